Context: an optimization exercise on an open-source flow, tuned for small area, a short achievable clock period and few clock cycles per item. The choices shown serve that exercise and are no tape-out recipe.
RTL that was checked went through simulation tests only; none was proved equivalent to the original.
The runs stand in the order in which they began. Some may have run side by side, so a run need not build on the results above it, and the first need not be the original design.
Not every run is shown, and edits may drop behaviour that the tests do not exercise.
For runs 1, 5, 6, 8 to 12, 16 to 18, 22, 29 and 33, only the layout was checked, not whether the RTL still works.
No activity file was given, so power comes from the tool's default toggle rates.

## flow/design.v

```verilog
package mada_pkg;
  localparam int WINDOW_SIZE_DEFAULT = 20;
  localparam int SAMPLE_W            = 12;
  localparam int PERIOD_W            = 8;
  localparam int CFG_INDEX_W         = 4;
  localparam int CFG_DATA_W          = 12;
endpackage
module moving_average_deviation_alarm #(
  parameter int WINDOW_SIZE = mada_pkg::WINDOW_SIZE_DEFAULT
) (
  input  logic        clk,
  input  logic        rst,
  input  logic        in_valid,
  output logic        in_stall,
  input  logic [11:0] sample,
  output logic        out_valid,
  input  logic        out_stall,
  output logic [11:0] average,
  output logic [11:0] deviation,
  output logic        alarm,
  output logic        report_due,
  output logic        initialized,
  input  logic        cfg_valid,
  output logic        cfg_ready,
  input  logic [3:0]  cfg_index,
  input  logic [11:0] cfg_data
);
  logic [11:0] thr, vlo, vhi;
  logic [7:0]  per;
  assign cfg_ready = 1'b1;
  always_ff @(posedge clk) begin
    if (rst) begin
      thr <= 12'd32;
      vlo <= 12'd16;
      vhi <= 12'd1600;
      per <= 8'd10;
    end else if (cfg_valid) begin
      case (cfg_index)
        4'd0: thr <= cfg_data;
        4'd1: vlo <= cfg_data;
        4'd2: vhi <= cfg_data;
        4'd3: per <= cfg_data[7:0];
        default: ;
      endcase
    end
  end
  logic        adv;
  logic        acc;
  logic        skid_v;
  logic [11:0] skid_d;
  logic [11:0] win [0:20];
  logic        v0;
  assign adv      = !(out_valid && out_stall);
  assign in_stall = skid_v;
  assign acc      = in_valid && !skid_v;
  always_ff @(posedge clk) begin
    if (rst) begin
      skid_v <= 1'b0;
      v0     <= 1'b0;
    end else begin
      skid_v <= !adv && (skid_v || acc);
      if (adv) v0 <= skid_v || acc;
    end
  end
  always_ff @(posedge clk) begin
    if (!skid_v) skid_d <= sample;
  end
  always_ff @(posedge clk) begin
    if (adv && (skid_v || acc)) begin
      win[0] <= skid_v ? skid_d : sample;
      for (int i = 1; i <= 20; i++) win[i] <= win[i-1];
    end
  end
  logic signed [11:0] s0;
  logic signed [16:0] sum;
  logic               filled;
  logic [4:0]         kcnt;
  logic [11:0]        fill_val;
  logic [7:0]         cnt;
  logic [11:0]        rem;
  logic               in_range, fill, upd, rep;
  assign s0       = $signed(win[0]);
  assign in_range = (s0 > $signed(vlo)) && (s0 < $signed(vhi));
  assign fill     = v0 && !filled && in_range;
  assign upd      = v0 && filled;
  assign rem      = (kcnt == 5'd20) ? win[20] : fill_val;
  assign rep      = (cnt >= per);
  logic        v1, upd1, init1, rep1;
  logic [11:0] s1;
  always_ff @(posedge clk) begin
    if (rst) begin
      filled <= 1'b0;
      cnt    <= 8'd0;
      v1     <= 1'b0;
    end else if (adv) begin
      if (fill) filled <= 1'b1;
      if (v0) cnt <= rep ? 8'd1 : cnt + 8'd1;
      v1 <= v0;
    end
  end
  always_ff @(posedge clk) begin
    if (adv) begin
      if (fill) begin
        sum      <= 17'(s0) * 17'sd20;
        fill_val <= win[0];
        kcnt     <= 5'd0;
      end else if (upd) begin
        sum <= sum + 17'(s0) - 17'($signed(rem));
        if (kcnt != 5'd20) kcnt <= kcnt + 5'd1;
      end
      s1    <= win[0];
      upd1  <= upd;
      init1 <= filled || fill;
      rep1  <= rep;
    end
  end
  logic signed [31:0] prod;
  logic [11:0]        quot;
  logic [11:0]        avg;
  logic               v2, init2, rep2;
  logic [11:0]        s2;
  assign prod = sum * 32'sd26215;
  assign quot = prod[30:19] + {11'd0, sum[16]};
  always_ff @(posedge clk) begin
    if (rst) begin
      avg <= 12'd0;
      v2  <= 1'b0;
    end else if (adv) begin
      if (v1 && upd1) avg <= quot;
      v2 <= v1;
    end
  end
  always_ff @(posedge clk) begin
    if (adv) begin
      s2    <= s1;
      init2 <= init1;
      rep2  <= rep1;
    end
  end
  logic signed [12:0] diff;
  logic [11:0]        dev;
  assign diff = $signed({s2[11], s2}) - $signed({avg[11], avg});
  assign dev  = (s2 == 12'd0 || avg == 12'd0) ? 12'd0
              : (diff[12] ? 12'(-diff) : diff[11:0]);
  always_ff @(posedge clk) begin
    if (rst) begin
      out_valid <= 1'b0;
    end else if (adv) begin
      out_valid <= v2;
    end
  end
  always_ff @(posedge clk) begin
    if (adv) begin
      average     <= avg;
      deviation   <= dev;
      alarm       <= (dev >= thr);
      report_due  <= rep2;
      initialized <= init2;
    end
  end
endmodule
```

## flow/run.sh

```bash
#!/bin/bash
# synth_recipe.tcl (not shown) runs the flow's synth.tcl, then flattens the netlist and writes it again
# the make line also repeats each setting of config.mk as NAME=value (left out here)
make -C /OpenROAD-flow-scripts/flow DESIGN_CONFIG=/design/flow/config.mk WORK_HOME=/design/flow/orfs CLKGATE_MAP_FILE= SYNTH_SCRIPT=/design/flow/synth_recipe.tcl finish
```

## flow/config.mk

```make
export PLATFORM = sky130hd
export DESIGN_NAME = moving_average_deviation_alarm
export DESIGN_NICKNAME = moving_average_deviation_alarm
export VERILOG_FILES = /design/flow/design.v
export SDC_FILE = /design/flow/constraint.sdc
export NUM_CORES = 4
export LEC_CHECK = 0
export CAP_MARGIN = 20
export CORE_MARGIN = 2
export CORE_UTILIZATION = 40
export SLEW_MARGIN = 20
```

## flow/constraint.sdc

```tcl
create_clock -name core_clock -period 5.5 [get_ports {clk}]
set_input_delay 1.1000 -clock core_clock [delete_from_list [all_inputs] [get_ports {clk}]]
set_output_delay 1.1000 -clock core_clock [all_outputs]
set_load 0.01 [all_outputs]
```

==> impl_metrics.json, run 1 <==
{
  "finalWeightedCongestion": 0.864,
  "drive_above_1_share": 0.171,
  "swShare": 0.388,
  "place_hpwl_um": 33600,
  "setup_violations": 10,
  "drv_slew": 0,
  "cp-start-kind": "register",
  "fill_cells": 4978,
  "hold_slack_ps": 406,
  "largest_reg_flops": 252,
  "yosysSeqAreaShare": 0.527,
  "boundaryPins": 63,
  "rr_worst_depth": 24,
  "synthCells": 1788,
  "cts_inserted_buffers": 41,
  "ys_warn_count": 2,
  "relSlewSlack": 0.331,
  "maxCapViolCount": 0,
  "die_w_um": 242,
  "syn_nets": 2144,
  "setup_ws_ps": -715,
  "utilization": 0.489,
  "hold_buffers": 0,
  "cp.required_ps": 5940,
  "row_count": 87,
  "firstDrtPassIters": 5,
  "intPower_uw": 10000,
  "syn_avg_cell_area_um2": 12.6,
  "so_faults": "negative setup slack",
  "synth_edf_count": 342,
  "cts_htree_levels": 2,
  "grt_pass1_wl_um": 73200,
  "fin_skew_ps": 18.7,
  "worstHoldPathCells": 0,
  "clk_pin_slew_ps": 70,
  "dieArea_um2": 58400,
  "synth_area_um2": 22600,
  "period_needed_ps": 6220,
  "clock_path_buffers": 3,
  "ys_ff_latch": 424,
  "synth_area_leaders": "edfxtp_1 45%, ha_1 12%, fa_1 10%, dfxtp_1 7.3%, inv_1 5.4%",
  "slowest_stage": "fa_1",
  "grt_max_degree": 97,
  "hold_violations": 0,
  "core_area_um2": 56200,
  "numPortBuffers": 61,
  "areaGrowthSynthToFinish_pct": 21.5,
  "cts_tree": "done",
  "crit_type": "reg -> reg",
  "vias_per_cell": 4.80,
  "grt.overflow.total": 0,
  "worstPathMaxFanout": 4,
  "initial_core_util": 0.403,
  "max_freq_mhz": 161,
  "antenna_found_initial": 2,
  "drtIter0Drc": 755,
  "detail-route-antenna-nets": 0,
  "critPathBufInv": 3,
  "top_regs": "win x252, sum x17",
  "synthArstFlopShare": 0,
  "cts_sinks": 424,
  "drc": 0,
  "status": "complete, but fails checks",
  "power_density_nw_per_um2": 598,
  "nets": 2393,
  "grt_pass1_vias": 13900,
  "p_sw_uw": 6380,
  "synth_top_area_share": 0.454,
  "p_seq_frac": 0.229,
  "cp-end-kind": "register",
  "globalRouteTotalUtil": 0.156,
  "totalWireLength_um": 45800,
  "detail_route.wl_per_cell_um": 16.2,
  "clock_power_share": 0.167,
  "clock_latency_ps": 560,
  "arrival_ps": 6650,
  "register_area_um2": 11900,
  "ir_drop_mv": 0.706,
  "power_frac_comb": 0.604,
  "largest-register": "win",
  "via_count": 13600,
  "period_share": 1.13,
  "root_buffer": "clkbuf_16",
  "power_leakage_uw": 0.0114,
  "multi_input_area_um2": 10100,
  "fp.dieH_um": 242,
  "synth_cell_types": 68,
  "tightestPinTransition_ps": 989,
  "path_delay_family": "adder cells",
  "synth_flop_cell": "edfxtp_1",
  "max_stage_delay_ps": 520,
  "rsz0062_at_grt": "true",
  "hp-class": "reg -> reg",
  "yosys.area.top_type": "edfxtp_1",
  "cp.depth": 24,
  "crit_chain": "buf_6 -> ha_4 -> xor2_4 -> ha_4 -> fa_1 -> fa_2 -> fa_1 -> inv_1 -> fa_1 -> inv_2 -> ha_4 -> a21o_1 -> a31o_4 -> a211oi_4 -> o21a_1 -> xnor2_2 -> ha_2 -> nand2_1 -> and4bb_2 -> nand3_4 -> a211oi_4 -> and3_4 -> nor3_2 -> o31a_1"
}
layout by cell type, fill, tap and decap left out, types with 39 or more instances in the layout:
master | Yosys | layout
buf_4 | 1 | 156
fa_1 | 113 | 112
inv_1 | 325 | 318
edfxtp_1 | 342 | 342
ha_1 | 210 | 184
clkdlybuf4s50_1 | 0 | 60
nand2_1 | 54 | 53
xnor2_1 | 51 | 48
a21oi_1 | 71 | 67
clkbuf_16 | 0 | 41
xor2_1 | 43 | 39
mux2i_1 | 42 | 42
nor2_1 | 112 | 108
dfxtp_1 | 82 | 82
power by group through the flow:
stage	clock [uW]	sequential, uW	combinational, uW
CTS	2830	3760	8640
finish	2750	3760	9930
global placement	0	3820	7690
floorplan	0	3810	4900
detailed placement	0	3820	7720
global route	2960	3770	10800
routing by layer:
metal / track usage / part of all wire / vias to the layer above
met2: 0.251 / 0.47 / 196
met1: 0.224 / 0.48 / 6691
met3: 0.0184 / 0.034 / 57
met5: 0 / 0 / -
li1: - / - / 6629
met4: 0.0372 / 0.017 / 0
path summary, 6_finish.rpt:
path | startpoint | end | slack [ps]
worst max-delay path | sum[3]$_DFFE_PP_ | avg[11]$_SDFFE_PP0P_ | -720
worst min-delay path | win[2][11]$_DFFE_PP_ | win[3][11]$_DFFE_PP_ | 410
worst max register to register | sum[3]$_DFFE_PP_ | avg[11]$_SDFFE_PP0P_ | -720
worst min register to register | win[2][11]$_DFFE_PP_ | win[3][11]$_DFFE_PP_ | 410
cell usage after synthesis (26+ instances only):
master / instances
a21o_1: 29
a21oi_1: 71
dfxtp_1: 82
edfxtp_1: 342
fa_1: 113
ha_1: 210
inv_1: 325
mux2i_1: 42
nand2_1: 54
nand3_1: 26
nor2_1: 112
o21ai_0: 31
xnor2_1: 51
xor2_1: 43
what timing repair did:
item	CTS	global route
resized for setup	52	50
pin swaps	37	41
setup endpoints to repair	11	12
setup buffers	21	14
area by class of cell:
type,instances,share of cell area
tap,756,0.0344
multi-input combinational,1013,0.368
clock inverter,28,0.0101
inverter,326,0.0445
timing repair buffer,231,0.0713
antenna,1,0.0000911
sequential,424,0.433
clock buffer,48,0.0383
through the flow:
| stage | std cells | TNS (ps) | instance area [um2] | setup slack [ps] | power, uW |
|---|---|---|---|---|---|
| after global placement | 2718 | -5500 | 25200 | -756 | 11500 |
| after floorplan | 1788 | -15060 | 22700 | -592 | 8710 |
| after global routing | 2826 | -7990 | 27500 | -957 | 17600 |
| after detailed placement | 2718 | -6850 | 25200 | -852 | 11500 |
| final | 2827 | -5360 | 27500 | -715 | 16400 |
| after CTS | 2815 | -4760 | 27100 | -659 | 15200 |
kinds of logic (layout without fill, tap and decap cells):
family,Yosys count,count (layout),share of synthesized area
buf+inv,351,633,0.0584
flops,424,424,0.527
fa+ha+maj,323,323,0.216
mux,67,67,0.0310
other cells,1,2,0.000166
simple gates,300,300,0.0642
xor+xnor,94,94,0.0364
compound gates,228,228,0.0666
==> inputs of run 2 (changes only) <==
--- a/flow/design.v
+++ b/flow/design.v
@@ -72,7 +72,7 @@
     end
   end
   logic signed [11:0] s0;
-  logic signed [16:0] sum;
+  logic [16:0]        sum;
   logic               filled;
   logic [4:0]         kcnt;
   logic [11:0]        fill_val;
@@ -101,7 +101,7 @@
   always_ff @(posedge clk) begin
     if (adv) begin
       if (fill) begin
-        sum      <= 17'(s0) * 17'sd20;
+        sum      <= {1'b0, ~s0[11], s0[10:0], 4'd0} + {3'b0, ~s0[11], s0[10:0], 2'd0};
         fill_val <= win[0];
         kcnt     <= 5'd0;
       end else if (upd) begin
@@ -114,13 +114,22 @@
       rep1  <= rep;
     end
   end
-  logic signed [31:0] prod;
+  logic               sneg, snz;
+  logic [14:0]        v0q;
+  logic [19:0]        bq;
+  logic [8:0]         k2;
+  logic [20:0]        tq;
   logic [11:0]        quot;
   logic [11:0]        avg;
   logic               v2, init2, rep2;
   logic [11:0]        s2;
-  assign prod = sum * 32'sd26215;
-  assign quot = prod[30:19] + {11'd0, sum[16]};
+  assign sneg = sum < 17'd40960;
+  assign snz  = |sum[1:0];
+  assign v0q  = sum[16:2];
+  assign bq   = {v0q, 5'd0} + {v0q, 4'd0} + {v0q, 1'b0} + v0q;
+  assign k2   = {sneg & snz, sneg & !snz, sneg & !snz, 1'b1, 5'd0};
+  assign tq   = bq + (bq >> 8) + k2;
+  assign quot = tq[19:8] ^ 12'h800;
   always_ff @(posedge clk) begin
     if (rst) begin
       avg <= 12'd0;
==> run 2 against run 1 <==
  * The run now finishes clean
  * Cell count fell by 21%
  * Sequential cell count did not move
  * Global-route usage fell by 0.36 points
  * Sequential share of layout area rose by 8.2 points
  * Die area fell by 14%
  * Maximum frequency rose by 16%
  * Routed wire length fell by 19%
  * Worst setup slack improved by 840 ps
  * First-iteration DRC count fell by 3.2%
  * Utilization fell by 0.57 points
  * Clock power rose by 7.6%
  * Synthesized area fell by 14%
  * Critical endpoint is now avg[5]$_SDFFE_PP0P_
  * Largest power group is now sequential cells
==> impl_metrics.json, run 2 <==
{
  "hold_buffers": 0,
  "synth_edf_count": 342,
  "relSlewSlack": 0.338,
  "initial_core_util": 0.405,
  "top_regs": "win x252, sum x17",
  "clk_pin_slew_ps": 60,
  "row_count": 80,
  "syn_nets": 1632,
  "detail_route.wl_per_cell_um": 16.6,
  "setup_violations": 0,
  "synthCells": 1419,
  "largest_reg_flops": 252,
  "grt_max_degree": 64,
  "period_needed_ps": 5370,
  "dp.cells": 2150,
  "clock_path_buffers": 3,
  "synthArstFlopShare": 0,
  "cts_htree_levels": 2,
  "cts_inserted_buffers": 44,
  "grt_pass1_vias": 11100,
  "min_to": "win[7][8]$_DFFE_PP_",
  "reg2reg_from": "sum[3]$_DFFE_PP_",
  "tightestPinTransition_ps": 990,
  "synth_area_um2": 19300,
  "detail-route-antenna-nets": 0,
  "cp-start-kind": "register",
  "die_w_um": 224,
  "ys_ff_latch": 424,
  "instances_no_fill": 2239,
  "synth_top_area_share": 0.531,
  "placed_cell_area_um2": 21300,
  "final_cell_mix": "342 x edfxtp_1, 154 x inv_1, 126 x ha_1",
  "clock_latency_ps": 580,
  "ys_top_cells_by_count": "342 x edfxtp_1, 162 x inv_1, 137 x ha_1, 107 x nor2_1, 82 x dfxtp_1",
  "layout_commonest_cell": "edfxtp_1",
  "grt_pass1_wl_um": 59600,
  "utilization": 0.484,
  "worstPathMaxFanout": 3,
  "syn_avg_cell_area_um2": 13.6,
  "place_hpwl_um": 26000,
  "cp-end-kind": "register",
  "synth_flop_cell": "edfxtp_1",
  "synth_cell_types": 80,
  "power_density_nw_per_um2": 428,
  "ir_drop_mv": 0.294,
  "drtIter0Drc": 731,
  "hp-start": "win[6][8]$_DFFE_PP_",
  "cts_sinks": 424,
  "rsz0062_at_grt": "true",
  "drv_slew": 0,
  "arrival_ps": 5780,
  "yosysMostFrequentCell": "edfxtp_1",
  "cts_tree": "done",
  "hold_violations": 0,
  "dieArea_um2": 50100,
  "worstHoldPathCells": 0,
  "hp-class": "reg -> reg",
  "fin_skew_ps": 53.5,
  "largest-register": "win",
  "status": "timing/DRC/antenna clean",
  "cp.required_ps": 5910,
  "r2r_end": "avg[5]$_SDFFE_PP0P_",
  "antenna_found_initial": 0,
  "via_count": 11000,
  "n_antenna_cell": 0,
  "maxCapViolCount": 0,
  "finalWeightedCongestion": 0.814,
  "crit_type": "reg -> reg",
  "firstDrtPassIters": 5,
  "globalRouteTotalUtil": 0.152,
  "yosysSeqAreaShare": 0.616,
  "boundaryPins": 63,
  "numPortBuffers": 61,
  "core_area_um2": 47700,
  "yosys.area.top_type": "edfxtp_1",
  "vias_per_cell": 4.92,
  "synth_area_leaders": "edfxtp_1 53%, ha_1 8.9%, dfxtp_1 8.5%, fa_1 4.5%, inv_1 3.1%",
  "fp.dieH_um": 224,
  "fin_area_um2": 23100,
  "root_buffer": "clkbuf_16",
  "nets": 1804,
  "power_leakage_uw": 0.00901,
  "fill_cells": 4126,
  "drive_above_1_share": 0.158,
  "ys_warn_count": 2,
  "grt.overflow.total": 0,
  "drc": 0,
  "max_freq_mhz": 186,
  "rr_worst_depth": 22,
  "totalWireLength_um": 37200,
  "period_share": 0.977,
  "areaGrowthSynthToFinish_pct": 19.4,
  "reg2reg_slack_ps": 130
}
-- run 2: how the worst max path moves through the flow --
stage	startpoint	end	slack, ps	cells after the start
floorplan	out_stall	win[0][0]$_DFFE_PP_	-10	3
global placement	sum[7]$_DFFE_PP_	avg[5]$_SDFFE_PP0P_	-2	22
detailed placement	sum[6]$_DFFE_PP_	avg[5]$_SDFFE_PP0P_	-150	22
CTS	sum[6]$_DFFE_PP_	avg[5]$_SDFFE_PP0P_	7	24
global route	sum[7]$_DFFE_PP_	avg[5]$_SDFFE_PP0P_	-80	24
finish	sum[3]$_DFFE_PP_	avg[5]$_SDFFE_PP0P_	130	22
-- run 2: report_power, final --
part	internal (uW)	total, uW	switching, uW	leakage (uW)
clock network	1740	2960	1210	0.000695
logic	1540	3170	1630	0.00423
registers	3680	3740	65.7	0.00408
total	6960	9870	2910	0.00901
-- run 2: metrics by stage --
step	setup slack (ps)	hold WS (ps)	TNS (ps)	power, uW
2_1_floorplan	-11.9	400	-3010	5720
3_3_place_gp	-1.74	400	-1.74	6570
3_5_place_dp	-146	405	-615	6610
4_1_cts	6.99	413	0	9680
5_1_grt	-75.1	416	-158	10500
6_report	128	407	0	9870
-- run 2: what timing repair did --
action | 4_1_cts | 5_1_grt
pin swaps | 8 | 26
setup endpoints to repair | 8 | 10
setup buffers | 1 | 9
gates resized for setup | 15 | 33
-- run 2: layer usage --
metal | track usage | share of wire | vias to the layer above
met2 | 0.235 | 0.45 | 191
met4 | 0.0508 | 0.020 | 0
met1 | 0.221 | 0.49 | 5353
met5 | 0 | 0 | -
li1 | - | - | 5427
met3 | 0.0216 | 0.042 | 46
-- run 2: area by class of cell --
class	count	area, um2	area share
clock buffers	56	1160	0.0501
flip-flops and latches	424	11900	0.516
well taps	615	769	0.0333
multi-input cells	807	7000	0.303
clock inverters	23	302	0.0131
repair buffers	150	1340	0.0579
inverters	164	616	0.0267
-- run 2: cells by family (layout without fill, tap and decap cells) --
family	count (synthesis)	in the layout	synth area share
multiplexers	63	63	0.0342
adder cells (fa/ha/maj)	180	180	0.133
buffers and inverters	188	393	0.0375
AND/OR/NAND/NOR	295	295	0.0751
flip-flops	424	424	0.616
AO/OA/AOI/OAI	199	199	0.0711
XOR/XNOR	69	69	0.0326
other	1	1	0.000194
-- run 2: critical path: stages, from the launching register on --
cell and delay (ps):
edfxtp_1 370, inv_2 70, fa_1 530, inv_1 50, fa_1 550, ha_4 220
o21ai_1 220, o21ai_2 120, a21oi_2 200, a21oi_2 90, a21oi_2 160, o21bai_2 90
xor2_2 170, fa_1 600, ha_4 220, a21o_2 180, a21o_2 200, a221o_1 430
a21oi_2 190, nor2b_1 80, or3_1 340, nand3_2 100, a21oi_2 70
Testbench counts for the RTL of run 2, summed over its fixed seeds: cycles 3,232, items 3,200.
==> inputs of run 3 (changes only) <==
==> flow/design.v (replaced) <==
package mada_pkg;
  localparam int WINDOW_SIZE_DEFAULT = 20;
  localparam int SAMPLE_W            = 12;
  localparam int PERIOD_W            = 8;
  localparam int CFG_INDEX_W         = 4;
  localparam int CFG_DATA_W          = 12;
endpackage
module moving_average_deviation_alarm #(
  parameter int WINDOW_SIZE = mada_pkg::WINDOW_SIZE_DEFAULT
) (
  input  logic        clk,
  input  logic        rst,
  input  logic        in_valid,
  output logic        in_stall,
  input  logic [11:0] sample,
  output logic        out_valid,
  input  logic        out_stall,
  output logic [11:0] average,
  output logic [11:0] deviation,
  output logic        alarm,
  output logic        report_due,
  output logic        initialized,
  input  logic        cfg_valid,
  output logic        cfg_ready,
  input  logic [3:0]  cfg_index,
  input  logic [11:0] cfg_data
);
  function automatic logic [10:0] div_hi(input logic [4:0] x);
    case (x)
      5'd0: div_hi = {8'd0, 3'd0};
      5'd1: div_hi = {8'd6, 3'd2};
      5'd2: div_hi = {8'd12, 3'd4};
      5'd3: div_hi = {8'd19, 3'd1};
      5'd4: div_hi = {8'd25, 3'd3};
      5'd5: div_hi = {8'd32, 3'd0};
      5'd6: div_hi = {8'd38, 3'd2};
      5'd7: div_hi = {8'd44, 3'd4};
      5'd8: div_hi = {8'd51, 3'd1};
      5'd9: div_hi = {8'd57, 3'd3};
      5'd10: div_hi = {8'd64, 3'd0};
      5'd11: div_hi = {8'd70, 3'd2};
      5'd12: div_hi = {8'd76, 3'd4};
      5'd13: div_hi = {8'd83, 3'd1};
      5'd14: div_hi = {8'd89, 3'd3};
      5'd15: div_hi = {8'd96, 3'd0};
      5'd16: div_hi = {8'd102, 3'd2};
      5'd17: div_hi = {8'd108, 3'd4};
      5'd18: div_hi = {8'd115, 3'd1};
      5'd19: div_hi = {8'd121, 3'd3};
      5'd20: div_hi = {8'd128, 3'd0};
      5'd21: div_hi = {8'd134, 3'd2};
      5'd22: div_hi = {8'd140, 3'd4};
      5'd23: div_hi = {8'd147, 3'd1};
      5'd24: div_hi = {8'd153, 3'd3};
      5'd25: div_hi = {8'd160, 3'd0};
      5'd26: div_hi = {8'd166, 3'd2};
      5'd27: div_hi = {8'd172, 3'd4};
      5'd28: div_hi = {8'd179, 3'd1};
      5'd29: div_hi = {8'd185, 3'd3};
      5'd30: div_hi = {8'd192, 3'd0};
      5'd31: div_hi = {8'd198, 3'd2};
      default: div_hi = '0;
    endcase
  endfunction
  function automatic logic [10:0] div_lo(input logic [4:0] x);
    case (x)
      5'd0: div_lo = {8'd0, 3'd0};
      5'd1: div_lo = {8'd0, 3'd1};
      5'd2: div_lo = {8'd0, 3'd2};
      5'd3: div_lo = {8'd0, 3'd3};
      5'd4: div_lo = {8'd0, 3'd4};
      5'd5: div_lo = {8'd1, 3'd0};
      5'd6: div_lo = {8'd1, 3'd1};
      5'd7: div_lo = {8'd1, 3'd2};
      5'd8: div_lo = {8'd1, 3'd3};
      5'd9: div_lo = {8'd1, 3'd4};
      5'd10: div_lo = {8'd2, 3'd0};
      5'd11: div_lo = {8'd2, 3'd1};
      5'd12: div_lo = {8'd2, 3'd2};
      5'd13: div_lo = {8'd2, 3'd3};
      5'd14: div_lo = {8'd2, 3'd4};
      5'd15: div_lo = {8'd3, 3'd0};
      5'd16: div_lo = {8'd3, 3'd1};
      5'd17: div_lo = {8'd3, 3'd2};
      5'd18: div_lo = {8'd3, 3'd3};
      5'd19: div_lo = {8'd3, 3'd4};
      5'd20: div_lo = {8'd4, 3'd0};
      5'd21: div_lo = {8'd4, 3'd1};
      5'd22: div_lo = {8'd4, 3'd2};
      5'd23: div_lo = {8'd4, 3'd3};
      5'd24: div_lo = {8'd4, 3'd4};
      5'd25: div_lo = {8'd5, 3'd0};
      5'd26: div_lo = {8'd5, 3'd1};
      5'd27: div_lo = {8'd5, 3'd2};
      5'd28: div_lo = {8'd5, 3'd3};
      5'd29: div_lo = {8'd5, 3'd4};
      5'd30: div_lo = {8'd6, 3'd0};
      5'd31: div_lo = {8'd6, 3'd1};
      default: div_lo = '0;
    endcase
  endfunction
  logic [11:0] thr, vlo, vhi;
  logic [7:0]  per;
  assign cfg_ready = 1'b1;
  always_ff @(posedge clk) begin
    if (rst) begin
      thr <= 12'd32;
      vlo <= 12'd16;
      vhi <= 12'd1600;
      per <= 8'd10;
    end else if (cfg_valid) begin
      case (cfg_index)
        4'd0: thr <= cfg_data;
        4'd1: vlo <= cfg_data;
        4'd2: vhi <= cfg_data;
        4'd3: per <= cfg_data[7:0];
        default: ;
      endcase
    end
  end
  logic        adv, acc;
  logic        skid_v;
  logic [11:0] skid_d;
  assign adv      = !(out_valid && out_stall);
  assign in_stall = skid_v;
  assign acc      = in_valid && !skid_v;
  always_ff @(posedge clk) begin
    if (rst) skid_v <= 1'b0;
    else     skid_v <= !adv && (skid_v || acc);
  end
  always_ff @(posedge clk) begin
    if (!skid_v) skid_d <= sample;
  end
  logic        v0;
  logic [11:0] s0;
  logic [7:0]  cnt;
  logic [11:0] sb0;
  logic [10:0] dh, dl;
  logic [3:0]  rr0;
  logic        rc0;
  logic [7:0]  q0;
  logic [4:0]  r0;
  logic        inr0, rep0;
  always_ff @(posedge clk) begin
    if (rst) v0 <= 1'b0;
    else if (adv) v0 <= skid_v || acc;
  end
  always_ff @(posedge clk) begin
    if (adv) s0 <= skid_v ? skid_d : sample;
  end
  assign sb0 = {~s0[11], s0[10:0]};
  assign dh  = div_hi(sb0[11:7]);
  assign dl  = div_lo(sb0[6:2]);
  assign rr0 = {1'b0, dh[2:0]} + {1'b0, dl[2:0]};
  assign rc0 = (rr0 >= 4'd5);
  assign q0  = dh[10:3] + dl[10:3] + {7'd0, rc0};
  assign r0  = {rc0 ? 3'(rr0 - 4'd5) : rr0[2:0], sb0[1:0]};
  assign inr0 = ($signed(s0) > $signed(vlo)) && ($signed(s0) < $signed(vhi));
  assign rep0 = (cnt >= per);
  always_ff @(posedge clk) begin
    if (rst) cnt <= 8'd0;
    else if (adv && v0) cnt <= rep0 ? 8'd1 : cnt + 8'd1;
  end
  logic        v1, inr1, rep1;
  logic [7:0]  q1;
  logic [4:0]  r1;
  logic [11:0] s1;
  always_ff @(posedge clk) begin
    if (rst) v1 <= 1'b0;
    else if (adv) v1 <= v0;
  end
  always_ff @(posedge clk) begin
    if (adv) begin
      q1   <= q0;
      r1   <= r0;
      s1   <= s0;
      inr1 <= inr0;
      rep1 <= rep0;
    end
  end
  logic [7:0]        wq [0:19];
  logic [4:0]        wr [0:19];
  logic [7:0]        fq;
  logic [4:0]        fr;
  logic [4:0]        kcnt;
  logic              filled;
  logic [4:0]        R;
  logic              fill, upd, kfull;
  logic [7:0]        qrem;
  logic [4:0]        rrem;
  logic signed [6:0] rx;
  logic              cp, cn;
  logic [4:0]        rn;
  logic [8:0]        x1;
  assign fill  = v1 && !filled && inr1;
  assign upd   = v1 && filled;
  assign kfull = (kcnt == 5'd19);
  assign qrem  = kfull ? wq[19] : fq;
  assign rrem  = kfull ? wr[19] : fr;
  assign rx    = $signed({2'b0, R}) + $signed({2'b0, r1}) - $signed({2'b0, rrem});
  assign cn    = rx[6];
  assign cp    = !rx[6] && (rx >= 7'sd20);
  assign rn    = cn ? 5'(rx + 7'sd20) : (cp ? 5'(rx - 7'sd20) : rx[4:0]);
  assign x1    = {1'b0, q1} - {1'b0, qrem};
  always_ff @(posedge clk) begin
    if (adv && v1) begin
      wq[0] <= q1;
      wr[0] <= r1;
      for (int i = 1; i < 20; i++) begin
        wq[i] <= wq[i-1];
        wr[i] <= wr[i-1];
      end
    end
  end
  always_ff @(posedge clk) begin
    if (rst) filled <= 1'b0;
    else if (adv && fill) filled <= 1'b1;
  end
  always_ff @(posedge clk) begin
    if (adv) begin
      if (fill) begin
        fq   <= q1;
        fr   <= r1;
        kcnt <= 5'd0;
        R    <= 5'd0;
      end else if (upd) begin
        R <= rn;
        if (!kfull) kcnt <= kcnt + 5'd1;
      end
    end
  end
  logic        v2, fill2, upd2, cp2, cn2, rep2, init2;
  logic [8:0]  x2;
  logic [11:0] s2;
  logic [11:0] Q;
  always_ff @(posedge clk) begin
    if (rst) v2 <= 1'b0;
    else if (adv) v2 <= v1;
  end
  always_ff @(posedge clk) begin
    if (adv) begin
      fill2 <= fill;
      upd2  <= upd;
      x2    <= x1;
      cp2   <= cp;
      cn2   <= cn;
      s2    <= s1;
      rep2  <= rep1;
      init2 <= filled || fill;
    end
  end
  always_ff @(posedge clk) begin
    if (adv) begin
      if (fill2) Q <= {~s2[11], s2[10:0]};
      else if (upd2) Q <= Q + {{3{x2[8]}}, x2} + {11'd0, cp2} - {11'd0, cn2};
    end
  end
  logic        v3, upd3, rep3, init3, rnz3;
  logic [11:0] s3;
  always_ff @(posedge clk) begin
    if (rst) v3 <= 1'b0;
    else if (adv) v3 <= v2;
  end
  always_ff @(posedge clk) begin
    if (adv) begin
      upd3  <= upd2;
      s3    <= s2;
      rep3  <= rep2;
      init3 <= init2;
      rnz3  <= (R != 5'd0);
    end
  end
  logic        corr;
  logic [11:0] sb3, avgb;
  logic [12:0] dpos, dabs;
  logic        zero;
  logic [11:0] dev;
  assign corr = !Q[11] && rnz3;
  assign sb3  = {~s3[11], s3[10:0]};
  assign avgb = Q + {11'd0, corr};
  assign dpos = {1'b0, sb3} + {1'b1, ~Q} + {12'd0, !corr};
  assign dabs = dpos[12] ? (~dpos + 13'd1) : dpos;
  assign zero = !upd3 || (s3 == 12'd0) || (Q == 12'h800 && !corr) || (Q == 12'h7FF && corr);
  assign dev  = zero ? 12'd0 : dabs[11:0];
  always_ff @(posedge clk) begin
    if (rst) out_valid <= 1'b0;
    else if (adv) out_valid <= v3;
  end
  always_ff @(posedge clk) begin
    if (adv) begin
      average     <= upd3 ? (avgb ^ 12'h800) : 12'd0;
      deviation   <= dev;
      alarm       <= (dev >= thr);
      report_due  <= rep3;
      initialized <= init3;
    end
  end
endmodule
==> run 3 against run 2 <==
  * Critical path type unchanged
  * Via count is 1.2% higher
  * Count of clock-buffer cells in the layout is 4 higher
  * Worst setup slack better by 400 ps
  * Sequential power is 17% higher
==> impl_metrics.json, run 3 <==
{
  "clock_path_buffers": 3,
  "drive_above_1_share": 0.0843,
  "worstPathMaxFanout": 11,
  "critPathBufInv": 2,
  "p_sw_uw": 2510,
  "setup_ws_ps": 530,
  "yosys.area.top_type": "edfxtp_1",
  "cp-end-kind": "register",
  "dp.cells": 2179,
  "max_stage_delay_ps": 560,
  "slowest_stage": "edfxtp_1",
  "ys_warn_count": 3,
  "crit_type": "reg -> reg",
  "synth_top_area_share": 0.598,
  "power_frac_comb": 0.179,
  "synth_adder_area_share": 0.0823,
  "core_area_um2": 50000,
  "synth_area_um2": 20200,
  "synth_comb_area_leader": "compound AO/OA/AOI/OAI gates",
  "clock_latency_ps": 590,
  "fp.dieH_um": 229,
  "root_buffer": "clkbuf_16",
  "ys_top_cells_by_count": "402 x edfxtp_1, 136 x inv_1, 120 x nand2_1, 112 x ha_1, 92 x a21oi_1",
  "final_cell_mix": "402 x edfxtp_1, 135 x inv_1, 119 x nand2_1",
  "largest_reg_flops": 160,
  "cp-start-kind": "register",
  "finalPower_uw": 9340,
  "dpl_worst_slack_ps": 575,
  "maxCapViolCount": 0,
  "drtIter0Drc": 827,
  "boundaryPins": 63,
  "rr_worst_depth": 17,
  "tightestPinTransition_ps": 1020,
  "synth_edf_count": 402,
  "synthXorXnorAreaFrac": 0.0247,
  "detail_route.wl_per_cell_um": 16.1,
  "hold_violations": 0,
  "clk_pin_slew_ps": 60,
  "ys_ff_latch": 479,
  "utilization": 0.466,
  "n_antenna_cell": 0,
  "finalWeightedCongestion": 0.864,
  "yosysSeqAreaShare": 0.674,
  "cts_tree": "done",
  "via_count": 11200,
  "worstHoldPathCells": 0,
  "cts_resized": 0,
  "largest-register": "wq",
  "row_count": 82,
  "period_needed_ps": 4970,
  "relSlewSlack": 0.318,
  "cp.depth": 17,
  "power_leakage_uw": 0.00854,
  "numPortBuffers": 61,
  "synthCells": 1469,
  "synth_compound_area_frac": 0.0842,
  "cts_htree_levels": 2,
  "post_cts_buffers": 0,
  "cts_inserted_buffers": 50,
  "r2r_end": "q1[6]$_DFFE_PN_",
  "status": "timing/DRC/antenna clean",
  "clock_power_share": 0.353,
  "grt.overflow.total": 0,
  "instances_no_fill": 2273,
  "hp-start": "wq[14][6]$_DFFE_PP_",
  "syn_avg_cell_area_um2": 13.7,
  "synthArstFlopShare": 0,
  "synth_cell_types": 73,
  "intPower_uw": 6830,
  "cts_sinks": 479,
  "period_share": 0.904,
  "reg2reg_from": "s0[8]$_DFFE_PN_",
  "min_to": "wq[15][6]$_DFFE_PP_",
  "setup_violations": 0,
  "rsz0062_at_grt": "false",
  "drv_slew": 0,
  "dieArea_um2": 52300,
  "grt_pass1_vias": 10800,
  "antenna_found_initial": 1,
  "critPathLaunch": "s0[8]$_DFFE_PN_",
  "ir_drop_mv": 0.229,
  "areaGrowthSynthToFinish_pct": 15.2,
  "grt_max_degree": 171,
  "vias_per_cell": 4.91,
  "grt_pass1_wl_um": 57700,
  "p_seq_frac": 0.469,
  "globalRouteTotalUtil": 0.139,
  "crit_chain": "inv_1 -> ha_1 -> nand2_1 -> a211oi_1 -> nor3_1 -> a31oi_1 -> ha_1 -> inv_1 -> fa_1 -> ha_1 -> a21oi_1 -> nor3_1 -> fa_1 -> fa_1 -> nor2b_1 -> o2111ai_1 -> xor2_1",
  "synth_mux_area_frac": 0.0258,
  "hold_buffers": 0,
  "synth_area_leaders": "edfxtp_1 60%, dfxtp_1 7.6%, ha_1 6.9%, inv_1 2.5%, a21oi_1 2.3%",
  "detail-route-antenna-nets": 0,
  "synth_flop_cell": "edfxtp_1",
  "firstDrtPassIters": 5,
  "yosysMostFrequentCell": "edfxtp_1",
  "hp-class": "reg -> reg",
  "fin_skew_ps": 18.4,
  "layout_commonest_cell": "edfxtp_1",
  "initial_core_util": 0.404,
  "top_regs": "wq x160, wr x100",
  "nets": 1717,
  "arrival_ps": 5310,
  "cp.required_ps": 5840,
  "reg2reg_slack_ps": 530,
  "syn_nets": 1627,
  "totalWireLength_um": 36600,
  "yosys.area_share.simple": 0.0761,
  "power_density_nw_per_um2": 401,
  "swShare": 0.268,
  "path_delay_family": "adder cells",
  "place_hpwl_um": 24500,
  "max_freq_mhz": 201,
  "die_w_um": 229,
  "drc": 0
}
## run 3: cell types whose count changed after synthesis, sizes merged, moves of 7 or more
| cell | before | now |
|---|---|---|
| nor2 | 108 | 70 |
| o211ai | 5 | 18 |
| xnor2 | 43 | 32 |
| edfxtp | 342 | 402 |
| inv | 162 | 137 |
| and2 | 10 | 20 |
| mux2i | 39 | 28 |
| fa | 43 | 13 |
| ha | 137 | 112 |
| nand3 | 27 | 20 |
| nand2 | 51 | 120 |
| a21oi | 61 | 92 |
| o21ai | 38 | 48 |
## run 3: cells by family after synthesis
kind of cell / Yosys count
DFF: 479
and+or+nand+nor: 327
AOI/OAI and AO/OA: 260
buffers and inverters: 171
adders and majority gates: 125
xor gates and xnor gates: 57
muxes: 49
other: 1
## run 3: layout make-up
class | instances | area (um2)
well taps | 672 | 841
fillers | 4400 | 26700
inverters | 138 | 529
clock inverters | 34 | 310
flip-flops and latches | 479 | 13600
clock buffers | 60 | 1320
multi-input cells | 819 | 5960
repair buffers | 71 | 693
## run 3: worst max-delay path by stage
stage | slack (ps) | endpoint
floorplan | -540 | wq[0][0]$_DFFE_PP_
global placement | 690 | q1[6]$_DFFE_PN_
detailed placement | 570 | q1[6]$_DFFE_PN_
CTS | 540 | q1[6]$_DFFE_PN_
global route | 30 | q1[7]$_DFFE_PN_
finish | 530 | q1[6]$_DFFE_PN_
## run 3: per-stage QoR
stage                     setup TNS, ps  instance area (um2)  hold slack [ps]
final                                 0                23300              411
after global routing                  0                23300              419
after CTS                             0                23300              413
after detailed placement              0                21600              405
after global placement                0                21600              400
after floorplan                 -139520                20300              400
## run 3: worst register-to-register path: stages (launching register included)
cell       delay (ps)
edfxtp_1          560
inv_1             200
ha_1              300
nand2_1           150
a211oi_1          310
nor3_1             70
a31oi_1           420
ha_1              270
inv_1              60
fa_1              500
ha_1              270
a21oi_1           150
nor3_1            110
fa_1              430
fa_1              420
nor2b_1           150
o2111ai_1         140
xor2_1            200
## run 3: power by group through the flow
stage / Combinational, uW / Sequential [uW] / Clock, uW
after global placement: 1620 / 4450 / 0
after global routing: 1900 / 4400 / 3540
final: 1670 / 4380 / 3300
after detailed placement: 1650 / 4460 / 0
after CTS: 1670 / 4380 / 3400
after floorplan: 1300 / 4380 / 0
## run 3: metal layers
metal | wire length, um | up-vias | global-route usage
met5 | 0 | - | 0
met1 | 18000 | 5362 | 0.202
met4 | 894 | 0 | 0.0504
li1 | - | 5533 | -
met3 | 1640 | 61 | 0.0247
met2 | 16100 | 196 | 0.209
Testbench counts for the RTL of run 3, summed over its fixed seeds: cycles 3,240, items 3,200.
==> inputs of run 4 (changes only) <==
--- a/flow/config.mk
+++ b/flow/config.mk
@@ -8,4 +8,5 @@
 export CAP_MARGIN = 20
 export CORE_MARGIN = 2
 export CORE_UTILIZATION = 40
+export SETUP_SLACK_MARGIN = 1.0
 export SLEW_MARGIN = 20
==> run 4 against run 3 <==
  * Final area is 0.60% higher
  * Still clean
  * Routed wire length is 0.60% higher
  * Register-to-register slack better by 650 ps
==> impl_metrics.json, run 4 <==
{
  "yosysMostFrequentCell": "edfxtp_1",
  "hp-class": "reg -> reg",
  "hold_violations": 0,
  "synth_flop_cell": "edfxtp_1",
  "power_leakage_uw": 0.00858,
  "cts_inserted_buffers": 50,
  "hold_buffers": 0,
  "cts_tree": "done",
  "finalWeightedCongestion": 0.864,
  "final_cell_mix": "402 x edfxtp_1, 132 x inv_1, 119 x nand2_1",
  "fin_skew_ps": 18.1,
  "areaGrowthSynthToFinish_pct": 15.9,
  "setup_violations": 0,
  "period_share": 0.786,
  "totalWireLength_um": 36900,
  "numPortBuffers": 61,
  "cts_sinks": 479,
  "layout_commonest_cell": "edfxtp_1",
  "crit_type": "reg -> reg",
  "drc": 0,
  "syn_nets": 1627,
  "drv_slew": 0,
  "hold_slack_ps": 411,
  "antenna_found_initial": 1,
  "max_freq_mhz": 231,
  "fp.dieH_um": 229,
  "grt_pass1_wl_um": 57900,
  "die_w_um": 229,
  "worstPathMaxFanout": 10,
  "via_count": 11200,
  "place_hpwl_um": 24500,
  "largest-register": "wq",
  "globalRouteTotalUtil": 0.139,
  "row_count": 82,
  "maxCapViolCount": 0,
  "ir_drop_mv": 0.229,
  "top_regs": "wq x160, wr x100",
  "cts_htree_levels": 2,
  "power_density_nw_per_um2": 401,
  "synth_area_leaders": "edfxtp_1 60%, dfxtp_1 7.6%, ha_1 6.9%, inv_1 2.5%, a21oi_1 2.3%",
  "drive_above_1_share": 0.0970,
  "yosys.area.top_type": "edfxtp_1",
  "cp-start-kind": "register",
  "grt_pass1_vias": 10800,
  "largest_reg_flops": 160,
  "firstDrtPassIters": 5,
  "clk_pin_slew_ps": 60,
  "clock_latency_ps": 590,
  "yosysSeqAreaShare": 0.674,
  "syn_avg_cell_area_um2": 13.7,
  "finalPower_uw": 9380,
  "clock_path_buffers": 3,
  "arrival_ps": 4660,
  "ys_warn_count": 3,
  "dieArea_um2": 52300,
  "n_antenna_cell": 0,
  "boundaryPins": 63,
  "synth_top_area_share": 0.598,
  "period_needed_ps": 4320,
  "synthCells": 1469,
  "relSlewSlack": 0.317,
  "grt_max_degree": 171,
  "vias_per_cell": 4.89,
  "cp-end-kind": "register",
  "tightestPinTransition_ps": 1030,
  "synthArstFlopShare": 0,
  "synth_area_um2": 20200,
  "initial_core_util": 0.404,
  "cp.required_ps": 5840,
  "rsz0062_at_grt": "false",
  "ys_ff_latch": 479,
  "nets": 1725,
  "synth_cell_types": 73,
  "detail-route-antenna-nets": 0,
  "detail_route.wl_per_cell_um": 16.2,
  "synth_edf_count": 402,
  "core_area_um2": 50000,
  "root_buffer": "clkbuf_16",
  "drtIter0Drc": 817,
  "grt.overflow.total": 0,
  "status": "timing/DRC/antenna clean",
  "ys_top_cells_by_count": "402 x edfxtp_1, 136 x inv_1, 120 x nand2_1, 112 x ha_1, 92 x a21oi_1"
}
[run 4: changes by cell type in the layout (fill, tap and decap cells not counted), sizes merged]
| cell | before | now |
|---|---|---|
| buf | 11 | 19 |
[run 4: layer usage]
| metal | vias to the layer above | GRT usage | part of all wire |
|---|---|---|---|
| met5 | - | 0 | 0 |
| li1 | 5554 | - | - |
| met2 | 165 | 0.210 | 0.44 |
| met1 | 5376 | 0.203 | 0.49 |
| met3 | 55 | 0.0247 | 0.043 |
| met4 | 0 | 0.0502 | 0.024 |
[run 4: stage by stage]
stage	utilization	setup TNS (ps)	instance area (um2)	instances	setup WS [ps]
floorplan	-	-139520	20300	1469	-537
global placement	0.433	0	21600	2179	695
detailed placement	0.433	0	21600	2179	575
CTS	0.466	0	23300	2278	1030
global route	0.468	0	23400	2281	952
finish	0.468	0	23400	2281	1180
[run 4: kinds of logic (layout without fill, tap and decap cells)]
logic type                 Yosys count  in the layout  share of synthesized area
muxes                               49             49                     0.0258
adders and majority gates          125            125                     0.0823
DFF                                479            479                      0.674
and+or+nand+nor                    327            327                     0.0761
buffers and inverters              171            311                     0.0327
AOI/OAI and AO/OA                  260            260                     0.0842
other                                1              1                   0.000186
xor gates and xnor gates            57             57                     0.0247
[run 4: path summary, 6_finish.rpt]
| check | slack, ps | endpoint | start | cells past startpoint |
|---|---|---|---|---|
| max | 1180 | q1[6]$_DFFE_PN_ | s0[8]$_DFFE_PN_ | 18 |
| min | 410 | wq[15][6]$_DFFE_PP_ | wq[14][6]$_DFFE_PP_ | 0 |
| max reg2reg | 1180 | q1[6]$_DFFE_PN_ | s0[8]$_DFFE_PN_ | 18 |
| min reg2reg | 410 | wq[15][6]$_DFFE_PP_ | wq[14][6]$_DFFE_PP_ | 0 |
[run 4: final cells by class]
type	instances	area, um2
fillers	4394	26600
multi-input cells	819	6040
flip-flops and latches	479	13600
inverters	138	529
well taps	672	841
clock inverters	34	310
repair buffers	79	753
clock buffers	60	1320
[run 4: critical path: stages, from the launching register on]
cell,delay [ps]
edfxtp_1,410
buf_4,200
ha_4,180
nor2_1,170
a211oi_2,80
nor3_1,190
a31oi_2,50
buf_4,170
ha_1,190
inv_1,80
fa_2,470
ha_1,250
a21oi_1,200
nor3_2,90
fa_1,420
fa_1,420
nor2b_1,150
o2111ai_1,140
xor2_1,180
[run 4: repair_timing]
item | 4_1_cts | 5_1_grt
hold endpoints to repair | 0 | 0
resized for setup | 2 | 16
setup buffers | 5 | 3
setup endpoints to repair | 8 | 8
pin swaps | 0 | 2
[run 4: power breakdown]
part | leakage (uW) | switching (uW) | internal [uW]
registers | 0.00452 | 149 | 4230
logic | 0.00326 | 963 | 750
clock network | 0.000799 | 1410 | 1880
total | 0.00858 | 2520 | 6860
==> inputs of run 5 (changes only) <==
--- a/flow/design.v
+++ b/flow/design.v
@@ -25,8 +25,8 @@
   input  logic [3:0]  cfg_index,
   input  logic [11:0] cfg_data
 );
-  function automatic logic [10:0] div_hi(input logic [4:0] x);
-    case (x)
+  function automatic logic [10:0] div_hi(input logic [4:0] h);
+    case (h)
       5'd0: div_hi = {8'd0, 3'd0};
       5'd1: div_hi = {8'd6, 3'd2};
       5'd2: div_hi = {8'd12, 3'd4};
@@ -62,41 +62,45 @@
       default: div_hi = '0;
     endcase
   endfunction
-  function automatic logic [10:0] div_lo(input logic [4:0] x);
-    case (x)
-      5'd0: div_lo = {8'd0, 3'd0};
-      5'd1: div_lo = {8'd0, 3'd1};
-      5'd2: div_lo = {8'd0, 3'd2};
-      5'd3: div_lo = {8'd0, 3'd3};
-      5'd4: div_lo = {8'd0, 3'd4};
-      5'd5: div_lo = {8'd1, 3'd0};
-      5'd6: div_lo = {8'd1, 3'd1};
-      5'd7: div_lo = {8'd1, 3'd2};
-      5'd8: div_lo = {8'd1, 3'd3};
-      5'd9: div_lo = {8'd1, 3'd4};
-      5'd10: div_lo = {8'd2, 3'd0};
-      5'd11: div_lo = {8'd2, 3'd1};
-      5'd12: div_lo = {8'd2, 3'd2};
-      5'd13: div_lo = {8'd2, 3'd3};
-      5'd14: div_lo = {8'd2, 3'd4};
-      5'd15: div_lo = {8'd3, 3'd0};
-      5'd16: div_lo = {8'd3, 3'd1};
-      5'd17: div_lo = {8'd3, 3'd2};
-      5'd18: div_lo = {8'd3, 3'd3};
-      5'd19: div_lo = {8'd3, 3'd4};
-      5'd20: div_lo = {8'd4, 3'd0};
-      5'd21: div_lo = {8'd4, 3'd1};
-      5'd22: div_lo = {8'd4, 3'd2};
-      5'd23: div_lo = {8'd4, 3'd3};
-      5'd24: div_lo = {8'd4, 3'd4};
-      5'd25: div_lo = {8'd5, 3'd0};
-      5'd26: div_lo = {8'd5, 3'd1};
-      5'd27: div_lo = {8'd5, 3'd2};
-      5'd28: div_lo = {8'd5, 3'd3};
-      5'd29: div_lo = {8'd5, 3'd4};
-      5'd30: div_lo = {8'd6, 3'd0};
-      5'd31: div_lo = {8'd6, 3'd1};
-      default: div_lo = '0;
+  function automatic logic [5:0] div_y(input logic [5:0] y);
+    case (y)
+      6'd0: div_y = {3'd0, 3'd0};
+      6'd1: div_y = {3'd0, 3'd1};
+      6'd2: div_y = {3'd0, 3'd2};
+      6'd3: div_y = {3'd0, 3'd3};
+      6'd4: div_y = {3'd0, 3'd4};
+      6'd5: div_y = {3'd1, 3'd0};
+      6'd6: div_y = {3'd1, 3'd1};
+      6'd7: div_y = {3'd1, 3'd2};
+      6'd8: div_y = {3'd1, 3'd3};
+      6'd9: div_y = {3'd1, 3'd4};
+      6'd10: div_y = {3'd2, 3'd0};
+      6'd11: div_y = {3'd2, 3'd1};
+      6'd12: div_y = {3'd2, 3'd2};
+      6'd13: div_y = {3'd2, 3'd3};
+      6'd14: div_y = {3'd2, 3'd4};
+      6'd15: div_y = {3'd3, 3'd0};
+      6'd16: div_y = {3'd3, 3'd1};
+      6'd17: div_y = {3'd3, 3'd2};
+      6'd18: div_y = {3'd3, 3'd3};
+      6'd19: div_y = {3'd3, 3'd4};
+      6'd20: div_y = {3'd4, 3'd0};
+      6'd21: div_y = {3'd4, 3'd1};
+      6'd22: div_y = {3'd4, 3'd2};
+      6'd23: div_y = {3'd4, 3'd3};
+      6'd24: div_y = {3'd4, 3'd4};
+      6'd25: div_y = {3'd5, 3'd0};
+      6'd26: div_y = {3'd5, 3'd1};
+      6'd27: div_y = {3'd5, 3'd2};
+      6'd28: div_y = {3'd5, 3'd3};
+      6'd29: div_y = {3'd5, 3'd4};
+      6'd30: div_y = {3'd6, 3'd0};
+      6'd31: div_y = {3'd6, 3'd1};
+      6'd32: div_y = {3'd6, 3'd2};
+      6'd33: div_y = {3'd6, 3'd3};
+      6'd34: div_y = {3'd6, 3'd4};
+      6'd35: div_y = {3'd7, 3'd0};
+      default: div_y = '0;
     endcase
   endfunction
   logic [11:0] thr, vlo, vhi;
@@ -135,11 +139,8 @@
   logic [11:0] s0;
   logic [7:0]  cnt;
   logic [11:0] sb0;
-  logic [10:0] dh, dl;
-  logic [3:0]  rr0;
-  logic        rc0;
-  logic [7:0]  q0;
-  logic [4:0]  r0;
+  logic [10:0] dh;
+  logic [5:0]  y0;
   logic        inr0, rep0;
   always_ff @(posedge clk) begin
     if (rst) v0 <= 1'b0;
@@ -150,11 +151,7 @@
   end
   assign sb0 = {~s0[11], s0[10:0]};
   assign dh  = div_hi(sb0[11:7]);
-  assign dl  = div_lo(sb0[6:2]);
-  assign rr0 = {1'b0, dh[2:0]} + {1'b0, dl[2:0]};
-  assign rc0 = (rr0 >= 4'd5);
-  assign q0  = dh[10:3] + dl[10:3] + {7'd0, rc0};
-  assign r0  = {rc0 ? 3'(rr0 - 4'd5) : rr0[2:0], sb0[1:0]};
+  assign y0  = {3'd0, dh[2:0]} + {1'b0, sb0[6:2]};
   assign inr0 = ($signed(s0) > $signed(vlo)) && ($signed(s0) < $signed(vhi));
   assign rep0 = (cnt >= per);
   always_ff @(posedge clk) begin
@@ -162,8 +159,8 @@
     else if (adv && v0) cnt <= rep0 ? 8'd1 : cnt + 8'd1;
   end
   logic        v1, inr1, rep1;
-  logic [7:0]  q1;
-  logic [4:0]  r1;
+  logic [7:0]  qh1;
+  logic [5:0]  y1;
   logic [11:0] s1;
   always_ff @(posedge clk) begin
     if (rst) v1 <= 1'b0;
@@ -171,44 +168,64 @@
   end
   always_ff @(posedge clk) begin
     if (adv) begin
-      q1   <= q0;
-      r1   <= r0;
+      qh1  <= dh[10:3];
+      y1   <= y0;
       s1   <= s0;
       inr1 <= inr0;
       rep1 <= rep0;
     end
   end
-  logic [7:0]        wq [0:19];
-  logic [4:0]        wr [0:19];
+  logic [5:0]        dy;
+  logic [7:0]        q1;
+  logic [2:0]        r51;
+  logic [1:0]        lo1;
+  logic [7:0]        wq  [0:19];
+  logic [2:0]        wr5 [0:19];
+  logic [1:0]        wlo [0:19];
   logic [7:0]        fq;
-  logic [4:0]        fr;
+  logic [2:0]        fr5;
+  logic [1:0]        flo;
   logic [4:0]        kcnt;
   logic              filled;
-  logic [4:0]        R;
+  logic [2:0]        R5;
+  logic [1:0]        RL;
   logic              fill, upd, kfull;
   logic [7:0]        qrem;
-  logic [4:0]        rrem;
-  logic signed [6:0] rx;
-  logic              cp, cn;
-  logic [4:0]        rn;
+  logic [2:0]        r5rem;
+  logic [1:0]        lorem;
+  logic signed [3:0] ls;
+  logic signed [4:0] hs;
+  logic              cl_p, cl_n, cp, cn;
+  logic [2:0]        r5n;
   logic [8:0]        x1;
+  assign dy  = div_y(y1);
+  assign q1  = qh1 + {5'd0, dy[5:3]};
+  assign r51 = dy[2:0];
+  assign lo1 = s1[1:0];
   assign fill  = v1 && !filled && inr1;
   assign upd   = v1 && filled;
   assign kfull = (kcnt == 5'd19);
-  assign qrem  = kfull ? wq[19] : fq;
-  assign rrem  = kfull ? wr[19] : fr;
-  assign rx    = $signed({2'b0, R}) + $signed({2'b0, r1}) - $signed({2'b0, rrem});
-  assign cn    = rx[6];
-  assign cp    = !rx[6] && (rx >= 7'sd20);
-  assign rn    = cn ? 5'(rx + 7'sd20) : (cp ? 5'(rx - 7'sd20) : rx[4:0]);
-  assign x1    = {1'b0, q1} - {1'b0, qrem};
+  assign qrem  = kfull ? wq[19]  : fq;
+  assign r5rem = kfull ? wr5[19] : fr5;
+  assign lorem = kfull ? wlo[19] : flo;
+  assign ls   = $signed({2'b0, RL}) + $signed({2'b0, lo1}) - $signed({2'b0, lorem});
+  assign cl_n = ls[3];
+  assign cl_p = !ls[3] && ls[2];
+  assign hs   = $signed({2'b0, R5}) + $signed({2'b0, r51}) - $signed({2'b0, r5rem})
+              + $signed({4'd0, cl_p}) - $signed({4'd0, cl_n});
+  assign cn   = hs[4];
+  assign cp   = !hs[4] && (hs >= 5'sd5);
+  assign r5n  = cn ? 3'(hs + 5'sd5) : (cp ? 3'(hs - 5'sd5) : hs[2:0]);
+  assign x1   = {1'b0, qh1} + {6'd0, dy[5:3]} - {1'b0, qrem};
   always_ff @(posedge clk) begin
     if (adv && v1) begin
-      wq[0] <= q1;
-      wr[0] <= r1;
+      wq[0]  <= q1;
+      wr5[0] <= r51;
+      wlo[0] <= lo1;
       for (int i = 1; i < 20; i++) begin
-        wq[i] <= wq[i-1];
-        wr[i] <= wr[i-1];
+        wq[i]  <= wq[i-1];
+        wr5[i] <= wr5[i-1];
+        wlo[i] <= wlo[i-1];
       end
     end
   end
@@ -220,11 +237,14 @@
     if (adv) begin
       if (fill) begin
         fq   <= q1;
-        fr   <= r1;
+        fr5  <= r51;
+        flo  <= lo1;
         kcnt <= 5'd0;
-        R    <= 5'd0;
+        R5   <= 3'd0;
+        RL   <= 2'd0;
       end else if (upd) begin
-        R <= rn;
+        R5 <= r5n;
+        RL <= ls[1:0];
         if (!kfull) kcnt <= kcnt + 5'd1;
       end
     end
@@ -267,21 +287,23 @@
       s3    <= s2;
       rep3  <= rep2;
       init3 <= init2;
-      rnz3  <= (R != 5'd0);
+      rnz3  <= (R5 != 3'd0) || (RL != 2'd0);
     end
   end
-  logic        corr;
-  logic [11:0] sb3, avgb;
-  logic [12:0] dpos, dabs;
-  logic        zero;
+  logic        corr, dneg, zero, thr0;
+  logic [11:0] sb3, avgb, dx, tsel;
+  logic [12:0] d;
   logic [11:0] dev;
   assign corr = !Q[11] && rnz3;
   assign sb3  = {~s3[11], s3[10:0]};
   assign avgb = Q + {11'd0, corr};
-  assign dpos = {1'b0, sb3} + {1'b1, ~Q} + {12'd0, !corr};
-  assign dabs = dpos[12] ? (~dpos + 13'd1) : dpos;
+  assign d    = {1'b0, sb3} + {1'b1, ~Q} + {12'd0, !corr};
+  assign dneg = d[12];
+  assign dx   = dneg ? ~d[11:0] : d[11:0];
+  assign tsel = dneg ? thr - 12'd1 : thr;
+  assign thr0 = (thr == 12'd0);
   assign zero = !upd3 || (s3 == 12'd0) || (Q == 12'h800 && !corr) || (Q == 12'h7FF && corr);
-  assign dev  = zero ? 12'd0 : dabs[11:0];
+  assign dev  = zero ? 12'd0 : dx + {11'd0, dneg};
   always_ff @(posedge clk) begin
     if (rst) out_valid <= 1'b0;
     else if (adv) out_valid <= v3;
@@ -290,7 +312,7 @@
     if (adv) begin
       average     <= upd3 ? (avgb ^ 12'h800) : 12'd0;
       deviation   <= dev;
-      alarm       <= (dev >= thr);
+      alarm       <= thr0 || (!zero && (dx >= tsel));
       report_due  <= rep3;
       initialized <= init3;
     end
--- a/flow/config.mk
+++ b/flow/config.mk
@@ -8,5 +8,5 @@
 export CAP_MARGIN = 20
 export CORE_MARGIN = 2
 export CORE_UTILIZATION = 40
-export SETUP_SLACK_MARGIN = 1.0
+export SETUP_SLACK_MARGIN = 2.0
 export SLEW_MARGIN = 20
==> run 5 against run 4 <==
  * Final area up 5.7%
  * Utilization up 1.4 points
  * Worst setup slack worse by 1100 ps
  * Sequential power about the same
  * Combinational power up 41%
  * Via count up 6.2%
  * Count of clock-buffer cells in the layout up 9
  * Register-to-register slack worse by 1100 ps
  * Die area up 2.6%
  * Cell count up 5.3%
==> impl_metrics.json, run 5 <==
{
  "syn_nets": 1707,
  "fin_skew_ps": 20.9,
  "cts_inserted_buffers": 49,
  "detail_route.wl_per_cell_um": 16.2,
  "drtIter0Drc": 844,
  "cts_sinks": 481,
  "placed_cell_area_um2": 22400,
  "areaGrowthSynthToFinish_pct": 19.3,
  "syn_avg_cell_area_um2": 13.5,
  "cp-start-kind": "register",
  "finalWeightedCongestion": 0.834,
  "worstHoldPathCells": 0,
  "worstPathMaxFanout": 3,
  "row_count": 83,
  "clk_pin_slew_ps": 60,
  "grt.overflow.total": 0,
  "crit_type": "reg -> reg",
  "ys_warn_count": 4,
  "ys_ff_latch": 481,
  "multi_input_area_um2": 6920,
  "place_hpwl_um": 25500,
  "nets": 1851,
  "top_regs": "wq x160, wr5 x60, wlo x40",
  "grt_max_degree": 78,
  "swShare": 0.278,
  "intPower_uw": 7240,
  "relSlewSlack": 0.317,
  "ys_top_cells_by_count": "404 x edfxtp_1, 140 x inv_1, 136 x nand2_1, 118 x ha_1, 91 x nor2_1",
  "cts_tree": "done",
  "detail-route-antenna-nets": 0,
  "yosys.area.top_type": "edfxtp_1",
  "clock_path_buffers": 3,
  "totalWireLength_um": 38900,
  "largest-register": "wq",
  "drc": 0,
  "max_freq_mhz": 185,
  "cp-end-kind": "register",
  "final_cell_mix": "404 x edfxtp_1, 130 x inv_1, 130 x nand2_1",
  "yosysMostFrequentCell": "edfxtp_1",
  "fin_area_um2": 24700,
  "fill_cells": 4494,
  "yosysSeqAreaShare": 0.659,
  "dpl_worst_slack_ps": -60.9,
  "power_density_nw_per_um2": 405,
  "p_sw_uw": 2780,
  "vias_per_cell": 4.93,
  "instances_no_fill": 2401,
  "core_area_um2": 51300,
  "synth_area_um2": 20700,
  "layout_commonest_cell": "edfxtp_1",
  "globalRouteTotalUtil": 0.145,
  "ir_drop_mv": 0.240,
  "boundaryPins": 63,
  "cp.required_ps": 5830,
  "die_w_um": 232,
  "initial_core_util": 0.404,
  "firstDrtPassIters": 7,
  "register_area_um2": 13700,
  "drv_slew": 0,
  "fp.dieH_um": 232,
  "power_frac_comb": 0.241,
  "fin_tns_setup_ps": 0,
  "synth_cell_types": 75,
  "grt_pass1_vias": 11600,
  "cts_htree_levels": 2,
  "clock_latency_ps": 590,
  "synth_top_area_share": 0.585,
  "hold_violations": 0,
  "synthArstFlopShare": 0,
  "hp-class": "reg -> reg",
  "root_buffer": "clkbuf_16",
  "dieArea_um2": 53700,
  "rr_worst_depth": 20,
  "synth_flop_cell": "edfxtp_1",
  "tightestPinTransition_ps": 1020,
  "rsz0062_at_grt": "true",
  "drive_above_1_share": 0.153,
  "arrival_ps": 5730,
  "dp.cells": 2265,
  "synth_edf_count": 404,
  "synth_area_leaders": "edfxtp_1 59%, dfxtp_1 7.4%, ha_1 7.1%, inv_1 2.5%, nand2_1 2.5%",
  "clock_power_share": 0.323,
  "finalPower_uw": 10000,
  "power_leakage_uw": 0.00914,
  "via_count": 11800,
  "maxCapViolCount": 0,
  "grt_pass1_wl_um": 61900,
  "period_needed_ps": 5400,
  "p_seq_frac": 0.437,
  "antenna_found_initial": 2,
  "setup_violations": 0,
  "synthCells": 1539,
  "largest_reg_flops": 160,
  "status": "timing/DRC/antenna clean",
  "numPortBuffers": 61,
  "setup_ws_ps": 104,
  "period_share": 0.981
}
[run 5: changes by cell type in the layout (fill, tap and decap cells not counted), sizes merged, moves of 7 or more]
| cell | change |
|---|---|
| a21o | -8 |
| clkbuf | +9 |
| xnor2 | +23 |
| xor2 | +7 |
| nor2 | +22 |
| nand2 | +16 |
| clkinv | -8 |
| o21ai | +11 |
| buf | +48 |
[run 5: final cells by class]
| type | count | area share |
|---|---|---|
| Multi-Input combinational cell | 881 | 0.280 |
| Sequential cell | 481 | 0.553 |
| Timing Repair Buffer | 127 | 0.0467 |
| Clock inverter | 19 | 0.00885 |
| Antenna cell | 1 | 0.000101 |
| Tap cell | 680 | 0.0344 |
| Clock buffer | 69 | 0.0550 |
| Inverter | 143 | 0.0223 |
[run 5: cells by family after synthesis]
logic type,Yosys count,synth area share
fa+ha+maj,136,0.0881
compound gates,241,0.0731
buf+inv,177,0.0328
mux,48,0.0252
simple gates,367,0.0830
other cells,1,0.000181
flops,481,0.659
xor+xnor,88,0.0382
[run 5: timing repair]
| action | in CTS | in global routing |
|---|---|---|
| pin swaps | 20 | 21 |
| hold buffers | 0 | 0 |
| resized for setup | 37 | 58 |
| endpoints found under the setup margin | 27 | 172 |
| setup buffers | 31 | 16 |
[run 5: critical path, stage by stage (launching register included)]
cell and delay (ps):
edfxtp_1 350, ha_2 190, nand2_2 70, nor3_4 160, mux2_4 330, fa_1 520
inv_2 50, ha_4 220, a211oi_4 210, fa_1 460, fa_1 480, fa_2 370
fa_2 450, ha_2 180, or3_4 370, a211oi_2 190, o221a_2 230, buf_4 120
nand2_1 40, o211ai_1 70, a21oi_1 60
[run 5: power groups by stage]
stage          sequential (uW)  combinational [uW]  clock, uW
2_1_floorplan             4390                1650          0
3_3_place_gp              4450                2060          0
3_5_place_dp              4450                2130          0
4_1_cts                   4380                2260       3340
5_1_grt                   4400                2700       3490
6_report                  4380                2410       3230
[run 5: final timing paths]
path                         start                  end  slack, ps
min reg2reg    wq[14][2]$_DFFE_PP_  wq[15][2]$_DFFE_PP_        400
max          kcnt[1]$_SDFFCE_PP0P_  R5[1]$_SDFFCE_PP0P_        100
max reg2reg  kcnt[1]$_SDFFCE_PP0P_  R5[1]$_SDFFCE_PP0P_        100
min            wq[14][2]$_DFFE_PP_  wq[15][2]$_DFFE_PP_        400
[run 5: through the flow]
step,util,hold WS (ps)
after floorplan,-,400
after global placement,0.436,401
after detailed placement,0.436,405
after CTS,0.475,405
after global routing,0.482,402
final,0.482,400
[run 5: metal layers]
| metal | up-vias | global-route usage | part of all wire |
|---|---|---|---|
| met1 | 5785 | 0.216 | 0.50 |
| met5 | - | 0 | 0 |
| met2 | 187 | 0.216 | 0.44 |
| li1 | 5805 | - | - |
| met3 | 67 | 0.0242 | 0.039 |
| met4 | 0 | 0.0481 | 0.023 |
==> inputs of run 6 (changes only) <==
--- a/flow/config.mk
+++ b/flow/config.mk
@@ -8,5 +8,5 @@
 export CAP_MARGIN = 20
 export CORE_MARGIN = 2
 export CORE_UTILIZATION = 40
-export SETUP_SLACK_MARGIN = 2.0
+export SETUP_SLACK_MARGIN = 3.0
 export SLEW_MARGIN = 20
==> run 6 against run 5 <==
  * Register-to-register slack hardly changed
  * Routed wire length rose by 4.2%
  * First-iteration DRC count is 2.1% lower
  * Total power up 5.8%
  * Final area increased by 4.3%
  * Clock power is 7.4% higher
  * Count of clock-buffer cells in the layout shrank 11
  * Die area unchanged
  * Hold slack gained 14 ps
  * Largest cell class unchanged
  * Non-clock buffer count increased by 54
  * Highest routed layer unchanged
  * Sequential share of layout area is 2.3 points lower
  * Clock skew up 38 ps
==> impl_metrics.json, run 6 <==
{
  "status": "timing/DRC/antenna clean",
  "numPortBuffers": 61,
  "synth_top_area_share": 0.585,
  "crit_path_end": "R5[2]$_SDFFCE_PP0P_",
  "largest_reg_flops": 160,
  "synth_mux_area_frac": 0.0252,
  "critPathLaunch": "kcnt[0]$_SDFFCE_PP0P_",
  "synth_edf_count": 404,
  "areaGrowthSynthToFinish_pct": 24.5,
  "finalWeightedCongestion": 0.802,
  "slowest_stage": "fa_1",
  "clock_path_buffers": 3,
  "reg2reg_from": "kcnt[0]$_SDFFCE_PP0P_",
  "drtIter0Drc": 826,
  "synth_area_um2": 20700,
  "dp.cells": 2265,
  "hp-start": "wlo[6][1]$_DFFE_PP_",
  "yosysMostFrequentCell": "edfxtp_1",
  "ys_ff_latch": 481,
  "syn_avg_cell_area_um2": 13.5,
  "synth_comb_area_leader": "adder cells",
  "period_share": 0.983,
  "swShare": 0.282,
  "reg2reg_slack_ps": 90,
  "totalWireLength_um": 40500,
  "rr_worst_depth": 20,
  "vias_per_cell": 4.96,
  "layout_commonest_cell": "edfxtp_1",
  "yosys.area.top_type": "edfxtp_1",
  "globalRouteTotalUtil": 0.150,
  "cts_inserted_buffers": 50,
  "cts_tree": "done",
  "arrival_ps": 5720,
  "synth_adder_area_share": 0.0881,
  "synthXorXnorAreaFrac": 0.0382,
  "ir_drop_mv": 0.278,
  "max_freq_mhz": 185,
  "nets": 1907,
  "dieArea_um2": 53700,
  "cp-start-kind": "register",
  "detail-route-antenna-nets": 0,
  "max_stage_delay_ps": 510,
  "synth_flop_cell": "edfxtp_1",
  "initial_core_util": 0.404,
  "critPathMostFrequentCell": "fa_1",
  "synth_cell_types": 75,
  "clock_latency_ps": 620,
  "power_leakage_uw": 0.00978,
  "core_area_um2": 51300,
  "rsz0062_at_grt": "true",
  "row_count": 83,
  "firstDrtPassIters": 5,
  "tightestPinTransition_ps": 867,
  "register_area_um2": 13700,
  "largest-register": "wq",
  "final_cell_mix": "404 x edfxtp_1, 130 x nand2_1, 126 x inv_1",
  "yosysSeqAreaShare": 0.659,
  "yosys.area_share.simple": 0.0830,
  "period_needed_ps": 5410,
  "fp.dieH_um": 232,
  "boundaryPins": 63,
  "crit_chain": "ha_2 -> nand2_2 -> nor3_4 -> mux2_4 -> fa_1 -> inv_2 -> ha_4 -> a211oi_4 -> fa_1 -> fa_1 -> fa_2 -> fa_2 -> ha_2 -> or3_4 -> a211oi_2 -> o221a_2 -> o21ai_1 -> nand2_1 -> xnor2_1 -> nor2_1",
  "ys_top_cells_by_count": "404 x edfxtp_1, 140 x inv_1, 136 x nand2_1, 118 x ha_1, 91 x nor2_1",
  "maxCapViolCount": 0,
  "r2r_end": "R5[2]$_SDFFCE_PP0P_",
  "grt.overflow.total": 0,
  "die_w_um": 232,
  "cp-end-kind": "register",
  "syn_nets": 1707,
  "drc": 0,
  "fin_skew_ps": 58.7,
  "utilization": 0.503,
  "hold_buffers": 0,
  "synth_area_leaders": "edfxtp_1 59%, dfxtp_1 7.4%, ha_1 7.1%, inv_1 2.5%, nand2_1 2.5%",
  "drv_slew": 0,
  "multi_input_area_um2": 7210,
  "p_seq_frac": 0.412,
  "antenna_found_initial": 1,
  "hold_violations": 0,
  "instances_no_fill": 2459,
  "drive_above_1_share": 0.212,
  "synth_compound_area_frac": 0.0731,
  "worstPathMaxFanout": 3,
  "relSlewSlack": 0.418,
  "clock_power_share": 0.327,
  "ys_warn_count": 4,
  "hp-class": "reg -> reg",
  "grt_pass1_wl_um": 63500,
  "grt_max_degree": 75,
  "grt_pass1_vias": 12000,
  "p_sw_uw": 2990,
  "root_buffer": "clkbuf_16",
  "cp.required_ps": 5820,
  "power_frac_comb": 0.261,
  "via_count": 12200,
  "intPower_uw": 7620,
  "n_antenna_cell": 0,
  "detail_route.wl_per_cell_um": 16.5,
  "cts_htree_levels": 2,
  "cts_sinks": 481,
  "clk_pin_slew_ps": 60,
  "setup_violations": 0,
  "fill_cells": 4358,
  "synthCells": 1539,
  "place_hpwl_um": 25800,
  "crit_type": "reg -> reg",
  "top_regs": "wq x160, wr5 x60, wlo x40",
  "synthArstFlopShare": 0,
  "power_density_nw_per_um2": 411
}
==> run 6: cell counts after synthesis <==
No cell type changed its count.
==> run 6: area by class of cell <==
class,instances,share of cell area
Clock buffer,58,0.0500
Clock inverter,34,0.0164
Inverter,143,0.0219
Multi-Input combinational cell,881,0.280
Sequential cell,481,0.530
Tap cell,680,0.0330
Timing Repair Buffer,181,0.0689
Timing Repair inverter,1,0.000291
==> run 6: how the worst min path moves through the flow <==
| stage | to | depth (start not counted) |
|---|---|---|
| after floorplan | init3$_DFFE_PN_ | 0 |
| after global placement | wq[1][7]$_DFFE_PP_ | 0 |
| after detailed placement | s2[10]$_DFFE_PN_ | 0 |
| after CTS | wlo[15][1]$_DFFE_PP_ | 0 |
| after global routing | wr5[16][2]$_DFFE_PP_ | 0 |
| final | wlo[7][1]$_DFFE_PP_ | 0 |
==> run 6: worst max-delay path: cells and delay by family, from the launching register on <==
kind / cells / cell delay (ps)
simple gates: 5 / 720
mux: 1 / 330
fa+ha+maj: 8 / 2850
compound gates: 4 / 700
buf+inv: 1 / 50
xor+xnor: 1 / 110
flops: 1 / 360
==> run 6: logic make-up after synthesis <==
kind of cell             after synthesis
adder cells (fa/ha/maj)              136
multiplexers                          48
AND/OR/NAND/NOR                      367
XOR/XNOR                              88
AO/OA/AOI/OAI                        241
buffers and inverters                177
flip-flops                           481
other                                  1
==> run 6: power by group through the flow <==
stage | clock network [uW] | logic, uW | registers, uW
finish | 3470 | 2760 | 4370
global route | 3720 | 3060 | 4390
CTS | 3570 | 2470 | 4370
detailed placement | 0 | 2200 | 4450
global placement | 0 | 2130 | 4450
floorplan | 0 | 1700 | 4400
==> run 6: stage by stage <==
step | hold WS (ps) | power, uW | instance area [um2] | worst slack, ps | setup TNS, ps
final | 414 | 10600 | 25800 | 93.5 | 0
after detailed placement | 405 | 6650 | 22500 | -107 | -299
after floorplan | 400 | 6100 | 21000 | -443 | -115240
after global routing | 419 | 11200 | 25800 | -94.3 | -231
after global placement | 402 | 6580 | 22500 | 32.8 | 0
after CTS | 415 | 10400 | 25100 | 79.8 | 0
==> run 6: timing repair <==
| action | in CTS | in global routing |
|---|---|---|
| cloned | 2 | 3 |
| setup endpoints to repair | 335 | 331 |
| setup buffers | 61 | 36 |
| pin swaps | 48 | 48 |
| resized for setup | 123 | 86 |
==> run 6: metal layers <==
metal / global-route usage / vias to the layer above / part of all wire
li1: - / 5922 / -
met1: 0.212 / 5979 / 0.47
met2: 0.231 / 235 / 0.46
met3: 0.0262 / 72 / 0.042
met4: 0.0551 / 0 / 0.027
met5: 0 / - / 0
==> inputs of run 7 (changes only) <==
==> flow/design.v: back to that of run 3 <==
--- a/flow/config.mk
+++ b/flow/config.mk
@@ -8,5 +8,5 @@
 export CAP_MARGIN = 20
 export CORE_MARGIN = 2
 export CORE_UTILIZATION = 40
-export SETUP_SLACK_MARGIN = 3.0
+export SETUP_SLACK_MARGIN = 2.0
 export SLEW_MARGIN = 20
==> run 7 against run 6 <==
  * Critical path depth shrank 2
  * Final area shrank 7.3%
  * Utilization shrank 2.4 points
  * Still clean
  * Highest routed layer unchanged
  * Worst setup slack gained 1400 ps
  * Synthesized cell count shrank 4.5%
  * Sequential cell count shrank 2
  * Die area shrank 2.5%
  * Cell count shrank 6.1%
  * Largest power group unchanged
  * Sequential power is essentially flat
==> impl_metrics.json, run 7 <==
{
  "hold_violations": 0,
  "synth_edf_count": 402,
  "largest_reg_flops": 160,
  "grt_pass1_vias": 11200,
  "detail_route.wl_per_cell_um": 15.9,
  "power_leakage_uw": 0.00881,
  "rr_worst_depth": 18,
  "cts_tree": "done",
  "cp.required_ps": 5820,
  "rsz0062_at_grt": "true",
  "intPower_uw": 7120,
  "areaGrowthSynthToFinish_pct": 18.4,
  "drc": 0,
  "vias_per_cell": 4.91,
  "cts_inserted_buffers": 48,
  "synth_cell_types": 73,
  "setup_ws_ps": 1450,
  "hold_buffers": 0,
  "core_area_um2": 50000,
  "boundaryPins": 63,
  "via_count": 11300,
  "synth_area_leaders": "edfxtp_1 60%, dfxtp_1 7.6%, ha_1 6.9%, inv_1 2.5%, a21oi_1 2.3%",
  "antenna_found_initial": 0,
  "synth_top_area_share": 0.598,
  "setup_violations": 0,
  "n_antenna_cell": 0,
  "layout_commonest_cell": "edfxtp_1",
  "critPathLaunch": "s0[7]$_DFFE_PN_",
  "grt_pass1_wl_um": 58600,
  "clock_latency_ps": 600,
  "synth_area_um2": 20200,
  "grt_max_degree": 153,
  "reg2reg_slack_ps": 1450,
  "crit_chain": "inv_2 -> ha_4 -> inv_2 -> a221oi_2 -> nor3_2 -> a31oi_2 -> ha_2 -> inv_2 -> fa_2 -> ha_4 -> inv_2 -> a21oi_4 -> nor3_4 -> fa_2 -> fa_2 -> nor2b_4 -> o2111ai_2 -> xor2_1",
  "die_w_um": 229,
  "synthCells": 1469,
  "top_regs": "wq x160, wr x100",
  "grt.overflow.total": 0,
  "finalWeightedCongestion": 0.851,
  "power_density_nw_per_um2": 407,
  "drive_above_1_share": 0.143,
  "worstPathMaxFanout": 4,
  "synthArstFlopShare": 0,
  "max_stage_delay_ps": 580,
  "yosys.area.top_type": "edfxtp_1",
  "crit_type": "reg -> reg",
  "p_sw_uw": 2620,
  "drtIter0Drc": 703,
  "root_buffer": "clkbuf_16",
  "swShare": 0.269,
  "firstDrtPassIters": 6,
  "clk_pin_slew_ps": 60,
  "max_freq_mhz": 247,
  "syn_avg_cell_area_um2": 13.7,
  "power_frac_comb": 0.207,
  "totalWireLength_um": 36700,
  "p_seq_frac": 0.449,
  "numPortBuffers": 61,
  "worstHoldPathCells": 0,
  "status": "timing/DRC/antenna clean",
  "fin_skew_ps": 28.6,
  "clock_power_share": 0.344,
  "cts_htree_levels": 2,
  "critPathMostFrequentCell": "inv_2",
  "initial_core_util": 0.404,
  "reg2reg_from": "s0[7]$_DFFE_PN_",
  "period_needed_ps": 4050,
  "syn_nets": 1627,
  "ys_ff_latch": 479,
  "synth_flop_cell": "edfxtp_1",
  "final_cell_mix": "402 x edfxtp_1, 128 x inv_1, 113 x nand2_1",
  "dieArea_um2": 52300,
  "place_hpwl_um": 24000,
  "relSlewSlack": 0.354,
  "ys_top_cells_by_count": "402 x edfxtp_1, 136 x inv_1, 120 x nand2_1, 112 x ha_1, 92 x a21oi_1",
  "yosysSeqAreaShare": 0.674,
  "cp-start-kind": "register",
  "ys_warn_count": 3,
  "finalPower_uw": 9740,
  "crit_path_end": "q1[6]$_DFFE_PN_",
  "arrival_ps": 4370,
  "yosysMostFrequentCell": "edfxtp_1",
  "ir_drop_mv": 0.244,
  "globalRouteTotalUtil": 0.140,
  "slowest_stage": "fa_2",
  "drv_slew": 0,
  "maxCapViolCount": 0,
  "detail-route-antenna-nets": 0,
  "tightestPinTransition_ps": 969,
  "r2r_end": "q1[6]$_DFFE_PN_",
  "dpl_worst_slack_ps": 837,
  "row_count": 82,
  "hp-class": "reg -> reg",
  "fp.dieH_um": 229,
  "clock_path_buffers": 3,
  "nets": 1757,
  "cp-end-kind": "register",
  "cts_sinks": 479,
  "largest-register": "wq",
  "period_share": 0.737
}
==> run 7: cell types whose count changed after synthesis, moves of 5 or more <==
| cell | before | now |
|---|---|---|
| xor2_1 | 32 | 25 |
| o21ai_0 | 57 | 43 |
| nor2_1 | 91 | 70 |
| xnor2_1 | 54 | 32 |
| nor4_1 | 13 | 8 |
| buf_2 | 1 | 6 |
| a21oi_1 | 86 | 92 |
| ha_1 | 118 | 112 |
| a21o_1 | 18 | 24 |
| nand2_1 | 136 | 120 |
==> run 7: worst min path at each step <==
| stage | startpoint | endpoint |
|---|---|---|
| after detailed placement | s1[5]$_DFFE_PN_ | s2[5]$_DFFE_PN_ |
| after floorplan | init2$_DFFE_PN_ | init3$_DFFE_PN_ |
| after global placement | wq[15][2]$_DFFE_PP_ | wq[16][2]$_DFFE_PP_ |
| after global routing | wr[5][2]$_DFFE_PP_ | wr[6][2]$_DFFE_PP_ |
| final | wq[12][2]$_DFFE_PP_ | wq[13][2]$_DFFE_PP_ |
| after CTS | wq[10][7]$_DFFE_PP_ | wq[11][7]$_DFFE_PP_ |
==> run 7: layer usage <==
layer,vias to the layer above,part of all wire,global-route usage
li1,5603,-,-
met5,-,0,0
met4,0,0.023,0.0496
met2,186,0.45,0.214
met1,5502,0.49,0.201
met3,56,0.036,0.0237
==> run 7: cell type report <==
class / instances / area (um2)
Inverter: 138 / 529
Sequential cell: 479 / 13600
Clock buffer: 58 / 1280
Timing Repair Buffer: 113 / 1030
Clock inverter: 31 / 364
Multi-Input combinational cell: 819 / 6270
Fill cell: 4358 / 26000
Tap cell: 672 / 841
==> run 7: power groups by stage <==
stage	clock (uW)	combinational, uW	sequential [uW]
after floorplan	0	1350	4380
after global placement	0	1650	4450
after detailed placement	0	1680	4450
after CTS	3440	1860	4370
after global routing	3580	2260	4390
final	3350	2020	4370
==> run 7: logic make-up after synthesis <==
family,share of synthesized area
AOI/OAI and AO/OA,0.0842
muxes,0.0258
xor gates and xnor gates,0.0247
and+or+nand+nor,0.0761
buffers and inverters,0.0327
DFF,0.674
other,0.000186
adders and majority gates,0.0823
==> run 7: repair_timing <==
item,CTS,global route
cloned,0,0
resized for setup,26,19
endpoints found under the setup margin,15,13
setup buffers,34,9
pin swaps,28,12
==> run 7: stage by stage <==
step | hold slack, ps | TNS (ps) | instances | util | instance area, um2
global placement | 401 | 0 | 2178 | 0.435 | 21700
detailed placement | 405 | 0 | 2178 | 0.435 | 21800
floorplan | 400 | -139520 | 1469 | - | 20400
CTS | 411 | 0 | 2301 | 0.476 | 23800
finish | 412 | 0 | 2310 | 0.479 | 23900
global route | 421 | 0 | 2310 | 0.479 | 23900
==> run 7: critical path, delay by kind of cell, from the launching register on <==
kind	cells	cell delay [ps]
flops	1	470
buf+inv	4	240
xor+xnor	1	160
simple gates	3	280
compound gates	4	780
fa+ha+maj	6	1880
Testbench counts for the RTL of run 7, summed over its fixed seeds: cycles 3,240, items 3,200.
==> inputs of run 8 (changes only) <==
==> flow/design.v (replaced) <==
package mada_pkg;
  localparam int WINDOW_SIZE_DEFAULT = 20;
  localparam int SAMPLE_W            = 12;
  localparam int PERIOD_W            = 8;
  localparam int CFG_INDEX_W         = 4;
  localparam int CFG_DATA_W          = 12;
endpackage
module moving_average_deviation_alarm #(
  parameter int WINDOW_SIZE = mada_pkg::WINDOW_SIZE_DEFAULT
) (
  input  logic        clk,
  input  logic        rst,
  input  logic        in_valid,
  output logic        in_stall,
  input  logic [11:0] sample,
  output logic        out_valid,
  input  logic        out_stall,
  output logic [11:0] average,
  output logic [11:0] deviation,
  output logic        alarm,
  output logic        report_due,
  output logic        initialized,
  input  logic        cfg_valid,
  output logic        cfg_ready,
  input  logic [3:0]  cfg_index,
  input  logic [11:0] cfg_data
);
  localparam logic [351:0] DIV_HI = 352'b1100011001011000000000101110010111011001100110101100100101001100101010000000010011001011100100110011000110010010000110010100000000000111100101101110011001011011001000110011001001100000000010110010110101001100101001100100010001100100100000000000111001011001100110010010110010000100110010001000000000001100101100010011001000011001000000011001000000000000;
  localparam logic [383:0] DIV_Y = 384'b000000000000000000000000000000000000000000000000000000000000000000000000000000000000000000000000000000000000000000000000000000000000000000000000000000000000000000000000111000110100110011110010110001110000101100101011101010101001101000100100100011100010100001100000011100011011011010011001011000010100010011010010010001010000001100001011001010001001001000000100000011000010000001000000;
  logic [11:0] thr, vlo, vhi;
  logic [7:0]  per;
  assign cfg_ready = 1'b1;
  always_ff @(posedge clk) begin
    if (rst) begin
      thr <= 12'd32;
      vlo <= 12'd16;
      vhi <= 12'd1600;
      per <= 8'd10;
    end else if (cfg_valid) begin
      case (cfg_index)
        4'd0: thr <= cfg_data;
        4'd1: vlo <= cfg_data;
        4'd2: vhi <= cfg_data;
        4'd3: per <= cfg_data[7:0];
        default: ;
      endcase
    end
  end
  logic        adv, acc;
  logic        skid_v;
  logic [11:0] skid_d;
  logic [11:0] in_w, sbi;
  logic [10:0] dhi;
  logic [5:0]  yi;
  assign adv      = !(out_valid && out_stall);
  assign in_stall = skid_v;
  assign acc      = in_valid && !skid_v;
  always_ff @(posedge clk) begin
    if (rst) skid_v <= 1'b0;
    else     skid_v <= !adv && (skid_v || acc);
  end
  always_ff @(posedge clk) begin
    if (!skid_v) skid_d <= sample;
  end
  assign in_w = skid_v ? skid_d : sample;
  assign sbi  = {~in_w[11], in_w[10:0]};
  assign dhi  = DIV_HI[11*sbi[11:7] +: 11];
  assign yi   = {3'd0, dhi[2:0]} + {1'b0, sbi[6:2]};
  logic        v0;
  logic [11:0] s0;
  logic [7:0]  qh0;
  logic [5:0]  y0;
  logic [7:0]  cnt;
  logic [5:0]  dy;
  logic [7:0]  q0;
  logic [4:0]  r0;
  logic        inr0, rep0;
  always_ff @(posedge clk) begin
    if (rst) v0 <= 1'b0;
    else if (adv) v0 <= skid_v || acc;
  end
  always_ff @(posedge clk) begin
    if (adv) begin
      s0  <= in_w;
      qh0 <= dhi[10:3];
      y0  <= yi;
    end
  end
  assign dy = DIV_Y[6*y0 +: 6];
  assign q0 = qh0 + {5'd0, dy[5:3]};
  assign r0 = {dy[2:0], s0[1:0]};
  assign inr0 = ($signed(s0) > $signed(vlo)) && ($signed(s0) < $signed(vhi));
  assign rep0 = (cnt >= per);
  always_ff @(posedge clk) begin
    if (rst) cnt <= 8'd0;
    else if (adv && v0) cnt <= rep0 ? 8'd1 : cnt + 8'd1;
  end
  logic        v1, inr1, rep1;
  logic [7:0]  q1;
  logic [4:0]  r1;
  logic [11:0] s1;
  always_ff @(posedge clk) begin
    if (rst) v1 <= 1'b0;
    else if (adv) v1 <= v0;
  end
  always_ff @(posedge clk) begin
    if (adv) begin
      q1   <= q0;
      r1   <= r0;
      s1   <= s0;
      inr1 <= inr0;
      rep1 <= rep0;
    end
  end
  logic [7:0]        wq [0:19];
  logic [4:0]        wr [0:19];
  logic [7:0]        fq;
  logic [4:0]        fr;
  logic [4:0]        kcnt;
  logic              kfull;
  logic              filled;
  logic [4:0]        R;
  logic              fill, upd;
  logic [7:0]        qrem;
  logic [4:0]        rrem;
  logic signed [6:0] rx;
  logic              cp, cn;
  logic [4:0]        rn;
  logic [8:0]        x1;
  assign fill  = v1 && !filled && inr1;
  assign upd   = v1 && filled;
  assign qrem  = kfull ? wq[19] : fq;
  assign rrem  = kfull ? wr[19] : fr;
  assign rx    = $signed({2'b0, R}) + $signed({2'b0, r1}) - $signed({2'b0, rrem});
  assign cn    = rx[6];
  assign cp    = !rx[6] && (rx >= 7'sd20);
  assign rn    = cn ? 5'(rx + 7'sd20) : (cp ? 5'(rx - 7'sd20) : rx[4:0]);
  assign x1    = {1'b0, q1} - {1'b0, qrem};
  always_ff @(posedge clk) begin
    if (adv && v1) begin
      wq[0] <= q1;
      wr[0] <= r1;
      for (int i = 1; i < 20; i++) begin
        wq[i] <= wq[i-1];
        wr[i] <= wr[i-1];
      end
    end
  end
  always_ff @(posedge clk) begin
    if (rst) filled <= 1'b0;
    else if (adv && fill) filled <= 1'b1;
  end
  always_ff @(posedge clk) begin
    if (adv) begin
      if (fill) begin
        fq    <= q1;
        fr    <= r1;
        kcnt  <= 5'd0;
        kfull <= 1'b0;
        R     <= 5'd0;
      end else if (upd) begin
        R <= rn;
        if (!kfull) kcnt <= kcnt + 5'd1;
        if (kcnt == 5'd18) kfull <= 1'b1;
      end
    end
  end
  logic        v2, fill2, upd2, cp2, cn2, rep2, init2;
  logic [8:0]  x2;
  logic [11:0] s2;
  logic [11:0] Q;
  always_ff @(posedge clk) begin
    if (rst) v2 <= 1'b0;
    else if (adv) v2 <= v1;
  end
  always_ff @(posedge clk) begin
    if (adv) begin
      fill2 <= fill;
      upd2  <= upd;
      x2    <= x1;
      cp2   <= cp;
      cn2   <= cn;
      s2    <= s1;
      rep2  <= rep1;
      init2 <= filled || fill;
    end
  end
  always_ff @(posedge clk) begin
    if (adv) begin
      if (fill2) Q <= {~s2[11], s2[10:0]};
      else if (upd2) Q <= Q + {{3{x2[8]}}, x2} + {11'd0, cp2} - {11'd0, cn2};
    end
  end
  logic        v3, upd3, rep3, init3, rnz3;
  logic [11:0] s3;
  always_ff @(posedge clk) begin
    if (rst) v3 <= 1'b0;
    else if (adv) v3 <= v2;
  end
  always_ff @(posedge clk) begin
    if (adv) begin
      upd3  <= upd2;
      s3    <= s2;
      rep3  <= rep2;
      init3 <= init2;
      rnz3  <= (R != 5'd0);
    end
  end
  logic        corr, dneg, zero, thr0;
  logic [11:0] sb3, avgb, dx, tsel;
  logic [12:0] d;
  logic [11:0] dev;
  assign corr = !Q[11] && rnz3;
  assign sb3  = {~s3[11], s3[10:0]};
  assign avgb = Q + {11'd0, corr};
  assign d    = {1'b0, sb3} + {1'b1, ~Q} + {12'd0, !corr};
  assign dneg = d[12];
  assign dx   = dneg ? ~d[11:0] : d[11:0];
  assign tsel = dneg ? thr - 12'd1 : thr;
  assign thr0 = (thr == 12'd0);
  assign zero = !upd3 || (s3 == 12'd0) || (Q == 12'h800 && !corr) || (Q == 12'h7FF && corr);
  assign dev  = zero ? 12'd0 : dx + {11'd0, dneg};
  always_ff @(posedge clk) begin
    if (rst) out_valid <= 1'b0;
    else if (adv) out_valid <= v3;
  end
  always_ff @(posedge clk) begin
    if (adv) begin
      average     <= upd3 ? (avgb ^ 12'h800) : 12'd0;
      deviation   <= dev;
      alarm       <= thr0 || (!zero && (dx >= tsel));
      report_due  <= rep3;
      initialized <= init3;
    end
  end
endmodule
--- a/flow/config.mk
+++ b/flow/config.mk
@@ -8,5 +8,5 @@
 export CAP_MARGIN = 20
 export CORE_MARGIN = 2
 export CORE_UTILIZATION = 40
-export SETUP_SLACK_MARGIN = 2.0
+export SETUP_SLACK_MARGIN = 2.5
 export SLEW_MARGIN = 20
==> run 8 against run 7 <==
  * Total power rose by 7.9%
  * Maximum frequency is 6.8% higher
  * Combinational power is 24% higher
  * Sequential cell count up 8
  * Utilization is 1.4 points higher
  * First-iteration DRC count increased by 22%
  * Sequential power increased by 2%
  * Worst setup slack improved by 260 ps
  * Sequential share of layout area fell by 2.0 points
  * Register-to-register slack better by 260 ps
  * Global-route usage increased by 0.59 points
  * Die area rose by 3.0%
==> impl_metrics.json, run 8 <==
{
  "cp-start-kind": "register",
  "layout_commonest_cell": "edfxtp_1",
  "largest_reg_flops": 160,
  "largest-register": "wq",
  "register_area_um2": 13900,
  "n_antenna_cell": 0,
  "fill_cells": 4381,
  "arrival_ps": 4140,
  "detail-route-antenna-nets": 0,
  "slowest_stage": "fa_2",
  "fp.dieH_um": 232,
  "synth_flop_cell": "edfxtp_1",
  "cts_inserted_buffers": 51,
  "fin_area_um2": 25300,
  "wl_met2_um": 17400,
  "hold_violations": 0,
  "ys_warn_count": 3,
  "synth_edf_count": 416,
  "synth_area_um2": 20800,
  "rsz0062_at_grt": "true",
  "p_seq_frac": 0.425,
  "power_density_nw_per_um2": 415,
  "hp-class": "reg -> reg",
  "grt_pass1_vias": 11400,
  "power_frac_comb": 0.239,
  "areaGrowthSynthToFinish_pct": 21.8,
  "yosys.area.top_type": "edfxtp_1",
  "clock_latency_ps": 590,
  "drv_slew": 0,
  "drc": 0,
  "synthArstFlopShare": 0,
  "ir_drop_mv": 0.232,
  "clock_power_share": 0.336,
  "syn_avg_cell_area_um2": 13.9,
  "setup_violations": 0,
  "cp-end-kind": "register",
  "nets": 1826,
  "synthCells": 1494,
  "totalWireLength_um": 39300,
  "top_regs": "wq x160, wr x100",
  "synth_cell_types": 76,
  "initial_core_util": 0.405,
  "clk_pin_slew_ps": 60,
  "multi_input_area_um2": 6960,
  "drtIter0Drc": 859,
  "cts_sinks": 487,
  "period_share": 0.690,
  "fin_skew_ps": 19.4,
  "worstPathMaxFanout": 6,
  "ys_ff_latch": 487,
  "hold_buffers": 0,
  "wl_met3_um": 1410,
  "globalRouteTotalUtil": 0.146,
  "max_freq_mhz": 264,
  "placed_cell_area_um2": 22500,
  "intPower_uw": 7610,
  "firstDrtPassIters": 5,
  "place_hpwl_um": 25300,
  "power_leakage_uw": 0.00957,
  "synth_area_leaders": "edfxtp_1 60%, ha_1 6.9%, dfxtp_1 6.8%, mux2i_1 2.5%, nor2_1 2.5%",
  "antenna_found_initial": 0,
  "period_needed_ps": 3790,
  "row_count": 83,
  "max_stage_delay_ps": 400,
  "yosysMostFrequentCell": "edfxtp_1",
  "cts_tree": "done",
  "finalWeightedCongestion": 0.838,
  "clock_path_buffers": 3,
  "numPortBuffers": 61,
  "crit_chain": "nor2b_4 -> fa_2 -> fa_2 -> nor2b_4 -> o31a_4 -> o2111ai_4 -> nand3_4 -> inv_8 -> ha_4 -> ha_4 -> nand2b_4 -> a21o_1 -> a21o_1 -> a211oi_2 -> o21bai_1 -> a211oi_2 -> o21a_1 -> o21ai_1",
  "via_count": 12000,
  "met1_length_um": 19600,
  "p_sw_uw": 2900,
  "dieArea_um2": 53900,
  "boundaryPins": 63,
  "tightestPinTransition_ps": 786,
  "cts_htree_levels": 2,
  "maxCapViolCount": 0,
  "detail_route.wl_per_cell_um": 16.5,
  "drive_above_1_share": 0.186,
  "yosysSeqAreaShare": 0.669,
  "grt_max_degree": 147,
  "syn_nets": 1654,
  "swShare": 0.276,
  "ys_top_cells_by_count": "416 x edfxtp_1, 136 x nor2_1, 133 x inv_1, 115 x ha_1, 71 x dfxtp_1",
  "root_buffer": "clkbuf_16",
  "fin_tns_setup_ps": 0,
  "final_cell_mix": "416 x edfxtp_1, 132 x nor2_1, 120 x inv_1",
  "status": "timing/DRC/antenna clean",
  "relSlewSlack": 0.474,
  "core_area_um2": 51400,
  "synth_top_area_share": 0.600,
  "topRoutingLayerUsed": "met4",
  "crit_type": "reg -> reg",
  "cp.required_ps": 5840,
  "die_w_um": 232,
  "grt.overflow.total": 0,
  "grt_pass1_wl_um": 62000,
  "vias_per_cell": 5.01
}
## run 8: cell count changes in the layout (fill, tap and decap cells not counted), moves of 24 or more
cell / previous run / this run
nand2_1: 113 / 52
nor2_1: 69 / 132
a21oi_1: 82 / 44
mux2i_1: 26 / 50
buf_4: 48 / 75
## run 8: cell families after synthesis
logic type,after synthesis,synth area share
flip-flops,487,0.669
multiplexers,71,0.0360
AO/OA/AOI/OAI,220,0.0721
other,1,0.000180
buffers and inverters,168,0.0307
adder cells (fa/ha/maj),128,0.0812
XOR/XNOR,80,0.0337
AND/OR/NAND/NOR,339,0.0777
## run 8: power by group through the flow
stage / registers (uW) / clock network [uW] / logic, uW
after CTS: 4480 / 3630 / 2240
after floorplan: 4470 / 0 / 1600
after global placement: 4560 / 0 / 1960
after global routing: 4490 / 3770 / 2800
final: 4470 / 3530 / 2510
after detailed placement: 4560 / 0 / 2000
## run 8: layer usage
layer / GRT usage / vias to the layer above
met5: 0 / -
met4: 0.0463 / 0
met3: 0.0232 / 67
met2: 0.219 / 195
met1: 0.216 / 5878
li1: - / 5813
## run 8: critical path, delay by kind of cell (launching register included)
family | cells | cell delay [ps]
compound gates | 9 | 1290
flops | 1 | 380
fa+ha+maj | 4 | 1230
simple gates | 4 | 590
buf+inv | 1 | 70
## run 8: per-stage QoR
step                      hold WS (ps)  power, uW   util  setup WS, ps  instances
after floorplan                    400       6070      -         -2440       1494
after global placement             400       6520  0.438          1370       2214
after detailed placement           405       6550  0.438          1240       2214
after CTS                          415      10300  0.483          1730       2352
after global routing               421      11100  0.493          1570       2387
final                              405      10500  0.493          1710       2387
## run 8: cell type report
cell class	count	share of cell area
sequential	487	0.549
multi-input combinational	839	0.275
clock buffer	61	0.0535
timing repair buffer	150	0.0529
tap	680	0.0336
inverter	136	0.0212
clock inverter	33	0.0150
timing repair inverter	1	0.000197
## run 8: worst paths after layout
path | start | to | slack, ps | cells past startpoint
setup reg to reg | rnz3$_DFFE_PN_ | alarm$_DFFE_PN_ | 1710 | 18
hold reg to reg | wq[7][1]$_DFFE_PP_ | wq[8][1]$_DFFE_PP_ | 410 | 0
setup / recovery | rnz3$_DFFE_PN_ | alarm$_DFFE_PN_ | 1710 | 18
hold / removal | wq[7][1]$_DFFE_PP_ | wq[8][1]$_DFFE_PP_ | 410 | 0
## run 8: what timing repair did
action                     in CTS  in global routing
setup endpoints to repair     342                 26
resized for setup              57                 55
pin swaps                      33                 50
gates cloned                    1                  0
setup buffers                  43                 35
==> inputs of run 9 (changes only) <==
--- a/flow/design.v
+++ b/flow/design.v
@@ -89,6 +89,9 @@
   assign dy = DIV_Y[6*y0 +: 6];
   assign q0 = qh0 + {5'd0, dy[5:3]};
   assign r0 = {dy[2:0], s0[1:0]};
+  logic [4:0]        rtail_n;
+  logic signed [5:0] dr0;
+  assign dr0  = $signed({1'b0, r0}) - $signed({1'b0, rtail_n});
   assign inr0 = ($signed(s0) > $signed(vlo)) && ($signed(s0) < $signed(vhi));
   assign rep0 = (cnt >= per);
   always_ff @(posedge clk) begin
@@ -98,6 +101,7 @@
   logic        v1, inr1, rep1;
   logic [7:0]  q1;
   logic [4:0]  r1;
+  logic signed [5:0] dr1;
   logic [11:0] s1;
   always_ff @(posedge clk) begin
     if (rst) v1 <= 1'b0;
@@ -107,6 +111,7 @@
     if (adv) begin
       q1   <= q0;
       r1   <= r0;
+      dr1  <= dr0;
       s1   <= s0;
       inr1 <= inr0;
       rep1 <= rep0;
@@ -114,36 +119,36 @@
   end
   logic [7:0]        wq [0:19];
   logic [4:0]        wr [0:19];
-  logic [7:0]        fq;
-  logic [4:0]        fr;
   logic [4:0]        kcnt;
   logic              kfull;
   logic              filled;
   logic [4:0]        R;
-  logic              fill, upd;
-  logic [7:0]        qrem;
-  logic [4:0]        rrem;
+  logic              fill, upd, push;
+  logic [7:0]        qt_n;
   logic signed [6:0] rx;
   logic              cp, cn;
   logic [4:0]        rn;
   logic [8:0]        x1;
   assign fill  = v1 && !filled && inr1;
   assign upd   = v1 && filled;
-  assign qrem  = kfull ? wq[19] : fq;
-  assign rrem  = kfull ? wr[19] : fr;
-  assign rx    = $signed({2'b0, R}) + $signed({2'b0, r1}) - $signed({2'b0, rrem});
+  assign push  = adv && v1;
+  assign qt_n    = !push ? wq[19] : (fill ? q1 : (kfull ? wq[18] : wq[19]));
+  assign rtail_n = !push ? wr[19] : (fill ? r1 : (kfull ? wr[18] : wr[19]));
+  assign rx    = $signed({2'b0, R}) + 7'(dr1);
   assign cn    = rx[6];
   assign cp    = !rx[6] && (rx >= 7'sd20);
   assign rn    = cn ? 5'(rx + 7'sd20) : (cp ? 5'(rx - 7'sd20) : rx[4:0]);
-  assign x1    = {1'b0, q1} - {1'b0, qrem};
-  always_ff @(posedge clk) begin
-    if (adv && v1) begin
+  assign x1    = {1'b0, q1} - {1'b0, wq[19]};
+  always_ff @(posedge clk) begin
+    if (push) begin
       wq[0] <= q1;
       wr[0] <= r1;
-      for (int i = 1; i < 20; i++) begin
+      for (int i = 1; i < 19; i++) begin
         wq[i] <= wq[i-1];
         wr[i] <= wr[i-1];
       end
+      wq[19] <= qt_n;
+      wr[19] <= rtail_n;
     end
   end
   always_ff @(posedge clk) begin
@@ -153,8 +158,6 @@
   always_ff @(posedge clk) begin
     if (adv) begin
       if (fill) begin
-        fq    <= q1;
-        fr    <= r1;
         kcnt  <= 5'd0;
         kfull <= 1'b0;
         R     <= 5'd0;
@@ -206,20 +209,32 @@
       rnz3  <= (R != 5'd0);
     end
   end
-  logic        corr, dneg, zero, thr0;
-  logic [11:0] sb3, avgb, dx, tsel;
+  logic        corr, dneg, zero, thr0, junk0, junk1, junk2;
+  logic [11:0] sb3, avgb, dx;
   logic [12:0] d;
   logic [11:0] dev;
+  logic [13:0] ua, ub, uc, va, vb, vc, s1v, c1v, s2v, c2v, t1, t2;
   assign corr = !Q[11] && rnz3;
   assign sb3  = {~s3[11], s3[10:0]};
   assign avgb = Q + {11'd0, corr};
-  assign d    = {1'b0, sb3} + {1'b1, ~Q} + {12'd0, !corr};
+  assign {d, junk0} = {1'b0, sb3, 1'b1} + {1'b1, ~Q, !corr};
   assign dneg = d[12];
   assign dx   = dneg ? ~d[11:0] : d[11:0];
-  assign tsel = dneg ? thr - 12'd1 : thr;
   assign thr0 = (thr == 12'd0);
   assign zero = !upd3 || (s3 == 12'd0) || (Q == 12'h800 && !corr) || (Q == 12'h7FF && corr);
   assign dev  = zero ? 12'd0 : dx + {11'd0, dneg};
+  assign ua  = {2'b00, sb3};
+  assign ub  = {2'b11, ~Q};
+  assign uc  = {2'b11, ~thr};
+  assign s1v = ua ^ ub ^ uc;
+  assign c1v = (ua & ub) | (ua & uc) | (ub & uc);
+  assign {t1, junk1} = {s1v, 1'b1} + {c1v[12:0], !corr, 1'b1};
+  assign va  = {2'b00, avgb};
+  assign vb  = {2'b11, ~sb3};
+  assign vc  = {2'b11, ~thr};
+  assign s2v = va ^ vb ^ vc;
+  assign c2v = (va & vb) | (va & vc) | (vb & vc);
+  assign {t2, junk2} = {s2v, 1'b1} + {c2v[12:0], 1'b1, 1'b1};
   always_ff @(posedge clk) begin
     if (rst) out_valid <= 1'b0;
     else if (adv) out_valid <= v3;
@@ -228,7 +243,7 @@
     if (adv) begin
       average     <= upd3 ? (avgb ^ 12'h800) : 12'd0;
       deviation   <= dev;
-      alarm       <= thr0 || (!zero && (dx >= tsel));
+      alarm       <= thr0 || (!zero && (!t1[13] || !t2[13]));
       report_due  <= rep3;
       initialized <= init3;
     end
--- a/flow/config.mk
+++ b/flow/config.mk
@@ -8,5 +8,5 @@
 export CAP_MARGIN = 20
 export CORE_MARGIN = 2
 export CORE_UTILIZATION = 40
-export SETUP_SLACK_MARGIN = 2.5
+export SETUP_SLACK_MARGIN = 3.0
 export SLEW_MARGIN = 20
==> run 9 against run 8 <==
  * Cell count rose by 6.5%
  * Sequential cell count fell by 7
  * Sequential power fell by 1%
  * Die area rose by 1.8%
  * Critical path type unchanged
==> impl_metrics.json, run 9 <==
{
  "status": "timing/DRC/antenna clean",
  "largest-register": "wq",
  "synth_top_area_share": 0.580,
  "power_density_nw_per_um2": 387,
  "arrival_ps": 3550,
  "hp-start": "wq[0][3]$_DFFE_PP_",
  "worstHoldPathCells": 0,
  "synth_edf_count": 409,
  "layout_commonest_cell": "edfxtp_1",
  "clock_path_buffers": 3,
  "vias_per_cell": 4.98,
  "cp.required_ps": 5830,
  "min_to": "wq[1][3]$_DFFE_PP_",
  "dp.cells": 2289,
  "fin_tns_setup_ps": 0,
  "via_count": 12700,
  "crit_type": "reg -> reg",
  "n_antenna_cell": 0,
  "finalWeightedCongestion": 0.888,
  "place_hpwl_um": 27400,
  "ys_warn_count": 3,
  "drv_slew": 0,
  "synth_cell_types": 76,
  "rsz0062_at_grt": "true",
  "core_area_um2": 52400,
  "reg2reg_from": "Q[11]$_DFFE_PP_",
  "firstDrtPassIters": 7,
  "areaGrowthSynthToFinish_pct": 25.5,
  "cts_inserted_buffers": 51,
  "yosysMostFrequentCell": "edfxtp_1",
  "cts_tree": "done",
  "period_needed_ps": 3220,
  "fp.dieH_um": 234,
  "detail_route.wl_per_cell_um": 17.1,
  "drc": 0,
  "synthCells": 1566,
  "grt_pass1_vias": 12400,
  "hold_violations": 0,
  "fin_skew_ps": 12.2,
  "ir_drop_mv": 0.218,
  "utilization": 0.507,
  "rr_worst_depth": 15,
  "period_share": 0.586,
  "top_regs": "wq x160, wr x100",
  "synth_flop_cell": "edfxtp_1",
  "cp-start-kind": "register",
  "initial_core_util": 0.404,
  "yosysSeqAreaShare": 0.647,
  "drtIter0Drc": 820,
  "globalRouteTotalUtil": 0.159,
  "largest_reg_flops": 160,
  "grt_pass1_wl_um": 67800,
  "synth_area_leaders": "edfxtp_1 58%, ha_1 7.6%, dfxtp_1 6.7%, fa_1 2.9%, inv_1 2.8%",
  "row_count": 84,
  "totalWireLength_um": 43400,
  "syn_avg_cell_area_um2": 13.5,
  "tightestPinTransition_ps": 985,
  "reg2reg_slack_ps": 2280,
  "power_leakage_uw": 0.0103,
  "final_cell_mix": "409 x edfxtp_1, 137 x inv_1, 134 x buf_4",
  "ys_ff_latch": 480,
  "cts_sinks": 480,
  "yosys.area.top_type": "edfxtp_1",
  "synth_area_um2": 21200,
  "slowest_stage": "fa_1",
  "synthArstFlopShare": 0,
  "root_buffer": "clkbuf_16",
  "worstPathMaxFanout": 4,
  "grt_max_degree": 93,
  "antenna_found_initial": 0,
  "clk_pin_slew_ps": 60,
  "finalPower_uw": 10300,
  "cp-end-kind": "register",
  "cts_htree_levels": 2,
  "hp-class": "reg -> reg",
  "grt.overflow.total": 0,
  "hold_buffers": 0,
  "instances_no_fill": 2542,
  "syn_nets": 1758,
  "critPathMostFrequentCell": "ha_4",
  "r2r_end": "alarm$_DFFE_PN_",
  "ys_top_cells_by_count": "409 x edfxtp_1, 160 x inv_1, 130 x nor2_1, 128 x ha_1, 97 x nand2_1",
  "nets": 2004,
  "detail-route-antenna-nets": 0,
  "dieArea_um2": 54800,
  "drive_above_1_share": 0.244,
  "crit_chain": "nor2b_4 -> ha_4 -> ha_4 -> nand2_1 -> nor2_2 -> nand2_2 -> xnor2_2 -> fa_1 -> inv_1 -> ha_1 -> a21oi_2 -> o221ai_1 -> a21oi_1 -> o2111ai_1 -> a2bb2oi_1",
  "maxCapViolCount": 0,
  "numPortBuffers": 61,
  "relSlewSlack": 0.344,
  "boundaryPins": 63,
  "max_stage_delay_ps": 510,
  "max_freq_mhz": 310,
  "setup_violations": 0,
  "die_w_um": 234,
  "clock_latency_ps": 590
}
## run 9: cell types whose count changed in the layout (fill, tap and decap cells not counted), moves of 15 or more
cell / before / now
buf_4: 75 / 134
clkdlybuf4s50_1: 56 / 25
dlygate4sd2_1: 1 / 31
nand2_1: 52 / 82
a21oi_2: 7 / 26
fa_1: 6 / 24
inv_1: 120 / 137
ha_4: 10 / 25
## run 9: area by class of cell
cell class                      instances  area [um2]
Fill cell                            4477       25800
Sequential cell                       480       13700
Multi-Input combinational cell        892        7750
Timing Repair Buffer                  224        1990
Clock buffer                           61        1350
Tap cell                              688         861
Inverter                              161         654
Clock inverter                         34         251
Timing Repair inverter                  2        10.0
## run 9: layer usage
metal  GRT usage  vias up  wire, um
met5           0        -         0
met4      0.0542        0      1150
met3      0.0242       84      1800
met2       0.251      246     20200
met1       0.224     6194     20200
li1            -     6141         -
## run 9: how the worst max path moves through the flow
stage	start	to	cells past startpoint
after floorplan	out_stall	dr1[4]$_DFFE_PN_	12
after global placement	out_stall	wq[18][5]$_DFFE_PP_	6
after detailed placement	out_stall	wq[18][6]$_DFFE_PP_	6
after CTS	s3[5]$_DFFE_PN_	deviation[10]$_SDFFCE_PN0N_	14
after global routing	s3[5]$_DFFE_PN_	deviation[6]$_SDFFCE_PN0N_	14
final	Q[11]$_DFFE_PP_	alarm$_DFFE_PN_	15
## run 9: cell families after synthesis
family	share of synthesized area
other cells	0.000177
buf+inv	0.0350
mux	0.0281
fa+ha+maj	0.105
compound gates	0.0775
xor+xnor	0.0309
flops	0.647
simple gates	0.0766
## run 9: per-stage QoR
step                      setup WS [ps]  hold WS, ps  instance area (um2)
final                              2280          411                26600
after global routing               2120          422                26600
after CTS                          2200          416                25900
after detailed placement           1330          405                23000
after global placement             1430          401                23000
after floorplan                   -1670          400                21600
## run 9: repair_timing
item,4_1_cts,5_1_grt
pin swaps,80,80
gates resized for setup,160,74
cloned,8,0
setup endpoints to repair,425,51
setup buffers,101,49
## run 9: where the power goes
part / leakage, uW / switching, uW / total, uW / internal, uW
Clock: 0.000791 / 1410 / 3260 / 1860
Combinational: 0.00495 / 1340 / 2610 / 1270
Sequential: 0.00457 / 156 / 4420 / 4270
Total: 0.0103 / 2910 / 10300 / 7390
## run 9: critical path, delay by kind of cell, from the launching register on
kind / cells / cell delay (ps)
compound gates: 5 / 670
xor+xnor: 1 / 160
fa+ha+maj: 4 / 1130
buf+inv: 1 / 50
flops: 1 / 450
simple gates: 4 / 480
==> inputs of run 10 (changes only) <==
--- a/flow/config.mk
+++ b/flow/config.mk
@@ -8,5 +8,5 @@
 export CAP_MARGIN = 20
 export CORE_MARGIN = 2
 export CORE_UTILIZATION = 40
-export SETUP_SLACK_MARGIN = 3.0
+export SETUP_SLACK_MARGIN = 2.5
 export SLEW_MARGIN = 20
==> run 10 against run 9 <==
  * First-iteration DRC count fell by 2.7%
  * Largest power group unchanged
  * Critical endpoint is now deviation[10]$_SDFFCE_PN0N_
  * Critical path depth did not move
  * Die area did not move
  * Synthesized cell count did not move
  * Clock skew rose by 17 ps
  * Sequential cell count did not move
  * Combinational power fell by 17%
  * Synthesized area did not move
==> impl_metrics.json, run 10 <==
{
  "status": "timing/DRC/antenna clean",
  "rr_worst_depth": 15,
  "synth_edf_count": 409,
  "hold_slack_ps": 414,
  "cts_tree": "done",
  "synth_top_area_share": 0.580,
  "synthXorXnorAreaFrac": 0.0309,
  "drtIter0Drc": 798,
  "synthArstFlopShare": 0,
  "drc": 0,
  "synth_adder_area_share": 0.105,
  "dieArea_um2": 54800,
  "cp-end-kind": "register",
  "register_area_um2": 13700,
  "boundaryPins": 63,
  "syn_avg_cell_area_um2": 13.5,
  "syn_nets": 1758,
  "yosysMostFrequentCell": "edfxtp_1",
  "numPortBuffers": 61,
  "synth_comb_area_leader": "adder cells",
  "die_w_um": 234,
  "fill_cells": 4552,
  "hold_violations": 0,
  "clock_latency_ps": 610,
  "core_area_um2": 52400,
  "multi_input_area_um2": 7340,
  "hp-class": "reg -> reg",
  "synth_cell_types": 76,
  "cts_sinks": 480,
  "synth_area_leaders": "edfxtp_1 58%, ha_1 7.6%, dfxtp_1 6.7%, fa_1 2.9%, inv_1 2.8%",
  "cts_htree_levels": 2,
  "power_leakage_uw": 0.00976,
  "worstHoldPathCells": 0,
  "period_needed_ps": 3330,
  "ys_top_cells_by_count": "409 x edfxtp_1, 160 x inv_1, 130 x nor2_1, 128 x ha_1, 97 x nand2_1",
  "synthCells": 1566,
  "fp.dieH_um": 234,
  "detail_route.wl_per_cell_um": 16.9,
  "synth_area_um2": 21200,
  "initial_core_util": 0.404,
  "largest_reg_flops": 160,
  "yosys.area.top_type": "edfxtp_1",
  "cp.required_ps": 5830,
  "final_cell_mix": "409 x edfxtp_1, 139 x inv_1, 126 x nor2_1",
  "n_antenna_cell": 0,
  "vias_per_cell": 4.97,
  "grt_pass1_vias": 12000,
  "cts_inserted_buffers": 50,
  "top_regs": "wq x160, wr x100",
  "areaGrowthSynthToFinish_pct": 20.9,
  "fin_skew_ps": 29.6,
  "synth_compound_area_frac": 0.0775,
  "instances_no_fill": 2480,
  "drive_above_1_share": 0.176,
  "ys_warn_count": 3,
  "totalWireLength_um": 42000,
  "placed_cell_area_um2": 22900,
  "worstPathMaxFanout": 4,
  "clk_pin_slew_ps": 70,
  "arrival_ps": 3660,
  "crit_type": "reg -> reg",
  "clock_path_buffers": 3,
  "root_buffer": "clkbuf_16",
  "setup_violations": 0,
  "fin_area_um2": 25600,
  "drv_slew": 0,
  "via_count": 12300,
  "cp-start-kind": "register",
  "row_count": 84,
  "synth_flop_cell": "edfxtp_1",
  "tightestPinTransition_ps": 902,
  "grt_pass1_wl_um": 65300,
  "maxCapViolCount": 0,
  "globalRouteTotalUtil": 0.154,
  "grt_max_degree": 180,
  "reg2reg_slack_ps": 2170,
  "antenna_found_initial": 0,
  "ir_drop_mv": 0.236,
  "nets": 1945,
  "detail-route-antenna-nets": 0,
  "yosysSeqAreaShare": 0.647,
  "layout_commonest_cell": "edfxtp_1",
  "grt.overflow.total": 0,
  "dp.cells": 2289,
  "largest-register": "wq",
  "synth_mux_area_frac": 0.0281,
  "period_share": 0.605,
  "rsz0062_at_grt": "true",
  "finalWeightedCongestion": 0.870,
  "power_density_nw_per_um2": 386,
  "ys_ff_latch": 480,
  "firstDrtPassIters": 5,
  "max_freq_mhz": 300,
  "yosys.area_share.simple": 0.0766,
  "place_hpwl_um": 27600,
  "relSlewSlack": 0.399
}
run 10: cell types whose count changed in the layout (fill, tap and decap cells not counted), sizes merged:
cell           previous run  this run
bufbuf                    3         0
inv                     160       157
clkinv                   26        27
dlymetal6s2s              0         3
clkdlybuf4s50            25        56
bufinv                    2         4
buf                     165       107
clkbuf                   61        59
clkinvlp                  9         7
dlygate4sd2              31         0
run 10: power breakdown:
part,total (uW),switching [uW],leakage (uW),internal [uW]
sequential,4430,164,0.00457,4270
combinational,2160,1150,0.00440,1010
clock,3290,1410,0.000790,1870
run 10: worst max-delay path: stages, from the launching register on:
cell and delay, ps:
edfxtp_1 400, inv_2 110, ha_4 240, a21oi_4 190, o21ai_4 100, a311oi_4 340, o31ai_4 140, buf_6 150
nor2_4 100, ha_4 150, inv_2 40, or4_4 540, nor3_4 140, nand4_1 160, a21oi_2 210, nor3_2 40
run 10: layout make-up:
type / count / area share
clock buffer: 58 / 0.0500
sequential: 480 / 0.535
clock inverter: 33 / 0.0127
multi-input combinational: 892 / 0.287
timing repair inverter: 1 / 0.000195
tap: 688 / 0.0336
timing repair buffer: 167 / 0.0564
inverter: 161 / 0.0251
run 10: per-layer routing:
layer / GRT usage / share of wire
met5: 0 / 0
met4: 0.0419 / 0.021
met3: 0.0321 / 0.043
met2: 0.242 / 0.46
met1: 0.216 / 0.47
run 10: path summary, 6_finish.rpt:
| path | start | to |
|---|---|---|
| setup / recovery | Q[1]$_DFFE_PP_ | deviation[10]$_SDFFCE_PN0N_ |
| setup reg to reg | Q[1]$_DFFE_PP_ | deviation[10]$_SDFFCE_PN0N_ |
| hold / removal | wr[17][2]$_DFFE_PP_ | wr[18][2]$_DFFE_PP_ |
| hold reg to reg | wr[17][2]$_DFFE_PP_ | wr[18][2]$_DFFE_PP_ |
run 10: cell families after synthesis:
kind of cell    count (synthesis)
flops                         480
simple gates                  350
compound gates                250
buf+inv                       195
fa+ha+maj                     159
xor+xnor                       74
mux                            57
other cells                     1
run 10: timing repair:
item / in CTS / in global routing
pin swaps: 13 / 31
setup buffers: 46 / 52
gates cloned: 2 / 0
resized for setup: 39 / 52
hold buffers: 0 / 0
setup endpoints to repair: 90 / 25
run 10: per-stage QoR:
stage | power, uW | utilization | TNS [ps] | worst slack (ps)
after floorplan | 5930 | - | -134720 | -1670
after global placement | 6350 | 0.437 | 0 | 1420
after detailed placement | 6420 | 0.437 | 0 | 1370
after CTS | 9890 | 0.477 | 0 | 2150
after global routing | 10400 | 0.488 | 0 | 2020
final | 9880 | 0.488 | 0 | 2170
==> inputs of run 11 (changes only) <==
--- a/flow/config.mk
+++ b/flow/config.mk
@@ -7,6 +7,6 @@
 export LEC_CHECK = 0
 export CAP_MARGIN = 20
 export CORE_MARGIN = 2
-export CORE_UTILIZATION = 40
+export CORE_UTILIZATION = 65
 export SETUP_SLACK_MARGIN = 2.5
 export SLEW_MARGIN = 20
==> run 11 against run 10 <==
  * Synthesized area did not move
  * Die area is 38% lower
  * Synthesized cell count is the same
  * Sequential cell count is the same
  * Worst setup slack improved by 66 ps
  * First-iteration DRC count is 23% higher
  * Still clean
  * Routed wire length down 1.9%
  * Combinational power increased by 4%
  * Final area is 1.6% lower
  * Maximum frequency is 2.0% higher
==> impl_metrics.json, run 11 <==
{
  "cp.required_ps": 5820,
  "crit_chain": "nor2b_4 -> ha_4 -> ha_4 -> nand2_1 -> nor2_2 -> nand4_1 -> xnor2_2 -> fa_1 -> inv_1 -> ha_1 -> nand4_1 -> o221ai_1 -> a21oi_1 -> o2111ai_1 -> a2bb2oi_1",
  "place_hpwl_um": 25500,
  "nets": 1937,
  "synth_area_um2": 21200,
  "core_area_um2": 32300,
  "yosysMostFrequentCell": "edfxtp_1",
  "yosysSeqAreaShare": 0.647,
  "hold_violations": 0,
  "initial_core_util": 0.656,
  "fp.dieH_um": 185,
  "placed_cell_area_um2": 22600,
  "critPathBufInv": 1,
  "cts_inserted_buffers": 48,
  "n_antenna_cell": 0,
  "setup_violations": 0,
  "cp-start-kind": "register",
  "cts_sinks": 480,
  "cts_htree_levels": 2,
  "synthXorXnorAreaFrac": 0.0309,
  "ys_warn_count": 3,
  "ys_top_cells_by_count": "409 x edfxtp_1, 160 x inv_1, 130 x nor2_1, 128 x ha_1, 97 x nand2_1",
  "vias_per_cell": 5.58,
  "firstDrtPassIters": 4,
  "arrival_ps": 3580,
  "max_stage_delay_ps": 490,
  "synth_top_area_share": 0.580,
  "drive_above_1_share": 0.168,
  "synth_adder_area_share": 0.105,
  "numPortBuffers": 61,
  "period_needed_ps": 3260,
  "relSlewSlack": 0.454,
  "synth_area_leaders": "edfxtp_1 58%, ha_1 7.6%, dfxtp_1 6.7%, fa_1 2.9%, inv_1 2.8%",
  "clock_latency_ps": 590,
  "root_buffer": "clkbuf_16",
  "drtIter0Drc": 985,
  "grt_pass1_wl_um": 64100,
  "synth_edf_count": 409,
  "drc": 0,
  "power_density_nw_per_um2": 391,
  "worstPathMaxFanout": 4,
  "synth_comb_area_leader": "adder cells",
  "rsz0062_at_grt": "true",
  "final_cell_mix": "409 x edfxtp_1, 139 x inv_1, 126 x nor2_1",
  "ys_ff_latch": 480,
  "yosys.area_share.simple": 0.0766,
  "top_regs": "wq x160, wr x100",
  "synthArstFlopShare": 0,
  "die_w_um": 185,
  "power_leakage_uw": 0.00970,
  "utilization": 0.780,
  "yosys.area.top_type": "edfxtp_1",
  "synth_flop_cell": "edfxtp_1",
  "path_delay_family": "adder cells",
  "boundaryPins": 63,
  "finalWeightedCongestion": 0.884,
  "syn_nets": 1758,
  "status": "timing/DRC/antenna clean",
  "finalPower_uw": 9850,
  "ir_drop_mv": 0.286,
  "grt.overflow.total": 0,
  "tightestPinTransition_ps": 819,
  "synth_mux_area_frac": 0.0281,
  "totalWireLength_um": 41200,
  "largest-register": "wq",
  "fin_skew_ps": 12.0,
  "layout_commonest_cell": "edfxtp_1",
  "globalRouteTotalUtil": 0.246,
  "syn_avg_cell_area_um2": 13.5,
  "cts_tree": "done",
  "period_share": 0.593,
  "largest_reg_flops": 160,
  "fin_area_um2": 25200,
  "row_count": 66,
  "synth_cell_types": 76,
  "grt_pass1_vias": 12000,
  "hp-class": "reg -> reg",
  "areaGrowthSynthToFinish_pct": 18.9,
  "drv_slew": 0,
  "dieArea_um2": 34100,
  "crit_type": "reg -> reg",
  "detail_route.wl_per_cell_um": 18.5,
  "fill_cells": 1929,
  "cp-end-kind": "register",
  "slowest_stage": "fa_1",
  "antenna_found_initial": 0,
  "detail-route-antenna-nets": 0,
  "grt_max_degree": 146,
  "max_freq_mhz": 307,
  "maxCapViolCount": 0,
  "clock_path_buffers": 3,
  "clk_pin_slew_ps": 60,
  "synthCells": 1566,
  "synth_compound_area_frac": 0.0775,
  "via_count": 12400
}
[run 11: cell counts after synthesis]
Identical to the previous run, type by type.
[run 11: cell families after synthesis]
family | after synthesis
and+or+nand+nor | 350
adders and majority gates | 159
other | 1
buffers and inverters | 195
DFF | 480
AOI/OAI and AO/OA | 250
muxes | 57
xor gates and xnor gates | 74
[run 11: final timing paths]
kind,slack (ps),cells after the start,start,to
worst max-delay path,2240,15,Q[11]$_DFFE_PP_,alarm$_DFFE_PN_
worst min-delay path,410,0,wq[4][2]$_DFFE_PP_,wq[5][2]$_DFFE_PP_
worst max register to register,2240,15,Q[11]$_DFFE_PP_,alarm$_DFFE_PN_
worst min register to register,410,0,wq[4][2]$_DFFE_PP_,wq[5][2]$_DFFE_PP_
[run 11: per-stage QoR]
stage | hold WS (ps) | setup WS (ps) | instances | TNS, ps
3_5_place_dp | 405 | 1370 | 2044 | 0
2_1_floorplan | 400 | -1670 | 1566 | -134720
3_3_place_gp | 400 | 1460 | 2044 | 0
4_1_cts | 408 | 2160 | 2177 | 0
5_1_grt | 418 | 2050 | 2223 | 0
6_report | 411 | 2240 | 2223 | 0
[run 11: layout make-up]
class | count | area [um2] | area share
Multi-Input combinational cell | 892 | 7370 | 0.292
Sequential cell | 480 | 13700 | 0.544
Tap cell | 442 | 553 | 0.0220
Inverter | 161 | 634 | 0.0252
Clock inverter | 24 | 253 | 0.0100
Timing Repair Buffer | 162 | 1400 | 0.0557
Clock buffer | 62 | 1270 | 0.0506
[run 11: where the power goes]
group | internal, uW | leakage (uW) | switching, uW
sequential | 4270 | 0.00457 | 165
clock | 1830 | 0.000734 | 1350
combinational | 1040 | 0.00440 | 1200
[run 11: metal layers]
| metal | global-route usage | up-vias | routed length [um] |
|---|---|---|---|
| met5 | 0 | - | 0 |
| met4 | 0.0851 | 0 | 1090 |
| met3 | 0.0371 | 74 | 1860 |
| met2 | 0.404 | 290 | 19900 |
| met1 | 0.339 | 6045 | 18400 |
| li1 | - | 5995 | - |
[run 11: what timing repair did]
item / 4_1_cts / 5_1_grt
pin swaps: 18 / 37
gates cloned: 1 / 1
hold buffers: 0 / 0
endpoints found under the setup margin: 127 / 29
gates resized for setup: 42 / 53
setup buffers: 46 / 45
==> inputs of run 12 (changes only) <==
--- a/flow/config.mk
+++ b/flow/config.mk
@@ -8,5 +8,6 @@
 export CAP_MARGIN = 20
 export CORE_MARGIN = 2
 export CORE_UTILIZATION = 65
+export CTS_BUF_LIST = sky130_fd_sc_hd__clkbuf_4 sky130_fd_sc_hd__clkbuf_8
 export SETUP_SLACK_MARGIN = 2.5
 export SLEW_MARGIN = 20
==> run 12 against run 11 <==
  * Critical endpoint unchanged
  * Via count is essentially flat
  * Combinational power shrank 3%
  * Routed wire length shrank 4.6%
  * Sequential cell count is the same
  * Sequential power is essentially flat
  * Largest cell class unchanged
  * Final area shrank 0.53%
==> impl_metrics.json, run 12 <==
{
  "synth_area_leaders": "edfxtp_1 58%, ha_1 7.6%, dfxtp_1 6.7%, fa_1 2.9%, inv_1 2.8%",
  "row_count": 66,
  "final_cell_mix": "409 x edfxtp_1, 139 x inv_1, 126 x nor2_1",
  "synth_area_um2": 21200,
  "synthCells": 1566,
  "clock_latency_ps": 620,
  "period_share": 0.595,
  "drc": 0,
  "setup_violations": 0,
  "fin_skew_ps": 42.6,
  "n_antenna_cell": 0,
  "core_area_um2": 32300,
  "globalRouteTotalUtil": 0.235,
  "drv_slew": 0,
  "crit_type": "reg -> reg",
  "multi_input_area_um2": 7300,
  "period_needed_ps": 3270,
  "grt_pass1_vias": 11800,
  "ir_drop_mv": 0.306,
  "antenna_found_initial": 0,
  "cts_tree": "done",
  "grt_max_degree": 146,
  "ys_top_cells_by_count": "409 x edfxtp_1, 160 x inv_1, 130 x nor2_1, 128 x ha_1, 97 x nand2_1",
  "rsz0062_at_grt": "true",
  "yosysSeqAreaShare": 0.647,
  "maxCapViolCount": 0,
  "cts_sinks": 480,
  "synthArstFlopShare": 0,
  "largest-register": "wq",
  "relSlewSlack": 0.459,
  "fill_cells": 1947,
  "cp-end-kind": "register",
  "synth_edf_count": 409,
  "firstDrtPassIters": 7,
  "hold_violations": 0,
  "vias_per_cell": 5.49,
  "largest_reg_flops": 160,
  "yosys.area.top_type": "edfxtp_1",
  "totalWireLength_um": 39300,
  "hold_slack_ps": 405,
  "nets": 1958,
  "fin_tns_setup_ps": 0,
  "ys_ff_latch": 480,
  "detail-route-antenna-nets": 0,
  "cts_htree_levels": 3,
  "cp-start-kind": "register",
  "syn_nets": 1758,
  "cts_inserted_buffers": 76,
  "clock_path_buffers": 3,
  "dieArea_um2": 34100,
  "top_regs": "wq x160, wr x100",
  "hp-class": "reg -> reg",
  "max_freq_mhz": 306,
  "grt.overflow.total": 0,
  "register_area_um2": 13700,
  "tightestPinTransition_ps": 811,
  "worstPathMaxFanout": 4,
  "synth_top_area_share": 0.580,
  "boundaryPins": 63,
  "layout_commonest_cell": "edfxtp_1",
  "finalWeightedCongestion": 0.884,
  "detail_route.wl_per_cell_um": 17.4,
  "place_hpwl_um": 25500,
  "cp.required_ps": 5850,
  "arrival_ps": 3620,
  "fp.dieH_um": 185,
  "power_leakage_uw": 0.00969,
  "initial_core_util": 0.656,
  "clk_pin_slew_ps": 70,
  "areaGrowthSynthToFinish_pct": 18.3,
  "grt_pass1_wl_um": 61500,
  "yosysMostFrequentCell": "edfxtp_1",
  "drive_above_1_share": 0.191,
  "synth_cell_types": 76,
  "via_count": 12400,
  "die_w_um": 185,
  "root_buffer": "clkbuf_8",
  "status": "timing/DRC/antenna clean",
  "synth_flop_cell": "edfxtp_1",
  "ys_warn_count": 3,
  "numPortBuffers": 61,
  "syn_avg_cell_area_um2": 13.5,
  "drtIter0Drc": 915,
  "power_density_nw_per_um2": 382
}
==> run 12: cell count changes in the layout (fill, tap and decap cells not counted), moves of 5 or more <==
cell / change
clkbuf_16: -49
clkbuf_8: +81
clkbuf_4: +26
clkbuf_1: -13
buf_4: -5
==> run 12: area by class of cell <==
class | instances | share of cell area
Clock buffer | 107 | 0.0523
Clock inverter | 23 | 0.00784
Tap cell | 442 | 0.0221
Inverter | 161 | 0.0253
Sequential cell | 480 | 0.547
Timing Repair Buffer | 156 | 0.0544
Multi-Input combinational cell | 891 | 0.291
==> run 12: power breakdown <==
part / internal, uW / switching, uW
registers: 4270 / 163
clock network: 1670 / 1310
logic: 1010 / 1160
total: 6950 / 2620
==> run 12: final timing paths <==
path	start	endpoint	slack, ps	depth (start not counted)
setup / recovery	Q[11]$_DFFE_PP_	alarm$_DFFE_PN_	2230	15
setup reg to reg	Q[11]$_DFFE_PP_	alarm$_DFFE_PN_	2230	15
hold reg to reg	wq[12][1]$_DFFE_PP_	wq[13][1]$_DFFE_PP_	400	0
hold / removal	wq[12][1]$_DFFE_PP_	wq[13][1]$_DFFE_PP_	400	0
==> run 12: logic make-up after synthesis <==
family / count (synthesis) / share of synthesized area
buffers and inverters: 195 / 0.0350
adder cells (fa/ha/maj): 159 / 0.105
other: 1 / 0.000177
flip-flops: 480 / 0.647
AO/OA/AOI/OAI: 250 / 0.0775
multiplexers: 57 / 0.0281
XOR/XNOR: 74 / 0.0309
AND/OR/NAND/NOR: 350 / 0.0766
==> run 12: repair_timing <==
action / CTS / global route
gates cloned: 0 / 1
setup buffers: 44 / 41
hold buffers: 0 / 0
endpoints found under the setup margin: 126 / 169
gates resized for setup: 37 / 47
pin swaps: 16 / 34
==> run 12: through the flow <==
stage	util	total power, uW	instance area (um2)	std cells	worst slack [ps]
6_report	0.776	9580	25100	2260	2230
5_1_grt	0.776	10100	25100	2260	2100
4_1_cts	0.761	9520	24600	2218	2160
3_5_place_dp	0.701	6390	22600	2044	1370
3_3_place_gp	0.701	6330	22600	2044	1460
2_1_floorplan	-	5930	21500	1566	-1670
==> run 12: worst max-delay path, cell delays in order, from the launching register on <==
cell,delay (ps)
edfxtp_1,460
nor2b_4,230
ha_4,180
ha_4,140
nand2_1,80
nor2_2,120
nand2_1,120
xnor2_2,180
fa_1,490
inv_1,40
ha_1,300
a21oi_2,160
o221ai_2,110
a21oi_1,120
o2111ai_1,120
a2bb2oi_1,160
==> run 12: layer usage <==
metal / part of all wire / vias to the layer above / GRT usage
met1: 0.46 / 6007 / 0.330
li1: - / 6043 / -
met4: 0.024 / 0 / 0.0880
met3: 0.045 / 74 / 0.0417
met2: 0.47 / 287 / 0.373
met5: 0 / - / 0
==> inputs of run 13 (changes only) <==
--- a/flow/design.v
+++ b/flow/design.v
@@ -209,32 +209,36 @@
       rnz3  <= (R != 5'd0);
     end
   end
-  logic        corr, dneg, zero, thr0, junk0, junk1, junk2;
-  logic [11:0] sb3, avgb, dx;
-  logic [12:0] d;
+  logic        corr, zero, thr0, junk0;
+  logic [11:0] sb3, avgb;
+  logic [12:0] dpos, dng;
   logic [11:0] dev;
-  logic [13:0] ua, ub, uc, va, vb, vc, s1v, c1v, s2v, c2v, t1, t2;
+  logic [13:0] ua, ub, uc, s1v, c1v, t1;
+  logic [13:0] va, vb, vc, vd, s2v, c2v, p2v, g2v, t2;
+  logic        junk1, junk2;
   assign corr = !Q[11] && rnz3;
   assign sb3  = {~s3[11], s3[10:0]};
   assign avgb = Q + {11'd0, corr};
-  assign {d, junk0} = {1'b0, sb3, 1'b1} + {1'b1, ~Q, !corr};
-  assign dneg = d[12];
-  assign dx   = dneg ? ~d[11:0] : d[11:0];
+  assign {dpos, junk0} = {1'b0, sb3, 1'b1} + {1'b1, ~Q, !corr};
+  assign dng  = {1'b0, Q} + {1'b1, ~sb3} + {11'd0, corr, !corr};
   assign thr0 = (thr == 12'd0);
   assign zero = !upd3 || (s3 == 12'd0) || (Q == 12'h800 && !corr) || (Q == 12'h7FF && corr);
-  assign dev  = zero ? 12'd0 : dx + {11'd0, dneg};
+  assign dev  = zero ? 12'd0 : (dpos[12] ? dng[11:0] : dpos[11:0]);
   assign ua  = {2'b00, sb3};
   assign ub  = {2'b11, ~Q};
   assign uc  = {2'b11, ~thr};
   assign s1v = ua ^ ub ^ uc;
   assign c1v = (ua & ub) | (ua & uc) | (ub & uc);
   assign {t1, junk1} = {s1v, 1'b1} + {c1v[12:0], !corr, 1'b1};
-  assign va  = {2'b00, avgb};
+  assign va  = {2'b00, Q};
   assign vb  = {2'b11, ~sb3};
   assign vc  = {2'b11, ~thr};
   assign s2v = va ^ vb ^ vc;
   assign c2v = (va & vb) | (va & vc) | (vb & vc);
-  assign {t2, junk2} = {s2v, 1'b1} + {c2v[12:0], 1'b1, 1'b1};
+  assign vd  = {c2v[12:0], 1'b0};
+  assign p2v = s2v ^ vd ^ {12'd0, corr, !corr};
+  assign g2v = (s2v & vd) | (s2v & {12'd0, corr, !corr}) | (vd & {12'd0, corr, !corr});
+  assign {t2, junk2} = {p2v, 1'b1} + {g2v[12:0], 1'b0, 1'b1};
   always_ff @(posedge clk) begin
     if (rst) out_valid <= 1'b0;
     else if (adv) out_valid <= v3;
--- a/flow/config.mk
+++ b/flow/config.mk
@@ -8,6 +8,5 @@
 export CAP_MARGIN = 20
 export CORE_MARGIN = 2
 export CORE_UTILIZATION = 65
-export CTS_BUF_LIST = sky130_fd_sc_hd__clkbuf_4 sky130_fd_sc_hd__clkbuf_8
 export SETUP_SLACK_MARGIN = 2.5
 export SLEW_MARGIN = 20
==> run 13 against run 12 <==
  * Utilization is 0.83 points lower
  * First-iteration DRC count is 0.55% higher
  * Worst setup slack improved by 95 ps
  * Clock power increased by 5%
  * Critical endpoint is now deviation[11]$_SDFFCE_PN0N_
  * Critical path depth down 3
  * Sequential cell count did not move
  * Maximum frequency grew 3.0%
  * Combinational power about the same
  * Non-clock buffer count shrank 25
  * Largest cell class unchanged
  * Global-route usage increased by 0.55 points
  * Register-to-register slack better by 95 ps
==> impl_metrics.json, run 13 <==
{
  "status": "timing/DRC/antenna clean",
  "rr_worst_depth": 12,
  "r2r_end": "deviation[11]$_SDFFCE_PN0N_",
  "place_hpwl_um": 26300,
  "firstDrtPassIters": 5,
  "max_freq_mhz": 315,
  "cp-start-kind": "register",
  "yosysSeqAreaShare": 0.632,
  "synth_cell_types": 72,
  "boundaryPins": 63,
  "largest_reg_flops": 160,
  "placed_cell_area_um2": 22900,
  "power_leakage_uw": 0.00976,
  "hold_buffers": 0,
  "core_area_um2": 32700,
  "synthCells": 1645,
  "critPathLaunch": "rnz3$_DFFE_PN_",
  "largest-register": "wq",
  "hp-class": "reg -> reg",
  "path_delay_family": "adder cells",
  "relSlewSlack": 0.505,
  "drc": 0,
  "cp.required_ps": 5810,
  "hold_violations": 0,
  "drtIter0Drc": 920,
  "dieArea_um2": 34800,
  "synth_area_um2": 21700,
  "clk_pin_slew_ps": 70,
  "totalWireLength_um": 42700,
  "rsz0062_at_grt": "true",
  "via_count": 12900,
  "worstPathMaxFanout": 6,
  "worstHoldPathCells": 0,
  "grt_max_degree": 90,
  "period_share": 0.578,
  "critPathBufInv": 1,
  "crit_chain": "nor2b_4 -> fa_1 -> ha_2 -> inv_2 -> fa_2 -> nor2b_4 -> o2111ai_2 -> a31oi_1 -> nor2_1 -> o311ai_1 -> mux2i_1 -> mux2i_1",
  "top_regs": "wq x160, wr x100",
  "crit_type": "reg -> reg",
  "synthArstFlopShare": 0,
  "ys_warn_count": 3,
  "reg2reg_slack_ps": 2320,
  "row_count": 66,
  "min_to": "wq[13][2]$_DFFE_PP_",
  "synth_area_leaders": "edfxtp_1 57%, ha_1 9.2%, dfxtp_1 6.6%, fa_1 3.3%, nand2_1 2.9%",
  "finalWeightedCongestion": 0.910,
  "globalRouteTotalUtil": 0.241,
  "arrival_ps": 3480,
  "detail-route-antenna-nets": 0,
  "reg2reg_from": "rnz3$_DFFE_PN_",
  "cp-end-kind": "register",
  "drive_above_1_share": 0.120,
  "n_antenna_cell": 0,
  "syn_avg_cell_area_um2": 13.2,
  "areaGrowthSynthToFinish_pct": 15.8,
  "ys_ff_latch": 480,
  "cts_tree": "done",
  "period_needed_ps": 3180,
  "drv_slew": 0,
  "cts_htree_levels": 2,
  "hp-start": "wq[12][2]$_DFFE_PP_",
  "cts_sinks": 480,
  "ys_top_cells_by_count": "409 x edfxtp_1, 170 x nand2_1, 165 x inv_1, 159 x ha_1, 101 x a21oi_1",
  "maxCapViolCount": 0,
  "fin_area_um2": 25100,
  "antenna_found_initial": 1,
  "numPortBuffers": 61,
  "yosysMostFrequentCell": "edfxtp_1",
  "die_w_um": 187,
  "root_buffer": "clkbuf_16",
  "initial_core_util": 0.663,
  "max_stage_delay_ps": 500,
  "nets": 2020,
  "grt.overflow.total": 0,
  "cts_inserted_buffers": 47,
  "power_density_nw_per_um2": 388,
  "setup_violations": 0,
  "detail_route.wl_per_cell_um": 18.8,
  "clock_latency_ps": 560,
  "synth_top_area_share": 0.567,
  "synth_edf_count": 409,
  "grt_pass1_vias": 12600,
  "slowest_stage": "fa_1",
  "syn_nets": 1873,
  "fin_tns_setup_ps": 0,
  "layout_commonest_cell": "edfxtp_1",
  "final_cell_mix": "409 x edfxtp_1, 166 x nand2_1, 153 x inv_1",
  "tightestPinTransition_ps": 736,
  "fp.dieH_um": 187,
  "clock_path_buffers": 3,
  "ir_drop_mv": 0.255,
  "fin_skew_ps": 24.2,
  "synth_flop_cell": "edfxtp_1",
  "grt_pass1_wl_um": 66000,
  "vias_per_cell": 5.67,
  "yosys.area.top_type": "edfxtp_1"
}
## run 13: per-stage QoR
step	setup slack (ps)	total power, uW	hold WS (ps)	util	std cells
after floorplan	-1670	5930	400	-	1645
after global placement	1410	6350	401	0.700	2119
after detailed placement	1310	6420	405	0.700	2119
after CTS	2400	9690	414	0.759	2246
after global routing	2240	10200	420	0.768	2272
final	2320	9730	412	0.768	2272
## run 13: area by class of cell
cell class | count | area, um2
clock buffer | 62 | 1250
clock inverter | 25 | 243
fill | 2060 | 7590
inverter | 167 | 653
multi-input combinational | 964 | 7490
sequential | 480 | 13700
tap | 442 | 553
timing repair buffer | 131 | 1200
timing repair inverter | 1 | 5.00
## run 13: power breakdown
part	total, uW	internal (uW)	switching [uW]
Sequential	4430	4270	169
Clock	3120	1800	1320
Combinational	2170	988	1190
Total	9730	7050	2680
## run 13: worst max-delay path by stage
stage | to | slack (ps) | depth (start not counted)
floorplan | dr1[4]$_DFFE_PN_ | -1670 | 12
global placement | wr[0][4]$_DFFE_PP_ | 1410 | 6
detailed placement | wq[0][2]$_DFFE_PP_ | 1310 | 6
CTS | deviation[11]$_SDFFCE_PN0N_ | 2400 | 12
global route | alarm$_DFFE_PN_ | 2240 | 11
finish | deviation[11]$_SDFFCE_PN0N_ | 2320 | 12
## run 13: logic make-up after synthesis
group                    synth area share
XOR/XNOR                           0.0267
multiplexers                       0.0201
other                            0.000173
adder cells (fa/ha/maj)             0.125
flip-flops                          0.632
buffers and inverters              0.0360
AND/OR/NAND/NOR                    0.0814
AO/OA/AOI/OAI                      0.0785
## run 13: layer usage
| metal | up-vias | GRT usage | wire [um] |
|---|---|---|---|
| li1 | 6180 | - | - |
| met1 | 6228 | 0.338 | 18700 |
| met2 | 378 | 0.392 | 20200 |
| met3 | 95 | 0.0361 | 2380 |
| met4 | 2 | 0.0791 | 1360 |
| met5 | - | 0 | 12 |
## run 13: repair_timing
action	CTS	global route
cloned	3	2
resized for setup	32	38
setup buffers	37	24
endpoints found under the setup margin	180	82
pin swaps	18	28
Testbench counts for the RTL of run 13, summed over its fixed seeds: cycles 3,240, items 3,200.
==> inputs of run 14 (changes only) <==
--- a/flow/config.mk
+++ b/flow/config.mk
@@ -8,5 +8,5 @@
 export CAP_MARGIN = 20
 export CORE_MARGIN = 2
 export CORE_UTILIZATION = 65
-export SETUP_SLACK_MARGIN = 2.5
+export SETUP_SLACK_MARGIN = 3.0
 export SLEW_MARGIN = 20
==> run 14 against run 13 <==
  * Register-to-register slack gained 120 ps
  * Sequential cell count is the same
  * Highest routed layer is now met4
  * Clock power is 2% lower
  * First-iteration DRC count is 0.33% lower
  * Largest cell class unchanged
  * Sequential share of layout area is 1.8 points lower
  * Non-clock buffer count grew 58
  * Routed wire length increased by 3.1%
  * Hold slack better by 1.8 ps
  * Total power rose by 5.1%
  * Critical endpoint unchanged
  * Final area increased by 3.4%
  * Sequential power barely moved
  * Combinational power grew 26%
==> impl_metrics.json, run 14 <==
{
  "synth_edf_count": 409,
  "row_count": 66,
  "synthCells": 1645,
  "r2r_end": "deviation[11]$_SDFFCE_PN0N_",
  "arrival_ps": 3360,
  "placed_cell_area_um2": 23000,
  "max_freq_mhz": 327,
  "cp-end-kind": "register",
  "numPortBuffers": 61,
  "path_delay_family": "adder cells",
  "detail-route-antenna-nets": 0,
  "tightestPinTransition_ps": 902,
  "clock_latency_ps": 570,
  "drv_slew": 0,
  "status": "timing/DRC/antenna clean",
  "detail_route.wl_per_cell_um": 19.0,
  "largest-register": "wq",
  "top_regs": "wq x160, wr x100",
  "place_hpwl_um": 26800,
  "drtIter0Drc": 917,
  "cp-start-kind": "register",
  "yosysSeqAreaShare": 0.632,
  "crit_chain": "buf_4 -> fa_1 -> ha_2 -> inv_2 -> fa_2 -> nor2b_4 -> o2111ai_2 -> a31oi_2 -> nor2_1 -> o311ai_1 -> mux2i_1 -> mux2i_1",
  "n_antenna_cell": 0,
  "ys_warn_count": 3,
  "synth_flop_cell": "edfxtp_1",
  "root_buffer": "clkbuf_16",
  "fill_cells": 1935,
  "critPathBufInv": 2,
  "syn_nets": 1873,
  "slowest_stage": "fa_1",
  "grt.overflow.total": 0,
  "layout_commonest_cell": "edfxtp_1",
  "period_needed_ps": 3060,
  "totalWireLength_um": 44000,
  "rr_worst_depth": 12,
  "period_share": 0.556,
  "ys_top_cells_by_count": "409 x edfxtp_1, 170 x nand2_1, 165 x inv_1, 159 x ha_1, 101 x a21oi_1",
  "cts_tree": "done",
  "reg2reg_from": "Q[1]$_DFFE_PP_",
  "instances_no_fill": 2323,
  "ir_drop_mv": 0.307,
  "grt_pass1_wl_um": 67200,
  "antenna_found_initial": 1,
  "fin_skew_ps": 30.8,
  "power_density_nw_per_um2": 394,
  "yosys.area.top_type": "edfxtp_1",
  "rsz0062_at_grt": "true",
  "cp.required_ps": 5810,
  "vias_per_cell": 5.63,
  "clk_pin_slew_ps": 60,
  "utilization": 0.794,
  "hp-start": "wq[10][3]$_DFFE_PP_",
  "maxCapViolCount": 0,
  "synth_area_leaders": "edfxtp_1 57%, ha_1 9.2%, dfxtp_1 6.6%, fa_1 3.3%, nand2_1 2.9%",
  "worstPathMaxFanout": 2,
  "relSlewSlack": 0.399,
  "hp-class": "reg -> reg",
  "ys_ff_latch": 480,
  "power_leakage_uw": 0.0102,
  "core_area_um2": 32700,
  "reg2reg_slack_ps": 2440,
  "fp.dieH_um": 187,
  "die_w_um": 187,
  "crit_type": "reg -> reg",
  "cp.depth": 12,
  "dp.cells": 2121,
  "crit_path_end": "deviation[11]$_SDFFCE_PN0N_",
  "fin_tns_setup_ps": 0,
  "yosysMostFrequentCell": "edfxtp_1",
  "clock_path_buffers": 3,
  "hold_buffers": 0,
  "drc": 0,
  "drive_above_1_share": 0.192,
  "synth_area_um2": 21700,
  "setup_ws_ps": 2440,
  "grt_max_degree": 100,
  "initial_core_util": 0.663,
  "cts_inserted_buffers": 45,
  "globalRouteTotalUtil": 0.245,
  "boundaryPins": 63,
  "synthArstFlopShare": 0,
  "via_count": 13100,
  "syn_avg_cell_area_um2": 13.2,
  "synth_top_area_share": 0.567,
  "finalWeightedCongestion": 0.874,
  "final_cell_mix": "409 x edfxtp_1, 162 x nand2_1, 141 x inv_1",
  "critPathMostFrequentCell": "mux2i_1",
  "dpl_worst_slack_ps": 1510,
  "nets": 2076,
  "synth_cell_types": 72,
  "critPathLaunch": "Q[1]$_DFFE_PP_",
  "setup_violations": 0,
  "cts_htree_levels": 2,
  "firstDrtPassIters": 6,
  "areaGrowthSynthToFinish_pct": 19.8,
  "largest_reg_flops": 160,
  "dieArea_um2": 34800,
  "hold_violations": 0,
  "fin_area_um2": 26000,
  "grt_pass1_vias": 12700,
  "max_stage_delay_ps": 540,
  "cts_sinks": 480
}
## run 14: cell types whose count changed in the layout (fill, tap and decap cells not counted), sizes merged, moves of 2 or more
cell / change
inv: +3
dlygate4sd2: +28
clkdlybuf4s50: -30
clkbuf: -11
clkinv: +2
buf: +62
## run 14: where the power goes
group / internal, uW / switching (uW) / total, uW
logic: 1330 / 1410 / 2740
registers: 4270 / 168 / 4430
clock network: 1730 / 1320 / 3050
## run 14: cells by family (layout without fill, tap and decap cells)
| kind of cell | after synthesis | count (layout) | synth area share |
|---|---|---|---|
| AO/OA/AOI/OAI | 273 | 274 | 0.0785 |
| XOR/XNOR | 66 | 66 | 0.0267 |
| adder cells (fa/ha/maj) | 195 | 195 | 0.125 |
| buffers and inverters | 203 | 437 | 0.0360 |
| flip-flops | 480 | 480 | 0.632 |
| multiplexers | 40 | 40 | 0.0201 |
| other | 1 | 1 | 0.000173 |
| AND/OR/NAND/NOR | 387 | 388 | 0.0814 |
## run 14: worst register-to-register path, cell delays in order (launching register included)
cell and delay, ps:
edfxtp_1 410, buf_4 170, fa_1 540, ha_2 190, inv_2 50, fa_2 370
nor2b_4 140, o2111ai_2 140, a31oi_2 200, nor2_1 90, o311ai_1 240, mux2i_1 130
mux2i_1 130
## run 14: layout make-up
class | count | area, um2 | area share
inverters | 167 | 649 | 0.0250
well taps | 442 | 553 | 0.0213
clock buffers | 51 | 1170 | 0.0451
repair inverters | 1 | 5.00 | 0.000193
multi-input cells | 964 | 7970 | 0.307
clock inverters | 29 | 280 | 0.0108
repair buffers | 189 | 1620 | 0.0624
flip-flops and latches | 480 | 13700 | 0.528
## run 14: what timing repair did
item / CTS / global route
setup buffers: 75 / 43
gates cloned: 4 / 0
endpoints found under the setup margin: 406 / 94
pin swaps: 50 / 65
gates resized for setup: 116 / 87
## run 14: how the worst min path moves through the flow
stage / endpoint / cells after the start
after global placement: report_due$_DFFE_PN_ / 0
after CTS: wq[11][3]$_DFFE_PP_ / 0
final: wq[11][3]$_DFFE_PP_ / 0
after global routing: wq[16][5]$_DFFE_PP_ / 0
after floorplan: init3$_DFFE_PN_ / 0
after detailed placement: rep3$_DFFE_PN_ / 0
## run 14: per-stage QoR
stage          hold slack, ps  total power, uW
2_1_floorplan             400             6030
3_3_place_gp              401             6460
3_5_place_dp              405             6520
4_1_cts                   415             9920
5_1_grt                   425            10700
6_report                  414            10200
## run 14: per-layer routing
metal	wire, um	part of all wire	global-route usage
met1	18600	0.42	0.336
met4	1190	0.027	0.0739
met5	0	0	0
met2	21800	0.50	0.408
met3	2490	0.056	0.0384
==> inputs of run 15 (changes only) <==
--- a/flow/design.v
+++ b/flow/design.v
@@ -196,6 +196,7 @@
   end
   logic        v3, upd3, rep3, init3, rnz3;
   logic [11:0] s3;
+  logic [12:0] nsb3;
   always_ff @(posedge clk) begin
     if (rst) v3 <= 1'b0;
     else if (adv) v3 <= v2;
@@ -204,23 +205,23 @@
     if (adv) begin
       upd3  <= upd2;
       s3    <= s2;
+      nsb3  <= 13'd0 - {1'b0, ~s2[11], s2[10:0]};
       rep3  <= rep2;
       init3 <= init2;
       rnz3  <= (R != 5'd0);
     end
   end
-  logic        corr, zero, thr0, junk0;
+  logic        corr, zero, thr0, junk0, junk1, junk2, junk3;
   logic [11:0] sb3, avgb;
   logic [12:0] dpos, dng;
   logic [11:0] dev;
   logic [13:0] ua, ub, uc, s1v, c1v, t1;
-  logic [13:0] va, vb, vc, vd, s2v, c2v, p2v, g2v, t2;
-  logic        junk1, junk2;
+  logic [13:0] va, vb, vc, s2v, c2v, t2;
   assign corr = !Q[11] && rnz3;
   assign sb3  = {~s3[11], s3[10:0]};
   assign avgb = Q + {11'd0, corr};
   assign {dpos, junk0} = {1'b0, sb3, 1'b1} + {1'b1, ~Q, !corr};
-  assign dng  = {1'b0, Q} + {1'b1, ~sb3} + {11'd0, corr, !corr};
+  assign {dng, junk3}  = {1'b0, Q, corr} + {nsb3, corr};
   assign thr0 = (thr == 12'd0);
   assign zero = !upd3 || (s3 == 12'd0) || (Q == 12'h800 && !corr) || (Q == 12'h7FF && corr);
   assign dev  = zero ? 12'd0 : (dpos[12] ? dng[11:0] : dpos[11:0]);
@@ -231,14 +232,11 @@
   assign c1v = (ua & ub) | (ua & uc) | (ub & uc);
   assign {t1, junk1} = {s1v, 1'b1} + {c1v[12:0], !corr, 1'b1};
   assign va  = {2'b00, Q};
-  assign vb  = {2'b11, ~sb3};
+  assign vb  = {nsb3[12], nsb3};
   assign vc  = {2'b11, ~thr};
   assign s2v = va ^ vb ^ vc;
   assign c2v = (va & vb) | (va & vc) | (vb & vc);
-  assign vd  = {c2v[12:0], 1'b0};
-  assign p2v = s2v ^ vd ^ {12'd0, corr, !corr};
-  assign g2v = (s2v & vd) | (s2v & {12'd0, corr, !corr}) | (vd & {12'd0, corr, !corr});
-  assign {t2, junk2} = {p2v, 1'b1} + {g2v[12:0], 1'b0, 1'b1};
+  assign {t2, junk2} = {s2v, corr} + {c2v[12:0], 1'b1, corr};
   always_ff @(posedge clk) begin
     if (rst) out_valid <= 1'b0;
     else if (adv) out_valid <= v3;
--- a/flow/config.mk
+++ b/flow/config.mk
@@ -8,5 +8,7 @@
 export CAP_MARGIN = 20
 export CORE_MARGIN = 2
 export CORE_UTILIZATION = 65
+export CTS_CLUSTER_DIAMETER = 80
+export CTS_CLUSTER_SIZE = 30
 export SETUP_SLACK_MARGIN = 3.0
 export SLEW_MARGIN = 20
==> run 15 against run 14 <==
  * Still clean
  * Routed wire length increased by 4.5%
  * Sequential share of layout area increased by 1.2 points
  * Worst setup slack improved by 200 ps
  * Synthesized cell count about the same
  * Maximum frequency increased by 6.9%
  * Sequential power increased by 2%
  * Count of clock-buffer cells in the layout decreased by 22
  * Total power decreased by 6.7%
  * Combinational power increased by 1%
  * Register-to-register slack improved by 250 ps
  * Highest routed layer is now met5
==> impl_metrics.json, run 15 <==
{
  "cts_htree_levels": 1,
  "grt.overflow.total": 0,
  "numPortBuffers": 61,
  "clock_path_buffers": 3,
  "place_hpwl_um": 28700,
  "detail-route-antenna-nets": 0,
  "initial_core_util": 0.660,
  "yosysSeqAreaShare": 0.635,
  "row_count": 67,
  "n_antenna_cell": 0,
  "ys_warn_count": 3,
  "syn_avg_cell_area_um2": 13.5,
  "hp-class": "reg -> reg",
  "finalWeightedCongestion": 0.863,
  "reg2reg_from": "cn2$_DFFE_PN_",
  "drtIter0Drc": 1001,
  "clock_latency_ps": 570,
  "cts_sinks": 492,
  "globalRouteTotalUtil": 0.255,
  "hold_violations": 0,
  "clk_pin_slew_ps": 110,
  "totalWireLength_um": 46000,
  "maxCapViolCount": 0,
  "largest-register": "wq",
  "detail_route.wl_per_cell_um": 20.0,
  "instances_no_fill": 2306,
  "synthArstFlopShare": 0,
  "die_w_um": 189,
  "tightestPinTransition_ps": 1050,
  "boundaryPins": 63,
  "final_cell_mix": "421 x edfxtp_1, 143 x inv_1, 117 x ha_1",
  "setup_violations": 0,
  "grt_pass1_wl_um": 70300,
  "hp-start": "s1[8]$_DFFE_PN_",
  "via_count": 13300,
  "worstPathMaxFanout": 4,
  "cp-end-kind": "register",
  "cp.required_ps": 5800,
  "drc": 0,
  "yosysMostFrequentCell": "edfxtp_1",
  "layout_commonest_cell": "edfxtp_1",
  "synth_area_um2": 22100,
  "synth_flop_cell": "edfxtp_1",
  "power_density_nw_per_um2": 366,
  "grt_pass1_vias": 12900,
  "synthCells": 1644,
  "synth_cell_types": 75,
  "fill_cells": 1994,
  "fp.dieH_um": 189,
  "utilization": 0.777,
  "grt_max_degree": 141,
  "areaGrowthSynthToFinish_pct": 17.8,
  "syn_nets": 1852,
  "max_freq_mhz": 349,
  "crit_type": "in -> reg",
  "dieArea_um2": 35500,
  "dpl_worst_slack_ps": 1440,
  "synth_edf_count": 421,
  "cts_inserted_buffers": 25,
  "rsz0062_at_grt": "true",
  "cts_tree": "done",
  "status": "timing/DRC/antenna clean",
  "power_leakage_uw": 0.0102,
  "core_area_um2": 33500,
  "vias_per_cell": 5.79,
  "drv_slew": 0,
  "dp.cells": 2130,
  "hold_buffers": 0,
  "largest_reg_flops": 160,
  "synth_top_area_share": 0.571,
  "synth_area_leaders": "edfxtp_1 57%, ha_1 8.0%, dfxtp_1 6.4%, fa_1 3.0%, inv_1 2.9%",
  "nets": 2049,
  "critPathLaunch": "sample[8]",
  "root_buffer": "clkbuf_16",
  "arrival_ps": 3170,
  "yosys.area.top_type": "edfxtp_1",
  "ys_top_cells_by_count": "421 x edfxtp_1, 170 x inv_1, 142 x ha_1, 124 x nor2_1, 88 x nand2_1",
  "period_needed_ps": 2860,
  "finalPower_uw": 9540,
  "setup_ws_ps": 2640,
  "cp-start-kind": "primary input",
  "top_regs": "wq x160, wr x100",
  "drive_above_1_share": 0.198,
  "firstDrtPassIters": 7,
  "antenna_found_initial": 1,
  "period_share": 0.520,
  "ir_drop_mv": 0.326,
  "fin_tns_setup_ps": 0,
  "relSlewSlack": 0.297,
  "ys_ff_latch": 492,
  "fin_skew_ps": 21.7
}
-- run 15: changes by cell type in the layout (fill, tap and decap cells not counted), moves of 15 or more --
cell,change
clkbuf_16,-21
mux2i_1,+23
ha_1,-15
nand2_1,-84
nor2_1,+39
a21oi_1,-25
-- run 15: worst max-delay path, stage by stage --
cell and delay (ps):
buf_6 100, mux2i_4 260, inv_4 100, ha_4 170, nand2_2 70, o21ai_4 60, o211ai_1 200, o21ai_2 120
ha_2 210, fa_2 420, a21oi_2 140, nor2_1 60, xnor2_1 160
-- run 15: layer usage --
layer	GRT usage	wire length [um]	vias up
met3	0.0326	2260	108
met1	0.357	19900	6538
met4	0.0715	1450	2
met5	0	13	-
met2	0.428	22500	399
li1	-	-	6296
-- run 15: final timing paths --
path	end	slack, ps	depth (start not counted)
worst max register to register	Q[11]$_DFFE_PP_	2690	12
worst min register to register	s2[8]$_DFFE_PN_	420	0
worst min-delay path	s2[8]$_DFFE_PN_	420	0
worst max-delay path	y0[4]$_DFFE_PN_	2640	13
-- run 15: through the flow --
step / hold slack [ps] / instance area, um2
after global routing: 419 / 26100
after global placement: 400 / 23500
after CTS: 421 / 25500
final: 417 / 26100
after floorplan: 400 / 22400
after detailed placement: 405 / 23500
-- run 15: logic make-up (layout without fill, tap and decap cells) --
logic type                 after synthesis  in the layout  synth area share
DFF                                    492            492             0.635
and+or+nand+nor                        366            369            0.0785
AOI/OAI and AO/OA                      264            265            0.0786
buffers and inverters                  205            415            0.0360
adders and majority gates              175            175             0.110
xor gates and xnor gates                81             81            0.0329
muxes                                   60             60            0.0282
other                                    1              1          0.000169
-- run 15: area by class of cell --
| cell class | count | area (um2) | share of cell area |
|---|---|---|---|
| Clock buffer | 29 | 641 | 0.0246 |
| Clock inverter | 15 | 236 | 0.00907 |
| Inverter | 173 | 704 | 0.0270 |
| Multi-Input combinational cell | 951 | 8110 | 0.311 |
| Sequential cell | 492 | 14100 | 0.540 |
| Tap cell | 448 | 561 | 0.0215 |
| Timing Repair Buffer | 198 | 1740 | 0.0669 |
-- run 15: power by group --
| group | internal (uW) | switching [uW] |
|---|---|---|
| Combinational | 1310 | 1470 |
| Clock | 965 | 1260 |
| Sequential | 4370 | 174 |
| Total | 6640 | 2900 |
-- run 15: timing repair --
item / 4_1_cts / 5_1_grt
hold endpoints to repair: 0 / 0
setup buffers: 97 / 31
pin swaps: 75 / 64
resized for setup: 165 / 79
endpoints found under the setup margin: 407 / 97
cloned: 4 / 0
Testbench counts for the RTL of run 15, summed over its fixed seeds: cycles 3,240, items 3,200.
==> inputs of run 16 (changes only) <==
--- a/flow/design.v
+++ b/flow/design.v
@@ -26,7 +26,8 @@
   input  logic [11:0] cfg_data
 );
   localparam logic [351:0] DIV_HI = 352'b1100011001011000000000101110010111011001100110101100100101001100101010000000010011001011100100110011000110010010000110010100000000000111100101101110011001011011001000110011001001100000000010110010110101001100101001100100010001100100100000000000111001011001100110010010110010000100110010001000000000001100101100010011001000011001000000011001000000000000;
-  localparam logic [383:0] DIV_Y = 384'b000000000000000000000000000000000000000000000000000000000000000000000000000000000000000000000000000000000000000000000000000000000000000000000000000000000000000000000000111000110100110011110010110001110000101100101011101010101001101000100100100011100010100001100000011100011011011010011001011000010100010011010010010001010000001100001011001010001001001000000100000011000010000001000000;
+  localparam logic [191:0] DIV_LO = 192'b110001110000101100101011101010101001101000100100100011100010100001100000011100011011011010011001011000010100010011010010010001010000001100001011001010001001001000000100000011000010000001000000;
+  localparam logic [255:0] DIV_C = 256'b0000000000000000000000000000000000000000000000000000000000000000000000000000000000000000000000000000000000001011101010011000010000000000000010101001100001000011000000000000100110000100001100100000000000001000010000110010000100000000000001000011001000010000;
   logic [11:0] thr, vlo, vhi;
   logic [7:0]  per;
   assign cfg_ready = 1'b1;
@@ -51,7 +52,7 @@
   logic [11:0] skid_d;
   logic [11:0] in_w, sbi;
   logic [10:0] dhi;
-  logic [5:0]  yi;
+  logic [5:0]  dli;
   assign adv      = !(out_valid && out_stall);
   assign in_stall = skid_v;
   assign acc      = in_valid && !skid_v;
@@ -65,13 +66,14 @@
   assign in_w = skid_v ? skid_d : sample;
   assign sbi  = {~in_w[11], in_w[10:0]};
   assign dhi  = DIV_HI[11*sbi[11:7] +: 11];
-  assign yi   = {3'd0, dhi[2:0]} + {1'b0, sbi[6:2]};
+  assign dli  = DIV_LO[6*sbi[6:2] +: 6];
   logic        v0;
   logic [11:0] s0;
   logic [7:0]  qh0;
-  logic [5:0]  y0;
+  logic [2:0]  rh0, lq0, lr0;
   logic [7:0]  cnt;
-  logic [5:0]  dy;
+  logic [3:0]  dc;
+  logic        junkq;
   logic [7:0]  q0;
   logic [4:0]  r0;
   logic        inr0, rep0;
@@ -83,15 +85,19 @@
     if (adv) begin
       s0  <= in_w;
       qh0 <= dhi[10:3];
-      y0  <= yi;
-    end
-  end
-  assign dy = DIV_Y[6*y0 +: 6];
-  assign q0 = qh0 + {5'd0, dy[5:3]};
-  assign r0 = {dy[2:0], s0[1:0]};
+      rh0 <= dhi[2:0];
+      lq0 <= dli[5:3];
+      lr0 <= dli[2:0];
+    end
+  end
+  assign dc = DIV_C[4*{rh0, lr0} +: 4];
+  assign {q0, junkq} = {qh0, dc[3]} + {5'd0, lq0, dc[3]};
+  assign r0 = {dc[2:0], s0[1:0]};
   logic [4:0]        rtail_n;
   logic signed [5:0] dr0;
+  logic signed [6:0] dm0;
   assign dr0  = $signed({1'b0, r0}) - $signed({1'b0, rtail_n});
+  assign dm0  = $signed({2'b0, r0}) - $signed({2'b0, rtail_n}) - 7'sd20;
   assign inr0 = ($signed(s0) > $signed(vlo)) && ($signed(s0) < $signed(vhi));
   assign rep0 = (cnt >= per);
   always_ff @(posedge clk) begin
@@ -102,6 +108,7 @@
   logic [7:0]  q1;
   logic [4:0]  r1;
   logic signed [5:0] dr1;
+  logic signed [6:0] dm1;
   logic [11:0] s1;
   always_ff @(posedge clk) begin
     if (rst) v1 <= 1'b0;
@@ -112,6 +119,7 @@
       q1   <= q0;
       r1   <= r0;
       dr1  <= dr0;
+      dm1  <= dm0;
       s1   <= s0;
       inr1 <= inr0;
       rep1 <= rep0;
@@ -125,20 +133,24 @@
   logic [4:0]        R;
   logic              fill, upd, push;
   logic [7:0]        qt_n;
-  logic signed [6:0] rx;
+  logic signed [6:0] rx, rxm;
   logic              cp, cn;
   logic [4:0]        rn;
-  logic [8:0]        x1;
+  logic [8:0]        xm, x0, xp, x1;
   assign fill  = v1 && !filled && inr1;
   assign upd   = v1 && filled;
   assign push  = adv && v1;
   assign qt_n    = !push ? wq[19] : (fill ? q1 : (kfull ? wq[18] : wq[19]));
   assign rtail_n = !push ? wr[19] : (fill ? r1 : (kfull ? wr[18] : wr[19]));
   assign rx    = $signed({2'b0, R}) + 7'(dr1);
+  assign rxm   = $signed({2'b0, R}) + dm1;
   assign cn    = rx[6];
-  assign cp    = !rx[6] && (rx >= 7'sd20);
-  assign rn    = cn ? 5'(rx + 7'sd20) : (cp ? 5'(rx - 7'sd20) : rx[4:0]);
-  assign x1    = {1'b0, q1} - {1'b0, wq[19]};
+  assign cp    = !rxm[6];
+  assign rn    = cn ? 5'(rx + 7'sd20) : (cp ? rxm[4:0] : rx[4:0]);
+  assign xm    = {1'b0, q1} + {1'b1, ~wq[19]};
+  assign x0    = {1'b0, q1} - {1'b0, wq[19]};
+  assign xp    = {1'b0, q1} - {1'b0, wq[19]} + 9'd1;
+  assign x1    = cn ? xm : (cp ? xp : x0);
   always_ff @(posedge clk) begin
     if (push) begin
       wq[0] <= q1;
@@ -168,7 +180,7 @@
       end
     end
   end
-  logic        v2, fill2, upd2, cp2, cn2, rep2, init2;
+  logic        v2, fill2, upd2, rep2, init2;
   logic [8:0]  x2;
   logic [11:0] s2;
   logic [11:0] Q;
@@ -181,8 +193,6 @@
       fill2 <= fill;
       upd2  <= upd;
       x2    <= x1;
-      cp2   <= cp;
-      cn2   <= cn;
       s2    <= s1;
       rep2  <= rep1;
       init2 <= filled || fill;
@@ -191,7 +201,7 @@
   always_ff @(posedge clk) begin
     if (adv) begin
       if (fill2) Q <= {~s2[11], s2[10:0]};
-      else if (upd2) Q <= Q + {{3{x2[8]}}, x2} + {11'd0, cp2} - {11'd0, cn2};
+      else if (upd2) Q <= Q + {{3{x2[8]}}, x2};
     end
   end
   logic        v3, upd3, rep3, init3, rnz3;
==> run 16 against run 15 <==
  * Still clean
  * Cell count rose by 3.3%
  * Critical path depth rose by 1
  * Clock skew rose by 3.4 ps
  * Critical endpoint is now dm1[4]$_DFFE_PN_
==> impl_metrics.json, run 16 <==
{
  "status": "timing/DRC/antenna clean",
  "ys_warn_count": 3,
  "layout_commonest_cell": "edfxtp_1",
  "n_antenna_cell": 0,
  "firstDrtPassIters": 5,
  "worstPathMaxFanout": 4,
  "yosysMostFrequentCell": "edfxtp_1",
  "totalWireLength_um": 46100,
  "power_leakage_uw": 0.0103,
  "drc": 0,
  "ys_top_cells_by_count": "426 x edfxtp_1, 149 x inv_1, 142 x nor2_1, 135 x ha_1, 104 x a21oi_1",
  "top_regs": "wq x160, wr x100",
  "globalRouteTotalUtil": 0.247,
  "clock_latency_ps": 570,
  "detail-route-antenna-nets": 0,
  "relSlewSlack": 0.292,
  "areaGrowthSynthToFinish_pct": 16.8,
  "crit_type": "reg -> reg",
  "boundaryPins": 63,
  "largest_reg_flops": 160,
  "cp-start-kind": "register",
  "synth_cell_types": 73,
  "grt_pass1_vias": 13100,
  "reg2reg_slack_ps": 2650,
  "synthCells": 1731,
  "tightestPinTransition_ps": 1060,
  "synth_area_um2": 22700,
  "hold_slack_ps": 415,
  "ys_ff_latch": 497,
  "grt_pass1_wl_um": 70100,
  "syn_avg_cell_area_um2": 13.1,
  "rsz0062_at_grt": "true",
  "finalWeightedCongestion": 0.895,
  "power_density_nw_per_um2": 337,
  "clk_pin_slew_ps": 110,
  "drv_slew": 0,
  "drtIter0Drc": 1091,
  "fill_cells": 2099,
  "hold_violations": 0,
  "vias_per_cell": 5.90,
  "numPortBuffers": 61,
  "synth_area_leaders": "edfxtp_1 56%, ha_1 7.4%, dfxtp_1 6.3%, fa_1 2.8%, mux2i_1 2.6%",
  "cts_inserted_buffers": 23,
  "clock_path_buffers": 3,
  "clock_power_share": 0.226,
  "antenna_found_initial": 0,
  "fp.dieH_um": 191,
  "setup_violations": 0,
  "swShare": 0.291,
  "cp-end-kind": "register",
  "hp-class": "reg -> reg",
  "syn_nets": 1931,
  "grt_max_degree": 93,
  "synthArstFlopShare": 0,
  "intPower_uw": 6330,
  "detail_route.wl_per_cell_um": 19.4,
  "ir_drop_mv": 0.362,
  "final_cell_mix": "426 x edfxtp_1, 139 x nor2_1, 122 x inv_1",
  "arrival_ps": 3170,
  "cts_htree_levels": 1,
  "fin_skew_ps": 25.2,
  "yosys.area.top_type": "edfxtp_1",
  "drive_above_1_share": 0.183,
  "p_sw_uw": 2590,
  "die_w_um": 191,
  "synth_flop_cell": "edfxtp_1",
  "dieArea_um2": 36400,
  "finalPower_uw": 8920,
  "grt.overflow.total": 0,
  "maxCapViolCount": 0,
  "core_area_um2": 34500,
  "synth_top_area_share": 0.564,
  "largest-register": "wq",
  "root_buffer": "clkbuf_16",
  "via_count": 14100,
  "nets": 2116,
  "place_hpwl_um": 28800,
  "cts_tree": "done",
  "initial_core_util": 0.659,
  "p_seq_frac": 0.511,
  "period_needed_ps": 2850,
  "yosysSeqAreaShare": 0.626,
  "max_freq_mhz": 351,
  "row_count": 68,
  "period_share": 0.518,
  "cp.required_ps": 5820,
  "cts_sinks": 497,
  "synth_edf_count": 426,
  "power_frac_comb": 0.262
}
[run 16: cell types whose count changed after synthesis, sizes merged, moves of 6 or more]
cell / delta
mux2i: +7
nand2: +10
xor2: +6
buf: +6
inv: -22
nor2: +16
o22ai: -6
a21oi: +31
xnor2: +7
ha: -7
[run 16: layout make-up]
| cell class | count | area, um2 | area share |
|---|---|---|---|
| Sequential cell | 497 | 14200 | 0.536 |
| Multi-Input combinational cell | 1042 | 8600 | 0.324 |
| Timing Repair Buffer | 200 | 1780 | 0.0672 |
| Clock inverter | 11 | 164 | 0.00618 |
| Inverter | 151 | 591 | 0.0223 |
| Timing Repair inverter | 1 | 5.00 | 0.000189 |
| Clock buffer | 25 | 583 | 0.0220 |
| Tap cell | 455 | 569 | 0.0215 |
[run 16: worst paths after layout]
check,cells past startpoint,to,start
worst max register to register,14,dm1[4]$_DFFE_PN_,lr0[1]$_DFFE_PN_
worst max-delay path,14,dm1[4]$_DFFE_PN_,lr0[1]$_DFFE_PN_
worst min register to register,0,wq[3][0]$_DFFE_PN_,wq[2][0]$_DFFE_PN_
worst min-delay path,0,wq[3][0]$_DFFE_PN_,wq[2][0]$_DFFE_PN_
[run 16: logic make-up after synthesis]
group                      count (synthesis)  synth area share
DFF                                      497             0.626
adders and majority gates                167             0.103
and+or+nand+nor                          412            0.0861
muxes                                     67            0.0305
buffers and inverters                    194            0.0344
xor gates and xnor gates                  94            0.0363
AOI/OAI and AO/OA                        299            0.0835
other                                      1          0.000165
[run 16: through the flow]
step / setup WS (ps) / cell area [um2] / util / TNS [ps] / cells
final: 2650 / 26500 / 0.769 / 0 / 2382
after global routing: 2550 / 26500 / 0.769 / 0 / 2382
after CTS: 2710 / 25700 / 0.745 / 0 / 2337
after detailed placement: 1070 / 23900 / 0.693 / 0 / 2213
after global placement: 1290 / 23900 / 0.693 / 0 / 2213
after floorplan: -2190 / 22800 / - / -164530 / 1731
[run 16: metal layers]
metal	global-route usage	routed length (um)	up-vias	share of wire
met4	0.0596	1300	0	0.028
met1	0.361	20000	6856	0.43
met5	0	0	-	0
met3	0.0225	2610	91	0.057
li1	-	-	6627	-
met2	0.404	22200	487	0.48
[run 16: power by group through the flow]
stage / registers [uW] / logic, uW / clock network [uW]
after floorplan: 4570 / 1360 / 0
after global placement: 4650 / 1660 / 0
after detailed placement: 4650 / 1710 / 0
after CTS: 4550 / 1970 / 2070
after global routing: 4580 / 2560 / 2190
final: 4560 / 2340 / 2020
[run 16: critical path, stage by stage (launching register included)]
cell	delay, ps
edfxtp_1	520
inv_2	110
ha_2	200
mux2i_1	150
nor2_1	50
a21oi_1	130
nor2_1	80
mux2_4	320
ha_4	290
inv_2	30
o21ai_2	140
xor2_1	210
buf_4	150
nor2_1	50
xnor2_1	140
[run 16: what timing repair did]
| item | 4_1_cts | 5_1_grt |
|---|---|---|
| resized for setup | 141 | 110 |
| setup buffers | 84 | 45 |
| setup endpoints to repair | 453 | 78 |
| pin swaps | 40 | 49 |
| gates cloned | 4 | 0 |
| endpoints found under the hold margin | 0 | 0 |
| hold buffers | 0 | 0 |
==> inputs of run 17 (changes only) <==
--- a/flow/design.v
+++ b/flow/design.v
@@ -26,8 +26,7 @@
   input  logic [11:0] cfg_data
 );
   localparam logic [351:0] DIV_HI = 352'b1100011001011000000000101110010111011001100110101100100101001100101010000000010011001011100100110011000110010010000110010100000000000111100101101110011001011011001000110011001001100000000010110010110101001100101001100100010001100100100000000000111001011001100110010010110010000100110010001000000000001100101100010011001000011001000000011001000000000000;
-  localparam logic [191:0] DIV_LO = 192'b110001110000101100101011101010101001101000100100100011100010100001100000011100011011011010011001011000010100010011010010010001010000001100001011001010001001001000000100000011000010000001000000;
-  localparam logic [255:0] DIV_C = 256'b0000000000000000000000000000000000000000000000000000000000000000000000000000000000000000000000000000000000001011101010011000010000000000000010101001100001000011000000000000100110000100001100100000000000001000010000110010000100000000000001000011001000010000;
+  localparam logic [383:0] DIV_Y = 384'b000000000000000000000000000000000000000000000000000000000000000000000000000000000000000000000000000000000000000000000000000000000000000000000000000000000000000000000000111000110100110011110010110001110000101100101011101010101001101000100100100011100010100001100000011100011011011010011001011000010100010011010010010001010000001100001011001010001001001000000100000011000010000001000000;
   logic [11:0] thr, vlo, vhi;
   logic [7:0]  per;
   assign cfg_ready = 1'b1;
@@ -52,7 +51,7 @@
   logic [11:0] skid_d;
   logic [11:0] in_w, sbi;
   logic [10:0] dhi;
-  logic [5:0]  dli;
+  logic [5:0]  yi;
   assign adv      = !(out_valid && out_stall);
   assign in_stall = skid_v;
   assign acc      = in_valid && !skid_v;
@@ -66,14 +65,13 @@
   assign in_w = skid_v ? skid_d : sample;
   assign sbi  = {~in_w[11], in_w[10:0]};
   assign dhi  = DIV_HI[11*sbi[11:7] +: 11];
-  assign dli  = DIV_LO[6*sbi[6:2] +: 6];
+  assign yi   = {3'd0, dhi[2:0]} + {1'b0, sbi[6:2]};
   logic        v0;
   logic [11:0] s0;
   logic [7:0]  qh0;
-  logic [2:0]  rh0, lq0, lr0;
+  logic [5:0]  y0;
   logic [7:0]  cnt;
-  logic [3:0]  dc;
-  logic        junkq;
+  logic [5:0]  dy;
   logic [7:0]  q0;
   logic [4:0]  r0;
   logic        inr0, rep0;
@@ -85,14 +83,12 @@
     if (adv) begin
       s0  <= in_w;
       qh0 <= dhi[10:3];
-      rh0 <= dhi[2:0];
-      lq0 <= dli[5:3];
-      lr0 <= dli[2:0];
-    end
-  end
-  assign dc = DIV_C[4*{rh0, lr0} +: 4];
-  assign {q0, junkq} = {qh0, dc[3]} + {5'd0, lq0, dc[3]};
-  assign r0 = {dc[2:0], s0[1:0]};
+      y0  <= yi;
+    end
+  end
+  assign dy = DIV_Y[6*y0 +: 6];
+  assign q0 = qh0 + {5'd0, dy[5:3]};
+  assign r0 = {dy[2:0], s0[1:0]};
   logic [4:0]        rtail_n;
   logic signed [5:0] dr0;
   logic signed [6:0] dm0;
==> run 17 against run 16 <==
  * Largest cell class unchanged
  * Largest power group unchanged
  * Worst setup slack lost 580 ps
  * Still clean on timing, DRC and antenna
  * Critical path depth grew 1
  * Non-clock buffer count grew 15
  * Clock skew shrank 4.3 ps
  * Utilization grew 1.6 points
  * Sequential power is essentially flat
==> impl_metrics.json, run 17 <==
{
  "power_leakage_uw": 0.0105,
  "synth_adder_area_share": 0.103,
  "period_share": 0.623,
  "syn_avg_cell_area_um2": 13.1,
  "fin_skew_ps": 20.9,
  "power_frac_comb": 0.300,
  "setup_ws_ps": 2070,
  "vias_per_cell": 5.92,
  "row_count": 68,
  "synth_flop_cell": "edfxtp_1",
  "status": "timing/DRC/antenna clean",
  "setup_violations": 0,
  "cp.required_ps": 5910,
  "worstPathMaxFanout": 4,
  "arrival_ps": 3840,
  "period_needed_ps": 3430,
  "largest-register": "wq",
  "drive_above_1_share": 0.204,
  "finalPower_uw": 9770,
  "top_regs": "wq x160, wr x100",
  "ys_warn_count": 3,
  "synth_compound_area_frac": 0.0859,
  "cts_inserted_buffers": 26,
  "nets": 2153,
  "final_cell_mix": "424 x edfxtp_1, 129 x inv_1, 124 x buf_4",
  "synth_mux_area_frac": 0.0305,
  "clock_power_share": 0.230,
  "layout_commonest_cell": "edfxtp_1",
  "via_count": 14300,
  "largest_reg_flops": 160,
  "synth_edf_count": 424,
  "cts_htree_levels": 1,
  "clk_pin_slew_ps": 100,
  "reg2reg_slack_ps": 2070,
  "grt_pass1_wl_um": 71900,
  "tightestPinTransition_ps": 1060,
  "maxCapViolCount": 0,
  "synthCells": 1744,
  "core_area_um2": 34500,
  "finalWeightedCongestion": 0.863,
  "n_antenna_cell": 0,
  "antenna_found_initial": 0,
  "yosys.area.top_type": "edfxtp_1",
  "synthArstFlopShare": 0,
  "fill_cells": 2022,
  "r2r_end": "dm1[5]$_DFFE_PN_",
  "areaGrowthSynthToFinish_pct": 18.9,
  "globalRouteTotalUtil": 0.254,
  "totalWireLength_um": 48000,
  "grt_pass1_vias": 13600,
  "drv_slew": 0,
  "p_sw_uw": 3030,
  "yosys.area_share.simple": 0.0947,
  "grt.overflow.total": 0,
  "rr_worst_depth": 15,
  "hp-class": "reg -> reg",
  "fp.dieH_um": 191,
  "root_buffer": "clkbuf_16",
  "worstHoldPathCells": 0,
  "synth_cell_types": 83,
  "min_to": "wr[17][0]$_DFFE_PN_",
  "yosysSeqAreaShare": 0.620,
  "die_w_um": 191,
  "place_hpwl_um": 30300,
  "reg2reg_from": "y0[1]$_DFFE_PN_",
  "fin_tns_setup_ps": 0,
  "relSlewSlack": 0.292,
  "ir_drop_mv": 0.359,
  "clock_latency_ps": 590,
  "hold_violations": 0,
  "boundaryPins": 63,
  "synthXorXnorAreaFrac": 0.0336,
  "initial_core_util": 0.661,
  "ys_ff_latch": 495,
  "dieArea_um2": 36600,
  "numPortBuffers": 61,
  "dpl_worst_slack_ps": 864,
  "cp-end-kind": "register",
  "synth_area_um2": 22800,
  "detail_route.wl_per_cell_um": 19.8,
  "yosysMostFrequentCell": "edfxtp_1",
  "detail-route-antenna-nets": 0,
  "cts_sinks": 495,
  "synth_area_leaders": "edfxtp_1 56%, ha_1 7.5%, dfxtp_1 6.2%, fa_1 2.9%, inv_1 2.4%",
  "hp-start": "wr[16][0]$_DFFE_PN_",
  "rsz0062_at_grt": "true",
  "cp-start-kind": "register",
  "p_seq_frac": 0.469,
  "clock_path_buffers": 3,
  "power_density_nw_per_um2": 360,
  "cts_tree": "done",
  "syn_nets": 1946,
  "ys_top_cells_by_count": "424 x edfxtp_1, 148 x inv_1, 136 x ha_1, 125 x nor2_1, 105 x nand2_1",
  "crit_type": "reg -> reg",
  "placed_cell_area_um2": 24200,
  "grt_max_degree": 92,
  "firstDrtPassIters": 5,
  "drc": 0,
  "max_freq_mhz": 292,
  "utilization": 0.786,
  "intPower_uw": 6750,
  "synth_top_area_share": 0.558,
  "swShare": 0.310,
  "fin_area_um2": 27100,
  "drtIter0Drc": 1021,
  "synth_comb_area_leader": "adder cells"
}
[run 17: worst max path at each step]
stage	startpoint	end	slack (ps)	cells after the start
global route	y0[1]$_DFFE_PN_	dm1[5]$_DFFE_PN_	1890	15
detailed placement	out_stall	dm1[5]$_DFFE_PN_	860	17
CTS	v1$_SDFFE_PP0N_	dm1[5]$_DFFE_PN_	2170	15
finish	y0[1]$_DFFE_PN_	dm1[5]$_DFFE_PN_	2070	15
global placement	out_stall	dm1[5]$_DFFE_PN_	930	17
floorplan	out_stall	dm1[5]$_DFFE_PN_	840	15
[run 17: cell type report]
cell class              instances  area [um2]  share of cell area
well taps                     455         569              0.0210
clock inverters                17         253             0.00931
clock buffers                  27         654              0.0241
flip-flops and latches        495       14200               0.522
inverters                     154         612              0.0225
repair buffers                215        1880              0.0694
multi-input cells            1059        9000               0.332
[run 17: cell families (layout without fill, tap and decap cells)]
family	Yosys count	in the layout
flip-flops	495	495
AND/OR/NAND/NOR	438	438
AO/OA/AOI/OAI	301	302
buffers and inverters	191	413
adder cells (fa/ha/maj)	169	169
XOR/XNOR	84	84
multiplexers	65	65
other	1	1
[run 17: routing by layer]
metal	up-vias	wire [um]	track usage
met5	-	0	0
met4	0	1520	0.0725
met3	112	2500	0.0303
met2	449	23400	0.418
met1	7002	20600	0.359
li1	6785	-	-
[run 17: worst max-delay path, stage by stage, from the launching register on]
cell,delay (ps)
edfxtp_1,400
inv_2,80
ha_4,270
nand2_2,60
nor3b_4,170
a21oi_2,110
nor2_1,60
a211oi_2,260
o22ai_2,150
ha_4,320
a21oi_4,50
or4b_4,480
o211a_4,160
o21ai_4,200
xor2_4,140
a2111oi_4,350
[run 17: power groups by stage]
stage / Combinational (uW) / Sequential (uW) / Clock [uW]
after floorplan: 1610 / 4590 / 0
after global placement: 1970 / 4700 / 0
after detailed placement: 2030 / 4700 / 0
after CTS: 2510 / 4580 / 2300
after global routing: 3170 / 4610 / 2430
final: 2930 / 4590 / 2250
[run 17: repair_timing]
action / CTS / global route
pin swaps: 61 / 87
hold buffers: 0 / 0
endpoints found under the setup margin: 431 / 197
cloned: 0 / 2
resized for setup: 168 / 115
setup buffers: 94 / 49
[run 17: per-stage QoR]
step	instances	hold WS, ps
floorplan	1744	400
global placement	2233	400
detailed placement	2233	405
CTS	2371	422
global route	2422	430
finish	2422	418
==> inputs of run 18 (changes only) <==
--- a/flow/design.v
+++ b/flow/design.v
@@ -26,7 +26,8 @@
   input  logic [11:0] cfg_data
 );
   localparam logic [351:0] DIV_HI = 352'b1100011001011000000000101110010111011001100110101100100101001100101010000000010011001011100100110011000110010010000110010100000000000111100101101110011001011011001000110011001001100000000010110010110101001100101001100100010001100100100000000000111001011001100110010010110010000100110010001000000000001100101100010011001000011001000000011001000000000000;
-  localparam logic [383:0] DIV_Y = 384'b000000000000000000000000000000000000000000000000000000000000000000000000000000000000000000000000000000000000000000000000000000000000000000000000000000000000000000000000111000110100110011110010110001110000101100101011101010101001101000100100100011100010100001100000011100011011011010011001011000010100010011010010010001010000001100001011001010001001001000000100000011000010000001000000;
+  localparam logic [191:0] DIV_LO = 192'b110001110000101100101011101010101001101000100100100011100010100001100000011100011011011010011001011000010100010011010010010001010000001100001011001010001001001000000100000011000010000001000000;
+  localparam logic [255:0] DIV_C = 256'b0000000000000000000000000000000000000000000000000000000000000000000000000000000000000000000000000000000000001011101010011000010000000000000010101001100001000011000000000000100110000100001100100000000000001000010000110010000100000000000001000011001000010000;
   logic [11:0] thr, vlo, vhi;
   logic [7:0]  per;
   assign cfg_ready = 1'b1;
@@ -51,7 +52,7 @@
   logic [11:0] skid_d;
   logic [11:0] in_w, sbi;
   logic [10:0] dhi;
-  logic [5:0]  yi;
+  logic [5:0]  dli;
   assign adv      = !(out_valid && out_stall);
   assign in_stall = skid_v;
   assign acc      = in_valid && !skid_v;
@@ -65,13 +66,14 @@
   assign in_w = skid_v ? skid_d : sample;
   assign sbi  = {~in_w[11], in_w[10:0]};
   assign dhi  = DIV_HI[11*sbi[11:7] +: 11];
-  assign yi   = {3'd0, dhi[2:0]} + {1'b0, sbi[6:2]};
+  assign dli  = DIV_LO[6*sbi[6:2] +: 6];
   logic        v0;
   logic [11:0] s0;
   logic [7:0]  qh0;
-  logic [5:0]  y0;
+  logic [2:0]  rh0, lq0, lr0;
   logic [7:0]  cnt;
-  logic [5:0]  dy;
+  logic [3:0]  dc;
+  logic        junkq;
   logic [7:0]  q0;
   logic [4:0]  r0;
   logic        inr0, rep0;
@@ -83,12 +85,14 @@
     if (adv) begin
       s0  <= in_w;
       qh0 <= dhi[10:3];
-      y0  <= yi;
-    end
-  end
-  assign dy = DIV_Y[6*y0 +: 6];
-  assign q0 = qh0 + {5'd0, dy[5:3]};
-  assign r0 = {dy[2:0], s0[1:0]};
+      rh0 <= dhi[2:0];
+      lq0 <= dli[5:3];
+      lr0 <= dli[2:0];
+    end
+  end
+  assign dc = DIV_C[4*{rh0, lr0} +: 4];
+  assign {q0, junkq} = {qh0, dc[3]} + {5'd0, lq0, dc[3]};
+  assign r0 = {dc[2:0], s0[1:0]};
   logic [4:0]        rtail_n;
   logic signed [5:0] dr0;
   logic signed [6:0] dm0;
@@ -136,8 +140,8 @@
   assign fill  = v1 && !filled && inr1;
   assign upd   = v1 && filled;
   assign push  = adv && v1;
-  assign qt_n    = !push ? wq[19] : (fill ? q1 : (kfull ? wq[18] : wq[19]));
-  assign rtail_n = !push ? wr[19] : (fill ? r1 : (kfull ? wr[18] : wr[19]));
+  assign qt_n    = fill ? q1 : (kfull ? wq[18] : wq[19]);
+  assign rtail_n = !v1 ? wr[19] : (fill ? r1 : (kfull ? wr[18] : wr[19]));
   assign rx    = $signed({2'b0, R}) + 7'(dr1);
   assign rxm   = $signed({2'b0, R}) + dm1;
   assign cn    = rx[6];
@@ -179,7 +183,8 @@
   logic        v2, fill2, upd2, rep2, init2;
   logic [8:0]  x2;
   logic [11:0] s2;
-  logic [11:0] Q;
+  logic [11:0] Q, qn;
+  assign qn = fill2 ? {~s2[11], s2[10:0]} : (upd2 ? Q + {{3{x2[8]}}, x2} : Q);
   always_ff @(posedge clk) begin
     if (rst) v2 <= 1'b0;
     else if (adv) v2 <= v1;
@@ -196,11 +201,10 @@
   end
   always_ff @(posedge clk) begin
     if (adv) begin
-      if (fill2) Q <= {~s2[11], s2[10:0]};
-      else if (upd2) Q <= Q + {{3{x2[8]}}, x2};
-    end
-  end
-  logic        v3, upd3, rep3, init3, rnz3;
+      Q <= qn;
+    end
+  end
+  logic        v3, upd3, rep3, init3, corr;
   logic [11:0] s3;
   logic [12:0] nsb3;
   always_ff @(posedge clk) begin
@@ -214,16 +218,15 @@
       nsb3  <= 13'd0 - {1'b0, ~s2[11], s2[10:0]};
       rep3  <= rep2;
       init3 <= init2;
-      rnz3  <= (R != 5'd0);
-    end
-  end
-  logic        corr, zero, thr0, junk0, junk1, junk2, junk3;
+      corr  <= !qn[11] && (R != 5'd0);
+    end
+  end
+  logic        zero, thr0, junk0, junk1, junk2, junk3;
   logic [11:0] sb3, avgb;
   logic [12:0] dpos, dng;
   logic [11:0] dev;
   logic [13:0] ua, ub, uc, s1v, c1v, t1;
   logic [13:0] va, vb, vc, s2v, c2v, t2;
-  assign corr = !Q[11] && rnz3;
   assign sb3  = {~s3[11], s3[10:0]};
   assign avgb = Q + {11'd0, corr};
   assign {dpos, junk0} = {1'b0, sb3, 1'b1} + {1'b1, ~Q, !corr};
==> run 18 against run 17 <==
  * Still clean on timing, DRC and antenna
  * Hold slack got worse by 15 ps
  * Clock skew rose by 8.2 ps
  * Register-to-register slack improved by 480 ps
  * Sequential power fell by 0.9%
  * Global-route usage fell by 0.59 points
  * Worst setup slack improved by 480 ps
  * Final area fell by 1.8%
  * Via count fell by 1.8%
  * Critical path type unchanged
  * Critical endpoint is now dm1[6]$_DFFE_PN_
  * Largest cell class unchanged
  * Highest routed layer unchanged
==> impl_metrics.json, run 18 <==
{
  "cts_tree": "done",
  "drive_above_1_share": 0.177,
  "placed_cell_area_um2": 24100,
  "synth_area_leaders": "edfxtp_1 56%, ha_1 7.5%, dfxtp_1 6.2%, fa_1 2.9%, inv_1 2.4%",
  "arrival_ps": 3290,
  "n_antenna_cell": 0,
  "rsz0062_at_grt": "true",
  "ys_ff_latch": 497,
  "drtIter0Drc": 1053,
  "swShare": 0.294,
  "core_area_um2": 34500,
  "clock_path_buffers": 3,
  "detail-route-antenna-nets": 0,
  "instances_no_fill": 2389,
  "multi_input_area_um2": 8680,
  "maxCapViolCount": 0,
  "grt.overflow.total": 0,
  "hp-start": "wr[16][2]$_DFFE_PP_",
  "ys_warn_count": 3,
  "nets": 2123,
  "drc": 0,
  "layout_commonest_cell": "edfxtp_1",
  "yosysMostFrequentCell": "edfxtp_1",
  "ir_drop_mv": 0.362,
  "synth_area_um2": 22800,
  "clk_pin_slew_ps": 110,
  "grt.busiest_layer": "met2",
  "register_area_um2": 14200,
  "numPortBuffers": 61,
  "status": "timing/DRC/antenna clean",
  "root_buffer": "clkbuf_16",
  "reg2reg_from": "inr1$_DFFE_PN_",
  "crit_type": "reg -> reg",
  "clock_latency_ps": 570,
  "antenna_found_initial": 0,
  "relSlewSlack": 0.527,
  "synth_top_area_share": 0.562,
  "hp-class": "reg -> reg",
  "clock_power_share": 0.235,
  "min_to": "wr[17][2]$_DFFE_PP_",
  "syn_nets": 1940,
  "hold_violations": 0,
  "die_w_um": 191,
  "drv_slew": 0,
  "boundaryPins": 63,
  "areaGrowthSynthToFinish_pct": 17.0,
  "detail_route.wl_per_cell_um": 19.6,
  "power_leakage_uw": 0.0103,
  "grt_use_met3": 0.0275,
  "finalWeightedCongestion": 0.897,
  "firstDrtPassIters": 6,
  "synth_flop_cell": "edfxtp_1",
  "grt_max_degree": 93,
  "grt_pass1_vias": 13300,
  "cp-end-kind": "register",
  "fill_cells": 2130,
  "ys_top_cells_by_count": "426 x edfxtp_1, 148 x inv_1, 136 x ha_1, 127 x nor2_1, 105 x a21oi_1",
  "rr_worst_depth": 15,
  "yosys.area.top_type": "edfxtp_1",
  "syn_avg_cell_area_um2": 13.1,
  "intPower_uw": 6400,
  "p_sw_uw": 2660,
  "top_regs": "wq x160, wr x100",
  "fin_skew_ps": 29.1,
  "period_share": 0.537,
  "r2r_end": "dm1[6]$_DFFE_PN_",
  "cts_sinks": 497,
  "setup_violations": 0,
  "place_hpwl_um": 29600,
  "dp.cells": 2220,
  "initial_core_util": 0.659,
  "cp.required_ps": 5840,
  "power_frac_comb": 0.262,
  "worstPathMaxFanout": 6,
  "grt_util_met1": 0.364,
  "row_count": 68,
  "grt_pass1_wl_um": 70300,
  "totalWireLength_um": 46800,
  "reg2reg_slack_ps": 2550,
  "synth_cell_types": 80,
  "vias_per_cell": 5.90,
  "cts_inserted_buffers": 24,
  "period_needed_ps": 2950,
  "dieArea_um2": 36500,
  "fin_tns_setup_ps": 0,
  "max_freq_mhz": 339,
  "largest_reg_flops": 160,
  "synthCells": 1738,
  "worstHoldPathCells": 0,
  "p_seq_frac": 0.503,
  "power_density_nw_per_um2": 340,
  "synthArstFlopShare": 0,
  "largest-register": "wq",
  "hold_buffers": 0,
  "cts_htree_levels": 1,
  "tightestPinTransition_ps": 709,
  "fin_area_um2": 26600,
  "globalRouteTotalUtil": 0.248,
  "yosysSeqAreaShare": 0.624,
  "synth_edf_count": 426,
  "via_count": 14100,
  "met2_usage": 0.402,
  "cp-start-kind": "register",
  "fp.dieH_um": 191,
  "final_cell_mix": "426 x edfxtp_1, 129 x inv_1, 122 x ha_1"
}
## run 18: cell types whose count changed in the layout (fill, tap and decap cells not counted), sizes merged, moves of 7 or more
cell / before / now
mux2: 13 / 3
a211oi: 17 / 6
a21oi: 81 / 107
and2: 19 / 10
nor2b: 21 / 13
buf: 158 / 134
a22o: 0 / 7
nand2: 107 / 100
inv: 161 / 153
and3: 13 / 6
## run 18: repair_timing
action                                  4_1_cts  5_1_grt
setup buffers                                72       53
gates cloned                                  3        2
endpoints found under the setup margin      367      136
pin swaps                                    50       48
gates resized for setup                     106      105
## run 18: layer usage
layer / routed length [um] / share of wire
met1: 20800 / 0.44
met2: 22200 / 0.48
met3: 2640 / 0.056
met4: 1150 / 0.024
met5: 0 / 0
## run 18: power by group through the flow
stage / Combinational [uW] / Clock (uW) / Sequential [uW]
2_1_floorplan: 1360 / 0 / 4550
3_3_place_gp: 1650 / 0 / 4650
3_5_place_dp: 1690 / 0 / 4650
4_1_cts: 2010 / 2190 / 4550
5_1_grt: 2560 / 2300 / 4580
6_report: 2380 / 2130 / 4550
## run 18: worst max path at each step
stage                     slack (ps)  cells past startpoint                     to      startpoint
after floorplan                 -660                      5     R[0]$_SDFFCE_PP0P_       out_stall
after global placement          1940                      7       rh0[1]$_DFFE_PN_      sample[10]
after detailed placement        1810                      6  kcnt[3]$_SDFFCE_PP0P_       out_stall
after CTS                       2570                     12        alarm$_DFFE_PN_  Q[1]$_DFFE_PP_
after global routing            2450                     15       dm1[6]$_DFFE_PN_  inr1$_DFFE_PN_
final                           2550                     15       dm1[6]$_DFFE_PN_  inr1$_DFFE_PN_
## run 18: cells by family after synthesis
| group | synth area share |
|---|---|
| flops | 0.624 |
| simple gates | 0.0844 |
| compound gates | 0.0925 |
| buf+inv | 0.0334 |
| fa+ha+maj | 0.104 |
| xor+xnor | 0.0349 |
| mux | 0.0268 |
| other cells | 0.000165 |
## run 18: metrics by stage
step	total power, uW	hold WS [ps]	worst slack [ps]	utilization
after CTS	8740	424	2570	0.745
after floorplan	5910	400	-664	-
after global placement	6300	401	1940	0.697
after global routing	9430	421	2450	0.771
after detailed placement	6340	405	1810	0.697
final	9060	403	2550	0.771
## run 18: final cells by class
class / instances / share of cell area
flip-flops and latches: 497 / 0.534
well taps: 455 / 0.0214
clock inverters: 13 / 0.00836
repair inverters: 2 / 0.000517
repair buffers: 195 / 0.0648
multi-input cells: 1048 / 0.326
inverters: 153 / 0.0223
clock buffers: 26 / 0.0228
## run 18: critical path, stage by stage, from the launching register on
cell and delay, ps:
edfxtp_1 400, nand2_2 70, or2_4 280, inv_8 70
nor3b_2 40, o21ai_1 110, o21a_1 170, inv_2 70
ha_4 260, nor2b_4 130, nor2_1 50, a211o_1 300
o211ai_4 110, a21o_1 190, a21oi_2 80, or3b_1 380
==> inputs of run 19 (changes only) <==
==> flow/design.v: back to that of run 15 <==
--- a/flow/config.mk
+++ b/flow/config.mk
@@ -10,5 +10,5 @@
 export CORE_UTILIZATION = 65
 export CTS_CLUSTER_DIAMETER = 80
 export CTS_CLUSTER_SIZE = 30
-export SETUP_SLACK_MARGIN = 3.0
+export SETUP_SLACK_MARGIN = 3.3
 export SLEW_MARGIN = 20
==> run 19 against run 18 <==
  * Largest power group unchanged
  * Hold slack improved by 19 ps
  * Global-route usage rose by 0.57 points
  * Register-to-register slack improved by 130 ps
  * Highest routed layer unchanged
==> impl_metrics.json, run 19 <==
{
  "cp-start-kind": "primary input",
  "initial_core_util": 0.660,
  "nets": 2075,
  "cts_sinks": 492,
  "via_count": 13500,
  "root_buffer": "clkbuf_16",
  "arrival_ps": 3190,
  "row_count": 67,
  "clock_latency_ps": 570,
  "max_stage_delay_ps": 370,
  "period_needed_ps": 2890,
  "synth_area_um2": 22100,
  "areaGrowthSynthToFinish_pct": 19.3,
  "setup_ws_ps": 2610,
  "synth_area_leaders": "edfxtp_1 57%, ha_1 8.0%, dfxtp_1 6.4%, fa_1 3.0%, inv_1 2.9%",
  "crit_type": "in -> reg",
  "detail_route.wl_per_cell_um": 20.2,
  "dp.cells": 2127,
  "finalPower_uw": 9430,
  "cts_tree": "done",
  "fin_skew_ps": 33.7,
  "syn_nets": 1852,
  "top_regs": "wq x160, wr x100",
  "wl_met3_um": 2220,
  "syn_avg_cell_area_um2": 13.5,
  "clock_path_buffers": 3,
  "drv_slew": 0,
  "relSlewSlack": 0.292,
  "cp.depth": 12,
  "core_area_um2": 33500,
  "path_delay_family": "adder cells",
  "power_leakage_uw": 0.0103,
  "tightestPinTransition_ps": 1060,
  "totalWireLength_um": 46900,
  "setup_violations": 0,
  "finalWeightedCongestion": 0.907,
  "crit_chain": "buf_6 -> mux2_4 -> ha_4 -> nand2_2 -> o21ai_2 -> o211ai_1 -> o21ai_1 -> ha_2 -> fa_2 -> a21oi_2 -> nor2_2 -> xnor2_1",
  "hp-class": "reg -> reg",
  "synthArstFlopShare": 0,
  "rr_worst_depth": 13,
  "power_density_nw_per_um2": 357,
  "largest_reg_flops": 160,
  "worstHoldPathCells": 0,
  "detail-route-antenna-nets": 0,
  "fp.dieH_um": 189,
  "instances_no_fill": 2324,
  "utilization": 0.787,
  "drtIter0Drc": 1114,
  "firstDrtPassIters": 6,
  "yosysMostFrequentCell": "edfxtp_1",
  "drive_above_1_share": 0.238,
  "hold_buffers": 0,
  "grt_max_degree": 81,
  "wl_met2_um": 23100,
  "grt_pass1_wl_um": 70400,
  "synth_top_area_share": 0.571,
  "synthCells": 1644,
  "n_antenna_cell": 0,
  "dpl_worst_slack_ps": 1260,
  "die_w_um": 189,
  "final_cell_mix": "421 x edfxtp_1, 142 x inv_1, 117 x buf_4",
  "synth_edf_count": 421,
  "synth_flop_cell": "edfxtp_1",
  "reg2reg_from": "skid_v$_SDFF_PP0_",
  "largest-register": "wq",
  "rsz0062_at_grt": "true",
  "crit_path_end": "y0[4]$_DFFE_PN_",
  "dieArea_um2": 35500,
  "cp.required_ps": 5810,
  "status": "timing/DRC/antenna clean",
  "cp-end-kind": "register",
  "ys_warn_count": 3,
  "place_hpwl_um": 28000,
  "layout_commonest_cell": "edfxtp_1",
  "critPathLaunch": "sample[7]",
  "cts_htree_levels": 1,
  "critPathBufInv": 1,
  "ys_top_cells_by_count": "421 x edfxtp_1, 170 x inv_1, 142 x ha_1, 124 x nor2_1, 88 x nand2_1",
  "boundaryPins": 63,
  "vias_per_cell": 5.81,
  "slowest_stage": "fa_2",
  "antenna_found_initial": 0,
  "worstPathMaxFanout": 6,
  "reg2reg_slack_ps": 2680,
  "period_share": 0.525,
  "globalRouteTotalUtil": 0.254,
  "hold_violations": 0,
  "grt_pass1_vias": 13200,
  "yosysSeqAreaShare": 0.635,
  "synth_cell_types": 75,
  "numPortBuffers": 61,
  "drc": 0,
  "maxCapViolCount": 0,
  "ir_drop_mv": 0.315,
  "cts_inserted_buffers": 23,
  "topRoutingLayerUsed": "met4",
  "grt.overflow.total": 0,
  "max_freq_mhz": 346,
  "clk_pin_slew_ps": 110,
  "ys_ff_latch": 492,
  "met1_length_um": 20400,
  "yosys.area.top_type": "edfxtp_1",
  "r2r_end": "y0[4]$_DFFE_PN_"
}
## run 19: cell count changes after synthesis, moves of 6 or more
| cell | previous run | this run |
|---|---|---|
| clkbuf_1 | 27 | 21 |
| a21boi_0 | 9 | 1 |
| a22o_1 | 7 | 0 |
| nand2_1 | 99 | 88 |
| nand3_1 | 32 | 26 |
| ha_1 | 136 | 142 |
| inv_1 | 148 | 170 |
| o21ai_0 | 66 | 55 |
| mux2_2 | 2 | 8 |
| a21oi_1 | 105 | 71 |
| and2_1 | 10 | 23 |
| or3_1 | 12 | 4 |
| a211oi_1 | 6 | 13 |
## run 19: final cells by class
class                      instances  area [um2]
sequential                       492       14100
multi-input combinational        951        8360
fill                            1958        7140
timing repair buffer             226        1970
inverter                         173         704
clock buffer                      25         583
tap                              448         561
clock inverter                     9         139
## run 19: power breakdown
part | leakage, uW | total (uW) | internal, uW | switching, uW
clock network | 0.000346 | 2000 | 822 | 1170
logic | 0.00522 | 2890 | 1400 | 1490
registers | 0.00469 | 4550 | 4370 | 182
## run 19: kinds of logic (layout without fill, tap and decap cells)
logic type / count (synthesis) / count (layout) / synth area share
multiplexers: 60 / 60 / 0.0282
AND/OR/NAND/NOR: 366 / 369 / 0.0785
XOR/XNOR: 81 / 81 / 0.0329
buffers and inverters: 205 / 433 / 0.0360
flip-flops: 492 / 492 / 0.635
AO/OA/AOI/OAI: 264 / 265 / 0.0786
adder cells (fa/ha/maj): 175 / 175 / 0.110
other: 1 / 1 / 0.000169
## run 19: worst min-delay path by stage
stage	from	to	slack (ps)
after floorplan	init2$_DFFE_PN_	init3$_DFFE_PN_	400
after global placement	wq[8][3]$_DFFE_PP_	wq[9][3]$_DFFE_PP_	400
after detailed placement	rep3$_DFFE_PN_	report_due$_DFFE_PN_	400
after CTS	s1[10]$_DFFE_PN_	s2[10]$_DFFE_PN_	420
after global routing	s1[10]$_DFFE_PN_	s2[10]$_DFFE_PN_	420
final	wr[12][1]$_DFFE_PP_	wr[13][1]$_DFFE_PP_	420
## run 19: stage by stage
step | hold slack (ps) | area (um2) | setup TNS (ps)
2_1_floorplan | 400 | 22500 | -133010
4_1_cts | 421 | 25800 | 0
3_3_place_gp | 403 | 23600 | 0
6_report | 422 | 26400 | 0
3_5_place_dp | 405 | 23600 | 0
5_1_grt | 422 | 26400 | 0
## run 19: metal layers
layer | track usage | vias up
li1 | - | 6350
met5 | 0 | -
met3 | 0.0250 | 92
met2 | 0.426 | 392
met4 | 0.0649 | 0
met1 | 0.361 | 6670
## run 19: repair_timing
action | in CTS | in global routing
cloned | 5 | 1
gates resized for setup | 280 | 83
endpoints found under the setup margin | 497 | 179
pin swaps | 84 | 69
setup buffers | 129 | 28
hold endpoints to repair | 0 | 0
Testbench counts for the RTL of run 19, summed over its fixed seeds: cycles 3,240, items 3,200.
==> inputs of run 20 (changes only) <==
--- a/flow/config.mk
+++ b/flow/config.mk
@@ -10,5 +10,5 @@
 export CORE_UTILIZATION = 65
 export CTS_CLUSTER_DIAMETER = 80
 export CTS_CLUSTER_SIZE = 30
-export SETUP_SLACK_MARGIN = 3.3
+export SETUP_SLACK_MARGIN = 2.5
 export SLEW_MARGIN = 20
==> run 20 against run 19 <==
  * Largest power group unchanged
  * Worst setup slack worse by 35 ps
  * Combinational power shrank 26%
  * Final area decreased by 6.1%
  * Total power fell by 6.1%
  * Synthesized area unchanged
  * Synthesized cell count is the same
  * Clock skew down 13 ps
  * Utilization fell by 4.8 points
  * Via count down 6.6%
  * Sequential power about the same
  * Clock power increased by 9%
==> impl_metrics.json, run 20 <==
{
  "cts_inserted_buffers": 24,
  "syn_avg_cell_area_um2": 13.5,
  "period_needed_ps": 2920,
  "boundaryPins": 63,
  "dieArea_um2": 35500,
  "totalWireLength_um": 41200,
  "worstPathMaxFanout": 4,
  "cts_tree": "done",
  "cts_sinks": 492,
  "synthArstFlopShare": 0,
  "arrival_ps": 3230,
  "numPortBuffers": 61,
  "max_freq_mhz": 342,
  "synth_area_um2": 22100,
  "n_antenna_cell": 0,
  "synth_area_leaders": "edfxtp_1 57%, ha_1 8.0%, dfxtp_1 6.4%, fa_1 3.0%, inv_1 2.9%",
  "largest-register": "wq",
  "power_density_nw_per_um2": 357,
  "yosys.area.top_type": "edfxtp_1",
  "grt_max_degree": 184,
  "firstDrtPassIters": 5,
  "place_hpwl_um": 28100,
  "clk_pin_slew_ps": 100,
  "row_count": 67,
  "core_area_um2": 33500,
  "clock_latency_ps": 570,
  "status": "timing/DRC/antenna clean",
  "cp.required_ps": 5810,
  "initial_core_util": 0.660,
  "cp-end-kind": "register",
  "areaGrowthSynthToFinish_pct": 12.0,
  "synthCells": 1644,
  "detail_route.wl_per_cell_um": 18.6,
  "final_cell_mix": "421 x edfxtp_1, 162 x inv_1, 136 x ha_1",
  "antenna_found_initial": 0,
  "via_count": 12600,
  "ys_top_cells_by_count": "421 x edfxtp_1, 170 x inv_1, 142 x ha_1, 124 x nor2_1, 88 x nand2_1",
  "ys_warn_count": 3,
  "rsz0062_at_grt": "true",
  "root_buffer": "clkbuf_16",
  "nets": 1965,
  "layout_commonest_cell": "edfxtp_1",
  "largest_reg_flops": 160,
  "setup_violations": 0,
  "synth_top_area_share": 0.571,
  "globalRouteTotalUtil": 0.234,
  "die_w_um": 189,
  "yosysMostFrequentCell": "edfxtp_1",
  "clock_path_buffers": 3,
  "tightestPinTransition_ps": 1040,
  "drive_above_1_share": 0.0925,
  "maxCapViolCount": 0,
  "power_leakage_uw": 0.00953,
  "syn_nets": 1852,
  "grt.overflow.total": 0,
  "drtIter0Drc": 978,
  "detail-route-antenna-nets": 0,
  "relSlewSlack": 0.305,
  "yosysSeqAreaShare": 0.635,
  "drc": 0,
  "cts_htree_levels": 1,
  "drv_slew": 0,
  "ir_drop_mv": 0.316,
  "grt_pass1_wl_um": 65000,
  "synth_cell_types": 75,
  "synth_edf_count": 421,
  "rr_worst_depth": 11,
  "hp-class": "reg -> reg",
  "ys_ff_latch": 492,
  "synth_flop_cell": "edfxtp_1",
  "fin_skew_ps": 20.8,
  "hold_buffers": 0,
  "hold_violations": 0,
  "top_regs": "wq x160, wr x100",
  "fin_tns_setup_ps": 0,
  "utilization": 0.739,
  "cp-start-kind": "primary input",
  "finalWeightedCongestion": 0.861,
  "crit_type": "in -> reg",
  "grt_pass1_vias": 12300,
  "fill_cells": 2184,
  "vias_per_cell": 5.68,
  "period_share": 0.531,
  "worstHoldPathCells": 0,
  "fp.dieH_um": 189
}
[run 20: changes by cell type in the layout (fill, tap and decap cells not counted), moves of 12 or more]
| cell | change |
|---|---|
| buf_4 | -69 |
| buf_6 | -38 |
| clkdlybuf4s50_1 | +31 |
| buf_2 | -30 |
| ha_1 | +24 |
| ha_4 | -21 |
| inv_1 | +20 |
| o21ai_0 | +19 |
| a21oi_1 | +18 |
| a21oi_2 | -15 |
| nand2_1 | +15 |
| inv_2 | -13 |
| o21ai_2 | -12 |
[run 20: area by class of cell]
class | instances | area [um2] | share of cell area
well taps | 448 | 561 | 0.0226
clock buffers | 30 | 644 | 0.0260
inverters | 173 | 681 | 0.0275
multi-input cells | 948 | 7500 | 0.303
flip-flops and latches | 492 | 14100 | 0.568
clock inverters | 12 | 216 | 0.00874
repair buffers | 118 | 1110 | 0.0446
[run 20: final timing paths]
check / startpoint / end / slack [ps]
min reg2reg: wr[1][1]$_DFFE_PP_ / wr[2][1]$_DFFE_PP_ / 420
max reg2reg: Q[3]$_DFFE_PP_ / Q[11]$_DFFE_PP_ / 2580
min: wr[1][1]$_DFFE_PP_ / wr[2][1]$_DFFE_PP_ / 420
max: sample[7] / y0[4]$_DFFE_PN_ / 2580
[run 20: kinds of logic (layout without fill, tap and decap cells)]
kind of cell | count (synthesis) | in the layout | synth area share
DFF | 492 | 492 | 0.635
and+or+nand+nor | 366 | 367 | 0.0785
AOI/OAI and AO/OA | 264 | 264 | 0.0786
buffers and inverters | 205 | 333 | 0.0360
adders and majority gates | 175 | 175 | 0.110
xor gates and xnor gates | 81 | 81 | 0.0329
muxes | 60 | 60 | 0.0282
other | 1 | 1 | 0.000169
[run 20: per-stage QoR]
stage               setup slack, ps  hold slack (ps)  cell area (um2)  std cells  power [uW]
floorplan                     -1240              400            22300       1644        6060
global placement               1460              400            23400       2130        6500
detailed placement             1400              405            23400       2131        6570
CTS                            2510              417            24500       2197        8800
global route                   2420              426            24800       2221        9310
finish                         2580              418            24800       2221        8860
[run 20: routing by layer]
metal,part of all wire,GRT usage
met1,0.46,0.341
met3,0.047,0.0281
met5,0,0
met4,0.022,0.0571
met2,0.47,0.383
[run 20: critical path, stage by stage]
cell and delay [ps]:
dlygate4sd2_1 230, mux2_4 340, buf_12 150, ha_2 190, nor2_2 120, nor2_2 60, a211oi_2 210, a31oi_2 90
fa_2 390, a21oi_2 150, nor2_1 70, xnor2_1 130
[run 20: timing repair]
action / in CTS / in global routing
cloned: 1 / 0
pin swaps: 10 / 16
gates resized for setup: 19 / 28
endpoints found under the setup margin: 94 / 93
setup buffers: 23 / 24
endpoints found under the hold margin: 0 / 0
[run 20: report_power, final]
| group | internal [uW] | switching [uW] | total (uW) |
|---|---|---|---|
| clock network | 973 | 1210 | 2180 |
| registers | 4370 | 179 | 4550 |
| logic | 949 | 1180 | 2130 |
==> inputs of run 21 (changes only) <==
--- a/flow/config.mk
+++ b/flow/config.mk
@@ -10,5 +10,5 @@
 export CORE_UTILIZATION = 65
 export CTS_CLUSTER_DIAMETER = 80
 export CTS_CLUSTER_SIZE = 30
-export SETUP_SLACK_MARGIN = 2.5
+export SETUP_SLACK_MARGIN = 2.7
 export SLEW_MARGIN = 20
==> run 21 against run 20 <==
  * Still clean
  * Clock power fell by 8%
  * Hold slack got worse by 3.8 ps
  * Global-route usage rose by 0.34 points
  * Utilization rose by 0.74 points
  * Sequential share of layout area fell by 0.55 points
  * Critical endpoint is now alarm$_DFFE_PN_
  * Largest cell class unchanged
  * Highest routed layer unchanged
==> impl_metrics.json, run 21 <==
{
  "status": "timing/DRC/antenna clean",
  "p_seq_frac": 0.513,
  "die_w_um": 189,
  "power_density_nw_per_um2": 353,
  "reg2reg_slack_ps": 2630,
  "ys_ff_latch": 492,
  "ys_warn_count": 3,
  "hold_violations": 0,
  "cp-start-kind": "register",
  "largest_reg_flops": 160,
  "detail_route.wl_per_cell_um": 18.9,
  "cp.required_ps": 5780,
  "intPower_uw": 6260,
  "detail-route-antenna-nets": 0,
  "syn_nets": 1852,
  "grt_pass1_wl_um": 66000,
  "utilization": 0.746,
  "cts_inserted_buffers": 23,
  "finalWeightedCongestion": 0.900,
  "vias_per_cell": 5.71,
  "totalWireLength_um": 42600,
  "synth_cell_types": 75,
  "syn_avg_cell_area_um2": 13.5,
  "hp-class": "reg -> reg",
  "place_hpwl_um": 27700,
  "worstHoldPathCells": 0,
  "synthCells": 1644,
  "power_leakage_uw": 0.00962,
  "initial_core_util": 0.660,
  "maxCapViolCount": 0,
  "max_freq_mhz": 348,
  "clock_latency_ps": 560,
  "via_count": 12900,
  "fp.dieH_um": 189,
  "globalRouteTotalUtil": 0.238,
  "grt_pass1_vias": 12500,
  "period_needed_ps": 2870,
  "synth_area_um2": 22100,
  "hold_buffers": 0,
  "rr_worst_depth": 12,
  "setup_violations": 0,
  "drc": 0,
  "grt.overflow.total": 0,
  "yosysMostFrequentCell": "edfxtp_1",
  "synthArstFlopShare": 0,
  "row_count": 67,
  "drive_above_1_share": 0.125,
  "drtIter0Drc": 822,
  "largest-register": "wq",
  "grt_max_degree": 175,
  "tightestPinTransition_ps": 1040,
  "swShare": 0.293,
  "p_sw_uw": 2590,
  "drv_slew": 0,
  "arrival_ps": 3160,
  "synth_flop_cell": "edfxtp_1",
  "cp-end-kind": "register",
  "reg2reg_from": "Q[1]$_DFFE_PP_",
  "yosysSeqAreaShare": 0.635,
  "layout_commonest_cell": "edfxtp_1",
  "fin_skew_ps": 27.8,
  "n_antenna_cell": 0,
  "ys_top_cells_by_count": "421 x edfxtp_1, 170 x inv_1, 142 x ha_1, 124 x nor2_1, 88 x nand2_1",
  "core_area_um2": 33500,
  "hold_slack_ps": 414,
  "yosys.area.top_type": "edfxtp_1",
  "placed_cell_area_um2": 23400,
  "synth_area_leaders": "edfxtp_1 57%, ha_1 8.0%, dfxtp_1 6.4%, fa_1 3.0%, inv_1 2.9%",
  "finalPower_uw": 8840,
  "min_to": "s2[8]$_DFFE_PN_",
  "final_cell_mix": "421 x edfxtp_1, 158 x inv_1, 131 x ha_1",
  "worstPathMaxFanout": 3,
  "crit_type": "reg -> reg",
  "antenna_found_initial": 0,
  "numPortBuffers": 61,
  "r2r_end": "alarm$_DFFE_PN_",
  "fin_area_um2": 25000,
  "power_frac_comb": 0.260,
  "synth_top_area_share": 0.571,
  "top_regs": "wq x160, wr x100",
  "clock_power_share": 0.227,
  "areaGrowthSynthToFinish_pct": 13.1,
  "root_buffer": "clkbuf_16",
  "cts_htree_levels": 1,
  "clk_pin_slew_ps": 110,
  "synth_edf_count": 421,
  "firstDrtPassIters": 5,
  "boundaryPins": 63,
  "clock_path_buffers": 3,
  "rsz0062_at_grt": "true",
  "ir_drop_mv": 0.249,
  "cts_sinks": 492,
  "hp-start": "s1[8]$_DFFE_PN_",
  "cts_tree": "done",
  "relSlewSlack": 0.304,
  "period_share": 0.522,
  "dieArea_um2": 35500,
  "nets": 1992
}
-- run 21: cells by family (layout without fill, tap and decap cells) --
kind of cell,after synthesis,after routing,synth area share
DFF,492,492,0.635
buffers and inverters,205,359,0.0360
AOI/OAI and AO/OA,264,265,0.0786
muxes,60,60,0.0282
xor gates and xnor gates,81,81,0.0329
adders and majority gates,175,175,0.110
other,1,1,0.000169
and+or+nand+nor,366,368,0.0785
-- run 21: worst max path at each step --
| stage | start | to | slack, ps |
|---|---|---|---|
| finish | Q[1]$_DFFE_PP_ | alarm$_DFFE_PN_ | 2630 |
| global route | Q[1]$_DFFE_PP_ | Q[7]$_DFFE_PP_ | 2550 |
| CTS | out_valid$_SDFFE_PP0N_ | out_valid | 2700 |
| detailed placement | sample[10] | y0[3]$_DFFE_PN_ | 1510 |
| global placement | sample[10] | y0[3]$_DFFE_PN_ | 1550 |
| floorplan | out_stall | dr1[4]$_DFFE_PN_ | -1240 |
-- run 21: layer usage --
| metal | global-route usage | wire (um) | up-vias |
|---|---|---|---|
| li1 | - | - | 6172 |
| met1 | 0.338 | 19100 | 6308 |
| met2 | 0.400 | 20600 | 306 |
| met3 | 0.0248 | 1820 | 64 |
| met4 | 0.0571 | 1030 | 0 |
| met5 | 0 | 0 | - |
-- run 21: worst max-delay path, cell delays in order (launching register included) --
cell      delay, ps
edfxtp_1        410
buf_6           130
inv_2            50
buf_12          120
fa_1            480
inv_1            40
ha_1            270
o21a_1          110
o21a_1          180
o211ai_1        170
a21o_1          150
a21oi_1          70
o41a_1          430
-- run 21: timing repair --
item,in CTS,in global routing
setup buffers,50,24
gates resized for setup,42,64
pin swaps,29,36
setup endpoints to repair,45,31
gates cloned,3,1
hold endpoints to repair,0,0
-- run 21: power groups by stage --
stage	combinational (uW)	clock [uW]	sequential (uW)
2_1_floorplan	1510	0	4550
3_3_place_gp	1850	0	4640
3_5_place_dp	1910	0	4650
4_1_cts	2120	2060	4540
5_1_grt	2560	2170	4560
6_report	2300	2000	4540
-- run 21: metrics by stage --
stage / std cells / setup TNS, ps / setup slack (ps)
after floorplan: 1644 / -133010 / -1240
after global placement: 2129 / 0 / 1550
after detailed placement: 2129 / 0 / 1510
after CTS: 2224 / 0 / 2700
after global routing: 2249 / 0 / 2550
final: 2249 / 0 / 2630
-- run 21: area by class of cell --
| cell class | instances | area (um2) |
|---|---|---|
| Sequential cell | 492 | 14100 |
| Multi-Input combinational cell | 950 | 7670 |
| Clock inverter | 9 | 134 |
| Tap cell | 448 | 561 |
| Timing Repair inverter | 1 | 7.51 |
| Fill cell | 2163 | 8510 |
| Inverter | 173 | 682 |
| Timing Repair Buffer | 143 | 1280 |
| Clock buffer | 33 | 613 |
==> inputs of run 22 (changes only) <==
--- a/flow/design.v
+++ b/flow/design.v
@@ -26,7 +26,8 @@
   input  logic [11:0] cfg_data
 );
   localparam logic [351:0] DIV_HI = 352'b1100011001011000000000101110010111011001100110101100100101001100101010000000010011001011100100110011000110010010000110010100000000000111100101101110011001011011001000110011001001100000000010110010110101001100101001100100010001100100100000000000111001011001100110010010110010000100110010001000000000001100101100010011001000011001000000011001000000000000;
-  localparam logic [383:0] DIV_Y = 384'b000000000000000000000000000000000000000000000000000000000000000000000000000000000000000000000000000000000000000000000000000000000000000000000000000000000000000000000000111000110100110011110010110001110000101100101011101010101001101000100100100011100010100001100000011100011011011010011001011000010100010011010010010001010000001100001011001010001001001000000100000011000010000001000000;
+  localparam logic [191:0] DIV_LO = 192'b110001110000101100101011101010101001101000100100100011100010100001100000011100011011011010011001011000010100010011010010010001010000001100001011001010001001001000000100000011000010000001000000;
+  localparam logic [255:0] DIV_C = 256'b0000000000000000000000000000000000000000000000000000000000000000000000000000000000000000000000000000000000001011101010011000010000000000000010101001100001000011000000000000100110000100001100100000000000001000010000110010000100000000000001000011001000010000;
   logic [11:0] thr, vlo, vhi;
   logic [7:0]  per;
   assign cfg_ready = 1'b1;
@@ -51,7 +52,7 @@
   logic [11:0] skid_d;
   logic [11:0] in_w, sbi;
   logic [10:0] dhi;
-  logic [5:0]  yi;
+  logic [5:0]  dli;
   assign adv      = !(out_valid && out_stall);
   assign in_stall = skid_v;
   assign acc      = in_valid && !skid_v;
@@ -65,13 +66,14 @@
   assign in_w = skid_v ? skid_d : sample;
   assign sbi  = {~in_w[11], in_w[10:0]};
   assign dhi  = DIV_HI[11*sbi[11:7] +: 11];
-  assign yi   = {3'd0, dhi[2:0]} + {1'b0, sbi[6:2]};
+  assign dli  = DIV_LO[6*sbi[6:2] +: 6];
   logic        v0;
   logic [11:0] s0;
   logic [7:0]  qh0;
-  logic [5:0]  y0;
+  logic [2:0]  rh0, lq0, lr0;
   logic [7:0]  cnt;
-  logic [5:0]  dy;
+  logic [3:0]  dc;
+  logic        junkq;
   logic [7:0]  q0;
   logic [4:0]  r0;
   logic        inr0, rep0;
@@ -83,12 +85,14 @@
     if (adv) begin
       s0  <= in_w;
       qh0 <= dhi[10:3];
-      y0  <= yi;
-    end
-  end
-  assign dy = DIV_Y[6*y0 +: 6];
-  assign q0 = qh0 + {5'd0, dy[5:3]};
-  assign r0 = {dy[2:0], s0[1:0]};
+      rh0 <= dhi[2:0];
+      lq0 <= dli[5:3];
+      lr0 <= dli[2:0];
+    end
+  end
+  assign dc = DIV_C[4*{rh0, lr0} +: 4];
+  assign {q0, junkq} = {qh0, dc[3]} + {5'd0, lq0, dc[3]};
+  assign r0 = {dc[2:0], s0[1:0]};
   logic [4:0]        rtail_n;
   logic signed [5:0] dr0;
   assign dr0  = $signed({1'b0, r0}) - $signed({1'b0, rtail_n});
@@ -132,8 +136,8 @@
   assign fill  = v1 && !filled && inr1;
   assign upd   = v1 && filled;
   assign push  = adv && v1;
-  assign qt_n    = !push ? wq[19] : (fill ? q1 : (kfull ? wq[18] : wq[19]));
-  assign rtail_n = !push ? wr[19] : (fill ? r1 : (kfull ? wr[18] : wr[19]));
+  assign qt_n    = fill ? q1 : (kfull ? wq[18] : wq[19]);
+  assign rtail_n = !v1 ? wr[19] : (fill ? r1 : (kfull ? wr[18] : wr[19]));
   assign rx    = $signed({2'b0, R}) + 7'(dr1);
   assign cn    = rx[6];
   assign cp    = !rx[6] && (rx >= 7'sd20);
==> run 22 against run 21 <==
  * Still clean
  * Register-to-register slack improved by 130 ps
  * Sequential share of layout area rose by 0.84 points
  * Count of clock-buffer cells in the layout fell by 4
  * Utilization fell by 1.2 points
  * Critical path type unchanged
  * Largest cell class unchanged
==> impl_metrics.json, run 22 <==
{
  "status": "timing/DRC/antenna clean",
  "crit_chain": "ha_1 -> inv_1 -> fa_2 -> fa_2 -> a21o_1 -> a21oi_2 -> o21bai_1 -> a21oi_2 -> o21ai_1 -> xnor2_1 -> o21ai_0",
  "max_freq_mhz": 365,
  "hp-start": "wr[13][2]$_DFFE_PP_",
  "vias_per_cell": 5.76,
  "dpl_worst_slack_ps": 2010,
  "grt_pass1_vias": 12200,
  "cts_inserted_buffers": 23,
  "setup_ws_ps": 2760,
  "cts_htree_levels": 1,
  "grt_max_degree": 164,
  "met2_usage": 0.383,
  "hold_violations": 0,
  "clock_path_buffers": 3,
  "die_w_um": 189,
  "totalWireLength_um": 41700,
  "setup_violations": 0,
  "drc": 0,
  "fin_tns_setup_ps": 0,
  "synthCells": 1673,
  "cp-start-kind": "register",
  "synth_cell_types": 79,
  "n_antenna_cell": 0,
  "grt_util_met1": 0.329,
  "row_count": 67,
  "firstDrtPassIters": 5,
  "worstHoldPathCells": 0,
  "period_share": 0.498,
  "yosys.area.top_type": "edfxtp_1",
  "drtIter0Drc": 890,
  "core_area_um2": 33700,
  "relSlewSlack": 0.370,
  "globalRouteTotalUtil": 0.231,
  "fp.dieH_um": 189,
  "r2r_end": "Q[8]$_DFFE_PP_",
  "yosysMostFrequentCell": "edfxtp_1",
  "layout_commonest_cell": "edfxtp_1",
  "power_leakage_uw": 0.00949,
  "synth_area_um2": 22300,
  "syn_avg_cell_area_um2": 13.4,
  "hold_slack_ps": 418,
  "synthArstFlopShare": 0,
  "numPortBuffers": 61,
  "ys_warn_count": 3,
  "clk_pin_slew_ps": 110,
  "place_hpwl_um": 27900,
  "min_to": "wr[14][2]$_DFFE_PP_",
  "ir_drop_mv": 0.371,
  "finalWeightedCongestion": 0.861,
  "cts_tree": "done",
  "areaGrowthSynthToFinish_pct": 10.8,
  "hp-class": "reg -> reg",
  "top_regs": "wq x160, wr x100",
  "tightestPinTransition_ps": 941,
  "dieArea_um2": 35900,
  "grt_use_met3": 0.0334,
  "detail-route-antenna-nets": 0,
  "grt.overflow.total": 0,
  "reg2reg_slack_ps": 2760,
  "synth_flop_cell": "edfxtp_1",
  "via_count": 12800,
  "reg2reg_from": "cn2$_DFFE_PN_",
  "worstPathMaxFanout": 3,
  "largest_reg_flops": 160,
  "drv_slew": 0,
  "yosysSeqAreaShare": 0.632,
  "final_cell_mix": "423 x edfxtp_1, 168 x inv_1, 141 x ha_1",
  "dp.cells": 2153,
  "hold_buffers": 0,
  "grt.busiest_layer": "met2",
  "maxCapViolCount": 0,
  "instances_no_fill": 2229,
  "crit_type": "reg -> reg",
  "slowest_stage": "edfxtp_1",
  "max_stage_delay_ps": 380,
  "detail_route.wl_per_cell_um": 18.7,
  "arrival_ps": 3030,
  "largest-register": "wq",
  "fin_skew_ps": 26.1,
  "initial_core_util": 0.663,
  "cts_sinks": 494,
  "synth_area_leaders": "edfxtp_1 57%, ha_1 8.0%, dfxtp_1 6.4%, inv_1 2.9%, fa_1 2.9%",
  "syn_nets": 1881,
  "grt_pass1_wl_um": 64200,
  "cp.required_ps": 5790,
  "power_density_nw_per_um2": 345,
  "clock_latency_ps": 570,
  "ys_top_cells_by_count": "423 x edfxtp_1, 173 x inv_1, 143 x ha_1, 130 x nor2_1, 82 x nand2_1",
  "synth_top_area_share": 0.568,
  "rr_worst_depth": 11,
  "synth_edf_count": 423,
  "ys_ff_latch": 494,
  "drive_above_1_share": 0.0865,
  "antenna_found_initial": 0,
  "finalPower_uw": 8540,
  "nets": 1977,
  "period_needed_ps": 2740,
  "cp-end-kind": "register",
  "root_buffer": "clkbuf_16",
  "rsz0062_at_grt": "true",
  "boundaryPins": 63
}
==> run 22: cell types whose count changed in the layout (fill, tap and decap cells not counted), sizes merged, moves of 7 or more <==
cell,previous run,this run
a21oi,73,80
and2,23,13
buf,85,43
mux2,8,15
o211ai,4,11
==> run 22: per-layer routing <==
layer / vias to the layer above / wire, um
met4: 0 / 939
met1: 6245 / 18900
met3: 51 / 1980
li1: 6229 / -
met2: 314 / 19900
met5: - / 0
==> run 22: per-stage QoR <==
step	instance area, um2	utilization
5_1_grt	24700	0.734
3_3_place_gp	23500	0.697
3_5_place_dp	23500	0.697
6_report	24700	0.734
4_1_cts	24400	0.725
2_1_floorplan	22400	-
==> run 22: critical path: cells and delay by family (launching register included) <==
kind,cells,cell delay [ps]
fa+ha+maj,3,1010
xor+xnor,1,150
buf+inv,1,50
flops,1,380
compound gates,6,890
==> run 22: area by class of cell <==
| class | instances | area [um2] |
|---|---|---|
| clock buffer | 29 | 598 |
| clock inverter | 8 | 126 |
| fill | 2310 | 8950 |
| inverter | 179 | 712 |
| multi-input combinational | 966 | 7600 |
| sequential | 494 | 14100 |
| tap | 448 | 561 |
| timing repair buffer | 104 | 1010 |
| timing repair inverter | 1 | 11.3 |
==> run 22: worst max path at each step <==
| stage | slack [ps] | end | cells after the start | from |
|---|---|---|---|---|
| after floorplan | -630 | R[0]$_SDFFCE_PP0P_ | 7 | out_stall |
| after global routing | 2660 | deviation[9]$_SDFFCE_PN0N_ | 11 | Q[9]$_DFFE_PP_ |
| after detailed placement | 2010 | wr[6][2]$_DFFE_PP_ | 6 | out_stall |
| after CTS | 2690 | in_stall | 1 | skid_v$_SDFF_PP0_ |
| final | 2760 | Q[8]$_DFFE_PP_ | 11 | cn2$_DFFE_PN_ |
| after global placement | 2030 | wr[9][3]$_DFFE_PP_ | 6 | out_stall |
==> run 22: kinds of logic (layout without fill, tap and decap cells) <==
kind of cell / Yosys count / count (layout) / share of synthesized area
flip-flops: 494 / 494 / 0.632
AND/OR/NAND/NOR: 371 / 371 / 0.0794
AO/OA/AOI/OAI: 274 / 275 / 0.0796
buffers and inverters: 214 / 321 / 0.0370
adder cells (fa/ha/maj): 175 / 175 / 0.109
multiplexers: 73 / 73 / 0.0352
XOR/XNOR: 71 / 71 / 0.0278
other: 1 / 1 / 0.000168
==> run 22: what timing repair did <==
item,CTS,global route
pin swaps,2,11
cloned,0,3
endpoints found under the setup margin,115,171
gates resized for setup,19,30
setup buffers,20,16
==> run 22: report_power, final <==
group	internal (uW)	switching, uW
clock network	825	1160
registers	4360	155
logic	910	1130
total	6100	2440
==> inputs of run 23 (changes only) <==
--- a/flow/design.v
+++ b/flow/design.v
@@ -142,7 +142,11 @@
   assign cn    = rx[6];
   assign cp    = !rx[6] && (rx >= 7'sd20);
   assign rn    = cn ? 5'(rx + 7'sd20) : (cp ? 5'(rx - 7'sd20) : rx[4:0]);
-  assign x1    = {1'b0, q1} - {1'b0, wq[19]};
+  logic [8:0]        xm, x0;
+  logic              junkx;
+  assign xm    = {1'b0, q1} + {1'b1, ~wq[19]};
+  assign {x0, junkx} = {1'b0, q1, 1'b1} + {1'b1, ~wq[19], 1'b1};
+  assign x1    = cn ? xm : x0;
   always_ff @(posedge clk) begin
     if (push) begin
       wq[0] <= q1;
@@ -172,10 +176,13 @@
       end
     end
   end
-  logic        v2, fill2, upd2, cp2, cn2, rep2, init2;
+  logic        v2, fill2, upd2, cp2, rep2, init2;
   logic [8:0]  x2;
   logic [11:0] s2;
-  logic [11:0] Q;
+  logic [11:0] Q, qn, qu;
+  logic        junkqu;
+  assign {qu, junkqu} = {Q, cp2} + {{3{x2[8]}}, x2, cp2};
+  assign qn = fill2 ? {~s2[11], s2[10:0]} : (upd2 ? qu : Q);
   always_ff @(posedge clk) begin
     if (rst) v2 <= 1'b0;
     else if (adv) v2 <= v1;
@@ -186,7 +193,6 @@
       upd2  <= upd;
       x2    <= x1;
       cp2   <= cp;
-      cn2   <= cn;
       s2    <= s1;
       rep2  <= rep1;
       init2 <= filled || fill;
@@ -194,11 +200,10 @@
   end
   always_ff @(posedge clk) begin
     if (adv) begin
-      if (fill2) Q <= {~s2[11], s2[10:0]};
-      else if (upd2) Q <= Q + {{3{x2[8]}}, x2} + {11'd0, cp2} - {11'd0, cn2};
-    end
-  end
-  logic        v3, upd3, rep3, init3, rnz3;
+      Q <= qn;
+    end
+  end
+  logic        v3, upd3, rep3, init3, corr;
   logic [11:0] s3;
   logic [12:0] nsb3;
   always_ff @(posedge clk) begin
@@ -212,16 +217,15 @@
       nsb3  <= 13'd0 - {1'b0, ~s2[11], s2[10:0]};
       rep3  <= rep2;
       init3 <= init2;
-      rnz3  <= (R != 5'd0);
-    end
-  end
-  logic        corr, zero, thr0, junk0, junk1, junk2, junk3;
+      corr  <= !qn[11] && (R != 5'd0);
+    end
+  end
+  logic        zero, thr0, junk0, junk1, junk2, junk3;
   logic [11:0] sb3, avgb;
   logic [12:0] dpos, dng;
   logic [11:0] dev;
   logic [13:0] ua, ub, uc, s1v, c1v, t1;
   logic [13:0] va, vb, vc, s2v, c2v, t2;
-  assign corr = !Q[11] && rnz3;
   assign sb3  = {~s3[11], s3[10:0]};
   assign avgb = Q + {11'd0, corr};
   assign {dpos, junk0} = {1'b0, sb3, 1'b1} + {1'b1, ~Q, !corr};
==> run 23 against run 22 <==
  * Worst setup slack worse by 30 ps
  * Hold slack worse by 1.3 ps
  * Global-route usage is 0.54 points lower
  * Still clean
  * Total power is 4.3% lower
  * Cell count is 0.81% lower
  * Clock skew is 0.91 ps lower
  * Routed wire length is 3.0% lower
  * Sequential cell count is 1 lower
==> impl_metrics.json, run 23 <==
{
  "synth_area_um2": 22200,
  "dp.cells": 2120,
  "drc": 0,
  "power_frac_comb": 0.198,
  "yosys.area_share.simple": 0.0720,
  "hold_buffers": 0,
  "cts_tree": "done",
  "firstDrtPassIters": 5,
  "cp-start-kind": "register",
  "nets": 1949,
  "grt_max_degree": 118,
  "intPower_uw": 5890,
  "syn_nets": 1840,
  "crit_chain": "clkdlybuf4s50_1",
  "clock_power_share": 0.253,
  "largest_reg_flops": 160,
  "clock_latency_ps": 570,
  "globalRouteTotalUtil": 0.226,
  "utilization": 0.735,
  "drive_above_1_share": 0.0976,
  "p_sw_uw": 2290,
  "synthArstFlopShare": 0,
  "drtIter0Drc": 946,
  "synthCells": 1640,
  "period_share": 0.504,
  "p_seq_frac": 0.549,
  "hold_violations": 0,
  "fin_skew_ps": 25.2,
  "setup_violations": 0,
  "cp-end-kind": "output pin",
  "slowest_stage": "clkdlybuf4s50_1",
  "power_leakage_uw": 0.00935,
  "die_w_um": 189,
  "detail-route-antenna-nets": 0,
  "rsz0062_at_grt": "true",
  "fill_cells": 2195,
  "antenna_found_initial": 0,
  "core_area_um2": 33600,
  "cts_inserted_buffers": 24,
  "drv_slew": 0,
  "cts_htree_levels": 1,
  "finalWeightedCongestion": 0.859,
  "synth_adder_area_share": 0.105,
  "syn_avg_cell_area_um2": 13.5,
  "n_antenna_cell": 0,
  "synth_area_leaders": "edfxtp_1 57%, ha_1 7.6%, dfxtp_1 6.4%, fa_1 3.0%, inv_1 2.4%",
  "totalWireLength_um": 40500,
  "via_count": 12800,
  "setup_ws_ps": 2730,
  "synth_comb_area_leader": "adder cells",
  "final_cell_mix": "422 x edfxtp_1, 136 x inv_1, 132 x ha_1",
  "synth_cell_types": 70,
  "synth_top_area_share": 0.571,
  "ys_ff_latch": 493,
  "ys_top_cells_by_count": "422 x edfxtp_1, 142 x inv_1, 134 x ha_1, 118 x nor2_1, 92 x a21oi_1",
  "max_freq_mhz": 361,
  "yosysSeqAreaShare": 0.635,
  "grt_pass1_vias": 12000,
  "instances_no_fill": 2211,
  "cp.required_ps": 4400,
  "top_regs": "wq x160, wr x100",
  "tightestPinTransition_ps": 993,
  "synth_flop_cell": "edfxtp_1",
  "dpl_worst_slack_ps": 1760,
  "largest-register": "wq",
  "cts_sinks": 493,
  "fp.dieH_um": 189,
  "ys_warn_count": 3,
  "reg2reg_slack_ps": 2760,
  "multi_input_area_um2": 7590,
  "relSlewSlack": 0.338,
  "yosys.area.top_type": "edfxtp_1",
  "yosysMostFrequentCell": "edfxtp_1",
  "arrival_ps": 1670,
  "synthXorXnorAreaFrac": 0.0288,
  "numPortBuffers": 61,
  "row_count": 67,
  "layout_commonest_cell": "edfxtp_1",
  "crit_type": "reg -> out",
  "clock_path_buffers": 3,
  "hp-class": "reg -> reg",
  "path_delay_family": "buffers and inverters",
  "clk_pin_slew_ps": 110,
  "synth_mux_area_frac": 0.0339,
  "place_hpwl_um": 27100,
  "maxCapViolCount": 0,
  "period_needed_ps": 2770,
  "max_stage_delay_ps": 590,
  "worstPathMaxFanout": 14,
  "power_density_nw_per_um2": 331,
  "grt_pass1_wl_um": 63300,
  "boundaryPins": 63,
  "initial_core_util": 0.661,
  "swShare": 0.280,
  "ir_drop_mv": 0.349,
  "critPathBufInv": 1,
  "synth_compound_area_frac": 0.0936,
  "status": "timing/DRC/antenna clean",
  "detail_route.wl_per_cell_um": 18.3,
  "grt.overflow.total": 0,
  "root_buffer": "clkbuf_16",
  "synth_edf_count": 422,
  "areaGrowthSynthToFinish_pct": 11.2,
  "dieArea_um2": 35700,
  "register_area_um2": 14100,
  "vias_per_cell": 5.78
}
run 23: kinds of logic after synthesis:
group | after synthesis
other | 1
AND/OR/NAND/NOR | 341
AO/OA/AOI/OAI | 317
multiplexers | 67
adder cells (fa/ha/maj) | 167
flip-flops | 493
XOR/XNOR | 73
buffers and inverters | 181
run 23: metal layers:
layer,track usage,part of all wire,wire [um],vias up
met4,0.0562,0.023,913,0
met3,0.0233,0.039,1580,60
met2,0.365,0.47,19100,294
li1,-,-,-,6190
met5,0,0,0,-
met1,0.334,0.47,18900,6230
run 23: per-stage QoR:
step | total power [uW] | cell area (um2) | setup TNS [ps] | hold WS [ps]
6_report | 8180 | 24700 | 0 | 416
5_1_grt | 8570 | 24700 | 0 | 419
4_1_cts | 8130 | 24300 | 0 | 419
3_5_place_dp | 6040 | 23300 | 0 | 405
3_3_place_gp | 5980 | 23300 | 0 | 400
2_1_floorplan | 5630 | 22200 | -81240 | 400
run 23: final timing paths:
kind,depth (start not counted),end,startpoint
worst min-delay path,0,wr[10][0]$_DFFE_PP_,wr[9][0]$_DFFE_PP_
worst min register to register,0,wr[10][0]$_DFFE_PP_,wr[9][0]$_DFFE_PP_
worst max-delay path,1,in_stall,skid_v$_SDFF_PP0_
worst max register to register,10,deviation[10]$_SDFFCE_PN0N_,Q[0]$_DFFE_PP_
run 23: cell type report:
class | count | area share
Clock buffer | 29 | 0.0251
Sequential cell | 493 | 0.571
Inverter | 147 | 0.0236
Clock inverter | 11 | 0.00719
Timing Repair Buffer | 115 | 0.0425
Multi-Input combinational cell | 966 | 0.307
Timing Repair inverter | 2 | 0.000557
Tap cell | 448 | 0.0227
run 23: timing repair:
action | 4_1_cts | 5_1_grt
resized for setup | 15 | 40
gates cloned | 2 | 0
endpoints found under the setup margin | 294 | 142
setup buffers | 18 | 31
pin swaps | 3 | 14
run 23: power by group through the flow:
stage	combinational, uW	clock, uW	sequential, uW
after global routing	1810	2250	4510
final	1620	2070	4490
after detailed placement	1450	0	4590
after CTS	1520	2120	4490
after global placement	1400	0	4580
after floorplan	1140	0	4490
Testbench counts for the RTL of run 23, summed over its fixed seeds: cycles 3,240, items 3,200.
==> inputs of run 24 (changes only) <==
--- a/flow/config.mk
+++ b/flow/config.mk
@@ -10,5 +10,5 @@
 export CORE_UTILIZATION = 65
 export CTS_CLUSTER_DIAMETER = 80
 export CTS_CLUSTER_SIZE = 30
-export SETUP_SLACK_MARGIN = 2.7
+export SETUP_SLACK_MARGIN = 3.0
 export SLEW_MARGIN = 20
==> run 24 against run 23 <==
  * Global-route usage up 1.5 points
  * Combinational power up 28%
  * Cell count up 2.7%
  * Largest cell class unchanged
  * Register-to-register slack better by 40 ps
  * Count of clock-buffer cells in the layout down 1
  * Largest power group unchanged
  * Highest routed layer unchanged
  * Total power up 5.1%
  * Final area up 4.4%
  * Sequential cell count unchanged
  * Routed wire length up 9.1%
==> impl_metrics.json, run 24 <==
{
  "drv_slew": 0,
  "die_w_um": 189,
  "ys_warn_count": 3,
  "hp-start": "wq[8][0]$_DFFE_PP_",
  "core_area_um2": 33600,
  "via_count": 13400,
  "largest-register": "wq",
  "synth_area_leaders": "edfxtp_1 57%, ha_1 7.6%, dfxtp_1 6.4%, fa_1 3.0%, inv_1 2.4%",
  "detail_route.wl_per_cell_um": 19.4,
  "top_regs": "wq x160, wr x100",
  "hold_buffers": 0,
  "drtIter0Drc": 1002,
  "dp.cells": 2120,
  "swShare": 0.290,
  "dieArea_um2": 35700,
  "firstDrtPassIters": 5,
  "synthArstFlopShare": 0,
  "fp.dieH_um": 189,
  "ir_drop_mv": 0.273,
  "grt_pass1_wl_um": 67000,
  "fin_skew_ps": 29.2,
  "path_delay_family": "compound AO/OA/AOI/OAI gates",
  "min_to": "wq[9][0]$_DFFE_PP_",
  "instances_no_fill": 2270,
  "vias_per_cell": 5.91,
  "yosys.area.top_type": "edfxtp_1",
  "cts_tree": "done",
  "fill_cells": 2024,
  "register_area_um2": 14100,
  "period_share": 0.490,
  "period_needed_ps": 2700,
  "cp-end-kind": "register",
  "numPortBuffers": 61,
  "synth_comb_area_leader": "adder cells",
  "worstPathMaxFanout": 4,
  "totalWireLength_um": 44100,
  "antenna_found_initial": 0,
  "globalRouteTotalUtil": 0.241,
  "synth_edf_count": 422,
  "power_frac_comb": 0.242,
  "tightestPinTransition_ps": 959,
  "clock_path_buffers": 3,
  "syn_avg_cell_area_um2": 13.5,
  "drive_above_1_share": 0.173,
  "status": "timing/DRC/antenna clean",
  "synthXorXnorAreaFrac": 0.0288,
  "clock_latency_ps": 570,
  "drc": 0,
  "crit_type": "reg -> reg",
  "root_buffer": "clkbuf_16",
  "r2r_end": "deviation[11]$_SDFFCE_PN0N_",
  "cts_inserted_buffers": 23,
  "clk_pin_slew_ps": 100,
  "place_hpwl_um": 27300,
  "synth_area_um2": 22200,
  "p_seq_frac": 0.523,
  "synth_cell_types": 70,
  "yosysMostFrequentCell": "edfxtp_1",
  "rsz0062_at_grt": "true",
  "hold_slack_ps": 419,
  "setup_ws_ps": 2800,
  "relSlewSlack": 0.361,
  "synth_mux_area_frac": 0.0339,
  "reg2reg_slack_ps": 2800,
  "max_freq_mhz": 371,
  "cts_sinks": 493,
  "hold_violations": 0,
  "cp-start-kind": "register",
  "nets": 2009,
  "max_stage_delay_ps": 420,
  "initial_core_util": 0.661,
  "synthCells": 1640,
  "synth_adder_area_share": 0.105,
  "syn_nets": 1840,
  "boundaryPins": 63,
  "grt_max_degree": 102,
  "rr_worst_depth": 10,
  "critPathMostFrequentCell": "buf_6",
  "reg2reg_from": "Q[0]$_DFFE_PP_",
  "slowest_stage": "edfxtp_1",
  "grt.overflow.total": 0,
  "synth_top_area_share": 0.571,
  "ys_top_cells_by_count": "422 x edfxtp_1, 142 x inv_1, 134 x ha_1, 118 x nor2_1, 92 x a21oi_1",
  "maxCapViolCount": 0,
  "placed_cell_area_um2": 23500,
  "grt_pass1_vias": 12700,
  "row_count": 67,
  "cp.required_ps": 5810,
  "critPathLaunch": "Q[0]$_DFFE_PP_",
  "power_leakage_uw": 0.00987,
  "areaGrowthSynthToFinish_pct": 16.1,
  "final_cell_mix": "422 x edfxtp_1, 126 x inv_1, 114 x ha_1",
  "largest_reg_flops": 160,
  "worstHoldPathCells": 0,
  "arrival_ps": 3010,
  "intPower_uw": 6100,
  "synth_flop_cell": "edfxtp_1",
  "hp-class": "reg -> reg",
  "detail-route-antenna-nets": 0,
  "critPathBufInv": 2,
  "dpl_worst_slack_ps": 1970,
  "setup_violations": 0,
  "power_density_nw_per_um2": 333,
  "ys_ff_latch": 493,
  "yosys.area_share.simple": 0.0720,
  "p_sw_uw": 2490,
  "multi_input_area_um2": 8230,
  "synth_compound_area_frac": 0.0936,
  "cts_htree_levels": 1,
  "yosysSeqAreaShare": 0.635,
  "fin_area_um2": 25800,
  "layout_commonest_cell": "edfxtp_1",
  "finalWeightedCongestion": 0.869,
  "clock_power_share": 0.236,
  "n_antenna_cell": 0,
  "crit_chain": "buf_6 -> buf_6 -> fa_2 -> a211oi_4 -> o21ba_4 -> nor4_2 -> o31a_1 -> or3_1 -> o211ai_1 -> a21oi_1"
}
[run 24: cell counts after synthesis]
No cell type changed its count.
[run 24: how the worst max path moves through the flow]
stage / endpoint / slack [ps] / cells past startpoint
after floorplan: R[0]$_SDFFCE_PP0P_ / -490 / 7
after detailed placement: dr1[4]$_DFFE_PN_ / 1970 / 11
after CTS: alarm$_DFFE_PN_ / 2830 / 11
after global placement: cnt[7]$_SDFFE_PP0P_ / 1990 / 9
after global routing: deviation[11]$_SDFFCE_PN0N_ / 2680 / 10
final: deviation[11]$_SDFFCE_PN0N_ / 2800 / 10
[run 24: area by class of cell]
class,instances,area share
clock buffer,28,0.0239
multi-input combinational,967,0.319
clock inverter,10,0.00524
timing repair buffer,173,0.0587
tap,448,0.0217
inverter,147,0.0233
timing repair inverter,4,0.00131
sequential,493,0.547
[run 24: metrics by stage]
step / util / setup TNS (ps) / power (uW)
floorplan: - / -81240 / 5650
global placement: 0.698 / 0 / 6010
detailed placement: 0.698 / 0 / 6060
CTS: 0.744 / 0 / 8290
global route: 0.767 / 0 / 8950
finish: 0.767 / 0 / 8600
[run 24: kinds of logic after synthesis]
family	count (synthesis)
flops	493
other cells	1
compound gates	317
mux	67
buf+inv	181
fa+ha+maj	167
simple gates	341
xor+xnor	73
[run 24: power by group through the flow]
stage               logic [uW]  registers (uW)  clock network [uW]
finish                    2080            4490                2030
detailed placement        1470            4590                   0
floorplan                 1150            4500                   0
global route              2250            4510                2190
CTS                       1730            4480                2080
global placement          1430            4580                   0
[run 24: timing repair]
item                                    CTS  global route
cloned                                    4             1
pin swaps                                30            69
setup buffers                            62            45
gates resized for setup                  99            98
endpoints found under the setup margin  360            74
[run 24: per-layer routing]
metal / GRT usage / vias to the layer above / share of wire
met4: 0.0652 / 0 / 0.026
li1: - / 6346 / -
met3: 0.0317 / 73 / 0.058
met2: 0.390 / 429 / 0.47
met5: 0 / - / 0
met1: 0.349 / 6571 / 0.44
==> inputs of run 25 (changes only) <==
--- a/flow/design.v
+++ b/flow/design.v
@@ -71,12 +71,11 @@
   logic [11:0] s0;
   logic [7:0]  qh0;
   logic [2:0]  rh0, lq0, lr0;
-  logic [7:0]  cnt;
   logic [3:0]  dc;
   logic        junkq;
   logic [7:0]  q0;
   logic [4:0]  r0;
-  logic        inr0, rep0;
+  logic        inr0;
   always_ff @(posedge clk) begin
     if (rst) v0 <= 1'b0;
     else if (adv) v0 <= skid_v || acc;
@@ -97,12 +96,7 @@
   logic signed [5:0] dr0;
   assign dr0  = $signed({1'b0, r0}) - $signed({1'b0, rtail_n});
   assign inr0 = ($signed(s0) > $signed(vlo)) && ($signed(s0) < $signed(vhi));
-  assign rep0 = (cnt >= per);
-  always_ff @(posedge clk) begin
-    if (rst) cnt <= 8'd0;
-    else if (adv && v0) cnt <= rep0 ? 8'd1 : cnt + 8'd1;
-  end
-  logic        v1, inr1, rep1;
+  logic        v1, inr1;
   logic [7:0]  q1;
   logic [4:0]  r1;
   logic signed [5:0] dr1;
@@ -118,7 +112,6 @@
       dr1  <= dr0;
       s1   <= s0;
       inr1 <= inr0;
-      rep1 <= rep0;
     end
   end
   logic [7:0]        wq [0:19];
@@ -176,7 +169,7 @@
       end
     end
   end
-  logic        v2, fill2, upd2, cp2, rep2, init2;
+  logic        v2, fill2, upd2, cp2;
   logic [8:0]  x2;
   logic [11:0] s2;
   logic [11:0] Q, qn, qu;
@@ -194,8 +187,6 @@
       x2    <= x1;
       cp2   <= cp;
       s2    <= s1;
-      rep2  <= rep1;
-      init2 <= filled || fill;
     end
   end
   always_ff @(posedge clk) begin
@@ -203,7 +194,7 @@
       Q <= qn;
     end
   end
-  logic        v3, upd3, rep3, init3, corr;
+  logic        v3, upd3, fill3, corr;
   logic [11:0] s3;
   logic [12:0] nsb3;
   always_ff @(posedge clk) begin
@@ -215,8 +206,7 @@
       upd3  <= upd2;
       s3    <= s2;
       nsb3  <= 13'd0 - {1'b0, ~s2[11], s2[10:0]};
-      rep3  <= rep2;
-      init3 <= init2;
+      fill3 <= fill2;
       corr  <= !qn[11] && (R != 5'd0);
     end
   end
@@ -245,6 +235,13 @@
   assign s2v = va ^ vb ^ vc;
   assign c2v = (va & vb) | (va & vc) | (vb & vc);
   assign {t2, junk2} = {s2v, corr} + {c2v[12:0], 1'b1, corr};
+  logic [7:0] cnt;
+  logic       rep;
+  assign rep = (cnt >= per);
+  always_ff @(posedge clk) begin
+    if (rst) cnt <= 8'd0;
+    else if (adv && v3) cnt <= rep ? 8'd1 : cnt + 8'd1;
+  end
   always_ff @(posedge clk) begin
     if (rst) out_valid <= 1'b0;
     else if (adv) out_valid <= v3;
@@ -254,8 +251,8 @@
       average     <= upd3 ? (avgb ^ 12'h800) : 12'd0;
       deviation   <= dev;
       alarm       <= thr0 || (!zero && (!t1[13] || !t2[13]));
-      report_due  <= rep3;
-      initialized <= init3;
+      report_due  <= rep;
+      initialized <= upd3 || fill3;
     end
   end
 endmodule
--- a/flow/config.mk
+++ b/flow/config.mk
@@ -10,5 +10,5 @@
 export CORE_UTILIZATION = 65
 export CTS_CLUSTER_DIAMETER = 80
 export CTS_CLUSTER_SIZE = 30
-export SETUP_SLACK_MARGIN = 3.0
+export SETUP_SLACK_MARGIN = 2.7
 export SLEW_MARGIN = 20
==> run 25 against run 24 <==
  * Global-route usage shrank 1.1 points
  * Register-to-register slack lost 90 ps
  * Routed wire length shrank 6.3%
  * Largest cell class unchanged
  * Still clean on timing, DRC and antenna
  * Sequential power shrank 1%
  * Non-clock buffer count shrank 48
  * Cell count shrank 1.5%
==> impl_metrics.json, run 25 <==
{
  "cp-start-kind": "register",
  "synthArstFlopShare": 0,
  "crit_chain": "buf_4 -> buf_4 -> fa_2 -> a211oi_4 -> o21ba_4 -> nor4_1 -> o31a_1 -> or3_1 -> o211ai_1 -> a21oi_1",
  "cp-end-kind": "register",
  "dp.cells": 2134,
  "hold_slack_ps": 417,
  "n_antenna_cell": 0,
  "largest-register": "wq",
  "finalWeightedCongestion": 0.883,
  "synth_flop_cell": "edfxtp_1",
  "worstPathMaxFanout": 3,
  "grt_max_degree": 99,
  "maxCapViolCount": 0,
  "syn_avg_cell_area_um2": 13.3,
  "drc": 0,
  "top_regs": "wq x160, wr x100",
  "yosysMostFrequentCell": "edfxtp_1",
  "synthCells": 1658,
  "grt.overflow.total": 0,
  "vias_per_cell": 5.77,
  "ys_top_cells_by_count": "418 x edfxtp_1, 144 x inv_1, 134 x ha_1, 127 x nor2_1, 91 x a21oi_1",
  "rsz0062_at_grt": "true",
  "cts_htree_levels": 1,
  "numPortBuffers": 61,
  "cts_tree": "done",
  "detail_route.wl_per_cell_um": 18.5,
  "slowest_stage": "edfxtp_1",
  "nets": 1974,
  "status": "timing/DRC/antenna clean",
  "max_freq_mhz": 359,
  "fin_tns_setup_ps": 0,
  "period_share": 0.507,
  "grt_pass1_vias": 12200,
  "synth_edf_count": 418,
  "drv_slew": 0,
  "setup_violations": 0,
  "place_hpwl_um": 27200,
  "register_area_um2": 14000,
  "drive_above_1_share": 0.0879,
  "totalWireLength_um": 41300,
  "core_area_um2": 33500,
  "fp.dieH_um": 188,
  "finalPower_uw": 8090,
  "areaGrowthSynthToFinish_pct": 11.4,
  "yosys.area.top_type": "edfxtp_1",
  "detail-route-antenna-nets": 0,
  "synth_area_um2": 22100,
  "root_buffer": "clkbuf_16",
  "antenna_found_initial": 0,
  "power_density_nw_per_um2": 329,
  "hold_violations": 0,
  "grt_pass1_wl_um": 64600,
  "row_count": 67,
  "globalRouteTotalUtil": 0.230,
  "power_leakage_uw": 0.00935,
  "topRoutingLayerUsed": "met4",
  "firstDrtPassIters": 9,
  "ys_ff_latch": 489,
  "clock_path_buffers": 3,
  "synth_cell_types": 73,
  "dieArea_um2": 35500,
  "clock_latency_ps": 550,
  "wl_met3_um": 1980,
  "largest_reg_flops": 160,
  "synth_area_leaders": "edfxtp_1 57%, ha_1 7.6%, dfxtp_1 6.4%, fa_1 3.0%, inv_1 2.4%",
  "fin_skew_ps": 18.6,
  "cts_inserted_buffers": 22,
  "period_needed_ps": 2790,
  "ir_drop_mv": 0.337,
  "multi_input_area_um2": 7590,
  "crit_type": "reg -> reg",
  "instances_no_fill": 2235,
  "synth_top_area_share": 0.568,
  "layout_commonest_cell": "edfxtp_1",
  "arrival_ps": 3060,
  "fin_area_um2": 24600,
  "max_stage_delay_ps": 420,
  "placed_cell_area_um2": 23200,
  "syn_nets": 1858,
  "fill_cells": 2245,
  "via_count": 12900,
  "ys_warn_count": 3,
  "yosysSeqAreaShare": 0.633,
  "met1_length_um": 18900,
  "final_cell_mix": "418 x edfxtp_1, 137 x inv_1, 134 x ha_1",
  "drtIter0Drc": 932,
  "hp-class": "reg -> reg",
  "initial_core_util": 0.659,
  "clk_pin_slew_ps": 100,
  "tightestPinTransition_ps": 1000,
  "critPathMostFrequentCell": "buf_4",
  "cts_sinks": 489,
  "hold_buffers": 0,
  "relSlewSlack": 0.333,
  "cp.required_ps": 5770,
  "die_w_um": 188,
  "wl_met2_um": 19400,
  "boundaryPins": 63
}
run 25: cells by family (layout without fill, tap and decap cells):
group / after synthesis / after routing / synth area share
flops: 489 / 489 / 0.633
simple gates: 366 / 366 / 0.0774
compound gates: 322 / 322 / 0.0963
buf+inv: 183 / 312 / 0.0318
fa+ha+maj: 167 / 167 / 0.106
xor+xnor: 72 / 72 / 0.0286
mux: 58 / 58 / 0.0272
other cells: 1 / 1 / 0.000170
run 25: cell type report:
cell class,instances,area share
flip-flops and latches,489,0.568
multi-input cells,986,0.309
repair buffers,125,0.0458
clock buffers,27,0.0240
inverters,147,0.0239
well taps,448,0.0228
clock inverters,10,0.00595
repair inverters,3,0.000763
run 25: report_power, final:
group | internal (uW) | total, uW | leakage (uW) | switching, uW
registers | 4270 | 4440 | 0.00466 | 175
clock network | 899 | 2010 | 0.000361 | 1110
logic | 718 | 1640 | 0.00433 | 918
total | 5890 | 8090 | 0.00935 | 2210
run 25: per-layer routing:
metal / global-route usage / up-vias
met1: 0.340 / 6260
met4: 0.0532 / 0
met5: 0 / -
met2: 0.374 / 326
met3: 0.0270 / 59
li1: - / 6255
run 25: worst paths after layout:
check | start | to | slack (ps) | cells after the start
worst max-delay path | Q[0]$_DFFE_PP_ | deviation[11]$_SDFFCE_PN0N_ | 2710 | 10
worst min-delay path | wr[15][0]$_DFFE_PP_ | wr[16][0]$_DFFE_PP_ | 420 | 0
worst max register to register | Q[0]$_DFFE_PP_ | deviation[11]$_SDFFCE_PN0N_ | 2710 | 10
worst min register to register | wr[15][0]$_DFFE_PP_ | wr[16][0]$_DFFE_PP_ | 420 | 0
run 25: through the flow:
step                worst slack, ps  utilization
finish                         2710        0.734
global route                   2600        0.734
CTS                            2700        0.721
detailed placement             1810        0.691
global placement               1890        0.691
floorplan                      -497            -
run 25: worst max-delay path, delay by kind of cell (launching register included):
kind / cells / cell delay [ps]
and+or+nand+nor: 2 / 370
buffers and inverters: 2 / 300
DFF: 1 / 420
AOI/OAI and AO/OA: 5 / 1010
adders and majority gates: 1 / 390
run 25: what timing repair did:
| action | 4_1_cts | 5_1_grt |
|---|---|---|
| endpoints found under the setup margin | 289 | 38 |
| gates resized for setup | 17 | 28 |
| setup buffers | 18 | 41 |
| pin swaps | 2 | 15 |
| gates cloned | 3 | 1 |
Testbench counts for the RTL of run 25, summed over its fixed seeds: cycles 3,240, items 3,200.
==> inputs of run 26 (changes only) <==
--- a/flow/config.mk
+++ b/flow/config.mk
@@ -5,10 +5,10 @@
 export SDC_FILE = /design/flow/constraint.sdc
 export NUM_CORES = 4
 export LEC_CHECK = 0
-export CAP_MARGIN = 20
+export CAP_MARGIN = 10
 export CORE_MARGIN = 2
 export CORE_UTILIZATION = 65
 export CTS_CLUSTER_DIAMETER = 80
 export CTS_CLUSTER_SIZE = 30
 export SETUP_SLACK_MARGIN = 2.7
-export SLEW_MARGIN = 20
+export SLEW_MARGIN = 10
==> run 26 against run 25 <==
  * Register-to-register slack better by 60 ps
  * Global-route usage stayed put
  * Total power rose by 0.15%
  * Die area did not move
  * Synthesized area stayed put
  * Critical path depth is 4 lower
  * Sequential cell count did not move
  * Count of clock-buffer cells in the layout unchanged
  * Final area about the same
  * Maximum frequency down 0.42%
  * Utilization about the same
  * Sequential share of layout area hardly changed
  * Critical path type is now in -> reg
  * Largest cell class unchanged
  * Largest power group unchanged
==> impl_metrics.json, run 26 <==
{
  "synthArstFlopShare": 0,
  "place_hpwl_um": 27200,
  "multi_input_area_um2": 7590,
  "critPathLaunch": "out_stall",
  "row_count": 67,
  "n_antenna_cell": 0,
  "rr_worst_depth": 12,
  "via_count": 12800,
  "power_density_nw_per_um2": 329,
  "root_buffer": "clkbuf_16",
  "hold_slack_ps": 417,
  "r2r_end": "alarm$_DFFE_PN_",
  "grt.overflow.total": 0,
  "vias_per_cell": 5.74,
  "top_regs": "wq x160, wr x100",
  "synth_comb_area_leader": "adder cells",
  "relSlewSlack": 0.233,
  "reg2reg_from": "Q[0]$_DFFE_PP_",
  "cts_inserted_buffers": 22,
  "ys_top_cells_by_count": "418 x edfxtp_1, 144 x inv_1, 134 x ha_1, 127 x nor2_1, 91 x a21oi_1",
  "finalWeightedCongestion": 0.883,
  "crit_type": "in -> reg",
  "detail_route.wl_per_cell_um": 18.5,
  "antenna_found_initial": 0,
  "clock_path_buffers": 3,
  "fp.dieH_um": 188,
  "grt_pass1_vias": 12200,
  "synth_area_leaders": "edfxtp_1 57%, ha_1 7.6%, dfxtp_1 6.4%, fa_1 3.0%, inv_1 2.4%",
  "ys_warn_count": 3,
  "drc": 0,
  "status": "timing/DRC/antenna clean",
  "yosys.area_share.simple": 0.0774,
  "setup_violations": 0,
  "hold_buffers": 0,
  "firstDrtPassIters": 5,
  "grt_max_degree": 99,
  "largest-register": "wq",
  "detail-route-antenna-nets": 0,
  "layout_commonest_cell": "edfxtp_1",
  "yosysMostFrequentCell": "edfxtp_1",
  "fin_skew_ps": 20.3,
  "cts_sinks": 489,
  "arrival_ps": 2990,
  "synth_cell_types": 73,
  "areaGrowthSynthToFinish_pct": 11.4,
  "synth_compound_area_frac": 0.0963,
  "drive_above_1_share": 0.0884,
  "clk_pin_slew_ps": 100,
  "final_cell_mix": "418 x edfxtp_1, 137 x inv_1, 134 x ha_1",
  "crit_path_end": "wq[13][0]$_DFFE_PP_",
  "yosysSeqAreaShare": 0.633,
  "clock_latency_ps": 560,
  "synth_edf_count": 418,
  "period_needed_ps": 2800,
  "synth_top_area_share": 0.568,
  "hold_violations": 0,
  "core_area_um2": 33500,
  "worstPathMaxFanout": 72,
  "finalPower_uw": 8110,
  "ir_drop_mv": 0.335,
  "fill_cells": 2243,
  "die_w_um": 188,
  "rsz0062_at_grt": "true",
  "boundaryPins": 63,
  "synth_flop_cell": "edfxtp_1",
  "grt_pass1_wl_um": 64600,
  "cp-start-kind": "primary input",
  "initial_core_util": 0.659,
  "max_freq_mhz": 357,
  "synthCells": 1658,
  "synth_area_um2": 22100,
  "register_area_um2": 14000,
  "maxCapViolCount": 0,
  "nets": 1974,
  "drtIter0Drc": 989,
  "cp.required_ps": 5690,
  "hp-class": "reg -> reg",
  "cts_htree_levels": 1,
  "cp-end-kind": "register",
  "numPortBuffers": 61,
  "period_share": 0.509,
  "syn_nets": 1858,
  "power_leakage_uw": 0.00936,
  "drv_slew": 0,
  "reg2reg_slack_ps": 2770,
  "yosys.area.top_type": "edfxtp_1",
  "ys_ff_latch": 489,
  "cts_tree": "done",
  "dieArea_um2": 35500,
  "tightestPinTransition_ps": 1140,
  "totalWireLength_um": 41400,
  "synthXorXnorAreaFrac": 0.0286,
  "synth_adder_area_share": 0.106,
  "synth_mux_area_frac": 0.0272,
  "syn_avg_cell_area_um2": 13.3,
  "globalRouteTotalUtil": 0.230,
  "largest_reg_flops": 160
}
run 26: cell counts after synthesis:
No cell type changed its count.
run 26: worst max-delay path, cell delays in order:
cell	delay (ps)
clkdlybuf4s50_1	400
and2_4	210
inv_16	250
nand2_4	100
clkinvlp_4	260
buf_4	570
run 26: how the worst min path moves through the flow:
stage / startpoint / endpoint / cells past startpoint
finish: wr[15][0]$_DFFE_PP_ / wr[16][0]$_DFFE_PP_ / 0
global route: wq[11][6]$_DFFE_PP_ / wq[12][6]$_DFFE_PP_ / 0
CTS: wr[15][0]$_DFFE_PP_ / wr[16][0]$_DFFE_PP_ / 0
detailed placement: s1[11]$_DFFE_PN_ / s2[11]$_DFFE_PN_ / 0
global placement: s1[5]$_DFFE_PN_ / s2[5]$_DFFE_PN_ / 0
floorplan: s1[10]$_DFFE_PN_ / s2[10]$_DFFE_PN_ / 0
run 26: layout make-up:
type / instances / area share
flip-flops and latches: 489 / 0.568
inverters: 147 / 0.0239
repair buffers: 125 / 0.0459
multi-input cells: 986 / 0.308
repair inverters: 3 / 0.000763
clock buffers: 27 / 0.0240
clock inverters: 10 / 0.00595
well taps: 448 / 0.0228
run 26: metrics by stage:
stage               TNS, ps  area (um2)  instances  setup WS [ps]  utilization
CTS                       0       24200       2192           2700        0.721
global route              0       24600       2235           2600        0.734
finish                    0       24600       2235           2700        0.734
global placement          0       23200       2134           1890        0.691
floorplan            -82710       22100       1658           -497            -
detailed placement        0       23200       2134           1810        0.691
run 26: power breakdown:
part / switching [uW] / total (uW) / internal (uW)
combinational: 921 / 1650 / 726
clock: 1120 / 2010 / 899
sequential: 175 / 4440 / 4270
run 26: logic make-up (layout without fill, tap and decap cells):
| group | after synthesis | after routing |
|---|---|---|
| AO/OA/AOI/OAI | 322 | 322 |
| XOR/XNOR | 72 | 72 |
| adder cells (fa/ha/maj) | 167 | 167 |
| buffers and inverters | 183 | 312 |
| flip-flops | 489 | 489 |
| multiplexers | 58 | 58 |
| other | 1 | 1 |
| AND/OR/NAND/NOR | 366 | 366 |
run 26: per-layer routing:
layer,wire (um),vias to the layer above,global-route usage
met2,19500,298,0.374
met4,921,0,0.0532
met5,0,-,0
met3,1880,52,0.0270
li1,-,6262,-
met1,19100,6207,0.340
run 26: what timing repair did:
item | CTS | global route
setup buffers | 18 | 42
endpoints found under the setup margin | 289 | 38
pin swaps | 2 | 18
gates cloned | 3 | 1
resized for setup | 17 | 30
==> inputs of run 27 (changes only) <==
--- a/flow/config.mk
+++ b/flow/config.mk
@@ -5,10 +5,11 @@
 export SDC_FILE = /design/flow/constraint.sdc
 export NUM_CORES = 4
 export LEC_CHECK = 0
-export CAP_MARGIN = 10
+export CAP_MARGIN = 20
 export CORE_MARGIN = 2
 export CORE_UTILIZATION = 65
+export CTS_BUF_LIST = sky130_fd_sc_hd__clkbuf_8 sky130_fd_sc_hd__clkbuf_16
 export CTS_CLUSTER_DIAMETER = 80
 export CTS_CLUSTER_SIZE = 30
 export SETUP_SLACK_MARGIN = 2.7
-export SLEW_MARGIN = 10
+export SLEW_MARGIN = 20
==> run 27 against run 26 <==
  * Hold slack got worse by 1.3 ps
  * Sequential cell count did not move
  * Via count rose by 0.26%
  * Clock power about the same
  * Combinational power hardly changed
  * Final area barely moved
  * Largest cell class unchanged
==> impl_metrics.json, run 27 <==
{
  "vias_per_cell": 5.75,
  "setup_violations": 0,
  "final_cell_mix": "418 x edfxtp_1, 141 x inv_1, 134 x ha_1",
  "fin_skew_ps": 18.5,
  "status": "timing/DRC/antenna clean",
  "period_share": 0.508,
  "drtIter0Drc": 1028,
  "largest-register": "wq",
  "clk_pin_slew_ps": 100,
  "antenna_found_initial": 0,
  "worstPathMaxFanout": 3,
  "synth_flop_cell": "edfxtp_1",
  "tightestPinTransition_ps": 1010,
  "drv_slew": 0,
  "row_count": 67,
  "synth_compound_area_frac": 0.0963,
  "max_freq_mhz": 358,
  "dieArea_um2": 35500,
  "grt_pass1_vias": 12200,
  "drive_above_1_share": 0.0879,
  "finalWeightedCongestion": 0.883,
  "hp-start": "wr[15][0]$_DFFE_PP_",
  "synth_area_um2": 22100,
  "clock_path_buffers": 3,
  "yosys.area_share.simple": 0.0774,
  "cts_tree": "done",
  "ys_top_cells_by_count": "418 x edfxtp_1, 144 x inv_1, 134 x ha_1, 127 x nor2_1, 91 x a21oi_1",
  "synth_area_leaders": "edfxtp_1 57%, ha_1 7.6%, dfxtp_1 6.4%, fa_1 3.0%, inv_1 2.4%",
  "period_needed_ps": 2790,
  "cts_inserted_buffers": 22,
  "maxCapViolCount": 0,
  "detail_route.wl_per_cell_um": 18.5,
  "largest_reg_flops": 160,
  "synthXorXnorAreaFrac": 0.0286,
  "max_stage_delay_ps": 420,
  "die_w_um": 188,
  "synth_cell_types": 73,
  "arrival_ps": 3060,
  "critPathBufInv": 2,
  "cts_sinks": 489,
  "ys_ff_latch": 489,
  "syn_avg_cell_area_um2": 13.3,
  "yosysMostFrequentCell": "edfxtp_1",
  "synth_top_area_share": 0.568,
  "ir_drop_mv": 0.337,
  "critPathLaunch": "Q[0]$_DFFE_PP_",
  "yosysSeqAreaShare": 0.633,
  "power_density_nw_per_um2": 329,
  "areaGrowthSynthToFinish_pct": 11.4,
  "synth_edf_count": 418,
  "totalWireLength_um": 41300,
  "hold_violations": 0,
  "power_leakage_uw": 0.00938,
  "critPathMostFrequentCell": "buf_4",
  "nets": 1974,
  "n_antenna_cell": 0,
  "yosys.area.top_type": "edfxtp_1",
  "cp-start-kind": "register",
  "synthCells": 1658,
  "numPortBuffers": 61,
  "cp-end-kind": "register",
  "hold_slack_ps": 415,
  "syn_nets": 1858,
  "cts_htree_levels": 1,
  "initial_core_util": 0.659,
  "layout_commonest_cell": "edfxtp_1",
  "top_regs": "wq x160, wr x100",
  "synth_adder_area_share": 0.106,
  "detail-route-antenna-nets": 0,
  "crit_type": "reg -> reg",
  "clock_latency_ps": 550,
  "cp.required_ps": 5770,
  "reg2reg_from": "Q[0]$_DFFE_PP_",
  "drc": 0,
  "root_buffer": "clkbuf_16",
  "path_delay_family": "compound AO/OA/AOI/OAI gates",
  "synth_comb_area_leader": "adder cells",
  "utilization": 0.734,
  "slowest_stage": "edfxtp_1",
  "crit_chain": "buf_4 -> buf_4 -> fa_2 -> a211oi_4 -> o21ba_4 -> nor4_1 -> o31a_1 -> or3_1 -> o211ai_1 -> a21oi_1",
  "core_area_um2": 33500,
  "relSlewSlack": 0.329,
  "synthArstFlopShare": 0,
  "reg2reg_slack_ps": 2710,
  "ys_warn_count": 3,
  "globalRouteTotalUtil": 0.230,
  "grt.overflow.total": 0,
  "hp-class": "reg -> reg",
  "fin_tns_setup_ps": 0,
  "synth_mux_area_frac": 0.0272,
  "grt_max_degree": 99,
  "boundaryPins": 63,
  "fp.dieH_um": 188,
  "via_count": 12900,
  "hold_buffers": 0,
  "place_hpwl_um": 27200,
  "rsz0062_at_grt": "true",
  "firstDrtPassIters": 5,
  "grt_pass1_wl_um": 64600
}
## run 27: cell count changes in the layout (fill, tap and decap cells not counted), sizes merged
cell,change
bufbuf,+1
buf,-2
clkbuf,-3
inv,+4
## run 27: timing repair
action                     in CTS  in global routing
pin swaps                       2                 15
cloned                          3                  1
gates resized for setup        17                 27
hold endpoints to repair        0                  0
setup buffers                  18                 41
setup endpoints to repair     289                 33
## run 27: cell families (layout without fill, tap and decap cells)
| group | count (synthesis) | after routing |
|---|---|---|
| flops | 489 | 489 |
| simple gates | 366 | 366 |
| compound gates | 322 | 322 |
| buf+inv | 183 | 312 |
| fa+ha+maj | 167 | 167 |
| xor+xnor | 72 | 72 |
| mux | 58 | 58 |
| other cells | 1 | 1 |
## run 27: final cells by class
type / count / area [um2]
well taps: 448 / 561
multi-input cells: 986 / 7590
flip-flops and latches: 489 / 14000
fillers: 2241 / 8930
repair inverters: 3 / 18.8
clock inverters: 14 / 161
clock buffers: 23 / 576
inverters: 147 / 587
repair buffers: 125 / 1130
## run 27: power by group
part	leakage, uW	internal [uW]	switching, uW
combinational	0.00433	718	918
sequential	0.00466	4270	174
clock	0.000377	891	1120
total	0.00938	5880	2210
## run 27: stage by stage
step	total power (uW)	cells	setup slack [ps]	cell area (um2)
floorplan	5560	1658	-497	22100
global placement	5910	2134	1890	23200
detailed placement	5970	2134	1810	23200
CTS	8010	2192	2700	24200
global route	8460	2235	2600	24600
finish	8090	2235	2710	24600
## run 27: final timing paths
check,to,cells after the start
min,wr[16][0]$_DFFE_PP_,0
min reg2reg,wr[16][0]$_DFFE_PP_,0
max,deviation[11]$_SDFFCE_PN0N_,10
max reg2reg,deviation[11]$_SDFFCE_PN0N_,10
## run 27: metal layers
metal  part of all wire  wire length [um]  global-route usage
met1               0.46             19100               0.340
met2               0.47             19400               0.373
met3              0.042              1720              0.0270
met4              0.024              1010              0.0535
met5                  0                 0                   0
==> inputs of run 28 (changes only) <==
--- a/flow/config.mk
+++ b/flow/config.mk
@@ -8,8 +8,8 @@
 export CAP_MARGIN = 20
 export CORE_MARGIN = 2
 export CORE_UTILIZATION = 65
-export CTS_BUF_LIST = sky130_fd_sc_hd__clkbuf_8 sky130_fd_sc_hd__clkbuf_16
 export CTS_CLUSTER_DIAMETER = 80
 export CTS_CLUSTER_SIZE = 30
+export PLACE_DENSITY = 0.75
 export SETUP_SLACK_MARGIN = 2.7
 export SLEW_MARGIN = 20
==> run 28 against run 27 <==
  * Critical path depth grew 1
  * Cell count shrank 0.31%
  * Sequential cell count is the same
  * Utilization is essentially flat
  * Final area is essentially flat
  * Worst setup slack gained 22 ps
  * Sequential share of layout area is essentially flat
  * Still clean
  * Register-to-register slack gained 20 ps
  * Largest power group unchanged
  * Maximum frequency grew 0.78%
==> impl_metrics.json, run 28 <==
{
  "status": "timing/DRC/antenna clean",
  "synth_flop_cell": "edfxtp_1",
  "synth_cell_types": 73,
  "drc": 0,
  "p_seq_frac": 0.550,
  "grt_pass1_wl_um": 64700,
  "rsz0062_at_grt": "true",
  "drtIter0Drc": 983,
  "yosys.area.top_type": "edfxtp_1",
  "detail-route-antenna-nets": 0,
  "grt.overflow.total": 0,
  "clock_latency_ps": 570,
  "die_w_um": 188,
  "synth_edf_count": 418,
  "synthCells": 1658,
  "antenna_found_initial": 0,
  "power_density_nw_per_um2": 328,
  "synth_area_leaders": "edfxtp_1 57%, ha_1 7.6%, dfxtp_1 6.4%, fa_1 3.0%, inv_1 2.4%",
  "period_needed_ps": 2770,
  "maxCapViolCount": 0,
  "via_count": 13000,
  "syn_avg_cell_area_um2": 13.3,
  "swShare": 0.277,
  "utilization": 0.734,
  "yosys.area_share.simple": 0.0774,
  "final_cell_mix": "418 x edfxtp_1, 135 x inv_1, 134 x ha_1",
  "dieArea_um2": 35500,
  "largest-register": "wq",
  "fin_skew_ps": 26.9,
  "cp-start-kind": "register",
  "synth_adder_area_share": 0.106,
  "root_buffer": "clkbuf_16",
  "firstDrtPassIters": 6,
  "clock_power_share": 0.248,
  "synthXorXnorAreaFrac": 0.0286,
  "grt_pass1_vias": 12300,
  "cp.required_ps": 5820,
  "cts_inserted_buffers": 22,
  "worstPathMaxFanout": 7,
  "synth_compound_area_frac": 0.0963,
  "p_sw_uw": 2230,
  "relSlewSlack": 0.319,
  "synth_mux_area_frac": 0.0272,
  "cts_sinks": 489,
  "ys_warn_count": 3,
  "power_leakage_uw": 0.00934,
  "synthArstFlopShare": 0,
  "drv_slew": 0,
  "hp-class": "reg -> reg",
  "crit_chain": "nand2_2 -> or2_4 -> and2_2 -> a22o_1 -> a22o_1 -> ha_1 -> fa_2 -> inv_1 -> a21o_1 -> a21oi_1 -> xnor2_1",
  "cts_htree_levels": 1,
  "globalRouteTotalUtil": 0.232,
  "fp.dieH_um": 188,
  "clock_path_buffers": 3,
  "n_antenna_cell": 0,
  "arrival_ps": 3090,
  "cp-end-kind": "register",
  "critPathBufInv": 1,
  "period_share": 0.504,
  "place_hpwl_um": 27500,
  "setup_violations": 0,
  "intPower_uw": 5840,
  "setup_ws_ps": 2730,
  "boundaryPins": 63,
  "core_area_um2": 33500,
  "detail_route.wl_per_cell_um": 18.7,
  "vias_per_cell": 5.84,
  "hold_slack_ps": 423,
  "row_count": 67,
  "grt_max_degree": 76,
  "drive_above_1_share": 0.0904,
  "cts_tree": "done",
  "ys_top_cells_by_count": "418 x edfxtp_1, 144 x inv_1, 134 x ha_1, 127 x nor2_1, 91 x a21oi_1",
  "hold_violations": 0,
  "synth_top_area_share": 0.568,
  "top_regs": "wq x160, wr x100",
  "ys_ff_latch": 489,
  "syn_nets": 1858,
  "crit_type": "reg -> reg",
  "max_freq_mhz": 361,
  "layout_commonest_cell": "edfxtp_1",
  "hold_buffers": 0,
  "path_delay_family": "simple AND/OR/NAND/NOR gates",
  "nets": 1968,
  "yosysSeqAreaShare": 0.633,
  "synth_area_um2": 22100,
  "totalWireLength_um": 41600,
  "clk_pin_slew_ps": 110,
  "numPortBuffers": 61,
  "areaGrowthSynthToFinish_pct": 11.4,
  "largest_reg_flops": 160,
  "slowest_stage": "edfxtp_1",
  "critPathMostFrequentCell": "a22o_1",
  "tightestPinTransition_ps": 1020,
  "max_stage_delay_ps": 440,
  "power_frac_comb": 0.202,
  "ir_drop_mv": 0.278,
  "yosysMostFrequentCell": "edfxtp_1",
  "synth_comb_area_leader": "adder cells",
  "dpl_worst_slack_ps": 1780,
  "initial_core_util": 0.659,
  "finalWeightedCongestion": 0.857
}
[run 28: cell count changes in the layout (fill, tap and decap cells not counted), sizes merged]
| cell | before | now |
|---|---|---|
| inv | 152 | 145 |
| or2 | 6 | 7 |
| clkinvlp | 7 | 5 |
| clkinv | 3 | 5 |
| clkbuf | 24 | 31 |
| bufinv | 2 | 0 |
| buf | 63 | 57 |
[run 28: timing repair]
action | CTS | global route
endpoints found under the setup margin | 262 | 38
gates cloned | 3 | 1
setup buffers | 24 | 30
pin swaps | 1 | 19
gates resized for setup | 17 | 41
[run 28: path summary, 6_finish.rpt]
path                             from                   to  slack [ps]  depth (start not counted)
setup / recovery       inr1$_DFFE_PN_     dr1[4]$_DFFE_PN_        2730                         11
hold / removal    wr[16][3]$_DFFE_PP_  wr[17][3]$_DFFE_PP_         420                          0
setup reg to reg       inr1$_DFFE_PN_     dr1[4]$_DFFE_PN_        2730                         11
hold reg to reg   wr[16][3]$_DFFE_PP_  wr[17][3]$_DFFE_PP_         420                          0
[run 28: logic make-up (layout without fill, tap and decap cells)]
logic type	count (synthesis)	after routing
xor+xnor	72	72
compound gates	322	322
fa+ha+maj	167	167
simple gates	366	367
mux	58	58
buf+inv	183	304
other cells	1	1
flops	489	489
[run 28: final cells by class]
cell class / count / area, um2
clock buffer: 30 / 654
clock inverter: 6 / 93.8
fill: 2248 / 8920
inverter: 147 / 584
multi-input combinational: 987 / 7600
sequential: 489 / 14000
tap: 448 / 561
timing repair buffer: 119 / 1120
timing repair inverter: 2 / 13.8
[run 28: through the flow]
step           std cells  cell area (um2)  total power [uW]  setup TNS, ps
6_report            2228            24600              8070              0
5_1_grt             2228            24600              8420              0
4_1_cts             2197            24200              8000              0
3_5_place_dp        2134            23200              5970              0
3_3_place_gp        2134            23200              5910              0
2_1_floorplan       1658            22100              5560         -82710
[run 28: power by group through the flow]
stage          sequential (uW)  clock, uW  combinational, uW
6_report                  4440       2000               1630
5_1_grt                   4460       2160               1800
4_1_cts                   4440       2050               1510
3_3_place_gp              4530          0               1370
3_5_place_dp              4540          0               1440
2_1_floorplan             4450          0               1110
[run 28: per-layer routing]
layer,GRT usage,vias to the layer above,wire [um]
met1,0.343,6319,19000
li1,-,6243,-
met5,0,-,0
met4,0.0625,0,1040
met3,0.0261,67,2250
met2,0.371,381,19300
==> inputs of run 29 (changes only) <==
--- a/flow/design.v
+++ b/flow/design.v
@@ -173,9 +173,16 @@
   logic [8:0]  x2;
   logic [11:0] s2;
   logic [11:0] Q, qn, qu;
-  logic        junkqu;
+  logic        junkqu, junkd;
+  logic [12:0] da, db, dcx, dsv, dcv, dq;
   assign {qu, junkqu} = {Q, cp2} + {{3{x2[8]}}, x2, cp2};
   assign qn = fill2 ? {~s2[11], s2[10:0]} : (upd2 ? qu : Q);
+  assign da  = {1'b0, ~s2[11], s2[10:0]};
+  assign db  = {1'b1, ~Q};
+  assign dcx = ~{{4{x2[8]}}, x2};
+  assign dsv = da ^ db ^ dcx;
+  assign dcv = (da & db) | (da & dcx) | (db & dcx);
+  assign {dq, junkd} = {dsv, 1'b1} + {dcv[11:0], !cp2, 1'b1};
   always_ff @(posedge clk) begin
     if (rst) v2 <= 1'b0;
     else if (adv) v2 <= v1;
@@ -194,9 +201,8 @@
       Q <= qn;
     end
   end
-  logic        v3, upd3, fill3, corr;
-  logic [11:0] s3;
-  logic [12:0] nsb3;
+  logic        v3, upd3, fill3, corr, sz3;
+  logic [12:0] d3;
   always_ff @(posedge clk) begin
     if (rst) v3 <= 1'b0;
     else if (adv) v3 <= v2;
@@ -204,37 +210,27 @@
   always_ff @(posedge clk) begin
     if (adv) begin
       upd3  <= upd2;
-      s3    <= s2;
-      nsb3  <= 13'd0 - {1'b0, ~s2[11], s2[10:0]};
+      d3    <= dq;
+      sz3   <= (s2 == 12'd0);
       fill3 <= fill2;
       corr  <= !qn[11] && (R != 5'd0);
     end
   end
-  logic        zero, thr0, junk0, junk1, junk2, junk3;
-  logic [11:0] sb3, avgb;
-  logic [12:0] dpos, dng;
+  logic        zero, thr0, junkv, ge1, ge2;
+  logic [11:0] avgb;
+  logic [12:0] dm, dn;
   logic [11:0] dev;
-  logic [13:0] ua, ub, uc, s1v, c1v, t1;
-  logic [13:0] va, vb, vc, s2v, c2v, t2;
-  assign sb3  = {~s3[11], s3[10:0]};
+  logic [13:0] vv, ww;
   assign avgb = Q + {11'd0, corr};
-  assign {dpos, junk0} = {1'b0, sb3, 1'b1} + {1'b1, ~Q, !corr};
-  assign {dng, junk3}  = {1'b0, Q, corr} + {nsb3, corr};
+  assign dm   = d3 + {13{corr}};
+  assign dn   = ~d3 + {11'd0, corr, !corr};
   assign thr0 = (thr == 12'd0);
-  assign zero = !upd3 || (s3 == 12'd0) || (Q == 12'h800 && !corr) || (Q == 12'h7FF && corr);
-  assign dev  = zero ? 12'd0 : (dpos[12] ? dng[11:0] : dpos[11:0]);
-  assign ua  = {2'b00, sb3};
-  assign ub  = {2'b11, ~Q};
-  assign uc  = {2'b11, ~thr};
-  assign s1v = ua ^ ub ^ uc;
-  assign c1v = (ua & ub) | (ua & uc) | (ub & uc);
-  assign {t1, junk1} = {s1v, 1'b1} + {c1v[12:0], !corr, 1'b1};
-  assign va  = {2'b00, Q};
-  assign vb  = {nsb3[12], nsb3};
-  assign vc  = {2'b11, ~thr};
-  assign s2v = va ^ vb ^ vc;
-  assign c2v = (va & vb) | (va & vc) | (vb & vc);
-  assign {t2, junk2} = {s2v, corr} + {c2v[12:0], 1'b1, corr};
+  assign zero = !upd3 || sz3 || (Q == 12'h800 && !corr) || (Q == 12'h7FF && corr);
+  assign dev  = zero ? 12'd0 : (dm[12] ? dn[11:0] : dm[11:0]);
+  assign {vv, junkv} = {d3[12], d3, 1'b1} + {2'b11, ~thr, !corr};
+  assign ww   = {d3[12], d3} + {2'b00, thr};
+  assign ge1  = !vv[13];
+  assign ge2  = ww[13] || (ww[13:1] == 13'd0 && (corr || !ww[0]));
   logic [7:0] cnt;
   logic       rep;
   assign rep = (cnt >= per);
@@ -250,7 +246,7 @@
     if (adv) begin
       average     <= upd3 ? (avgb ^ 12'h800) : 12'd0;
       deviation   <= dev;
-      alarm       <= thr0 || (!zero && (!t1[13] || !t2[13]));
+      alarm       <= thr0 || (!zero && (ge1 || ge2));
       report_due  <= rep;
       initialized <= upd3 || fill3;
     end
--- a/flow/config.mk
+++ b/flow/config.mk
@@ -10,6 +10,5 @@
 export CORE_UTILIZATION = 65
 export CTS_CLUSTER_DIAMETER = 80
 export CTS_CLUSTER_SIZE = 30
-export PLACE_DENSITY = 0.75
 export SETUP_SLACK_MARGIN = 2.7
 export SLEW_MARGIN = 20
==> run 29 against run 28 <==
  * Worst setup slack got worse by 240 ps
  * Combinational power up 120%
  * Synthesized area shrank 1.0%
  * Sequential cell count decreased by 10
  * Clock skew shrank 4.3 ps
  * Routed wire length decreased by 2.9%
  * Die area shrank 1.0%
  * Final area is 0.47% lower
  * Still clean
  * Critical path type unchanged
  * Via count rose by 0.76%
  * Sequential share of layout area down 0.96 points
  * Total power increased by 25%
  * Largest power group unchanged
  * Critical path depth is 3 higher
==> impl_metrics.json, run 29 <==
{
  "status": "timing/DRC/antenna clean",
  "dpl_worst_slack_ps": 1580,
  "place_hpwl_um": 26400,
  "row_count": 67,
  "hold_violations": 0,
  "maxCapViolCount": 0,
  "fin_skew_ps": 22.6,
  "p_sw_uw": 3310,
  "root_buffer": "clkbuf_16",
  "yosysSeqAreaShare": 0.626,
  "clock_latency_ps": 550,
  "synthArstFlopShare": 0,
  "max_freq_mhz": 333,
  "nets": 2001,
  "clock_path_buffers": 3,
  "cts_inserted_buffers": 22,
  "boundaryPins": 63,
  "layout_commonest_cell": "edfxtp_1",
  "detail-route-antenna-nets": 0,
  "relSlewSlack": 0.381,
  "synthCells": 1696,
  "cp-end-kind": "register",
  "hold_buffers": 0,
  "rsz0062_at_grt": "true",
  "synth_top_area_share": 0.561,
  "yosysMostFrequentCell": "edfxtp_1",
  "ys_ff_latch": 479,
  "hold_slack_ps": 424,
  "detail_route.wl_per_cell_um": 17.9,
  "period_needed_ps": 3010,
  "grt_pass1_wl_um": 63800,
  "synth_cell_types": 73,
  "crit_type": "reg -> reg",
  "n_antenna_cell": 0,
  "power_leakage_uw": 0.00911,
  "reg2reg_slack_ps": 2490,
  "fp.dieH_um": 187,
  "globalRouteTotalUtil": 0.226,
  "fill_cells": 2305,
  "hp-class": "reg -> reg",
  "synth_edf_count": 408,
  "synth_area_um2": 21900,
  "drtIter0Drc": 977,
  "finalWeightedCongestion": 0.886,
  "cts_sinks": 479,
  "cp-start-kind": "register",
  "power_density_nw_per_um2": 413,
  "initial_core_util": 0.655,
  "dieArea_um2": 35100,
  "synth_flop_cell": "edfxtp_1",
  "largest_reg_flops": 160,
  "final_cell_mix": "408 x edfxtp_1, 141 x ha_1, 128 x inv_1",
  "synth_area_leaders": "edfxtp_1 56%, ha_1 8.5%, dfxtp_1 6.5%, a21oi_1 2.6%, inv_1 2.3%",
  "areaGrowthSynthToFinish_pct": 12.1,
  "worstPathMaxFanout": 2,
  "syn_avg_cell_area_um2": 12.9,
  "die_w_um": 187,
  "multi_input_area_um2": 7830,
  "drv_slew": 0,
  "firstDrtPassIters": 5,
  "power_frac_comb": 0.360,
  "core_area_um2": 33400,
  "placed_cell_area_um2": 22900,
  "top_regs": "wq x160, wr x100, d3 x13",
  "syn_nets": 1899,
  "drc": 0,
  "fin_area_um2": 24500,
  "period_share": 0.547,
  "ys_warn_count": 3,
  "clock_power_share": 0.189,
  "totalWireLength_um": 40400,
  "grt.overflow.total": 0,
  "cp.required_ps": 5780,
  "clk_pin_slew_ps": 110,
  "yosys.area.top_type": "edfxtp_1",
  "via_count": 13100,
  "vias_per_cell": 5.81,
  "drive_above_1_share": 0.109,
  "ir_drop_mv": 0.301,
  "cts_htree_levels": 1,
  "antenna_found_initial": 0,
  "fin_tns_setup_ps": 0,
  "register_area_um2": 13700,
  "grt_max_degree": 100,
  "setup_ws_ps": 2490,
  "cts_tree": "done",
  "ys_top_cells_by_count": "408 x edfxtp_1, 148 x ha_1, 136 x inv_1, 131 x nand2_1, 119 x nor2_1",
  "arrival_ps": 3290,
  "intPower_uw": 6800,
  "largest-register": "wq",
  "setup_violations": 0,
  "tightestPinTransition_ps": 925,
  "p_seq_frac": 0.451,
  "numPortBuffers": 61,
  "swShare": 0.328,
  "grt_pass1_vias": 12500
}
-- run 29: cell count changes in the layout (fill, tap and decap cells not counted), moves of 12 or more --
cell	delta
a21oi_1	+19
nor2_1	-14
fa_1	-12
nand2_1	+45
mux2i_1	-26
-- run 29: worst max-delay path, cell delays in order (launching register included) --
cell      delay (ps)
edfxtp_1         410
inv_2             60
fa_1             500
inv_1             90
ha_2             180
inv_2             50
fa_2             340
a21o_1           190
a21oi_2          140
nor2b_1           80
o211ai_1         270
a21oi_2          120
nor2_1           100
a21oi_1           80
xnor2_1          130
-- run 29: routing by layer --
metal	track usage	vias up	share of wire
met5	0	-	0
met4	0.0463	0	0.019
met3	0.0250	48	0.044
met2	0.374	301	0.48
met1	0.331	6439	0.46
li1	-	6321	-
-- run 29: area by class of cell --
type,instances,area share
flip-flops and latches,479,0.559
multi-input cells,1035,0.320
repair buffers,120,0.0472
clock buffers,28,0.0244
well taps,448,0.0229
inverters,139,0.0224
clock inverters,8,0.00460
repair inverters,1,0.000358
-- run 29: power by group through the flow --
stage / registers (uW) / logic [uW] / clock network [uW]
after floorplan: 4520 / 2320 / 0
after global placement: 4630 / 2800 / 0
after detailed placement: 4630 / 2870 / 0
after CTS: 4550 / 3340 / 1970
after global routing: 4580 / 3980 / 2080
final: 4560 / 3640 / 1910
-- run 29: what timing repair did --
item | in CTS | in global routing
endpoints found under the setup margin | 289 | 98
resized for setup | 44 | 40
setup buffers | 26 | 24
gates cloned | 5 | 0
hold endpoints to repair | 0 | 0
pin swaps | 18 | 23
-- run 29: per-stage QoR --
| step | std cells | utilization | total power [uW] |
|---|---|---|---|
| 6_report | 2258 | 0.734 | 10100 |
| 5_1_grt | 2258 | 0.734 | 10600 |
| 3_5_place_dp | 2167 | 0.688 | 7500 |
| 4_1_cts | 2234 | 0.723 | 9860 |
| 3_3_place_gp | 2167 | 0.688 | 7430 |
| 2_1_floorplan | 1696 | - | 6840 |
-- run 29: cell families after synthesis --
group                      count (synthesis)  synth area share
DFF                                      479             0.626
xor gates and xnor gates                  84            0.0337
muxes                                     41            0.0200
and+or+nand+nor                          424            0.0907
other                                      1          0.000172
buffers and inverters                    182            0.0319
AOI/OAI and AO/OA                        315            0.0931
adders and majority gates                170             0.105
-- run 29: path summary, 6_finish.rpt --
kind                                            to  cells after the start          startpoint
worst max-delay path              d3[12]$_DFFE_PN_                     14     x2[0]$_DFFE_PN_
worst min-delay path            wr[7][1]$_DFFE_PP_                      0  wr[6][1]$_DFFE_PP_
worst max register to register    d3[12]$_DFFE_PN_                     14     x2[0]$_DFFE_PN_
worst min register to register  wr[7][1]$_DFFE_PP_                      0  wr[6][1]$_DFFE_PP_
==> inputs of run 30 (changes only) <==
==> flow/design.v: back to that of run 23 <==
==> flow/flow/run.sh (new file) <==
#!/bin/bash
# The standard layout (standard.sh: ORFS synthesis to finish), except that
# buffer_ports puts sky130_fd_sc_hd__buf_2 cells on the input and output ports
# instead of its default choice (sky130_fd_sc_hd__clkdlybuf4s50_1).
# make's full output goes to standard.log; ORFS keeps each step's log under
# orfs/logs/.
set -o pipefail
export BUFFER_PORTS_ARGS="-buffer_cell sky130_fd_sc_hd__buf_2"
bash standard.sh > standard.log 2>&1
==> flow/standard.sh (new file) <==
#!/bin/bash
# synth_recipe.tcl (not shown) runs the flow's synth.tcl, then flattens the netlist and writes it again
# the make line also repeats each setting of config.mk as NAME=value (left out here)
make -C /OpenROAD-flow-scripts/flow DESIGN_CONFIG=/design/flow/config.mk WORK_HOME=/design/flow/orfs CLKGATE_MAP_FILE= SYNTH_SCRIPT=/design/flow/synth_recipe.tcl "${@:-finish}"
removed: flow/run.sh
==> run 30 against run 29 <==
  * Utilization is 1.3 points lower
  * Largest power group unchanged
  * Synthesized cell count shrank 3.3%
  * Total power shrank 20%
  * Via count shrank 2.6%
  * First-iteration DRC count fell by 6.3%
  * Non-clock buffer count is 10 lower
  * Still clean on timing, DRC and antenna
  * Sequential cell count up 14
  * Critical path type unchanged
  * Critical endpoint is now rh0[0]$_DFFE_PN_
  * Critical path depth down 8
  * Combinational power down 56%
==> impl_metrics.json, run 30 <==
{
  "tightestPinTransition_ps": 1040,
  "finalWeightedCongestion": 0.899,
  "synthArstFlopShare": 0,
  "n_antenna_cell": 0,
  "hp-class": "reg -> reg",
  "ys_ff_latch": 493,
  "fill_cells": 2268,
  "synth_top_area_share": 0.571,
  "totalWireLength_um": 40100,
  "status": "timing/DRC/antenna clean",
  "drive_above_1_share": 0.120,
  "ys_top_cells_by_count": "422 x edfxtp_1, 142 x inv_1, 134 x ha_1, 118 x nor2_1, 92 x a21oi_1",
  "yosysMostFrequentCell": "edfxtp_1",
  "clock_path_buffers": 3,
  "numPortBuffers": 61,
  "globalRouteTotalUtil": 0.225,
  "cts_htree_levels": 1,
  "grt_max_degree": 148,
  "rsz0062_at_grt": "true",
  "dieArea_um2": 35700,
  "boundaryPins": 63,
  "row_count": 67,
  "drc": 0,
  "die_w_um": 189,
  "place_hpwl_um": 27100,
  "fin_tns_setup_ps": 0,
  "utilization": 0.721,
  "fin_area_um2": 24200,
  "grt_pass1_wl_um": 63300,
  "period_needed_ps": 2740,
  "worstPathMaxFanout": 14,
  "ys_warn_count": 3,
  "drtIter0Drc": 915,
  "reg2reg_from": "skid_v$_SDFF_PP0_",
  "cp.required_ps": 5800,
  "synthCells": 1640,
  "layout_commonest_cell": "edfxtp_1",
  "cp-start-kind": "register",
  "setup_violations": 0,
  "hp-start": "rep2$_DFFE_PN_",
  "detail-route-antenna-nets": 0,
  "fp.dieH_um": 189,
  "hold_slack_ps": 412,
  "syn_nets": 1840,
  "detail_route.wl_per_cell_um": 18.2,
  "core_area_um2": 33600,
  "synth_edf_count": 422,
  "maxCapViolCount": 0,
  "clk_pin_slew_ps": 110,
  "relSlewSlack": 0.308,
  "synth_cell_types": 70,
  "power_leakage_uw": 0.00933,
  "synth_area_um2": 22200,
  "largest-register": "wq",
  "via_count": 12800,
  "grt_pass1_vias": 12000,
  "cts_inserted_buffers": 23,
  "cts_sinks": 493,
  "synth_area_leaders": "edfxtp_1 57%, ha_1 7.6%, dfxtp_1 6.4%, fa_1 3.0%, inv_1 2.4%",
  "initial_core_util": 0.661,
  "firstDrtPassIters": 5,
  "multi_input_area_um2": 7560,
  "yosysSeqAreaShare": 0.635,
  "antenna_found_initial": 0,
  "register_area_um2": 14100,
  "cp-end-kind": "register",
  "vias_per_cell": 5.79,
  "root_buffer": "clkbuf_16",
  "top_regs": "wq x160, wr x100",
  "period_share": 0.499,
  "power_density_nw_per_um2": 333,
  "synth_flop_cell": "edfxtp_1",
  "ir_drop_mv": 0.313,
  "drv_slew": 0,
  "placed_cell_area_um2": 23000,
  "largest_reg_flops": 160,
  "areaGrowthSynthToFinish_pct": 9.15,
  "critPathLaunch": "skid_v$_SDFF_PP0_",
  "arrival_ps": 3040,
  "fin_skew_ps": 18.7,
  "grt.overflow.total": 0,
  "nets": 1943,
  "max_freq_mhz": 364,
  "yosys.area.top_type": "edfxtp_1",
  "finalPower_uw": 8060,
  "syn_avg_cell_area_um2": 13.5,
  "final_cell_mix": "422 x edfxtp_1, 137 x inv_1, 133 x ha_1",
  "crit_type": "reg -> reg",
  "clock_latency_ps": 560,
  "cts_tree": "done",
  "hold_violations": 0
}
run 30: changes by cell type after synthesis, moves of 10 or more:
cell      delta
ha_1        -14
mux2i_1     +18
fa_1        +11
nand2_1     -60
a21oi_1     -22
a211o_1     +11
clkbuf_1    -14
o211ai_1    -13
a21o_1      +10
edfxtp_1    +14
o21ai_0     +14
run 30: path summary, 6_finish.rpt:
check,to,slack (ps),depth (start not counted)
hold reg to reg,rep3$_DFFE_PN_,410,0
setup / recovery,rh0[0]$_DFFE_PN_,2760,6
setup reg to reg,rh0[0]$_DFFE_PN_,2760,6
hold / removal,rep3$_DFFE_PN_,410,0
run 30: cells by family (layout without fill, tap and decap cells):
family | count (synthesis) | count (layout) | share of synthesized area
AOI/OAI and AO/OA | 317 | 318 | 0.0936
xor gates and xnor gates | 73 | 73 | 0.0288
adders and majority gates | 167 | 167 | 0.105
buffers and inverters | 181 | 297 | 0.0317
DFF | 493 | 493 | 0.635
muxes | 67 | 67 | 0.0339
other | 1 | 1 | 0.000169
and+or+nand+nor | 341 | 341 | 0.0720
run 30: worst max-delay path, stage by stage (launching register included):
cell and delay, ps:
dfxtp_2 620, mux2i_1 620, inv_1 250, ha_1 310, nand2_1 100, o21ai_0 120, mux4_2 470
run 30: per-stage QoR:
stage / setup WS, ps / std cells
4_1_cts: 2600 / 2175
3_3_place_gp: 2140 / 2121
2_1_floorplan: -492 / 1640
6_report: 2760 / 2205
3_5_place_dp: 2020 / 2122
5_1_grt: 2540 / 2205
run 30: power by group:
part	internal [uW]	total [uW]	switching [uW]	leakage, uW
combinational	691	1600	908	0.00427
clock	826	1980	1150	0.000348
sequential	4310	4480	174	0.00471
total	5830	8060	2240	0.00933
run 30: cell type report:
| type | instances | share of cell area |
|---|---|---|
| multi-input cells | 967 | 0.312 |
| inverters | 147 | 0.0245 |
| flip-flops and latches | 493 | 0.582 |
| repair inverters | 1 | 0.000206 |
| repair buffers | 110 | 0.0288 |
| clock buffers | 30 | 0.0248 |
| well taps | 448 | 0.0231 |
| clock inverters | 9 | 0.00511 |
run 30: what timing repair did:
| item | 4_1_cts | 5_1_grt |
|---|---|---|
| setup buffers | 13 | 29 |
| hold endpoints to repair | 0 | 0 |
| setup endpoints to repair | 41 | 32 |
| hold buffers | 0 | 0 |
| resized for setup | 9 | 28 |
| cloned | 1 | 1 |
| pin swaps | 0 | 13 |
run 30: routing by layer:
metal	vias up	routed length, um	GRT usage
met5	-	0	0
met4	0	969	0.0535
met3	70	1920	0.0287
met2	295	18400	0.355
met1	6211	18900	0.338
li1	6191	-	-
Testbench counts for the RTL of run 30, summed over its fixed seeds: cycles 3,240, items 3,200.
==> inputs of run 31 (changes only) <==
==> flow/design.v: back to that of run 25 <==
==> run 31 against run 30 <==
  * Synthesized area is 0.55% lower
  * Hold slack better by 4.5 ps
  * Synthesized cell count is 1.1% higher
  * Sequential cell count is 4 lower
  * Count of clock-buffer cells in the layout is 2 higher
  * Maximum frequency hardly changed
  * Cell count is 1.0% higher
  * Clock power is 5% higher
  * First-iteration DRC count is 5.0% lower
  * Sequential power is 0.9% lower
  * Routed wire length is 1.4% higher
  * Largest power group unchanged
==> impl_metrics.json, run 31 <==
{
  "ys_warn_count": 3,
  "placed_cell_area_um2": 22900,
  "drtIter0Drc": 869,
  "initial_core_util": 0.659,
  "syn_avg_cell_area_um2": 13.3,
  "synth_edf_count": 418,
  "power_density_nw_per_um2": 334,
  "fill_cells": 2318,
  "ys_ff_latch": 489,
  "worstHoldPathCells": 0,
  "synthArstFlopShare": 0,
  "cts_htree_levels": 1,
  "yosysSeqAreaShare": 0.633,
  "synth_cell_types": 73,
  "synthXorXnorAreaFrac": 0.0286,
  "tightestPinTransition_ps": 1040,
  "cts_sinks": 489,
  "n_antenna_cell": 0,
  "numPortBuffers": 61,
  "drc": 0,
  "dieArea_um2": 35500,
  "totalWireLength_um": 40700,
  "synth_mux_area_frac": 0.0272,
  "via_count": 12800,
  "clock_latency_ps": 580,
  "boundaryPins": 63,
  "grt_pass1_wl_um": 62700,
  "detail_route.wl_per_cell_um": 18.3,
  "period_share": 0.499,
  "row_count": 67,
  "synth_flop_cell": "edfxtp_1",
  "nets": 1962,
  "rsz0062_at_grt": "true",
  "clock_path_buffers": 3,
  "r2r_end": "deviation[10]$_SDFFCE_PN0N_",
  "clk_pin_slew_ps": 100,
  "multi_input_area_um2": 7580,
  "drv_slew": 0,
  "synth_area_um2": 22100,
  "final_cell_mix": "418 x edfxtp_1, 138 x inv_1, 134 x ha_1",
  "reg2reg_slack_ps": 2750,
  "dpl_worst_slack_ps": 2130,
  "synth_comb_area_leader": "adder cells",
  "cp-start-kind": "register",
  "synth_area_leaders": "edfxtp_1 57%, ha_1 7.6%, dfxtp_1 6.4%, fa_1 3.0%, inv_1 2.4%",
  "vias_per_cell": 5.74,
  "antenna_found_initial": 0,
  "hp-class": "reg -> reg",
  "register_area_um2": 14000,
  "fin_tns_setup_ps": 0,
  "cp-end-kind": "register",
  "crit_chain": "buf_4 -> inv_2 -> ha_1 -> nor2b_1 -> o31a_1 -> o21ai_2 -> o21ai_2 -> a21oi_1 -> mux2_1 -> a221oi_2",
  "grt.overflow.total": 0,
  "cts_tree": "done",
  "cp.required_ps": 5890,
  "max_stage_delay_ps": 440,
  "crit_type": "reg -> reg",
  "arrival_ps": 3140,
  "core_area_um2": 33500,
  "maxCapViolCount": 0,
  "period_needed_ps": 2750,
  "yosys.area_share.simple": 0.0774,
  "min_to": "wq[13][4]$_DFFE_PP_",
  "yosysMostFrequentCell": "edfxtp_1",
  "syn_nets": 1858,
  "setup_violations": 0,
  "fin_skew_ps": 19.0,
  "synth_compound_area_frac": 0.0963,
  "setup_ws_ps": 2750,
  "drive_above_1_share": 0.115,
  "die_w_um": 188,
  "slowest_stage": "edfxtp_1",
  "worstPathMaxFanout": 3,
  "areaGrowthSynthToFinish_pct": 9.61,
  "synth_adder_area_share": 0.106,
  "max_freq_mhz": 364,
  "fin_area_um2": 24200,
  "layout_commonest_cell": "edfxtp_1",
  "top_regs": "wq x160, wr x100",
  "place_hpwl_um": 27100,
  "globalRouteTotalUtil": 0.225,
  "relSlewSlack": 0.309,
  "hold_buffers": 0,
  "critPathMostFrequentCell": "o21ai_2",
  "grt_pass1_vias": 11800,
  "grt_max_degree": 187,
  "fp.dieH_um": 188,
  "root_buffer": "clkbuf_16",
  "largest_reg_flops": 160,
  "hold_violations": 0,
  "power_leakage_uw": 0.00937,
  "yosys.area.top_type": "edfxtp_1",
  "ys_top_cells_by_count": "418 x edfxtp_1, 144 x inv_1, 134 x ha_1, 127 x nor2_1, 91 x a21oi_1",
  "utilization": 0.722,
  "hp-start": "wq[12][4]$_DFFE_PP_",
  "reg2reg_from": "Q[0]$_DFFE_PP_",
  "synthCells": 1658,
  "finalWeightedCongestion": 0.876,
  "firstDrtPassIters": 5,
  "rr_worst_depth": 10,
  "status": "timing/DRC/antenna clean",
  "ir_drop_mv": 0.254,
  "largest-register": "wq",
  "detail-route-antenna-nets": 0,
  "synth_top_area_share": 0.568,
  "cts_inserted_buffers": 23
}
## run 31: changes by cell type in the layout (fill, tap and decap cells not counted), moves of 4 or more
cell / delta
mux4_2: -4
nand2_1: +13
mux2_2: -7
buf_4: +6
nor2_1: +9
o211ai_1: +4
edfxtp_1: -4
## run 31: stage by stage
step | hold slack [ps] | total power (uW) | std cells
2_1_floorplan | 400 | 5560 | 1658
3_3_place_gp | 401 | 5910 | 2134
3_5_place_dp | 405 | 5950 | 2134
4_1_cts | 418 | 8030 | 2186
5_1_grt | 422 | 8460 | 2227
6_report | 417 | 8090 | 2227
## run 31: kinds of logic (layout without fill, tap and decap cells)
kind of cell    count (synthesis)  after routing
buf+inv                       183            304
flops                         489            489
other cells                     1              1
fa+ha+maj                     167            167
mux                            58             58
xor+xnor                       72             72
compound gates                322            322
simple gates                  366            366
## run 31: critical path, delay by kind of cell (launching register included)
kind / cells / cell delay [ps]
buffers and inverters: 2 / 250
AND/OR/NAND/NOR: 1 / 150
AO/OA/AOI/OAI: 5 / 1100
multiplexers: 1 / 360
flip-flops: 1 / 440
adder cells (fa/ha/maj): 1 / 240
## run 31: how the worst max path moves through the flow
stage,start,to,slack (ps),depth (start not counted)
global placement,sample[10],qh0[2]$_DFFE_PN_,2250,8
global route,Q[0]$_DFFE_PP_,deviation[10]$_SDFFCE_PN0N_,2620,10
finish,Q[0]$_DFFE_PP_,deviation[10]$_SDFFCE_PN0N_,2750,10
detailed placement,v1$_SDFFE_PP0N_,dr1[4]$_DFFE_PN_,2130,11
floorplan,out_stall,R[0]$_SDFFCE_PP0P_,-500,7
CTS,v1$_SDFFE_PP0N_,dr1[4]$_DFFE_PN_,2600,11
## run 31: layout make-up
| class | count | share of cell area |
|---|---|---|
| flip-flops and latches | 489 | 0.577 |
| multi-input cells | 986 | 0.313 |
| repair buffers | 114 | 0.0297 |
| clock buffers | 32 | 0.0252 |
| inverters | 147 | 0.0241 |
| well taps | 448 | 0.0232 |
| clock inverters | 10 | 0.00703 |
| repair inverters | 1 | 0.000207 |
## run 31: repair_timing
item	4_1_cts	5_1_grt
resized for setup	11	27
setup buffers	9	41
endpoints found under the setup margin	39	29
cloned	1	0
pin swaps	1	6
## run 31: routing by layer
metal,vias up,wire length (um),GRT usage
met4,0,771,0.0520
met3,46,1980,0.0304
met1,6187,19100,0.339
met2,303,18800,0.355
met5,-,0,0
li1,6239,-,-
## run 31: power breakdown
group	switching [uW]	internal (uW)	total, uW
sequential	171	4270	4440
combinational	909	677	1590
clock	1180	890	2070
total	2260	5840	8090
Testbench counts for the RTL of run 31, summed over its fixed seeds: cycles 3,240, items 3,200.
==> inputs of run 32 (changes only) <==
--- a/flow/config.mk
+++ b/flow/config.mk
@@ -10,5 +10,5 @@
 export CORE_UTILIZATION = 65
 export CTS_CLUSTER_DIAMETER = 80
 export CTS_CLUSTER_SIZE = 30
-export SETUP_SLACK_MARGIN = 2.7
+export SETUP_SLACK_MARGIN = 2.85
 export SLEW_MARGIN = 20
==> run 32 against run 31 <==
  * Maximum frequency decreased by 0.89%
  * Die area stayed put
  * Routed wire length up 2.1%
  * Still clean
  * Critical endpoint is now deviation[0]$_SDFFCE_PN0N_
  * Global-route usage grew 0.69 points
  * Count of clock-buffer cells in the layout shrank 8
==> impl_metrics.json, run 32 <==
{
  "synth_flop_cell": "edfxtp_1",
  "yosysSeqAreaShare": 0.633,
  "fin_skew_ps": 23.1,
  "core_area_um2": 33500,
  "rr_worst_depth": 10,
  "synth_area_um2": 22100,
  "nets": 1977,
  "period_needed_ps": 2770,
  "cts_sinks": 489,
  "totalWireLength_um": 41500,
  "path_delay_family": "compound AO/OA/AOI/OAI gates",
  "clock_path_buffers": 3,
  "hp-class": "reg -> reg",
  "worstPathMaxFanout": 5,
  "drv_slew": 0,
  "row_count": 67,
  "reg2reg_slack_ps": 2730,
  "numPortBuffers": 61,
  "critPathBufInv": 2,
  "placed_cell_area_um2": 22900,
  "slowest_stage": "edfxtp_1",
  "ys_warn_count": 3,
  "syn_avg_cell_area_um2": 13.3,
  "ys_top_cells_by_count": "418 x edfxtp_1, 144 x inv_1, 134 x ha_1, 127 x nor2_1, 91 x a21oi_1",
  "clk_pin_slew_ps": 100,
  "hold_slack_ps": 415,
  "synthCells": 1658,
  "yosysMostFrequentCell": "edfxtp_1",
  "rsz0062_at_grt": "true",
  "fp.dieH_um": 188,
  "arrival_ps": 3060,
  "synth_edf_count": 418,
  "cts_tree": "done",
  "final_cell_mix": "418 x edfxtp_1, 138 x inv_1, 131 x ha_1",
  "relSlewSlack": 0.310,
  "place_hpwl_um": 27400,
  "drc": 0,
  "grt_max_degree": 144,
  "finalPower_uw": 8210,
  "detail-route-antenna-nets": 0,
  "drive_above_1_share": 0.143,
  "r2r_end": "deviation[0]$_SDFFCE_PN0N_",
  "layout_commonest_cell": "edfxtp_1",
  "cp-start-kind": "register",
  "crit_chain": "buf_4 -> ha_4 -> nor2b_4 -> o31a_1 -> o21ai_2 -> o21ai_4 -> a211o_4 -> buf_6 -> a21oi_4 -> a311oi_2",
  "drtIter0Drc": 924,
  "cp-end-kind": "register",
  "globalRouteTotalUtil": 0.232,
  "grt_pass1_wl_um": 65000,
  "initial_core_util": 0.659,
  "largest-register": "wq",
  "vias_per_cell": 5.80,
  "crit_type": "reg -> reg",
  "synth_top_area_share": 0.568,
  "reg2reg_from": "s3[0]$_DFFE_PN_",
  "yosys.area.top_type": "edfxtp_1",
  "n_antenna_cell": 0,
  "antenna_found_initial": 0,
  "ys_ff_latch": 489,
  "ir_drop_mv": 0.406,
  "fin_tns_setup_ps": 0,
  "synth_area_leaders": "edfxtp_1 57%, ha_1 7.6%, dfxtp_1 6.4%, fa_1 3.0%, inv_1 2.4%",
  "boundaryPins": 63,
  "cts_htree_levels": 1,
  "root_buffer": "clkbuf_16",
  "syn_nets": 1858,
  "power_leakage_uw": 0.00946,
  "maxCapViolCount": 0,
  "max_stage_delay_ps": 530,
  "die_w_um": 188,
  "hp-start": "wq[5][3]$_DFFE_PP_",
  "grt_pass1_vias": 12300,
  "period_share": 0.504,
  "min_to": "wq[6][3]$_DFFE_PP_",
  "cp.required_ps": 5790,
  "top_regs": "wq x160, wr x100",
  "setup_ws_ps": 2730,
  "cts_inserted_buffers": 23,
  "areaGrowthSynthToFinish_pct": 10.9,
  "worstHoldPathCells": 0,
  "max_freq_mhz": 361,
  "largest_reg_flops": 160,
  "clock_latency_ps": 580,
  "firstDrtPassIters": 5,
  "dieArea_um2": 35500,
  "setup_violations": 0,
  "power_density_nw_per_um2": 335,
  "hold_violations": 0,
  "dpl_worst_slack_ps": 2100,
  "synth_cell_types": 73,
  "synthArstFlopShare": 0,
  "fin_area_um2": 24500,
  "via_count": 13000,
  "tightestPinTransition_ps": 1040,
  "hold_buffers": 0,
  "status": "timing/DRC/antenna clean",
  "detail_route.wl_per_cell_um": 18.6,
  "grt.overflow.total": 0,
  "finalWeightedCongestion": 0.894
}
[run 32: cell types whose count changed in the layout (fill, tap and decap cells not counted), sizes merged]
cell / change
buf: +14
bufinv: -1
clkbuf: -8
clkinv: +1
clkinvlp: +2
[run 32: area by class of cell]
class / instances / area (um2)
clock buffer: 24 / 579
timing repair inverter: 2 / 10.0
timing repair buffer: 128 / 847
inverter: 147 / 588
tap: 448 / 561
fill: 2270 / 9040
multi-input combinational: 986 / 7770
sequential: 489 / 14000
clock inverter: 11 / 156
[run 32: logic make-up (layout without fill, tap and decap cells)]
group           count (synthesis)  after routing  share of synthesized area
mux                            58             58                     0.0272
buf+inv                       183            312                     0.0318
xor+xnor                       72             72                     0.0286
other cells                     1              1                   0.000170
simple gates                  366            366                     0.0774
fa+ha+maj                     167            167                      0.106
flops                         489            489                      0.633
compound gates                322            322                     0.0963
[run 32: layer usage]
metal,vias to the layer above,wire [um],track usage
met4,0,916,0.0559
met1,6279,19400,0.345
met5,-,0,0
li1,6271,-,-
met2,340,19200,0.373
met3,62,2060,0.0292
[run 32: worst reg2reg max path: stages, from the launching register on]
cell      delay [ps]
edfxtp_1         530
buf_4            200
ha_4             210
nor2b_4          120
o31a_1           340
o21ai_2          250
o21ai_4          120
a211o_4          380
buf_6            150
a21oi_4          130
a311oi_2          60
[run 32: power by group]
part	switching, uW	internal, uW	total (uW)
sequential	168	4270	4440
combinational	983	786	1770
clock	1180	826	2010
total	2330	5880	8210
[run 32: worst max-delay path by stage]
stage	start	endpoint	cells after the start
floorplan	out_stall	R[0]$_SDFFCE_PP0P_	7
global placement	v1$_SDFFE_PP0N_	dr1[4]$_DFFE_PN_	11
detailed placement	v1$_SDFFE_PP0N_	dr1[4]$_DFFE_PN_	11
CTS	R[0]$_SDFFCE_PP0P_	R[3]$_SDFFCE_PP0P_	11
global route	Q[0]$_DFFE_PP_	deviation[0]$_SDFFCE_PN0N_	11
finish	s3[0]$_DFFE_PN_	deviation[0]$_SDFFCE_PN0N_	10
[run 32: metrics by stage]
stage	cells	utilization
2_1_floorplan	1658	-
3_3_place_gp	2136	0.683
3_5_place_dp	2136	0.683
4_1_cts	2209	0.716
5_1_grt	2235	0.730
6_report	2235	0.730
[run 32: repair_timing]
item,CTS,global route
endpoints found under the setup margin,48,35
resized for setup,26,63
gates cloned,1,1
pin swaps,8,36
setup buffers,37,25
==> inputs of run 33 (changes only) <==
--- a/flow/design.v
+++ b/flow/design.v
@@ -140,6 +140,9 @@
   assign xm    = {1'b0, q1} + {1'b1, ~wq[19]};
   assign {x0, junkx} = {1'b0, q1, 1'b1} + {1'b1, ~wq[19], 1'b1};
   assign x1    = cn ? xm : x0;
+  logic [12:0] sb1x, pre1;
+  assign sb1x = {1'b0, ~s1[11], s1[10:0]};
+  assign pre1 = fill ? sb1x : sb1x - {5'd0, q1} + {5'd0, wq[19]};
   always_ff @(posedge clk) begin
     if (push) begin
       wq[0] <= q1;
@@ -169,13 +172,15 @@
       end
     end
   end
-  logic        v2, fill2, upd2, cp2;
+  logic        v2, fill2, upd2, cp2, cn2, sz2;
   logic [8:0]  x2;
-  logic [11:0] s2;
+  logic [12:0] pre2;
   logic [11:0] Q, qn, qu;
   logic        junkqu;
+  logic [12:0] dq;
   assign {qu, junkqu} = {Q, cp2} + {{3{x2[8]}}, x2, cp2};
-  assign qn = fill2 ? {~s2[11], s2[10:0]} : (upd2 ? qu : Q);
+  assign qn = fill2 ? pre2[11:0] : (upd2 ? qu : Q);
+  assign dq = pre2 + {1'b1, ~Q} + {11'd0, cn2, !cn2 && !cp2};
   always_ff @(posedge clk) begin
     if (rst) v2 <= 1'b0;
     else if (adv) v2 <= v1;
@@ -186,7 +191,9 @@
       upd2  <= upd;
       x2    <= x1;
       cp2   <= cp;
-      s2    <= s1;
+      cn2   <= cn;
+      pre2  <= pre1;
+      sz2   <= (s1 == 12'd0);
     end
   end
   always_ff @(posedge clk) begin
@@ -194,9 +201,8 @@
       Q <= qn;
     end
   end
-  logic        v3, upd3, fill3, corr;
-  logic [11:0] s3;
-  logic [12:0] nsb3;
+  logic        v3, upd3, fill3, corr, sz3;
+  logic [12:0] d3;
   always_ff @(posedge clk) begin
     if (rst) v3 <= 1'b0;
     else if (adv) v3 <= v2;
@@ -204,37 +210,27 @@
   always_ff @(posedge clk) begin
     if (adv) begin
       upd3  <= upd2;
-      s3    <= s2;
-      nsb3  <= 13'd0 - {1'b0, ~s2[11], s2[10:0]};
+      d3    <= dq;
+      sz3   <= sz2;
       fill3 <= fill2;
       corr  <= !qn[11] && (R != 5'd0);
     end
   end
-  logic        zero, thr0, junk0, junk1, junk2, junk3;
-  logic [11:0] sb3, avgb;
-  logic [12:0] dpos, dng;
+  logic        zero, thr0, junkv, ge1, ge2;
+  logic [11:0] avgb;
+  logic [12:0] dm, dn;
   logic [11:0] dev;
-  logic [13:0] ua, ub, uc, s1v, c1v, t1;
-  logic [13:0] va, vb, vc, s2v, c2v, t2;
-  assign sb3  = {~s3[11], s3[10:0]};
+  logic [13:0] vv, ww;
   assign avgb = Q + {11'd0, corr};
-  assign {dpos, junk0} = {1'b0, sb3, 1'b1} + {1'b1, ~Q, !corr};
-  assign {dng, junk3}  = {1'b0, Q, corr} + {nsb3, corr};
+  assign dm   = d3 + {13{corr}};
+  assign dn   = ~d3 + {11'd0, corr, !corr};
   assign thr0 = (thr == 12'd0);
-  assign zero = !upd3 || (s3 == 12'd0) || (Q == 12'h800 && !corr) || (Q == 12'h7FF && corr);
-  assign dev  = zero ? 12'd0 : (dpos[12] ? dng[11:0] : dpos[11:0]);
-  assign ua  = {2'b00, sb3};
-  assign ub  = {2'b11, ~Q};
-  assign uc  = {2'b11, ~thr};
-  assign s1v = ua ^ ub ^ uc;
-  assign c1v = (ua & ub) | (ua & uc) | (ub & uc);
-  assign {t1, junk1} = {s1v, 1'b1} + {c1v[12:0], !corr, 1'b1};
-  assign va  = {2'b00, Q};
-  assign vb  = {nsb3[12], nsb3};
-  assign vc  = {2'b11, ~thr};
-  assign s2v = va ^ vb ^ vc;
-  assign c2v = (va & vb) | (va & vc) | (vb & vc);
-  assign {t2, junk2} = {s2v, corr} + {c2v[12:0], 1'b1, corr};
+  assign zero = !upd3 || sz3 || (Q == 12'h800 && !corr) || (Q == 12'h7FF && corr);
+  assign dev  = zero ? 12'd0 : (dm[12] ? dn[11:0] : dm[11:0]);
+  assign {vv, junkv} = {d3[12], d3, 1'b1} + {2'b11, ~thr, !corr};
+  assign ww   = {d3[12], d3} + {2'b00, thr};
+  assign ge1  = !vv[13];
+  assign ge2  = ww[13] || (ww[13:1] == 13'd0 && (corr || !ww[0]));
   logic [7:0] cnt;
   logic       rep;
   assign rep = (cnt >= per);
@@ -250,7 +246,7 @@
     if (adv) begin
       average     <= upd3 ? (avgb ^ 12'h800) : 12'd0;
       deviation   <= dev;
-      alarm       <= thr0 || (!zero && (!t1[13] || !t2[13]));
+      alarm       <= thr0 || (!zero && (ge1 || ge2));
       report_due  <= rep;
       initialized <= upd3 || fill3;
     end
--- a/flow/config.mk
+++ b/flow/config.mk
@@ -10,5 +10,5 @@
 export CORE_UTILIZATION = 65
 export CTS_CLUSTER_DIAMETER = 80
 export CTS_CLUSTER_SIZE = 30
-export SETUP_SLACK_MARGIN = 2.85
+export SETUP_SLACK_MARGIN = 2.7
 export SLEW_MARGIN = 20
==> run 33 against run 32 <==
  * Still clean on timing, DRC and antenna
  * Final area up 3.0%
  * Critical path depth grew 2
  * Non-clock buffer count is 10 higher
  * Synthesized cell count grew 9.0%
  * Maximum frequency decreased by 14%
  * Count of clock-buffer cells in the layout is 4 higher
  * Register-to-register slack got worse by 440 ps
  * Routed wire length is 7.5% higher
  * Critical endpoint is now deviation[10]$_SDFFCE_PN0N_
  * Highest routed layer unchanged
==> impl_metrics.json, run 33 <==
{
  "synth_area_um2": 22500,
  "grt.overflow.total": 0,
  "row_count": 68,
  "dieArea_um2": 36200,
  "n_antenna_cell": 0,
  "finalWeightedCongestion": 0.874,
  "relSlewSlack": 0.201,
  "vias_per_cell": 5.83,
  "power_frac_comb": 0.404,
  "tightestPinTransition_ps": 1190,
  "ys_top_cells_by_count": "411 x edfxtp_1, 184 x nand2_1, 159 x ha_1, 155 x inv_1, 121 x a21oi_1",
  "antenna_found_initial": 0,
  "cts_sinks": 482,
  "synthArstFlopShare": 0,
  "multi_input_area_um2": 8610,
  "wl_met3_um": 2230,
  "final_cell_mix": "411 x edfxtp_1, 181 x nand2_1, 148 x ha_1",
  "synth_cell_types": 76,
  "period_needed_ps": 3210,
  "layout_commonest_cell": "edfxtp_1",
  "cp-start-kind": "register",
  "status": "timing/DRC/antenna clean",
  "p_sw_uw": 3770,
  "grt_pass1_vias": 13200,
  "wl_met2_um": 20800,
  "place_hpwl_um": 28500,
  "syn_avg_cell_area_um2": 12.5,
  "via_count": 14000,
  "setup_violations": 0,
  "placed_cell_area_um2": 23400,
  "hp-class": "reg -> reg",
  "top_regs": "wq x160, wr x100",
  "max_freq_mhz": 312,
  "clock_path_buffers": 3,
  "ys_warn_count": 3,
  "ys_ff_latch": 482,
  "detail-route-antenna-nets": 0,
  "syn_nets": 2020,
  "power_density_nw_per_um2": 439,
  "clock_latency_ps": 560,
  "drc": 0,
  "firstDrtPassIters": 5,
  "cts_tree": "done",
  "cts_htree_levels": 1,
  "numPortBuffers": 61,
  "yosysMostFrequentCell": "edfxtp_1",
  "met1_length_um": 20100,
  "grt_pass1_wl_um": 69200,
  "fp.dieH_um": 190,
  "areaGrowthSynthToFinish_pct": 11.9,
  "synth_edf_count": 411,
  "boundaryPins": 63,
  "hold_violations": 0,
  "ir_drop_mv": 0.454,
  "rsz0062_at_grt": "true",
  "crit_type": "reg -> reg",
  "clock_power_share": 0.173,
  "register_area_um2": 13800,
  "swShare": 0.341,
  "drv_slew": 0,
  "synth_flop_cell": "edfxtp_1",
  "drtIter0Drc": 1054,
  "largest-register": "wq",
  "fin_skew_ps": 19.2,
  "globalRouteTotalUtil": 0.243,
  "synth_area_leaders": "edfxtp_1 55%, ha_1 8.8%, dfxtp_1 6.3%, nand2_1 3.1%, a21oi_1 2.7%",
  "clk_pin_slew_ps": 110,
  "totalWireLength_um": 44600,
  "finalPower_uw": 11100,
  "power_leakage_uw": 0.00976,
  "intPower_uw": 7300,
  "fin_area_um2": 25200,
  "p_seq_frac": 0.422,
  "period_share": 0.583,
  "drive_above_1_share": 0.152,
  "worstPathMaxFanout": 8,
  "core_area_um2": 34400,
  "maxCapViolCount": 0,
  "cts_inserted_buffers": 22,
  "initial_core_util": 0.656,
  "arrival_ps": 3570,
  "fill_cells": 2318,
  "die_w_um": 190,
  "cp.required_ps": 5870,
  "grt_max_degree": 111,
  "topRoutingLayerUsed": "met4",
  "detail_route.wl_per_cell_um": 18.6,
  "synthCells": 1808,
  "nets": 2144,
  "yosys.area.top_type": "edfxtp_1",
  "largest_reg_flops": 160,
  "root_buffer": "clkbuf_16",
  "yosysSeqAreaShare": 0.611,
  "cp-end-kind": "register",
  "synth_top_area_share": 0.548
}
## run 33: routing by layer
layer | global-route usage | vias up
li1 | - | 6744
met1 | 0.349 | 6766
met2 | 0.389 | 385
met3 | 0.0303 | 92
met4 | 0.0778 | 0
met5 | 0 | -
## run 33: path summary, 6_finish.rpt
check	slack (ps)	from	cells after the start	endpoint
worst max-delay path	2290	corr$_DFFE_PN_	12	deviation[10]$_SDFFCE_PN0N_
worst min register to register	420	wq[1][3]$_DFFE_PP_	0	wq[2][3]$_DFFE_PP_
worst min-delay path	420	wq[1][3]$_DFFE_PP_	0	wq[2][3]$_DFFE_PP_
worst max register to register	2290	corr$_DFFE_PN_	12	deviation[10]$_SDFFCE_PN0N_
## run 33: kinds of logic after synthesis
kind of cell | synth area share
and+or+nand+nor | 0.0973
xor gates and xnor gates | 0.0361
adders and majority gates | 0.106
other | 0.000166
DFF | 0.611
muxes | 0.0168
AOI/OAI and AO/OA | 0.0985
buffers and inverters | 0.0343
## run 33: cell type report
type / count / share of cell area
clock buffers: 28 / 0.0236
multi-input cells: 1129 / 0.341
repair buffers: 138 / 0.0377
repair inverters: 1 / 0.000198
flip-flops and latches: 482 / 0.546
well taps: 455 / 0.0226
clock inverters: 9 / 0.00427
inverters: 158 / 0.0243
## run 33: what timing repair did
action	CTS	global route
hold buffers	0	0
gates resized for setup	53	67
cloned	4	0
setup buffers	42	28
pin swaps	38	43
endpoints found under the setup margin	53	53
endpoints found under the hold margin	0	0
## run 33: critical path: stages (launching register included)
cell and delay, ps:
edfxtp_1 510, ha_2 240, inv_2 60, fa_2 230, nor2b_4 50, o31a_1 270, o41a_1 330, a41o_1 300
o41ai_4 270, buf_4 210, xnor2_4 110, buf_6 200, a211oi_4 230
## run 33: power groups by stage
| stage | combinational, uW | sequential, uW | clock (uW) |
|---|---|---|---|
| after global placement | 3100 | 4800 | 0 |
| after detailed placement | 3180 | 4810 | 0 |
| after floorplan | 2630 | 4640 | 0 |
| final | 4470 | 4680 | 1920 |
| after global routing | 4850 | 4700 | 2090 |
| after CTS | 3930 | 4670 | 1980 |
## run 33: metrics by stage
stage / setup slack, ps / std cells / hold WS, ps / setup TNS, ps / utilization
2_1_floorplan: -498 / 1808 / 400 / -83130 / -
3_3_place_gp: 1670 / 2289 / 401 / 0 / 0.681
3_5_place_dp: 1550 / 2289 / 405 / 0 / 0.681
4_1_cts: 2420 / 2372 / 425 / 0 / 0.719
5_1_grt: 2230 / 2400 / 431 / 0 / 0.734
6_report: 2290 / 2400 / 421 / 0 / 0.734
==> inputs of run 34 (changes only) <==
==> flow/design.v: back to that of run 25 <==
--- a/flow/config.mk
+++ b/flow/config.mk
@@ -8,7 +8,7 @@
 export CAP_MARGIN = 20
 export CORE_MARGIN = 2
 export CORE_UTILIZATION = 65
-export CTS_CLUSTER_DIAMETER = 80
-export CTS_CLUSTER_SIZE = 30
+export CTS_CLUSTER_DIAMETER = 70
+export CTS_CLUSTER_SIZE = 25
 export SETUP_SLACK_MARGIN = 2.7
 export SLEW_MARGIN = 20
==> run 34 against run 33 <==
  * Non-clock buffer count decreased by 26
  * Global-route usage down 1.5 points
  * First-iteration DRC count fell by 16%
  * Highest routed layer unchanged
  * Worst setup slack better by 460 ps
  * Critical endpoint is now alarm$_DFFE_PN_
  * Register-to-register slack improved by 460 ps
  * Still clean
==> impl_metrics.json, run 34 <==
{
  "status": "timing/DRC/antenna clean",
  "hold_buffers": 0,
  "arrival_ps": 3090,
  "power_leakage_uw": 0.00948,
  "clock_latency_ps": 590,
  "die_w_um": 188,
  "rsz0062_at_grt": "true",
  "via_count": 12800,
  "largest-register": "wq",
  "grt.overflow.total": 0,
  "grt_max_degree": 187,
  "yosys.area.top_type": "edfxtp_1",
  "synthCells": 1658,
  "areaGrowthSynthToFinish_pct": 10.7,
  "totalWireLength_um": 41300,
  "cts_inserted_buffers": 29,
  "setup_ws_ps": 2750,
  "synth_top_area_share": 0.568,
  "synthArstFlopShare": 0,
  "root_buffer": "clkbuf_16",
  "clock_path_buffers": 3,
  "hp-class": "reg -> reg",
  "firstDrtPassIters": 5,
  "hold_violations": 0,
  "cts_htree_levels": 1,
  "slowest_stage": "edfxtp_1",
  "dpl_worst_slack_ps": 2130,
  "critPathMostFrequentCell": "o21a_1",
  "grt_pass1_vias": 12000,
  "ir_drop_mv": 0.268,
  "cts_tree": "done",
  "worstPathMaxFanout": 5,
  "min_to": "wq[1][7]$_DFFE_PP_",
  "ys_warn_count": 3,
  "rr_worst_depth": 11,
  "top_regs": "wq x160, wr x100",
  "period_share": 0.500,
  "yosysMostFrequentCell": "edfxtp_1",
  "ys_ff_latch": 489,
  "hp-start": "wq[0][7]$_DFFE_PP_",
  "maxCapViolCount": 0,
  "relSlewSlack": 0.310,
  "worstHoldPathCells": 0,
  "max_freq_mhz": 364,
  "vias_per_cell": 5.74,
  "max_stage_delay_ps": 470,
  "cts_sinks": 489,
  "drtIter0Drc": 883,
  "setup_violations": 0,
  "antenna_found_initial": 0,
  "syn_avg_cell_area_um2": 13.3,
  "utilization": 0.729,
  "finalWeightedCongestion": 0.876,
  "clk_pin_slew_ps": 100,
  "reg2reg_from": "Q[0]$_DFFE_PP_",
  "initial_core_util": 0.659,
  "synth_area_leaders": "edfxtp_1 57%, ha_1 7.6%, dfxtp_1 6.4%, fa_1 3.0%, inv_1 2.4%",
  "crit_type": "reg -> reg",
  "tightestPinTransition_ps": 1040,
  "place_hpwl_um": 27100,
  "numPortBuffers": 61,
  "detail_route.wl_per_cell_um": 18.5,
  "globalRouteTotalUtil": 0.228,
  "cp.required_ps": 5840,
  "nets": 1966,
  "cp-start-kind": "register",
  "synth_flop_cell": "edfxtp_1",
  "n_antenna_cell": 0,
  "boundaryPins": 63,
  "power_density_nw_per_um2": 343,
  "reg2reg_slack_ps": 2750,
  "final_cell_mix": "418 x edfxtp_1, 139 x inv_1, 134 x ha_1",
  "syn_nets": 1858,
  "largest_reg_flops": 160,
  "dieArea_um2": 35500,
  "fin_skew_ps": 17.1,
  "row_count": 67,
  "drive_above_1_share": 0.120,
  "hold_slack_ps": 415,
  "yosysSeqAreaShare": 0.633,
  "synth_cell_types": 73,
  "detail-route-antenna-nets": 0,
  "fp.dieH_um": 188,
  "r2r_end": "alarm$_DFFE_PN_",
  "drc": 0,
  "synth_edf_count": 418,
  "grt_pass1_wl_um": 63500,
  "core_area_um2": 33500,
  "period_needed_ps": 2750,
  "ys_top_cells_by_count": "418 x edfxtp_1, 144 x inv_1, 134 x ha_1, 127 x nor2_1, 91 x a21oi_1",
  "cp-end-kind": "register",
  "drv_slew": 0,
  "synth_area_um2": 22100,
  "layout_commonest_cell": "edfxtp_1",
  "crit_chain": "buf_6 -> buf_12 -> fa_1 -> ha_1 -> o21a_1 -> o21a_1 -> o21ai_0 -> a21oi_1 -> o2111ai_1 -> a211o_1 -> nand3_1"
}
==> run 34: cells by family after synthesis <==
family,Yosys count,synth area share
compound gates,322,0.0963
buf+inv,183,0.0318
mux,58,0.0272
fa+ha+maj,167,0.106
other cells,1,0.000170
flops,489,0.633
simple gates,366,0.0774
xor+xnor,72,0.0286
==> run 34: where the power goes <==
part | switching [uW] | internal [uW] | leakage [uW]
logic | 914 | 681 | 0.00434
clock network | 1260 | 1080 | 0.000474
registers | 172 | 4270 | 0.00466
total | 2350 | 6040 | 0.00948
==> run 34: how the worst max path moves through the flow <==
stage | to | startpoint | slack [ps]
after floorplan | R[0]$_SDFFCE_PP0P_ | out_stall | -500
after global placement | qh0[2]$_DFFE_PN_ | sample[10] | 2250
after detailed placement | dr1[4]$_DFFE_PN_ | v1$_SDFFE_PP0N_ | 2130
after CTS | dr1[4]$_DFFE_PN_ | inr1$_DFFE_PN_ | 2590
after global routing | dr1[4]$_DFFE_PN_ | v1$_SDFFE_PP0N_ | 2640
final | alarm$_DFFE_PN_ | Q[0]$_DFFE_PP_ | 2750
==> run 34: area by class of cell <==
type,count,area [um2]
clock buffers,32,737
clock inverters,15,251
fillers,2276,9100
inverters,147,583
multi-input cells,986,7600
flip-flops and latches,489,14000
well taps,448,561
repair buffers,112,724
repair inverters,1,5.00
==> run 34: layer usage <==
metal | track usage | part of all wire | wire (um)
met2 | 0.364 | 0.46 | 19000
met3 | 0.0300 | 0.052 | 2130
met5 | 0 | 0 | 0
met1 | 0.338 | 0.47 | 19300
met4 | 0.0550 | 0.020 | 821
==> run 34: per-stage QoR <==
stage                     total power, uW  TNS, ps  cell area (um2)  instances
after global placement               5910        0            22900       2134
after floorplan                      5560   -82710            22100       1658
after global routing                 8760        0            24400       2230
after detailed placement             5950        0            22900       2134
final                                8380        0            24400       2230
after CTS                            8330        0            24000       2193
==> run 34: timing repair <==
action	4_1_cts	5_1_grt
gates resized for setup	14	29
setup endpoints to repair	39	29
setup buffers	11	37
pin swaps	1	16
gates cloned	1	0
==> run 34: worst max-delay path, delay by kind of cell, from the launching register on <==
kind,cells,cell delay (ps)
flops,1,470
fa+ha+maj,2,730
buf+inv,2,290
compound gates,6,930
simple gates,1,70
Testbench counts for the RTL of run 34, summed over its fixed seeds: cycles 3,240, items 3,200.
==> inputs of run 35 (changes only) <==
--- a/flow/config.mk
+++ b/flow/config.mk
@@ -7,8 +7,8 @@
 export LEC_CHECK = 0
 export CAP_MARGIN = 20
 export CORE_MARGIN = 2
-export CORE_UTILIZATION = 65
-export CTS_CLUSTER_DIAMETER = 70
-export CTS_CLUSTER_SIZE = 25
+export CORE_UTILIZATION = 70
+export CTS_CLUSTER_DIAMETER = 80
+export CTS_CLUSTER_SIZE = 30
 export SETUP_SLACK_MARGIN = 2.7
 export SLEW_MARGIN = 20
==> run 35 against run 34 <==
  * Clock power fell by 18%
  * Count of clock-buffer cells in the layout decreased by 3
  * Sequential power hardly changed
  * Worst setup slack improved by 23 ps
  * Synthesized cell count is the same
  * First-iteration DRC count rose by 34%
  * Hold slack improved by 0.76 ps
  * Die area decreased by 7.0%
  * Utilization rose by 3.8 points
  * Non-clock buffer count down 8
  * Largest power group unchanged
==> impl_metrics.json, run 35 <==
{
  "worstPathMaxFanout": 170,
  "placed_cell_area_um2": 22800,
  "synth_top_area_share": 0.568,
  "utilization": 0.766,
  "globalRouteTotalUtil": 0.243,
  "cp-end-kind": "register",
  "layout_commonest_cell": "edfxtp_1",
  "clk_pin_slew_ps": 110,
  "ys_top_cells_by_count": "418 x edfxtp_1, 144 x inv_1, 134 x ha_1, 127 x nor2_1, 91 x a21oi_1",
  "yosysMostFrequentCell": "edfxtp_1",
  "critPathBufInv": 4,
  "numPortBuffers": 61,
  "root_buffer": "clkbuf_16",
  "drtIter0Drc": 1182,
  "synthArstFlopShare": 0,
  "cts_sinks": 489,
  "boundaryPins": 63,
  "row_count": 65,
  "wl_met3_um": 2050,
  "n_antenna_cell": 0,
  "synth_area_leaders": "edfxtp_1 57%, ha_1 7.6%, dfxtp_1 6.4%, fa_1 3.0%, inv_1 2.4%",
  "cp-start-kind": "primary input",
  "initial_core_util": 0.705,
  "die_w_um": 182,
  "crit_chain": "buf_2 -> and2_4 -> inv_16 -> nand2_4 -> clkinvlp_4 -> buf_16",
  "detail-route-antenna-nets": 0,
  "cts_htree_levels": 1,
  "synthCells": 1658,
  "fin_skew_ps": 23.4,
  "slowest_stage": "buf_16",
  "core_area_um2": 31300,
  "largest-register": "wq",
  "firstDrtPassIters": 6,
  "relSlewSlack": 0.333,
  "period_share": 0.496,
  "max_stage_delay_ps": 500,
  "ys_warn_count": 3,
  "maxCapViolCount": 0,
  "clock_path_buffers": 3,
  "synth_cell_types": 73,
  "tightestPinTransition_ps": 973,
  "synth_edf_count": 418,
  "cts_inserted_buffers": 22,
  "rsz0062_at_grt": "true",
  "areaGrowthSynthToFinish_pct": 8.67,
  "hold_violations": 0,
  "wl_met2_um": 18700,
  "cts_tree": "done",
  "synth_flop_cell": "edfxtp_1",
  "crit_type": "in -> reg",
  "ir_drop_mv": 0.315,
  "ys_ff_latch": 489,
  "largest_reg_flops": 160,
  "synth_area_um2": 22100,
  "drive_above_1_share": 0.110,
  "place_hpwl_um": 27200,
  "syn_avg_cell_area_um2": 13.3,
  "dp.cells": 2089,
  "met1_length_um": 18400,
  "path_delay_family": "buffers and inverters",
  "max_freq_mhz": 367,
  "fin_area_um2": 24000,
  "final_cell_mix": "418 x edfxtp_1, 138 x inv_1, 132 x ha_1",
  "period_needed_ps": 2730,
  "setup_violations": 0,
  "grt_pass1_vias": 12200,
  "power_density_nw_per_um2": 331,
  "topRoutingLayerUsed": "met4",
  "hold_slack_ps": 416,
  "grt_pass1_wl_um": 63300,
  "totalWireLength_um": 40200,
  "hp-class": "reg -> reg",
  "via_count": 12900,
  "cp.required_ps": 5690,
  "status": "timing/DRC/antenna clean",
  "arrival_ps": 2910,
  "drc": 0,
  "dieArea_um2": 33000,
  "grt.overflow.total": 0,
  "drv_slew": 0,
  "antenna_found_initial": 0,
  "clock_latency_ps": 560,
  "power_leakage_uw": 0.00927,
  "grt_max_degree": 171,
  "nets": 1951,
  "top_regs": "wq x160, wr x100",
  "yosysSeqAreaShare": 0.633,
  "finalWeightedCongestion": 0.884,
  "vias_per_cell": 5.96,
  "detail_route.wl_per_cell_um": 18.5,
  "instances_no_fill": 2165,
  "yosys.area.top_type": "edfxtp_1",
  "syn_nets": 1858,
  "fp.dieH_um": 182
}
run 35: cell counts after synthesis:
Identical to the previous run, type by type.
run 35: stage by stage:
| stage | setup slack, ps | setup TNS, ps | total power, uW |
|---|---|---|---|
| finish | 2770 | 0 | 7930 |
| global route | 2640 | 0 | 8310 |
| CTS | 2700 | 0 | 7890 |
| detailed placement | 2150 | 0 | 5940 |
| global placement | 2210 | 0 | 5890 |
| floorplan | -497 | -82710 | 5560 |
run 35: area by class of cell:
cell class / instances / area [um2]
Sequential cell: 489 / 14000
Multi-Input combinational cell: 986 / 7570
Fill cell: 1926 / 7310
Timing Repair Buffer: 104 / 659
Clock buffer: 29 / 598
Inverter: 147 / 583
Tap cell: 402 / 503
Clock inverter: 7 / 101
Timing Repair inverter: 1 / 5.00
run 35: path summary, 6_finish.rpt:
kind,start,slack [ps],depth (start not counted),end
max,out_stall,2770,6,wq[4][7]$_DFFE_PP_
min,wq[4][7]$_DFFE_PP_,420,0,wq[5][7]$_DFFE_PP_
max reg2reg,Q[7]$_DFFE_PP_,2780,8,deviation[11]$_SDFFCE_PN0N_
min reg2reg,wq[4][7]$_DFFE_PP_,420,0,wq[5][7]$_DFFE_PP_
run 35: power breakdown:
part           switching (uW)  internal [uW]
clock network            1110            810
registers                 169           4270
logic                     901            672
run 35: per-layer routing:
metal	global-route usage	vias to the layer above
li1	-	6205
met1	0.359	6264
met3	0.0295	75
met4	0.0595	0
met2	0.393	356
met5	0	-
run 35: worst register-to-register path: stages, from the launching register on:
cell and delay [ps]:
edfxtp_1 510, buf_4 190, ha_1 350, a21oi_1 360
o21ai_0 200, o31a_1 280, or3_4 340, o211ai_1 110
a21oi_1 90
run 35: timing repair:
| action | in CTS | in global routing |
|---|---|---|
| hold buffers | 0 | 0 |
| gates cloned | 1 | 0 |
| pin swaps | 1 | 15 |
| setup endpoints to repair | 36 | 191 |
| setup buffers | 20 | 19 |
| resized for setup | 13 | 31 |
run 35: kinds of logic (layout without fill, tap and decap cells):
family,count (synthesis),in the layout,synth area share
DFF,489,489,0.633
and+or+nand+nor,366,366,0.0774
AOI/OAI and AO/OA,322,322,0.0963
buffers and inverters,183,288,0.0318
adders and majority gates,167,167,0.106
xor gates and xnor gates,72,72,0.0286
muxes,58,58,0.0272
other,1,1,0.000170
==> inputs of run 36 (changes only) <==
--- a/flow/config.mk
+++ b/flow/config.mk
@@ -7,7 +7,7 @@
 export LEC_CHECK = 0
 export CAP_MARGIN = 20
 export CORE_MARGIN = 2
-export CORE_UTILIZATION = 70
+export CORE_UTILIZATION = 72
 export CTS_CLUSTER_DIAMETER = 80
 export CTS_CLUSTER_SIZE = 30
 export SETUP_SLACK_MARGIN = 2.7
==> run 36 against run 35 <==
  * Combinational power is essentially flat
  * First-iteration DRC count down 5.7%
  * Die area down 2.7%
  * Sequential share of layout area down 0.12 points
  * Sequential power about the same
  * Routed wire length up 3.9%
  * Register-to-register slack worse by 70 ps
  * Hold slack improved by 3.5 ps
  * Final area grew 0.20%
==> impl_metrics.json, run 36 <==
{
  "totalWireLength_um": 41700,
  "worstPathMaxFanout": 7,
  "p_sw_uw": 2200,
  "drtIter0Drc": 1115,
  "hold_violations": 0,
  "instances_no_fill": 2168,
  "relSlewSlack": 0.325,
  "antenna_found_initial": 0,
  "globalRouteTotalUtil": 0.256,
  "clk_pin_slew_ps": 110,
  "hold_buffers": 0,
  "cp-start-kind": "register",
  "cp.required_ps": 5850,
  "vias_per_cell": 6.01,
  "top_regs": "wq x160, wr x100",
  "final_cell_mix": "418 x edfxtp_1, 140 x inv_1, 134 x ha_1",
  "synth_cell_types": 73,
  "grt_pass1_vias": 12300,
  "rsz0062_at_grt": "true",
  "largest_reg_flops": 160,
  "dp.cells": 2083,
  "reg2reg_from": "s3[0]$_DFFE_PN_",
  "yosysMostFrequentCell": "edfxtp_1",
  "p_seq_frac": 0.558,
  "place_hpwl_um": 27900,
  "synth_area_leaders": "edfxtp_1 57%, ha_1 7.6%, dfxtp_1 6.4%, fa_1 3.0%, inv_1 2.4%",
  "rr_worst_depth": 8,
  "root_buffer": "clkbuf_16",
  "largest-register": "wq",
  "detail-route-antenna-nets": 0,
  "drv_slew": 0,
  "status": "timing/DRC/antenna clean",
  "grt.overflow.total": 0,
  "slowest_stage": "edfxtp_1",
  "power_leakage_uw": 0.00932,
  "swShare": 0.276,
  "power_density_nw_per_um2": 331,
  "synth_top_area_share": 0.568,
  "setup_violations": 0,
  "hp-class": "reg -> reg",
  "fin_skew_ps": 31.8,
  "syn_nets": 1858,
  "cts_htree_levels": 1,
  "arrival_ps": 3150,
  "utilization": 0.790,
  "critPathLaunch": "s3[0]$_DFFE_PN_",
  "n_antenna_cell": 0,
  "synth_flop_cell": "edfxtp_1",
  "firstDrtPassIters": 5,
  "initial_core_util": 0.726,
  "synthCells": 1658,
  "yosysSeqAreaShare": 0.633,
  "clock_latency_ps": 550,
  "detail_route.wl_per_cell_um": 19.2,
  "fp.dieH_um": 179,
  "boundaryPins": 63,
  "dieArea_um2": 32100,
  "ys_top_cells_by_count": "418 x edfxtp_1, 144 x inv_1, 134 x ha_1, 127 x nor2_1, 91 x a21oi_1",
  "synth_area_um2": 22100,
  "max_stage_delay_ps": 540,
  "grt_max_degree": 165,
  "cts_tree": "done",
  "clock_path_buffers": 3,
  "grt_pass1_wl_um": 63800,
  "drive_above_1_share": 0.110,
  "crit_type": "reg -> reg",
  "synthArstFlopShare": 0,
  "tightestPinTransition_ps": 1010,
  "ir_drop_mv": 0.275,
  "cts_inserted_buffers": 22,
  "period_share": 0.508,
  "maxCapViolCount": 0,
  "clock_power_share": 0.241,
  "ys_ff_latch": 489,
  "via_count": 13000,
  "hp-start": "wr[16][3]$_DFFE_PP_",
  "areaGrowthSynthToFinish_pct": 8.90,
  "nets": 1956,
  "core_area_um2": 30400,
  "ys_warn_count": 3,
  "period_needed_ps": 2790,
  "drc": 0,
  "layout_commonest_cell": "edfxtp_1",
  "row_count": 64,
  "cp-end-kind": "register",
  "syn_avg_cell_area_um2": 13.3,
  "power_frac_comb": 0.201,
  "die_w_um": 179,
  "cts_sinks": 489,
  "crit_chain": "ha_1 -> nor2b_1 -> o31a_1 -> o21ai_2 -> o21ai_1 -> a21oi_1 -> mux2_1 -> a221oi_2",
  "synth_edf_count": 418,
  "max_freq_mhz": 358,
  "fin_tns_setup_ps": 0,
  "worstHoldPathCells": 0,
  "finalPower_uw": 7970,
  "numPortBuffers": 61,
  "yosys.area.top_type": "edfxtp_1",
  "intPower_uw": 5760,
  "finalWeightedCongestion": 0.911
}
-- run 36: cell type report --
| type | count | area (um2) |
|---|---|---|
| Inverter | 147 | 583 |
| Timing Repair inverter | 1 | 5.00 |
| Clock buffer | 34 | 617 |
| Fill cell | 1758 | 6380 |
| Clock inverter | 6 | 91.3 |
| Multi-Input combinational cell | 986 | 7570 |
| Sequential cell | 489 | 14000 |
| Timing Repair Buffer | 109 | 707 |
| Tap cell | 396 | 495 |
-- run 36: worst max-delay path: cells and delay by family (launching register included) --
family                     cells  cell delay, ps
muxes                          1             360
DFF                            1             540
and+or+nand+nor                1             150
AOI/OAI and AO/OA              5            1210
adders and majority gates      1             350
-- run 36: cell families after synthesis --
| logic type | count (synthesis) | share of synthesized area |
|---|---|---|
| adder cells (fa/ha/maj) | 167 | 0.106 |
| XOR/XNOR | 72 | 0.0286 |
| AO/OA/AOI/OAI | 322 | 0.0963 |
| flip-flops | 489 | 0.633 |
| other | 1 | 0.000170 |
| multiplexers | 58 | 0.0272 |
| AND/OR/NAND/NOR | 366 | 0.0774 |
| buffers and inverters | 183 | 0.0318 |
-- run 36: final timing paths --
path,to,slack (ps)
hold / removal,wr[17][3]$_DFFE_PP_,420
hold reg to reg,wr[17][3]$_DFFE_PP_,420
setup / recovery,deviation[10]$_SDFFCE_PN0N_,2710
setup reg to reg,deviation[10]$_SDFFCE_PN0N_,2710
-- run 36: through the flow --
step	worst slack, ps	hold slack, ps	instance area [um2]
CTS	2700	426	23700
detailed placement	2070	405	22800
global placement	2170	401	22800
global route	2550	429	24000
finish	2710	419	24000
floorplan	-497	400	22100
-- run 36: timing repair --
item | CTS | global route
gates cloned | 1 | 1
pin swaps | 0 | 8
resized for setup | 12 | 28
setup buffers | 15 | 28
setup endpoints to repair | 119 | 185
-- run 36: metal layers --
metal  up-vias  global-route usage  part of all wire
met5         -                   0                 0
met4         0              0.0625             0.025
met3        79              0.0280             0.059
met2       454               0.432              0.48
met1      6279               0.363              0.44
li1       6215                   -                 -
-- run 36: power groups by stage --
| stage | clock network, uW | registers (uW) | logic [uW] |
|---|---|---|---|
| global placement | 0 | 4530 | 1350 |
| finish | 1920 | 4440 | 1600 |
| CTS | 1950 | 4440 | 1470 |
| global route | 2070 | 4460 | 1770 |
| floorplan | 0 | 4450 | 1110 |
| detailed placement | 0 | 4530 | 1420 |

what the ideal ports hide:
In the flow no input, the clock included, has a driving cell. The finished layouts below were timed again as built, in two steps.
Step 1 (the two cells are an assumption about what drives the block):
set clk [get_ports {clk}]
set_driving_cell -lib_cell sky130_fd_sc_hd__clkbuf_16 $clk
set_driving_cell -lib_cell sky130_fd_sc_hd__buf_2 [delete_from_list [all_inputs] $clk]
Step 2 adds t to the input delays and takes it off the output delays; t is the mean of the earliest and latest rising clock arrival at the registers after step 1. Input paths then give back, and output paths get back, about the clock's delay inside the block.
a / b / c = ideal ports / drivers / drivers and shift; a / b = the first two.
| run | shift t [ns] | setup slack, ns | cell pins on the clock port's net |
|---|---|---|---|
| run 1 | 0.607 | -0.715 / -0.715 / -0.715 | 1 |
| run 2 | 0.609 | 0.128 / 0.128 / 0.128 | 1 |
| run 3 | 0.637 | 0.530 / 0.530 / 0.530 | 1 |
| run 4 | 0.637 | 1.178 / 1.178 / 1.178 | 1 |
| run 5 | 0.641 | 0.104 / 0.104 / 0.104 | 1 |
| run 6 | 0.649 | 0.093 / 0.093 / 0.093 | 1 |
| run 7 | 0.636 | 1.447 / 1.447 / 1.447 | 1 |
| run 8 | 0.638 | 1.706 / 1.706 / 1.706 | 1 |
| run 9 | 0.643 | 2.279 / 2.279 / 2.224 | 1 |
| run 10 | 0.649 | 2.172 / 2.172 / 1.922 | 1 |
| run 11 | 0.639 | 2.238 / 2.238 / 1.928 | 1 |
| run 12 | 0.648 | 2.228 / 2.228 / 2.017 | 1 |
| run 13 | 0.606 | 2.323 / 2.323 / 1.913 | 1 |
| run 14 | 0.607 | 2.441 / 2.441 / 1.969 | 1 |
| run 15 | 0.617 | 2.638 / 2.659 / 2.041 | 1 |
| run 16 | 0.618 | 2.650 / 2.650 / 2.079 | 1 |
| run 17 | 0.632 | 2.072 / 2.072 / 1.508 | 1 |
| run 18 | 0.617 | 2.548 / 2.548 / 2.465 | 1 |
| run 19 | 0.604 | 2.612 / 2.631 / 2.027 | 1 |
| run 20 | 0.614 | 2.577 / 2.527 / 1.995 | 1 |
| run 21 | 0.603 | 2.629 / 2.629 / 2.146 | 1 |
| run 22 | 0.611 | 2.760 / 2.760 / 2.213 | 1 |
| run 23 | 0.611 | 2.731 / 2.680 / 2.195 | 1 |
| run 24 | 0.616 | 2.805 / 2.805 / 2.458 | 1 |
| run 25 | 0.595 | 2.712 / 2.712 / 2.188 | 1 |
| run 26 | 0.595 | 2.701 / 2.730 / 2.135 | 1 |
| run 27 | 0.595 | 2.708 / 2.708 / 2.217 | 1 |
| run 28 | 0.607 | 2.729 / 2.729 / 2.172 | 1 |
| run 29 | 0.597 | 2.494 / 2.494 / 2.188 | 1 |
| run 30 | 0.599 | 2.755 / 2.755 / 2.311 | 1 |
| run 31 | 0.627 | 2.755 / 2.755 / 2.296 | 1 |
| run 32 | 0.617 | 2.730 / 2.730 / 2.421 | 1 |
| run 33 | 0.601 | 2.292 / 2.292 / 2.290 | 1 |
| run 34 | 0.637 | 2.750 / 2.750 / 2.317 | 1 |
| run 35 | 0.597 | 2.773 / 2.781 / 2.207 | 1 |
| run 36 | 0.589 | 2.706 / 2.706 / 2.165 | 1 |
The setup slack of run 15, which loses most, moves by +0.021 ns with the drivers and by -0.597 ns with both steps.
